Background: an optimization exercise with open tools, aiming at small area, a short achievable clock period and few clock cycles per item. Do not read the settings as production practice. At most, simulation tests tie the RTL to the original design; equivalence was not proved. Order is by start time. A run may have started before the one above it ended, and the first run may already hold edits. Some runs may be left out. An edit can pass the tests and still lose a function that they never use. No functional check of the RTL was part of runs 4 to 8, 13, 14, 22 and 24. Power is estimated from default activity; no workload was simulated.

**flow/run.sh**
```bash
#!/bin/bash
# synth_recipe.tcl (not shown) runs the flow's synth.tcl, then flattens the netlist and writes it again
# the make line also repeats each setting of config.mk as NAME=value (left out here)
make -C /OpenROAD-flow-scripts/flow DESIGN_CONFIG=/design/flow/config.mk WORK_HOME=/design/flow/orfs CLKGATE_MAP_FILE= SYNTH_SCRIPT=/design/flow/synth_recipe.tcl finish
```
**flow/config.mk**
```make
export PLATFORM = sky130hd
export DESIGN_NAME = poly_cv_gate_to_note_events
export DESIGN_NICKNAME = poly_cv_gate_to_note_events
export VERILOG_FILES = /design/flow/design.v
export SDC_FILE = /design/flow/constraint.sdc
export NUM_CORES = 4
export LEC_CHECK = 0
export CAP_MARGIN = 20
export CORE_MARGIN = 2
export CORE_UTILIZATION = 40
export SLEW_MARGIN = 20
```
**flow/constraint.sdc**
```tcl
create_clock -name core_clock -period 10.0 [get_ports {clock}]
set_input_delay 2.0000 -clock core_clock [delete_from_list [all_inputs] [get_ports {clock}]]
set_output_delay 2.0000 -clock core_clock [all_outputs]
set_load 0.01 [all_outputs]
```
**flow/design.v**
```verilog
package pcg_pkg;
   localparam int LANE_CNT_W = 5;
   localparam int REQ_DATA_W = 88;
   localparam int RSP_DATA_W = 64;
   localparam int CSR_ADDR_W = 4;
   localparam int CSR_DATA_W = 32;
   localparam logic KIND_SAMPLE = 1'b0;
   localparam logic KIND_RESET  = 1'b1;
   localparam logic [1:0] EVT_NOTE_OFF = 2'd0;
   localparam logic [1:0] EVT_NOTE_ON  = 2'd1;
   localparam logic [1:0] EVT_PITCH    = 2'd2;
   localparam logic [1:0] REG_GATE_HIGH = 2'd0;
   localparam logic [1:0] REG_GATE_LOW  = 2'd1;
   localparam logic [1:0] REG_THRESHOLD = 2'd2;
   localparam logic [16:0] GATE_HIGH_RST = 17'd4096;
   localparam logic [16:0] GATE_LOW_RST  = 17'd409;
   localparam logic [15:0] THRESHOLD_RST = 16'd41;
   localparam logic [21:0] NOTE_BASE   = 22'd245760;   
   localparam logic [21:0] ROUND_HALF  = 22'd2048;
   localparam logic [6:0]  NOTE_MAX    = 7'd127;
   localparam logic [12:0] VEL_DEFAULT = 13'd3277;     
   localparam logic [12:0] VEL_FULL    = 13'd4096;
   localparam logic [16:0] VEL_ROUND   = 17'd5;
   localparam logic [15:0] VEL_RECIP   = 16'd52429;    
   localparam int          VEL_SHIFT   = 19;
   typedef struct packed {
      logic signed [16:0] gate_high;
      logic signed [16:0] gate_low;
      logic [15:0]        threshold;
   } pcg_cfg_type;
   typedef struct packed {
      logic               kind;
      logic [3:0]         lane;
      logic [4:0]         lane_count;
      logic signed [16:0] gate_level;
      logic signed [16:0] pitch_level;
      logic signed [4:0]  octave;
      logic signed [16:0] velocity_level;
      logic               velocity_present;
      logic [15:0]        frame_offset;
   } pcg_item_type;
   typedef struct packed {
      logic               gate_high;
      logic               active;
      logic [6:0]         note;
      logic signed [21:0] offset;
   } pcg_lane_type;
   typedef struct packed {
      logic [1:0]  kind;
      logic [3:0]  lane;
      logic [6:0]  note;
      logic [12:0] velocity;
      logic [21:0] offset;
      logic [15:0] time_stamp;
      logic        last;
   } pcg_event_type;
   typedef struct packed {
      logic               rising;
      logic               falling;
      logic               send_pitch;
      logic [6:0]         note;
      logic [12:0]        velocity;
      logic signed [21:0] new_offset;
      logic signed [21:0] held_offset;
   } pcg_calc_type;
   typedef struct packed {
      logic rd_en;
      logic wr_en;
      logic clr_one;
      logic clr_all;
   } pcg_mem_cmd_type;
endpackage
import pcg_pkg::*;
module pcg_csr (
   input  logic                  clock,
   input  logic                  reset,
   input  logic                  csr_psel,
   input  logic                  csr_penable,
   input  logic                  csr_pwrite,
   input  logic [CSR_ADDR_W-1:0] csr_paddr,
   input  logic [CSR_DATA_W-1:0] csr_pwdata,
   output logic [CSR_DATA_W-1:0] csr_prdata,
   output logic                  csr_pready,
   output pcg_pkg::pcg_cfg_type           cfg
);
   pcg_pkg::pcg_cfg_type cfg_ff;
   pcg_pkg::pcg_cfg_type cfg_in;
   logic        wr_beat;
   assign csr_pready = 1'b1;
   assign wr_beat    = csr_psel && csr_penable && csr_pwrite && csr_pready;
   assign cfg        = cfg_ff;
   always_comb begin
      cfg_in = cfg_ff;
      if (wr_beat) begin
         case (csr_paddr[3:2])
            REG_GATE_HIGH: cfg_in.gate_high = csr_pwdata[16:0];
            REG_GATE_LOW:  cfg_in.gate_low  = csr_pwdata[16:0];
            REG_THRESHOLD: cfg_in.threshold = csr_pwdata[15:0];
            default:       cfg_in = cfg_ff;
         endcase
      end
   end
   always_ff @(posedge clock) begin
      if (reset) begin
         cfg_ff.gate_high <= GATE_HIGH_RST;
         cfg_ff.gate_low  <= GATE_LOW_RST;
         cfg_ff.threshold <= THRESHOLD_RST;
      end else begin
         cfg_ff <= cfg_in;
      end
   end
   always_comb begin
      case (csr_paddr[3:2])
         REG_GATE_HIGH: csr_prdata = {{15{cfg_ff.gate_high[16]}}, cfg_ff.gate_high};
         REG_GATE_LOW:  csr_prdata = {{15{cfg_ff.gate_low[16]}}, cfg_ff.gate_low};
         REG_THRESHOLD: csr_prdata = {16'd0, cfg_ff.threshold};
         default:       csr_prdata = '0;
      endcase
   end
endmodule
import pcg_pkg::*;
module pcg_lane_mem #(
   parameter int DEPTH  = 16,
   parameter int ADDR_W = 4
) (
   input  logic              clock,
   input  logic              reset,
   input  pcg_pkg::pcg_mem_cmd_type   cmd,
   input  logic [ADDR_W-1:0] rd_addr,
   input  logic [ADDR_W-1:0] wr_addr,
   input  pcg_pkg::pcg_lane_type      wr_data,
   output pcg_pkg::pcg_lane_type      rd_data
);
   logic [30:0] mem_ff [0:DEPTH-1];
   pcg_pkg::pcg_lane_type     rdq_ff;
   logic             hit_ff;
   logic [DEPTH-1:0] valid_ff;
   logic [DEPTH-1:0] valid_in;
   always_comb begin
      valid_in = valid_ff;
      if (cmd.clr_all) begin
         valid_in = '0;
      end else if (cmd.clr_one) begin
         valid_in[wr_addr] = 1'b0;
      end else if (cmd.wr_en) begin
         valid_in[wr_addr] = 1'b1;
      end
   end
   always_ff @(posedge clock) begin
      if (reset) begin
         valid_ff <= '0;
         hit_ff   <= 1'b0;
      end else begin
         valid_ff <= valid_in;
         if (cmd.rd_en) begin
            hit_ff <= valid_ff[rd_addr];
         end
      end
   end
   always_ff @(posedge clock) begin
      if (cmd.wr_en) begin
         mem_ff[wr_addr] <= wr_data;
      end
   end
   always_ff @(posedge clock) begin
      if (cmd.rd_en) begin
         rdq_ff <= mem_ff[rd_addr];
      end
   end
   assign rd_data = hit_ff ? rdq_ff : '0;
endmodule
import pcg_pkg::*;
module pcg_note_calc (
   input  pcg_pkg::pcg_item_type item,
   input  pcg_pkg::pcg_lane_type rec,
   input  pcg_pkg::pcg_cfg_type  cfg,
   output pcg_pkg::pcg_calc_type calc
);
   logic signed [21:0] pitch_ext;
   logic signed [9:0]  oct_ext;
   logic signed [9:0]  oct12;
   logic signed [21:0] abs_pitch;
   logic [21:0]        round_sum;
   logic [6:0]         note;
   logic signed [23:0] delta;
   logic [23:0]        delta_mag;
   logic [16:0]        vel_sum;
   logic [32:0]        vel_prod;
   logic [13:0]        vel_quot;
   assign pitch_ext = {{5{item.pitch_level[16]}}, item.pitch_level};
   assign oct_ext   = {{5{item.octave[4]}}, item.octave};
   assign oct12     = (oct_ext <<< 3) + (oct_ext <<< 2);
   assign abs_pitch = $signed(NOTE_BASE) + (pitch_ext <<< 3) + (pitch_ext <<< 2)
                      + $signed({oct12, 12'd0});
   assign round_sum = abs_pitch + ROUND_HALF;
   always_comb begin
      if (abs_pitch[21]) begin
         note = 7'd0;
      end else if (round_sum[21:12] > {3'd0, NOTE_MAX}) begin
         note = NOTE_MAX;
      end else begin
         note = round_sum[18:12];
      end
   end
   assign calc.note        = note;
   assign calc.new_offset  = abs_pitch - $signed({3'd0, note, 12'd0});
   assign calc.held_offset = abs_pitch - $signed({3'd0, rec.note, 12'd0});
   assign delta      = {{2{calc.held_offset[21]}}, calc.held_offset}
                       - {{2{rec.offset[21]}}, rec.offset};
   assign delta_mag  = delta[23] ? 24'(-delta) : 24'(delta);
   assign calc.send_pitch = delta_mag >= {8'd0, cfg.threshold};
   assign calc.rising  = !rec.gate_high && ($signed(item.gate_level) >= cfg.gate_high);
   assign calc.falling = rec.gate_high && ($signed(item.gate_level) <= cfg.gate_low);
   assign vel_sum  = {1'b0, item.velocity_level[15:0]} + VEL_ROUND;
   assign vel_prod = 33'(vel_sum) * 33'(VEL_RECIP);
   assign vel_quot = vel_prod[32:VEL_SHIFT];
   always_comb begin
      if (!item.velocity_present) begin
         calc.velocity = VEL_DEFAULT;
      end else if (item.velocity_level[16] || (item.velocity_level == '0)) begin
         calc.velocity = 13'd0;
      end else if (vel_quot > {1'b0, VEL_FULL}) begin
         calc.velocity = VEL_FULL;
      end else begin
         calc.velocity = vel_quot[12:0];
      end
   end
endmodule
import pcg_pkg::*;
module pcg_event_out (
   input  logic                  clock,
   input  logic                  reset,
   input  logic                  push,
   input  logic                  flush,
   input  pcg_pkg::pcg_event_type         evt,
   output logic                  ready,
   output logic                  pend,
   output logic                  rsp_tvalid,
   input  logic                  rsp_tready,
   output logic [RSP_DATA_W-1:0] rsp_tdata,    
   output logic [1:0]            rsp_tuser,    
   output logic                  rsp_tlast
);
   pcg_pkg::pcg_event_type pend_ff;
   pcg_pkg::pcg_event_type pend_in;
   logic          pend_valid_ff;
   logic          pend_valid_in;
   pcg_pkg::pcg_event_type out_ff;
   pcg_pkg::pcg_event_type out_in;
   logic          out_valid_ff;
   logic          out_valid_in;
   logic          out_free;
   assign out_free = !out_valid_ff || rsp_tready;
   assign ready    = !pend_valid_ff || out_free;
   assign pend     = pend_valid_ff;
   always_comb begin
      pend_in       = pend_ff;
      pend_valid_in = pend_valid_ff;
      out_in        = out_ff;
      out_valid_in  = out_valid_ff && !rsp_tready;
      if (push && ready) begin
         if (pend_valid_ff) begin
            out_in       = pend_ff;
            out_in.last  = 1'b0;
            out_valid_in = 1'b1;
         end
         pend_in       = evt;
         pend_valid_in = 1'b1;
      end else if (flush && pend_valid_ff && out_free) begin
         out_in        = pend_ff;
         out_in.last   = 1'b1;
         out_valid_in  = 1'b1;
         pend_valid_in = 1'b0;
      end
   end
   always_ff @(posedge clock) begin
      if (reset) begin
         pend_valid_ff <= 1'b0;
         out_valid_ff  <= 1'b0;
      end else begin
         pend_valid_ff <= pend_valid_in;
         out_valid_ff  <= out_valid_in;
      end
   end
   always_ff @(posedge clock) begin
      pend_ff <= pend_in;
      out_ff  <= out_in;
   end
   assign rsp_tvalid = out_valid_ff;
   assign rsp_tuser  = out_ff.kind;
   assign rsp_tlast  = out_ff.last;
   assign rsp_tdata  = {2'd0, out_ff.time_stamp, out_ff.offset, out_ff.velocity,
                        out_ff.note, out_ff.lane};
endmodule
import pcg_pkg::*;
module poly_cv_gate_to_note_events #(
   parameter int MAX_LANES = 16
) (
   input  logic                  clock,
   input  logic                  reset,
   input  logic                  req_tvalid,
   output logic                  req_tready,
   input  logic [REQ_DATA_W-1:0] req_tdata,
   input  logic [0:0]            req_tuser,    
   output logic                  rsp_tvalid,
   input  logic                  rsp_tready,
   output logic [RSP_DATA_W-1:0] rsp_tdata,
   output logic [1:0]            rsp_tuser,    
   output logic                  rsp_tlast,
   input  logic                  csr_psel,
   input  logic                  csr_penable,
   input  logic                  csr_pwrite,
   input  logic [CSR_ADDR_W-1:0] csr_paddr,
   input  logic [CSR_DATA_W-1:0] csr_pwdata,
   output logic [CSR_DATA_W-1:0] csr_prdata,
   output logic                  csr_pready
);
   localparam int LANE_W = (MAX_LANES > 1) ? $clog2(MAX_LANES) : 1;
   localparam logic [LANE_CNT_W-1:0] LANE_MAX = LANE_CNT_W'(MAX_LANES);
   localparam logic [LANE_CNT_W-1:0] LANE_ONE = LANE_CNT_W'(1);
   localparam logic [2:0] S_IDLE  = 3'd0;
   localparam logic [2:0] S_START = 3'd1;
   localparam logic [2:0] S_WRD   = 3'd2;
   localparam logic [2:0] S_WCHK  = 3'd3;
   localparam logic [2:0] S_LRD   = 3'd4;
   localparam logic [2:0] S_LCHK  = 3'd5;
   localparam logic [2:0] S_PITCH = 3'd6;
   localparam logic [2:0] S_FLUSH = 3'd7;
   logic [2:0]            state_ff, state_in;
   pcg_pkg::pcg_item_type          item_ff, item_in;
   logic [LANE_CNT_W-1:0] lanes_ff, lanes_in;
   logic [LANE_CNT_W-1:0] walk_idx_ff, walk_idx_in;
   logic [LANE_CNT_W-1:0] walk_end_ff, walk_end_in;
   logic [LANE_CNT_W-1:0] req_count;
   pcg_pkg::pcg_cfg_type           cfg;
   pcg_pkg::pcg_calc_type          calc;
   pcg_pkg::pcg_mem_cmd_type       mem_cmd;
   logic [LANE_W-1:0]     rd_addr;
   logic [LANE_W-1:0]     wr_addr;
   pcg_pkg::pcg_lane_type          wr_data;
   pcg_pkg::pcg_lane_type          rd_data;
   logic                  evt_push;
   logic                  evt_flush;
   logic                  evt_ready;
   logic                  evt_pend;
   pcg_pkg::pcg_event_type         evt;
   logic                  req_beat;
   pcg_csr u_csr (
      .clock       (clock),
      .reset       (reset),
      .csr_psel    (csr_psel),
      .csr_penable (csr_penable),
      .csr_pwrite  (csr_pwrite),
      .csr_paddr   (csr_paddr),
      .csr_pwdata  (csr_pwdata),
      .csr_prdata  (csr_prdata),
      .csr_pready  (csr_pready),
      .cfg         (cfg)
   );
   pcg_lane_mem #(
      .DEPTH  (MAX_LANES),
      .ADDR_W (LANE_W)
   ) u_lane_mem (
      .clock   (clock),
      .reset   (reset),
      .cmd     (mem_cmd),
      .rd_addr (rd_addr),
      .wr_addr (wr_addr),
      .wr_data (wr_data),
      .rd_data (rd_data)
   );
   pcg_note_calc u_note_calc (
      .item (item_ff),
      .rec  (rd_data),
      .cfg  (cfg),
      .calc (calc)
   );
   pcg_event_out u_event_out (
      .clock      (clock),
      .reset      (reset),
      .push       (evt_push),
      .flush      (evt_flush),
      .evt        (evt),
      .ready      (evt_ready),
      .pend       (evt_pend),
      .rsp_tvalid (rsp_tvalid),
      .rsp_tready (rsp_tready),
      .rsp_tdata  (rsp_tdata),
      .rsp_tuser  (rsp_tuser),
      .rsp_tlast  (rsp_tlast)
   );
   assign req_tready = (state_ff == S_IDLE);
   assign req_beat   = req_tvalid && req_tready;
   always_comb begin
      if (item_ff.lane_count == '0) begin
         req_count = LANE_ONE;
      end else if (item_ff.lane_count > LANE_MAX) begin
         req_count = LANE_MAX;
      end else begin
         req_count = item_ff.lane_count;
      end
   end
   always_comb begin
      state_in    = state_ff;
      item_in     = item_ff;
      lanes_in    = lanes_ff;
      walk_idx_in = walk_idx_ff;
      walk_end_in = walk_end_ff;
      mem_cmd     = '0;
      rd_addr     = walk_idx_ff[LANE_W-1:0];
      wr_addr     = walk_idx_ff[LANE_W-1:0];
      wr_data     = rd_data;
      evt_push    = 1'b0;
      evt_flush   = 1'b0;
      evt.kind       = EVT_NOTE_OFF;
      evt.lane       = item_ff.lane;
      evt.note       = rd_data.note;
      evt.velocity   = '0;
      evt.offset     = '0;
      evt.time_stamp = item_ff.frame_offset;
      evt.last       = 1'b0;
      case (state_ff)
         S_IDLE: begin
            if (req_beat) begin
               item_in.kind             = req_tuser[0];
               item_in.lane             = req_tdata[3:0];
               item_in.lane_count       = req_tdata[8:4];
               item_in.gate_level       = req_tdata[25:9];
               item_in.pitch_level      = req_tdata[42:26];
               item_in.octave           = req_tdata[47:43];
               item_in.velocity_level   = req_tdata[64:48];
               item_in.velocity_present = req_tdata[65];
               item_in.frame_offset     = req_tdata[81:66];
               state_in = S_START;
            end
         end
         S_START: begin
            if (item_ff.kind == KIND_RESET) begin
               walk_idx_in = '0;
               walk_end_in = lanes_ff;
               state_in    = S_WRD;
            end else if (item_ff.lane == '0) begin
               walk_idx_in = req_count;
               walk_end_in = lanes_ff;
               lanes_in    = req_count;
               state_in    = S_WRD;
            end else begin
               state_in = S_LRD;
            end
         end
         S_WRD: begin
            if (walk_idx_ff >= walk_end_ff) begin
               if (item_ff.kind == KIND_RESET) begin
                  mem_cmd.clr_all = 1'b1;
                  lanes_in        = LANE_ONE;
                  state_in        = S_FLUSH;
               end else begin
                  state_in = S_LRD;
               end
            end else begin
               mem_cmd.rd_en = 1'b1;
               state_in      = S_WCHK;
            end
         end
         S_WCHK: begin
            evt.lane = walk_idx_ff[3:0];
            evt_push = rd_data.active;
            if (!rd_data.active || evt_ready) begin
               mem_cmd.clr_one = (item_ff.kind == KIND_SAMPLE);
               walk_idx_in     = walk_idx_ff + LANE_ONE;
               state_in        = S_WRD;
            end
         end
         S_LRD: begin
            rd_addr = item_ff.lane[LANE_W-1:0];
            if ({1'b0, item_ff.lane} < lanes_ff) begin
               mem_cmd.rd_en = 1'b1;
               state_in      = S_LCHK;
            end else begin
               state_in = S_FLUSH;
            end
         end
         S_LCHK: begin
            wr_addr = item_ff.lane[LANE_W-1:0];
            if (calc.rising) begin
               evt_push     = 1'b1;
               evt.kind     = EVT_NOTE_ON;
               evt.note     = calc.note;
               evt.velocity = calc.velocity;
               if (evt_ready) begin
                  mem_cmd.wr_en     = 1'b1;
                  wr_data.gate_high = 1'b1;
                  wr_data.active    = 1'b1;
                  wr_data.note      = calc.note;
                  wr_data.offset    = calc.new_offset;
                  state_in          = S_PITCH;
               end
            end else if (calc.falling) begin
               evt_push = rd_data.active;
               if (!rd_data.active || evt_ready) begin
                  mem_cmd.wr_en     = 1'b1;
                  wr_data.gate_high = 1'b0;
                  wr_data.active    = 1'b0;
                  state_in          = S_FLUSH;
               end
            end else if (rd_data.active && calc.send_pitch) begin
               evt_push   = 1'b1;
               evt.kind   = EVT_PITCH;
               evt.offset = calc.held_offset;
               if (evt_ready) begin
                  mem_cmd.wr_en  = 1'b1;
                  wr_data.offset = calc.held_offset;
                  state_in       = S_FLUSH;
               end
            end else begin
               state_in = S_FLUSH;
            end
         end
         S_PITCH: begin
            evt_push   = 1'b1;
            evt.kind   = EVT_PITCH;
            evt.note   = calc.note;
            evt.offset = calc.new_offset;
            if (evt_ready) begin
               state_in = S_FLUSH;
            end
         end
         S_FLUSH: begin
            evt_flush = 1'b1;
            if (evt_ready) begin
               state_in = S_IDLE;
            end
         end
         default: begin
            state_in = S_IDLE;
         end
      endcase
   end
   always_ff @(posedge clock) begin
      if (reset) begin
         state_ff    <= S_IDLE;
         lanes_ff    <= LANE_ONE;
         walk_idx_ff <= '0;
         walk_end_ff <= '0;
      end else begin
         state_ff    <= state_in;
         lanes_ff    <= lanes_in;
         walk_idx_ff <= walk_idx_in;
         walk_end_ff <= walk_end_in;
      end
   end
   always_ff @(posedge clock) begin
      item_ff <= item_in;
   end
endmodule
```
==> impl_metrics.toml, run 1 <==
[setup_path]
crit_end = "u_lane_mem.mem_ff[0][24]$_DFFE_PP_"
crit_fanout = 23
cp_arrival_ns = 9.78
crit_top_cell = "sky130_fd_sc_hd__ha_1"
reg2reg_to = "u_lane_mem.mem_ff[0][24]$_DFFE_PP_"
worstSetupEndpointType = "register"
slowest_delay_ns = 0.40
timing.critical_path.from = "item_ff[47]$_DFFE_PP_"
timing.rr.start = "item_ff[47]$_DFFE_PP_"
reg2reg_setup_slack_ns = 0.62
critical_path_class = "register to register"
crit_required_ns = 10.40
r2r_cells = 42
slowest_cell_on_the_critical_path = "sky130_fd_sc_hd__edfxtp_1"
timing.critical_path.from_type = "register"

[timing]
achievable-frequency_mhz = 106.6
period_share_pct = 93.80
timing.slew.headroom_pct = 30.40
worst_setup_skew_after_layout_ns = 0.06594
final-max-slew-violation-count = 0
hold_viol = 0
layout_setup_ws_ns = 0.6200
timing_worst_slew_pin_value_ns = 1.044
fin_worst_hold_slack_ns = 0.3847
clock_period_minus_final_worst_setup_slack_ns = 9.380
setup_viol = 0

[synth]
yosys_most_used_dff = "sky130_fd_sc_hd__edfxtp_1"
postSynthAreaPerCell_um2 = 12.23
synth_area_um2 = 43270
post_synthesis_instance_total = 3539
netlist.area_leader.share_pct = 51.01
post_synth_num_cell_types = 88
portion_of_the_post_synthesis_area_used_by_sequential_elements_pct = 55.03
async_reset_ff_share_pct = 0
register_bit_count_reported_by_yosys = 822
netlist.top_cell.by_area = "sky130_fd_sc_hd__edfxtp_1"
synthesis.yosys.warnings = 5
yosys-top-cells-area = "sky130_fd_sc_hd__edfxtp_1 (51%), sky130_fd_sc_hd__ha_1 (8.3%), sky130_fd_sc_hd__fa_1 (4.5%)"
number_of_enable_type_register_cells_in_the_synthesized_netlist = 735

[die]
initial_core_utilization_pct = 40.36
core_area_um2 = 107200
die_h_um = 332.9
ioPinCount = 234
floorplan.rows = 120
floorplan.die_area_um2 = 110800
die_outline_width_um = 332.9

[finish]
drive_above_1_share_pct = 11.12
areaGrowthSynthToFinish_pct = 16.86
num-nets-final = 4287
final_core_utilization_pct = 47.17

[global_routing]
grt_start_max_net_pins = 169
global_route.overflow_total = 0
number_of_global_route_vias_before_repair = 27710
antenna_found_initial = 3
grt_pass1_wl_um = 162800
globalRouteTotalUtil_pct = 18.89

[detailed_routing]
total_wire_length_after_detailed_routing_um = 105700
drt_iter0_markers = 1937
detailroute.via_count = 27960
post_drt_antenna_nets = 0
detailed_route_drc_error_count = 0
avgViaCountPerCell = 5.330
drt_pre_antenna_iters = 5
wl_per_cell_um = 20.14

[clock_network]
cts.htree.levels = 3
cts_buffer_depth = 3
ctsRootBufferMaster = "sky130_fd_sc_hd__clkbuf_16"
numCtsBuffers = 87
cts_tree = "done"
cts_sinks = 822
clock_edge_transition_at_the_registers_on_the_reported_setup_and_hold_paths_ns = 0.06
worstSkewPairLatency_ns = 0.69

[place]
place_congestion = 0.8954
numPortBuffers = 205
detailed_place_hpwl_um = 72960
place_ws_ns = -0.02183

[run]
cap_viol_max_count = 0

[hold_path]
hold_depth = 0
worst_hold_path_type = "register to register"

[status]
status = "complete, no violations"
cell usage in the layout, fill, tap and decap left out, drive strengths merged, types with 8 or more instances in the layout:
| cell | count |
|---|---|
| ha | 287 |
| a41oi | 10 |
| o21a | 16 |
| a211o | 8 |
| xor2 | 45 |
| xnor2 | 53 |
| inv | 266 |
| nand4 | 17 |
| nand3 | 44 |
| o22ai | 13 |
| and3 | 23 |
| dfxtp | 87 |
| a31oi | 17 |
| bufinv | 9 |
| o21ai | 139 |
| nor4 | 11 |
| clkdlybuf4s50 | 204 |
| nor2b | 34 |
| o31ai | 9 |
| or3 | 16 |
| a21o | 29 |
| a21oi | 276 |
| nand2 | 232 |
| nor2 | 284 |
| a211oi | 113 |
| edfxtp | 735 |
| o211ai | 14 |
| nor3 | 47 |
| clkinv | 46 |
| mux2 | 131 |
| mux2i | 174 |
| nand2b | 19 |
| buf | 95 |
| nor3b | 9 |
| fa | 98 |
| and2 | 19 |
| clkbuf | 100 |
how the worst min path moves through the flow:
stage | slack [ns] | start | end
after floorplan | 0.40 | u_event_out.pend_ff[10]$_DFFE_PP_ | u_event_out.out_ff[10]$_DFFE_PP_
after global placement | 0.40 | u_event_out.pend_ff[12]$_DFFE_PP_ | u_event_out.out_ff[12]$_DFFE_PP_
after detailed placement | 0.40 | u_event_out.pend_ff[14]$_DFFE_PP_ | u_event_out.out_ff[14]$_DFFE_PP_
after CTS | 0.38 | u_event_out.pend_ff[3]$_DFFE_PP_ | u_event_out.out_ff[3]$_DFFE_PP_
after global routing | 0.40 | u_event_out.pend_ff[3]$_DFFE_PP_ | u_event_out.out_ff[3]$_DFFE_PP_
final | 0.38 | u_event_out.pend_ff[3]$_DFFE_PP_ | u_event_out.out_ff[3]$_DFFE_PP_
kinds of logic (layout without fill, tap and decap cells):
group | count (synthesis) | count (layout) | synth area share (%)
compound gates | 717 | 717 | 10.44
xor+xnor | 98 | 98 | 2.001
fa+ha+maj | 385 | 385 | 12.83
buf+inv | 427 | 723 | 3.956
flops | 822 | 822 | 55.03
mux | 305 | 305 | 7.434
other cells | 2 | 8 | 0.01736
simple gates | 783 | 785 | 8.287
layout make-up:
type,instances,area [um2]
antenna,3,7.507
clock buffer,100,2268
clock inverter,59,603.1
fill,9607,56640
inverter,265,996.0
multi-input combinational,2295,18080
sequential,822,23810
tap,1403,1755
timing repair buffer,299,3042
state kept, by name, indices dropped and copies added (netlist names), 5 cells and up, named ones only:
name / flops
lanes_ff: 5
u_lane_mem.mem_ff: 496
walk_end_ff: 5
item_ff: 83
u_csr.cfg_ff: 50
u_event_out.pend_ff: 62
u_event_out.out_ff: 63
walk_idx_ff: 5
u_lane_mem.rdq_ff: 31
Yosys cell counts, drive strengths merged (10+ instances only):
cell      n
mux2i   174
a41oi    10
nor4     11
xnor2    53
ha      287
and3     23
dfxtp    87
nor2b    34
a211oi  113
nand2   232
and2     19
buf      45
o211ai   14
clkbuf  117
a21o     29
a31oi    17
nand4    17
inv     264
or3      16
mux2    131
o22ai    13
fa       98
nor3     47
nand3    44
nor2    282
nand2b   19
edfxtp  735
o21a     16
xor2     45
o21ai   139
a21oi   276
what timing repair did:
item	in CTS	in global routing
hold buffers	0	0
setup buffers	0	7
gates cloned	0	2
setup endpoints to repair	109	1013
pin swaps	0	8
resized for setup	4	24
routing by layer:
metal	global-route usage, %	wire length (um)	up-vias
met2	31.38	49730	706
met1	26.18	48350	13670
met5	0	0	-
met4	4.717	2338	0
met3	2.437	5253	143
li1	-	-	13440
per-stage QoR:
step	setup TNS (ns)	cell area (um2)	cells
3_5_place_dp	-0.6230	47480	5075
5_1_grt	-0.4115	50560	5245
3_3_place_gp	0	47360	5070
4_1_cts	0	50350	5234
6_report	0	50560	5246
2_1_floorplan	0	43290	3542
worst max-delay path: cells and delay by family (launching register included):
kind | cells | cell delay [ns]
AO/OA/AOI/OAI | 19 | 4.06
adder cells (fa/ha/maj) | 6 | 1.92
AND/OR/NAND/NOR | 8 | 1.20
buffers and inverters | 6 | 0.93
XOR/XNOR | 3 | 0.59
flip-flops | 1 | 0.40
Testbench counts, summed over its fixed seeds: cycles 171,912, items 32,000.
Power of run 1 is left out: the tool's default activity adds up to more than one toggle a clock period on the data nets, which glitch-free logic cannot reach.
==> inputs of run 2 (changes only) <==
==> flow/design.v (replaced) <==
package pcg_pkg;
   localparam int REQ_DATA_W = 88;
   localparam int RSP_DATA_W = 64;
   localparam int CSR_ADDR_W = 4;
   localparam int CSR_DATA_W = 32;
   localparam logic [1:0] EVT_NOTE_OFF = 2'd0;
   localparam logic [1:0] EVT_NOTE_ON  = 2'd1;
   localparam logic [1:0] EVT_PITCH    = 2'd2;
   localparam logic [1:0] REG_GATE_HIGH = 2'd0;
   localparam logic [1:0] REG_GATE_LOW  = 2'd1;
   localparam logic [1:0] REG_THRESHOLD = 2'd2;
   localparam logic [16:0] GATE_HIGH_RST = 17'd4096;
   localparam logic [16:0] GATE_LOW_RST  = 17'd409;
   localparam logic [15:0] THRESHOLD_RST = 16'd41;
   localparam logic [18:0] Q_BASE      = 19'd20480;
   localparam logic [12:0] VEL_DEFAULT = 13'd3277;     
   localparam logic [12:0] VEL_FULL    = 13'd4096;
endpackage
import pcg_pkg::*;
module pcg_csr (
   input  logic                  clock,
   input  logic                  reset,
   input  logic                  csr_psel,
   input  logic                  csr_penable,
   input  logic                  csr_pwrite,
   input  logic [CSR_ADDR_W-1:0] csr_paddr,
   input  logic [CSR_DATA_W-1:0] csr_pwdata,
   output logic [CSR_DATA_W-1:0] csr_prdata,
   output logic                  csr_pready,
   output logic signed [16:0]    gate_high_nx,
   output logic signed [16:0]    gate_low_nx,
   output logic [15:0]           threshold
);
   logic signed [16:0] gate_high_ff;
   logic signed [16:0] gate_low_ff;
   logic [15:0]        threshold_ff;
   logic               wr_beat;
   assign csr_pready = 1'b1;
   assign wr_beat    = csr_psel && csr_penable && csr_pwrite;
   assign threshold  = threshold_ff;
   assign gate_high_nx = (wr_beat && csr_paddr[3:2] == REG_GATE_HIGH) ? csr_pwdata[16:0] : gate_high_ff;
   assign gate_low_nx  = (wr_beat && csr_paddr[3:2] == REG_GATE_LOW)  ? csr_pwdata[16:0] : gate_low_ff;
   always_ff @(posedge clock) begin
      if (reset) begin
         gate_high_ff <= GATE_HIGH_RST;
         gate_low_ff  <= GATE_LOW_RST;
         threshold_ff <= THRESHOLD_RST;
      end else begin
         gate_high_ff <= gate_high_nx;
         gate_low_ff  <= gate_low_nx;
         if (wr_beat && csr_paddr[3:2] == REG_THRESHOLD) begin
            threshold_ff <= csr_pwdata[15:0];
         end
      end
   end
   always_comb begin
      case (csr_paddr[3:2])
         REG_GATE_HIGH: csr_prdata = {{15{gate_high_ff[16]}}, gate_high_ff};
         REG_GATE_LOW:  csr_prdata = {{15{gate_low_ff[16]}}, gate_low_ff};
         REG_THRESHOLD: csr_prdata = {16'd0, threshold_ff};
         default:       csr_prdata = '0;
      endcase
   end
endmodule
import pcg_pkg::*;
module pcg_lane_mem (
   input  logic               clock,
   input  logic               reset,
   input  logic [3:0]         rd_lane,
   output logic               rd_gate,
   output logic [6:0]         rd_note,
   output logic signed [18:0] rd_q,
   input  logic [15:0]        walk_sel,
   output logic [6:0]         walk_note,
   output logic [15:0]        gates,
   input  logic [15:0]        gate_set,
   input  logic [15:0]        gate_clr,
   input  logic [3:0]         wr_lane,
   input  logic               note_we,
   input  logic               q_we,
   input  logic [6:0]         wr_note,
   input  logic signed [18:0] wr_q
);
   logic [15:0]        gate_ff;
   logic [6:0]         note_ff [0:15];
   logic signed [18:0] q_ff    [0:15];
   assign gates   = gate_ff;
   assign rd_gate = gate_ff[rd_lane];
   assign rd_note = note_ff[rd_lane];
   assign rd_q    = q_ff[rd_lane];
   always_comb begin
      walk_note = '0;
      for (int i = 0; i < 16; i++) begin
         walk_note = walk_note | (note_ff[i] & {7{walk_sel[i]}});
      end
   end
   always_ff @(posedge clock) begin
      if (reset) begin
         gate_ff <= '0;
      end else begin
         gate_ff <= (gate_ff & ~gate_clr) | gate_set;
      end
   end
   always_ff @(posedge clock) begin
      for (int i = 0; i < 16; i++) begin
         if (note_we && wr_lane == 4'(i)) begin
            note_ff[i] <= wr_note;
         end
         if (q_we && wr_lane == 4'(i)) begin
            q_ff[i] <= wr_q;
         end
      end
   end
endmodule
import pcg_pkg::*;
module pcg_note_calc (
   input  logic signed [18:0] q,           
   input  logic signed [16:0] vel_level,
   input  logic               vel_present,
   input  logic [6:0]         rec_note,    
   input  logic signed [18:0] rec_q,       
   input  logic [15:0]        threshold,
   output logic [6:0]         note,        
   output logic signed [21:0] new_offset,  
   output logic signed [21:0] held_offset, 
   output logic               send_pitch,  
   output logic [12:0]        velocity
);
   logic signed [21:0] a;
   logic [9:0]         round_hi;
   logic signed [20:0] dq;
   logic signed [24:0] d12;
   logic [16:0]        vel_x;
   logic [33:0]        vel_prod;
   logic [15:0]        vel_quot;
   assign a = 22'(q) * 22'sd12;
   assign round_hi = a[21:12] + {9'd0, a[11]};
   always_comb begin
      if (a[21]) begin
         note = 7'd0;
      end else if (round_hi > 10'd127) begin
         note = 7'd127;
      end else begin
         note = round_hi[6:0];
      end
   end
   assign new_offset  = {a[21:12] - {3'd0, note}, a[11:0]};
   assign held_offset = {a[21:12] - {3'd0, rec_note}, a[11:0]};
   assign dq  = 21'(q) - 21'(rec_q);
   assign d12 = 25'(dq) * 25'sd12;
   assign send_pitch = ((d12 - $signed({9'd0, threshold})) >= 0)
                    || ((-d12 - $signed({9'd0, threshold})) >= 0);
   assign vel_x    = {1'b0, vel_level[15:0]} + 17'd5;
   assign vel_prod = 34'(vel_x) * 34'd26215;
   assign vel_quot = vel_prod[33:18];
   always_comb begin
      if (!vel_present) begin
         velocity = VEL_DEFAULT;
      end else if (vel_level[16] || (vel_level == '0)) begin
         velocity = 13'd0;
      end else if (vel_level >= 17'sd40955) begin
         velocity = VEL_FULL;
      end else begin
         velocity = vel_quot[12:0];
      end
   end
endmodule
import pcg_pkg::*;
module pcg_event_out (
   input  logic                  clock,
   input  logic                  reset,
   input  logic                  push,
   input  logic [1:0]            e_kind,
   input  logic [3:0]            e_lane,
   input  logic [6:0]            e_note,
   input  logic [12:0]           e_vel,
   input  logic [21:0]           e_off,
   input  logic [15:0]           e_time,
   input  logic                  e_last,
   input  logic                  e_on,      
   output logic                  free,
   output logic                  rsp_tvalid,
   input  logic                  rsp_tready,
   output logic [RSP_DATA_W-1:0] rsp_tdata,
   output logic [1:0]            rsp_tuser,
   output logic                  rsp_tlast
);
   logic        valid_ff;
   logic        on_ff;
   logic [1:0]  kind_ff;
   logic [3:0]  lane_ff;
   logic [6:0]  note_ff;
   logic [12:0] vel_ff;
   logic [21:0] off_ff;
   logic [15:0] time_ff;
   logic        last_ff;
   assign free = !valid_ff || (rsp_tready && !on_ff);
   always_ff @(posedge clock) begin
      if (reset) begin
         valid_ff <= 1'b0;
         on_ff    <= 1'b0;
      end else if (on_ff) begin
         if (rsp_tready) begin
            on_ff <= 1'b0;
         end
      end else if (free) begin
         valid_ff <= push;
         on_ff    <= push && e_on;
      end
   end
   always_ff @(posedge clock) begin
      if (on_ff) begin
         if (rsp_tready) begin
            kind_ff <= EVT_PITCH;
            vel_ff  <= '0;
         end
      end else if (free) begin
         kind_ff <= e_kind;
         lane_ff <= e_lane;
         note_ff <= e_note;
         vel_ff  <= e_vel;
         off_ff  <= e_off;
         time_ff <= e_time;
         last_ff <= e_last;
      end
   end
   assign rsp_tvalid = valid_ff;
   assign rsp_tuser  = kind_ff;
   assign rsp_tlast  = last_ff && !on_ff;
   assign rsp_tdata  = {2'd0, time_ff, off_ff & {22{!on_ff}}, vel_ff, note_ff, lane_ff};
endmodule
import pcg_pkg::*;
module poly_cv_gate_to_note_events (
   input  logic                  clock,
   input  logic                  reset,
   input  logic                  req_tvalid,
   output logic                  req_tready,
   input  logic [REQ_DATA_W-1:0] req_tdata,
   input  logic [0:0]            req_tuser,    
   output logic                  rsp_tvalid,
   input  logic                  rsp_tready,
   output logic [RSP_DATA_W-1:0] rsp_tdata,
   output logic [1:0]            rsp_tuser,    
   output logic                  rsp_tlast,
   input  logic                  csr_psel,
   input  logic                  csr_penable,
   input  logic                  csr_pwrite,
   input  logic [CSR_ADDR_W-1:0] csr_paddr,
   input  logic [CSR_DATA_W-1:0] csr_pwdata,
   output logic [CSR_DATA_W-1:0] csr_prdata,
   output logic                  csr_pready
);
   logic signed [16:0] gate_high_nx;
   logic signed [16:0] gate_low_nx;
   logic [15:0]        threshold;
   logic               b_valid_ff;
   logic               it_reset_ff;    
   logic [3:0]         it_lane_ff;
   logic [4:0]         it_req_ff;      
   logic               it_ge_ff;       
   logic               it_le_ff;       
   logic signed [18:0] it_q_ff;        
   logic signed [16:0] it_vl_ff;
   logic               it_vp_ff;
   logic [15:0]        it_time_ff;
   logic [4:0]         lanes_ff;
   logic               req_beat;
   logic signed [16:0] in_gate;
   logic signed [16:0] in_pitch;
   logic signed [4:0]  in_oct;
   logic [4:0]         in_count;
   logic               rd_gate;
   logic [6:0]         rd_note;
   logic signed [18:0] rd_q;
   logic [15:0]        walk_sel;
   logic [6:0]         walk_note;
   logic [15:0]        gates;
   logic [15:0]        gate_set;
   logic [15:0]        gate_clr;
   logic               note_we;
   logic               q_we;
   logic [6:0]         c_note;
   logic signed [21:0] c_new_off;
   logic signed [21:0] c_held_off;
   logic               c_send;
   logic [12:0]        c_vel;
   logic [15:0]        keep;
   logic [15:0]        pending;
   logic               walk;
   logic               walk_single;
   logic [3:0]         walk_lane;
   logic               in_use;
   logic               rise, fall, held;
   logic               s_event;
   logic               out_free;
   logic               fire;
   logic               b_done;
   logic               push;
   logic [1:0]         e_kind;
   logic [3:0]         e_lane;
   logic [6:0]         e_note;
   logic [12:0]        e_vel;
   logic [21:0]        e_off;
   logic               e_last;
   logic               e_on;
   pcg_csr u_csr (
      .clock        (clock),
      .reset        (reset),
      .csr_psel     (csr_psel),
      .csr_penable  (csr_penable),
      .csr_pwrite   (csr_pwrite),
      .csr_paddr    (csr_paddr),
      .csr_pwdata   (csr_pwdata),
      .csr_prdata   (csr_prdata),
      .csr_pready   (csr_pready),
      .gate_high_nx (gate_high_nx),
      .gate_low_nx  (gate_low_nx),
      .threshold    (threshold)
   );
   pcg_lane_mem u_lane_mem (
      .clock     (clock),
      .reset     (reset),
      .rd_lane   (it_lane_ff),
      .rd_gate   (rd_gate),
      .rd_note   (rd_note),
      .rd_q      (rd_q),
      .walk_sel  (walk_sel),
      .walk_note (walk_note),
      .gates     (gates),
      .gate_set  (gate_set),
      .gate_clr  (gate_clr),
      .wr_lane   (it_lane_ff),
      .note_we   (note_we),
      .q_we      (q_we),
      .wr_note   (c_note),
      .wr_q      (it_q_ff)
   );
   pcg_note_calc u_note_calc (
      .q           (it_q_ff),
      .vel_level   (it_vl_ff),
      .vel_present (it_vp_ff),
      .rec_note    (rd_note),
      .rec_q       (rd_q),
      .threshold   (threshold),
      .note        (c_note),
      .new_offset  (c_new_off),
      .held_offset (c_held_off),
      .send_pitch  (c_send),
      .velocity    (c_vel)
   );
   pcg_event_out u_event_out (
      .clock      (clock),
      .reset      (reset),
      .push       (push),
      .e_kind     (e_kind),
      .e_lane     (e_lane),
      .e_note     (e_note),
      .e_vel      (e_vel),
      .e_off      (e_off),
      .e_time     (it_time_ff),
      .e_last     (e_last),
      .e_on       (e_on),
      .free       (out_free),
      .rsp_tvalid (rsp_tvalid),
      .rsp_tready (rsp_tready),
      .rsp_tdata  (rsp_tdata),
      .rsp_tuser  (rsp_tuser),
      .rsp_tlast  (rsp_tlast)
   );
   assign req_tready = !b_valid_ff || b_done;
   assign req_beat   = req_tvalid && req_tready;
   assign in_gate  = req_tdata[25:9];
   assign in_pitch = req_tdata[42:26];
   assign in_oct   = req_tdata[47:43];
   assign in_count = req_tdata[8:4];
   always_ff @(posedge clock) begin
      if (reset) begin
         b_valid_ff <= 1'b0;
      end else if (req_tready) begin
         b_valid_ff <= req_tvalid;
      end
   end
   always_ff @(posedge clock) begin
      if (req_beat) begin
         it_reset_ff <= req_tuser[0];
         it_lane_ff  <= req_tdata[3:0];
         if (in_count == 5'd0) begin
            it_req_ff <= 5'd1;
         end else if (in_count > 5'd16) begin
            it_req_ff <= 5'd16;
         end else begin
            it_req_ff <= in_count;
         end
         it_ge_ff   <= in_gate >= gate_high_nx;
         it_le_ff   <= in_gate <= gate_low_nx;
         it_q_ff    <= $signed(Q_BASE) + 19'(in_pitch) + $signed({in_oct, 12'd0});
         it_vl_ff   <= req_tdata[64:48];
         it_vp_ff   <= req_tdata[65];
         it_time_ff <= req_tdata[81:66];
      end
   end
   always_comb begin
      for (int i = 0; i < 16; i++) begin
         keep[i] = !it_reset_ff && (5'(i) < it_req_ff);
      end
   end
   assign pending = (it_reset_ff || it_lane_ff == 4'd0) ? (gates & ~keep) : 16'd0;
   assign walk    = |pending;
   always_comb begin
      walk_sel  = '0;
      walk_lane = '0;
      for (int i = 15; i >= 0; i--) begin
         if (pending[i]) begin
            walk_sel  = 16'(1) << i;
            walk_lane = 4'(i);
         end
      end
   end
   assign walk_single = (pending & ~walk_sel) == 16'd0;
   assign in_use = !it_reset_ff && (it_lane_ff == 4'd0 || {1'b0, it_lane_ff} < lanes_ff);
   assign rise   = in_use && !rd_gate && it_ge_ff;
   assign fall   = in_use && rd_gate && it_le_ff;
   assign held   = in_use && rd_gate && !it_le_ff && c_send;
   assign s_event = rise || fall || held;
   assign fire   = b_valid_ff && out_free;
   assign b_done = fire && (!walk || (walk_single && it_reset_ff));
   always_comb begin
      push     = 1'b0;
      e_kind   = EVT_NOTE_OFF;
      e_lane   = it_lane_ff;
      e_note   = rd_note;
      e_vel    = '0;
      e_off    = '0;
      e_last   = 1'b1;
      e_on     = 1'b0;
      gate_set = '0;
      gate_clr = '0;
      note_we  = 1'b0;
      q_we     = 1'b0;
      if (walk) begin
         push   = b_valid_ff;
         e_lane = walk_lane;
         e_note = walk_note;
         e_last = walk_single && (it_reset_ff || !s_event);
         if (fire) begin
            gate_clr = walk_sel;
         end
      end else begin
         push = b_valid_ff && s_event;
         if (rise) begin
            e_kind = EVT_NOTE_ON;
            e_note = c_note;
            e_vel  = c_vel;
            e_off  = c_new_off;
            e_on   = 1'b1;
         end else if (held) begin
            e_kind = EVT_PITCH;
            e_off  = c_held_off;
         end
         if (fire) begin
            gate_set = {15'd0, rise} << it_lane_ff;
            gate_clr = {15'd0, fall} << it_lane_ff;
            note_we  = rise;
            q_we     = rise || held;
         end
      end
   end
   always_ff @(posedge clock) begin
      if (reset) begin
         lanes_ff <= 5'd1;
      end else if (b_done) begin
         if (it_reset_ff) begin
            lanes_ff <= 5'd1;
         end else if (it_lane_ff == 4'd0) begin
            lanes_ff <= it_req_ff;
         end
      end
   end
endmodule
==> run 2 against run 1 <==
Compared with the run above: non-clock buffer count is 12 higher; utilization is 0.25 points higher; synthesized cell count is 15% lower; largest cell class unchanged; final cell count is 14% lower; still clean on timing, DRC and antenna; register-to-register slack better by 0.17 ns; worst hold slack better by 0.035 ns; area after synthesis is 18% lower; setup slack better by 0.17 ns; cell area is 17% lower.
==> impl_metrics.toml, run 2 <==
[setup_path]
family_with_the_most_delay_on_the_worst_path = "compound AO/OA/AOI/OAI gates"
worstSetupEndpointType = "register"
timing.critical_path.from_type = "register"
crit_required_ns = 10.32
crit_top_cell = "sky130_fd_sc_hd__ha_1"
cp_arrival_ns = 9.53
crit_buf_inv = 4
crit_fanout = 19
slowest_delay_ns = 0.53
slowest_cell_on_the_critical_path = "sky130_fd_sc_hd__edfxtp_1"
critical_path_class = "register to register"

[finish]
number_of_non_filler_instances_in_the_completed_layout = 4489
biggest_regs = "u_lane_mem.q_ff x304, u_lane_mem.note_ff x112, u_event_out.off_ff x20"
layout.cells.most_common = "sky130_fd_sc_hd__edfxtp_1"
layout.area.seq_um2 = 17820
areaGrowthSynthToFinish_pct = 17.83
largest_register_ffs = 304
num-nets-final = 3824
multiInputGateArea_um2 = 16370
drive_above_1_share_pct = 9.389
final_core_utilization_pct = 47.41
registers.top_by_ff_count = "u_lane_mem.q_ff"
filler_cells_inserted = 8005
layout.cells.most_common_list = "sky130_fd_sc_hd__edfxtp_1 (544), sky130_fd_sc_hd__ha_1 (331), sky130_fd_sc_hd__inv_1 (238)"

[status]
status = "complete, no violations"

[die]
die_outline_width_um = 301.9
core_area_um2 = 88240
floorplan.die_area_um2 = 91160
floorplan.rows = 109
ioPinCount = 234
initial_core_utilization_pct = 40.24
die_h_um = 301.9

[detailed_routing]
detailed_route_drc_error_count = 0
total_wire_length_after_detailed_routing_um = 103200
drt_pre_antenna_iters = 7
drt_iter0_markers = 2598
detailroute.via_count = 25500
wl_per_cell_um = 23.00
post_drt_antenna_nets = 0
avgViaCountPerCell = 5.681

[clock_network]
cts.htree.levels = 3
cts_buffer_depth = 3
clock_edge_transition_at_the_registers_on_the_reported_setup_and_hold_paths_ns = 0.06
cts_tree = "done"
numCtsBuffers = 71
ctsRootBufferMaster = "sky130_fd_sc_hd__clkbuf_16"
cts-hold-fix-buffers = 0
worstSkewPairLatency_ns = 0.64
cts_sinks = 618

[global_routing]
grt_start_max_net_pins = 72
globalRouteTotalUtil_pct = 22.29
global_route.overflow_total = 0
antenna_found_initial = 2
number_of_global_route_vias_before_repair = 24860
grt_pass1_wl_um = 153400

[power]
power.density_cell_area_nw_per_um2 = 263.1
switching_power_mw = 4.179
share_clk_of_total_power_pct = 24.3
ir_worst_vdd_mv = 0.2523
p_sw_share_pct = 37.97
power.internal_mw = 6.827
lkg_pwr_nw = 16.08
seq_power_share_pct = 27.6
power.share.combinational_pct = 48.1

[timing]
achievable-frequency_mhz = 108.6
timing.slew.headroom_pct = 24.43
clock_period_minus_final_worst_setup_slack_ns = 9.205
layout_setup_ws_ns = 0.7947
timing_worst_slew_pin_value_ns = 1.129
worst_setup_skew_after_layout_ns = 0.03872
hold_viol = 0
period_share_pct = 92.05
setup_tns_ns = 0
grt_setup_unrepaired = "no"
setup_viol = 0
final-max-slew-violation-count = 0

[synth]
synth_comb_area_leader = "adder cells"
compound_gate_portion_of_the_synthesized_area_pct = 14.90
netlist.area_leader.share_pct = 46.01
yosys_most_used_dff = "sky130_fd_sc_hd__edfxtp_1"
synthMostInstantiatedCell = "sky130_fd_sc_hd__edfxtp_1"
synth_commonest_cells = "sky130_fd_sc_hd__edfxtp_1 (544), sky130_fd_sc_hd__ha_1 (331), sky130_fd_sc_hd__inv_1 (238)"
synth.area.mux_share_pct = 1.790
async_reset_ff_share_pct = 0
number_of_enable_type_register_cells_in_the_synthesized_netlist = 544
register_bit_count_reported_by_yosys = 618
yosys-top-cells-area = "sky130_fd_sc_hd__edfxtp_1 (46%), sky130_fd_sc_hd__ha_1 (12%), sky130_fd_sc_hd__fa_1 (5.3%)"
postSynthAreaPerCell_um2 = 11.84
synth-adder-area-share_pct = 16.99
post_synthesis_instance_total = 2998
portion_of_the_post_synthesis_area_used_by_sequential_elements_pct = 50.18
synthXorXnorAreaFrac_pct = 1.995
post_synth_num_cell_types = 103
synthesis.yosys.warnings = 7
synth_area_um2 = 35510
netlist.top_cell.by_area = "sky130_fd_sc_hd__edfxtp_1"
post_synth_and_or_nand_nor_area_fraction_pct = 9.976

[hold_path]
worst_hold_path_type = "register to register"

[place]
dp.cells = 4346
detailed_place_hpwl_um = 74310
place_ws_ns = 0.4957
numPortBuffers = 205
place_congestion = 0.9020

[run]
cap_viol_max_count = 0
==> run 2: area by class of cell <==
type | count | share of cell area [%]
Antenna cell | 1 | 0.005981
Clock buffer | 92 | 4.561
Clock inverter | 37 | 1.205
Inverter | 239 | 2.144
Multi-Input combinational cell | 2026 | 39.14
Sequential cell | 618 | 42.59
Tap cell | 1165 | 3.484
Timing Repair Buffer | 311 | 6.873
==> run 2: stage by stage <==
step                      hold slack [ns]  total power, mW  instance area [um2]
after floorplan                    0.4003            7.013                35520
after global placement             0.4005            8.323                39270
after detailed placement           0.4054            8.354                39300
after CTS                          0.4202            11.08                41710
after global routing               0.4246            11.94                41830
final                              0.4194            11.01                41840
==> run 2: logic make-up after synthesis <==
kind of cell | after synthesis
muxes | 57
adders and majority gates | 426
xor gates and xnor gates | 80
buffers and inverters | 357
DFF | 618
other | 2
AOI/OAI and AO/OA | 757
and+or+nand+nor | 701
==> run 2: per-layer routing <==
metal	vias up	share of wire, %	GRT usage [%]
met5	-	0	0
met4	0	2.8	7.119
met3	189	7.1	3.419
met2	980	47	36.43
met1	12490	43	30.51
li1	11840	-	-
==> run 2: repair_timing <==
item                                    4_1_cts  5_1_grt
setup buffers                                 0       12
endpoints found under the setup margin        0      326
gates resized for setup                       0        4
==> run 2: power by group through the flow <==
stage               logic [mW]  registers (mW)  clock network (mW)
global placement          5.23            3.09                   0
CTS                       5.33            3.04                2.71
floorplan                 3.91            3.10                   0
finish                    5.29            3.04                2.67
global route              6.08            3.04                2.82
detailed placement        5.26            3.10                   0
==> run 2: path summary, 6_finish.rpt <==
path | from | slack, ns | end | cells after the start
max | it_lane_ff[1]$_DFFE_PP_ | 0.79 | u_lane_mem.q_ff[6][6]$_DFFE_PP_ | 37
min | it_time_ff[12]$_DFFE_PP_ | 0.42 | u_event_out.time_ff[12]$_DFFE_PP_ | 0
max reg2reg | it_lane_ff[1]$_DFFE_PP_ | 0.79 | u_lane_mem.q_ff[6][6]$_DFFE_PP_ | 37
min reg2reg | it_time_ff[12]$_DFFE_PP_ | 0.42 | u_event_out.time_ff[12]$_DFFE_PP_ | 0
Testbench counts for the RTL of run 2, summed over its fixed seeds: cycles 37,068, items 32,000.
==> inputs of run 3 (changes only) <==
==> flow/design.v (replaced) <==
package pcg_pkg;
   localparam int REQ_DATA_W = 88;
   localparam int RSP_DATA_W = 64;
   localparam int CSR_ADDR_W = 4;
   localparam int CSR_DATA_W = 32;
   localparam logic [1:0] EVT_NOTE_OFF = 2'd0;
   localparam logic [1:0] EVT_NOTE_ON  = 2'd1;
   localparam logic [1:0] EVT_PITCH    = 2'd2;
   localparam logic [1:0] REG_GATE_HIGH = 2'd0;
   localparam logic [1:0] REG_GATE_LOW  = 2'd1;
   localparam logic [1:0] REG_THRESHOLD = 2'd2;
   localparam logic [16:0] GATE_HIGH_RST = 17'd4096;
   localparam logic [16:0] GATE_LOW_RST  = 17'd409;
   localparam logic [15:0] THRESHOLD_RST = 16'd41;
   localparam logic [18:0] Q_BASE      = 19'd20480;
   localparam logic [12:0] VEL_DEFAULT = 13'd3277;     
   localparam logic [12:0] VEL_FULL    = 13'd4096;
endpackage
import pcg_pkg::*;
module pcg_csr (
   input  logic                  clock,
   input  logic                  reset,
   input  logic                  csr_psel,
   input  logic                  csr_penable,
   input  logic                  csr_pwrite,
   input  logic [CSR_ADDR_W-1:0] csr_paddr,
   input  logic [CSR_DATA_W-1:0] csr_pwdata,
   output logic [CSR_DATA_W-1:0] csr_prdata,
   output logic                  csr_pready,
   input  logic signed [16:0]    level,       
   output logic                  level_ge,    
   output logic                  level_le,    
   output logic [15:0]           threshold
);
   logic signed [16:0] gate_high_ff;
   logic signed [16:0] gate_low_ff;
   logic [15:0]        threshold_ff;
   logic [16:0]        rd_lo_ff;
   logic               rd_hi_ff;
   logic               wr_beat;
   logic               wr_high;
   logic               wr_low;
   logic signed [16:0] wr_level;
   assign csr_pready = 1'b1;
   assign wr_beat    = csr_psel && csr_penable && csr_pwrite;
   assign wr_high    = wr_beat && csr_paddr[3:2] == REG_GATE_HIGH;
   assign wr_low     = wr_beat && csr_paddr[3:2] == REG_GATE_LOW;
   assign wr_level   = csr_pwdata[16:0];
   assign threshold  = threshold_ff;
   logic ge_reg, ge_wr, le_reg, le_wr;
   pcg_uge #(.W(17)) u_ge_reg (.a(level ^ 17'h10000), .b(gate_high_ff ^ 17'h10000), .ge(ge_reg));
   pcg_uge #(.W(17)) u_ge_wr  (.a(level ^ 17'h10000), .b(wr_level ^ 17'h10000),     .ge(ge_wr));
   pcg_uge #(.W(17)) u_le_reg (.a(gate_low_ff ^ 17'h10000), .b(level ^ 17'h10000),  .ge(le_reg));
   pcg_uge #(.W(17)) u_le_wr  (.a(wr_level ^ 17'h10000), .b(level ^ 17'h10000),     .ge(le_wr));
   assign level_ge = wr_high ? ge_wr : ge_reg;
   assign level_le = wr_low  ? le_wr : le_reg;
   always_ff @(posedge clock) begin
      if (reset) begin
         gate_high_ff <= GATE_HIGH_RST;
         gate_low_ff  <= GATE_LOW_RST;
         threshold_ff <= THRESHOLD_RST;
      end else begin
         if (wr_high) begin
            gate_high_ff <= wr_level;
         end
         if (wr_low) begin
            gate_low_ff <= wr_level;
         end
         if (wr_beat && csr_paddr[3:2] == REG_THRESHOLD) begin
            threshold_ff <= csr_pwdata[15:0];
         end
      end
   end
   always_ff @(posedge clock) begin
      case (csr_paddr[3:2])
         REG_GATE_HIGH: begin
            rd_lo_ff <= gate_high_ff;
            rd_hi_ff <= gate_high_ff[16];
         end
         REG_GATE_LOW: begin
            rd_lo_ff <= gate_low_ff;
            rd_hi_ff <= gate_low_ff[16];
         end
         REG_THRESHOLD: begin
            rd_lo_ff <= {1'b0, threshold_ff};
            rd_hi_ff <= 1'b0;
         end
         default: begin
            rd_lo_ff <= '0;
            rd_hi_ff <= 1'b0;
         end
      endcase
   end
   assign csr_prdata = {{15{rd_hi_ff}}, rd_lo_ff};
endmodule
import pcg_pkg::*;
module pcg_lane_mem (
   input  logic               clock,
   input  logic               reset,
   input  logic [15:0]        rd_sel,
   output logic [6:0]         rd_note,
   output logic [21:0]        rd_a,
   input  logic [15:0]        walk_sel,
   output logic [6:0]         walk_note,
   output logic [15:0]        gates,
   output logic [15:0]        gates_nx,
   input  logic [15:0]        gate_set,
   input  logic [15:0]        gate_clr,
   input  logic [15:0]        note_we,
   input  logic [15:0]        a_we,
   input  logic [6:0]         wr_note,
   input  logic [21:0]        wr_a
);
   logic [15:0] gate_ff;
   logic [6:0]  note_ff [0:15];
   logic [21:0] a_ff    [0:15];
   assign gates    = gate_ff;
   assign gates_nx = (gate_ff & ~gate_clr) | gate_set;
   always_comb begin
      rd_note   = '0;
      rd_a      = '0;
      walk_note = '0;
      for (int i = 0; i < 16; i++) begin
         rd_note   = rd_note   | (note_ff[i] & {7{rd_sel[i]}});
         rd_a      = rd_a      | (a_ff[i] & {22{rd_sel[i]}});
         walk_note = walk_note | (note_ff[i] & {7{walk_sel[i]}});
      end
   end
   always_ff @(posedge clock) begin
      if (reset) begin
         gate_ff <= '0;
      end else begin
         gate_ff <= gates_nx;
      end
   end
   always_ff @(posedge clock) begin
      for (int i = 0; i < 16; i++) begin
         if (note_we[i]) begin
            note_ff[i] <= wr_note;
         end
         if (a_we[i]) begin
            a_ff[i] <= wr_a;
         end
      end
   end
endmodule
import pcg_pkg::*;
module pcg_add #(
   parameter int W = 8
) (
   input  logic [W-1:0] a,
   input  logic [W-1:0] b,
   input  logic         cin,
   output logic [W-1:0] s
);
   logic [W-1:0] p;
   logic [W-1:0] g;
   logic [W-1:0] gg;
   logic [W-1:0] pp;
   always_comb begin
      p  = a ^ b;
      g  = a & b;
      gg = g;
      pp = p;
      gg[0] = g[0] | (p[0] & cin);
      for (int l = 0; (1 << l) < W; l++) begin
         for (int i = 0; i < W; i++) begin
            if ((i >> l) & 1) begin
               gg[i] = gg[i] | (pp[i] & gg[((i >> l) << l) - 1]);
               pp[i] = pp[i] & pp[((i >> l) << l) - 1];
            end
         end
      end
      s[0] = p[0] ^ cin;
      for (int i = 1; i < W; i++) begin
         s[i] = p[i] ^ gg[i - 1];
      end
   end
endmodule
module pcg_uge #(
   parameter int W = 8
) (
   input  logic [W-1:0] a,
   input  logic [W-1:0] b,
   output logic         ge
);
   logic [W-1:0] gg;
   logic [W-1:0] pp;
   always_comb begin
      gg = a & ~b;
      pp = a | ~b;
      gg[0] = gg[0] | pp[0];
      for (int l = 0; (1 << l) < W; l++) begin
         for (int i = 0; i < W; i++) begin
            if ((i >> l) & 1) begin
               gg[i] = gg[i] | (pp[i] & gg[((i >> l) << l) - 1]);
               pp[i] = pp[i] & pp[((i >> l) << l) - 1];
            end
         end
      end
      ge = gg[W-1];
   end
endmodule
module pcg_csa #(
   parameter int W = 8
) (
   input  logic [W-1:0] a,
   input  logic [W-1:0] b,
   input  logic [W-1:0] c,
   output logic [W-1:0] s,
   output logic [W-1:0] k
);
   assign s = a ^ b ^ c;
   assign k = {(a[W-2:0] & b[W-2:0]) | (a[W-2:0] & c[W-2:0]) | (b[W-2:0] & c[W-2:0]), 1'b0};
endmodule
module pcg_nonneg3 (
   input  logic [23:0] x,
   input  logic [23:0] y,
   input  logic [23:0] z,
   output logic        nonneg
);
   logic [23:0] s;
   logic [23:0] k;
   logic [22:0] gg;
   logic [22:0] pp;
   always_comb begin
      s  = x ^ y ^ z;
      k  = {(x[22:0] & y[22:0]) | (x[22:0] & z[22:0]) | (y[22:0] & z[22:0]), 1'b1};
      gg = s[22:0] & k[22:0];
      pp = s[22:0] | k[22:0];
      gg[0] = gg[0] | pp[0];    
      for (int l = 0; (1 << l) < 23; l++) begin
         for (int i = 0; i < 23; i++) begin
            if ((i >> l) & 1) begin
               gg[i] = gg[i] | (pp[i] & gg[((i >> l) << l) - 1]);
               pp[i] = pp[i] & pp[((i >> l) << l) - 1];
            end
         end
      end
      nonneg = !(s[23] ^ k[23] ^ gg[22]);
   end
endmodule
module pcg_note_calc (
   input  logic signed [21:0] a,           
   input  logic [17:0]        vel_t,       
   input  logic [1:0]         vel_sel,     
   input  logic [6:0]         rec_note,    
   input  logic signed [21:0] rec_a,       
   input  logic [15:0]        threshold,
   output logic [6:0]         note,        
   output logic signed [21:0] new_offset,  
   output logic signed [21:0] held_offset, 
   output logic               send_pitch,  
   output logic [12:0]        velocity
);
   logic [9:0]  hi;
   logic        neg;
   logic        clamp_hi;
   logic [9:0]  hi_m127;
   logic [6:0]  hi_r;
   logic [9:0]  held_hi;
   logic        lo_ok;
   logic        hi_ok;
   logic [29:0] v_s1, v_k1, v_s2, v_k2, v_s3, v_k3, v_sum;
   assign hi       = a[21:12];
   assign neg      = a[21];
   assign clamp_hi = !neg && ((hi[9:7] != 3'd0) || (hi[6:0] == 7'd127 && a[11]));
   pcg_add #(.W(10)) u_hi_m127 (.a(hi), .b(10'h381), .cin(1'b0), .s(hi_m127));
   pcg_add #(.W(7))  u_hi_r    (.a(hi[6:0]), .b(7'd0), .cin(a[11]), .s(hi_r));
   always_comb begin
      if (neg) begin
         note       = 7'd0;
         new_offset = a;
      end else if (clamp_hi) begin
         note       = 7'd127;
         new_offset = {hi_m127, a[11:0]};
      end else begin
         note       = hi_r;
         new_offset = {{10{a[11]}}, a[11:0]};
      end
   end
   pcg_add #(.W(10)) u_held (.a(hi), .b(~{3'd0, rec_note}), .cin(1'b1), .s(held_hi));
   assign held_offset = {held_hi, a[11:0]};
   pcg_nonneg3 u_lo (
      .x      ({{2{a[21]}}, a}),
      .y      (~{8'd0, threshold}),
      .z      (~{{2{rec_a[21]}}, rec_a}),
      .nonneg (lo_ok)
   );
   pcg_nonneg3 u_hi (
      .x      ({{2{rec_a[21]}}, rec_a}),
      .y      (~{{2{a[21]}}, a}),
      .z      (~{8'd0, threshold}),
      .nonneg (hi_ok)
   );
   assign send_pitch = lo_ok || hi_ok;
   pcg_csa #(.W(30)) u_v1 (.a(30'(vel_t)), .b(30'(vel_t) << 4), .c(30'(vel_t) << 8),
                           .s(v_s1), .k(v_k1));
   pcg_csa #(.W(30)) u_v2 (.a(v_s1), .b(v_k1), .c(30'(vel_t) << 12), .s(v_s2), .k(v_k2));
   pcg_csa #(.W(30)) u_v3 (.a(v_s2), .b(v_k2), .c(30'h12000), .s(v_s3), .k(v_k3));
   pcg_add #(.W(30)) u_v4 (.a(v_s3), .b(v_k3), .cin(1'b0), .s(v_sum));
   always_comb begin
      case (vel_sel)
         2'd0:    velocity = v_sum[29:17];
         2'd1:    velocity = VEL_DEFAULT;
         2'd2:    velocity = 13'd0;
         default: velocity = VEL_FULL;
      endcase
   end
endmodule
import pcg_pkg::*;
module pcg_event_out (
   input  logic                  clock,
   input  logic                  reset,
   input  logic                  push,      
   input  logic [1:0]            e_kind,
   input  logic [3:0]            e_lane,
   input  logic [6:0]            e_note,
   input  logic [12:0]           e_vel,
   input  logic [21:0]           e_off,
   input  logic [15:0]           e_time,
   input  logic                  e_last,
   input  logic                  e_on,      
   output logic                  skid_busy,
   output logic                  skid_busy_nx,
   output logic                  rsp_tvalid,
   input  logic                  rsp_tready,
   output logic [RSP_DATA_W-1:0] rsp_tdata,
   output logic [1:0]            rsp_tuser,
   output logic                  rsp_tlast
);
   localparam int EW = 66;
   logic          o_valid_ff;
   logic          o_on_ff;
   logic [1:0]    o_kind_ff;
   logic [3:0]    o_lane_ff;
   logic [6:0]    o_note_ff;
   logic [12:0]   o_vel_ff;
   logic [21:0]   o_off_ff;
   logic [15:0]   o_time_ff;
   logic          o_last_ff;
   logic          s_valid_ff;
   logic [EW-1:0] s_ff;
   logic [EW-1:0] e_bus;
   logic [EW-1:0] o_src;
   logic          o_free;
   assign e_bus  = {e_on, e_last, e_kind, e_lane, e_note, e_vel, e_off, e_time};
   assign o_free = !o_valid_ff || (rsp_tready && !o_on_ff);
   assign o_src  = s_valid_ff ? s_ff : e_bus;
   assign skid_busy    = s_valid_ff;
   assign skid_busy_nx = s_valid_ff ? !o_free : (push && !o_free);
   always_ff @(posedge clock) begin
      if (reset) begin
         o_valid_ff <= 1'b0;
         o_on_ff    <= 1'b0;
         s_valid_ff <= 1'b0;
      end else begin
         if (o_on_ff) begin
            if (rsp_tready) begin
               o_on_ff <= 1'b0;
            end
         end else if (o_free) begin
            o_valid_ff <= s_valid_ff || push;
            o_on_ff    <= o_src[EW-1] && (s_valid_ff || push);
         end
         s_valid_ff <= skid_busy_nx;
      end
   end
   always_ff @(posedge clock) begin
      if (o_on_ff) begin
         if (rsp_tready) begin
            o_kind_ff <= EVT_PITCH;
            o_vel_ff  <= '0;
         end
      end else if (o_free) begin
         {o_last_ff, o_kind_ff, o_lane_ff, o_note_ff, o_vel_ff, o_off_ff, o_time_ff} <= o_src[EW-2:0];
      end
      if (!s_valid_ff) begin
         s_ff <= e_bus;
      end
   end
   assign rsp_tvalid = o_valid_ff;
   assign rsp_tuser  = o_kind_ff;
   assign rsp_tlast  = o_last_ff && !o_on_ff;
   assign rsp_tdata  = {2'd0, o_time_ff, o_off_ff & {22{!o_on_ff}}, o_vel_ff, o_note_ff, o_lane_ff};
endmodule
import pcg_pkg::*;
module poly_cv_gate_to_note_events (
   input  logic                  clock,
   input  logic                  reset,
   input  logic                  req_tvalid,
   output logic                  req_tready,
   input  logic [REQ_DATA_W-1:0] req_tdata,
   input  logic [0:0]            req_tuser,    
   output logic                  rsp_tvalid,
   input  logic                  rsp_tready,
   output logic [RSP_DATA_W-1:0] rsp_tdata,
   output logic [1:0]            rsp_tuser,    
   output logic                  rsp_tlast,
   input  logic                  csr_psel,
   input  logic                  csr_penable,
   input  logic                  csr_pwrite,
   input  logic [CSR_ADDR_W-1:0] csr_paddr,
   input  logic [CSR_DATA_W-1:0] csr_pwdata,
   output logic [CSR_DATA_W-1:0] csr_prdata,
   output logic                  csr_pready
);
   logic               in_ge;
   logic               in_le;
   logic [15:0]        threshold;
   logic               rdy_ff;         
   logic               b_valid_ff;
   logic               b_simple_ff;    
   logic               b_final_ff;     
   logic               it_reset_ff;    
   logic [15:0]        it_sel_ff;      
   logic [4:0]         it_keep_ff;     
   logic               it_use_ff;      
   logic               it_ge_ff;       
   logic               it_le_ff;       
   logic signed [21:0] it_a_ff;        
   logic [17:0]        it_vt_ff;       
   logic [1:0]         it_vsel_ff;
   logic [15:0]        it_time_ff;
   logic               rec_gate_ff;    
   logic [6:0]         rec_note_ff;
   logic signed [21:0] rec_a_ff;
   logic [4:0]         lanes_ff;       
   logic signed [16:0] in_gate;
   logic signed [16:0] in_pitch;
   logic signed [4:0]  in_oct;
   logic signed [16:0] in_vl;
   logic [4:0]         in_count;
   logic [4:0]         in_req;
   logic [3:0]         in_lane;
   logic [15:0]        in_sel;
   logic               in_reset;
   logic               in_lane0;
   logic signed [6:0]  in_m;           
   logic [19:0]        in_t_s, in_t_k, in_t;
   logic [17:0]        in_vt;
   logic [6:0]         mem_note;
   logic [21:0]        mem_a;
   logic [15:0]        walk_sel;
   logic [6:0]         walk_note;
   logic [15:0]        gates;
   logic [15:0]        gates_nx;
   logic [15:0]        gate_set;
   logic [15:0]        gate_clr;
   logic [15:0]        note_we;
   logic [15:0]        a_we;
   logic               note_wr;
   logic               a_wr;
   logic [6:0]         c_note;
   logic signed [21:0] c_new_off;
   logic signed [21:0] c_held_off;
   logic               c_send;
   logic [12:0]        c_vel;
   logic [15:0]        keep;
   logic [15:0]        pending;
   logic               walk_any;
   logic               walk_single;
   logic [3:0]         walk_lane;
   logic [3:0]         it_lane;
   logic               step;           
   logic               step_nx;
   logic               b_valid_nx;
   logic               b_final_nx;
   logic               rise, fall, held;
   logic               s_event;
   logic               skid_busy;
   logic               skid_busy_nx;
   logic               fire;
   logic               push;
   logic [1:0]         e_kind;
   logic [3:0]         e_lane;
   logic [6:0]         e_note;
   logic [12:0]        e_vel;
   logic [21:0]        e_off;
   logic               e_last;
   logic               e_on;
   pcg_csr u_csr (
      .clock       (clock),
      .reset       (reset),
      .csr_psel    (csr_psel),
      .csr_penable (csr_penable),
      .csr_pwrite  (csr_pwrite),
      .csr_paddr   (csr_paddr),
      .csr_pwdata  (csr_pwdata),
      .csr_prdata  (csr_prdata),
      .csr_pready  (csr_pready),
      .level       (in_gate),
      .level_ge    (in_ge),
      .level_le    (in_le),
      .threshold   (threshold)
   );
   pcg_lane_mem u_lane_mem (
      .clock     (clock),
      .reset     (reset),
      .rd_sel    (in_sel),
      .rd_note   (mem_note),
      .rd_a      (mem_a),
      .walk_sel  (walk_sel),
      .walk_note (walk_note),
      .gates     (gates),
      .gates_nx  (gates_nx),
      .gate_set  (gate_set),
      .gate_clr  (gate_clr),
      .note_we   (note_we),
      .a_we      (a_we),
      .wr_note   (c_note),
      .wr_a      (it_a_ff)
   );
   pcg_note_calc u_note_calc (
      .a           (it_a_ff),
      .vel_t       (it_vt_ff),
      .vel_sel     (it_vsel_ff),
      .rec_note    (rec_note_ff),
      .rec_a       (rec_a_ff),
      .threshold   (threshold),
      .note        (c_note),
      .new_offset  (c_new_off),
      .held_offset (c_held_off),
      .send_pitch  (c_send),
      .velocity    (c_vel)
   );
   pcg_event_out u_event_out (
      .clock        (clock),
      .reset        (reset),
      .push         (push),
      .e_kind       (e_kind),
      .e_lane       (e_lane),
      .e_note       (e_note),
      .e_vel        (e_vel),
      .e_off        (e_off),
      .e_time       (it_time_ff),
      .e_last       (e_last),
      .e_on         (e_on),
      .skid_busy    (skid_busy),
      .skid_busy_nx (skid_busy_nx),
      .rsp_tvalid   (rsp_tvalid),
      .rsp_tready   (rsp_tready),
      .rsp_tdata    (rsp_tdata),
      .rsp_tuser    (rsp_tuser),
      .rsp_tlast    (rsp_tlast)
   );
   assign req_tready = rdy_ff;
   assign step       = b_simple_ff || b_final_ff;
   assign fire       = b_valid_ff && !skid_busy;
   assign in_reset = req_tuser[0];
   assign in_lane  = req_tdata[3:0];
   assign in_lane0 = (in_lane == 4'd0);
   assign in_sel   = 16'(1) << in_lane;
   assign in_count = req_tdata[8:4];
   assign in_gate  = req_tdata[25:9];
   assign in_pitch = req_tdata[42:26];
   assign in_oct   = req_tdata[47:43];
   assign in_vl    = req_tdata[64:48];
   assign in_m = 7'sd15 + 7'(in_oct) + (7'(in_oct) <<< 1);
   pcg_csa #(.W(20)) u_in_csa (
      .a (20'(in_pitch)),
      .b (20'(in_pitch) << 1),
      .c (20'(in_m) << 12),
      .s (in_t_s),
      .k (in_t_k)
   );
   pcg_add #(.W(20)) u_in_add (.a(in_t_s), .b(in_t_k), .cin(1'b0), .s(in_t));
   pcg_add #(.W(18)) u_in_vt (.a(18'(in_vl[15:0])), .b(18'(in_vl[15:0]) << 1), .cin(1'b0), .s(in_vt));
   always_comb begin
      if (in_count == 5'd0) begin
         in_req = 5'd1;
      end else if (in_count > 5'd16) begin
         in_req = 5'd16;
      end else begin
         in_req = in_count;
      end
   end
   always_comb begin
      if (rdy_ff) begin
         b_valid_nx = req_tvalid;
         b_final_nx = 1'b0;
         step_nx    = !in_reset && !(in_lane0 && in_req < lanes_ff);
      end else begin
         b_valid_nx = b_valid_ff;
         b_final_nx = b_final_ff
                      || (b_valid_ff && !step && (!walk_any || (fire && walk_single)));
         step_nx    = b_simple_ff || b_final_nx;
      end
   end
   always_ff @(posedge clock) begin
      if (reset) begin
         rdy_ff     <= 1'b1;
         b_valid_ff <= 1'b0;
         b_final_ff <= 1'b0;
         lanes_ff   <= 5'd1;
      end else begin
         rdy_ff     <= !b_valid_nx || (!skid_busy_nx && step_nx);
         b_valid_ff <= b_valid_nx;
         b_final_ff <= b_final_nx;
         if (rdy_ff && req_tvalid) begin
            if (in_reset) begin
               lanes_ff <= 5'd1;
            end else if (in_lane0) begin
               lanes_ff <= in_req;
            end
         end
      end
   end
   always_ff @(posedge clock) begin
      if (rdy_ff) begin
         b_simple_ff <= step_nx;
         it_reset_ff <= in_reset;
         it_sel_ff   <= in_sel;
         it_keep_ff  <= in_reset ? 5'd0 : in_req;
         it_use_ff   <= !in_reset && (in_lane0 || {1'b0, in_lane} < lanes_ff);
         it_ge_ff    <= in_ge;
         it_le_ff    <= in_le;
         it_a_ff     <= {in_t, 2'b00};
         it_vt_ff    <= in_vt;
         if (!req_tdata[65]) begin
            it_vsel_ff <= 2'd1;
         end else if (in_vl[16] || in_vl == 17'd0) begin
            it_vsel_ff <= 2'd2;
         end else if (in_vl >= 17'sd40955) begin
            it_vsel_ff <= 2'd3;
         end else begin
            it_vsel_ff <= 2'd0;
         end
         it_time_ff  <= req_tdata[81:66];
         rec_gate_ff <= |(gates_nx & in_sel);
         rec_note_ff <= (note_wr && |(it_sel_ff & in_sel)) ? c_note : mem_note;
         rec_a_ff    <= (a_wr && |(it_sel_ff & in_sel)) ? it_a_ff : mem_a;
      end
   end
   always_comb begin
      for (int i = 0; i < 16; i++) begin
         keep[i] = 5'(i) < it_keep_ff;
      end
   end
   assign pending  = gates & ~keep;
   assign walk_any = |pending;
   always_comb begin
      walk_sel  = '0;
      walk_lane = '0;
      for (int i = 15; i >= 0; i--) begin
         if (pending[i]) begin
            walk_sel  = 16'(1) << i;
            walk_lane = 4'(i);
         end
      end
   end
   assign walk_single = (pending & ~walk_sel) == 16'd0;
   always_comb begin
      it_lane = '0;
      for (int i = 0; i < 16; i++) begin
         it_lane = it_lane | (4'(i) & {4{it_sel_ff[i]}});
      end
   end
   assign rise    = it_use_ff && !rec_gate_ff && it_ge_ff;
   assign fall    = it_use_ff && rec_gate_ff && it_le_ff;
   assign held    = it_use_ff && rec_gate_ff && !it_le_ff && c_send;
   assign s_event = rise || fall || held;
   assign note_wr = fire && step && rise;
   assign a_wr    = fire && step && (rise || held);
   always_comb begin
      push     = 1'b0;
      e_kind   = EVT_NOTE_OFF;
      e_lane   = it_lane;
      e_note   = rec_note_ff;
      e_vel    = '0;
      e_off    = '0;
      e_last   = 1'b1;
      e_on     = 1'b0;
      gate_set = '0;
      gate_clr = '0;
      if (!step) begin
         push   = fire && walk_any;
         e_lane = walk_lane;
         e_note = walk_note;
         e_last = walk_single && (it_reset_ff || !s_event);
         if (fire) begin
            gate_clr = walk_sel;
         end
      end else begin
         push = fire && s_event;
         if (rise) begin
            e_kind = EVT_NOTE_ON;
            e_note = c_note;
            e_vel  = c_vel;
            e_off  = c_new_off;
            e_on   = 1'b1;
         end else if (!fall) begin
            e_kind = EVT_PITCH;
            e_off  = c_held_off;
         end
         if (fire) begin
            gate_set = rise ? it_sel_ff : 16'd0;
            gate_clr = fall ? it_sel_ff : 16'd0;
         end
      end
   end
   assign note_we = note_wr ? it_sel_ff : 16'd0;
   assign a_we    = a_wr ? it_sel_ff : 16'd0;
endmodule
--- a/flow/config.mk
+++ b/flow/config.mk
@@ -10,2 +10,3 @@
 export CORE_UTILIZATION = 40
+export SETUP_SLACK_MARGIN = 5
 export SLEW_MARGIN = 20
==> run 3 against run 2 <==
Compared with the run above: utilization is essentially flat; maximum frequency grew 87%; sequential cell count grew 150; global-route usage grew 0.69 points; first-iteration DRC count grew 2.9%; setup slack gained 4.3 ns; register-to-register slack gained 4.4 ns; non-clock buffer count shrank 37; area after synthesis grew 2.1%; worst hold slack gained 0.023 ns; critical path type is now primary input to register; sequential share of layout area grew 7.8 points; still clean; highest routed layer unchanged.
==> impl_metrics.toml, run 3 <==
[status]
status = "complete, no violations"

[synth]
synth_commonest_cells = "sky130_fd_sc_hd__edfxtp_1 (607), sky130_fd_sc_hd__nand2_1 (233), sky130_fd_sc_hd__inv_1 (188)"
post_synthesis_instance_total = 2887
postSynthAreaPerCell_um2 = 12.56
synthesis.yosys.warnings = 14
post_synth_num_cell_types = 97
number_of_enable_type_register_cells_in_the_synthesized_netlist = 607
yosys_most_used_dff = "sky130_fd_sc_hd__edfxtp_1"
netlist.top_cell.by_area = "sky130_fd_sc_hd__edfxtp_1"
register_bit_count_reported_by_yosys = 768
async_reset_ff_share_pct = 0
synth_area_um2 = 36260
yosys-top-cells-area = "sky130_fd_sc_hd__edfxtp_1 (50%), sky130_fd_sc_hd__dfxtp_1 (8.9%), sky130_fd_sc_hd__ha_1 (5.3%)"
portion_of_the_post_synthesis_area_used_by_sequential_elements_pct = 59.16
netlist.area_leader.share_pct = 50.27
synthMostInstantiatedCell = "sky130_fd_sc_hd__edfxtp_1"

[setup_path]
timing.critical_path.from_type = "primary input"
cp_arrival_ns = 5.30
r2r_cells = 15
worstSetupEndpointType = "register"
crit_fanout = 31
crit_required_ns = 10.38
path_cells = "clkdlybuf4s50_1 > or4_1 > inv_1 > buf_6 > a22oi_1 > and4_1 > nand4_1 > nand2_1 > mux2_2"
slowest_cell_on_the_critical_path = "sky130_fd_sc_hd__or4_1"
timing.rr.start = "it_vt_ff[5]$_DFFE_PP_"
reg2reg_to = "u_event_out.o_vel_ff[8]$_SDFFCE_PP0P_"
reg2reg_setup_slack_ns = 5.22
critical_path_class = "primary input to register"
slowest_delay_ns = 0.76

[clock_network]
cts.htree.levels = 3
ctsRootBufferMaster = "sky130_fd_sc_hd__clkbuf_16"
worstSkewPairLatency_ns = 0.65
cts_tree = "done"
cts-hold-fix-buffers = 0
clock_edge_transition_at_the_registers_on_the_reported_setup_and_hold_paths_ns = 0.06
cts_buffer_depth = 3
cts_sinks = 768
numCtsBuffers = 82

[die]
core_area_um2 = 89870
die_outline_width_um = 305.1
floorplan.rows = 110
initial_core_utilization_pct = 40.35
die_h_um = 305.1
ioPinCount = 234
floorplan.die_area_um2 = 93070

[finish]
biggest_regs = "u_lane_mem.a_ff x320, u_lane_mem.note_ff x112, u_event_out.s_ff x66"
layout.area.seq_um2 = 21460
drive_above_1_share_pct = 9.843
insertedDiodeCount = 0
layout.cells.most_common = "sky130_fd_sc_hd__edfxtp_1"
layout.cells.most_common_list = "sky130_fd_sc_hd__edfxtp_1 (607), sky130_fd_sc_hd__nand2_1 (233), sky130_fd_sc_hd__clkdlybuf4s50_1 (203)"
registers.top_by_ff_count = "u_lane_mem.a_ff"
number_of_non_filler_instances_in_the_completed_layout = 4356
num-nets-final = 3463
final_core_utilization_pct = 47.41
largest_register_ffs = 320
filler_cells_inserted = 7902
design_area_um2 = 42610
multiInputGateArea_um2 = 13660
areaGrowthSynthToFinish_pct = 17.52

[global_routing]
grt_util_met3_pct = 4.061
grt_pass1_wl_um = 160900
antenna_found_initial = 1
global_route.peak_usage_layer = "met2"
globalRouteTotalUtil_pct = 22.98
use_met1_pct = 31.75
grt_util_met2_pct = 36.84
global_route.overflow_total = 0
number_of_global_route_vias_before_repair = 25040
grt_start_max_net_pins = 77

[timing]
grt_setup_unrepaired = "yes"
worst_setup_skew_after_layout_ns = 0.04025
period_share_pct = 49.20
setup_viol = 0
layout_setup_ws_ns = 5.080
timing.slew.headroom_pct = 19.61
fin_worst_hold_slack_ns = 0.4426
final-max-slew-violation-count = 0
achievable-frequency_mhz = 203.2
clock_period_minus_final_worst_setup_slack_ns = 4.920
timing_worst_slew_pin_value_ns = 1.201
hold_viol = 0
setup_tns_ns = 0

[place]
numPortBuffers = 207
dp.cells = 4201
detailed_place_hpwl_um = 69520
place_ws_ns = 4.185
place_congestion = 0.9253
area_after_detailed_placement_um2 = 39800

[power]
lkg_pwr_nw = 15.63
power.density_cell_area_nw_per_um2 = 218.6
ir_worst_vdd_mv = 0.1420
report.power.total_mw = 9.314

[detailed_routing]
total_wire_length_after_detailed_routing_um = 109100
post_drt_antenna_nets = 0
drt_iter0_markers = 2674
drt_pre_antenna_iters = 9
wl_per_cell_um = 25.04
avgViaCountPerCell = 5.883
detailed_route_drc_error_count = 0
detailroute.via_count = 25630

[hold_path]
worstHoldEndpoint = "u_event_out.s_ff[44]$_DFF_P_"
hold_depth = 2
worst_hold_path_type = "register to register"
hold_start = "u_event_out.s_ff[44]$_DFF_P_"

[run]
cap_viol_max_count = 0
-- run 3: changes by cell type in the layout (fill, tap and decap cells not counted), moves of 32 or more --
cell,delta
sky130_fd_sc_hd__edfxtp_1,+63
sky130_fd_sc_hd__nor2_1,-42
sky130_fd_sc_hd__a21oi_1,-52
sky130_fd_sc_hd__a22oi_1,-35
sky130_fd_sc_hd__inv_1,-53
sky130_fd_sc_hd__a22o_1,+52
sky130_fd_sc_hd__dfxtp_1,+84
sky130_fd_sc_hd__fa_1,-32
sky130_fd_sc_hd__ha_1,-178
sky130_fd_sc_hd__nand2_1,+64
sky130_fd_sc_hd__buf_4,-40
sky130_fd_sc_hd__a221oi_1,+46
-- run 3: repair_timing --
action | CTS | global route
setup endpoints to repair | 16 | 12
resized for setup | 5 | 9
setup buffers | 2 | 1
pin swaps | 4 | 10
-- run 3: per-layer routing --
metal / part of all wire (%) / vias up / wire length [um]
met4: 2.8 / 0 / 3057
li1: - / 11390 / -
met2: 46 / 1268 / 50540
met1: 42 / 12770 / 45630
met3: 9.0 / 204 / 9852
met5: 0 / - / 0
-- run 3: kinds of logic (layout without fill, tap and decap cells) --
family,after synthesis,after routing,share of synthesized area (%)
other cells,2,3,0.02071
xor+xnor,40,40,0.9662
compound gates,715,715,14.38
mux,68,68,1.981
simple gates,732,732,10.37
flops,768,768,59.16
fa+ha+maj,240,240,9.444
buf+inv,322,614,3.675
-- run 3: worst max path at each step --
stage,endpoint,slack (ns),cells after the start,startpoint
finish,rec_note_ff[1]$_DFFE_PP_,5.08,9,req_tdata[1]
global route,it_a_ff[21]$_DFFE_PP_,4.96,16,req_tdata[46]
CTS,it_a_ff[21]$_DFFE_PP_,5.02,17,req_tdata[45]
detailed placement,rec_note_ff[1]$_DFFE_PP_,4.19,9,req_tdata[2]
global placement,rec_note_ff[1]$_DFFE_PP_,4.23,9,req_tdata[2]
floorplan,it_a_ff[21]$_DFFE_PP_,5.01,16,req_tdata[44]
-- run 3: cell type report --
class | count | share of cell area [%]
clock buffer | 101 | 5.077
clock inverter | 50 | 1.339
inverter | 189 | 1.665
multi-input combinational | 1798 | 32.07
sequential | 768 | 50.36
tap | 1176 | 3.453
timing repair buffer | 274 | 6.043
-- run 3: where the power goes --
group	internal, mW	switching, mW	total, mW
combinational	0.882	1.39	2.28
sequential	3.85	0.109	3.96
clock	1.77	1.31	3.08
total	6.50	2.81	9.31
-- run 3: critical path: cells and delay by family --
family | cells | cell delay, ns
simple gates | 4 | 1.48
compound gates | 1 | 0.16
buf+inv | 3 | 1.18
mux | 1 | 0.42
Testbench counts for the RTL of run 3, summed over its fixed seeds: cycles 34,909, items 32,000.
==> inputs of run 4 (changes only) <==
--- a/flow/design.v
+++ b/flow/design.v
@@ -242,6 +242,24 @@
 endmodule
+module pcg_velocity (
+   input  logic [17:0] vel_t,       
+   input  logic [1:0]  vel_sel,     
+   output logic [12:0] velocity
+);
+   logic [29:0] v_s1, v_k1, v_s2, v_k2, v_s3, v_k3, v_sum;
+   pcg_csa #(.W(30)) u_v1 (.a(30'(vel_t)), .b(30'(vel_t) << 4), .c(30'(vel_t) << 8),
+                           .s(v_s1), .k(v_k1));
+   pcg_csa #(.W(30)) u_v2 (.a(v_s1), .b(v_k1), .c(30'(vel_t) << 12), .s(v_s2), .k(v_k2));
+   pcg_csa #(.W(30)) u_v3 (.a(v_s2), .b(v_k2), .c(30'h12000), .s(v_s3), .k(v_k3));
+   pcg_add #(.W(30)) u_v4 (.a(v_s3), .b(v_k3), .cin(1'b0), .s(v_sum));
+   always_comb begin
+      case (vel_sel)
+         2'd0:    velocity = v_sum[29:17];
+         2'd1:    velocity = VEL_DEFAULT;
+         2'd2:    velocity = 13'd0;
+         default: velocity = VEL_FULL;
+      endcase
+   end
+endmodule
 module pcg_note_calc (
    input  logic signed [21:0] a,           
-   input  logic [17:0]        vel_t,       
-   input  logic [1:0]         vel_sel,     
    input  logic [6:0]         rec_note,    
@@ -252,4 +270,3 @@
    output logic signed [21:0] held_offset, 
-   output logic               send_pitch,  
-   output logic [12:0]        velocity
+   output logic               send_pitch   
 );
@@ -263,3 +280,2 @@
    logic        hi_ok;
-   logic [29:0] v_s1, v_k1, v_s2, v_k2, v_s3, v_k3, v_sum;
    assign hi       = a[21:12];
@@ -296,15 +312,2 @@
    assign send_pitch = lo_ok || hi_ok;
-   pcg_csa #(.W(30)) u_v1 (.a(30'(vel_t)), .b(30'(vel_t) << 4), .c(30'(vel_t) << 8),
-                           .s(v_s1), .k(v_k1));
-   pcg_csa #(.W(30)) u_v2 (.a(v_s1), .b(v_k1), .c(30'(vel_t) << 12), .s(v_s2), .k(v_k2));
-   pcg_csa #(.W(30)) u_v3 (.a(v_s2), .b(v_k2), .c(30'h12000), .s(v_s3), .k(v_k3));
-   pcg_add #(.W(30)) u_v4 (.a(v_s3), .b(v_k3), .cin(1'b0), .s(v_sum));
-   always_comb begin
-      case (vel_sel)
-         2'd0:    velocity = v_sum[29:17];
-         2'd1:    velocity = VEL_DEFAULT;
-         2'd2:    velocity = 13'd0;
-         default: velocity = VEL_FULL;
-      endcase
-   end
 endmodule
@@ -373,2 +376,3 @@
             o_vel_ff  <= '0;
+            o_last_ff <= 1'b1;
          end
@@ -376,2 +380,3 @@
          {o_last_ff, o_kind_ff, o_lane_ff, o_note_ff, o_vel_ff, o_off_ff, o_time_ff} <= o_src[EW-2:0];
+         o_last_ff <= o_src[EW-2] && !o_src[EW-1];
       end
@@ -383,3 +388,3 @@
    assign rsp_tuser  = o_kind_ff;
-   assign rsp_tlast  = o_last_ff && !o_on_ff;
+   assign rsp_tlast  = o_last_ff;
    assign rsp_tdata  = {2'd0, o_time_ff, o_off_ff & {22{!o_on_ff}}, o_vel_ff, o_note_ff, o_lane_ff};
@@ -411,2 +416,13 @@
    logic               rdy_ff;         
+   logic               a_valid_ff;
+   logic               a_reset_ff;
+   logic [3:0]         a_lane_ff;
+   logic [4:0]         a_req_ff;       
+   logic               a_ge_ff;
+   logic               a_le_ff;
+   logic signed [16:0] a_pitch_ff;
+   logic signed [4:0]  a_oct_ff;
+   logic [17:0]        a_vt_ff;        
+   logic [1:0]         a_vsel_ff;
+   logic [15:0]        a_time_ff;
    logic               b_valid_ff;
@@ -421,4 +437,3 @@
    logic signed [21:0] it_a_ff;        
-   logic [17:0]        it_vt_ff;       
-   logic [1:0]         it_vsel_ff;
+   logic [12:0]        it_vel_ff;
    logic [15:0]        it_time_ff;
@@ -429,14 +444,11 @@
    logic signed [16:0] in_gate;
-   logic signed [16:0] in_pitch;
-   logic signed [4:0]  in_oct;
    logic signed [16:0] in_vl;
    logic [4:0]         in_count;
-   logic [4:0]         in_req;
-   logic [3:0]         in_lane;
-   logic [15:0]        in_sel;
-   logic               in_reset;
-   logic               in_lane0;
-   logic signed [6:0]  in_m;           
-   logic [19:0]        in_t_s, in_t_k, in_t;
    logic [17:0]        in_vt;
+   logic               a_lane0;
+   logic [15:0]        a_sel;
+   logic               a_simple;
+   logic signed [6:0]  a_m;            
+   logic [19:0]        a_t_s, a_t_k, a_t;
+   logic [12:0]        a_vel;
    logic [6:0]         mem_note;
@@ -457,3 +469,2 @@
    logic               c_send;
-   logic [12:0]        c_vel;
    logic [15:0]        keep;
@@ -465,5 +476,9 @@
    logic               step;           
-   logic               step_nx;
+   logic               fire;
+   logic               b_done;
+   logic               a_move;
+   logic               a_valid_nx;
    logic               b_valid_nx;
    logic               b_final_nx;
+   logic               step_nx;
    logic               rise, fall, held;
@@ -472,3 +487,2 @@
    logic               skid_busy_nx;
-   logic               fire;
    logic               push;
@@ -499,3 +513,3 @@
       .reset     (reset),
-      .rd_sel    (in_sel),
+      .rd_sel    (a_sel),
       .rd_note   (mem_note),
@@ -513,6 +527,9 @@
    );
+   pcg_velocity u_velocity (
+      .vel_t    (a_vt_ff),
+      .vel_sel  (a_vsel_ff),
+      .velocity (a_vel)
+   );
    pcg_note_calc u_note_calc (
       .a           (it_a_ff),
-      .vel_t       (it_vt_ff),
-      .vel_sel     (it_vsel_ff),
       .rec_note    (rec_note_ff),
@@ -523,4 +540,3 @@
       .held_offset (c_held_off),
-      .send_pitch  (c_send),
-      .velocity    (c_vel)
+      .send_pitch  (c_send)
    );
@@ -547,39 +563,57 @@
    assign req_tready = rdy_ff;
-   assign step       = b_simple_ff || b_final_ff;
-   assign fire       = b_valid_ff && !skid_busy;
-   assign in_reset = req_tuser[0];
-   assign in_lane  = req_tdata[3:0];
-   assign in_lane0 = (in_lane == 4'd0);
-   assign in_sel   = 16'(1) << in_lane;
    assign in_count = req_tdata[8:4];
    assign in_gate  = req_tdata[25:9];
-   assign in_pitch = req_tdata[42:26];
-   assign in_oct   = req_tdata[47:43];
    assign in_vl    = req_tdata[64:48];
-   assign in_m = 7'sd15 + 7'(in_oct) + (7'(in_oct) <<< 1);
-   pcg_csa #(.W(20)) u_in_csa (
-      .a (20'(in_pitch)),
-      .b (20'(in_pitch) << 1),
-      .c (20'(in_m) << 12),
-      .s (in_t_s),
-      .k (in_t_k)
-   );
-   pcg_add #(.W(20)) u_in_add (.a(in_t_s), .b(in_t_k), .cin(1'b0), .s(in_t));
    pcg_add #(.W(18)) u_in_vt (.a(18'(in_vl[15:0])), .b(18'(in_vl[15:0]) << 1), .cin(1'b0), .s(in_vt));
-   always_comb begin
-      if (in_count == 5'd0) begin
-         in_req = 5'd1;
-      end else if (in_count > 5'd16) begin
-         in_req = 5'd16;
-      end else begin
-         in_req = in_count;
+   always_ff @(posedge clock) begin
+      if (rdy_ff) begin
+         a_reset_ff <= req_tuser[0];
+         a_lane_ff  <= req_tdata[3:0];
+         if (in_count == 5'd0) begin
+            a_req_ff <= 5'd1;
+         end else if (in_count > 5'd16) begin
+            a_req_ff <= 5'd16;
+         end else begin
+            a_req_ff <= in_count;
+         end
+         a_ge_ff    <= in_ge;
+         a_le_ff    <= in_le;
+         a_pitch_ff <= req_tdata[42:26];
+         a_oct_ff   <= req_tdata[47:43];
+         a_vt_ff    <= in_vt;
+         if (!req_tdata[65]) begin
+            a_vsel_ff <= 2'd1;
+         end else if (in_vl[16] || in_vl == 17'd0) begin
+            a_vsel_ff <= 2'd2;
+         end else if (in_vl >= 17'sd40955) begin
+            a_vsel_ff <= 2'd3;
+         end else begin
+            a_vsel_ff <= 2'd0;
+         end
+         a_time_ff  <= req_tdata[81:66];
       end
    end
+   assign a_lane0  = (a_lane_ff == 4'd0);
+   assign a_sel    = 16'(1) << a_lane_ff;
+   assign a_simple = !a_reset_ff && !(a_lane0 && a_req_ff < lanes_ff);
+   assign a_m = 7'sd15 + 7'(a_oct_ff) + (7'(a_oct_ff) <<< 1);
+   pcg_csa #(.W(20)) u_a_csa (
+      .a (20'(a_pitch_ff)),
+      .b (20'(a_pitch_ff) << 1),
+      .c (20'(a_m) << 12),
+      .s (a_t_s),
+      .k (a_t_k)
+   );
+   pcg_add #(.W(20)) u_a_add (.a(a_t_s), .b(a_t_k), .cin(1'b0), .s(a_t));
+   assign step   = b_simple_ff || b_final_ff;
+   assign fire   = b_valid_ff && !skid_busy;
+   assign b_done = fire && step;
+   assign a_move = a_valid_ff && (!b_valid_ff || b_done);
    always_comb begin
-      if (rdy_ff) begin
-         b_valid_nx = req_tvalid;
+      a_valid_nx = rdy_ff ? req_tvalid : a_valid_ff;
+      b_valid_nx = a_move || (b_valid_ff && !b_done);
+      if (a_move) begin
          b_final_nx = 1'b0;
-         step_nx    = !in_reset && !(in_lane0 && in_req < lanes_ff);
+         step_nx    = a_simple;
       end else begin
-         b_valid_nx = b_valid_ff;
          b_final_nx = b_final_ff
@@ -592,2 +626,3 @@
          rdy_ff     <= 1'b1;
+         a_valid_ff <= 1'b0;
          b_valid_ff <= 1'b0;
@@ -596,10 +631,11 @@
       end else begin
-         rdy_ff     <= !b_valid_nx || (!skid_busy_nx && step_nx);
+         rdy_ff     <= !a_valid_nx || !b_valid_nx || (!skid_busy_nx && step_nx);
+         a_valid_ff <= a_valid_nx;
          b_valid_ff <= b_valid_nx;
          b_final_ff <= b_final_nx;
-         if (rdy_ff && req_tvalid) begin
-            if (in_reset) begin
+         if (a_move) begin
+            if (a_reset_ff) begin
                lanes_ff <= 5'd1;
-            end else if (in_lane0) begin
-               lanes_ff <= in_req;
+            end else if (a_lane0) begin
+               lanes_ff <= a_req_ff;
             end
@@ -609,25 +645,16 @@
    always_ff @(posedge clock) begin
-      if (rdy_ff) begin
-         b_simple_ff <= step_nx;
-         it_reset_ff <= in_reset;
-         it_sel_ff   <= in_sel;
-         it_keep_ff  <= in_reset ? 5'd0 : in_req;
-         it_use_ff   <= !in_reset && (in_lane0 || {1'b0, in_lane} < lanes_ff);
-         it_ge_ff    <= in_ge;
-         it_le_ff    <= in_le;
-         it_a_ff     <= {in_t, 2'b00};
-         it_vt_ff    <= in_vt;
-         if (!req_tdata[65]) begin
-            it_vsel_ff <= 2'd1;
-         end else if (in_vl[16] || in_vl == 17'd0) begin
-            it_vsel_ff <= 2'd2;
-         end else if (in_vl >= 17'sd40955) begin
-            it_vsel_ff <= 2'd3;
-         end else begin
-            it_vsel_ff <= 2'd0;
-         end
-         it_time_ff  <= req_tdata[81:66];
-         rec_gate_ff <= |(gates_nx & in_sel);
-         rec_note_ff <= (note_wr && |(it_sel_ff & in_sel)) ? c_note : mem_note;
-         rec_a_ff    <= (a_wr && |(it_sel_ff & in_sel)) ? it_a_ff : mem_a;
+      if (!b_valid_ff || b_done) begin
+         b_simple_ff <= a_simple;
+         it_reset_ff <= a_reset_ff;
+         it_sel_ff   <= a_sel;
+         it_keep_ff  <= a_reset_ff ? 5'd0 : a_req_ff;
+         it_use_ff   <= !a_reset_ff && (a_lane0 || {1'b0, a_lane_ff} < lanes_ff);
+         it_ge_ff    <= a_ge_ff;
+         it_le_ff    <= a_le_ff;
+         it_a_ff     <= {a_t, 2'b00};
+         it_vel_ff   <= a_vel;
+         it_time_ff  <= a_time_ff;
+         rec_gate_ff <= |(gates_nx & a_sel);
+         rec_note_ff <= (note_wr && |(it_sel_ff & a_sel)) ? c_note : mem_note;
+         rec_a_ff    <= (a_wr && |(it_sel_ff & a_sel)) ? it_a_ff : mem_a;
       end
@@ -662,4 +689,4 @@
    assign s_event = rise || fall || held;
-   assign note_wr = fire && step && rise;
-   assign a_wr    = fire && step && (rise || held);
+   assign note_wr = b_done && rise;
+   assign a_wr    = b_done && (rise || held);
    always_comb begin
@@ -688,3 +715,3 @@
             e_note = c_note;
-            e_vel  = c_vel;
+            e_vel  = it_vel_ff;
             e_off  = c_new_off;
==> flow/flow/run.sh (new file) <==
#!/bin/bash
# Layout flow: the standard layout (standard.sh, with its synthesis
# unchanged), run with timing repair aimed below the clock period and with
# plain buffers on the ports. Each tool's output goes to a log file here.
set -euo pipefail
export SETUP_SLACK_MARGIN=6
export BUFFER_PORTS_ARGS="-buffer_cell sky130_fd_sc_hd__buf_2"
bash standard.sh > standard_flow.log 2>&1
==> flow/standard.sh (new file) <==
#!/bin/bash
# synth_recipe.tcl (not shown) runs the flow's synth.tcl, then flattens the netlist and writes it again
# the make line also repeats each setting of config.mk as NAME=value (left out here)
make -C /OpenROAD-flow-scripts/flow DESIGN_CONFIG=/design/flow/config.mk WORK_HOME=/design/flow/orfs CLKGATE_MAP_FILE= SYNTH_SCRIPT=/design/flow/synth_recipe.tcl "${@:-finish}"
--- a/flow/config.mk
+++ b/flow/config.mk
@@ -10,3 +10,2 @@
 export CORE_UTILIZATION = 40
-export SETUP_SLACK_MARGIN = 5
 export SLEW_MARGIN = 20
removed: flow/run.sh
==> run 4 against run 3 <==
Compared with the run above: global-route usage is 0.85 points lower; setup slack better by 0.90 ns; count of clock-buffer cells in the layout is 18 higher; combinational power is 8.8% higher; synthesized cell count is 1.9% higher; sequential cell count is 64 higher; area after synthesis is 4.5% higher.
==> impl_metrics.toml, run 4 <==
[die]
initial_core_utilization_pct = 40.46
floorplan.die_area_um2 = 97170
die_outline_width_um = 311.7
ioPinCount = 234
floorplan.rows = 112
core_area_um2 = 93610
die_h_um = 311.7

[clock_network]
worstSkewPairLatency_ns = 0.67
numCtsBuffers = 86
cts_sinks = 832
cts_buffer_depth = 3
cts.htree.levels = 3
clock_edge_transition_at_the_registers_on_the_reported_setup_and_hold_paths_ns = 0.06
cts_tree = "done"
ctsRootBufferMaster = "sky130_fd_sc_hd__clkbuf_16"
cts-hold-fix-buffers = 0

[synth]
yosys_most_used_dff = "sky130_fd_sc_hd__edfxtp_1"
number_of_enable_type_register_cells_in_the_synthesized_netlist = 670
netlist.top_cell.by_area = "sky130_fd_sc_hd__edfxtp_1"
register_bit_count_reported_by_yosys = 832
yosys-top-cells-area = "sky130_fd_sc_hd__edfxtp_1 (53%), sky130_fd_sc_hd__dfxtp_1 (8.6%), sky130_fd_sc_hd__ha_1 (5.2%)"
post_synth_num_cell_types = 72
postSynthAreaPerCell_um2 = 12.88
async_reset_ff_share_pct = 0
synthMostInstantiatedCell = "sky130_fd_sc_hd__edfxtp_1"
post_synthesis_instance_total = 2941
portion_of_the_post_synthesis_area_used_by_sequential_elements_pct = 61.68
netlist.area_leader.share_pct = 53.12
synth_commonest_cells = "sky130_fd_sc_hd__edfxtp_1 (670), sky130_fd_sc_hd__nand2_1 (239), sky130_fd_sc_hd__inv_1 (191)"
synth_area_um2 = 37880
synthesis.yosys.warnings = 15

[setup_path]
timing.rr.start = "it_keep_ff[4]$_SDFFCE_PP0N_"
cp_arrival_ns = 4.38
reg2reg_setup_slack_ns = 6.05
timing.critical_path.from_type = "primary input"
timing.critical_path.from = "req_tdata[9]"
crit_required_ns = 10.36
slowest_cell_on_the_critical_path = "sky130_fd_sc_hd__maj3_2"
crit_top_cell = "sky130_fd_sc_hd__maj3_2"
slowest_delay_ns = 0.32
path_cells = "buf_4 > nand2b_4 > maj3_2 > maj3_2 > maj3_2 > maj3_2 > maj3_2 > maj3_2 > o21ai_2 > a221o_1 > a211oi_2"
crit_end = "a_le_ff$_DFFE_PP_"
critical_path_class = "primary input to register"
r2r_cells = 9
worstSetupEndpointType = "register"
reg2reg_to = "u_event_out.o_note_ff[4]$_DFFE_PP_"
crit_fanout = 4

[power]
lkg_pwr_nw = 16.53
power.density_cell_area_nw_per_um2 = 228.4
ir_worst_vdd_mv = 0.1355

[global_routing]
grt_pass1_wl_um = 161000
number_of_global_route_vias_before_repair = 25190
globalRouteTotalUtil_pct = 22.12
grt_start_max_net_pins = 75
antenna_found_initial = 1
global_route.overflow_total = 0

[timing]
worst_setup_skew_after_layout_ns = 0.04967
setup_viol = 0
setup_tns_ns = 0
grt_setup_unrepaired = "yes"
fin_worst_hold_slack_ns = 0.4154
timing_worst_slew_pin_value_ns = 1.192
timing.slew.headroom_pct = 19.73
period_share_pct = 40.22
clock_period_minus_final_worst_setup_slack_ns = 4.022
hold_viol = 0
achievable-frequency_mhz = 248.6
final-max-slew-violation-count = 0

[detailed_routing]
routed-wl-met2_um = 50360
avgViaCountPerCell = 5.705
wl_met3_um = 10710
maxUsedRoutingLayer = "met4"
detailed_route_drc_error_count = 0
drt_iter0_markers = 2975
total_wire_length_after_detailed_routing_um = 110200
m1WireLength_um = 46060
post_drt_antenna_nets = 0
drt_pre_antenna_iters = 9
wl_per_cell_um = 24.42
detailroute.via_count = 25750

[finish]
biggest_regs = "u_lane_mem.a_ff x320, u_lane_mem.note_ff x112, u_event_out.s_ff x66"
layout.area.seq_um2 = 23380
registers.top_by_ff_count = "u_lane_mem.a_ff"
layout.cells.most_common_list = "sky130_fd_sc_hd__edfxtp_1 (670), sky130_fd_sc_hd__nand2_1 (238), sky130_fd_sc_hd__buf_2 (206)"
layout.cells.most_common = "sky130_fd_sc_hd__edfxtp_1"
insertedDiodeCount = 0
largest_register_ffs = 320
multiInputGateArea_um2 = 13580
filler_cells_inserted = 8452
num-nets-final = 3541
drive_above_1_share_pct = 17.42
areaGrowthSynthToFinish_pct = 15.63

[hold_path]
worst_hold_path_type = "register to register"

[place]
place_congestion = 0.8977
numPortBuffers = 207
detailed_place_hpwl_um = 67110

[run]
cap_viol_max_count = 0

[status]
status = "complete, no violations"
run 4: changes by cell type after synthesis, sizes merged, moves of 11 or more:
cell / before / now
a211oi: 9 / 20
a21oi: 113 / 137
a22o: 77 / 90
and2: 57 / 35
and3: 17 / 32
edfxtp: 607 / 670
maj3: 22 / 40
nor2: 107 / 136
nor3: 46 / 30
run 4: kinds of logic (layout without fill, tap and decap cells):
logic type / Yosys count / count (layout) / share of synthesized area (%)
AOI/OAI and AO/OA: 700 / 700 / 13.08
buffers and inverters: 327 / 645 / 3.462
xor gates and xnor gates: 46 / 46 / 1.064
muxes: 69 / 69 / 1.929
adders and majority gates: 260 / 260 / 9.609
and+or+nand+nor: 705 / 705 / 9.153
other: 2 / 3 / 0.01983
DFF: 832 / 832 / 61.68
run 4: how the worst min path moves through the flow:
stage	cells after the start	startpoint	end	slack, ns
after floorplan	0	a_ge_ff$_DFFE_PP_	it_ge_ff$_DFFE_PN_	0.40
after global placement	0	a_time_ff[14]$_DFFE_PP_	it_time_ff[14]$_DFFE_PN_	0.40
after detailed placement	0	a_ge_ff$_DFFE_PP_	it_ge_ff$_DFFE_PN_	0.41
after CTS	0	a_time_ff[12]$_DFFE_PP_	it_time_ff[12]$_DFFE_PN_	0.42
after global routing	0	a_time_ff[3]$_DFFE_PP_	it_time_ff[3]$_DFFE_PN_	0.42
final	0	a_time_ff[12]$_DFFE_PP_	it_time_ff[12]$_DFFE_PN_	0.42
run 4: power breakdown:
group	total, mW	switching [mW]	internal, mW
sequential	4.35	0.124	4.22
combinational	2.48	1.52	0.962
clock	3.18	1.35	1.83
total	10.0	2.99	7.01
run 4: critical path: cells and delay by family:
kind            cells  cell delay, ns
simple gates        1            0.05
compound gates      3            0.37
buf+inv             1            0.12
fa+ha+maj           6            1.84
run 4: through the flow:
stage | power [mW] | worst slack (ns) | area [um2] | std cells | utilization [%]
5_1_grt | 10.49 | 5.874 | 43800 | 4514 | 46.79
6_report | 10.00 | 5.978 | 43800 | 4514 | 46.79
2_1_floorplan | 5.920 | 5.668 | 37960 | 2942 | -
4_1_cts | 9.975 | 6.001 | 43610 | 4505 | 46.59
3_5_place_dp | 6.626 | 4.900 | 40380 | 4308 | 43.14
3_3_place_gp | 6.606 | 4.963 | 40380 | 4308 | 43.14
run 4: area by class of cell:
type                            count  share of cell area, %
Clock buffer                      119                  5.333
Clock inverter                     40                  1.008
Timing Repair Buffer              295                  4.022
Tap cell                         1254                  3.582
Multi-Input combinational cell   1783                  31.00
Inverter                          191                  1.680
Sequential cell                   832                  53.37
run 4: metal layers:
metal  vias up  track usage [%]
met4         0            7.069
met1     12690            30.22
met2      1257            35.16
met5         -                0
li1      11580                -
met3       233            4.792
run 4: what timing repair did:
action,in CTS,in global routing
cloned,0,1
pin swaps,11,12
setup buffers,38,8
setup endpoints to repair,376,357
resized for setup,45,25
==> inputs of run 5 (changes only) <==
--- a/flow/design.v
+++ b/flow/design.v
@@ -101,3 +101,3 @@
    output logic [6:0]         rd_note,
-   output logic [21:0]        rd_a,
+   output logic [19:0]        rd_t,
    input  logic [15:0]        walk_sel,
@@ -109,5 +109,5 @@
    input  logic [15:0]        note_we,
-   input  logic [15:0]        a_we,
+   input  logic [15:0]        t_we,
    input  logic [6:0]         wr_note,
-   input  logic [21:0]        wr_a
+   input  logic [19:0]        wr_t
 );
@@ -115,3 +115,3 @@
    logic [6:0]  note_ff [0:15];
-   logic [21:0] a_ff    [0:15];
+   logic [19:0] t_ff    [0:15];
    assign gates    = gate_ff;
@@ -120,3 +120,3 @@
       rd_note   = '0;
-      rd_a      = '0;
+      rd_t      = '0;
       walk_note = '0;
@@ -124,3 +124,3 @@
          rd_note   = rd_note   | (note_ff[i] & {7{rd_sel[i]}});
-         rd_a      = rd_a      | (a_ff[i] & {22{rd_sel[i]}});
+         rd_t      = rd_t      | (t_ff[i] & {20{rd_sel[i]}});
          walk_note = walk_note | (note_ff[i] & {7{walk_sel[i]}});
@@ -140,4 +140,4 @@
          end
-         if (a_we[i]) begin
-            a_ff[i] <= wr_a;
+         if (t_we[i]) begin
+            t_ff[i] <= wr_t;
          end
@@ -436,3 +436,3 @@
    logic               it_le_ff;       
-   logic signed [21:0] it_a_ff;        
+   logic signed [19:0] it_t_ff;        
    logic [12:0]        it_vel_ff;
@@ -441,3 +441,3 @@
    logic [6:0]         rec_note_ff;
-   logic signed [21:0] rec_a_ff;
+   logic signed [19:0] rec_t_ff;
    logic [4:0]         lanes_ff;       
@@ -454,3 +454,3 @@
    logic [6:0]         mem_note;
-   logic [21:0]        mem_a;
+   logic [19:0]        mem_t;
    logic [15:0]        walk_sel;
@@ -462,5 +462,5 @@
    logic [15:0]        note_we;
-   logic [15:0]        a_we;
+   logic [15:0]        t_we;
    logic               note_wr;
-   logic               a_wr;
+   logic               t_wr;
    logic [6:0]         c_note;
@@ -515,3 +515,3 @@
       .rd_note   (mem_note),
-      .rd_a      (mem_a),
+      .rd_t      (mem_t),
       .walk_sel  (walk_sel),
@@ -523,5 +523,5 @@
       .note_we   (note_we),
-      .a_we      (a_we),
+      .t_we      (t_we),
       .wr_note   (c_note),
-      .wr_a      (it_a_ff)
+      .wr_t      (it_t_ff)
    );
@@ -533,5 +533,5 @@
    pcg_note_calc u_note_calc (
-      .a           (it_a_ff),
+      .a           ({it_t_ff, 2'b00}),
       .rec_note    (rec_note_ff),
-      .rec_a       (rec_a_ff),
+      .rec_a       ({rec_t_ff, 2'b00}),
       .threshold   (threshold),
@@ -653,3 +653,3 @@
          it_le_ff    <= a_le_ff;
-         it_a_ff     <= {a_t, 2'b00};
+         it_t_ff     <= a_t;
          it_vel_ff   <= a_vel;
@@ -658,3 +658,3 @@
          rec_note_ff <= (note_wr && |(it_sel_ff & a_sel)) ? c_note : mem_note;
-         rec_a_ff    <= (a_wr && |(it_sel_ff & a_sel)) ? it_a_ff : mem_a;
+         rec_t_ff    <= (t_wr && |(it_sel_ff & a_sel)) ? it_t_ff : mem_t;
       end
@@ -690,3 +690,3 @@
    assign note_wr = b_done && rise;
-   assign a_wr    = b_done && (rise || held);
+   assign t_wr    = b_done && (rise || held);
    always_comb begin
@@ -729,3 +729,3 @@
    assign note_we = note_wr ? it_sel_ff : 16'd0;
-   assign a_we    = a_wr ? it_sel_ff : 16'd0;
+   assign t_we    = t_wr ? it_sel_ff : 16'd0;
 endmodule
==> flow/flow/run.sh (replaced) <==
#!/bin/bash
# Layout flow: the standard layout (standard.sh, with its synthesis
# unchanged), run with timing repair aimed below the clock period, small
# plain buffers on the ports (resized by repair where timing needs it) and
# larger clock-tree sink clusters. Each tool's output goes to a log file here.
set -euo pipefail
export SETUP_SLACK_MARGIN=6
export BUFFER_PORTS_ARGS="-buffer_cell sky130_fd_sc_hd__buf_1"
export CTS_CLUSTER_SIZE=25
export CTS_CLUSTER_DIAMETER=100
bash standard.sh > standard_flow.log 2>&1
==> run 5 against run 4 <==
Compared with the run above: highest routed layer is now met5; critical path type is now register to register; die area barely moved; area after synthesis hardly changed; non-clock buffer count rose by 62; synthesized cell count rose by 0.54%.
==> impl_metrics.toml, run 5 <==
[status]
status = "complete, no violations"

[synth]
netlist.top_cell.by_area = "sky130_fd_sc_hd__edfxtp_1"
post_synth_and_or_nand_nor_area_fraction_pct = 9.316
register_bit_count_reported_by_yosys = 832
post_synthesis_instance_total = 2957
postSynthAreaPerCell_um2 = 12.82
compound_gate_portion_of_the_synthesized_area_pct = 13.14
synth_commonest_cells = "sky130_fd_sc_hd__edfxtp_1 (670), sky130_fd_sc_hd__nand2_1 (240), sky130_fd_sc_hd__inv_1 (214)"
synth_area_um2 = 37900
synthMostInstantiatedCell = "sky130_fd_sc_hd__edfxtp_1"
synthesis.yosys.warnings = 15
async_reset_ff_share_pct = 0
yosys-top-cells-area = "sky130_fd_sc_hd__edfxtp_1 (53%), sky130_fd_sc_hd__dfxtp_1 (8.6%), sky130_fd_sc_hd__ha_1 (5.2%)"
portion_of_the_post_synthesis_area_used_by_sequential_elements_pct = 61.64
synth_comb_area_leader = "compound AO/OA/AOI/OAI gates"
netlist.area_leader.share_pct = 53.09
number_of_enable_type_register_cells_in_the_synthesized_netlist = 670
synth.area.mux_share_pct = 1.789
post_synth_num_cell_types = 82
synthXorXnorAreaFrac_pct = 1.040
synth-adder-area-share_pct = 9.349
yosys_most_used_dff = "sky130_fd_sc_hd__edfxtp_1"

[global_routing]
antenna_found_initial = 3
globalRouteTotalUtil_pct = 22.61
grt_pass1_wl_um = 163800
global_route.overflow_total = 0
grt_start_max_net_pins = 60
number_of_global_route_vias_before_repair = 24650

[timing]
period_share_pct = 40.65
setup_tns_ns = 0
clock_period_minus_final_worst_setup_slack_ns = 4.065
setup_viol = 0
timing.slew.headroom_pct = 20.84
fin_worst_hold_slack_ns = 0.4204
timing_worst_slew_pin_value_ns = 1.183
worst_setup_skew_after_layout_ns = 0.02779
final-max-slew-violation-count = 0
achievable-frequency_mhz = 246.0
hold_viol = 0
grt_setup_unrepaired = "yes"

[setup_path]
slowest_delay_ns = 0.52
crit_top_cell = "sky130_fd_sc_hd__ha_1"
path_depth = 14
crit_fanout = 4
family_with_the_most_delay_on_the_worst_path = "adder cells"
critical_path_class = "register to register"
reg2reg_setup_slack_ns = 5.93
path_cells = "buf_6 > fa_1 > ha_1 > ha_1 > ha_4 > nand3_1 > o211ai_1 > or4b_4 > a31o_4 > a21boi_2 > o41a_1 > a41oi_2 > xor2_1 > o21ai_1"
reg2reg_to = "it_vel_ff[12]$_DFFE_PN_"
crit_end = "it_vel_ff[12]$_DFFE_PN_"
timing.rr.start = "a_vt_ff[9]$_DFFE_PP_"
cp_arrival_ns = 4.41
r2r_cells = 14
crit_required_ns = 10.35
worstSetupEndpointType = "register"
slowest_cell_on_the_critical_path = "sky130_fd_sc_hd__or4b_4"
timing.critical_path.from_type = "register"
crit_buf_inv = 1
timing.critical_path.from = "a_vt_ff[9]$_DFFE_PP_"

[detailed_routing]
detailroute.via_count = 26050
avgViaCountPerCell = 5.771
drt_pre_antenna_iters = 9
drt_iter0_markers = 3165
total_wire_length_after_detailed_routing_um = 114000
post_drt_antenna_nets = 0
wl_per_cell_um = 25.25
detailed_route_drc_error_count = 0

[die]
die_h_um = 311.8
core_area_um2 = 93610
ioPinCount = 234
floorplan.rows = 112
die_outline_width_um = 311.8
floorplan.die_area_um2 = 97230
initial_core_utilization_pct = 40.49

[clock_network]
clock_edge_transition_at_the_registers_on_the_reported_setup_and_hold_paths_ns = 0.09
worstSkewPairLatency_ns = 0.61
cts_tree = "done"
cts_buffer_depth = 3
numCtsBuffers = 40
cts-hold-fix-buffers = 0
ctsRootBufferMaster = "sky130_fd_sc_hd__clkbuf_16"
cts.htree.levels = 2
cts_sinks = 832

[finish]
num-nets-final = 3587
registers.top_by_ff_count = "u_lane_mem.t_ff"
filler_cells_inserted = 8584
layout.cells.most_common_list = "sky130_fd_sc_hd__edfxtp_1 (670), sky130_fd_sc_hd__nand2_1 (237), sky130_fd_sc_hd__inv_1 (210)"
biggest_regs = "u_lane_mem.t_ff x320, u_lane_mem.note_ff x112, u_event_out.s_ff x66"
layout.cells.most_common = "sky130_fd_sc_hd__edfxtp_1"
largest_register_ffs = 320
drive_above_1_share_pct = 11.26
areaGrowthSynthToFinish_pct = 13.10

[power]
power.density_cell_area_nw_per_um2 = 208.6
lkg_pwr_nw = 15.56
ir_worst_vdd_mv = 0.1582

[place]
detailed_place_hpwl_um = 67410
place_congestion = 0.9133
numPortBuffers = 207

[hold_path]
worst_hold_path_type = "register to register"

[run]
cap_viol_max_count = 0
run 5: cell types whose count changed in the layout (fill, tap and decap cells not counted), sizes merged, moves of 10 or more:
cell    change
buf        +54
clkbuf     -48
a22oi      +26
and2       +26
clkinv     -24
nor2b      -21
inv        +20
o21ai      -18
a221oi     -13
nand3      +13
nor2       -10
nor3       +10
run 5: worst min path at each step:
stage                                        from                  endpoint  slack, ns  cells after the start
after floorplan                 a_ge_ff$_DFFE_PP_        it_ge_ff$_DFFE_PN_       0.40                      0
after CTS                  a_time_ff[4]$_DFFE_PP_   it_time_ff[4]$_DFFE_PN_       0.42                      0
final                      a_time_ff[4]$_DFFE_PP_   it_time_ff[4]$_DFFE_PN_       0.42                      0
after detailed placement  a_time_ff[12]$_DFFE_PP_  it_time_ff[12]$_DFFE_PN_       0.40                      0
after global placement    a_time_ff[11]$_DFFE_PP_  it_time_ff[11]$_DFFE_PN_       0.40                      0
after global routing       a_time_ff[4]$_DFFE_PP_   it_time_ff[4]$_DFFE_PN_       0.42                      0
run 5: cell type report:
class | instances | area, um2 | area share [%]
clock buffers | 63 | 1140 | 2.659
diodes | 2 | 5.005 | 0.01168
flip-flops and latches | 832 | 23370 | 54.52
repair buffers | 357 | 2126 | 4.959
clock inverters | 3 | 40.04 | 0.09340
multi-input cells | 1790 | 13810 | 32.21
well taps | 1254 | 1569 | 3.660
inverters | 214 | 808.3 | 1.886
run 5: power by group:
part	switching [mW]	internal, mW
combinational	1.58	1.11
sequential	0.156	4.22
clock	1.08	0.802
run 5: cell families after synthesis:
group,after synthesis
flops,832
buf+inv,349
fa+ha+maj,251
xor+xnor,45
simple gates,714
mux,64
compound gates,700
other cells,2
run 5: metal layers:
metal  vias up  track usage, %  routed length, um
li1      11660               -                  -
met1     12820           30.89              46290
met2      1378           36.83              52960
met3       187           4.319              11430
met4         2           6.217               3345
met5         -               0                  9
run 5: timing repair:
item / CTS / global route
endpoints found under the hold margin: 0 / 0
gates resized for setup: 61 / 74
setup buffers: 57 / 32
gates cloned: 13 / 7
setup endpoints to repair: 364 / 363
pin swaps: 37 / 44
run 5: metrics by stage:
step / cell area (um2) / cells / total power, mW / setup slack (ns) / util (%)
6_report: 42870 / 4515 / 8.940 / 5.935 / 45.79
2_1_floorplan: 37960 / 2958 / 5.919 / 5.777 / -
4_1_cts: 42150 / 4474 / 8.720 / 5.911 / 45.03
3_5_place_dp: 40230 / 4338 / 6.615 / 5.212 / 42.98
3_3_place_gp: 40220 / 4338 / 6.589 / 5.218 / 42.97
5_1_grt: 42860 / 4514 / 9.404 / 5.742 / 45.79
==> inputs of run 6 (changes only) <==
--- a/flow/flow/run.sh
+++ b/flow/flow/run.sh
@@ -8,4 +8,2 @@
 export BUFFER_PORTS_ARGS="-buffer_cell sky130_fd_sc_hd__buf_1"
-export CTS_CLUSTER_SIZE=25
-export CTS_CLUSTER_DIAMETER=100
 bash standard.sh > standard_flow.log 2>&1
==> run 6 against run 5 <==
Compared with the run above: still clean; register-to-register slack got worse by 0.07 ns; sequential share of layout area is 2.2 points lower; synthesized cell count is the same; count of clock-buffer cells in the layout up 51; sequential cell count did not move; worst hold slack worse by 0.0038 ns; non-clock buffer count down 7; combinational power about the same; first-iteration DRC count rose by 2.2%; clock power increased by 79%; largest cell class unchanged.
==> impl_metrics.toml, run 6 <==
[place]
area_after_detailed_placement_um2 = 40230
place_congestion = 0.9133
detailed_place_hpwl_um = 67410
dp.cells = 4338
numPortBuffers = 207

[clock_network]
numCtsBuffers = 88
cts_sinks = 832
cts-hold-fix-buffers = 0
cts.htree.levels = 3
worstSkewPairLatency_ns = 0.69
cts_buffer_depth = 3
cts_tree = "done"
ctsRootBufferMaster = "sky130_fd_sc_hd__clkbuf_16"
clock_edge_transition_at_the_registers_on_the_reported_setup_and_hold_paths_ns = 0.06

[synth]
post_synthesis_instance_total = 2957
synthesis.yosys.warnings = 15
yosys-top-cells-area = "sky130_fd_sc_hd__edfxtp_1 (53%), sky130_fd_sc_hd__dfxtp_1 (8.6%), sky130_fd_sc_hd__ha_1 (5.2%)"
portion_of_the_post_synthesis_area_used_by_sequential_elements_pct = 61.64
synth_commonest_cells = "sky130_fd_sc_hd__edfxtp_1 (670), sky130_fd_sc_hd__nand2_1 (240), sky130_fd_sc_hd__inv_1 (214)"
netlist.top_cell.by_area = "sky130_fd_sc_hd__edfxtp_1"
synth_area_um2 = 37900
yosys_most_used_dff = "sky130_fd_sc_hd__edfxtp_1"
register_bit_count_reported_by_yosys = 832
async_reset_ff_share_pct = 0
postSynthAreaPerCell_um2 = 12.82
synthMostInstantiatedCell = "sky130_fd_sc_hd__edfxtp_1"
post_synth_num_cell_types = 82
number_of_enable_type_register_cells_in_the_synthesized_netlist = 670
netlist.area_leader.share_pct = 53.09

[timing]
timing_worst_slew_pin_value_ns = 1.167
worst_setup_skew_after_layout_ns = 0.04160
timing.slew.headroom_pct = 21.80
period_share_pct = 41.39
final-max-slew-violation-count = 0
setup_tns_ns = 0
achievable-frequency_mhz = 241.6
clock_period_minus_final_worst_setup_slack_ns = 4.139
hold_viol = 0
grt_setup_unrepaired = "yes"
setup_viol = 0

[detailed_routing]
drt_iter0_markers = 3236
detailed_route_drc_error_count = 0
wl_per_cell_um = 25.12
drt_pre_antenna_iters = 7
total_wire_length_after_detailed_routing_um = 115900
avgViaCountPerCell = 5.739
post_drt_antenna_nets = 0
detailroute.via_count = 26470

[die]
core_area_um2 = 93610
floorplan.rows = 112
die_h_um = 311.8
ioPinCount = 234
initial_core_utilization_pct = 40.49
die_outline_width_um = 311.8
floorplan.die_area_um2 = 97230

[run]
cap_viol_max_count = 0

[finish]
biggest_regs = "u_lane_mem.t_ff x320, u_lane_mem.note_ff x112, u_event_out.s_ff x66"
layout.cells.most_common = "sky130_fd_sc_hd__edfxtp_1"
drive_above_1_share_pct = 13.64
num-nets-final = 3638
design_area_um2 = 44650
layout.cells.most_common_list = "sky130_fd_sc_hd__edfxtp_1 (670), sky130_fd_sc_hd__nand2_1 (237), sky130_fd_sc_hd__inv_1 (211)"
filler_cells_inserted = 8421
registers.top_by_ff_count = "u_lane_mem.t_ff"
largest_register_ffs = 320
number_of_non_filler_instances_in_the_completed_layout = 4613
insertedDiodeCount = 0
areaGrowthSynthToFinish_pct = 17.81

[setup_path]
critical_path_class = "register to register"
cp_arrival_ns = 4.54
crit_end = "it_vel_ff[10]$_DFFE_PN_"
reg2reg_setup_slack_ns = 5.86
timing.critical_path.from = "a_vt_ff[14]$_DFFE_PP_"
timing.critical_path.from_type = "register"
crit_required_ns = 10.40
reg2reg_to = "it_vel_ff[10]$_DFFE_PN_"
r2r_cells = 15
worstSetupEndpointType = "register"
crit_fanout = 4
timing.rr.start = "a_vt_ff[14]$_DFFE_PP_"

[power]
power.density_cell_area_nw_per_um2 = 233.9
ir_worst_vdd_mv = 0.1386
lkg_pwr_nw = 16.41

[global_routing]
global_route.overflow_total = 0
globalRouteTotalUtil_pct = 22.44
antenna_found_initial = 0
grt_pass1_wl_um = 162900
grt_start_max_net_pins = 60
number_of_global_route_vias_before_repair = 25070

[hold_path]
worst_hold_path_type = "register to register"

[status]
status = "complete, no violations"
[run 6: cell counts after synthesis]
No cell type changed its count.
[run 6: power by group]
part           internal, mW  leakage, nW  switching (mW)
registers              4.22         7.81           0.156
clock network          1.95         1.42            1.41
logic                  1.11         7.18            1.59
total                  7.29         16.4            3.16
[run 6: layer usage]
layer  routed length [um]  part of all wire, %  up-vias  track usage [%]
met3                12210                   11      241            4.818
met5                    0                    0        -                0
met2                53580                   46     1448            35.87
met1                46000                   40    12960            30.23
met4                 4084                  3.5        0            7.823
li1                     -                    -    11830                -
[run 6: logic make-up after synthesis]
kind of cell	Yosys count	share of synthesized area (%)
DFF	832	61.64
xor gates and xnor gates	45	1.040
adders and majority gates	251	9.349
other	2	0.01982
buffers and inverters	349	3.701
AOI/OAI and AO/OA	700	13.14
muxes	64	1.789
and+or+nand+nor	714	9.316
[run 6: what timing repair did]
item	in CTS	in global routing
gates cloned	2	26
pin swaps	33	38
setup endpoints to repair	366	361
resized for setup	44	102
setup buffers	57	27
[run 6: critical path, cell delays in order (launching register included)]
cell and delay (ns):
sky130_fd_sc_hd__edfxtp_1 0.40, sky130_fd_sc_hd__buf_6 0.14, sky130_fd_sc_hd__fa_1 0.46, sky130_fd_sc_hd__fa_1 0.48, sky130_fd_sc_hd__ha_1 0.34, sky130_fd_sc_hd__ha_4 0.18, sky130_fd_sc_hd__a211o_1 0.29, sky130_fd_sc_hd__a21oi_2 0.16
sky130_fd_sc_hd__o32a_1 0.23, sky130_fd_sc_hd__a31o_4 0.18, sky130_fd_sc_hd__a21boi_2 0.06, sky130_fd_sc_hd__o41a_1 0.43, sky130_fd_sc_hd__buf_4 0.16, sky130_fd_sc_hd__a21oi_2 0.12, sky130_fd_sc_hd__xor2_1 0.18, sky130_fd_sc_hd__a21oi_1 0.08
[run 6: how the worst min path moves through the flow]
stage	end	from	slack (ns)	cells past startpoint
6_report	it_time_ff[4]$_DFFE_PN_	a_time_ff[4]$_DFFE_PP_	0.42	0
2_1_floorplan	it_ge_ff$_DFFE_PN_	a_ge_ff$_DFFE_PP_	0.40	0
5_1_grt	it_time_ff[4]$_DFFE_PN_	a_time_ff[4]$_DFFE_PP_	0.42	0
4_1_cts	it_time_ff[4]$_DFFE_PN_	a_time_ff[4]$_DFFE_PP_	0.42	0
3_5_place_dp	it_time_ff[12]$_DFFE_PN_	a_time_ff[12]$_DFFE_PP_	0.40	0
3_3_place_gp	it_time_ff[11]$_DFFE_PN_	a_time_ff[11]$_DFFE_PP_	0.40	0
[run 6: cell type report]
type | instances | area [um2] | share of cell area [%]
Tap cell | 1254 | 1569 | 3.514
Inverter | 214 | 808.3 | 1.810
Sequential cell | 832 | 23370 | 52.34
Clock inverter | 49 | 610.6 | 1.368
Clock buffer | 114 | 2361 | 5.288
Multi-Input combinational cell | 1800 | 13930 | 31.20
Timing Repair Buffer | 350 | 1999 | 4.478
[run 6: through the flow]
stage / util, % / hold WS (ns) / setup slack [ns] / total power [mW]
5_1_grt: 47.70 / 0.4173 / 5.713 / 10.94
3_5_place_dp: 42.98 / 0.4045 / 5.212 / 6.615
3_3_place_gp: 42.97 / 0.4023 / 5.218 / 6.589
4_1_cts: 46.81 / 0.4153 / 5.913 / 10.19
6_report: 47.70 / 0.4165 / 5.861 / 10.44
2_1_floorplan: - / 0.4003 / 5.777 / 5.919
==> inputs of run 7 (changes only) <==
--- a/flow/design.v
+++ b/flow/design.v
@@ -242,8 +242,9 @@
 endmodule
-module pcg_velocity (
+module pcg_velocity_pre (
    input  logic [17:0] vel_t,       
-   input  logic [1:0]  vel_sel,     
-   output logic [12:0] velocity
+   output logic [12:0] hi_s,
+   output logic [12:0] hi_k,
+   output logic        c17
 );
-   logic [29:0] v_s1, v_k1, v_s2, v_k2, v_s3, v_k3, v_sum;
+   logic [29:0] v_s1, v_k1, v_s2, v_k2, v_s3, v_k3;
    pcg_csa #(.W(30)) u_v1 (.a(30'(vel_t)), .b(30'(vel_t) << 4), .c(30'(vel_t) << 8),
@@ -252,6 +253,20 @@
    pcg_csa #(.W(30)) u_v3 (.a(v_s2), .b(v_k2), .c(30'h12000), .s(v_s3), .k(v_k3));
-   pcg_add #(.W(30)) u_v4 (.a(v_s3), .b(v_k3), .cin(1'b0), .s(v_sum));
+   logic        no_c17;
+   pcg_uge #(.W(17)) u_c17 (.a(~v_k3[16:0]), .b(v_s3[16:0]), .ge(no_c17));
+   assign c17 = !no_c17;
+   assign hi_s = v_s3[29:17];
+   assign hi_k = v_k3[29:17];
+endmodule
+module pcg_velocity (
+   input  logic [12:0] hi_s,
+   input  logic [12:0] hi_k,
+   input  logic        c17,
+   input  logic [1:0]  vel_sel,     
+   output logic [12:0] velocity
+);
+   logic [12:0] quot;
+   pcg_add #(.W(13)) u_hi (.a(hi_s), .b(hi_k), .cin(c17), .s(quot));
    always_comb begin
       case (vel_sel)
-         2'd0:    velocity = v_sum[29:17];
+         2'd0:    velocity = quot;
          2'd1:    velocity = VEL_DEFAULT;
@@ -423,3 +438,3 @@
    logic signed [16:0] a_pitch_ff;
-   logic signed [4:0]  a_oct_ff;
+   logic signed [6:0]  a_m_ff;         
    logic [17:0]        a_vt_ff;        
@@ -432,3 +447,3 @@
    logic [15:0]        it_sel_ff;      
-   logic [4:0]         it_keep_ff;     
+   logic [15:0]        it_pend_ff;     
    logic               it_use_ff;      
@@ -437,3 +452,10 @@
    logic signed [19:0] it_t_ff;        
-   logic [12:0]        it_vel_ff;
+   logic [12:0]        it_vhs_ff;      
+   logic [12:0]        it_vhk_ff;
+   logic               it_vc_ff;
+   logic [1:0]         it_vsel_ff;
+   logic               noev_ff;        
+   logic               fire_ff;        
+   logic               done_ff;        
+   logic               bfree_ff;       
    logic [15:0]        it_time_ff;
@@ -450,5 +472,8 @@
    logic               a_simple;
-   logic signed [6:0]  a_m;            
    logic [19:0]        a_t_s, a_t_k, a_t;
-   logic [12:0]        a_vel;
+   logic [12:0]        a_vhs;
+   logic [12:0]        a_vhk;
+   logic               a_vc;
+   logic [15:0]        a_pend;
+   logic [12:0]        c_vel;
    logic [6:0]         mem_note;
@@ -469,3 +494,2 @@
    logic               c_send;
-   logic [15:0]        keep;
    logic [15:0]        pending;
@@ -483,2 +507,9 @@
    logic               step_nx;
+   logic               wphase;         
+   logic [15:0]        pend_nx;
+   logic               bfree_nx;
+   logic               noev_nx;
+   logic               fire_nx;
+   logic               a_use;
+   logic               a_gate;
    logic               rise, fall, held;
@@ -527,6 +558,14 @@
    );
+   pcg_velocity_pre u_velocity_pre (
+      .vel_t (a_vt_ff),
+      .hi_s  (a_vhs),
+      .hi_k  (a_vhk),
+      .c17   (a_vc)
+   );
    pcg_velocity u_velocity (
-      .vel_t    (a_vt_ff),
-      .vel_sel  (a_vsel_ff),
-      .velocity (a_vel)
+      .hi_s     (it_vhs_ff),
+      .hi_k     (it_vhk_ff),
+      .c17      (it_vc_ff),
+      .vel_sel  (it_vsel_ff),
+      .velocity (c_vel)
    );
@@ -581,3 +620,3 @@
          a_pitch_ff <= req_tdata[42:26];
-         a_oct_ff   <= req_tdata[47:43];
+         a_m_ff     <= 7'sd15 + 7'($signed(req_tdata[47:43])) + (7'($signed(req_tdata[47:43])) <<< 1);
          a_vt_ff    <= in_vt;
@@ -597,4 +636,3 @@
    assign a_sel    = 16'(1) << a_lane_ff;
-   assign a_simple = !a_reset_ff && !(a_lane0 && a_req_ff < lanes_ff);
-   assign a_m = 7'sd15 + 7'(a_oct_ff) + (7'(a_oct_ff) <<< 1);
+   assign a_simple = (a_pend == 16'd0);
    pcg_csa #(.W(20)) u_a_csa (
@@ -602,3 +640,3 @@
       .b (20'(a_pitch_ff) << 1),
-      .c (20'(a_m) << 12),
+      .c (20'(a_m_ff) << 12),
       .s (a_t_s),
@@ -607,6 +645,20 @@
    pcg_add #(.W(20)) u_a_add (.a(a_t_s), .b(a_t_k), .cin(1'b0), .s(a_t));
-   assign step   = b_simple_ff || b_final_ff;
-   assign fire   = b_valid_ff && !skid_busy;
-   assign b_done = fire && step;
-   assign a_move = a_valid_ff && (!b_valid_ff || b_done);
+   function automatic logic lowest_only(input logic [15:0] x);
+      logic seen;
+      logic two;
+      seen = 1'b0;
+      two  = 1'b0;
+      for (int i = 0; i < 16; i++) begin
+         two  = two | (seen & x[i]);
+         seen = seen | x[i];
+      end
+      lowest_only = !two;
+   endfunction
+   assign wphase = !(b_simple_ff || b_final_ff);
+   assign step   = !wphase || (it_reset_ff && walk_single);
+   assign fire   = fire_ff;
+   assign b_done = done_ff;
+   assign a_move = a_valid_ff && bfree_ff;
+   assign a_use  = !a_reset_ff && (a_lane0 || {1'b0, a_lane_ff} < lanes_ff);
+   assign a_gate = |(gates_nx & a_sel);
    always_comb begin
@@ -614,10 +666,16 @@
       b_valid_nx = a_move || (b_valid_ff && !b_done);
-      if (a_move) begin
+      if (bfree_ff) begin
          b_final_nx = 1'b0;
-         step_nx    = a_simple;
+         pend_nx    = a_pend;
+         step_nx    = a_simple || (a_reset_ff && lowest_only(a_pend));
+         noev_nx    = a_simple && (!a_use || (!a_gate && !a_ge_ff));
       end else begin
+         noev_nx    = noev_ff;
          b_final_nx = b_final_ff
-                      || (b_valid_ff && !step && (!walk_any || (fire && walk_single)));
-         step_nx    = b_simple_ff || b_final_nx;
+                      || (b_valid_ff && wphase && (!walk_any || (fire && walk_single)));
+         pend_nx    = (fire && wphase) ? (pending & ~walk_sel) : pending;
+         step_nx    = b_simple_ff || b_final_nx || (it_reset_ff && lowest_only(pend_nx));
       end
+      fire_nx  = b_valid_nx && (!skid_busy_nx || (noev_nx && step_nx));
+      bfree_nx = !b_valid_nx || (fire_nx && step_nx);
    end
@@ -629,5 +687,9 @@
          b_final_ff <= 1'b0;
+         fire_ff    <= 1'b0;
+         noev_ff    <= 1'b0;
+         done_ff    <= 1'b0;
+         bfree_ff   <= 1'b1;
          lanes_ff   <= 5'd1;
       end else begin
-         rdy_ff     <= !a_valid_nx || !b_valid_nx || (!skid_busy_nx && step_nx);
+         rdy_ff     <= !a_valid_nx || bfree_nx;
          a_valid_ff <= a_valid_nx;
@@ -635,2 +697,6 @@
          b_final_ff <= b_final_nx;
+         fire_ff    <= fire_nx;
+         done_ff    <= fire_nx && step_nx;
+         noev_ff    <= noev_nx;
+         bfree_ff   <= bfree_nx;
          if (a_move) begin
@@ -644,4 +710,9 @@
    end
+   always_comb begin
+      for (int i = 0; i < 16; i++) begin
+         a_pend[i] = gates_nx[i] && (a_reset_ff || (a_lane0 && 5'(i) >= a_req_ff));
+      end
+   end
    always_ff @(posedge clock) begin
-      if (!b_valid_ff || b_done) begin
+      if (bfree_ff) begin
          b_simple_ff <= a_simple;
@@ -649,4 +720,4 @@
          it_sel_ff   <= a_sel;
-         it_keep_ff  <= a_reset_ff ? 5'd0 : a_req_ff;
-         it_use_ff   <= !a_reset_ff && (a_lane0 || {1'b0, a_lane_ff} < lanes_ff);
+         it_pend_ff  <= a_pend;
+         it_use_ff   <= a_use;
          it_ge_ff    <= a_ge_ff;
@@ -654,15 +725,15 @@
          it_t_ff     <= a_t;
-         it_vel_ff   <= a_vel;
+         it_vhs_ff   <= a_vhs;
+         it_vhk_ff   <= a_vhk;
+         it_vc_ff    <= a_vc;
+         it_vsel_ff  <= a_vsel_ff;
          it_time_ff  <= a_time_ff;
-         rec_gate_ff <= |(gates_nx & a_sel);
+         rec_gate_ff <= a_gate;
          rec_note_ff <= (note_wr && |(it_sel_ff & a_sel)) ? c_note : mem_note;
          rec_t_ff    <= (t_wr && |(it_sel_ff & a_sel)) ? it_t_ff : mem_t;
+      end else if (fire && wphase) begin
+         it_pend_ff  <= it_pend_ff & ~walk_sel;
       end
    end
-   always_comb begin
-      for (int i = 0; i < 16; i++) begin
-         keep[i] = 5'(i) < it_keep_ff;
-      end
-   end
-   assign pending  = gates & ~keep;
+   assign pending  = it_pend_ff;
    assign walk_any = |pending;
@@ -702,3 +773,3 @@
       gate_clr = '0;
-      if (!step) begin
+      if (wphase) begin
          push   = fire && walk_any;
@@ -715,3 +786,3 @@
             e_note = c_note;
-            e_vel  = it_vel_ff;
+            e_vel  = c_vel;
             e_off  = c_new_off;
--- a/flow/flow/run.sh
+++ b/flow/flow/run.sh
@@ -8,2 +8,4 @@
 export BUFFER_PORTS_ARGS="-buffer_cell sky130_fd_sc_hd__buf_1"
+export CTS_CLUSTER_SIZE=25
+export CTS_CLUSTER_DIAMETER=100
 bash standard.sh > standard_flow.log 2>&1
==> run 7 against run 6 <==
Compared with the run above: sequential power increased by 3%; highest routed layer unchanged; via count increased by 5.6%; register-to-register slack improved by 0.21 ns; power decreased by 17%; clock skew fell by 0.013 ns; count of clock-buffer cells in the layout down 48; synthesized cell count up 7.6%; setup slack gained 0.21 ns.
==> impl_metrics.toml, run 7 <==
[timing]
achievable-frequency_mhz = 254.4
period_share_pct = 39.31
setup_viol = 0
fin_worst_hold_slack_ns = 0.4267
timing.slew.headroom_pct = 23.04
hold_viol = 0
grt_setup_unrepaired = "yes"
worst_setup_skew_after_layout_ns = 0.02844
timing_worst_slew_pin_value_ns = 1.149
setup_tns_ns = 0
clock_period_minus_final_worst_setup_slack_ns = 3.931
final-max-slew-violation-count = 0

[synth]
portion_of_the_post_synthesis_area_used_by_sequential_elements_pct = 60.44
synthesis.yosys.warnings = 15
post_synth_num_cell_types = 99
postSynthAreaPerCell_um2 = 12.53
async_reset_ff_share_pct = 0
yosys-top-cells-area = "sky130_fd_sc_hd__edfxtp_1 (51%), sky130_fd_sc_hd__dfxtp_1 (9.1%), sky130_fd_sc_hd__ha_1 (4.4%)"
synth_area_um2 = 39860
register_bit_count_reported_by_yosys = 863
post_synthesis_instance_total = 3181
synth_commonest_cells = "sky130_fd_sc_hd__edfxtp_1 (681), sky130_fd_sc_hd__nand2_1 (234), sky130_fd_sc_hd__inv_1 (206)"
netlist.area_leader.share_pct = 51.30
number_of_enable_type_register_cells_in_the_synthesized_netlist = 681
netlist.top_cell.by_area = "sky130_fd_sc_hd__edfxtp_1"
synthMostInstantiatedCell = "sky130_fd_sc_hd__edfxtp_1"
yosys_most_used_dff = "sky130_fd_sc_hd__edfxtp_1"

[finish]
registers.top_by_ff_count = "u_lane_mem.t_ff"
areaGrowthSynthToFinish_pct = 11.16
num-nets-final = 3714
largest_register_ffs = 320
biggest_regs = "u_lane_mem.t_ff x320, u_lane_mem.note_ff x112, u_event_out.s_ff x66"
filler_cells_inserted = 8922
final_core_utilization_pct = 44.96
layout.cells.most_common_list = "sky130_fd_sc_hd__edfxtp_1 (681), sky130_fd_sc_hd__nand2_1 (233), sky130_fd_sc_hd__inv_1 (205)"
layout.cells.most_common = "sky130_fd_sc_hd__edfxtp_1"
drive_above_1_share_pct = 9.548

[die]
ioPinCount = 234
floorplan.rows = 115
initial_core_utilization_pct = 40.44
core_area_um2 = 98560
die_outline_width_um = 319.7
floorplan.die_area_um2 = 102200
die_h_um = 319.7

[hold_path]
worst_hold_path_type = "register to register"
hold_depth = 0
hold_start = "a_time_ff[4]$_DFFE_PP_"
worstHoldEndpoint = "it_time_ff[4]$_DFFE_PP_"

[status]
status = "complete, no violations"

[clock_network]
cts.htree.levels = 2
numCtsBuffers = 43
cts-hold-fix-buffers = 0
cts_buffer_depth = 3
ctsRootBufferMaster = "sky130_fd_sc_hd__clkbuf_16"
cts_tree = "done"
clock_edge_transition_at_the_registers_on_the_reported_setup_and_hold_paths_ns = 0.09
worstSkewPairLatency_ns = 0.62
cts_sinks = 863

[global_routing]
grt_pass1_wl_um = 176500
globalRouteTotalUtil_pct = 22.98
grt_start_max_net_pins = 65
antenna_found_initial = 8
number_of_global_route_vias_before_repair = 26580
global_route.overflow_total = 0

[power]
power.density_cell_area_nw_per_um2 = 195.4
lkg_pwr_nw = 15.79
ir_worst_vdd_mv = 0.1470

[place]
place_congestion = 0.9149
numPortBuffers = 207
detailed_place_hpwl_um = 73040

[setup_path]
critical_path_class = "register to register"
slowest_delay_ns = 0.51
worstSetupEndpointType = "register"
crit_fanout = 20
timing.critical_path.from_type = "register"
slowest_cell_on_the_critical_path = "sky130_fd_sc_hd__fa_1"
crit_required_ns = 10.28
reg2reg_setup_slack_ns = 6.07
reg2reg_to = "u_lane_mem.t_ff[11][6]$_DFFE_PP_"
path_cells = "buf_12 > fa_1 > o21ai_2 > maj3_2 > maj3_2 > o211ai_1 > nor4b_4 > nor2_2 > o22a_2 > buf_12 > nand2_8 > and2_4"
r2r_cells = 12
timing.rr.start = "it_t_ff[0]$_DFFE_PP_"
cp_arrival_ns = 4.21

[run]
cap_viol_max_count = 0

[detailed_routing]
total_wire_length_after_detailed_routing_um = 119600
avgViaCountPerCell = 5.956
post_drt_antenna_nets = 0
drt_iter0_markers = 3508
detailroute.via_count = 27960
drt_pre_antenna_iters = 7
wl_per_cell_um = 25.47
detailed_route_drc_error_count = 0
[run 7: worst max path at each step]
stage | from | end | slack, ns | cells past startpoint
after global routing | it_t_ff[0]$_DFFE_PP_ | rec_t_ff[11]$_DFFE_PP_ | 5.98 | 13
after floorplan | req_tdata[48] | a_vt_ff[16]$_DFFE_PP_ | 5.98 | 11
after detailed placement | it_t_ff[18]$_DFFE_PP_ | u_lane_mem.t_ff[4][6]$_DFFE_PP_ | 4.81 | 10
after global placement | it_t_ff[18]$_DFFE_PP_ | u_lane_mem.t_ff[0][4]$_DFFE_PP_ | 4.87 | 10
after CTS | it_t_ff[0]$_DFFE_PP_ | rec_t_ff[6]$_DFFE_PP_ | 6.01 | 13
final | it_t_ff[0]$_DFFE_PP_ | u_lane_mem.t_ff[11][6]$_DFFE_PP_ | 6.07 | 12
[run 7: power breakdown]
group	internal (mW)	leakage, nW	total, mW	switching, mW
Combinational	0.767	7.06	2.08	1.31
Sequential	4.39	8.09	4.53	0.140
Clock	0.877	0.639	2.05	1.18
Total	6.03	15.8	8.66	2.63
[run 7: through the flow]
step	setup WS (ns)	std cells	power [mW]	instance area (um2)
floorplan	5.976	3182	5.851	39930
global placement	4.873	4568	6.555	42170
detailed placement	4.813	4568	6.588	42170
CTS	6.009	4684	8.662	44100
global route	5.981	4694	9.087	44310
finish	6.069	4695	8.660	44310
[run 7: timing repair]
item | CTS | global route
setup buffers | 15 | 5
hold endpoints to repair | 0 | 0
cloned | 24 | 1
pin swaps | 17 | 13
setup endpoints to repair | 352 | 349
resized for setup | 72 | 41
[run 7: critical path, delay by kind of cell (launching register included)]
kind / cells / cell delay, ns
adder cells (fa/ha/maj): 3 / 1.12
AND/OR/NAND/NOR: 4 / 1.02
AO/OA/AOI/OAI: 3 / 0.66
flip-flops: 1 / 0.44
buffers and inverters: 2 / 0.34
[run 7: layout make-up]
class / count / area [um2] / share of cell area (%)
antenna: 4 / 10.01 / 0.02259
clock buffer: 66 / 1226 / 2.767
clock inverter: 11 / 115.1 / 0.2598
inverter: 208 / 783.3 / 1.768
multi-input combinational: 1956 / 14790 / 33.37
sequential: 863 / 24110 / 54.41
tap: 1287 / 1610 / 3.634
timing repair buffer: 300 / 1670 / 3.770
[run 7: kinds of logic after synthesis]
family          share of synthesized area [%]
flops                                   60.44
compound gates                          14.67
simple gates                            10.04
buf+inv                                 3.861
fa+ha+maj                               8.393
mux                                     1.767
xor+xnor                               0.8130
other cells                           0.01884
[run 7: layer usage]
layer	share of wire, %	vias up	wire length, um	track usage (%)
met1	42	13830	49850	32.57
met5	0	-	0	0
met3	9.5	244	11370	3.616
met2	45	1441	54320	36.09
li1	-	12450	-	-
met4	3.4	0	4055	7.547
==> inputs of run 8 (changes only) <==
--- a/flow/flow/run.sh
+++ b/flow/flow/run.sh
@@ -7,3 +7,3 @@
 export SETUP_SLACK_MARGIN=6
-export BUFFER_PORTS_ARGS="-buffer_cell sky130_fd_sc_hd__buf_1"
+export BUFFER_PORTS_ARGS="-buffer_cell sky130_fd_sc_hd__buf_2"
 export CTS_CLUSTER_SIZE=25
==> run 8 against run 7 <==
Compared with the run above: still clean; power rose by 0.27%; critical path depth did not move; setup slack got worse by 0.026 ns; maximum frequency fell by 0.66%; largest cell class unchanged.
==> impl_metrics.toml, run 8 <==
[die]
ioPinCount = 234
die_h_um = 319.7
initial_core_utilization_pct = 40.44
floorplan.die_area_um2 = 102200
die_outline_width_um = 319.7
core_area_um2 = 98560
floorplan.rows = 115

[detailed_routing]
drt_iter0_markers = 3141
m1WireLength_um = 49500
post_drt_antenna_nets = 0
wl_met3_um = 11460
detailed_route_drc_error_count = 0
avgViaCountPerCell = 5.953
drt_pre_antenna_iters = 8
detailroute.via_count = 27960
total_wire_length_after_detailed_routing_um = 120000
routed-wl-met2_um = 54740
wl_per_cell_um = 25.56
maxUsedRoutingLayer = "met4"

[synth]
synthesis.yosys.warnings = 15
postSynthAreaPerCell_um2 = 12.53
yosys_most_used_dff = "sky130_fd_sc_hd__edfxtp_1"
post_synth_num_cell_types = 99
synthMostInstantiatedCell = "sky130_fd_sc_hd__edfxtp_1"
yosys-top-cells-area = "sky130_fd_sc_hd__edfxtp_1 (51%), sky130_fd_sc_hd__dfxtp_1 (9.1%), sky130_fd_sc_hd__ha_1 (4.4%)"
netlist.top_cell.by_area = "sky130_fd_sc_hd__edfxtp_1"
register_bit_count_reported_by_yosys = 863
portion_of_the_post_synthesis_area_used_by_sequential_elements_pct = 60.44
netlist.area_leader.share_pct = 51.30
post_synthesis_instance_total = 3181
number_of_enable_type_register_cells_in_the_synthesized_netlist = 681
async_reset_ff_share_pct = 0
synth_area_um2 = 39860
synth_commonest_cells = "sky130_fd_sc_hd__edfxtp_1 (681), sky130_fd_sc_hd__nand2_1 (234), sky130_fd_sc_hd__inv_1 (206)"

[power]
p_sw_share_pct = 30.33
power.internal_mw = 6.050
switching_power_mw = 2.633
share_clk_of_total_power_pct = 23.8
power.density_cell_area_nw_per_um2 = 195.2
ir_worst_vdd_mv = 0.1429
power.share.combinational_pct = 24.0
lkg_pwr_nw = 16.37
seq_power_share_pct = 52.2

[clock_network]
cts-hold-fix-buffers = 0
clock_edge_transition_at_the_registers_on_the_reported_setup_and_hold_paths_ns = 0.10
ctsRootBufferMaster = "sky130_fd_sc_hd__clkbuf_16"
cts_tree = "done"
numCtsBuffers = 43
worstSkewPairLatency_ns = 0.67
cts_buffer_depth = 3
cts_sinks = 863
cts.htree.levels = 2

[timing]
worst_setup_skew_after_layout_ns = 0.04539
hold_viol = 0
clock_period_minus_final_worst_setup_slack_ns = 3.957
setup_viol = 0
final-max-slew-violation-count = 0
fin_worst_hold_slack_ns = 0.4225
achievable-frequency_mhz = 252.7
setup_tns_ns = 0
grt_setup_unrepaired = "no"
timing.slew.headroom_pct = 20.14
period_share_pct = 39.57
timing_worst_slew_pin_value_ns = 1.191

[global_routing]
global_route.overflow_total = 0
number_of_global_route_vias_before_repair = 26410
antenna_found_initial = 5
grt_start_max_net_pins = 70
globalRouteTotalUtil_pct = 22.96
grt_pass1_wl_um = 174900

[finish]
filler_cells_inserted = 8938
layout.cells.most_common_list = "sky130_fd_sc_hd__edfxtp_1 (681), sky130_fd_sc_hd__nand2_1 (233), sky130_fd_sc_hd__buf_2 (207)"
drive_above_1_share_pct = 15.32
biggest_regs = "u_lane_mem.t_ff x320, u_lane_mem.note_ff x112, u_event_out.s_ff x66"
areaGrowthSynthToFinish_pct = 11.61
num-nets-final = 3716
largest_register_ffs = 320
design_area_um2 = 44490
registers.top_by_ff_count = "u_lane_mem.t_ff"
layout.cells.most_common = "sky130_fd_sc_hd__edfxtp_1"

[setup_path]
timing.critical_path.from_type = "register"
critical_path_class = "register to register"
crit_required_ns = 10.52
worstSetupEndpointType = "register"
cp_arrival_ns = 4.47
crit_fanout = 4

[hold_path]
worst_hold_path_type = "register to register"

[status]
status = "complete, no violations"

[place]
area_after_detailed_placement_um2 = 42410
place_congestion = 0.9078
detailed_place_hpwl_um = 72870
numPortBuffers = 207

[run]
cap_viol_max_count = 0
## run 8: cell counts after synthesis
Identical to the previous run, type by type.
## run 8: cells by family after synthesis
kind of cell / after synthesis / share of synthesized area (%)
buffers and inverters: 384 / 3.861
adders and majority gates: 230 / 8.393
xor gates and xnor gates: 37 / 0.8130
AOI/OAI and AO/OA: 813 / 14.67
and+or+nand+nor: 787 / 10.04
other: 2 / 0.01884
DFF: 863 / 60.44
muxes: 65 / 1.767
## run 8: power by group through the flow
stage	Combinational [mW]	Sequential (mW)	Clock, mW
5_1_grt	2.32	4.57	2.23
3_3_place_gp	1.93	4.64	0
4_1_cts	2.04	4.54	2.11
2_1_floorplan	1.19	4.66	0
3_5_place_dp	1.94	4.65	0
6_report	2.08	4.53	2.07
## run 8: layout make-up
cell class	instances	area [um2]	area share, %
inverter	208	787.0	1.769
clock inverter	12	158.9	0.3572
clock buffer	67	1187	2.669
tap	1287	1610	3.620
multi-input combinational	1960	14750	33.16
antenna	2	5.005	0.01125
sequential	863	24110	54.18
timing repair buffer	298	1882	4.230
## run 8: metrics by stage
step / cells / utilization [%] / total power, mW / setup slack [ns]
floorplan: 3182 / - / 5.851 / 5.976
global placement: 4566 / 43.03 / 6.570 / 4.838
detailed placement: 4566 / 43.03 / 6.593 / 4.786
CTS: 4687 / 44.96 / 8.697 / 5.945
global route: 4697 / 45.14 / 9.118 / 5.999
finish: 4697 / 45.14 / 8.684 / 6.043
## run 8: critical path, stage by stage, from the launching register on
cell and delay, ns:
sky130_fd_sc_hd__edfxtp_1 0.44, sky130_fd_sc_hd__buf_12 0.17, sky130_fd_sc_hd__fa_1 0.50, sky130_fd_sc_hd__o21ai_2 0.07, sky130_fd_sc_hd__maj3_1 0.37, sky130_fd_sc_hd__maj3_1 0.38
sky130_fd_sc_hd__o21ai_1 0.44, sky130_fd_sc_hd__a21oi_2 0.18, sky130_fd_sc_hd__buf_4 0.18, sky130_fd_sc_hd__nor4_2 0.41, sky130_fd_sc_hd__and4_2 0.45, sky130_fd_sc_hd__or3b_2 0.16
sky130_fd_sc_hd__a21oi_1 0.05
## run 8: worst paths after layout
path                            cells past startpoint                                  end  slack, ns                        from
worst max-delay path                               12  u_event_out.o_valid_ff$_SDFFE_PP0P_       6.04        it_t_ff[0]$_DFFE_PP_
worst min-delay path                                0              it_vsel_ff[1]$_DFFE_PP_       0.42  a_vsel_ff[1]$_SDFFCE_PN0P_
worst max register to register                     12  u_event_out.o_valid_ff$_SDFFE_PP0P_       6.04        it_t_ff[0]$_DFFE_PP_
worst min register to register                      0              it_vsel_ff[1]$_DFFE_PP_       0.42  a_vsel_ff[1]$_SDFFCE_PN0P_
## run 8: timing repair
action / CTS / global route
setup buffers: 14 / 7
gates cloned: 28 / 1
endpoints found under the setup margin: 349 / 349
pin swaps: 19 / 5
gates resized for setup: 64 / 23
## run 8: layer usage
| metal | track usage (%) | vias to the layer above |
|---|---|---|
| met3 | 4.230 | 241 |
| met1 | 31.83 | 13880 |
| met5 | 0 | - |
| met2 | 36.23 | 1398 |
| met4 | 7.998 | 0 |
| li1 | - | 12450 |
==> inputs of run 9 (changes only) <==
--- a/flow/design.v
+++ b/flow/design.v
@@ -29,5 +29,4 @@
    output logic                  csr_pready,
-   input  logic signed [16:0]    level,       
-   output logic                  level_ge,    
-   output logic                  level_le,    
+   output logic signed [16:0]    gate_high,
+   output logic signed [16:0]    gate_low,
    output logic [15:0]           threshold
@@ -49,9 +48,4 @@
    assign threshold  = threshold_ff;
-   logic ge_reg, ge_wr, le_reg, le_wr;
-   pcg_uge #(.W(17)) u_ge_reg (.a(level ^ 17'h10000), .b(gate_high_ff ^ 17'h10000), .ge(ge_reg));
-   pcg_uge #(.W(17)) u_ge_wr  (.a(level ^ 17'h10000), .b(wr_level ^ 17'h10000),     .ge(ge_wr));
-   pcg_uge #(.W(17)) u_le_reg (.a(gate_low_ff ^ 17'h10000), .b(level ^ 17'h10000),  .ge(le_reg));
-   pcg_uge #(.W(17)) u_le_wr  (.a(wr_level ^ 17'h10000), .b(level ^ 17'h10000),     .ge(le_wr));
-   assign level_ge = wr_high ? ge_wr : ge_reg;
-   assign level_le = wr_low  ? le_wr : le_reg;
+   assign gate_high  = gate_high_ff;
+   assign gate_low   = gate_low_ff;
    always_ff @(posedge clock) begin
@@ -427,4 +421,4 @@
 );
-   logic               in_ge;
-   logic               in_le;
+   logic signed [16:0] gate_high;
+   logic signed [16:0] gate_low;
    logic [15:0]        threshold;
@@ -435,4 +429,5 @@
    logic [4:0]         a_req_ff;       
-   logic               a_ge_ff;
-   logic               a_le_ff;
+   logic signed [16:0] a_gate_ff;
+   logic               a_ge;           
+   logic               a_le;           
    logic signed [16:0] a_pitch_ff;
@@ -508,3 +503,2 @@
    logic               wphase;         
-   logic [15:0]        pend_nx;
    logic               bfree_nx;
@@ -536,5 +530,4 @@
       .csr_pready  (csr_pready),
-      .level       (in_gate),
-      .level_ge    (in_ge),
-      .level_le    (in_le),
+      .gate_high   (gate_high),
+      .gate_low    (gate_low),
       .threshold   (threshold)
@@ -617,4 +610,3 @@
          end
-         a_ge_ff    <= in_ge;
-         a_le_ff    <= in_le;
+         a_gate_ff  <= in_gate;
          a_pitch_ff <= req_tdata[42:26];
@@ -634,2 +626,4 @@
    end
+   pcg_uge #(.W(17)) u_ge (.a(a_gate_ff ^ 17'h10000), .b(gate_high ^ 17'h10000), .ge(a_ge));
+   pcg_uge #(.W(17)) u_le (.a(gate_low ^ 17'h10000), .b(a_gate_ff ^ 17'h10000), .ge(a_le));
    assign a_lane0  = (a_lane_ff == 4'd0);
@@ -645,15 +639,4 @@
    pcg_add #(.W(20)) u_a_add (.a(a_t_s), .b(a_t_k), .cin(1'b0), .s(a_t));
-   function automatic logic lowest_only(input logic [15:0] x);
-      logic seen;
-      logic two;
-      seen = 1'b0;
-      two  = 1'b0;
-      for (int i = 0; i < 16; i++) begin
-         two  = two | (seen & x[i]);
-         seen = seen | x[i];
-      end
-      lowest_only = !two;
-   endfunction
    assign wphase = !(b_simple_ff || b_final_ff);
-   assign step   = !wphase || (it_reset_ff && walk_single);
+   assign step   = !wphase;
    assign fire   = fire_ff;
@@ -668,5 +651,4 @@
          b_final_nx = 1'b0;
-         pend_nx    = a_pend;
-         step_nx    = a_simple || (a_reset_ff && lowest_only(a_pend));
-         noev_nx    = a_simple && (!a_use || (!a_gate && !a_ge_ff));
+         step_nx    = a_simple;
+         noev_nx    = !a_use || (!a_gate && !a_ge);
       end else begin
@@ -675,4 +657,3 @@
                       || (b_valid_ff && wphase && (!walk_any || (fire && walk_single)));
-         pend_nx    = (fire && wphase) ? (pending & ~walk_sel) : pending;
-         step_nx    = b_simple_ff || b_final_nx || (it_reset_ff && lowest_only(pend_nx));
+         step_nx    = b_simple_ff || b_final_nx;
       end
@@ -722,4 +703,4 @@
          it_use_ff   <= a_use;
-         it_ge_ff    <= a_ge_ff;
-         it_le_ff    <= a_le_ff;
+         it_ge_ff    <= a_ge;
+         it_le_ff    <= a_le;
          it_t_ff     <= a_t;
--- a/flow/flow/run.sh
+++ b/flow/flow/run.sh
@@ -7,3 +7,3 @@
 export SETUP_SLACK_MARGIN=6
-export BUFFER_PORTS_ARGS="-buffer_cell sky130_fd_sc_hd__buf_2"
+export BUFFER_PORTS_ARGS="-buffer_cell sky130_fd_sc_hd__buf_1"
 export CTS_CLUSTER_SIZE=25
==> run 9 against run 8 <==
Compared with the run above: sequential share of layout area rose by 1.9 points; worst hold slack got worse by 0.011 ns; still clean on timing, DRC and antenna; critical path depth rose by 2; highest routed layer is now met5; area after synthesis fell by 1.4%; register-to-register slack got worse by 0.16 ns; clock skew fell by 0.0042 ns; sequential power rose by 2%; routed wire length fell by 0.91%; count of clock-buffer cells in the layout rose by 2; cell area fell by 0.87%.
==> impl_metrics.toml, run 9 <==
[detailed_routing]
post_drt_antenna_nets = 0
drt_pre_antenna_iters = 6
drt_iter0_markers = 3686
wl_per_cell_um = 25.99
avgViaCountPerCell = 5.863
detailed_route_drc_error_count = 0
detailroute.via_count = 26830
total_wire_length_after_detailed_routing_um = 119000

[clock_network]
cts_buffer_depth = 3
cts_sinks = 878
ctsRootBufferMaster = "sky130_fd_sc_hd__clkbuf_16"
cts.htree.levels = 2
cts_tree = "done"
clock_edge_transition_at_the_registers_on_the_reported_setup_and_hold_paths_ns = 0.10
worstSkewPairLatency_ns = 0.64
numCtsBuffers = 42

[setup_path]
cp_arrival_ns = 4.47
worstSetupEndpointType = "register"
slowest_delay_ns = 0.60
critical_path_class = "register to register"
timing.critical_path.from_type = "register"
crit_fanout = 13
slowest_cell_on_the_critical_path = "sky130_fd_sc_hd__fa_2"
path_cells = "buf_12 > clkinvlp_4 > fa_2 > nand2b_4 > o221ai_4 > nor4_4 > a211oi_2 > o32a_1 > o31a_1 > buf_4 > o41ai_4 > buf_6 > and2_4 > clkbuf_16"
crit_required_ns = 10.35

[power]
power.density_cell_area_nw_per_um2 = 196.0
switching_power_mw = 2.561
lkg_pwr_nw = 15.88
share_clk_of_total_power_pct = 23.4
power.share.combinational_pct = 23.4
report.power.total_mw = 8.645
ir_worst_vdd_mv = 0.1135
seq_power_share_pct = 53.2
p_sw_share_pct = 29.63
power.internal_mw = 6.083

[place]
detailed_place_hpwl_um = 69760
place_congestion = 0.8782
numPortBuffers = 207

[synth]
synth_commonest_cells = "sky130_fd_sc_hd__edfxtp_1 (712), sky130_fd_sc_hd__nand2_1 (219), sky130_fd_sc_hd__inv_1 (194)"
yosys-top-cells-area = "sky130_fd_sc_hd__edfxtp_1 (54%), sky130_fd_sc_hd__dfxtp_1 (8.5%), sky130_fd_sc_hd__ha_1 (4.5%)"
portion_of_the_post_synthesis_area_used_by_sequential_elements_pct = 62.83
synth_area_um2 = 39320
synthMostInstantiatedCell = "sky130_fd_sc_hd__edfxtp_1"
postSynthAreaPerCell_um2 = 13.04
synthesis.yosys.warnings = 15
post_synth_num_cell_types = 90
post_synthesis_instance_total = 3016
netlist.top_cell.by_area = "sky130_fd_sc_hd__edfxtp_1"
register_bit_count_reported_by_yosys = 878
netlist.area_leader.share_pct = 54.38
async_reset_ff_share_pct = 0
yosys_most_used_dff = "sky130_fd_sc_hd__edfxtp_1"
number_of_enable_type_register_cells_in_the_synthesized_netlist = 712

[die]
die_h_um = 317.5
initial_core_utilization_pct = 40.18
ioPinCount = 234
core_area_um2 = 97840
floorplan.die_area_um2 = 100800
floorplan.rows = 115
die_outline_width_um = 317.5

[global_routing]
globalRouteTotalUtil_pct = 22.12
grt_start_max_net_pins = 74
global_route.overflow_total = 0
grt_pass1_wl_um = 167800
number_of_global_route_vias_before_repair = 25300
antenna_found_initial = 4

[timing]
grt_setup_unrepaired = "yes"
clock_period_minus_final_worst_setup_slack_ns = 4.120
achievable-frequency_mhz = 242.7
final-max-slew-violation-count = 0
worst_setup_skew_after_layout_ns = 0.04123
setup_tns_ns = 0
timing.slew.headroom_pct = 22.54
timing_worst_slew_pin_value_ns = 1.156
hold_viol = 0
setup_viol = 0
period_share_pct = 41.20

[finish]
num-nets-final = 3598
layout.cells.most_common = "sky130_fd_sc_hd__edfxtp_1"
registers.top_by_ff_count = "u_lane_mem.t_ff"
biggest_regs = "u_lane_mem.t_ff x320, u_lane_mem.note_ff x112, u_event_out.s_ff x66"
drive_above_1_share_pct = 9.763
areaGrowthSynthToFinish_pct = 12.17
layout.cells.most_common_list = "sky130_fd_sc_hd__edfxtp_1 (712), sky130_fd_sc_hd__nand2_1 (219), sky130_fd_sc_hd__buf_1 (202)"
largest_register_ffs = 320

[run]
cap_viol_max_count = 0

[hold_path]
worst_hold_path_type = "register to register"

[status]
status = "complete, no violations"
## run 9: power by group through the flow
| stage | Sequential, mW | Combinational (mW) | Clock, mW |
|---|---|---|---|
| 2_1_floorplan | 4.74 | 1.16 | 0 |
| 5_1_grt | 4.63 | 2.26 | 2.18 |
| 3_5_place_dp | 4.71 | 1.85 | 0 |
| 6_report | 4.60 | 2.02 | 2.03 |
| 3_3_place_gp | 4.70 | 1.83 | 0 |
| 4_1_cts | 4.60 | 1.94 | 2.06 |
## run 9: critical path: cells and delay by family, from the launching register on
family	cells	cell delay (ns)
and+or+nand+nor	3	0.69
AOI/OAI and AO/OA	5	1.15
DFF	1	0.41
buffers and inverters	5	0.96
adders and majority gates	1	0.60
## run 9: timing repair
item	CTS	global route
cloned	17	28
resized for setup	50	44
endpoints found under the setup margin	372	351
setup buffers	17	25
hold buffers	0	0
pin swaps	10	9
## run 9: layout make-up
type | count | area (um2)
fill | 8892 | 53740
tap | 1287 | 1610
inverter | 194 | 744.5
antenna | 1 | 2.502
timing repair buffer | 321 | 1917
clock inverter | 7 | 88.84
multi-input combinational | 1819 | 13850
sequential | 878 | 24720
clock buffer | 69 | 1174
## run 9: logic make-up after synthesis
group / Yosys count / synth area share (%)
flip-flops: 878 / 62.83
AND/OR/NAND/NOR: 740 / 9.391
AO/OA/AOI/OAI: 703 / 12.95
buffers and inverters: 358 / 3.653
adder cells (fa/ha/maj): 228 / 8.458
multiplexers: 72 / 1.922
XOR/XNOR: 35 / 0.7797
other: 2 / 0.01910
## run 9: metrics by stage
stage	utilization (%)	cells	setup slack [ns]	hold slack [ns]	instance area, um2
6_report	45.07	4576	5.880	0.4114	44100
3_5_place_dp	42.60	4412	4.982	0.4045	41690
2_1_floorplan	-	3017	5.933	0.4003	39380
3_3_place_gp	42.57	4411	4.977	0.4014	41650
5_1_grt	45.07	4575	5.800	0.4282	44100
4_1_cts	44.34	4522	6.003	0.4163	43390
## run 9: final timing paths
kind / startpoint / to / slack [ns] / cells after the start
worst max register to register: it_t_ff[9]$_DFFE_PP_ / u_lane_mem.t_ff[6][9]$_DFFE_PP_ / 5.88 / 14
worst min register to register: a_time_ff[5]$_DFFE_PP_ / it_time_ff[5]$_DFFE_PP_ / 0.41 / 0
worst min-delay path: a_time_ff[5]$_DFFE_PP_ / it_time_ff[5]$_DFFE_PP_ / 0.41 / 0
worst max-delay path: it_t_ff[9]$_DFFE_PP_ / u_lane_mem.t_ff[6][9]$_DFFE_PP_ / 5.88 / 14
## run 9: per-layer routing
layer  global-route usage (%)  vias to the layer above  part of all wire [%]  routed length, um
met5                        0                        -                 0.011                 13
met4                    6.127                        2                   3.3               3984
met2                    35.76                     1412                    46              54350
li1                         -                    11860                     -                  -
met1                    30.98                    13310                    40              48140
met3                    3.496                      242                    10              12470
Testbench counts for the RTL of run 9, summed over its fixed seeds: cycles 34,101, items 32,000.
==> inputs of run 10 (changes only) <==
--- a/flow/flow/run.sh
+++ b/flow/flow/run.sh
@@ -6,3 +6,3 @@
 set -euo pipefail
-export SETUP_SLACK_MARGIN=6
+export SETUP_SLACK_MARGIN=6.3
 export BUFFER_PORTS_ARGS="-buffer_cell sky130_fd_sc_hd__buf_1"
==> run 10 against run 9 <==
Compared with the run above: still clean; sequential share of layout area down 1.1 points; non-clock buffer count up 44; clock skew down 0.0082 ns; power up 1.5%; critical path type unchanged; critical endpoint is now u_lane_mem.t_ff[13][5]$_DFFE_PP_; largest power group unchanged; highest routed layer unchanged.
==> impl_metrics.toml, run 10 <==
[status]
status = "complete, no violations"

[detailed_routing]
total_wire_length_after_detailed_routing_um = 120600
drt_pre_antenna_iters = 7
post_drt_antenna_nets = 0
drt_iter0_markers = 3924
detailroute.via_count = 27170
detailed_route_drc_error_count = 0
avgViaCountPerCell = 5.872
wl_per_cell_um = 26.06

[synth]
portion_of_the_post_synthesis_area_used_by_sequential_elements_pct = 62.83
post_synthesis_instance_total = 3016
register_bit_count_reported_by_yosys = 878
synthMostInstantiatedCell = "sky130_fd_sc_hd__edfxtp_1"
synthesis.yosys.warnings = 15
post_synth_num_cell_types = 90
postSynthAreaPerCell_um2 = 13.04
synth_area_um2 = 39320
yosys-top-cells-area = "sky130_fd_sc_hd__edfxtp_1 (54%), sky130_fd_sc_hd__dfxtp_1 (8.5%), sky130_fd_sc_hd__ha_1 (4.5%)"
netlist.area_leader.share_pct = 54.38
netlist.top_cell.by_area = "sky130_fd_sc_hd__edfxtp_1"
async_reset_ff_share_pct = 0
number_of_enable_type_register_cells_in_the_synthesized_netlist = 712
yosys_most_used_dff = "sky130_fd_sc_hd__edfxtp_1"
synth_commonest_cells = "sky130_fd_sc_hd__edfxtp_1 (712), sky130_fd_sc_hd__nand2_1 (219), sky130_fd_sc_hd__inv_1 (194)"

[timing]
period_share_pct = 39.75
clock_period_minus_final_worst_setup_slack_ns = 3.975
worst_setup_skew_after_layout_ns = 0.03308
hold_viol = 0
final-max-slew-violation-count = 0
setup_tns_ns = 0
timing.slew.headroom_pct = 18.50
setup_viol = 0
achievable-frequency_mhz = 251.6
timing_worst_slew_pin_value_ns = 1.218
grt_setup_unrepaired = "yes"

[power]
ir_worst_vdd_mv = 0.1177
power.density_cell_area_nw_per_um2 = 195.2
lkg_pwr_nw = 16.23

[die]
initial_core_utilization_pct = 40.18
core_area_um2 = 97840
die_outline_width_um = 317.5
floorplan.die_area_um2 = 100800
die_h_um = 317.5
ioPinCount = 234
floorplan.rows = 115

[run]
cap_viol_max_count = 0

[finish]
largest_register_ffs = 320
registers.top_by_ff_count = "u_lane_mem.t_ff"
areaGrowthSynthToFinish_pct = 14.32
number_of_non_filler_instances_in_the_completed_layout = 4628
filler_cells_inserted = 8844
num-nets-final = 3648
drive_above_1_share_pct = 12.19
final_core_utilization_pct = 45.94
layout.cells.most_common_list = "sky130_fd_sc_hd__edfxtp_1 (712), sky130_fd_sc_hd__nand2_1 (219), sky130_fd_sc_hd__buf_1 (201)"
layout.cells.most_common = "sky130_fd_sc_hd__edfxtp_1"
biggest_regs = "u_lane_mem.t_ff x320, u_lane_mem.note_ff x112, u_event_out.s_ff x66"

[setup_path]
critical_path_class = "register to register"
timing.rr.start = "it_t_ff[9]$_DFFE_PP_"
timing.critical_path.from = "it_t_ff[9]$_DFFE_PP_"
crit_required_ns = 10.31
r2r_cells = 15
cp_arrival_ns = 4.28
worstSetupEndpointType = "register"
crit_fanout = 8
timing.critical_path.from_type = "register"

[clock_network]
cts.htree.levels = 2
cts_sinks = 878
cts_buffer_depth = 3
numCtsBuffers = 43
cts_tree = "done"
clock_edge_transition_at_the_registers_on_the_reported_setup_and_hold_paths_ns = 0.10
ctsRootBufferMaster = "sky130_fd_sc_hd__clkbuf_16"
worstSkewPairLatency_ns = 0.64

[place]
place_congestion = 0.8991
detailed_place_hpwl_um = 68570
dp.cells = 4408
numPortBuffers = 207

[global_routing]
globalRouteTotalUtil_pct = 23.28
grt_start_max_net_pins = 67
number_of_global_route_vias_before_repair = 25810
antenna_found_initial = 2
global_route.overflow_total = 0
grt_pass1_wl_um = 174100

[hold_path]
hold_depth = 0
hold_start = "a_time_ff[11]$_DFFE_PP_"
worst_hold_path_type = "register to register"
-- run 10: power breakdown --
group	internal (mW)	switching (mW)	leakage, nW	total, mW
sequential	4.46	0.151	8.32	4.61
clock	0.890	1.18	0.641	2.07
combinational	0.816	1.27	7.27	2.09
total	6.17	2.60	16.2	8.77
-- run 10: worst paths after layout --
check	to	slack (ns)
hold / removal	it_time_ff[11]$_DFFE_PP_	0.42
hold reg to reg	it_time_ff[11]$_DFFE_PP_	0.42
setup reg to reg	u_lane_mem.t_ff[13][5]$_DFFE_PP_	6.02
setup / recovery	u_lane_mem.t_ff[13][5]$_DFFE_PP_	6.02
-- run 10: layer usage --
metal / up-vias / GRT usage (%) / part of all wire (%)
met5: - / 0 / 0.013
met4: 2 / 7.566 / 3.5
met3: 254 / 4.426 / 11
met2: 1511 / 36.26 / 45
met1: 13450 / 32.87 / 41
li1: 11960 / - / -
-- run 10: repair_timing --
item / CTS / global route
setup buffers: 60 / 25
hold buffers: 0 / 0
gates cloned: 52 / 2
setup endpoints to repair: 389 / 377
resized for setup: 102 / 60
pin swaps: 24 / 32
-- run 10: worst max-delay path: stages, from the launching register on --
cell and delay (ns):
sky130_fd_sc_hd__edfxtp_1 0.41, sky130_fd_sc_hd__buf_12 0.14, sky130_fd_sc_hd__clkinvlp_4 0.15, sky130_fd_sc_hd__fa_2 0.60, sky130_fd_sc_hd__nand2b_4 0.15, sky130_fd_sc_hd__o221ai_4 0.10
sky130_fd_sc_hd__a221o_1 0.29, sky130_fd_sc_hd__o211ai_1 0.16, sky130_fd_sc_hd__buf_4 0.18, sky130_fd_sc_hd__a21oi_4 0.06, sky130_fd_sc_hd__o31a_1 0.34, sky130_fd_sc_hd__o41ai_4 0.28
sky130_fd_sc_hd__buf_4 0.20, sky130_fd_sc_hd__buf_12 0.14, sky130_fd_sc_hd__buf_12 0.14, sky130_fd_sc_hd__and2_4 0.28
-- run 10: kinds of logic after synthesis --
logic type | share of synthesized area, %
DFF | 62.83
buffers and inverters | 3.653
and+or+nand+nor | 9.391
xor gates and xnor gates | 0.7797
other | 0.01910
AOI/OAI and AO/OA | 12.95
adders and majority gates | 8.458
muxes | 1.922
-- run 10: final cells by class --
class / instances / area (um2) / area share [%]
Antenna cell: 1 / 2.502 / 0.005567
Clock buffer: 70 / 1220 / 2.714
Clock inverter: 9 / 112.6 / 0.2505
Inverter: 194 / 748.2 / 1.665
Multi-Input combinational cell: 1824 / 14030 / 31.22
Sequential cell: 878 / 24720 / 54.99
Tap cell: 1287 / 1610 / 3.583
Timing Repair Buffer: 365 / 2502 / 5.567
-- run 10: through the flow --
stage	hold slack, ns	instance area, um2	power, mW	setup WS, ns
2_1_floorplan	0.4003	39430	5.903	5.933
3_3_place_gp	0.4014	41650	6.528	5.338
3_5_place_dp	0.4045	41660	6.574	5.316
4_1_cts	0.4226	44420	8.745	6.100
5_1_grt	0.4335	44950	9.195	5.941
6_report	0.4208	44950	8.774	6.025
==> inputs of run 11 (changes only) <==
--- a/flow/design.v
+++ b/flow/design.v
@@ -96,4 +96,2 @@
    output logic [19:0]        rd_t,
-   input  logic [15:0]        walk_sel,
-   output logic [6:0]         walk_note,
    output logic [15:0]        gates,
@@ -115,3 +113,2 @@
       rd_t      = '0;
-      walk_note = '0;
       for (int i = 0; i < 16; i++) begin
@@ -119,3 +116,2 @@
          rd_t      = rd_t      | (t_ff[i] & {20{rd_sel[i]}});
-         walk_note = walk_note | (note_ff[i] & {7{walk_sel[i]}});
       end
@@ -240,14 +236,14 @@
    output logic [12:0] hi_k,
-   output logic        c17
+   output logic        c6
 );
-   logic [29:0] v_s1, v_k1, v_s2, v_k2, v_s3, v_k3;
-   pcg_csa #(.W(30)) u_v1 (.a(30'(vel_t)), .b(30'(vel_t) << 4), .c(30'(vel_t) << 8),
-                           .s(v_s1), .k(v_k1));
-   pcg_csa #(.W(30)) u_v2 (.a(v_s1), .b(v_k1), .c(30'(vel_t) << 12), .s(v_s2), .k(v_k2));
-   pcg_csa #(.W(30)) u_v3 (.a(v_s2), .b(v_k2), .c(30'h12000), .s(v_s3), .k(v_k3));
-   logic        no_c17;
-   pcg_uge #(.W(17)) u_c17 (.a(~v_k3[16:0]), .b(v_s3[16:0]), .ge(no_c17));
-   assign c17 = !no_c17;
-   assign hi_s = v_s3[29:17];
-   assign hi_k = v_k3[29:17];
+   logic [18:0] s1, k1, s2, k2, s3, k3;
+   logic        no_c6;
+   pcg_csa #(.W(19)) u_v1 (.a(19'(vel_t) << 1), .b(19'(vel_t >> 3)), .c(19'(vel_t >> 7)),
+                           .s(s1), .k(k1));
+   pcg_csa #(.W(19)) u_v2 (.a(s1), .b(k1), .c(19'(vel_t >> 11)), .s(s2), .k(k2));
+   pcg_csa #(.W(19)) u_v3 (.a(s2), .b(k2), .c(19'd38), .s(s3), .k(k3));
+   pcg_uge #(.W(6)) u_c6 (.a(~k3[5:0]), .b(s3[5:0]), .ge(no_c6));
+   assign c6   = !no_c6;
+   assign hi_s = s3[18:6];
+   assign hi_k = k3[18:6];
 endmodule
@@ -256,3 +252,3 @@
    input  logic [12:0] hi_k,
-   input  logic        c17,
+   input  logic        c6,
    input  logic [1:0]  vel_sel,     
@@ -261,3 +257,3 @@
    logic [12:0] quot;
-   pcg_add #(.W(13)) u_hi (.a(hi_s), .b(hi_k), .cin(c17), .s(quot));
+   pcg_add #(.W(13)) u_hi (.a(hi_s), .b(hi_k), .cin(c6), .s(quot));
    always_comb begin
@@ -477,2 +473,3 @@
    logic [6:0]         walk_note;
+   logic [15:0]        rd_sel;
    logic [15:0]        gates;
@@ -537,7 +534,5 @@
       .reset     (reset),
-      .rd_sel    (a_sel),
+      .rd_sel    (rd_sel),
       .rd_note   (mem_note),
       .rd_t      (mem_t),
-      .walk_sel  (walk_sel),
-      .walk_note (walk_note),
       .gates     (gates),
@@ -555,3 +550,3 @@
       .hi_k  (a_vhk),
-      .c17   (a_vc)
+      .c6    (a_vc)
    );
@@ -560,3 +555,3 @@
       .hi_k     (it_vhk_ff),
-      .c17      (it_vc_ff),
+      .c6       (it_vc_ff),
       .vel_sel  (it_vsel_ff),
@@ -718,3 +713,5 @@
    end
-   assign pending  = it_pend_ff;
+   assign pending   = it_pend_ff;
+   assign rd_sel    = (b_valid_ff && wphase) ? walk_sel : a_sel;
+   assign walk_note = mem_note;
    assign walk_any = |pending;
--- a/flow/flow/run.sh
+++ b/flow/flow/run.sh
@@ -6,3 +6,3 @@
 set -euo pipefail
-export SETUP_SLACK_MARGIN=6.3
+export SETUP_SLACK_MARGIN=5.7
 export BUFFER_PORTS_ARGS="-buffer_cell sky130_fd_sc_hd__buf_1"
==> run 11 against run 10 <==
Compared with the run above: still clean on timing, DRC and antenna; routed wire length is 19% lower; power shrank 2.4%; non-clock buffer count down 87; critical path depth shrank 1; combinational power down 9%; global-route usage decreased by 3.6 points; utilization shrank 1.5 points; die area fell by 2.5%; sequential share of layout area grew 3.7 points; final cell count fell by 5.4%; sequential power barely moved; critical path type is now primary input to register.
==> impl_metrics.toml, run 11 <==
[timing]
worst_setup_skew_after_layout_ns = 0.02507
layout_setup_ws_ns = 5.816
fin_worst_hold_slack_ns = 0.4213
setup_viol = 0
final-max-slew-violation-count = 0
timing.slew.headroom_pct = 27.22
clock_period_minus_final_worst_setup_slack_ns = 4.184
hold_viol = 0
achievable-frequency_mhz = 239.0
grt_setup_unrepaired = "no"
setup_tns_ns = 0
period_share_pct = 41.84
timing_worst_slew_pin_value_ns = 1.077

[die]
die_outline_width_um = 313.6
floorplan.die_area_um2 = 98320
ioPinCount = 234
die_h_um = 313.6
core_area_um2 = 95010
floorplan.rows = 113
initial_core_utilization_pct = 40.34

[synth]
synth_comb_area_leader = "compound AO/OA/AOI/OAI gates"
register_bit_count_reported_by_yosys = 879
yosys-top-cells-area = "sky130_fd_sc_hd__edfxtp_1 (56%), sky130_fd_sc_hd__dfxtp_1 (8.7%), sky130_fd_sc_hd__ha_1 (4.6%)"
post_synth_num_cell_types = 88
synth-adder-area-share_pct = 8.461
compound_gate_portion_of_the_synthesized_area_pct = 11.84
synth_commonest_cells = "sky130_fd_sc_hd__edfxtp_1 (713), sky130_fd_sc_hd__nand2_1 (291), sky130_fd_sc_hd__inv_1 (174)"
post_synthesis_instance_total = 2899
yosys_most_used_dff = "sky130_fd_sc_hd__edfxtp_1"
synthXorXnorAreaFrac_pct = 0.7997
post_synth_and_or_nand_nor_area_fraction_pct = 9.166
number_of_enable_type_register_cells_in_the_synthesized_netlist = 713
synthesis.yosys.warnings = 16
postSynthAreaPerCell_um2 = 13.22
portion_of_the_post_synthesis_area_used_by_sequential_elements_pct = 64.53
netlist.top_cell.by_area = "sky130_fd_sc_hd__edfxtp_1"
netlist.area_leader.share_pct = 55.86
synth_area_um2 = 38330
synth.area.mux_share_pct = 1.838
synthMostInstantiatedCell = "sky130_fd_sc_hd__edfxtp_1"
async_reset_ff_share_pct = 0

[finish]
layout.area.seq_um2 = 24750
multiInputGateArea_um2 = 12550
largest_register_ffs = 320
drive_above_1_share_pct = 6.684
design_area_um2 = 42190
num-nets-final = 3421
filler_cells_inserted = 8685
number_of_non_filler_instances_in_the_completed_layout = 4378
layout.cells.most_common = "sky130_fd_sc_hd__edfxtp_1"
layout.cells.most_common_list = "sky130_fd_sc_hd__edfxtp_1 (713), sky130_fd_sc_hd__nand2_1 (290), sky130_fd_sc_hd__buf_1 (203)"
areaGrowthSynthToFinish_pct = 10.06
final_core_utilization_pct = 44.40
registers.top_by_ff_count = "u_lane_mem.t_ff"
biggest_regs = "u_lane_mem.t_ff x320, u_lane_mem.note_ff x112, u_event_out.s_ff x66"

[clock_network]
clock_edge_transition_at_the_registers_on_the_reported_setup_and_hold_paths_ns = 0.10
numCtsBuffers = 43
worstSkewPairLatency_ns = 0.64
ctsRootBufferMaster = "sky130_fd_sc_hd__clkbuf_16"
cts_buffer_depth = 3
cts.htree.levels = 2
cts-hold-fix-buffers = 0
cts_sinks = 879
cts_tree = "done"

[power]
report.power.total_mw = 8.564
power.density_cell_area_nw_per_um2 = 203.0
lkg_pwr_nw = 15.26
ir_worst_vdd_mv = 0.1182

[setup_path]
timing.critical_path.from_type = "primary input"
r2r_cells = 13
crit_required_ns = 10.40
critical_path_class = "primary input to register"
worstSetupEndpointType = "register"
timing.critical_path.from = "req_tdata[50]"
cp_arrival_ns = 4.58
timing.rr.start = "it_t_ff[14]$_DFFE_PP_"
crit_fanout = 4

[global_routing]
number_of_global_route_vias_before_repair = 23340
grt_pass1_wl_um = 147000
global_route.overflow_total = 0
antenna_found_initial = 2
globalRouteTotalUtil_pct = 19.68
grt_start_max_net_pins = 84

[place]
place_congestion = 0.9032
detailed_place_hpwl_um = 66360
place_ws_ns = 4.943
numPortBuffers = 207
dp.cells = 4299
area_after_detailed_placement_um2 = 40760

[hold_path]
hold_start = "a_time_ff[7]$_DFFE_PP_"
hold_depth = 0
worst_hold_path_type = "register to register"

[detailed_routing]
total_wire_length_after_detailed_routing_um = 98220
drt_pre_antenna_iters = 7
wl_per_cell_um = 22.43
drt_iter0_markers = 2460
detailroute.via_count = 24120
avgViaCountPerCell = 5.510
detailed_route_drc_error_count = 0
post_drt_antenna_nets = 0

[run]
cap_viol_max_count = 0

[status]
status = "complete, no violations"
## run 11: cell types whose count changed after synthesis, moves of 22 or more
cell / change
sky130_fd_sc_hd__a221oi_1: -51
sky130_fd_sc_hd__a222oi_1: +54
sky130_fd_sc_hd__nor2b_1: -22
sky130_fd_sc_hd__a22oi_1: -53
sky130_fd_sc_hd__nand2_1: +72
sky130_fd_sc_hd__a22o_1: -49
sky130_fd_sc_hd__nand4_1: -33
sky130_fd_sc_hd__nor2_1: -45
sky130_fd_sc_hd__a21oi_1: +40
## run 11: final cells by class
cell class | instances | area share, %
timing repair buffer | 278 | 3.167
tap | 1265 | 3.752
multi-input combinational | 1709 | 29.74
clock buffer | 61 | 2.811
sequential | 879 | 58.65
clock inverter | 11 | 0.2936
inverter | 174 | 1.578
antenna | 1 | 0.005931
## run 11: worst max-delay path, stage by stage
cell and delay (ns):
sky130_fd_sc_hd__clkbuf_4 0.18, sky130_fd_sc_hd__inv_12 0.05, sky130_fd_sc_hd__ha_4 0.24, sky130_fd_sc_hd__nor2b_1 0.03, sky130_fd_sc_hd__o21ai_1 0.17, sky130_fd_sc_hd__a21boi_1 0.09, sky130_fd_sc_hd__o21a_1 0.23, sky130_fd_sc_hd__o41a_1 0.43
sky130_fd_sc_hd__a41o_1 0.25, sky130_fd_sc_hd__o211a_1 0.24, sky130_fd_sc_hd__o21a_1 0.21, sky130_fd_sc_hd__o21ai_1 0.13, sky130_fd_sc_hd__nand2b_1 0.07, sky130_fd_sc_hd__ha_2 0.26
## run 11: path summary, 6_finish.rpt
path	end	slack, ns
max	a_vt_ff[16]$_DFFE_PP_	5.82
max reg2reg	u_lane_mem.t_ff[5][4]$_DFFE_PP_	5.88
min	it_time_ff[7]$_DFFE_PP_	0.42
min reg2reg	it_time_ff[7]$_DFFE_PP_	0.42
## run 11: repair_timing
action,4_1_cts,5_1_grt
setup endpoints to repair,342,344
setup buffers,3,3
resized for setup,24,9
pin swaps,0,2
## run 11: logic make-up (layout without fill, tap and decap cells)
kind of cell | Yosys count | after routing
flip-flops | 879 | 879
buffers and inverters | 312 | 524
XOR/XNOR | 35 | 35
AND/OR/NAND/NOR | 731 | 731
other | 2 | 4
adder cells (fa/ha/maj) | 225 | 225
AO/OA/AOI/OAI | 647 | 647
multiplexers | 68 | 68
## run 11: power breakdown
| part | switching (mW) | internal (mW) |
|---|---|---|
| clock | 1.17 | 0.867 |
| sequential | 0.133 | 4.48 |
| combinational | 1.23 | 0.681 |
| total | 2.53 | 6.03 |
## run 11: per-layer routing
layer  GRT usage (%)  wire, um  vias to the layer above  share of wire, %
met5               0         0                        -                 0
met4           5.557      2666                        0               2.7
met3           2.593      6552                      123               6.7
met2           32.52     47200                      812                48
met1           27.28     41800                    11970                43
li1                -         -                    11220                 -
Testbench counts for the RTL of run 11, summed over its fixed seeds: cycles 34,101, items 32,000.
==> inputs of run 12 (changes only) <==
--- a/flow/flow/run.sh
+++ b/flow/flow/run.sh
@@ -6,3 +6,3 @@
 set -euo pipefail
-export SETUP_SLACK_MARGIN=5.7
+export SETUP_SLACK_MARGIN=6
 export BUFFER_PORTS_ARGS="-buffer_cell sky130_fd_sc_hd__buf_1"
==> run 12 against run 11 <==
Compared with the run above: routed wire length up 1.5%; critical path depth did not move; die area unchanged; maximum frequency is 4.1% higher; critical endpoint unchanged; sequential share of layout area is 0.13 points lower; cell area up 0.23%; setup slack better by 0.17 ns.
==> impl_metrics.toml, run 12 <==
[synth]
number_of_enable_type_register_cells_in_the_synthesized_netlist = 713
netlist.area_leader.share_pct = 55.86
post_synthesis_instance_total = 2899
yosys-top-cells-area = "sky130_fd_sc_hd__edfxtp_1 (56%), sky130_fd_sc_hd__dfxtp_1 (8.7%), sky130_fd_sc_hd__ha_1 (4.6%)"
yosys_most_used_dff = "sky130_fd_sc_hd__edfxtp_1"
netlist.top_cell.by_area = "sky130_fd_sc_hd__edfxtp_1"
register_bit_count_reported_by_yosys = 879
post_synth_num_cell_types = 88
async_reset_ff_share_pct = 0
portion_of_the_post_synthesis_area_used_by_sequential_elements_pct = 64.53
synthMostInstantiatedCell = "sky130_fd_sc_hd__edfxtp_1"
synth_area_um2 = 38330
synthesis.yosys.warnings = 16
synth_commonest_cells = "sky130_fd_sc_hd__edfxtp_1 (713), sky130_fd_sc_hd__nand2_1 (291), sky130_fd_sc_hd__inv_1 (174)"
postSynthAreaPerCell_um2 = 13.22

[timing]
fin_worst_hold_slack_ns = 0.4233
timing.slew.headroom_pct = 31.93
final-max-slew-violation-count = 0
layout_setup_ws_ns = 5.982
clock_period_minus_final_worst_setup_slack_ns = 4.018
hold_viol = 0
timing_worst_slew_pin_value_ns = 1.016
achievable-frequency_mhz = 248.9
setup_tns_ns = 0
period_share_pct = 40.18
grt_setup_unrepaired = "yes"
setup_viol = 0
worst_setup_skew_after_layout_ns = 0.02324

[setup_path]
timing.critical_path.from = "req_tdata[50]"
worstSetupEndpointType = "register"
slowest_delay_ns = 0.42
crit_required_ns = 10.39
timing.rr.start = "it_t_ff[14]$_DFFE_PP_"
timing.critical_path.from_type = "primary input"
slowest_cell_on_the_critical_path = "sky130_fd_sc_hd__o41a_1"
critical_path_class = "primary input to register"
crit_fanout = 4
crit_end = "a_vt_ff[16]$_DFFE_PP_"
path_depth = 14
family_with_the_most_delay_on_the_worst_path = "compound AO/OA/AOI/OAI gates"
reg2reg_to = "rec_t_ff[0]$_DFFE_PP_"
path_cells = "buf_12 > inv_12 > ha_4 > nor2b_4 > o21ai_2 > a21boi_1 > o21a_1 > o41a_1 > a41o_1 > o211a_1 > o21a_1 > o21ai_1 > nand2b_1 > ha_4"
cp_arrival_ns = 4.41
reg2reg_setup_slack_ns = 6.07
r2r_cells = 13
crit_buf_inv = 2

[die]
floorplan.die_area_um2 = 98320
initial_core_utilization_pct = 40.34
die_h_um = 313.6
ioPinCount = 234
floorplan.rows = 113
core_area_um2 = 95010
die_outline_width_um = 313.6

[finish]
filler_cells_inserted = 8776
largest_register_ffs = 320
layout.cells.most_common_list = "sky130_fd_sc_hd__edfxtp_1 (713), sky130_fd_sc_hd__nand2_1 (291), sky130_fd_sc_hd__buf_1 (202)"
final_core_utilization_pct = 44.51
areaGrowthSynthToFinish_pct = 10.31
multiInputGateArea_um2 = 12600
num-nets-final = 3423
number_of_non_filler_instances_in_the_completed_layout = 4386
layout.area.seq_um2 = 24750
drive_above_1_share_pct = 6.953
layout.cells.most_common = "sky130_fd_sc_hd__edfxtp_1"
registers.top_by_ff_count = "u_lane_mem.t_ff"
design_area_um2 = 42290
insertedDiodeCount = 0
biggest_regs = "u_lane_mem.t_ff x320, u_lane_mem.note_ff x112, u_event_out.s_ff x66"

[detailed_routing]
detailed_route_drc_error_count = 0
wl_per_cell_um = 22.73
drt_pre_antenna_iters = 6
drt_iter0_markers = 2604
avgViaCountPerCell = 5.555
post_drt_antenna_nets = 0
detailroute.via_count = 24370
total_wire_length_after_detailed_routing_um = 99680

[power]
seq_power_share_pct = 54.1
ir_worst_vdd_mv = 0.1413
switching_power_mw = 2.556
p_sw_share_pct = 29.77
power.density_cell_area_nw_per_um2 = 203.0
lkg_pwr_nw = 15.28
share_clk_of_total_power_pct = 23.5
power.internal_mw = 6.030
power.share.combinational_pct = 22.5
report.power.total_mw = 8.586

[global_routing]
global_route.overflow_total = 0
grt_pass1_wl_um = 148700
number_of_global_route_vias_before_repair = 23500
antenna_found_initial = 0
globalRouteTotalUtil_pct = 19.91
grt_start_max_net_pins = 64

[place]
area_after_detailed_placement_um2 = 40710
detailed_place_hpwl_um = 66170
dp.cells = 4290
numPortBuffers = 207
place_ws_ns = 4.915
place_congestion = 0.9032

[clock_network]
cts.htree.levels = 2
cts_tree = "done"
numCtsBuffers = 42
cts-hold-fix-buffers = 0
cts_sinks = 879
clock_edge_transition_at_the_registers_on_the_reported_setup_and_hold_paths_ns = 0.10
ctsRootBufferMaster = "sky130_fd_sc_hd__clkbuf_16"
cts_buffer_depth = 3
worstSkewPairLatency_ns = 0.63

[hold_path]
worst_hold_path_type = "register to register"
hold_depth = 0

[run]
cap_viol_max_count = 0

[status]
status = "complete, no violations"
[run 12: worst min-delay path by stage]
stage / start / to
after global routing: a_time_ff[7]$_DFFE_PP_ / it_time_ff[7]$_DFFE_PP_
after global placement: a_time_ff[7]$_DFFE_PP_ / it_time_ff[7]$_DFFE_PP_
final: a_time_ff[5]$_DFFE_PP_ / it_time_ff[5]$_DFFE_PP_
after CTS: a_time_ff[4]$_DFFE_PP_ / it_time_ff[4]$_DFFE_PP_
after detailed placement: a_time_ff[4]$_DFFE_PP_ / it_time_ff[4]$_DFFE_PP_
after floorplan: a_time_ff[0]$_DFFE_PP_ / it_time_ff[0]$_DFFE_PP_
[run 12: final cells by class]
cell class | count | area share (%)
Tap cell | 1265 | 3.743
Timing Repair Buffer | 281 | 3.317
Sequential cell | 879 | 58.52
Multi-Input combinational cell | 1709 | 29.80
Clock inverter | 7 | 0.2042
Clock buffer | 71 | 2.844
Inverter | 174 | 1.574
[run 12: per-layer routing]
layer  part of all wire, %  track usage (%)
met1                    43            27.71
met2                    49            33.32
met3                   6.6            2.527
met4                   2.0            4.545
met5                     0                0
[run 12: what timing repair did]
item	in CTS	in global routing
gates resized for setup	28	17
setup endpoints to repair	356	355
pin swaps	7	13
setup buffers	7	11
[run 12: logic make-up (layout without fill, tap and decap cells)]
group	Yosys count	after routing	synth area share (%)
and+or+nand+nor	731	731	9.166
DFF	879	879	64.53
buffers and inverters	312	533	3.352
other	2	3	0.01959
adders and majority gates	225	225	8.461
AOI/OAI and AO/OA	647	647	11.84
xor gates and xnor gates	35	35	0.7997
muxes	68	68	1.838
[run 12: worst reg2reg max path: cells and delay by family (launching register included)]
kind / cells / cell delay [ns]
fa+ha+maj: 4 / 1.41
flops: 1 / 0.41
mux: 2 / 0.50
simple gates: 2 / 0.21
compound gates: 2 / 0.67
buf+inv: 3 / 0.48
[run 12: power groups by stage]
stage	Sequential, mW	Combinational (mW)	Clock [mW]
after global placement	4.74	1.84	0
after detailed placement	4.74	1.86	0
final	4.64	1.93	2.01
after CTS	4.65	1.92	2.06
after global routing	4.67	2.16	2.17
after floorplan	4.76	1.11	0
==> inputs of run 13 (changes only) <==
--- a/flow/design.v
+++ b/flow/design.v
@@ -443,2 +443,3 @@
    logic signed [19:0] it_t_ff;        
+   logic [19:0]        it_tw_ff;       
    logic [12:0]        it_vhs_ff;      
@@ -544,3 +545,3 @@
       .wr_note   (c_note),
-      .wr_t      (it_t_ff)
+      .wr_t      (it_tw_ff)
    );
@@ -708,3 +709,3 @@
          rec_note_ff <= (note_wr && |(it_sel_ff & a_sel)) ? c_note : mem_note;
-         rec_t_ff    <= (t_wr && |(it_sel_ff & a_sel)) ? it_t_ff : mem_t;
+         rec_t_ff    <= (t_wr && |(it_sel_ff & a_sel)) ? it_tw_ff : mem_t;
       end else if (fire && wphase) begin
@@ -712,2 +713,7 @@
       end
+   end
+   always_ff @(posedge clock) begin
+      if (a_move) begin
+         it_tw_ff <= a_t;
+      end
    end
--- a/flow/flow/run.sh
+++ b/flow/flow/run.sh
@@ -6,3 +6,3 @@
 set -euo pipefail
-export SETUP_SLACK_MARGIN=6
+export SETUP_SLACK_MARGIN=6.3
 export BUFFER_PORTS_ARGS="-buffer_cell sky130_fd_sc_hd__buf_1"
==> run 13 against run 12 <==
Compared with the run above: non-clock buffer count grew 47; critical path type is now register to register; largest cell class unchanged; synthesized cell count shrank 0.79%; power shrank 0.73%; sequential cell count grew 20; die area grew 1.3%; maximum frequency shrank 0.30%; clock power is essentially flat; critical endpoint is now rec_t_ff[9]$_DFFE_PP_; sequential share of layout area shrank 1.2 points; clock skew grew 0.014 ns; worst hold slack gained 0.0023 ns; setup slack lost 0.012 ns; utilization grew 1.4 points; highest routed layer unchanged.
==> impl_metrics.toml, run 13 <==
[hold_path]
worstHoldEndpoint = "it_time_ff[4]$_DFFE_PP_"
worst_hold_path_type = "register to register"
hold_depth = 0
hold_start = "a_time_ff[4]$_DFFE_PP_"

[power]
lkg_pwr_nw = 15.95
ir_worst_vdd_mv = 0.1199
power.density_cell_area_nw_per_um2 = 192.6

[timing]
period_share_pct = 40.30
final-max-slew-violation-count = 0
grt_setup_unrepaired = "yes"
timing.slew.headroom_pct = 25.98
achievable-frequency_mhz = 248.1
hold_viol = 0
timing_worst_slew_pin_value_ns = 1.108
fin_worst_hold_slack_ns = 0.4255
setup_viol = 0
layout_setup_ws_ns = 5.970
worst_setup_skew_after_layout_ns = 0.03722
clock_period_minus_final_worst_setup_slack_ns = 4.030
setup_tns_ns = 0

[place]
numPortBuffers = 207
place_ws_ns = 5.023
dp.cells = 4263
place_congestion = 0.9149
detailed_place_hpwl_um = 66490

[finish]
number_of_non_filler_instances_in_the_completed_layout = 4454
biggest_regs = "u_lane_mem.t_ff x320, u_lane_mem.note_ff x112, u_event_out.s_ff x66"
filler_cells_inserted = 8667
layout.cells.most_common = "sky130_fd_sc_hd__edfxtp_1"
registers.top_by_ff_count = "u_lane_mem.t_ff"
largest_register_ffs = 320
areaGrowthSynthToFinish_pct = 14.01
num-nets-final = 3488
drive_above_1_share_pct = 11.55
layout.cells.most_common_list = "sky130_fd_sc_hd__edfxtp_1 (733), sky130_fd_sc_hd__nand2_1 (229), sky130_fd_sc_hd__buf_1 (201)"

[synth]
async_reset_ff_share_pct = 0
post_synthesis_instance_total = 2876
post_synth_num_cell_types = 85
register_bit_count_reported_by_yosys = 899
postSynthAreaPerCell_um2 = 13.50
synthesis.yosys.warnings = 16
netlist.area_leader.share_pct = 56.70
netlist.top_cell.by_area = "sky130_fd_sc_hd__edfxtp_1"
portion_of_the_post_synthesis_area_used_by_sequential_elements_pct = 65.26
synthMostInstantiatedCell = "sky130_fd_sc_hd__edfxtp_1"
synth_commonest_cells = "sky130_fd_sc_hd__edfxtp_1 (733), sky130_fd_sc_hd__nand2_1 (232), sky130_fd_sc_hd__inv_1 (172)"
number_of_enable_type_register_cells_in_the_synthesized_netlist = 733
synth_area_um2 = 38820
yosys_most_used_dff = "sky130_fd_sc_hd__edfxtp_1"
yosys-top-cells-area = "sky130_fd_sc_hd__edfxtp_1 (57%), sky130_fd_sc_hd__dfxtp_1 (8.6%), sky130_fd_sc_hd__ha_1 (4.5%)"

[clock_network]
numCtsBuffers = 42
cts.htree.levels = 2
cts-hold-fix-buffers = 0
cts_sinks = 899
clock_edge_transition_at_the_registers_on_the_reported_setup_and_hold_paths_ns = 0.10
worstSkewPairLatency_ns = 0.64
cts_buffer_depth = 3
cts_tree = "done"
ctsRootBufferMaster = "sky130_fd_sc_hd__clkbuf_16"

[die]
ioPinCount = 234
die_outline_width_um = 315.5
floorplan.die_area_um2 = 99550
core_area_um2 = 96420
die_h_um = 315.5
initial_core_utilization_pct = 40.26
floorplan.rows = 114

[global_routing]
number_of_global_route_vias_before_repair = 23350
global_route.overflow_total = 0
antenna_found_initial = 1
grt_start_max_net_pins = 75
grt_pass1_wl_um = 151900
globalRouteTotalUtil_pct = 20.30

[setup_path]
critical_path_class = "register to register"
slowest_cell_on_the_critical_path = "sky130_fd_sc_hd__fa_2"
timing.rr.start = "rec_t_ff[12]$_DFFE_PP_"
timing.critical_path.from_type = "register"
path_cells = "inv_1 > fa_2 > a21oi_1 > or2_2 > a21oi_1 > o31a_1 > o21ai_0 > o211ai_1 > or4b_4 > o311ai_4 > buf_6 > buf_12 > o21a_4 > mux2_4"
crit_buf_inv = 3
crit_fanout = 6
r2r_cells = 14
crit_top_cell = "sky130_fd_sc_hd__a21oi_1"
reg2reg_to = "rec_t_ff[9]$_DFFE_PP_"
slowest_delay_ns = 0.63
crit_required_ns = 10.38
family_with_the_most_delay_on_the_worst_path = "compound AO/OA/AOI/OAI gates"
worstSetupEndpointType = "register"
cp_arrival_ns = 4.41
reg2reg_setup_slack_ns = 5.97

[detailed_routing]
detailed_route_drc_error_count = 0
drt_pre_antenna_iters = 9
avgViaCountPerCell = 5.649
detailroute.via_count = 25160
total_wire_length_after_detailed_routing_um = 105000
wl_per_cell_um = 23.57
drt_iter0_markers = 3100
post_drt_antenna_nets = 0

[run]
cap_viol_max_count = 0

[status]
status = "complete, no violations"
[run 13: changes by cell type in the layout (fill, tap and decap cells not counted), moves of 14 or more]
cell / change
sky130_fd_sc_hd__a22oi_1: -50
sky130_fd_sc_hd__nand3_1: +24
sky130_fd_sc_hd__and2_4: +33
sky130_fd_sc_hd__mux2i_1: -24
sky130_fd_sc_hd__edfxtp_1: +20
sky130_fd_sc_hd__nand4_1: -25
sky130_fd_sc_hd__a222oi_1: +20
sky130_fd_sc_hd__a21oi_1: -14
sky130_fd_sc_hd__mux2_4: +20
sky130_fd_sc_hd__a22o_1: +25
sky130_fd_sc_hd__nand2_1: -62
sky130_fd_sc_hd__nor2_1: +14
[run 13: worst max-delay path by stage]
stage	from	endpoint	slack, ns	cells after the start
after global placement	u_csr.threshold_ff[4]$_SDFFE_PP0P_	rec_t_ff[0]$_DFFE_PP_	5.07	11
after CTS	rec_t_ff[3]$_DFFE_PP_	rec_t_ff[9]$_DFFE_PP_	6.02	13
after detailed placement	u_csr.threshold_ff[4]$_SDFFE_PP0P_	rec_t_ff[0]$_DFFE_PP_	5.02	11
final	rec_t_ff[12]$_DFFE_PP_	rec_t_ff[9]$_DFFE_PP_	5.97	14
after floorplan	req_tdata[50]	a_vt_ff[16]$_DFFE_PP_	5.99	13
after global routing	it_t_ff[3]$_DFFE_PP_	rec_t_ff[9]$_DFFE_PP_	5.82	14
[run 13: repair_timing]
action,4_1_cts,5_1_grt
pin swaps,20,12
gates resized for setup,150,62
gates cloned,53,8
setup buffers,41,20
setup endpoints to repair,368,410
[run 13: where the power goes]
group          switching [mW]  internal [mW]
clock                    1.18          0.807
combinational            1.09          0.720
sequential              0.216           4.51
total                    2.49           6.03
[run 13: area by class of cell]
| class | instances | area [um2] | share of cell area [%] |
|---|---|---|---|
| clock buffers | 62 | 1126 | 2.544 |
| well taps | 1276 | 1597 | 3.607 |
| inverters | 172 | 664.4 | 1.501 |
| diodes | 1 | 2.502 | 0.005654 |
| repair buffers | 328 | 2322 | 5.247 |
| clock inverters | 6 | 91.34 | 0.2064 |
| multi-input cells | 1710 | 13100 | 29.60 |
| flip-flops and latches | 899 | 25350 | 57.29 |
[run 13: logic make-up (layout without fill, tap and decap cells)]
| group | after synthesis | count (layout) | share of synthesized area, % |
|---|---|---|---|
| other cells | 2 | 4 | 0.01935 |
| buf+inv | 308 | 568 | 3.207 |
| flops | 899 | 899 | 65.26 |
| compound gates | 648 | 655 | 11.96 |
| xor+xnor | 38 | 38 | 0.8574 |
| mux | 68 | 68 | 1.892 |
| fa+ha+maj | 214 | 214 | 8.064 |
| simple gates | 699 | 732 | 8.732 |
[run 13: metrics by stage]
| step | util, % | cell area [um2] | power, mW |
|---|---|---|---|
| after detailed placement | 42.61 | 41090 | 6.473 |
| final | 45.90 | 44260 | 8.523 |
| after global placement | 42.61 | 41090 | 6.452 |
| after floorplan | - | 38890 | 5.816 |
| after CTS | 45.32 | 43700 | 8.519 |
| after global routing | 45.90 | 44260 | 8.905 |
[run 13: metal layers]
layer  wire length, um  part of all wire, %  GRT usage [%]  up-vias
li1                  -                    -              -    11440
met1             47880                   46          30.83    12620
met2             46990                   45          31.13      968
met3              7989                  7.6          2.571      132
met4              2118                  2.0          4.513        0
met5                 0                    0              0        -
==> inputs of run 14 (changes only) <==
--- a/flow/design.v
+++ b/flow/design.v
@@ -233,3 +233,3 @@
 module pcg_velocity_pre (
-   input  logic [17:0] vel_t,       
+   input  logic [15:0] vel_l,       
    output logic [12:0] hi_s,
@@ -238,12 +238,18 @@
 );
-   logic [18:0] s1, k1, s2, k2, s3, k3;
-   logic        no_c6;
-   pcg_csa #(.W(19)) u_v1 (.a(19'(vel_t) << 1), .b(19'(vel_t >> 3)), .c(19'(vel_t >> 7)),
+   logic [20:0] s1, k1, s2, k2, s3, k3, s4, k4, s5, k5, s6, k6, s7, k7;
+   logic        no_c;
+   pcg_csa #(.W(21)) u_v1 (.a(21'(vel_l) << 4), .b(21'(vel_l) << 3), .c(21'(vel_l)),
                            .s(s1), .k(k1));
-   pcg_csa #(.W(19)) u_v2 (.a(s1), .b(k1), .c(19'(vel_t >> 11)), .s(s2), .k(k2));
-   pcg_csa #(.W(19)) u_v3 (.a(s2), .b(k2), .c(19'd38), .s(s3), .k(k3));
-   pcg_uge #(.W(6)) u_c6 (.a(~k3[5:0]), .b(s3[5:0]), .ge(no_c6));
-   assign c6   = !no_c6;
-   assign hi_s = s3[18:6];
-   assign hi_k = k3[18:6];
+   pcg_csa #(.W(21)) u_v2 (.a(21'(vel_l >> 1)), .b(21'(vel_l >> 4)), .c(21'(vel_l >> 5)),
+                           .s(s2), .k(k2));
+   pcg_csa #(.W(21)) u_v3 (.a(21'(vel_l >> 8)), .b(21'(vel_l >> 9)), .c(21'd148),
+                           .s(s3), .k(k3));
+   pcg_csa #(.W(21)) u_v4 (.a(s1), .b(k1), .c(s2), .s(s4), .k(k4));
+   pcg_csa #(.W(21)) u_v5 (.a(k2), .b(s3), .c(k3), .s(s5), .k(k5));
+   pcg_csa #(.W(21)) u_v6 (.a(s4), .b(k4), .c(s5), .s(s6), .k(k6));
+   pcg_csa #(.W(21)) u_v7 (.a(s6), .b(k6), .c(k5), .s(s7), .k(k7));
+   pcg_uge #(.W(8)) u_c (.a(~k7[7:0]), .b(s7[7:0]), .ge(no_c));
+   assign c6   = !no_c;
+   assign hi_s = s7[20:8];
+   assign hi_k = k7[20:8];
 endmodule
@@ -430,3 +436,3 @@
    logic signed [6:0]  a_m_ff;         
-   logic [17:0]        a_vt_ff;        
+   logic [15:0]        a_vl_ff;        
    logic [1:0]         a_vsel_ff;
@@ -443,3 +449,2 @@
    logic signed [19:0] it_t_ff;        
-   logic [19:0]        it_tw_ff;       
    logic [12:0]        it_vhs_ff;      
@@ -460,3 +465,2 @@
    logic [4:0]         in_count;
-   logic [17:0]        in_vt;
    logic               a_lane0;
@@ -545,6 +549,6 @@
       .wr_note   (c_note),
-      .wr_t      (it_tw_ff)
+      .wr_t      (it_t_ff)
    );
    pcg_velocity_pre u_velocity_pre (
-      .vel_t (a_vt_ff),
+      .vel_l (a_vl_ff),
       .hi_s  (a_vhs),
@@ -594,3 +598,2 @@
    assign in_vl    = req_tdata[64:48];
-   pcg_add #(.W(18)) u_in_vt (.a(18'(in_vl[15:0])), .b(18'(in_vl[15:0]) << 1), .cin(1'b0), .s(in_vt));
    always_ff @(posedge clock) begin
@@ -609,3 +612,3 @@
          a_m_ff     <= 7'sd15 + 7'($signed(req_tdata[47:43])) + (7'($signed(req_tdata[47:43])) <<< 1);
-         a_vt_ff    <= in_vt;
+         a_vl_ff    <= in_vl[15:0];
          if (!req_tdata[65]) begin
@@ -709,3 +712,3 @@
          rec_note_ff <= (note_wr && |(it_sel_ff & a_sel)) ? c_note : mem_note;
-         rec_t_ff    <= (t_wr && |(it_sel_ff & a_sel)) ? it_tw_ff : mem_t;
+         rec_t_ff    <= (t_wr && |(it_sel_ff & a_sel)) ? it_t_ff : mem_t;
       end else if (fire && wphase) begin
@@ -713,7 +716,2 @@
       end
-   end
-   always_ff @(posedge clock) begin
-      if (a_move) begin
-         it_tw_ff <= a_t;
-      end
    end
--- a/flow/flow/run.sh
+++ b/flow/flow/run.sh
@@ -6,3 +6,3 @@
 set -euo pipefail
-export SETUP_SLACK_MARGIN=6.3
+export SETUP_SLACK_MARGIN=6
 export BUFFER_PORTS_ARGS="-buffer_cell sky130_fd_sc_hd__buf_1"
==> run 14 against run 13 <==
Compared with the run above: worst hold slack about the same; first-iteration DRC count decreased by 23%; combinational power increased by 14%; sequential share of layout area decreased by 0.26 points; final cell count decreased by 0.43%; maximum frequency decreased by 0.39%; die area about the same; via count decreased by 1.9%; count of clock-buffer cells in the layout increased by 8; routed wire length decreased by 5.0%.
==> impl_metrics.toml, run 14 <==
[finish]
areaGrowthSynthToFinish_pct = 11.70
layout.cells.most_common_list = "sky130_fd_sc_hd__edfxtp_1 (712), sky130_fd_sc_hd__nand2_1 (275), sky130_fd_sc_hd__buf_1 (206)"
number_of_non_filler_instances_in_the_completed_layout = 4435
filler_cells_inserted = 8883
biggest_regs = "u_lane_mem.t_ff x320, u_lane_mem.note_ff x112, u_event_out.s_ff x66"
layout.cells.most_common = "sky130_fd_sc_hd__edfxtp_1"
multiInputGateArea_um2 = 13100
layout.area.seq_um2 = 24720
drive_above_1_share_pct = 9.212
num-nets-final = 3479
insertedDiodeCount = 0
largest_register_ffs = 320
registers.top_by_ff_count = "u_lane_mem.t_ff"

[clock_network]
numCtsBuffers = 43
cts_buffer_depth = 3
worstSkewPairLatency_ns = 0.65
cts.htree.levels = 2
cts_tree = "done"
cts_sinks = 878
ctsRootBufferMaster = "sky130_fd_sc_hd__clkbuf_16"
clock_edge_transition_at_the_registers_on_the_reported_setup_and_hold_paths_ns = 0.10
cts-hold-fix-buffers = 0

[global_routing]
antenna_found_initial = 2
globalRouteTotalUtil_pct = 19.58
number_of_global_route_vias_before_repair = 23970
grt_start_max_net_pins = 67
global_route.overflow_total = 0
grt_pass1_wl_um = 147900

[detailed_routing]
drt_iter0_markers = 2381
total_wire_length_after_detailed_routing_um = 99680
post_drt_antenna_nets = 0
avgViaCountPerCell = 5.564
detailroute.via_count = 24680
detailed_route_drc_error_count = 0
wl_per_cell_um = 22.47
drt_pre_antenna_iters = 8

[synth]
post_synthesis_instance_total = 2901
yosys_most_used_dff = "sky130_fd_sc_hd__edfxtp_1"
synth_area_um2 = 38810
yosys-top-cells-area = "sky130_fd_sc_hd__edfxtp_1 (55%), sky130_fd_sc_hd__dfxtp_1 (8.6%), sky130_fd_sc_hd__fa_1 (5.5%)"
register_bit_count_reported_by_yosys = 878
netlist.area_leader.share_pct = 55.09
synthMostInstantiatedCell = "sky130_fd_sc_hd__edfxtp_1"
postSynthAreaPerCell_um2 = 13.38
netlist.top_cell.by_area = "sky130_fd_sc_hd__edfxtp_1"
portion_of_the_post_synthesis_area_used_by_sequential_elements_pct = 63.65
async_reset_ff_share_pct = 0
synth_commonest_cells = "sky130_fd_sc_hd__edfxtp_1 (712), sky130_fd_sc_hd__nand2_1 (276), sky130_fd_sc_hd__inv_1 (207)"
synthesis.yosys.warnings = 15
post_synth_num_cell_types = 81
number_of_enable_type_register_cells_in_the_synthesized_netlist = 712

[power]
lkg_pwr_nw = 15.62
power.density_cell_area_nw_per_um2 = 201.1
ir_worst_vdd_mv = 0.1631

[run]
cap_viol_max_count = 0

[setup_path]
crit_required_ns = 10.52
crit_top_cell = "sky130_fd_sc_hd__maj3_2"
r2r_cells = 14
worstSetupEndpointType = "register"
cp_arrival_ns = 4.56
slowest_cell_on_the_critical_path = "sky130_fd_sc_hd__fa_1"
slowest_delay_ns = 0.54
timing.critical_path.from_type = "register"
crit_fanout = 4
critical_path_class = "register to register"
path_cells = "fa_2 > inv_2 > fa_1 > fa_1 > inv_2 > fa_1 > nand4b_1 > maj3_2 > maj3_2 > maj3_2 > nor2_2 > nor2_1 > a21oi_1 > maj3_2"

[die]
die_outline_width_um = 315.5
floorplan.die_area_um2 = 99530
floorplan.rows = 114
core_area_um2 = 96420
die_h_um = 315.5
ioPinCount = 234
initial_core_utilization_pct = 40.25

[hold_path]
worst_hold_path_type = "register to register"
hold_depth = 0

[timing]
fin_worst_hold_slack_ns = 0.4256
hold_viol = 0
worst_setup_skew_after_layout_ns = 0.04133
timing.slew.headroom_pct = 24.40
grt_setup_unrepaired = "yes"
setup_viol = 0
setup_tns_ns = 0
achievable-frequency_mhz = 247.2
timing_worst_slew_pin_value_ns = 1.122
period_share_pct = 40.46
clock_period_minus_final_worst_setup_slack_ns = 4.046
final-max-slew-violation-count = 0

[place]
dp.cells = 4311
place_congestion = 0.8842
detailed_place_hpwl_um = 65440
numPortBuffers = 207

[status]
status = "complete, no violations"
[run 14: area by class of cell]
class,instances,area share [%]
Multi-Input combinational cell,1681,30.22
Clock inverter,10,0.3925
Sequential cell,878,57.02
Clock buffer,70,2.716
Tap cell,1276,3.683
Timing Repair Buffer,312,4.136
Inverter,208,1.827
[run 14: layer usage]
metal | share of wire, % | track usage, % | wire, um | up-vias
li1 | - | - | - | 11350
met1 | 42 | 26.54 | 42220 | 12410
met4 | 2.9 | 5.784 | 2916 | 0
met2 | 48 | 32.15 | 47780 | 796
met5 | 0 | 0 | 0 | -
met3 | 6.8 | 3.647 | 6765 | 123
[run 14: worst paths after layout]
check,startpoint,end,slack (ns)
hold reg to reg,a_time_ff[8]$_DFFE_PP_,it_time_ff[8]$_DFFE_PP_,0.43
hold / removal,a_time_ff[8]$_DFFE_PP_,it_time_ff[8]$_DFFE_PP_,0.43
setup reg to reg,a_vl_ff[6]$_DFFE_PP_,it_vc_ff$_DFFE_PP_,5.95
setup / recovery,a_vl_ff[6]$_DFFE_PP_,it_vc_ff$_DFFE_PP_,5.95
[run 14: worst max-delay path: cells and delay by family (launching register included)]
family	cells	cell delay [ns]
AOI/OAI and AO/OA	1	0.13
adders and majority gates	8	2.94
buffers and inverters	2	0.11
DFF	1	0.49
and+or+nand+nor	3	0.25
[run 14: kinds of logic after synthesis]
group	synth area share [%]
AND/OR/NAND/NOR	9.698
flip-flops	63.65
other	0.01935
buffers and inverters	3.569
XOR/XNOR	0.6544
adder cells (fa/ha/maj)	9.524
AO/OA/AOI/OAI	10.84
multiplexers	2.041
[run 14: per-stage QoR]
stage	util, %	worst slack, ns	total power, mW	instance area [um2]
global route	44.96	5.811	9.136	43350
CTS	44.49	5.996	8.705	42900
global placement	42.80	5.207	6.570	41260
detailed placement	42.80	5.152	6.590	41270
finish	44.96	5.954	8.715	43350
floorplan	-	6.026	5.859	38830
[run 14: repair_timing]
item	CTS	global route
gates resized for setup	26	51
setup buffers	20	14
endpoints found under the setup margin	350	355
pin swaps	8	15
cloned	4	6
[run 14: power by group]
| group | internal, mW | switching [mW] |
|---|---|---|
| clock | 0.872 | 1.20 |
| combinational | 0.758 | 1.30 |
| sequential | 4.46 | 0.128 |
| total | 6.09 | 2.63 |
==> inputs of run 15 (changes only) <==
--- a/flow/design.v
+++ b/flow/design.v
@@ -233,3 +233,3 @@
 module pcg_velocity_pre (
-   input  logic [15:0] vel_l,       
+   input  logic [17:0] vel_t,       
    output logic [12:0] hi_s,
@@ -238,18 +238,12 @@
 );
-   logic [20:0] s1, k1, s2, k2, s3, k3, s4, k4, s5, k5, s6, k6, s7, k7;
-   logic        no_c;
-   pcg_csa #(.W(21)) u_v1 (.a(21'(vel_l) << 4), .b(21'(vel_l) << 3), .c(21'(vel_l)),
+   logic [18:0] s1, k1, s2, k2, s3, k3;
+   logic        no_c6;
+   pcg_csa #(.W(19)) u_v1 (.a(19'(vel_t) << 1), .b(19'(vel_t >> 3)), .c(19'(vel_t >> 7)),
                            .s(s1), .k(k1));
-   pcg_csa #(.W(21)) u_v2 (.a(21'(vel_l >> 1)), .b(21'(vel_l >> 4)), .c(21'(vel_l >> 5)),
-                           .s(s2), .k(k2));
-   pcg_csa #(.W(21)) u_v3 (.a(21'(vel_l >> 8)), .b(21'(vel_l >> 9)), .c(21'd148),
-                           .s(s3), .k(k3));
-   pcg_csa #(.W(21)) u_v4 (.a(s1), .b(k1), .c(s2), .s(s4), .k(k4));
-   pcg_csa #(.W(21)) u_v5 (.a(k2), .b(s3), .c(k3), .s(s5), .k(k5));
-   pcg_csa #(.W(21)) u_v6 (.a(s4), .b(k4), .c(s5), .s(s6), .k(k6));
-   pcg_csa #(.W(21)) u_v7 (.a(s6), .b(k6), .c(k5), .s(s7), .k(k7));
-   pcg_uge #(.W(8)) u_c (.a(~k7[7:0]), .b(s7[7:0]), .ge(no_c));
-   assign c6   = !no_c;
-   assign hi_s = s7[20:8];
-   assign hi_k = k7[20:8];
+   pcg_csa #(.W(19)) u_v2 (.a(s1), .b(k1), .c(19'(vel_t >> 11)), .s(s2), .k(k2));
+   pcg_csa #(.W(19)) u_v3 (.a(s2), .b(k2), .c(19'd38), .s(s3), .k(k3));
+   pcg_uge #(.W(6)) u_c6 (.a(~k3[5:0]), .b(s3[5:0]), .ge(no_c6));
+   assign c6   = !no_c6;
+   assign hi_s = s3[18:6];
+   assign hi_k = k3[18:6];
 endmodule
@@ -436,3 +430,3 @@
    logic signed [6:0]  a_m_ff;         
-   logic [15:0]        a_vl_ff;        
+   logic [17:0]        a_vt_ff;        
    logic [1:0]         a_vsel_ff;
@@ -465,2 +459,3 @@
    logic [4:0]         in_count;
+   logic [17:0]        in_vt;
    logic               a_lane0;
@@ -552,3 +547,3 @@
    pcg_velocity_pre u_velocity_pre (
-      .vel_l (a_vl_ff),
+      .vel_t (a_vt_ff),
       .hi_s  (a_vhs),
@@ -598,2 +593,3 @@
    assign in_vl    = req_tdata[64:48];
+   pcg_add #(.W(18)) u_in_vt (.a(18'(in_vl[15:0])), .b(18'(in_vl[15:0]) << 1), .cin(1'b0), .s(in_vt));
    always_ff @(posedge clock) begin
@@ -612,3 +608,3 @@
          a_m_ff     <= 7'sd15 + 7'($signed(req_tdata[47:43])) + (7'($signed(req_tdata[47:43])) <<< 1);
-         a_vl_ff    <= in_vl[15:0];
+         a_vt_ff    <= in_vt;
          if (!req_tdata[65]) begin
--- a/flow/config.mk
+++ b/flow/config.mk
@@ -9,3 +9,3 @@
 export CORE_MARGIN = 2
-export CORE_UTILIZATION = 40
+export CORE_UTILIZATION = 55
 export SLEW_MARGIN = 20
==> run 15 against run 14 <==
Compared with the run above: setup slack improved by 0.057 ns; combinational power decreased by 5%; die area decreased by 28%; utilization increased by 16 points; count of clock-buffer cells in the layout increased by 1; via count increased by 0.81%; power decreased by 0.74%; worst hold slack improved by 0.0019 ns; sequential power increased by 2%; critical path depth unchanged; sequential share of layout area increased by 1.6 points; critical path type is now primary input to register.
==> impl_metrics.toml, run 15 <==
[global_routing]
grt_start_max_net_pins = 64
globalRouteTotalUtil_pct = 27.32
number_of_global_route_vias_before_repair = 23700
antenna_found_initial = 2
grt_pass1_wl_um = 146700
global_route.overflow_total = 0

[clock_network]
ctsRootBufferMaster = "sky130_fd_sc_hd__clkbuf_16"
cts_tree = "done"
cts_buffer_depth = 3
clock_edge_transition_at_the_registers_on_the_reported_setup_and_hold_paths_ns = 0.10
numCtsBuffers = 43
cts.htree.levels = 2
worstSkewPairLatency_ns = 0.64
cts_sinks = 879

[setup_path]
crit_required_ns = 10.41
timing.critical_path.from_type = "primary input"
cp_arrival_ns = 4.40
worstSetupEndpointType = "register"
crit_fanout = 4
critical_path_class = "primary input to register"

[synth]
number_of_enable_type_register_cells_in_the_synthesized_netlist = 713
synthesis.yosys.warnings = 16
post_synthesis_instance_total = 2899
synth_area_um2 = 38330
yosys-top-cells-area = "sky130_fd_sc_hd__edfxtp_1 (56%), sky130_fd_sc_hd__dfxtp_1 (8.7%), sky130_fd_sc_hd__ha_1 (4.6%)"
async_reset_ff_share_pct = 0
netlist.area_leader.share_pct = 55.86
postSynthAreaPerCell_um2 = 13.22
post_synth_num_cell_types = 88
synthMostInstantiatedCell = "sky130_fd_sc_hd__edfxtp_1"
portion_of_the_post_synthesis_area_used_by_sequential_elements_pct = 64.53
netlist.top_cell.by_area = "sky130_fd_sc_hd__edfxtp_1"
synth_commonest_cells = "sky130_fd_sc_hd__edfxtp_1 (713), sky130_fd_sc_hd__nand2_1 (291), sky130_fd_sc_hd__inv_1 (174)"
yosys_most_used_dff = "sky130_fd_sc_hd__edfxtp_1"
register_bit_count_reported_by_yosys = 879

[detailed_routing]
detailroute.via_count = 24880
drt_pre_antenna_iters = 7
detailed_route_drc_error_count = 0
total_wire_length_after_detailed_routing_um = 101500
post_drt_antenna_nets = 0
drt_iter0_markers = 2727
wl_per_cell_um = 24.86
avgViaCountPerCell = 6.095

[finish]
largest_register_ffs = 320
final_core_utilization_pct = 61.28
filler_cells_inserted = 5437
insertedDiodeCount = 0
num-nets-final = 3451
biggest_regs = "u_lane_mem.t_ff x320, u_lane_mem.note_ff x112, u_event_out.s_ff x66"
registers.top_by_ff_count = "u_lane_mem.t_ff"
drive_above_1_share_pct = 7.968
areaGrowthSynthToFinish_pct = 10.03
layout.cells.most_common_list = "sky130_fd_sc_hd__edfxtp_1 (713), sky130_fd_sc_hd__nand2_1 (288), sky130_fd_sc_hd__buf_1 (201)"
layout.cells.most_common = "sky130_fd_sc_hd__edfxtp_1"

[power]
ir_worst_vdd_mv = 0.1233
lkg_pwr_nw = 15.42
power.density_cell_area_nw_per_um2 = 205.1

[die]
floorplan.rows = 96
ioPinCount = 234
initial_core_utilization_pct = 55.69
die_h_um = 268.0
floorplan.die_area_um2 = 71820
die_outline_width_um = 268.0
core_area_um2 = 68830

[timing]
clock_period_minus_final_worst_setup_slack_ns = 3.989
period_share_pct = 39.89
achievable-frequency_mhz = 250.7
setup_tns_ns = 0
worst_setup_skew_after_layout_ns = 0.02909
setup_viol = 0
grt_setup_unrepaired = "yes"
timing_worst_slew_pin_value_ns = 1.111
hold_viol = 0
timing.slew.headroom_pct = 25.68
final-max-slew-violation-count = 0

[hold_path]
worst_hold_path_type = "register to register"

[place]
numPortBuffers = 207
place_congestion = 0.9086
detailed_place_hpwl_um = 65750

[run]
cap_viol_max_count = 0

[status]
status = "complete, no violations"
==> run 15: changes by cell type in the layout (fill, tap and decap cells not counted), moves of 18 or more <==
cell	change
sky130_fd_sc_hd__ha_1	+20
sky130_fd_sc_hd__a22oi_1	+82
sky130_fd_sc_hd__mux2_2	-24
sky130_fd_sc_hd__and2_4	+22
sky130_fd_sc_hd__a222oi_1	-52
sky130_fd_sc_hd__a21oi_1	+43
sky130_fd_sc_hd__fa_1	-37
sky130_fd_sc_hd__nor2_1	+18
sky130_fd_sc_hd__inv_1	-28
sky130_fd_sc_hd__mux2i_1	+19
==> run 15: layout make-up <==
| cell class | instances | area (um2) | share of cell area [%] |
|---|---|---|---|
| flip-flops and latches | 879 | 24750 | 58.67 |
| multi-input cells | 1725 | 12780 | 30.30 |
| repair buffers | 292 | 1506 | 3.572 |
| clock buffers | 71 | 1181 | 2.800 |
| well taps | 931 | 1165 | 2.762 |
| inverters | 174 | 665.6 | 1.578 |
| clock inverters | 9 | 135.1 | 0.3204 |
==> run 15: timing repair <==
action,in CTS,in global routing
pin swaps,9,13
cloned,2,14
resized for setup,24,40
hold buffers,0,0
setup buffers,43,7
endpoints found under the setup margin,371,342
==> run 15: through the flow <==
step / hold WS (ns) / std cells / setup slack [ns] / cell area, um2 / power [mW]
final: 0.4275 / 4081 / 6.011 / 42180 / 8.651
after global routing: 0.4375 / 4081 / 5.903 / 42180 / 9.038
after CTS: 0.4280 / 4060 / 6.006 / 41890 / 8.647
after detailed placement: 0.4056 / 3935 / 4.881 / 40150 / 6.553
after global placement: 0.4018 / 3935 / 4.967 / 40150 / 6.482
after floorplan: 0.4003 / 2900 / 5.542 / 38420 / 5.874
==> run 15: kinds of logic (layout without fill, tap and decap cells) <==
family	after synthesis	in the layout	synth area share [%]
fa+ha+maj	225	225	8.461
simple gates	731	745	9.166
xor+xnor	35	35	0.7997
other cells	2	3	0.01959
compound gates	647	649	11.84
buf+inv	312	546	3.352
flops	879	879	64.53
mux	68	68	1.838
==> run 15: path summary, 6_finish.rpt <==
path	from	end	slack, ns	cells after the start
worst max-delay path	req_tdata[50]	a_vt_ff[16]$_DFFE_PP_	6.01	14
worst min-delay path	a_time_ff[13]$_DFFE_PP_	it_time_ff[13]$_DFFE_PP_	0.43	0
worst max register to register	it_t_ff[14]$_DFFE_PP_	u_lane_mem.t_ff[6][14]$_DFFE_PP_	6.10	12
worst min register to register	a_time_ff[13]$_DFFE_PP_	it_time_ff[13]$_DFFE_PP_	0.43	0
==> run 15: where the power goes <==
| part | switching (mW) | internal (mW) | total, mW |
|---|---|---|---|
| combinational | 1.24 | 0.719 | 1.96 |
| sequential | 0.182 | 4.48 | 4.67 |
| clock | 1.18 | 0.848 | 2.03 |
| total | 2.60 | 6.05 | 8.65 |
==> run 15: layer usage <==
metal / vias to the layer above / track usage (%) / wire, um
met5: - / 0 / 34
met4: 4 / 6.402 / 2642
met3: 141 / 3.894 / 7367
met2: 1000 / 43.73 / 47470
met1: 12430 / 39.88 / 43930
li1: 11300 / - / -
==> run 15: worst max-delay path, stage by stage <==
cell                       delay, ns
sky130_fd_sc_hd__buf_12         0.10
sky130_fd_sc_hd__inv_12         0.04
sky130_fd_sc_hd__ha_4           0.25
sky130_fd_sc_hd__nor2b_2        0.03
sky130_fd_sc_hd__o21ai_1        0.17
sky130_fd_sc_hd__a21boi_1       0.09
sky130_fd_sc_hd__o21a_1         0.21
sky130_fd_sc_hd__o41a_1         0.41
sky130_fd_sc_hd__a41o_1         0.21
sky130_fd_sc_hd__o211a_1        0.24
sky130_fd_sc_hd__o21a_1         0.18
sky130_fd_sc_hd__o21ai_1        0.14
sky130_fd_sc_hd__nand2b_1       0.11
sky130_fd_sc_hd__ha_4           0.22
Testbench counts for the RTL of run 15, summed over its fixed seeds: cycles 34,101, items 32,000.
==> inputs of run 16 (changes only) <==
--- a/flow/config.mk
+++ b/flow/config.mk
@@ -9,3 +9,4 @@
 export CORE_MARGIN = 2
-export CORE_UTILIZATION = 55
+export CORE_UTILIZATION = 40
+export GPL_ROUTABILITY_DRIVEN = 0
 export SLEW_MARGIN = 20
==> run 16 against run 15 <==
Compared with the run above: combinational power hardly changed; cell area is 0.48% higher; critical endpoint unchanged; largest cell class unchanged; highest routed layer is now met4; worst hold slack worse by 0.0027 ns; count of clock-buffer cells in the layout is 3 lower; synthesized cell count stayed put; setup slack better by 0.023 ns; area after synthesis stayed put.
==> impl_metrics.toml, run 16 <==
[power]
power.density_cell_area_nw_per_um2 = 202.5
report.power.total_mw = 8.580
lkg_pwr_nw = 15.35
ir_worst_vdd_mv = 0.1224

[setup_path]
timing.critical_path.from_type = "primary input"
worstSetupEndpointType = "register"
crit_required_ns = 10.38
crit_fanout = 4
cp_arrival_ns = 4.35
critical_path_class = "primary input to register"

[finish]
num-nets-final = 3430
layout.cells.most_common = "sky130_fd_sc_hd__edfxtp_1"
areaGrowthSynthToFinish_pct = 10.57
design_area_um2 = 42380
largest_register_ffs = 320
biggest_regs = "u_lane_mem.t_ff x320, u_lane_mem.note_ff x112, u_event_out.s_ff x66"
drive_above_1_share_pct = 7.449
registers.top_by_ff_count = "u_lane_mem.t_ff"
layout.cells.most_common_list = "sky130_fd_sc_hd__edfxtp_1 (713), sky130_fd_sc_hd__nand2_1 (290), sky130_fd_sc_hd__buf_1 (202)"
filler_cells_inserted = 8748
number_of_non_filler_instances_in_the_completed_layout = 4394

[timing]
timing_worst_slew_pin_value_ns = 1.012
setup_viol = 0
fin_worst_hold_slack_ns = 0.4248
setup_tns_ns = 0
timing.slew.headroom_pct = 32.57
final-max-slew-violation-count = 0
clock_period_minus_final_worst_setup_slack_ns = 3.965
period_share_pct = 39.65
grt_setup_unrepaired = "yes"
worst_setup_skew_after_layout_ns = 0.02659
hold_viol = 0
achievable-frequency_mhz = 252.2

[global_routing]
global_route.overflow_total = 0
antenna_found_initial = 2
grt_pass1_wl_um = 147300
grt_start_max_net_pins = 76
number_of_global_route_vias_before_repair = 23590
globalRouteTotalUtil_pct = 19.84

[clock_network]
cts_sinks = 879
ctsRootBufferMaster = "sky130_fd_sc_hd__clkbuf_16"
worstSkewPairLatency_ns = 0.63
cts_tree = "done"
numCtsBuffers = 42
cts_buffer_depth = 3
clock_edge_transition_at_the_registers_on_the_reported_setup_and_hold_paths_ns = 0.10
cts.htree.levels = 2
cts-hold-fix-buffers = 0

[die]
initial_core_utilization_pct = 40.34
core_area_um2 = 95010
floorplan.rows = 113
floorplan.die_area_um2 = 98320
die_outline_width_um = 313.6
die_h_um = 313.6
ioPinCount = 234

[status]
status = "complete, no violations"

[synth]
synthesis.yosys.warnings = 16
register_bit_count_reported_by_yosys = 879
compound_gate_portion_of_the_synthesized_area_pct = 11.84
yosys-top-cells-area = "sky130_fd_sc_hd__edfxtp_1 (56%), sky130_fd_sc_hd__dfxtp_1 (8.7%), sky130_fd_sc_hd__ha_1 (4.6%)"
synth-adder-area-share_pct = 8.461
post_synthesis_instance_total = 2899
synth.area.mux_share_pct = 1.838
postSynthAreaPerCell_um2 = 13.22
post_synth_and_or_nand_nor_area_fraction_pct = 9.166
async_reset_ff_share_pct = 0
yosys_most_used_dff = "sky130_fd_sc_hd__edfxtp_1"
portion_of_the_post_synthesis_area_used_by_sequential_elements_pct = 64.53
synth_commonest_cells = "sky130_fd_sc_hd__edfxtp_1 (713), sky130_fd_sc_hd__nand2_1 (291), sky130_fd_sc_hd__inv_1 (174)"
synthMostInstantiatedCell = "sky130_fd_sc_hd__edfxtp_1"
netlist.area_leader.share_pct = 55.86
netlist.top_cell.by_area = "sky130_fd_sc_hd__edfxtp_1"
synth_comb_area_leader = "compound AO/OA/AOI/OAI gates"
number_of_enable_type_register_cells_in_the_synthesized_netlist = 713
synth_area_um2 = 38330
post_synth_num_cell_types = 88
synthXorXnorAreaFrac_pct = 0.7997

[detailed_routing]
detailroute.via_count = 24400
drt_iter0_markers = 2595
detailed_route_drc_error_count = 0
avgViaCountPerCell = 5.552
drt_pre_antenna_iters = 7
total_wire_length_after_detailed_routing_um = 100100
post_drt_antenna_nets = 0
wl_per_cell_um = 22.79

[place]
numPortBuffers = 207
dp.cells = 4284
detailed_place_hpwl_um = 65960
area_after_detailed_placement_um2 = 40670

[hold_path]
worst_hold_path_type = "register to register"

[run]
cap_viol_max_count = 0
-- run 16: cell counts after synthesis --
No cell type changed its count.
-- run 16: worst paths after layout --
| kind | from | cells past startpoint | slack (ns) | end |
|---|---|---|---|---|
| worst max-delay path | req_tdata[50] | 14 | 6.03 | a_vt_ff[16]$_DFFE_PP_ |
| worst min-delay path | a_time_ff[1]$_DFFE_PP_ | 0 | 0.42 | it_time_ff[1]$_DFFE_PP_ |
| worst max register to register | it_t_ff[14]$_DFFE_PP_ | 12 | 6.14 | u_lane_mem.t_ff[3][2]$_DFFE_PP_ |
| worst min register to register | a_time_ff[1]$_DFFE_PP_ | 0 | 0.42 | it_time_ff[1]$_DFFE_PP_ |
-- run 16: timing repair --
| item | in CTS | in global routing |
|---|---|---|
| pin swaps | 3 | 15 |
| endpoints found under the setup margin | 361 | 357 |
| resized for setup | 26 | 25 |
| setup buffers | 10 | 20 |
| cloned | 0 | 1 |
-- run 16: per-stage QoR --
stage,util [%],worst slack [ns]
after floorplan,-,5.542
after global placement,42.80,4.962
after detailed placement,42.80,4.940
after CTS,44.29,6.012
after global routing,44.61,5.942
final,44.61,6.035
-- run 16: metal layers --
metal | global-route usage, % | part of all wire, %
met3 | 3.741 | 7.8
met4 | 6.274 | 3.0
met2 | 32.81 | 48
met5 | 0 | 0
met1 | 26.48 | 42
-- run 16: cells by family (layout without fill, tap and decap cells) --
kind of cell,after synthesis,after routing
xor+xnor,35,35
buf+inv,312,540
compound gates,647,647
simple gates,731,731
other cells,2,4
mux,68,68
fa+ha+maj,225,225
flops,879,879
-- run 16: power breakdown --
group | leakage (nW) | internal (mW) | switching (mW)
Combinational | 6.42 | 0.708 | 1.24
Clock | 0.608 | 0.830 | 1.16
Sequential | 8.33 | 4.48 | 0.163
Total | 15.4 | 6.02 | 2.56
-- run 16: worst max-delay path, cell delays in order --
cell and delay [ns]:
sky130_fd_sc_hd__buf_12 0.10, sky130_fd_sc_hd__inv_12 0.03, sky130_fd_sc_hd__ha_4 0.26, sky130_fd_sc_hd__nor2b_4 0.03
sky130_fd_sc_hd__o21ai_2 0.14, sky130_fd_sc_hd__a21boi_1 0.08, sky130_fd_sc_hd__o21a_1 0.18, sky130_fd_sc_hd__o41a_1 0.39
sky130_fd_sc_hd__a41o_1 0.27, sky130_fd_sc_hd__o211a_1 0.24, sky130_fd_sc_hd__o21a_1 0.19, sky130_fd_sc_hd__o21ai_1 0.12
sky130_fd_sc_hd__nand2b_1 0.10, sky130_fd_sc_hd__ha_4 0.21
-- run 16: layout make-up --
cell class / instances / area (um2) / share of cell area (%)
clock buffers: 68 / 1170 / 2.760
inverters: 174 / 665.6 / 1.571
flip-flops and latches: 879 / 24750 / 58.39
clock inverters: 10 / 90.09 / 0.2126
diodes: 1 / 2.502 / 0.005904
well taps: 1265 / 1583 / 3.735
multi-input cells: 1709 / 12640 / 29.83
repair buffers: 288 / 1483 / 3.498
==> inputs of run 17 (changes only) <==
==> flow/run.sh (new file) <==
#!/bin/bash
# synth_recipe.tcl (not shown) runs the flow's synth.tcl, then flattens the netlist and writes it again
# the make line also repeats each setting of config.mk as NAME=value (left out here)
make -C /OpenROAD-flow-scripts/flow DESIGN_CONFIG=/design/flow/config.mk WORK_HOME=/design/flow/orfs CLKGATE_MAP_FILE= SYNTH_SCRIPT=/design/flow/synth_recipe.tcl finish
--- a/flow/config.mk
+++ b/flow/config.mk
@@ -10,3 +10,5 @@
 export CORE_UTILIZATION = 40
-export GPL_ROUTABILITY_DRIVEN = 0
+export CTS_CLUSTER_DIAMETER = 100
+export CTS_CLUSTER_SIZE = 25
+export SETUP_SLACK_MARGIN = 5
 export SLEW_MARGIN = 20
removed: flow/flow/run.sh
removed: flow/standard.sh
==> run 17 against run 16 <==
Compared with the run above: still clean on timing, DRC and antenna; critical path type unchanged; setup slack lost 0.91 ns; non-clock buffer count is 23 lower; largest power group unchanged; power increased by 0.53%; sequential share of layout area decreased by 1.3 points; utilization rose by 0.99 points; largest cell class unchanged; routed wire length grew 1.6%.
==> impl_metrics.toml, run 17 <==
[power]
power.density_cell_area_nw_per_um2 = 199.1
seq_power_share_pct = 54.1
report.power.total_mw = 8.625
power.internal_mw = 6.100
switching_power_mw = 2.526
p_sw_share_pct = 29.28
ir_worst_vdd_mv = 0.1285
lkg_pwr_nw = 15.71
share_clk_of_total_power_pct = 23.2
power.share.combinational_pct = 22.8

[synth]
netlist.area_leader.share_pct = 55.86
register_bit_count_reported_by_yosys = 879
synth_area_um2 = 38330
synth_commonest_cells = "sky130_fd_sc_hd__edfxtp_1 (713), sky130_fd_sc_hd__nand2_1 (291), sky130_fd_sc_hd__inv_1 (174)"
post_synth_num_cell_types = 88
yosys_most_used_dff = "sky130_fd_sc_hd__edfxtp_1"
postSynthAreaPerCell_um2 = 13.22
synth.area.mux_share_pct = 1.838
synth_comb_area_leader = "compound AO/OA/AOI/OAI gates"
async_reset_ff_share_pct = 0
synthesis.yosys.warnings = 16
compound_gate_portion_of_the_synthesized_area_pct = 11.84
synthXorXnorAreaFrac_pct = 0.7997
yosys-top-cells-area = "sky130_fd_sc_hd__edfxtp_1 (56%), sky130_fd_sc_hd__dfxtp_1 (8.7%), sky130_fd_sc_hd__ha_1 (4.6%)"
post_synthesis_instance_total = 2899
netlist.top_cell.by_area = "sky130_fd_sc_hd__edfxtp_1"
post_synth_and_or_nand_nor_area_fraction_pct = 9.166
number_of_enable_type_register_cells_in_the_synthesized_netlist = 713
synthMostInstantiatedCell = "sky130_fd_sc_hd__edfxtp_1"
synth-adder-area-share_pct = 8.461
portion_of_the_post_synthesis_area_used_by_sequential_elements_pct = 64.53

[clock_network]
cts_tree = "done"
clock_edge_transition_at_the_registers_on_the_reported_setup_and_hold_paths_ns = 0.09
cts_buffer_depth = 3
numCtsBuffers = 42
cts_sinks = 879
cts-hold-fix-buffers = 0
cts.htree.levels = 2
worstSkewPairLatency_ns = 0.62
ctsRootBufferMaster = "sky130_fd_sc_hd__clkbuf_16"

[timing]
grt_setup_unrepaired = "no"
period_share_pct = 48.72
worst_setup_skew_after_layout_ns = 0.02342
clock_period_minus_final_worst_setup_slack_ns = 4.872
hold_viol = 0
final-max-slew-violation-count = 0
timing_worst_slew_pin_value_ns = 1.142
setup_viol = 0
setup_tns_ns = 0
timing.slew.headroom_pct = 23.60
achievable-frequency_mhz = 205.2

[global_routing]
grt_start_max_net_pins = 81
number_of_global_route_vias_before_repair = 24690
global_route.overflow_total = 0
grt_pass1_wl_um = 152200
global_route.peak_usage_layer = "met2"
grt_util_met3_pct = 3.371
grt_util_met2_pct = 34.54
use_met1_pct = 26.83
antenna_found_initial = 1
globalRouteTotalUtil_pct = 20.34

[detailed_routing]
post_drt_antenna_nets = 0
wl_per_cell_um = 23.27
detailed_route_drc_error_count = 0
drt_pre_antenna_iters = 6
drt_iter0_markers = 2385
detailroute.via_count = 24500
avgViaCountPerCell = 5.605
total_wire_length_after_detailed_routing_um = 101700

[place]
area_after_detailed_placement_um2 = 41910
detailed_place_hpwl_um = 69530
numPortBuffers = 207
place_congestion = 0.9358

[finish]
drive_above_1_share_pct = 5.668
largest_register_ffs = 320
num-nets-final = 3407
registers.top_by_ff_count = "u_lane_mem.t_ff"
design_area_um2 = 43320
biggest_regs = "u_lane_mem.t_ff x320, u_lane_mem.note_ff x112, u_event_out.s_ff x66"
layout.cells.most_common = "sky130_fd_sc_hd__edfxtp_1"
areaGrowthSynthToFinish_pct = 13.01
layout.cells.most_common_list = "sky130_fd_sc_hd__edfxtp_1 (713), sky130_fd_sc_hd__nand2_1 (291), sky130_fd_sc_hd__clkdlybuf4s50_1 (206)"

[die]
core_area_um2 = 95010
floorplan.rows = 113
floorplan.die_area_um2 = 98320
initial_core_utilization_pct = 40.34
die_h_um = 313.6
ioPinCount = 234
die_outline_width_um = 313.6

[setup_path]
path_cells = "clkdlybuf4s50_1 > inv_1 > ha_1 > nor2b_1 > o21ai_0 > a21boi_0 > o21a_1 > o41a_1 > a41o_1 > o211a_1 > o21a_1 > o21ai_0 > nand2b_1 > ha_1"
crit_fanout = 5
crit_required_ns = 10.36
slowest_cell_on_the_critical_path = "sky130_fd_sc_hd__clkdlybuf4s50_1"
critical_path_class = "primary input to register"
r2r_cells = 11
slowest_delay_ns = 0.54
cp_arrival_ns = 5.23
timing.critical_path.from_type = "primary input"
worstSetupEndpointType = "register"

[hold_path]
worst_hold_path_type = "register to register"
hold_depth = 0

[run]
cap_viol_max_count = 0

[status]
status = "complete, no violations"
==> run 17: critical path: cells and delay by family <==
family | cells | cell delay (ns)
AO/OA/AOI/OAI | 8 | 1.86
adder cells (fa/ha/maj) | 2 | 0.58
buffers and inverters | 2 | 0.67
AND/OR/NAND/NOR | 2 | 0.12
==> run 17: worst paths after layout <==
| kind | startpoint | to | slack [ns] |
|---|---|---|---|
| max | req_tdata[50] | a_vt_ff[16]$_DFFE_PP_ | 5.13 |
| min | a_vsel_ff[0]$_SDFFCE_PN1P_ | it_vsel_ff[0]$_DFFE_PP_ | 0.43 |
| max reg2reg | it_t_ff[9]$_DFFE_PP_ | u_lane_mem.t_ff[7][16]$_DFFE_PP_ | 5.40 |
| min reg2reg | a_vsel_ff[0]$_SDFFCE_PN1P_ | it_vsel_ff[0]$_DFFE_PP_ | 0.43 |
==> run 17: kinds of logic after synthesis <==
family,count (synthesis)
AO/OA/AOI/OAI,647
adder cells (fa/ha/maj),225
XOR/XNOR,35
other,2
multiplexers,68
AND/OR/NAND/NOR,731
flip-flops,879
buffers and inverters,312
==> run 17: area by class of cell <==
| cell class | instances | area (um2) |
|---|---|---|
| clock buffer | 70 | 1209 |
| tap | 1265 | 1583 |
| fill | 8510 | 51690 |
| multi-input combinational | 1709 | 12480 |
| clock inverter | 8 | 85.08 |
| inverter | 174 | 653.1 |
| sequential | 879 | 24740 |
| antenna | 1 | 2.502 |
| timing repair buffer | 265 | 2566 |
==> run 17: per-stage QoR <==
step	util [%]	hold WS (ns)	std cells	setup slack, ns
5_1_grt	45.59	0.4301	4370	5.016
3_3_place_gp	44.10	0.4027	4286	4.510
2_1_floorplan	-	0.4003	2900	5.407
3_5_place_dp	44.11	0.4045	4286	4.506
4_1_cts	45.48	0.4278	4364	5.134
6_report	45.59	0.4278	4371	5.128
==> run 17: power groups by stage <==
stage               clock (mW)  combinational [mW]  sequential (mW)
floorplan                    0                1.11             4.76
global placement             0                1.90             4.74
detailed placement           0                1.96             4.75
CTS                       2.05                1.97             4.67
global route              2.17                2.19             4.70
finish                    2.00                1.96             4.66
==> run 17: layer usage <==
layer	vias up	wire (um)
met5	-	0
met4	0	2951
met3	145	7022
met2	879	49760
met1	12280	41990
li1	11190	-
==> run 17: repair_timing <==
action / 4_1_cts / 5_1_grt
gates resized for setup: 6 / 0
setup buffers: 0 / 3
endpoints found under the setup margin: 120 / 126
cloned: 0 / 0
==> inputs of run 18 (changes only) <==
==> flow/flow/run.sh (new file) <==
#!/bin/bash
# Layout flow: the standard layout (standard.sh, with its synthesis
# unchanged), run with timing repair aimed below the clock period, small
# plain buffers on the ports (resized by repair where timing needs it) and
# larger clock-tree sink clusters. Each tool's output goes to a log file here.
set -euo pipefail
export SETUP_SLACK_MARGIN=5.90
export BUFFER_PORTS_ARGS="-buffer_cell sky130_fd_sc_hd__buf_1"
export CTS_CLUSTER_SIZE=25
export CTS_CLUSTER_DIAMETER=100
bash standard.sh > standard_flow.log 2>&1
==> flow/standard.sh (new file) <==
#!/bin/bash
# synth_recipe.tcl (not shown) runs the flow's synth.tcl, then flattens the netlist and writes it again
# the make line also repeats each setting of config.mk as NAME=value (left out here)
make -C /OpenROAD-flow-scripts/flow DESIGN_CONFIG=/design/flow/config.mk WORK_HOME=/design/flow/orfs CLKGATE_MAP_FILE= SYNTH_SCRIPT=/design/flow/synth_recipe.tcl "${@:-finish}"
--- a/flow/config.mk
+++ b/flow/config.mk
@@ -10,5 +10,2 @@
 export CORE_UTILIZATION = 40
-export CTS_CLUSTER_DIAMETER = 100
-export CTS_CLUSTER_SIZE = 25
-export SETUP_SLACK_MARGIN = 5
 export SLEW_MARGIN = 20
removed: flow/run.sh
==> run 18 against run 17 <==
Compared with the run above: still clean; cell area fell by 2.8%; non-clock buffer count rose by 8; combinational power fell by 2%; critical path type unchanged; largest cell class unchanged; highest routed layer unchanged.
==> impl_metrics.toml, run 18 <==
[hold_path]
worst_hold_path_type = "register to register"

[clock_network]
ctsRootBufferMaster = "sky130_fd_sc_hd__clkbuf_16"
worstSkewPairLatency_ns = 0.63
clock_edge_transition_at_the_registers_on_the_reported_setup_and_hold_paths_ns = 0.10
numCtsBuffers = 42
cts.htree.levels = 2
cts_tree = "done"
cts_sinks = 879
cts_buffer_depth = 3

[setup_path]
worstSetupEndpointType = "register"
reg2reg_setup_slack_ns = 6.03
crit_end = "a_vt_ff[16]$_DFFE_PP_"
cp_arrival_ns = 4.40
crit_fanout = 4
critical_path_class = "primary input to register"
crit_required_ns = 10.39
reg2reg_to = "rec_t_ff[0]$_DFFE_PP_"
timing.rr.start = "it_t_ff[15]$_DFFE_PP_"
r2r_cells = 12
timing.critical_path.from_type = "primary input"
timing.critical_path.from = "req_tdata[49]"

[synth]
compound_gate_portion_of_the_synthesized_area_pct = 11.84
post_synth_num_cell_types = 88
synthMostInstantiatedCell = "sky130_fd_sc_hd__edfxtp_1"
portion_of_the_post_synthesis_area_used_by_sequential_elements_pct = 64.53
synth-adder-area-share_pct = 8.461
netlist.top_cell.by_area = "sky130_fd_sc_hd__edfxtp_1"
synthesis.yosys.warnings = 16
synth_comb_area_leader = "compound AO/OA/AOI/OAI gates"
synth.area.mux_share_pct = 1.838
yosys-top-cells-area = "sky130_fd_sc_hd__edfxtp_1 (56%), sky130_fd_sc_hd__dfxtp_1 (8.7%), sky130_fd_sc_hd__ha_1 (4.6%)"
register_bit_count_reported_by_yosys = 879
post_synth_and_or_nand_nor_area_fraction_pct = 9.166
yosys_most_used_dff = "sky130_fd_sc_hd__edfxtp_1"
async_reset_ff_share_pct = 0
netlist.area_leader.share_pct = 55.86
number_of_enable_type_register_cells_in_the_synthesized_netlist = 713
synth_area_um2 = 38330
synthXorXnorAreaFrac_pct = 0.7997
post_synthesis_instance_total = 2899
synth_commonest_cells = "sky130_fd_sc_hd__edfxtp_1 (713), sky130_fd_sc_hd__nand2_1 (291), sky130_fd_sc_hd__inv_1 (174)"
postSynthAreaPerCell_um2 = 13.22

[global_routing]
grt_util_met3_pct = 3.180
global_route.peak_usage_layer = "met2"
antenna_found_initial = 2
global_route.overflow_total = 0
number_of_global_route_vias_before_repair = 23220
grt_util_met2_pct = 32.47
use_met1_pct = 26.58
grt_start_max_net_pins = 72
globalRouteTotalUtil_pct = 19.58
grt_pass1_wl_um = 145300

[finish]
biggest_regs = "u_lane_mem.t_ff x320, u_lane_mem.note_ff x112, u_event_out.s_ff x66"
areaGrowthSynthToFinish_pct = 9.890
registers.top_by_ff_count = "u_lane_mem.t_ff"
layout.cells.most_common = "sky130_fd_sc_hd__edfxtp_1"
layout.cells.most_common_list = "sky130_fd_sc_hd__edfxtp_1 (713), sky130_fd_sc_hd__nand2_1 (290), sky130_fd_sc_hd__buf_1 (202)"
drive_above_1_share_pct = 6.604
num-nets-final = 3416
filler_cells_inserted = 8682
largest_register_ffs = 320

[detailed_routing]
detailroute.via_count = 24110
drt_iter0_markers = 2391
total_wire_length_after_detailed_routing_um = 98500
wl_per_cell_um = 22.54
avgViaCountPerCell = 5.516
post_drt_antenna_nets = 0
detailed_route_drc_error_count = 0
drt_pre_antenna_iters = 7

[place]
detailed_place_hpwl_um = 66340
place_congestion = 0.8987
numPortBuffers = 207

[power]
power.share.combinational_pct = 22.6
share_clk_of_total_power_pct = 23.1
ir_worst_vdd_mv = 0.1113
report.power.total_mw = 8.529
p_sw_share_pct = 29.57
switching_power_mw = 2.522
power.density_cell_area_nw_per_um2 = 202.5
power.internal_mw = 6.007
seq_power_share_pct = 54.4
lkg_pwr_nw = 15.21

[die]
core_area_um2 = 95010
die_outline_width_um = 313.6
initial_core_utilization_pct = 40.34
ioPinCount = 234
die_h_um = 313.6
floorplan.die_area_um2 = 98320
floorplan.rows = 113

[timing]
grt_setup_unrepaired = "no"
timing_worst_slew_pin_value_ns = 1.105
setup_tns_ns = 0
worst_setup_skew_after_layout_ns = 0.03054
period_share_pct = 40.13
clock_period_minus_final_worst_setup_slack_ns = 4.013
setup_viol = 0
final-max-slew-violation-count = 0
achievable-frequency_mhz = 249.2
timing.slew.headroom_pct = 26.09
hold_viol = 0

[status]
status = "complete, no violations"

[run]
cap_viol_max_count = 0
## run 18: logic make-up (layout without fill, tap and decap cells)
| kind of cell | after synthesis | in the layout |
|---|---|---|
| compound gates | 647 | 648 |
| other cells | 2 | 4 |
| buf+inv | 312 | 515 |
| flops | 879 | 879 |
| simple gates | 731 | 731 |
| xor+xnor | 35 | 35 |
| fa+ha+maj | 225 | 225 |
| mux | 68 | 68 |
## run 18: per-stage QoR
stage                     hold WS [ns]  worst slack (ns)  cells  util, %  area [um2]
after CTS                       0.4258             5.904   4363    44.23       42020
after global routing            0.4340             5.893   4369    44.33       42120
after global placement          0.4007             4.807   4291    42.84       40700
after floorplan                 0.4003             5.542   2900        -       38390
after detailed placement        0.4054             4.803   4291    42.84       40700
final                           0.4212             5.987   4370    44.33       42120
## run 18: area by class of cell
class | count | area [um2] | area share (%)
flip-flops and latches | 879 | 24750 | 58.74
multi-input cells | 1710 | 12580 | 29.87
well taps | 1265 | 1583 | 3.758
repair buffers | 273 | 1319 | 3.131
clock buffers | 62 | 1167 | 2.771
inverters | 174 | 665.6 | 1.580
clock inverters | 6 | 57.56 | 0.1366
diodes | 1 | 2.502 | 0.005941
## run 18: per-layer routing
metal  share of wire, %  vias up  wire length [um]
met2                 48      807             47260
met3                7.1      131              6996
met4                2.8        0              2754
met1                 42    11950             41480
li1                   -    11210                 -
met5                  0        -                 0
## run 18: power groups by stage
stage	Sequential [mW]	Clock, mW	Combinational, mW
CTS	4.64	2.01	1.93
global route	4.67	2.12	2.15
floorplan	4.76	0	1.11
finish	4.64	1.97	1.92
global placement	4.73	0	1.85
detailed placement	4.73	0	1.88
## run 18: timing repair
action	in CTS	in global routing
setup endpoints to repair	352	353
gates cloned	1	0
hold buffers	0	0
resized for setup	28	16
pin swaps	3	7
setup buffers	3	6
## run 18: worst min path at each step
stage                                     startpoint                        to  slack, ns  depth (start not counted)
after floorplan               a_time_ff[0]$_DFFE_PP_   it_time_ff[0]$_DFFE_PP_       0.40                          0
after global placement       a_time_ff[14]$_DFFE_PP_  it_time_ff[14]$_DFFE_PP_       0.40                          0
after detailed placement  a_vsel_ff[0]$_SDFFCE_PN1P_   it_vsel_ff[0]$_DFFE_PP_       0.41                          0
after CTS                     a_time_ff[9]$_DFFE_PP_   it_time_ff[9]$_DFFE_PP_       0.43                          0
after global routing         a_time_ff[10]$_DFFE_PP_  it_time_ff[10]$_DFFE_PP_       0.43                          0
final                         a_time_ff[9]$_DFFE_PP_   it_time_ff[9]$_DFFE_PP_       0.42                          0
## run 18: critical path: stages
cell and delay, ns:
sky130_fd_sc_hd__buf_2 0.14, sky130_fd_sc_hd__ha_4 0.18, sky130_fd_sc_hd__nor2b_1 0.13, sky130_fd_sc_hd__o21ai_2 0.13
sky130_fd_sc_hd__a21boi_1 0.08, sky130_fd_sc_hd__o21a_1 0.20, sky130_fd_sc_hd__o41a_1 0.41, sky130_fd_sc_hd__a41o_1 0.22
sky130_fd_sc_hd__o211a_1 0.23, sky130_fd_sc_hd__o21a_1 0.21, sky130_fd_sc_hd__o21ai_1 0.13, sky130_fd_sc_hd__nand2b_1 0.08
sky130_fd_sc_hd__ha_2 0.26
==> inputs of run 19 (changes only) <==
--- a/flow/flow/run.sh
+++ b/flow/flow/run.sh
@@ -6,3 +6,3 @@
 set -euo pipefail
-export SETUP_SLACK_MARGIN=5.90
+export SETUP_SLACK_MARGIN=6.30
 export BUFFER_PORTS_ARGS="-buffer_cell sky130_fd_sc_hd__buf_1"
==> run 19 against run 18 <==
Compared with the run above: routed wire length is 6.9% higher; maximum frequency grew 5.8%; count of clock-buffer cells in the layout is 1 higher; still clean; sequential share of layout area shrank 2.2 points; clock skew decreased by 0.012 ns; highest routed layer unchanged; final cell count increased by 2.2%; sequential power is essentially flat; worst hold slack better by 0.00071 ns; via count increased by 4.6%; cell area rose by 3.9%; critical path depth grew 1; clock power increased by 4%.
==> impl_metrics.toml, run 19 <==
[status]
status = "complete, no violations"

[detailed_routing]
wl_per_cell_um = 23.57
total_wire_length_after_detailed_routing_um = 105300
post_drt_antenna_nets = 0
detailed_route_drc_error_count = 0
avgViaCountPerCell = 5.647
detailroute.via_count = 25220
drt_pre_antenna_iters = 8
drt_iter0_markers = 3007

[die]
ioPinCount = 234
floorplan.die_area_um2 = 98320
die_h_um = 313.6
initial_core_utilization_pct = 40.34
floorplan.rows = 113
die_outline_width_um = 313.6
core_area_um2 = 95010

[finish]
layout.cells.most_common = "sky130_fd_sc_hd__edfxtp_1"
biggest_regs = "u_lane_mem.t_ff x320, u_lane_mem.note_ff x112, u_event_out.s_ff x66"
layout.cells.most_common_list = "sky130_fd_sc_hd__edfxtp_1 (713), sky130_fd_sc_hd__nand2_1 (291), sky130_fd_sc_hd__buf_1 (201)"
drive_above_1_share_pct = 11.49
num-nets-final = 3511
registers.top_by_ff_count = "u_lane_mem.t_ff"
areaGrowthSynthToFinish_pct = 14.16
largest_register_ffs = 320
insertedDiodeCount = 0
number_of_non_filler_instances_in_the_completed_layout = 4467

[setup_path]
timing.critical_path.from_type = "primary input"
crit_required_ns = 10.40
worstSetupEndpointType = "register"
cp_arrival_ns = 4.19
reg2reg_to = "rec_t_ff[8]$_DFFE_PP_"
timing.rr.start = "it_t_ff[10]$_DFFE_PP_"
reg2reg_setup_slack_ns = 6.27
critical_path_class = "primary input to register"
crit_fanout = 3
r2r_cells = 15

[hold_path]
hold_depth = 0
hold_start = "a_time_ff[14]$_DFFE_PP_"
worst_hold_path_type = "register to register"
worstHoldEndpoint = "it_time_ff[14]$_DFFE_PP_"

[place]
numPortBuffers = 207
place_congestion = 0.9230
dp.cells = 4290
detailed_place_hpwl_um = 66460

[clock_network]
worstSkewPairLatency_ns = 0.64
ctsRootBufferMaster = "sky130_fd_sc_hd__clkbuf_16"
cts_buffer_depth = 3
cts_sinks = 879
cts_tree = "done"
numCtsBuffers = 43
clock_edge_transition_at_the_registers_on_the_reported_setup_and_hold_paths_ns = 0.10
cts.htree.levels = 2

[synth]
async_reset_ff_share_pct = 0
yosys-top-cells-area = "sky130_fd_sc_hd__edfxtp_1 (56%), sky130_fd_sc_hd__dfxtp_1 (8.7%), sky130_fd_sc_hd__ha_1 (4.6%)"
register_bit_count_reported_by_yosys = 879
synthMostInstantiatedCell = "sky130_fd_sc_hd__edfxtp_1"
synthesis.yosys.warnings = 16
post_synthesis_instance_total = 2899
synth_commonest_cells = "sky130_fd_sc_hd__edfxtp_1 (713), sky130_fd_sc_hd__nand2_1 (291), sky130_fd_sc_hd__inv_1 (174)"
yosys_most_used_dff = "sky130_fd_sc_hd__edfxtp_1"
synth_area_um2 = 38330
netlist.top_cell.by_area = "sky130_fd_sc_hd__edfxtp_1"
number_of_enable_type_register_cells_in_the_synthesized_netlist = 713
portion_of_the_post_synthesis_area_used_by_sequential_elements_pct = 64.53
netlist.area_leader.share_pct = 55.86
postSynthAreaPerCell_um2 = 13.22
post_synth_num_cell_types = 88

[timing]
period_share_pct = 37.94
worst_setup_skew_after_layout_ns = 0.01877
setup_tns_ns = 0
setup_viol = 0
grt_setup_unrepaired = "yes"
hold_viol = 0
clock_period_minus_final_worst_setup_slack_ns = 3.794
timing_worst_slew_pin_value_ns = 1.019
fin_worst_hold_slack_ns = 0.4219
achievable-frequency_mhz = 263.6
timing.slew.headroom_pct = 31.82
final-max-slew-violation-count = 0

[global_routing]
grt_start_max_net_pins = 63
grt_pass1_wl_um = 152600
global_route.overflow_total = 0
globalRouteTotalUtil_pct = 20.52
antenna_found_initial = 0
number_of_global_route_vias_before_repair = 24000

[power]
report.power.total_mw = 8.873
lkg_pwr_nw = 15.92
power.density_cell_area_nw_per_um2 = 202.8
ir_worst_vdd_mv = 0.1159

[run]
cap_viol_max_count = 0
[run 19: cell counts after synthesis]
No cell type changed its count.
[run 19: logic make-up after synthesis]
group,after synthesis,share of synthesized area (%)
flip-flops,879,64.53
AND/OR/NAND/NOR,731,9.166
AO/OA/AOI/OAI,647,11.84
buffers and inverters,312,3.352
adder cells (fa/ha/maj),225,8.461
multiplexers,68,1.838
XOR/XNOR,35,0.7997
other,2,0.01959
[run 19: power breakdown]
part           internal [mW]  switching, mW  leakage, nW  total, mW
clock                  0.871           1.18        0.638       2.05
sequential              4.48          0.146         8.33       4.63
combinational          0.857           1.34         6.96       2.20
[run 19: worst max path at each step]
stage                  startpoint               endpoint  cells past startpoint
floorplan           req_tdata[50]  a_vt_ff[16]$_DFFE_PP_                     13
global placement    req_tdata[50]  a_vt_ff[16]$_DFFE_PP_                     14
detailed placement  req_tdata[50]  a_vt_ff[16]$_DFFE_PP_                     14
CTS                 req_tdata[50]  a_vt_ff[16]$_DFFE_PP_                     14
global route        req_tdata[51]  a_vt_ff[16]$_DFFE_PP_                     13
finish              req_tdata[50]  a_vt_ff[16]$_DFFE_PP_                     14
[run 19: per-stage QoR]
step	area, um2	worst slack [ns]	util [%]
global route	43760	6.109	46.06
global placement	40710	4.970	42.85
finish	43760	6.206	46.06
floorplan	38460	5.543	-
CTS	42880	6.165	45.13
detailed placement	40710	4.940	42.85
[run 19: per-layer routing]
layer	global-route usage (%)	vias to the layer above	part of all wire, %
li1	-	11460	-
met1	28.61	12610	42
met2	34.20	1033	48
met3	2.553	119	7.8
met4	4.959	0	2.3
met5	0	-	0
[run 19: worst max-delay path, stage by stage]
cell	delay, ns
sky130_fd_sc_hd__buf_12	0.09
sky130_fd_sc_hd__inv_12	0.03
sky130_fd_sc_hd__ha_4	0.24
sky130_fd_sc_hd__nor2b_2	0.03
sky130_fd_sc_hd__o21ai_2	0.12
sky130_fd_sc_hd__a21boi_1	0.08
sky130_fd_sc_hd__o21a_1	0.18
sky130_fd_sc_hd__o41a_1	0.33
sky130_fd_sc_hd__a41o_1	0.22
sky130_fd_sc_hd__o211a_1	0.23
sky130_fd_sc_hd__o21a_1	0.18
sky130_fd_sc_hd__o21ai_1	0.12
sky130_fd_sc_hd__nand2b_1	0.10
sky130_fd_sc_hd__ha_4	0.21
[run 19: what timing repair did]
| item | in CTS | in global routing |
|---|---|---|
| setup endpoints to repair | 376 | 364 |
| gates resized for setup | 93 | 109 |
| hold buffers | 0 | 0 |
| setup buffers | 18 | 32 |
| pin swaps | 19 | 29 |
| gates cloned | 37 | 18 |
[run 19: final cells by class]
type | instances | area, um2
clock buffer | 63 | 1215
fill | 8578 | 51250
sequential | 879 | 24750
tap | 1265 | 1583
timing repair buffer | 323 | 2155
clock inverter | 9 | 112.6
inverter | 174 | 686.9
multi-input combinational | 1754 | 13260
==> inputs of run 20 (changes only) <==
--- a/flow/flow/run.sh
+++ b/flow/flow/run.sh
@@ -6,3 +6,3 @@
 set -euo pipefail
-export SETUP_SLACK_MARGIN=6.30
+export SETUP_SLACK_MARGIN=6.45
 export BUFFER_PORTS_ARGS="-buffer_cell sky130_fd_sc_hd__buf_1"
==> run 20 against run 19 <==
Compared with the run above: still clean; non-clock buffer count increased by 36; combinational power increased by 3%; maximum frequency decreased by 2.1%; critical endpoint unchanged; largest power group unchanged; highest routed layer unchanged.
==> impl_metrics.toml, run 20 <==
[status]
status = "complete, no violations"

[global_routing]
global_route.overflow_total = 0
grt_util_met3_pct = 3.332
antenna_found_initial = 1
grt_start_max_net_pins = 69
globalRouteTotalUtil_pct = 20.65
number_of_global_route_vias_before_repair = 23750
grt_util_met2_pct = 32.97
use_met1_pct = 29.28
global_route.peak_usage_layer = "met2"
grt_pass1_wl_um = 153200

[die]
core_area_um2 = 95010
floorplan.rows = 113
die_h_um = 313.6
die_outline_width_um = 313.6
initial_core_utilization_pct = 40.34
ioPinCount = 234
floorplan.die_area_um2 = 98320

[power]
power.density_cell_area_nw_per_um2 = 201.3
ir_worst_vdd_mv = 0.1284
lkg_pwr_nw = 16.19
report.power.total_mw = 8.906

[setup_path]
reg2reg_setup_slack_ns = 6.20
slowest_delay_ns = 0.34
timing.critical_path.from = "req_tdata[50]"
timing.rr.start = "it_t_ff[9]$_DFFE_PP_"
critical_path_class = "primary input to register"
worstSetupEndpointType = "register"
r2r_cells = 17
slowest_cell_on_the_critical_path = "sky130_fd_sc_hd__o41a_1"
cp_arrival_ns = 4.26
timing.critical_path.from_type = "primary input"
crit_required_ns = 10.39
path_cells = "buf_12 > inv_12 > ha_4 > nor2b_2 > o21ai_2 > a21boi_1 > o21a_1 > o41a_1 > a41o_1 > o211a_1 > o21a_1 > o21ai_1 > nand2b_1 > ha_4"
reg2reg_to = "u_lane_mem.t_ff[13][17]$_DFFE_PP_"
crit_end = "a_vt_ff[16]$_DFFE_PP_"
crit_fanout = 4

[place]
numPortBuffers = 207
place_congestion = 0.8757
detailed_place_hpwl_um = 65170

[timing]
final-max-slew-violation-count = 0
fin_worst_hold_slack_ns = 0.4256
hold_viol = 0
timing.slew.headroom_pct = 36.94
setup_viol = 0
clock_period_minus_final_worst_setup_slack_ns = 3.875
timing_worst_slew_pin_value_ns = 0.9360
setup_tns_ns = 0
achievable-frequency_mhz = 258.1
worst_setup_skew_after_layout_ns = 0.03619
period_share_pct = 38.75
grt_setup_unrepaired = "yes"

[clock_network]
cts_buffer_depth = 3
cts-hold-fix-buffers = 0
cts.htree.levels = 2
cts_sinks = 879
cts_tree = "done"
clock_edge_transition_at_the_registers_on_the_reported_setup_and_hold_paths_ns = 0.10
worstSkewPairLatency_ns = 0.63
ctsRootBufferMaster = "sky130_fd_sc_hd__clkbuf_16"
numCtsBuffers = 42

[synth]
synthesis.yosys.warnings = 16
number_of_enable_type_register_cells_in_the_synthesized_netlist = 713
netlist.area_leader.share_pct = 55.86
netlist.top_cell.by_area = "sky130_fd_sc_hd__edfxtp_1"
post_synth_num_cell_types = 88
register_bit_count_reported_by_yosys = 879
postSynthAreaPerCell_um2 = 13.22
synth_area_um2 = 38330
synthMostInstantiatedCell = "sky130_fd_sc_hd__edfxtp_1"
yosys-top-cells-area = "sky130_fd_sc_hd__edfxtp_1 (56%), sky130_fd_sc_hd__dfxtp_1 (8.7%), sky130_fd_sc_hd__ha_1 (4.6%)"
async_reset_ff_share_pct = 0
portion_of_the_post_synthesis_area_used_by_sequential_elements_pct = 64.53
synth_commonest_cells = "sky130_fd_sc_hd__edfxtp_1 (713), sky130_fd_sc_hd__nand2_1 (291), sky130_fd_sc_hd__inv_1 (174)"
yosys_most_used_dff = "sky130_fd_sc_hd__edfxtp_1"
post_synthesis_instance_total = 2899

[detailed_routing]
post_drt_antenna_nets = 0
wl_per_cell_um = 23.15
total_wire_length_after_detailed_routing_um = 104400
detailed_route_drc_error_count = 0
detailroute.via_count = 25360
drt_iter0_markers = 2818
drt_pre_antenna_iters = 9
avgViaCountPerCell = 5.625

[finish]
layout.cells.most_common_list = "sky130_fd_sc_hd__edfxtp_1 (713), sky130_fd_sc_hd__nand2_1 (288), sky130_fd_sc_hd__buf_1 (200)"
final_core_utilization_pct = 46.57
drive_above_1_share_pct = 13.14
largest_register_ffs = 320
layout.area.seq_um2 = 24750
areaGrowthSynthToFinish_pct = 15.44
biggest_regs = "u_lane_mem.t_ff x320, u_lane_mem.note_ff x112, u_event_out.s_ff x66"
registers.top_by_ff_count = "u_lane_mem.t_ff"
layout.cells.most_common = "sky130_fd_sc_hd__edfxtp_1"
num-nets-final = 3553
filler_cells_inserted = 8518
multiInputGateArea_um2 = 13440

[hold_path]
worst_hold_path_type = "register to register"

[run]
cap_viol_max_count = 0
[run 20: cell counts after synthesis]
Identical to the previous run, type by type.
[run 20: routing by layer]
layer | part of all wire [%] | vias up
li1 | - | 11570
met5 | 0 | -
met1 | 42 | 12610
met3 | 8.1 | 158
met2 | 47 | 1033
met4 | 2.7 | 0
[run 20: cell type report]
class	instances	area share [%]
antenna	1	0.005655
clock buffer	64	2.729
clock inverter	6	0.1385
inverter	174	1.547
multi-input combinational	1761	30.37
sequential	879	55.94
tap	1265	3.577
timing repair buffer	359	5.697
[run 20: what timing repair did]
item	CTS	global route
setup buffers	62	25
cloned	52	7
endpoints found under the setup margin	412	372
hold endpoints to repair	0	0
resized for setup	176	73
pin swaps	35	39
[run 20: how the worst min path moves through the flow]
stage	startpoint	end	slack [ns]	cells past startpoint
after floorplan	a_time_ff[0]$_DFFE_PP_	it_time_ff[0]$_DFFE_PP_	0.40	0
after global placement	a_time_ff[7]$_DFFE_PP_	it_time_ff[7]$_DFFE_PP_	0.40	0
after detailed placement	a_time_ff[8]$_DFFE_PP_	it_time_ff[8]$_DFFE_PP_	0.40	0
after CTS	a_time_ff[8]$_DFFE_PP_	it_time_ff[8]$_DFFE_PP_	0.43	0
after global routing	a_time_ff[11]$_DFFE_PP_	it_time_ff[11]$_DFFE_PP_	0.43	0
final	a_time_ff[8]$_DFFE_PP_	it_time_ff[8]$_DFFE_PP_	0.43	0
[run 20: cells by family (layout without fill, tap and decap cells)]
kind of cell / count (synthesis) / in the layout / synth area share [%]
fa+ha+maj: 225 / 225 / 8.461
other cells: 2 / 4 / 0.01959
flops: 879 / 879 / 64.53
mux: 68 / 68 / 1.838
xor+xnor: 35 / 35 / 0.7997
buf+inv: 312 / 603 / 3.352
simple gates: 731 / 779 / 9.166
compound gates: 647 / 651 / 11.84
[run 20: through the flow]
stage | std cells | area [um2] | setup WS [ns]
after floorplan | 2900 | 38480 | 5.543
after global placement | 4292 | 40760 | 4.977
after detailed placement | 4292 | 40770 | 4.962
after CTS | 4476 | 43730 | 6.123
after global routing | 4509 | 44250 | 6.067
final | 4509 | 44250 | 6.125
[run 20: worst max-delay path: cells and delay by family]
kind	cells	cell delay, ns
adders and majority gates	2	0.45
and+or+nand+nor	2	0.13
AOI/OAI and AO/OA	8	1.55
buffers and inverters	2	0.13
[run 20: power breakdown]
group,total [mW],switching [mW],internal [mW]
registers,4.64,0.155,4.48
clock network,2.01,1.15,0.854
logic,2.26,1.34,0.926
==> inputs of run 21 (changes only) <==
--- a/flow/flow/run.sh
+++ b/flow/flow/run.sh
@@ -6,3 +6,3 @@
 set -euo pipefail
-export SETUP_SLACK_MARGIN=6.45
+export SETUP_SLACK_MARGIN=6.15
 export BUFFER_PORTS_ARGS="-buffer_cell sky130_fd_sc_hd__buf_1"
==> run 21 against run 20 <==
Compared with the run above: still clean; count of clock-buffer cells in the layout down 6; synthesized cell count unchanged; setup slack better by 0.060 ns; via count down 2.3%; die area unchanged; global-route usage down 0.78 points; register-to-register slack better by 0.04 ns; routed wire length down 2.4%; first-iteration DRC count up 8.9%; power down 3.5%; sequential power about the same; worst hold slack worse by 0.0082 ns; largest power group unchanged.
==> impl_metrics.toml, run 21 <==
[setup_path]
path_cells = "buf_12 > inv_12 > ha_4 > nor2b_2 > o21ai_2 > a21boi_1 > o21a_1 > o41a_1 > a41o_1 > o211a_1 > o21a_1 > o21ai_1 > nand2b_1 > ha_4"
crit_buf_inv = 2
timing.critical_path.from_type = "primary input"
family_with_the_most_delay_on_the_worst_path = "compound AO/OA/AOI/OAI gates"
worstSetupEndpointType = "register"
slowest_cell_on_the_critical_path = "sky130_fd_sc_hd__o41a_1"
reg2reg_setup_slack_ns = 6.24
reg2reg_to = "u_lane_mem.t_ff[4][5]$_DFFE_PP_"
critical_path_class = "primary input to register"
crit_fanout = 3
crit_required_ns = 10.38
cp_arrival_ns = 4.20
timing.rr.start = "it_t_ff[15]$_DFFE_PP_"
r2r_cells = 11
slowest_delay_ns = 0.33

[synth]
yosys_most_used_dff = "sky130_fd_sc_hd__edfxtp_1"
netlist.area_leader.share_pct = 55.86
post_synthesis_instance_total = 2899
portion_of_the_post_synthesis_area_used_by_sequential_elements_pct = 64.53
synth_commonest_cells = "sky130_fd_sc_hd__edfxtp_1 (713), sky130_fd_sc_hd__nand2_1 (291), sky130_fd_sc_hd__inv_1 (174)"
postSynthAreaPerCell_um2 = 13.22
synthMostInstantiatedCell = "sky130_fd_sc_hd__edfxtp_1"
number_of_enable_type_register_cells_in_the_synthesized_netlist = 713
register_bit_count_reported_by_yosys = 879
netlist.top_cell.by_area = "sky130_fd_sc_hd__edfxtp_1"
synthesis.yosys.warnings = 16
synth_area_um2 = 38330
yosys-top-cells-area = "sky130_fd_sc_hd__edfxtp_1 (56%), sky130_fd_sc_hd__dfxtp_1 (8.7%), sky130_fd_sc_hd__ha_1 (4.6%)"
async_reset_ff_share_pct = 0
post_synth_num_cell_types = 88

[power]
ir_worst_vdd_mv = 0.1060
seq_power_share_pct = 53.8
switching_power_mw = 2.545
p_sw_share_pct = 29.59
lkg_pwr_nw = 15.54
power.share.combinational_pct = 23.3
share_clk_of_total_power_pct = 22.9
power.density_cell_area_nw_per_um2 = 201.1
power.internal_mw = 6.054

[hold_path]
worstHoldEndpoint = "it_time_ff[15]$_DFFE_PP_"
worst_hold_path_type = "register to register"
hold_start = "a_time_ff[15]$_DFFE_PP_"
hold_depth = 0

[timing]
clock_period_minus_final_worst_setup_slack_ns = 3.815
worst_setup_skew_after_layout_ns = 0.03059
setup_tns_ns = 0
setup_viol = 0
timing.slew.headroom_pct = 35.08
grt_setup_unrepaired = "yes"
hold_viol = 0
achievable-frequency_mhz = 262.2
period_share_pct = 38.15
timing_worst_slew_pin_value_ns = 0.9701
final-max-slew-violation-count = 0

[clock_network]
cts_tree = "done"
cts.htree.levels = 2
cts_buffer_depth = 3
clock_edge_transition_at_the_registers_on_the_reported_setup_and_hold_paths_ns = 0.10
ctsRootBufferMaster = "sky130_fd_sc_hd__clkbuf_16"
cts_sinks = 879
worstSkewPairLatency_ns = 0.63
numCtsBuffers = 42

[detailed_routing]
drt_iter0_markers = 3070
drt_pre_antenna_iters = 6
avgViaCountPerCell = 5.605
detailed_route_drc_error_count = 0
total_wire_length_after_detailed_routing_um = 101800
detailroute.via_count = 24790
wl_per_cell_um = 23.02
post_drt_antenna_nets = 0

[global_routing]
global_route.overflow_total = 0
grt_start_max_net_pins = 72
grt_pass1_wl_um = 148000
antenna_found_initial = 3
number_of_global_route_vias_before_repair = 23520
globalRouteTotalUtil_pct = 19.86

[finish]
final_core_utilization_pct = 45.01
num-nets-final = 3471
areaGrowthSynthToFinish_pct = 11.56
filler_cells_inserted = 8706
largest_register_ffs = 320
drive_above_1_share_pct = 8.774
layout.cells.most_common_list = "sky130_fd_sc_hd__edfxtp_1 (713), sky130_fd_sc_hd__nand2_1 (290), sky130_fd_sc_hd__buf_1 (202)"
layout.cells.most_common = "sky130_fd_sc_hd__edfxtp_1"
registers.top_by_ff_count = "u_lane_mem.t_ff"
biggest_regs = "u_lane_mem.t_ff x320, u_lane_mem.note_ff x112, u_event_out.s_ff x66"

[die]
core_area_um2 = 95010
initial_core_utilization_pct = 40.34
die_h_um = 313.6
die_outline_width_um = 313.6
floorplan.rows = 113
ioPinCount = 234
floorplan.die_area_um2 = 98320

[status]
status = "complete, no violations"

[run]
cap_viol_max_count = 0

[place]
numPortBuffers = 207
place_congestion = 0.8817
detailed_place_hpwl_um = 66140
==> run 21: cell counts after synthesis <==
Identical to the previous run, type by type.
==> run 21: worst max-delay path by stage <==
stage,cells after the start,to,start,slack [ns]
after floorplan,13,a_vt_ff[16]$_DFFE_PP_,req_tdata[50],5.54
after global placement,14,a_vt_ff[16]$_DFFE_PP_,req_tdata[50],4.97
after detailed placement,14,a_vt_ff[16]$_DFFE_PP_,req_tdata[50],4.92
after CTS,14,a_vt_ff[16]$_DFFE_PP_,req_tdata[50],6.13
after global routing,12,u_lane_mem.t_ff[4][10]$_DFFE_PP_,it_t_ff[7]$_DFFE_PP_,6.08
final,14,a_vt_ff[16]$_DFFE_PP_,req_tdata[50],6.19
==> run 21: power groups by stage <==
| stage | clock network, mW | registers (mW) | logic, mW |
|---|---|---|---|
| final | 1.97 | 4.62 | 2.00 |
| after global routing | 2.14 | 4.65 | 2.23 |
| after CTS | 2.02 | 4.62 | 1.98 |
| after detailed placement | 0 | 4.71 | 1.89 |
| after global placement | 0 | 4.71 | 1.87 |
| after floorplan | 0 | 4.76 | 1.12 |
==> run 21: layer usage <==
layer / share of wire [%] / GRT usage (%) / vias to the layer above / wire length [um]
met4: 2.1 / 4.774 / 2 / 2129
met3: 6.9 / 2.415 / 118 / 7030
met1: 43 / 27.45 / 12390 / 43290
li1: - / - / 11340 / -
met2: 48 / 33.46 / 940 / 49370
met5: 0.012 / 0 / - / 12
==> run 21: cell type report <==
cell class              count  area [um2]  share of cell area (%)
inverters                 174       669.4                   1.565
multi-input cells        1737       12910                   30.18
flip-flops and latches    879       24750                   57.86
repair buffers            301        1634                   3.821
well taps                1265        1583                   3.701
clock buffers              58        1132                   2.648
diodes                      1       2.502                0.005852
clock inverters             8       91.34                  0.2136
==> run 21: metrics by stage <==
stage	instance area (um2)	total power [mW]	setup slack, ns	instances	hold WS, ns
detailed placement	40740	6.609	4.924	4291	0.4054
floorplan	38440	5.880	5.543	2900	0.4003
global placement	40740	6.577	4.969	4291	0.4016
finish	42760	8.598	6.185	4423	0.4174
global route	42760	9.014	6.082	4423	0.4336
CTS	42380	8.618	6.127	4385	0.4250
==> run 21: cells by family after synthesis <==
kind of cell	after synthesis	share of synthesized area (%)
mux	68	1.838
compound gates	647	11.84
simple gates	731	9.166
flops	879	64.53
xor+xnor	35	0.7997
other cells	2	0.01959
fa+ha+maj	225	8.461
buf+inv	312	3.352
==> run 21: worst reg2reg max path, delay by kind of cell, from the launching register on <==
kind	cells	cell delay, ns
DFF	1	0.40
buffers and inverters	3	0.52
and+or+nand+nor	1	0.34
adders and majority gates	4	1.51
muxes	1	0.15
AOI/OAI and AO/OA	2	0.53
==> run 21: what timing repair did <==
action	4_1_cts	5_1_grt
hold buffers	0	0
setup endpoints to repair	369	345
cloned	10	19
pin swaps	15	8
setup buffers	18	18
gates resized for setup	53	40
==> inputs of run 22 (changes only) <==
--- a/flow/design.v
+++ b/flow/design.v
@@ -439,5 +439,5 @@
    logic [15:0]        it_pend_ff;     
-   logic               it_use_ff;      
-   logic               it_ge_ff;       
-   logic               it_le_ff;       
+   logic               it_rise_ff;     
+   logic               it_fall_ff;     
+   logic               it_hold_ff;     
    logic signed [19:0] it_t_ff;        
@@ -452,3 +452,2 @@
    logic [15:0]        it_time_ff;
-   logic               rec_gate_ff;    
    logic [6:0]         rec_note_ff;
@@ -647,3 +646,3 @@
          step_nx    = a_simple;
-         noev_nx    = !a_use || (!a_gate && !a_ge);
+         noev_nx    = !(a_use && (a_gate || a_ge));
       end else begin
@@ -697,5 +696,5 @@
          it_pend_ff  <= a_pend;
-         it_use_ff   <= a_use;
-         it_ge_ff    <= a_ge;
-         it_le_ff    <= a_le;
+         it_rise_ff  <= a_use && !a_gate && a_ge;
+         it_fall_ff  <= a_use && a_gate && a_le;
+         it_hold_ff  <= a_use && a_gate && !a_le;
          it_t_ff     <= a_t;
@@ -706,3 +705,2 @@
          it_time_ff  <= a_time_ff;
-         rec_gate_ff <= a_gate;
          rec_note_ff <= (note_wr && |(it_sel_ff & a_sel)) ? c_note : mem_note;
@@ -734,5 +732,5 @@
    end
-   assign rise    = it_use_ff && !rec_gate_ff && it_ge_ff;
-   assign fall    = it_use_ff && rec_gate_ff && it_le_ff;
-   assign held    = it_use_ff && rec_gate_ff && !it_le_ff && c_send;
+   assign rise    = it_rise_ff;
+   assign fall    = it_fall_ff;
+   assign held    = it_hold_ff && c_send;
    assign s_event = rise || fall || held;
==> run 22 against run 21 <==
Compared with the run above: still clean on timing, DRC and antenna; maximum frequency shrank 0.12%; non-clock buffer count grew 7; clock skew shrank 0.0034 ns; critical path type unchanged; largest cell class unchanged.
==> impl_metrics.toml, run 22 <==
[status]
status = "complete, no violations"

[clock_network]
numCtsBuffers = 42
worstSkewPairLatency_ns = 0.65
ctsRootBufferMaster = "sky130_fd_sc_hd__clkbuf_16"
cts_tree = "done"
clock_edge_transition_at_the_registers_on_the_reported_setup_and_hold_paths_ns = 0.10
cts_sinks = 878
cts.htree.levels = 2
cts_buffer_depth = 3

[die]
die_outline_width_um = 315.1
floorplan.die_area_um2 = 99270
die_h_um = 315.1
ioPinCount = 234
floorplan.rows = 114
core_area_um2 = 96280
initial_core_utilization_pct = 40.20

[place]
dp.cells = 4352
place_ws_ns = 4.848
place_congestion = 0.8778
numPortBuffers = 207
detailed_place_hpwl_um = 66570

[timing]
hold_viol = 0
setup_tns_ns = 0
worst_setup_skew_after_layout_ns = 0.02717
grt_setup_unrepaired = "yes"
period_share_pct = 38.19
timing_worst_slew_pin_value_ns = 1.046
fin_worst_hold_slack_ns = 0.4244
layout_setup_ws_ns = 6.181
clock_period_minus_final_worst_setup_slack_ns = 3.819
achievable-frequency_mhz = 261.8
setup_viol = 0
final-max-slew-violation-count = 0
timing.slew.headroom_pct = 29.61

[setup_path]
crit_required_ns = 10.40
cp_arrival_ns = 4.21
critical_path_class = "primary input to register"
crit_fanout = 4
worstSetupEndpointType = "register"
timing.critical_path.from_type = "primary input"

[detailed_routing]
avgViaCountPerCell = 5.564
drt_iter0_markers = 2777
detailed_route_drc_error_count = 0
total_wire_length_after_detailed_routing_um = 102000
post_drt_antenna_nets = 0
drt_pre_antenna_iters = 8
detailroute.via_count = 24960
wl_per_cell_um = 22.74

[synth]
netlist.area_leader.share_pct = 55.24
portion_of_the_post_synthesis_area_used_by_sequential_elements_pct = 63.82
yosys_most_used_dff = "sky130_fd_sc_hd__edfxtp_1"
number_of_enable_type_register_cells_in_the_synthesized_netlist = 712
post_synthesis_instance_total = 2968
async_reset_ff_share_pct = 0
netlist.top_cell.by_area = "sky130_fd_sc_hd__edfxtp_1"
post_synth_num_cell_types = 94
synth_area_um2 = 38710
yosys-top-cells-area = "sky130_fd_sc_hd__edfxtp_1 (55%), sky130_fd_sc_hd__dfxtp_1 (8.6%), sky130_fd_sc_hd__ha_1 (4.5%)"
register_bit_count_reported_by_yosys = 878
synth_commonest_cells = "sky130_fd_sc_hd__edfxtp_1 (712), sky130_fd_sc_hd__nand2_1 (341), sky130_fd_sc_hd__inv_1 (167)"
synthesis.yosys.warnings = 16
synthMostInstantiatedCell = "sky130_fd_sc_hd__edfxtp_1"
postSynthAreaPerCell_um2 = 13.04

[global_routing]
grt_pass1_wl_um = 150900
number_of_global_route_vias_before_repair = 23910
globalRouteTotalUtil_pct = 20.08
global_route.overflow_total = 0
grt_start_max_net_pins = 70
antenna_found_initial = 1

[finish]
layout.cells.most_common = "sky130_fd_sc_hd__edfxtp_1"
biggest_regs = "u_lane_mem.t_ff x320, u_lane_mem.note_ff x112, u_event_out.s_ff x66"
num-nets-final = 3513
layout.cells.most_common_list = "sky130_fd_sc_hd__edfxtp_1 (712), sky130_fd_sc_hd__nand2_1 (339), sky130_fd_sc_hd__buf_1 (199)"
largest_register_ffs = 320
drive_above_1_share_pct = 8.320
areaGrowthSynthToFinish_pct = 11.26
registers.top_by_ff_count = "u_lane_mem.t_ff"
number_of_non_filler_instances_in_the_completed_layout = 4486
filler_cells_inserted = 8786

[power]
power.density_cell_area_nw_per_um2 = 199.4
lkg_pwr_nw = 15.62
report.power.total_mw = 8.585
ir_worst_vdd_mv = 0.1135

[hold_path]
worst_hold_path_type = "register to register"

[run]
cap_viol_max_count = 0
run 22: layer usage:
metal  wire length [um]  GRT usage [%]
met1              44830          28.49
met2              48580          32.93
met3               6221          2.546
met4               2367          4.556
met5                  0              0
run 22: area by class of cell:
| cell class | instances | area [um2] | area share (%) |
|---|---|---|---|
| sequential | 878 | 24720 | 57.39 |
| inverter | 168 | 643.1 | 1.493 |
| tap | 1276 | 1597 | 3.707 |
| timing repair buffer | 308 | 1683 | 3.908 |
| clock inverter | 8 | 113.9 | 0.2644 |
| antenna | 1 | 2.502 | 0.005811 |
| multi-input combinational | 1779 | 13130 | 30.48 |
| clock buffer | 68 | 1184 | 2.749 |
run 22: report_power, final:
group | internal, mW | total (mW) | switching (mW) | leakage [nW]
Combinational | 0.742 | 1.97 | 1.23 | 6.67
Clock | 0.842 | 2.01 | 1.17 | 0.620
Sequential | 4.46 | 4.61 | 0.147 | 8.33
run 22: metrics by stage:
| step | area [um2] | utilization (%) |
|---|---|---|
| finish | 43060 | 44.73 |
| global route | 43060 | 44.73 |
| CTS | 42770 | 44.42 |
| detailed placement | 41010 | 42.60 |
| global placement | 41010 | 42.60 |
| floorplan | 38780 | - |
run 22: cells by family (layout without fill, tap and decap cells):
logic type	count (synthesis)	in the layout	synth area share, %
AO/OA/AOI/OAI	614	615	11.56
XOR/XNOR	39	39	0.8825
adder cells (fa/ha/maj)	216	216	8.146
buffers and inverters	315	552	3.281
flip-flops	878	878	63.82
multiplexers	70	70	1.907
other	2	4	0.01940
AND/OR/NAND/NOR	834	836	10.38
run 22: final timing paths:
kind,slack [ns],to,from,cells past startpoint
hold reg to reg,0.42,it_vsel_ff[1]$_DFFE_PP_,a_vsel_ff[1]$_SDFFCE_PN0P_,0
setup reg to reg,6.29,fire_ff$_SDFF_PP0_,it_pend_ff[6]$_DFFE_PP_,9
setup / recovery,6.18,a_vt_ff[9]$_DFFE_PP_,req_tdata[50],18
hold / removal,0.42,it_vsel_ff[1]$_DFFE_PP_,a_vsel_ff[1]$_SDFFCE_PN0P_,0
run 22: worst max-delay path, cell delays in order:
cell and delay [ns]:
sky130_fd_sc_hd__buf_12 0.10, sky130_fd_sc_hd__inv_12 0.04, sky130_fd_sc_hd__ha_4 0.24, sky130_fd_sc_hd__nor2b_2 0.03, sky130_fd_sc_hd__o21ai_2 0.14, sky130_fd_sc_hd__a21boi_2 0.10
sky130_fd_sc_hd__o41ai_4 0.28, sky130_fd_sc_hd__buf_4 0.18, sky130_fd_sc_hd__buf_6 0.09, sky130_fd_sc_hd__buf_6 0.08, sky130_fd_sc_hd__buf_6 0.08, sky130_fd_sc_hd__buf_6 0.08
sky130_fd_sc_hd__buf_6 0.09, sky130_fd_sc_hd__buf_6 0.09, sky130_fd_sc_hd__buf_6 0.09, sky130_fd_sc_hd__nand2b_4 0.05, sky130_fd_sc_hd__fa_2 0.33, sky130_fd_sc_hd__xor2_1 0.15
run 22: what timing repair did:
| action | CTS | global route |
|---|---|---|
| gates cloned | 1 | 3 |
| setup endpoints to repair | 359 | 350 |
| hold buffers | 0 | 0 |
| pin swaps | 11 | 6 |
| gates resized for setup | 37 | 35 |
| setup buffers | 42 | 10 |
==> inputs of run 23 (changes only) <==
--- a/flow/design.v
+++ b/flow/design.v
@@ -36,4 +36,2 @@
    logic [15:0]        threshold_ff;
-   logic [16:0]        rd_lo_ff;
-   logic               rd_hi_ff;
    logic               wr_beat;
@@ -67,23 +65,10 @@
    end
-   always_ff @(posedge clock) begin
+   always_comb begin
       case (csr_paddr[3:2])
-         REG_GATE_HIGH: begin
-            rd_lo_ff <= gate_high_ff;
-            rd_hi_ff <= gate_high_ff[16];
-         end
-         REG_GATE_LOW: begin
-            rd_lo_ff <= gate_low_ff;
-            rd_hi_ff <= gate_low_ff[16];
-         end
-         REG_THRESHOLD: begin
-            rd_lo_ff <= {1'b0, threshold_ff};
-            rd_hi_ff <= 1'b0;
-         end
-         default: begin
-            rd_lo_ff <= '0;
-            rd_hi_ff <= 1'b0;
-         end
+         REG_GATE_HIGH: csr_prdata = {{15{gate_high_ff[16]}}, gate_high_ff};
+         REG_GATE_LOW:  csr_prdata = {{15{gate_low_ff[16]}}, gate_low_ff};
+         REG_THRESHOLD: csr_prdata = {16'd0, threshold_ff};
+         default:       csr_prdata = '0;
       endcase
    end
-   assign csr_prdata = {{15{rd_hi_ff}}, rd_lo_ff};
 endmodule
@@ -439,5 +424,5 @@
    logic [15:0]        it_pend_ff;     
-   logic               it_rise_ff;     
-   logic               it_fall_ff;     
-   logic               it_hold_ff;     
+   logic               it_use_ff;      
+   logic               it_ge_ff;       
+   logic               it_le_ff;       
    logic signed [19:0] it_t_ff;        
@@ -452,2 +437,3 @@
    logic [15:0]        it_time_ff;
+   logic               rec_gate_ff;    
    logic [6:0]         rec_note_ff;
@@ -646,3 +632,3 @@
          step_nx    = a_simple;
-         noev_nx    = !(a_use && (a_gate || a_ge));
+         noev_nx    = !a_use || (!a_gate && !a_ge);
       end else begin
@@ -696,5 +682,5 @@
          it_pend_ff  <= a_pend;
-         it_rise_ff  <= a_use && !a_gate && a_ge;
-         it_fall_ff  <= a_use && a_gate && a_le;
-         it_hold_ff  <= a_use && a_gate && !a_le;
+         it_use_ff   <= a_use;
+         it_ge_ff    <= a_ge;
+         it_le_ff    <= a_le;
          it_t_ff     <= a_t;
@@ -705,2 +691,3 @@
          it_time_ff  <= a_time_ff;
+         rec_gate_ff <= a_gate;
          rec_note_ff <= (note_wr && |(it_sel_ff & a_sel)) ? c_note : mem_note;
@@ -732,5 +719,5 @@
    end
-   assign rise    = it_rise_ff;
-   assign fall    = it_fall_ff;
-   assign held    = it_hold_ff && c_send;
+   assign rise    = it_use_ff && !rec_gate_ff && it_ge_ff;
+   assign fall    = it_use_ff && rec_gate_ff && it_le_ff;
+   assign held    = it_use_ff && rec_gate_ff && !it_le_ff && c_send;
    assign s_event = rise || fall || held;
--- a/flow/flow/run.sh
+++ b/flow/flow/run.sh
@@ -6,3 +6,3 @@
 set -euo pipefail
-export SETUP_SLACK_MARGIN=6.15
+export SETUP_SLACK_MARGIN=5.6
 export BUFFER_PORTS_ARGS="-buffer_cell sky130_fd_sc_hd__buf_1"
==> run 23 against run 22 <==
Compared with the run above: clock skew grew 0.0088 ns; via count shrank 2.9%; clock power shrank 3%; critical endpoint is now csr_prdata[4].
==> impl_metrics.toml, run 23 <==
[die]
die_h_um = 311.3
ioPinCount = 234
die_outline_width_um = 311.3
core_area_um2 = 93470
floorplan.rows = 112
initial_core_utilization_pct = 40.42
floorplan.die_area_um2 = 96910

[synth]
async_reset_ff_share_pct = 0
synthMostInstantiatedCell = "sky130_fd_sc_hd__edfxtp_1"
netlist.area_leader.share_pct = 56.68
yosys_most_used_dff = "sky130_fd_sc_hd__edfxtp_1"
yosys-top-cells-area = "sky130_fd_sc_hd__edfxtp_1 (57%), sky130_fd_sc_hd__dfxtp_1 (7.8%), sky130_fd_sc_hd__ha_1 (4.6%)"
synth_commonest_cells = "sky130_fd_sc_hd__edfxtp_1 (713), sky130_fd_sc_hd__nand2_1 (327), sky130_fd_sc_hd__inv_1 (168)"
post_synth_num_cell_types = 83
portion_of_the_post_synthesis_area_used_by_sequential_elements_pct = 64.52
number_of_enable_type_register_cells_in_the_synthesized_netlist = 713
post_synthesis_instance_total = 2864
netlist.top_cell.by_area = "sky130_fd_sc_hd__edfxtp_1"
synthesis.yosys.warnings = 16
register_bit_count_reported_by_yosys = 861
postSynthAreaPerCell_um2 = 13.19
synth_area_um2 = 37780

[detailed_routing]
wl_per_cell_um = 22.18
total_wire_length_after_detailed_routing_um = 96720
drt_pre_antenna_iters = 8
post_drt_antenna_nets = 0
detailroute.via_count = 24230
drt_iter0_markers = 2838
detailed_route_drc_error_count = 0
avgViaCountPerCell = 5.558

[setup_path]
crit_required_ns = 8.00
crit_fanout = 7
crit_end = "csr_prdata[4]"
timing.critical_path.from = "csr_paddr[3]"
r2r_cells = 14
timing.rr.start = "it_t_ff[0]$_DFFE_PP_"
cp_arrival_ns = 2.96
worstSetupEndpointType = "output port"
reg2reg_to = "u_lane_mem.t_ff[3][19]$_DFFE_PP_"
critical_path_class = "primary input to output port"
timing.critical_path.from_type = "primary input"
reg2reg_setup_slack_ns = 5.81

[finish]
num-nets-final = 3409
registers.top_by_ff_count = "u_lane_mem.t_ff"
layout.cells.most_common = "sky130_fd_sc_hd__edfxtp_1"
areaGrowthSynthToFinish_pct = 11.98
design_area_um2 = 42300
layout.cells.most_common_list = "sky130_fd_sc_hd__edfxtp_1 (713), sky130_fd_sc_hd__nand2_1 (316), sky130_fd_sc_hd__buf_1 (170)"
number_of_non_filler_instances_in_the_completed_layout = 4360
drive_above_1_share_pct = 10.37
biggest_regs = "u_lane_mem.t_ff x320, u_lane_mem.note_ff x112, u_event_out.s_ff x66"
largest_register_ffs = 320
final_core_utilization_pct = 45.26

[timing]
timing.slew.headroom_pct = 25.03
achievable-frequency_mhz = 201.4
worst_setup_skew_after_layout_ns = 0.03596
timing_worst_slew_pin_value_ns = 1.122
period_share_pct = 49.64
final-max-slew-violation-count = 0
clock_period_minus_final_worst_setup_slack_ns = 4.964
setup_tns_ns = 0
hold_viol = 0
fin_worst_hold_slack_ns = 0.4288
grt_setup_unrepaired = "yes"
setup_viol = 0

[global_routing]
global_route.overflow_total = 0
grt_pass1_wl_um = 143500
grt_start_max_net_pins = 73
antenna_found_initial = 4
globalRouteTotalUtil_pct = 19.21
number_of_global_route_vias_before_repair = 23230

[clock_network]
cts_buffer_depth = 3
numCtsBuffers = 41
cts.htree.levels = 2
ctsRootBufferMaster = "sky130_fd_sc_hd__clkbuf_16"
worstSkewPairLatency_ns = 0.63
clock_edge_transition_at_the_registers_on_the_reported_setup_and_hold_paths_ns = 0.10
cts_tree = "done"
cts_sinks = 861

[place]
detailed_place_hpwl_um = 63810
area_after_detailed_placement_um2 = 40150
place_congestion = 0.9093
numPortBuffers = 207
dp.cells = 4243

[power]
lkg_pwr_nw = 15.33
power.density_cell_area_nw_per_um2 = 198.0
ir_worst_vdd_mv = 0.1156

[run]
cap_viol_max_count = 0

[hold_path]
worst_hold_path_type = "register to register"

[status]
status = "complete, no violations"
run 23: routing by layer:
| metal | global-route usage [%] | vias up | part of all wire (%) |
|---|---|---|---|
| met5 | 0 | - | 0.013 |
| met4 | 4.622 | 2 | 2.2 |
| met3 | 2.389 | 112 | 6.9 |
| met2 | 31.36 | 898 | 47 |
| met1 | 27.32 | 12050 | 44 |
| li1 | - | 11170 | - |
run 23: cells by family (layout without fill, tap and decap cells):
group	count (synthesis)	in the layout	share of synthesized area, %
xor+xnor	38	38	0.8810
flops	861	861	64.52
buf+inv	300	539	3.186
mux	65	65	1.868
other cells	2	4	0.01988
compound gates	604	604	11.34
fa+ha+maj	225	225	8.585
simple gates	769	770	9.599
run 23: worst min-delay path by stage:
stage                                          end  cells after the start  slack (ns)                    start
after global routing       it_time_ff[2]$_DFFE_PP_                      0        0.44   a_time_ff[2]$_DFFE_PP_
after CTS                  it_time_ff[2]$_DFFE_PP_                      0        0.42   a_time_ff[2]$_DFFE_PP_
final                     it_time_ff[14]$_DFFE_PP_                      0        0.43  a_time_ff[14]$_DFFE_PP_
after detailed placement   it_time_ff[2]$_DFFE_PP_                      0        0.41   a_time_ff[2]$_DFFE_PP_
after global placement     it_time_ff[4]$_DFFE_PP_                      0        0.40   a_time_ff[4]$_DFFE_PP_
after floorplan            it_time_ff[0]$_DFFE_PP_                      0        0.40   a_time_ff[0]$_DFFE_PP_
run 23: stage by stage:
step,power [mW],setup slack [ns]
2_1_floorplan,5.743,5.186
3_3_place_gp,6.403,4.175
3_5_place_dp,6.431,4.173
4_1_cts,8.400,5.095
5_1_grt,8.792,5.019
6_report,8.377,5.036
run 23: repair_timing:
action | in CTS | in global routing
hold endpoints to repair | 0 | 0
setup buffers | 23 | 13
resized for setup | 104 | 39
hold buffers | 0 | 0
setup endpoints to repair | 381 | 381
pin swaps | 4 | 3
cloned | 5 | 0
run 23: worst max-delay path: stages:
cell	delay [ns]
sky130_fd_sc_hd__buf_12	0.11
sky130_fd_sc_hd__buf_12	0.13
sky130_fd_sc_hd__nor2b_4	0.16
sky130_fd_sc_hd__buf_6	0.12
sky130_fd_sc_hd__buf_6	0.12
sky130_fd_sc_hd__nand2_1	0.08
sky130_fd_sc_hd__o21ai_2	0.08
sky130_fd_sc_hd__buf_2	0.16
run 23: cell type report:
class                           instances  area (um2)
Antenna cell                            1       2.502
Clock buffer                           66        1141
Clock inverter                          9       88.84
Fill cell                            8481       51170
Inverter                              168       643.1
Multi-Input combinational cell       1705       12690
Sequential cell                       861       24390
Tap cell                             1254        1569
Timing Repair Buffer                  296        1782
run 23: power by group:
| part | internal [mW] | switching [mW] | leakage (nW) |
|---|---|---|---|
| Sequential | 4.40 | 0.191 | 8.19 |
| Clock | 0.810 | 1.13 | 0.587 |
| Combinational | 0.678 | 1.17 | 6.55 |
Testbench counts for the RTL of run 23, summed over its fixed seeds: cycles 34,101, items 32,000.
==> inputs of run 24 (changes only) <==
--- a/flow/design.v
+++ b/flow/design.v
@@ -36,2 +36,4 @@
    logic [15:0]        threshold_ff;
+   logic [16:0]        rd_lo_ff;
+   logic               rd_hi_ff;
    logic               wr_beat;
@@ -65,10 +67,23 @@
    end
-   always_comb begin
+   always_ff @(posedge clock) begin
       case (csr_paddr[3:2])
-         REG_GATE_HIGH: csr_prdata = {{15{gate_high_ff[16]}}, gate_high_ff};
-         REG_GATE_LOW:  csr_prdata = {{15{gate_low_ff[16]}}, gate_low_ff};
-         REG_THRESHOLD: csr_prdata = {16'd0, threshold_ff};
-         default:       csr_prdata = '0;
+         REG_GATE_HIGH: begin
+            rd_lo_ff <= gate_high_ff;
+            rd_hi_ff <= gate_high_ff[16];
+         end
+         REG_GATE_LOW: begin
+            rd_lo_ff <= gate_low_ff;
+            rd_hi_ff <= gate_low_ff[16];
+         end
+         REG_THRESHOLD: begin
+            rd_lo_ff <= {1'b0, threshold_ff};
+            rd_hi_ff <= 1'b0;
+         end
+         default: begin
+            rd_lo_ff <= '0;
+            rd_hi_ff <= 1'b0;
+         end
       endcase
    end
+   assign csr_prdata = {{15{rd_hi_ff}}, rd_lo_ff};
 endmodule
@@ -334,4 +349,6 @@
    logic          o_last_ff;
-   logic          s_valid_ff;
-   logic [EW-1:0] s_ff;
+   logic [1:0]    cnt_ff;         
+   logic [1:0]    cnt_nx;
+   logic [EW-1:0] q0_ff;
+   logic [EW-1:0] q1_ff;
    logic [EW-1:0] e_bus;
@@ -339,7 +356,14 @@
    logic          o_free;
+   logic          o_take;         
+   logic          pop;
+   logic          to_q;
    assign e_bus  = {e_on, e_last, e_kind, e_lane, e_note, e_vel, e_off, e_time};
    assign o_free = !o_valid_ff || (rsp_tready && !o_on_ff);
-   assign o_src  = s_valid_ff ? s_ff : e_bus;
-   assign skid_busy    = s_valid_ff;
-   assign skid_busy_nx = s_valid_ff ? !o_free : (push && !o_free);
+   assign o_take = o_free && !o_on_ff;
+   assign o_src  = (cnt_ff != 2'd0) ? q0_ff : e_bus;
+   assign pop    = o_take && (cnt_ff != 2'd0);
+   assign to_q   = push && !(o_take && cnt_ff == 2'd0);
+   assign cnt_nx = cnt_ff - 2'(pop) + 2'(to_q);
+   assign skid_busy    = (cnt_ff == 2'd2);
+   assign skid_busy_nx = (cnt_nx == 2'd2);
    always_ff @(posedge clock) begin
@@ -348,3 +372,3 @@
          o_on_ff    <= 1'b0;
-         s_valid_ff <= 1'b0;
+         cnt_ff     <= 2'd0;
       end else begin
@@ -355,6 +379,6 @@
          end else if (o_free) begin
-            o_valid_ff <= s_valid_ff || push;
-            o_on_ff    <= o_src[EW-1] && (s_valid_ff || push);
+            o_valid_ff <= (cnt_ff != 2'd0) || push;
+            o_on_ff    <= o_src[EW-1] && ((cnt_ff != 2'd0) || push);
          end
-         s_valid_ff <= skid_busy_nx;
+         cnt_ff <= cnt_nx;
       end
@@ -372,4 +396,14 @@
       end
-      if (!s_valid_ff) begin
-         s_ff <= e_bus;
+      if (pop) begin
+         q0_ff <= (cnt_ff == 2'd2) ? q1_ff : e_bus;
+         if (to_q && cnt_ff == 2'd2) begin
+            q1_ff <= e_bus;
+         end
+      end else begin
+         if (cnt_ff == 2'd0) begin
+            q0_ff <= e_bus;
+         end
+         if (to_q && cnt_ff == 2'd1) begin
+            q1_ff <= e_bus;
+         end
       end
--- a/flow/flow/run.sh
+++ b/flow/flow/run.sh
@@ -6,3 +6,3 @@
 set -euo pipefail
-export SETUP_SLACK_MARGIN=5.6
+export SETUP_SLACK_MARGIN=6.15
 export BUFFER_PORTS_ARGS="-buffer_cell sky130_fd_sc_hd__buf_1"
==> run 24 against run 23 <==
Compared with the run above: synthesized cell count up 14%; combinational power increased by 73%; clock skew down 0.0066 ns; area after synthesis increased by 11%; routed wire length grew 21%; power is 27% higher; worst hold slack got worse by 0.0042 ns; count of clock-buffer cells in the layout decreased by 13; global-route usage rose by 1.3 points; register-to-register slack better by 0.14 ns; largest cell class unchanged; largest power group unchanged.
==> impl_metrics.toml, run 24 <==
[place]
detailed_place_hpwl_um = 70350
place_congestion = 0.8973
numPortBuffers = 205
dp.cells = 4759

[timing]
setup_tns_ns = 0
final-max-slew-violation-count = 0
clock_period_minus_final_worst_setup_slack_ns = 4.046
timing_worst_slew_pin_value_ns = 1.199
grt_setup_unrepaired = "yes"
hold_viol = 0
timing.slew.headroom_pct = 19.93
setup_viol = 0
period_share_pct = 40.46
worst_setup_skew_after_layout_ns = 0.02938
achievable-frequency_mhz = 247.1

[synth]
post_synthesis_instance_total = 3266
yosys-top-cells-area = "sky130_fd_sc_hd__edfxtp_1 (60%), sky130_fd_sc_hd__dfxtp_1 (4.8%), sky130_fd_sc_hd__nand2_1 (4.4%)"
synth_commonest_cells = "sky130_fd_sc_hd__edfxtp_1 (837), sky130_fd_sc_hd__nand2_1 (489), sky130_fd_sc_hd__inv_1 (197)"
synth_area_um2 = 41840
netlist.top_cell.by_area = "sky130_fd_sc_hd__edfxtp_1"
number_of_enable_type_register_cells_in_the_synthesized_netlist = 837
synthesis.yosys.warnings = 16
async_reset_ff_share_pct = 0
yosys_most_used_dff = "sky130_fd_sc_hd__edfxtp_1"
netlist.area_leader.share_pct = 60.08
synthMostInstantiatedCell = "sky130_fd_sc_hd__edfxtp_1"
register_bit_count_reported_by_yosys = 938
post_synth_num_cell_types = 88
postSynthAreaPerCell_um2 = 12.81
portion_of_the_post_synthesis_area_used_by_sequential_elements_pct = 64.91

[die]
die_h_um = 327.4
core_area_um2 = 103600
floorplan.die_area_um2 = 107200
die_outline_width_um = 327.4
initial_core_utilization_pct = 40.37
ioPinCount = 234
floorplan.rows = 118

[detailed_routing]
wl_per_cell_um = 23.74
avgViaCountPerCell = 5.572
detailroute.via_count = 27520
total_wire_length_after_detailed_routing_um = 117200
drt_pre_antenna_iters = 7
post_drt_antenna_nets = 0
detailed_route_drc_error_count = 0
drt_iter0_markers = 3506

[run]
cap_viol_max_count = 0

[clock_network]
ctsRootBufferMaster = "sky130_fd_sc_hd__clkbuf_16"
cts_tree = "done"
worstSkewPairLatency_ns = 0.65
cts.htree.levels = 2
cts_buffer_depth = 3
cts-hold-fix-buffers = 0
cts_sinks = 938
numCtsBuffers = 45
clock_edge_transition_at_the_registers_on_the_reported_setup_and_hold_paths_ns = 0.09

[global_routing]
grt_pass1_wl_um = 165200
grt_start_max_net_pins = 85
number_of_global_route_vias_before_repair = 25910
antenna_found_initial = 4
global_route.overflow_total = 0
globalRouteTotalUtil_pct = 20.47

[setup_path]
slowest_delay_ns = 0.54
timing.rr.start = "it_t_ff[0]$_DFFE_PP_"
reg2reg_to = "rdy_ff$_SDFF_PP1_"
worstSetupEndpointType = "register"
critical_path_class = "register to register"
reg2reg_setup_slack_ns = 5.95
r2r_cells = 17
crit_required_ns = 10.52
path_cells = "fa_1 > o21ai_2 > maj3_2 > maj3_2 > o211ai_1 > a31oi_2 > or3_1 > o211ai_1 > buf_4 > o221ai_4 > a21oi_2 > ha_2 > xor2_2 > xnor2_1 > nor2_1 > a21bo_1 > nand3b_1"
cp_arrival_ns = 4.56
slowest_cell_on_the_critical_path = "sky130_fd_sc_hd__fa_1"
timing.critical_path.from = "it_t_ff[0]$_DFFE_PP_"
timing.critical_path.from_type = "register"
crit_end = "rdy_ff$_SDFF_PP1_"
crit_fanout = 4

[finish]
largest_register_ffs = 320
areaGrowthSynthToFinish_pct = 13.28
registers.top_by_ff_count = "u_lane_mem.t_ff"
number_of_non_filler_instances_in_the_completed_layout = 4939
biggest_regs = "u_lane_mem.t_ff x320, u_lane_mem.note_ff x112"
layout.cells.most_common = "sky130_fd_sc_hd__edfxtp_1"
num-nets-final = 3877
layout.cells.most_common_list = "sky130_fd_sc_hd__edfxtp_1 (837), sky130_fd_sc_hd__nand2_1 (488), sky130_fd_sc_hd__buf_1 (198)"
drive_above_1_share_pct = 10.43

[power]
lkg_pwr_nw = 17.25
power.density_cell_area_nw_per_um2 = 224.8
ir_worst_vdd_mv = 0.1771

[hold_path]
worst_hold_path_type = "register to register"

[status]
status = "complete, no violations"
## run 24: changes by cell type after synthesis, sizes merged, moves of 26 or more
cell	delta
edfxtp	+124
dfxtp	-47
a211oi	+29
a222oi	-26
nand2	+162
a22oi	+42
inv	+29
## run 24: timing repair
| item | CTS | global route |
|---|---|---|
| setup buffers | 35 | 16 |
| setup endpoints to repair | 455 | 416 |
| cloned | 17 | 45 |
| resized for setup | 58 | 100 |
| pin swaps | 23 | 22 |
## run 24: worst min path at each step
| stage | startpoint | to | cells past startpoint |
|---|---|---|---|
| after floorplan | a_time_ff[0]$_DFFE_PP_ | it_time_ff[0]$_DFFE_PP_ | 0 |
| after global placement | a_time_ff[1]$_DFFE_PP_ | it_time_ff[1]$_DFFE_PP_ | 0 |
| after detailed placement | a_time_ff[3]$_DFFE_PP_ | it_time_ff[3]$_DFFE_PP_ | 0 |
| after CTS | a_time_ff[7]$_DFFE_PP_ | it_time_ff[7]$_DFFE_PP_ | 0 |
| after global routing | a_time_ff[12]$_DFFE_PP_ | it_time_ff[12]$_DFFE_PP_ | 0 |
| final | a_time_ff[7]$_DFFE_PP_ | it_time_ff[7]$_DFFE_PP_ | 0 |
## run 24: worst max-delay path, delay by kind of cell (launching register included)
| kind | cells | cell delay (ns) |
|---|---|---|
| fa+ha+maj | 4 | 1.34 |
| simple gates | 3 | 0.58 |
| xor+xnor | 2 | 0.25 |
| compound gates | 7 | 1.03 |
| flops | 1 | 0.51 |
| buf+inv | 1 | 0.20 |
## run 24: cell type report
class / count / area, um2
antenna: 3 / 7.507
timing repair buffer: 342 / 2364
tap: 1380 / 1727
clock buffer: 53 / 1156
inverter: 197 / 767.0
fill: 9382 / 56250
clock inverter: 10 / 95.09
sequential: 938 / 27160
multi-input combinational: 2016 / 14110
## run 24: power by group
| part | internal [mW] | total (mW) | switching (mW) |
|---|---|---|---|
| sequential | 5.14 | 5.39 | 0.249 |
| combinational | 1.10 | 3.18 | 2.08 |
| clock | 0.844 | 2.08 | 1.24 |
## run 24: cells by family after synthesis
kind of cell             after synthesis  share of synthesized area (%)
AO/OA/AOI/OAI                        661                          10.71
XOR/XNOR                              45                         0.9420
adder cells (fa/ha/maj)              221                          7.662
buffers and inverters                355                          3.424
flip-flops                           938                          64.91
multiplexers                          56                          1.453
other                                  2                        0.01795
AND/OR/NAND/NOR                      988                          10.89
## run 24: per-layer routing
layer / routed length (um) / share of wire [%] / track usage [%] / vias up
met4: 4878 / 4.2 / 7.170 / 2
met2: 55740 / 48 / 33.56 / 1181
met5: 28 / 0.024 / 0 / -
met1: 47560 / 41 / 27.87 / 13500
met3: 9037 / 7.7 / 2.925 / 228
li1: - / - / - / 12610
## run 24: through the flow
step	worst slack, ns	power [mW]	hold WS (ns)	utilization, %	instance area [um2]
CTS	5.913	10.65	0.4245	44.69	46320
global route	5.744	11.22	0.4305	45.73	47390
finish	5.954	10.65	0.4247	45.73	47390
global placement	4.348	8.395	0.4031	42.86	44420
floorplan	5.372	7.341	0.4003	-	41960
detailed placement	4.380	8.448	0.4045	42.86	44420

static timing again, ports no longer ideal:
No port has a modelled driver above. Below, the same layouts with a new extraction and two added sets of constraints. Step 1 assumes that a clkbuf_16 drives the clock port and a buf_2 every other input. Step 2 also shifts input and output timing later by t, the mid clock arrival at the registers, as if the neighbouring blocks saw the same clock. Three values: ideal, step 1, step 2; two values: the first two.
run | shift t [ns] | setup slack, ns | worst register clock-pin slew, ns | pins driven straight from the clock port
run 1 | 0.723 | 0.620 / 0.620 / 0.620 | 0.08 / 0.08 | 1
run 2 | 0.682 | 0.795 / 0.795 / 0.795 | 0.06 / 0.06 | 1
run 3 | 0.697 | 5.080 / 5.124 / 4.427 | 0.07 / 0.07 | 1
run 4 | 0.714 | 5.978 / 6.020 / 5.306 | 0.06 / 0.06 | 1
run 5 | 0.664 | 5.935 / 5.935 / 5.443 | 0.11 / 0.11 | 1
run 6 | 0.726 | 5.861 / 5.861 / 5.407 | 0.06 / 0.06 | 1
run 7 | 0.678 | 6.069 / 6.069 / 5.528 | 0.11 / 0.11 | 1
run 8 | 0.711 | 6.043 / 6.043 / 5.586 | 0.11 / 0.11 | 1
run 9 | 0.685 | 5.880 / 5.880 / 5.528 | 0.11 / 0.11 | 1
run 10 | 0.695 | 6.025 / 6.025 / 5.694 | 0.11 / 0.11 | 1
run 11 | 0.693 | 5.816 / 5.861 / 5.168 | 0.11 / 0.11 | 1
run 12 | 0.696 | 5.982 / 5.994 / 5.299 | 0.11 / 0.11 | 1
run 13 | 0.693 | 5.970 / 5.970 / 5.612 | 0.12 / 0.12 | 1
run 14 | 0.700 | 5.954 / 5.954 / 5.954 | 0.11 / 0.11 | 1
run 15 | 0.691 | 6.011 / 6.012 / 5.321 | 0.10 / 0.10 | 1
run 16 | 0.683 | 6.034 / 6.036 / 5.352 | 0.11 / 0.11 | 1
run 17 | 0.677 | 5.128 / 5.169 / 4.491 | 0.11 / 0.11 | 1
run 18 | 0.682 | 5.987 / 6.028 / 5.346 | 0.11 / 0.11 | 1
run 19 | 0.700 | 6.206 / 6.209 / 5.509 | 0.11 / 0.11 | 1
run 20 | 0.676 | 6.125 / 6.132 / 5.455 | 0.11 / 0.11 | 1
run 21 | 0.679 | 6.185 / 6.185 / 5.506 | 0.11 / 0.11 | 1
run 22 | 0.704 | 6.181 / 6.182 / 5.478 | 0.11 / 0.11 | 1
run 23 | 0.679 | 5.036 / 4.988 / 4.988 | 0.11 / 0.11 | 1
run 24 | 0.694 | 5.954 / 5.954 / 5.467 | 0.11 / 0.11 | 1
After both steps every run listed still meets setup and hold. For run 22, which loses most, drivers alone change the setup slack by +0.001 ns; drivers and shift together by -0.703 ns.
